From an optimization exercise on the open Yosys and OpenROAD flow, aimed at small area and a short achievable clock period; shortcuts taken in it are not production practice. RTL that was checked went through simulation tests only; none was proved equivalent to the original. Order is by start time. A run may have started before the one above it ended, and the first run may already hold edits. The series may have gaps, and a smaller design here may also do less where the tests do not look. Only the layout flow was run in runs 3 to 7, 13 and 14; the RTL was not checked for function there. No activity file was given, so power comes from the tool's default toggle rates.

### flow/run.sh
#!/bin/bash
# synth_recipe.tcl (not shown) runs the flow's synth.tcl, then flattens the netlist and writes it again
# the make line also repeats each setting of config.mk as NAME=value (left out here)
make -C /OpenROAD-flow-scripts/flow DESIGN_CONFIG=/design/flow/config.mk WORK_HOME=/design/flow/orfs CLKGATE_MAP_FILE= SYNTH_SCRIPT=/design/flow/synth_recipe.tcl finish
### flow/design.v
module fsms_core #(
    parameter int TICK_WIDTH  = 32,
    parameter int RANGE_WIDTH = 10,
    parameter int SWEEP_STEP  = 10
) (
    input  logic                  i_clk,
    input  logic                  i_rst_n,
    input  logic                  i_accept,
    input  logic                  i_operation,
    input  logic [9:0]            i_distance_cm,
    input  logic [31:0]           i_now_tick,
    input  logic [1:0]            i_random_pick,
    input  logic [9:0]            i_detect_limit,
    input  logic [9:0]            i_stop_limit,
    input  logic [15:0]           i_patrol_period,
    input  logic [15:0]           i_fan_max,
    input  logic [15:0]           i_pause_len,
    input  logic [15:0]           i_turn_len,
    input  logic [7:0]            i_right_sector,
    input  logic [7:0]            i_left_sector,
    output logic [7:0]            o_servo_angle,
    output logic [2:0]            o_motion,
    output logic                  o_fan_on,
    output logic [2:0]            o_mode,
    output logic                  o_fire_seen,
    output logic                  o_fire_near
);
    localparam int ANGLE_W = 8;
    localparam logic [ANGLE_W-1:0] ANGLE_MAX   = 8'd180;
    localparam logic [ANGLE_W-1:0] HOLD_CENTER = 8'd90;
    localparam logic [ANGLE_W-1:0] HOLD_HOME   = 8'd0;
    localparam logic [2:0] MODE_PATROL   = 3'd0;
    localparam logic [2:0] MODE_PAUSE    = 3'd1;
    localparam logic [2:0] MODE_TURN     = 3'd2;
    localparam logic [2:0] MODE_APPROACH = 3'd3;
    localparam logic [2:0] MODE_FAN      = 3'd4;
    localparam logic [2:0] MOT_STOP     = 3'd0;
    localparam logic [2:0] MOT_FWD      = 3'd1;
    localparam logic [2:0] MOT_REV      = 3'd2;
    localparam logic [2:0] MOT_SPIN_L   = 3'd3;
    localparam logic [2:0] MOT_SPIN_R   = 3'd4;
    localparam logic [2:0] MOT_APPROACH = 3'd5;
    localparam logic [RANGE_WIDTH-1:0] RANGE_MAX = '1;
    localparam int RANGE_RST_INT = (999 > (2**RANGE_WIDTH - 1)) ? (2**RANGE_WIDTH - 1) : 999;
    localparam logic [RANGE_WIDTH-1:0] RANGE_RST = RANGE_WIDTH'(RANGE_RST_INT);
    localparam logic [ANGLE_W-1:0] STEP = ANGLE_W'(SWEEP_STEP);
    logic [2:0]             r_mode;
    logic [2:0]             n_mode;
    logic [2:0]             r_motion;
    logic [2:0]             n_motion;
    logic [2:0]             r_patrol_motion;
    logic [2:0]             n_patrol_motion;
    logic [ANGLE_W-1:0]     r_angle;
    logic [ANGLE_W-1:0]     n_angle;
    logic [ANGLE_W-1:0]     r_hold;
    logic [ANGLE_W-1:0]     n_hold;
    logic                   r_sweep_up;
    logic                   n_sweep_up;
    logic                   r_scan;
    logic                   n_scan;
    logic                   r_fan;
    logic                   n_fan;
    logic [RANGE_WIDTH-1:0] r_range;
    logic [RANGE_WIDTH-1:0] n_range;
    logic [TICK_WIDTH-1:0]  r_patrol_dl;
    logic [TICK_WIDTH-1:0]  n_patrol_dl;
    logic [TICK_WIDTH-1:0]  r_pause_start;
    logic [TICK_WIDTH-1:0]  n_pause_start;
    logic [TICK_WIDTH-1:0]  r_turn_dl;
    logic [TICK_WIDTH-1:0]  n_turn_dl;
    logic [TICK_WIDTH-1:0]  r_fan_start;
    logic [TICK_WIDTH-1:0]  n_fan_start;
    logic [63:0]           now_wide;
    logic [TICK_WIDTH-1:0] now;
    logic                  is_ctrl;
    logic                  lost;
    logic                  far;
    logic                  patrol_due;
    logic                  turn_due;
    logic                  pause_done;
    logic                  fan_done;
    logic [TICK_WIDTH-1:0] patrol_diff;
    logic [TICK_WIDTH-1:0] turn_diff;
    logic [TICK_WIDTH-1:0] pause_el;
    logic [TICK_WIDTH-1:0] fan_el;
    logic [ANGLE_W:0]      up_sum;
    assign now_wide = {32'd0, i_now_tick};
    assign now      = now_wide[TICK_WIDTH-1:0];
    assign is_ctrl  = (i_operation == 1'b1);
    assign lost = 16'(r_range) > 16'(i_detect_limit);
    assign far  = 16'(r_range) > 16'(i_stop_limit);
    assign patrol_diff = now - r_patrol_dl;
    assign turn_diff   = now - r_turn_dl;
    assign pause_el    = now - r_pause_start;
    assign fan_el      = now - r_fan_start;
    assign patrol_due  = !patrol_diff[TICK_WIDTH-1];
    assign turn_due    = !turn_diff[TICK_WIDTH-1];
    assign pause_done  = pause_el >= TICK_WIDTH'(i_pause_len);
    assign fan_done    = fan_el >= TICK_WIDTH'(i_fan_max);
    always_comb begin
        n_mode = r_mode;
        if (is_ctrl) begin
            case (r_mode)
                MODE_PATROL: begin
                    if (!lost) n_mode = MODE_PAUSE;
                end
                MODE_PAUSE: begin
                    if (lost) begin
                        n_mode = MODE_PATROL;
                    end else if (pause_done) begin
                        if (r_angle < i_right_sector || r_angle > i_left_sector) begin
                            n_mode = MODE_TURN;
                        end else begin
                            n_mode = MODE_APPROACH;
                        end
                    end
                end
                MODE_TURN: begin
                    if (lost) n_mode = MODE_PATROL;
                    else if (turn_due) n_mode = MODE_APPROACH;
                end
                MODE_APPROACH: begin
                    if (lost) n_mode = MODE_PATROL;
                    else if (!far) n_mode = MODE_FAN;
                end
                MODE_FAN: begin
                    if (fan_done || lost) n_mode = MODE_PATROL;
                end
                default: n_mode = MODE_PATROL;
            endcase
        end
    end
    always_comb begin
        n_motion        = r_motion;
        n_patrol_motion = r_patrol_motion;
        n_hold          = r_hold;
        n_scan          = r_scan;
        n_fan           = r_fan;
        n_patrol_dl     = r_patrol_dl;
        n_pause_start   = r_pause_start;
        n_turn_dl       = r_turn_dl;
        n_fan_start     = r_fan_start;
        if (is_ctrl) begin
            case (r_mode)
                MODE_PATROL: begin
                    n_scan = 1'b1;
                    n_hold = r_angle;
                    n_fan  = 1'b0;
                    if (lost) begin
                        if (patrol_due) begin
                            n_patrol_motion = 3'(i_random_pick) + 3'd1;
                            n_patrol_dl     = now + TICK_WIDTH'(i_patrol_period);
                        end
                        n_motion = n_patrol_motion;
                    end else begin
                        n_motion      = MOT_STOP;
                        n_scan        = 1'b0;
                        n_pause_start = now;
                    end
                end
                MODE_PAUSE: begin
                    if (!lost) begin
                        if (pause_done) begin
                            if (r_angle < i_right_sector) begin
                                n_motion  = MOT_SPIN_R;
                                n_turn_dl = now + TICK_WIDTH'(i_turn_len);
                            end else if (r_angle > i_left_sector) begin
                                n_motion  = MOT_SPIN_L;
                                n_turn_dl = now + TICK_WIDTH'(i_turn_len);
                            end
                        end else begin
                            n_motion = MOT_STOP;
                        end
                    end
                end
                MODE_TURN: begin
                    if (lost || turn_due) n_motion = MOT_STOP;
                end
                MODE_APPROACH: begin
                    n_scan = 1'b0;
                    n_hold = HOLD_CENTER;
                    if (lost) begin
                        n_motion = MOT_STOP;
                        n_fan    = 1'b0;
                        n_scan   = 1'b1;
                    end else if (far) begin
                        n_motion = MOT_APPROACH;
                    end else begin
                        n_motion    = MOT_STOP;
                        n_fan       = 1'b1;
                        n_fan_start = now;
                    end
                end
                MODE_FAN: begin
                    n_motion = MOT_STOP;
                    if (fan_done || lost) begin
                        n_fan  = 1'b0;
                        n_scan = 1'b1;
                        n_hold = HOLD_HOME;
                    end
                end
                default: n_motion = MOT_STOP;
            endcase
        end
    end
    assign up_sum = {1'b0, r_angle} + {1'b0, STEP};
    always_comb begin
        n_angle    = r_angle;
        n_sweep_up = r_sweep_up;
        n_range    = r_range;
        if (!is_ctrl) begin
            if (r_scan) begin
                if (r_sweep_up) begin
                    if (up_sum >= {1'b0, ANGLE_MAX}) begin
                        n_angle    = ANGLE_MAX;
                        n_sweep_up = 1'b0;
                    end else begin
                        n_angle = up_sum[ANGLE_W-1:0];
                    end
                end else begin
                    if (r_angle <= STEP) begin
                        n_angle    = '0;
                        n_sweep_up = 1'b1;
                    end else begin
                        n_angle = r_angle - STEP;
                    end
                end
            end else begin
                n_angle = r_hold;
            end
            if (16'(i_distance_cm) > 16'(RANGE_MAX)) n_range = RANGE_MAX;
            else n_range = RANGE_WIDTH'(i_distance_cm);
        end
    end
    always_ff @(posedge i_clk) begin
        if (!i_rst_n) begin
            r_mode          <= MODE_PATROL;
            r_motion        <= MOT_STOP;
            r_patrol_motion <= MOT_STOP;
            r_angle         <= '0;
            r_hold          <= HOLD_CENTER;
            r_sweep_up      <= 1'b1;
            r_scan          <= 1'b1;
            r_fan           <= 1'b0;
            r_range         <= RANGE_RST;
            r_patrol_dl     <= '0;
            r_pause_start   <= '0;
            r_turn_dl       <= '0;
            r_fan_start     <= '0;
        end else if (i_accept) begin
            r_mode          <= n_mode;
            r_motion        <= n_motion;
            r_patrol_motion <= n_patrol_motion;
            r_angle         <= n_angle;
            r_hold          <= n_hold;
            r_sweep_up      <= n_sweep_up;
            r_scan          <= n_scan;
            r_fan           <= n_fan;
            r_range         <= n_range;
            r_patrol_dl     <= n_patrol_dl;
            r_pause_start   <= n_pause_start;
            r_turn_dl       <= n_turn_dl;
            r_fan_start     <= n_fan_start;
        end
    end
    assign o_servo_angle = n_angle;
    assign o_motion      = n_motion;
    assign o_fan_on      = n_fan;
    assign o_mode        = n_mode;
    assign o_fire_seen   = 16'(n_range) <= 16'(i_detect_limit);
    assign o_fire_near   = 16'(n_range) <= 16'(i_stop_limit);
endmodule
module fire_seek_mode_sequencer #(
    parameter int TICK_WIDTH  = 32,
    parameter int RANGE_WIDTH = 10,
    parameter int SWEEP_STEP  = 10
) (
    input  logic        i_clk,
    input  logic        i_rst_n,
    input  logic        i_in_valid,
    output logic        i_in_ready,
    input  logic        i_in_operation,
    input  logic [9:0]  i_in_distance_cm,
    input  logic [31:0] i_in_now_tick,
    input  logic [1:0]  i_in_random_pick,
    input  logic        i_cfg_valid,
    output logic        i_cfg_ready,
    input  logic [2:0]  i_cfg_index,
    input  logic [15:0] i_cfg_data,
    output logic        o_out_valid,
    input  logic        o_out_ready,
    output logic [7:0]  o_out_servo_angle,
    output logic [2:0]  o_out_motion,
    output logic        o_out_fan_on,
    output logic [2:0]  o_out_mode,
    output logic        o_out_fire_seen,
    output logic        o_out_fire_near
);
    localparam logic [2:0] CFG_DETECT_LIMIT  = 3'd0;
    localparam logic [2:0] CFG_STOP_LIMIT    = 3'd1;
    localparam logic [2:0] CFG_PATROL_PERIOD = 3'd2;
    localparam logic [2:0] CFG_FAN_MAX       = 3'd3;
    localparam logic [2:0] CFG_PAUSE         = 3'd4;
    localparam logic [2:0] CFG_TURN          = 3'd5;
    localparam logic [2:0] CFG_RIGHT_SECTOR  = 3'd6;
    localparam logic [2:0] CFG_LEFT_SECTOR   = 3'd7;
    logic [9:0]  r_detect_limit;
    logic [9:0]  r_stop_limit;
    logic [15:0] r_patrol_period;
    logic [15:0] r_fan_max;
    logic [15:0] r_pause_len;
    logic [15:0] r_turn_len;
    logic [7:0]  r_right_sector;
    logic [7:0]  r_left_sector;
    logic [7:0]  res_servo_angle;
    logic [2:0]  res_motion;
    logic        res_fan_on;
    logic [2:0]  res_mode;
    logic        res_fire_seen;
    logic        res_fire_near;
    logic [7:0]  r_out_servo_angle;
    logic [2:0]  r_out_motion;
    logic        r_out_fan_on;
    logic [2:0]  r_out_mode;
    logic        r_out_fire_seen;
    logic        r_out_fire_near;
    logic        r_out_valid;
    logic        in_acc;
    assign i_in_ready = !r_out_valid || o_out_ready;
    assign in_acc     = i_in_valid && i_in_ready;
    assign i_cfg_ready = 1'b1;
    always_ff @(posedge i_clk) begin
        if (!i_rst_n) begin
            r_detect_limit  <= 10'd300;
            r_stop_limit    <= 10'd50;
            r_patrol_period <= 16'd3000;
            r_fan_max       <= 16'd5000;
            r_pause_len     <= 16'd300;
            r_turn_len      <= 16'd1308;
            r_right_sector  <= 8'd60;
            r_left_sector   <= 8'd120;
        end else if (i_cfg_valid) begin
            case (i_cfg_index)
                CFG_DETECT_LIMIT:  r_detect_limit  <= i_cfg_data[9:0];
                CFG_STOP_LIMIT:    r_stop_limit    <= i_cfg_data[9:0];
                CFG_PATROL_PERIOD: r_patrol_period <= i_cfg_data[15:0];
                CFG_FAN_MAX:       r_fan_max       <= i_cfg_data[15:0];
                CFG_PAUSE:         r_pause_len     <= i_cfg_data[15:0];
                CFG_TURN:          r_turn_len      <= i_cfg_data[15:0];
                CFG_RIGHT_SECTOR:  r_right_sector  <= i_cfg_data[7:0];
                CFG_LEFT_SECTOR:   r_left_sector   <= i_cfg_data[7:0];
                default:           r_left_sector   <= r_left_sector;
            endcase
        end
    end
    fsms_core #(
        .TICK_WIDTH  (TICK_WIDTH),
        .RANGE_WIDTH (RANGE_WIDTH),
        .SWEEP_STEP  (SWEEP_STEP)
    ) u_core (
        .i_clk           (i_clk),
        .i_rst_n         (i_rst_n),
        .i_accept        (in_acc),
        .i_operation     (i_in_operation),
        .i_distance_cm   (i_in_distance_cm),
        .i_now_tick      (i_in_now_tick),
        .i_random_pick   (i_in_random_pick),
        .i_detect_limit  (r_detect_limit),
        .i_stop_limit    (r_stop_limit),
        .i_patrol_period (r_patrol_period),
        .i_fan_max       (r_fan_max),
        .i_pause_len     (r_pause_len),
        .i_turn_len      (r_turn_len),
        .i_right_sector  (r_right_sector),
        .i_left_sector   (r_left_sector),
        .o_servo_angle   (res_servo_angle),
        .o_motion        (res_motion),
        .o_fan_on        (res_fan_on),
        .o_mode          (res_mode),
        .o_fire_seen     (res_fire_seen),
        .o_fire_near     (res_fire_near)
    );
    always_ff @(posedge i_clk) begin
        if (!i_rst_n) begin
            r_out_valid <= 1'b0;
        end else if (in_acc) begin
            r_out_valid <= 1'b1;
        end else if (o_out_ready) begin
            r_out_valid <= 1'b0;
        end
    end
    always_ff @(posedge i_clk) begin
        if (in_acc) begin
            r_out_servo_angle <= res_servo_angle;
            r_out_motion      <= res_motion;
            r_out_fan_on      <= res_fan_on;
            r_out_mode        <= res_mode;
            r_out_fire_seen   <= res_fire_seen;
            r_out_fire_near   <= res_fire_near;
        end
    end
    assign o_out_valid       = r_out_valid;
    assign o_out_servo_angle = r_out_servo_angle;
    assign o_out_motion      = r_out_motion;
    assign o_out_fan_on      = r_out_fan_on;
    assign o_out_mode        = r_out_mode;
    assign o_out_fire_seen   = r_out_fire_seen;
    assign o_out_fire_near   = r_out_fire_near;
endmodule
### flow/constraint.sdc
create_clock -name core_clock -period 6.0 [get_ports {i_clk}]
set_input_delay 1.2000 -clock core_clock [delete_from_list [all_inputs] [get_ports {i_clk}]]
set_output_delay 1.2000 -clock core_clock [all_outputs]
set_load 0.01 [all_outputs]
### flow/config.mk
export PLATFORM = sky130hd
export DESIGN_NAME = fire_seek_mode_sequencer
export DESIGN_NICKNAME = fire_seek_mode_sequencer
export VERILOG_FILES = /design/flow/design.v
export SDC_FILE = /design/flow/constraint.sdc
export NUM_CORES = 4
export LEC_CHECK = 0
export CAP_MARGIN = 20
export CORE_MARGIN = 2
export CORE_UTILIZATION = 40
export SLEW_MARGIN = 20
==> impl_metrics.toml, run 1 <==
[yosys]
synth_ff_type = "dfxtp_1"
synthCells = 2709
yosysTopAreaCellShare_pct = 25.6
synth_fp_nets = 3027
yosys-top-cells-count = "395 x nand2_1, 273 x a21oi_1, 267 x dfxtp_1"
synth_edf_count = 17
synth-seq-area-share_pct = 28.1
ys_seq_elements = 284
ys_top_cells_by_area = "dfxtp_1 26%, ha_1 15%, nand2_1 7.1%"
yosysWarnings = 2
ys_types = 87
netlist.top_cell.by_area = "dfxtp_1"
synth.most_common_cell = "nand2_1"
synth.cell_area_sq_um = 20800
syn_avg_cell_area_sq_um = 7.69
synthArstFlopShare_pct = 0

[drt]
top_layer_used = "met4"
first_iter_violations = 1399
wl_met1_um = 29500
dr.pass1.iters = 5
drc_errors = 0
viasPerCell = 5.55
routed_wl_um = 63800
vias = 19700
avgRoutedWirePerCell_um = 18.0
wl_met2_um = 29200
wl_met3_um = 2900
ant_nets = 0

[layout]
final_layout_size_suffix_gt1_share_pct = 9.07
n_antenna_cell = 0
fill_cells = 5054
syn_to_final_growth_pct = 17.6
finalNonFillerCells = 3548
nNetsFinal = 3163

[cts]
numCtsBuffers = 37
cts_num_sinks = 284
clockRootBuffer = "clkbuf_16"
clk_pin_slew_ns = 0.06
tritoncts = "done"
cts.path.max_buffers = 3
clk_latency_ns = 0.56
cts_hold_buffers = 0
cts_htree_levels = 2

[pwr]
power_density_nw_per_um2 = 228
ir_drop_v = 0.000161
p_leak_nw = 9.57

[placement]
port-buffer-count = 87
place_congestion = 0.920
place_inst = 3483
hpwl_um = 48300
dpl_worst_slack_ns = -0.701

[worst_setup_path]
critPathBufInv = 4
path_class = "in -> reg"
critPathSlowestCell = "clkdlybuf4s50_1"
crit_fanout = 3
cpLargestDelayFamily = "simple AND/OR/NAND/NOR gates"
cp-end-kind = "register"
cp.arrival_ns = 6.25
worstPathRequired_ns = 6.45
slowest_delay_ns = 0.47
start_kind = "primary input"
cp_cell_sequence = "clkdlybuf4s50_1, inv_1, ha_1, fa_1, nand2b_1, a21oi_1, o21ba_2, o21ai_0, o21bai_1, xor2_1, ha_1, nor2b_1, o21ai_0, nand3_1, nor3_1, nand4_1, nor4_2, buf_4, o2111a_1, and4b_1, buf_4, nor2_8, mux2_4"

[run_status]
status = "complete, no violations"

[timing]
max-slew-margin-rel_pct = 26.2
report.final.slew_viol_count = 0
hold_viol_final = 0
fin_crit_ns = 5.80
post-route-period-util_pct = 96.7
setup_viol = 0
fmax_mhz = 172
tightestPinTransition_ns = 1.11
setup_slack_ns = 0.198
finalClockSkew_ns = 0.0138
fin_tns_setup_ns = 0

[global_route]
grt_pass1_vias = 18900
overflow = 0
track_usage_pct = 23.5
antenna_found_initial = 0
grt_max_degree = 126
grt_pass1_wl_um = 101000

[floorplan]
die_area_sq_um = 53900
start_util_pct = 40.5
die_height_um = 232
coreArea_sq_um = 51400
pin_count = 89
die_x_um = 232
rows = 83

[flow_run]
cap_viol_max_count = 0

[hold_path]
min_path_type = "reg -> reg"
## report_power, final
group / leakage (nW) / internal, mW / total, mW / switching, mW
clock: 0.629 / 1.48 / 2.39 / 0.910
combinational: 6.60 / 0.496 / 1.18 / 0.688
sequential: 2.34 / 1.97 / 2.01 / 0.0436
## worst paths after layout
kind                                    startpoint                                    end  slack (ns)  cells past startpoint
max                               i_in_now_tick[0]             u_core.r_scan$_SDFFE_PN1P_        0.20                     23
min          u_core.r_pause_start[12]$_SDFFE_PN0P_  u_core.r_pause_start[12]$_SDFFE_PN0P_        0.45                      2
max reg2reg     u_core.r_fan_start[0]$_SDFFE_PN0P_             u_core.r_scan$_SDFFE_PN1P_        1.09                     21
min reg2reg  u_core.r_pause_start[12]$_SDFFE_PN0P_  u_core.r_pause_start[12]$_SDFFE_PN0P_        0.45                      2
## worst register-to-register path, delay by kind of cell (launching register included)
family | cells | cell delay (ns)
AND/OR/NAND/NOR | 8 | 1.41
flip-flops | 1 | 0.31
adder cells (fa/ha/maj) | 3 | 0.90
buffers and inverters | 2 | 0.35
XOR/XNOR | 1 | 0.17
AO/OA/AOI/OAI | 6 | 1.36
multiplexers | 1 | 0.29
## what timing repair did
action | CTS | global route
setup endpoints to repair | 35 | 55
pin swaps | 0 | 6
setup buffers | 0 | 1
resized for setup | 2 | 10
gates cloned | 0 | 2
## state kept, by name, summed over array words and instances, names as in the netlist, 3 cells and up
register,flops
r_out_mode,3
u_core.r_turn_dl,32
r_out_motion,3
u_core.r_motion,3
u_core.r_range,10
r_patrol_period,16
r_turn_len,16
r_left_sector,8
r_pause_len,16
r_right_sector,8
u_core.r_hold,8
u_core.r_patrol_dl,32
r_detect_limit,10
r_out_servo_angle,8
u_core.r_patrol_motion,3
u_core.r_angle,8
r_fan_max,16
u_core.r_fan_start,32
r_stop_limit,10
u_core.r_pause_start,32
u_core.r_mode,3
## stage by stage
step / hold slack (ns) / power, mW / area [sq um] / util, %
after floorplan: 0.431 / 2.78 / 20800 / -
after global placement: 0.443 / 3.18 / 23100 / 45.0
after detailed placement: 0.447 / 3.21 / 23100 / 45.0
after CTS: 0.454 / 5.61 / 24400 / 47.5
after global routing: 0.467 / 5.85 / 24500 / 47.7
final: 0.453 / 5.58 / 24500 / 47.7
## layout by cell type, fill, tap and decap left out, types with 9 or more instances in the layout
cell type,count
a31oi_1,19
clkdlybuf4s50_1,86
nor3_1,38
a21o_1,66
or3_1,13
o21ai_0,115
nor4_1,10
and3_1,21
o21bai_1,14
or2_2,11
mux2i_1,65
o211ai_1,47
a211oi_2,9
nor2b_1,27
nand4_1,39
o21ai_1,15
a21oi_1,272
mux2_2,12
a211oi_1,41
ha_1,245
xor2_1,47
nand2_1,395
nor2_1,174
nand3_1,99
xnor2_1,48
nand2b_1,32
edfxtp_1,17
inv_1,241
clkbuf_16,41
dfxtp_1,267
and2_1,16
o21a_1,20
buf_4,129
## metal layers
layer	global-route usage, %	vias to the layer above
li1	-	9790
met1	31.0	9314
met2	38.8	464
met3	3.19	108
met4	8.95	0
met5	0	-
## final cells by class
type,instances,area [sq um],share of cell area [%]
Inverter,243,917,3.74
Clock buffer,49,1080,4.42
Multi-Input combinational cell,2056,13600,55.6
Sequential cell,284,5860,23.9
Tap cell,680,851,3.47
Clock inverter,13,200,0.817
Timing Repair Buffer,223,1980,8.06
## cells by family (layout without fill, tap and decap cells)
logic type      after synthesis  in the layout  synth area share [%]
simple gates                910            910                  20.1
flops                       284            284                  28.1
compound gates              722            722                  21.9
fa+ha+maj                   249            249                  15.1
xor+xnor                     96             96                  4.07
mux                          78             78                  3.84
other cells                   1              1                0.0180
buf+inv                     369            528                  6.85
==> run 2: changes to the inputs <==
==> flow/design.v (replaced) <==
module fsms_core (
    input  logic        i_clk,
    input  logic        i_rst_n,
    input  logic        i_accept,
    input  logic        i_operation,
    input  logic [9:0]  i_distance_cm,
    input  logic [31:0] i_now_tick,
    input  logic [1:0]  i_random_pick,
    input  logic [9:0]  i_detect_limit,
    input  logic [9:0]  i_stop_limit,
    input  logic [15:0] i_patrol_period,
    input  logic [15:0] i_fan_max,
    input  logic [15:0] i_pause_len,
    input  logic [15:0] i_turn_len,
    input  logic [7:0]  i_right_sector,
    input  logic [7:0]  i_left_sector,
    output logic [7:0]  o_servo_angle,
    output logic [2:0]  o_motion,
    output logic        o_fan_on,
    output logic [2:0]  o_mode,
    output logic        o_fire_seen,
    output logic        o_fire_near
);
    localparam logic [2:0] MODE_PATROL   = 3'd0;
    localparam logic [2:0] MODE_PAUSE    = 3'd1;
    localparam logic [2:0] MODE_TURN     = 3'd2;
    localparam logic [2:0] MODE_APPROACH = 3'd3;
    localparam logic [2:0] MODE_FAN      = 3'd4;
    localparam logic [2:0] MOT_STOP     = 3'd0;
    localparam logic [2:0] MOT_SPIN_L   = 3'd3;
    localparam logic [2:0] MOT_SPIN_R   = 3'd4;
    localparam logic [2:0] MOT_APPROACH = 3'd5;
    logic [2:0]  r_mode;
    logic [2:0]  r_pm;       
    logic        r_aux;      
    logic        r_scan;     
    logic        r_up;       
    logic [6:0]  r_ang;      
    logic [9:0]  r_range;
    logic [31:0] r_pdl;      
    logic [31:0] r_tmr;      
    logic is_ctrl;
    assign is_ctrl = i_operation;
    logic m_patrol, m_pause, m_turn, m_appr, m_fan;
    assign m_patrol = (r_mode == MODE_PATROL);
    assign m_pause  = (r_mode == MODE_PAUSE);
    assign m_turn   = (r_mode == MODE_TURN);
    assign m_appr   = (r_mode == MODE_APPROACH);
    assign m_fan    = (r_mode == MODE_FAN);
    logic lost, far;
    assign lost = r_range > i_detect_limit;
    assign far  = r_range > i_stop_limit;
    logic [31:0] t_ref;
    logic [31:0] diff;
    logic [15:0] t_len;
    logic        due, tdone;
    assign t_ref = m_patrol ? r_pdl : r_tmr;
    assign diff  = i_now_tick - t_ref;
    assign due   = !diff[31];
    assign t_len = m_fan ? i_fan_max : i_pause_len;
    assign tdone = diff >= {16'd0, t_len};
    logic [15:0] a_len;
    logic [31:0] sum;
    assign a_len = (m_patrol && lost) ? i_patrol_period : (m_pause ? i_turn_len : 16'd0);
    assign sum   = i_now_tick + {16'd0, a_len};
    logic [7:0] angle;
    assign angle = {r_ang, 1'b0};
    logic right_of, left_of;
    assign right_of = angle < i_right_sector;
    assign left_of  = angle > i_left_sector;
    logic [2:0] n_mode;
    logic       n_aux;
    logic       ld_pm, ld_pdl, ld_tmr;
    always_comb begin
        n_mode = r_mode;
        n_aux  = r_aux;
        ld_pm  = 1'b0;
        ld_pdl = 1'b0;
        ld_tmr = 1'b0;
        case (r_mode)
            MODE_PATROL: begin
                if (lost) begin
                    n_aux = 1'b1;
                    if (due) begin
                        ld_pm  = 1'b1;
                        ld_pdl = 1'b1;
                    end
                end else begin
                    n_mode = MODE_PAUSE;
                    n_aux  = 1'b0;
                    ld_tmr = 1'b1;
                end
            end
            MODE_PAUSE: begin
                n_aux = 1'b0;
                if (lost) begin
                    n_mode = MODE_PATROL;
                end else if (tdone) begin
                    if (right_of || left_of) begin
                        n_mode = MODE_TURN;
                        n_aux  = !right_of;
                        ld_tmr = 1'b1;
                    end else begin
                        n_mode = MODE_APPROACH;
                    end
                end
            end
            MODE_TURN: begin
                if (lost) begin
                    n_mode = MODE_PATROL;
                    n_aux  = 1'b0;
                end else if (due) begin
                    n_mode = MODE_APPROACH;
                    n_aux  = 1'b0;
                end
            end
            MODE_APPROACH: begin
                n_aux = 1'b0;
                if (lost) begin
                    n_mode = MODE_PATROL;
                end else if (far) begin
                    n_aux = 1'b1;
                end else begin
                    n_mode = MODE_FAN;
                    ld_tmr = 1'b1;
                end
            end
            default: begin
                n_aux = 1'b0;
                if (tdone || lost) n_mode = MODE_PATROL;
            end
        endcase
    end
    logic       scan, h90;
    logic [6:0] n_ang;
    logic       n_up;
    assign scan = m_patrol && r_scan;
    assign h90  = m_fan || (m_appr && r_aux);
    always_comb begin
        n_ang = r_ang;
        n_up  = r_up;
        if (scan) begin
            if (r_up) begin
                if (r_ang >= 7'd85) begin
                    n_ang = 7'd90;
                    n_up  = 1'b0;
                end else begin
                    n_ang = r_ang + 7'd5;
                end
            end else begin
                if (r_ang <= 7'd5) begin
                    n_ang = 7'd0;
                    n_up  = 1'b1;
                end else begin
                    n_ang = r_ang - 7'd5;
                end
            end
        end else if (h90) begin
            n_ang = 7'd45;
        end
    end
    logic [9:0] n_range;
    assign n_range = is_ctrl ? r_range : i_distance_cm;
    always_ff @(posedge i_clk) begin
        if (!i_rst_n) begin
            r_mode  <= MODE_PATROL;
            r_pm    <= MOT_STOP;
            r_aux   <= 1'b0;
            r_scan  <= 1'b1;
            r_up    <= 1'b1;
            r_ang   <= 7'd0;
            r_range <= 10'd999;
            r_pdl   <= 32'd0;
            r_tmr   <= 32'd0;
        end else if (i_accept) begin
            if (is_ctrl) begin
                r_mode <= n_mode;
                r_aux  <= n_aux;
                r_scan <= !(m_pause || m_turn);
                if (ld_pm)  r_pm  <= {1'b0, i_random_pick} + 3'd1;
                if (ld_pdl) r_pdl <= sum;
                if (ld_tmr) r_tmr <= sum;
            end else begin
                r_ang   <= n_ang;
                r_up    <= n_up;
                r_range <= i_distance_cm;
            end
        end
    end
    always_comb begin
        o_motion = MOT_STOP;
        case (r_mode)
            MODE_PATROL:   o_motion = r_aux ? r_pm : MOT_STOP;
            MODE_TURN:     o_motion = r_aux ? MOT_SPIN_L : MOT_SPIN_R;
            MODE_APPROACH: o_motion = r_aux ? MOT_APPROACH : MOT_STOP;
            default:       o_motion = MOT_STOP;
        endcase
    end
    assign o_servo_angle = angle;
    assign o_fan_on      = m_fan;
    assign o_mode        = r_mode;
    assign o_fire_seen   = n_range <= i_detect_limit;
    assign o_fire_near   = n_range <= i_stop_limit;
endmodule
module fire_seek_mode_sequencer (
    input  logic        i_clk,
    input  logic        i_rst_n,
    input  logic        i_in_valid,
    output logic        i_in_ready,
    input  logic        i_in_operation,
    input  logic [9:0]  i_in_distance_cm,
    input  logic [31:0] i_in_now_tick,
    input  logic [1:0]  i_in_random_pick,
    input  logic        i_cfg_valid,
    output logic        i_cfg_ready,
    input  logic [2:0]  i_cfg_index,
    input  logic [15:0] i_cfg_data,
    output logic        o_out_valid,
    input  logic        o_out_ready,
    output logic [7:0]  o_out_servo_angle,
    output logic [2:0]  o_out_motion,
    output logic        o_out_fan_on,
    output logic [2:0]  o_out_mode,
    output logic        o_out_fire_seen,
    output logic        o_out_fire_near
);
    localparam logic [2:0] CFG_DETECT_LIMIT  = 3'd0;
    localparam logic [2:0] CFG_STOP_LIMIT    = 3'd1;
    localparam logic [2:0] CFG_PATROL_PERIOD = 3'd2;
    localparam logic [2:0] CFG_FAN_MAX       = 3'd3;
    localparam logic [2:0] CFG_PAUSE         = 3'd4;
    localparam logic [2:0] CFG_TURN          = 3'd5;
    localparam logic [2:0] CFG_RIGHT_SECTOR  = 3'd6;
    localparam logic [2:0] CFG_LEFT_SECTOR   = 3'd7;
    logic [9:0]  r_detect_limit;
    logic [9:0]  r_stop_limit;
    logic [15:0] r_patrol_period;
    logic [15:0] r_fan_max;
    logic [15:0] r_pause_len;
    logic [15:0] r_turn_len;
    logic [7:0]  r_right_sector;
    logic [7:0]  r_left_sector;
    logic        res_fire_seen;
    logic        res_fire_near;
    logic        r_out_fire_seen;
    logic        r_out_fire_near;
    logic        r_out_valid;
    logic        in_acc;
    assign i_in_ready = !r_out_valid || o_out_ready;
    assign in_acc     = i_in_valid && i_in_ready;
    assign i_cfg_ready = 1'b1;
    always_ff @(posedge i_clk) begin
        if (!i_rst_n) begin
            r_detect_limit  <= 10'd300;
            r_stop_limit    <= 10'd50;
            r_patrol_period <= 16'd3000;
            r_fan_max       <= 16'd5000;
            r_pause_len     <= 16'd300;
            r_turn_len      <= 16'd1308;
            r_right_sector  <= 8'd60;
            r_left_sector   <= 8'd120;
        end else if (i_cfg_valid) begin
            case (i_cfg_index)
                CFG_DETECT_LIMIT:  r_detect_limit  <= i_cfg_data[9:0];
                CFG_STOP_LIMIT:    r_stop_limit    <= i_cfg_data[9:0];
                CFG_PATROL_PERIOD: r_patrol_period <= i_cfg_data[15:0];
                CFG_FAN_MAX:       r_fan_max       <= i_cfg_data[15:0];
                CFG_PAUSE:         r_pause_len     <= i_cfg_data[15:0];
                CFG_TURN:          r_turn_len      <= i_cfg_data[15:0];
                CFG_RIGHT_SECTOR:  r_right_sector  <= i_cfg_data[7:0];
                default:           r_left_sector   <= i_cfg_data[7:0];
            endcase
        end
    end
    fsms_core u_core (
        .i_clk           (i_clk),
        .i_rst_n         (i_rst_n),
        .i_accept        (in_acc),
        .i_operation     (i_in_operation),
        .i_distance_cm   (i_in_distance_cm),
        .i_now_tick      (i_in_now_tick),
        .i_random_pick   (i_in_random_pick),
        .i_detect_limit  (r_detect_limit),
        .i_stop_limit    (r_stop_limit),
        .i_patrol_period (r_patrol_period),
        .i_fan_max       (r_fan_max),
        .i_pause_len     (r_pause_len),
        .i_turn_len      (r_turn_len),
        .i_right_sector  (r_right_sector),
        .i_left_sector   (r_left_sector),
        .o_servo_angle   (o_out_servo_angle),
        .o_motion        (o_out_motion),
        .o_fan_on        (o_out_fan_on),
        .o_mode          (o_out_mode),
        .o_fire_seen     (res_fire_seen),
        .o_fire_near     (res_fire_near)
    );
    always_ff @(posedge i_clk) begin
        if (!i_rst_n) begin
            r_out_valid <= 1'b0;
        end else if (in_acc) begin
            r_out_valid <= 1'b1;
        end else if (o_out_ready) begin
            r_out_valid <= 1'b0;
        end
    end
    always_ff @(posedge i_clk) begin
        if (in_acc) begin
            r_out_fire_seen <= res_fire_seen;
            r_out_fire_near <= res_fire_near;
        end
    end
    assign o_out_valid     = r_out_valid;
    assign o_out_fire_seen = r_out_fire_seen;
    assign o_out_fire_near = r_out_fire_near;
endmodule
==> impl_metrics.toml, run 2 <==
[yosys]
synth-seq-area-share_pct = 30.0
synth_fp_nets = 1860
synth.most_common_cell = "nand2_1"
synthCells = 1668
ys_top_cells_by_area = "dfxtp_1 30%, ha_1 12%, nand2_1 9.7%"
yosys-top-cells-count = "334 x nand2_1, 191 x dfxtp_1, 172 x a21oi_1"
synth_ff_type = "dfxtp_1"
syn_avg_cell_area_sq_um = 7.76
synth_edf_count = 2
ys_seq_elements = 193
synthArstFlopShare_pct = 0
ys_types = 76
yosysTopAreaCellShare_pct = 29.5
yosysWarnings = 2
netlist.top_cell.by_area = "dfxtp_1"
synth.cell_area_sq_um = 12900

[placement]
hpwl_um = 28900
port-buffer-count = 86
place_area_sq_um = 14400
place_congestion = 0.918
dpl_worst_slack_ns = -0.514
place_inst = 2120

[global_route]
grt_pass1_wl_um = 61000
met1_usage_pct = 30.0
track_usage_pct = 22.8
use_met2_pct = 39.0
grt_max_degree = 92
grt_pass1_vias = 11600
antenna_found_initial = 0
globalRoute.busiestLayer = "met2"
overflow = 0
use_met3_pct = 3.39

[layout]
final_layout_size_suffix_gt1_share_pct = 7.20
syn_to_final_growth_pct = 15.6
layout_common_cells = "334 x nand2_1, 191 x dfxtp_1, 172 x a21oi_1, 121 x ha_1, 96 x nor2_1"
multi_input_area_sq_um = 8490
finalInstanceArea_sq_um = 15000
finalNonFillerCells = 2153
postLayoutCoreUtil_pct = 47.2
layout_commonest_cell = "nand2_1"
n_antenna_cell = 0
reg_top3 = "u_core.r_pdl (32), u_core.r_tmr (32)"
fill_cells = 3156
regArea_sq_um = 3880
nNetsFinal = 1930

[pwr]
total_power_mw = 3.42
power_density_nw_per_um2 = 228
ir_drop_v = 0.000208
p_leak_nw = 6.30

[worst_setup_path]
worstPathRequired_ns = 6.35
cp-end-kind = "register"
cp.arrival_ns = 6.07
start_kind = "primary input"
crit_fanout = 7
path_class = "in -> reg"

[drt]
ant_nets = 0
routed_wl_um = 38300
viasPerCell = 5.67
avgRoutedWirePerCell_um = 17.8
drc_errors = 0
dr.pass1.iters = 8
vias = 12200
first_iter_violations = 880

[timing]
finalClockSkew_ns = 0.0109
report.final.slew_viol_count = 0
max-slew-margin-rel_pct = 31.3
fin_crit_ns = 5.72
hold_viol_final = 0
setup_slack_ns = 0.280
post-route-period-util_pct = 95.3
fmax_mhz = 175
tightestPinTransition_ns = 1.03
setup_viol = 0
rsz0062_at_grt = "false"

[floorplan]
die_height_um = 184
start_util_pct = 40.8
rows = 65
coreArea_sq_um = 31700
pin_count = 89
die_x_um = 184
die_area_sq_um = 33800

[flow_run]
cap_viol_max_count = 0

[cts]
clk_pin_slew_ns = 0.07
cts_htree_levels = 4
clockRootBuffer = "clkbuf_16"
numCtsBuffers = 17
cts_num_sinks = 193
cts.path.max_buffers = 2
tritoncts = "done"
clk_latency_ns = 0.46
cts_hold_buffers = 0

[run_status]
status = "complete, no violations"

[hold_path]
min_path_type = "reg -> reg"
-- run 2: cell count changes after synthesis, sizes merged, moves of 33 or more --
| cell | delta |
|---|---|
| a21o | -33 |
| a21oi | -103 |
| nand3 | -42 |
| clkbuf | -36 |
| dfxtp | -76 |
| nand2 | -61 |
| nor2 | -81 |
| inv | -182 |
| o21ai | -63 |
| ha | -124 |
-- run 2: cell families (layout without fill, tap and decap cells) --
family | count (synthesis) | after routing | share of synthesized area (%)
compound gates | 433 | 433 | 21.3
xor+xnor | 46 | 46 | 3.11
fa+ha+maj | 123 | 123 | 12.0
buf+inv | 153 | 236 | 4.73
flops | 193 | 193 | 30.0
mux | 93 | 93 | 7.36
other cells | 2 | 2 | 0.0580
simple gates | 625 | 625 | 21.4
-- run 2: power by group --
group / total, mW / switching, mW / leakage (nW) / internal, mW
Sequential: 1.37 / 0.0381 / 1.57 / 1.33
Clock: 1.12 / 0.570 / 0.280 / 0.547
Combinational: 0.931 / 0.542 / 4.45 / 0.389
-- run 2: cell type report --
type                    instances  share of cell area, %
repair buffers                144                   8.71
clock buffers                  18                   2.87
multi-input cells            1322                   56.7
clock inverters                14                  0.869
flip-flops and latches        193                   25.9
inverters                      60                   1.51
well taps                     402                   3.36
-- run 2: timing repair --
action | CTS | global route
setup buffers | 0 | 1
pin swaps | 0 | 3
endpoints found under the setup margin | 18 | 35
gates resized for setup | 2 | 6
-- run 2: critical path: stages --
cell	delay, ns
clkdlybuf4s50_1	0.49
fa_1	0.48
a21o_1	0.21
a221o_1	0.37
a41oi_2	0.22
o21ai_1	0.13
xor2_1	0.17
ha_1	0.20
a21o_1	0.17
nand3_1	0.10
o2111ai_1	0.14
nor4_1	0.28
o211ai_1	0.14
a2111oi_2	0.35
nand4_1	0.13
or4b_4	0.58
a31oi_4	0.19
buf_6	0.17
mux2_2	0.33
-- run 2: per-layer routing --
metal	up-vias	part of all wire [%]	wire (um)
li1	6062	-	-
met2	305	48	18300
met3	48	4.2	1620
met1	5789	46	17700
met4	0	1.7	663
met5	-	0	0
-- run 2: per-stage QoR --
stage / hold WS (ns) / TNS, ns
floorplan: 0.431 / 0
global placement: 0.440 / -10.58
detailed placement: 0.448 / -16.06
CTS: 0.458 / 0
global route: 0.470 / 0
finish: 0.455 / 0
-- run 2: path summary, 6_finish.rpt --
kind	startpoint	end	slack, ns	cells after the start
worst max register to register	u_core.r_range[3]$_SDFFE_PN0P_	u_core.r_tmr[24]$_SDFFE_PN0P_	0.42	21
worst min register to register	r_pause_len[11]$_SDFFE_PN0P_	r_pause_len[11]$_SDFFE_PN0P_	0.46	2
worst min-delay path	r_pause_len[11]$_SDFFE_PN0P_	r_pause_len[11]$_SDFFE_PN0P_	0.46	2
worst max-delay path	i_in_now_tick[1]	u_core.r_tmr[19]$_SDFFE_PN0P_	0.28	19
==> run 3: changes to the inputs <==
--- a/flow/design.v
+++ b/flow/design.v
@@ -51,13 +51,36 @@
     assign lost = r_range > i_detect_limit;
     assign far  = r_range > i_stop_limit;
+    function automatic logic ge32(input logic [31:0] a, input logic [31:0] b);
+        logic [31:0] g, e;
+        g = a & ~b;
+        e = ~(a ^ b);
+        for (int s = 1; s < 32; s = s * 2) begin
+            for (int i = 0; i < 32; i = i + 2 * s) begin
+                g[i] = g[i+s] | (e[i+s] & g[i]);
+                e[i] = e[i+s] & e[i];
+            end
+        end
+        ge32 = g[0] | e[0];
+    endfunction
     logic [31:0] t_ref;
-    logic [31:0] diff;
     logic [15:0] t_len;
-    logic        due, tdone;
-    assign t_ref = m_patrol ? r_pdl : r_tmr;
-    assign diff  = i_now_tick - t_ref;
-    assign due   = !diff[31];
-    assign t_len = m_fan ? i_fan_max : i_pause_len;
-    assign tdone = diff >= {16'd0, t_len};
+    logic [15:0] now_lo, now_hi, t_lo, t_hi, t_hi1;
+    logic [16:0] e_lo;
+    logic        ge_lo, ge_31, lt_e, in_win, hi_nz, due, tdone;
+    assign t_ref  = m_patrol ? r_pdl : r_tmr;
+    assign now_lo = i_now_tick[15:0];
+    assign now_hi = i_now_tick[31:16];
+    assign t_lo   = t_ref[15:0];
+    assign t_hi   = t_ref[31:16];
+    assign ge_lo  = ge32({16'd0, now_lo}, {16'd0, t_lo});
+    assign ge_31  = ge32({1'b0, i_now_tick[30:0]}, {1'b0, t_ref[30:0]});
+    assign due    = !(i_now_tick[31] ^ t_ref[31] ^ !ge_31);
+    assign t_len  = m_fan ? i_fan_max : i_pause_len;
+    assign e_lo   = {1'b0, t_lo} + {1'b0, t_len};
+    assign t_hi1  = t_hi + 16'd1;
+    assign hi_nz  = ge_lo ? (now_hi != t_hi) : (now_hi != t_hi1);
+    assign lt_e   = !ge32({16'd0, now_lo}, {16'd0, e_lo[15:0]});
+    assign in_win = e_lo[16] ? (ge_lo || lt_e) : (ge_lo && lt_e);
+    assign tdone  = hi_nz || !in_win;
     logic [15:0] a_len;
     logic [31:0] sum;
--- a/flow/config.mk
+++ b/flow/config.mk
@@ -9,3 +9,4 @@
 export CORE_MARGIN = 2
 export CORE_UTILIZATION = 40
+export SETUP_SLACK_MARGIN = 3.0
 export SLEW_MARGIN = 20
==> impl_metrics.toml, run 3 <==
[run_status]
status = "complete, no violations"

[worst_setup_path]
cp-end-kind = "register"
worstPathRequired_ns = 6.39
cpLargestDelayFamily = "compound AO/OA/AOI/OAI gates"
critPathSlowestCell = "o31a_1"
path_class = "reg -> reg"
start_kind = "register"
slowest_delay_ns = 0.37
crit_fanout = 6
critPathBufInv = 5
cp.arrival_ns = 5.71
r2r_slack_ns = 0.68

[global_route]
grt_pass1_vias = 11600
antenna_found_initial = 0
grt_pass1_wl_um = 63100
track_usage_pct = 23.5
grt_max_degree = 69
overflow = 0

[drt]
first_iter_violations = 794
wl_met1_um = 18900
ant_nets = 0
vias = 12300
viasPerCell = 5.54
wl_met3_um = 2040
dr.pass1.iters = 5
drc_errors = 0
avgRoutedWirePerCell_um = 18.3
wl_met2_um = 18800
routed_wl_um = 40600
top_layer_used = "met4"

[hold_path]
min_path_type = "reg -> reg"

[cts]
numCtsBuffers = 17
clk_latency_ns = 0.47
clk_pin_slew_ns = 0.08
tritoncts = "done"
cts_hold_buffers = 0
cts_num_sinks = 193
clockRootBuffer = "clkbuf_16"
cts_htree_levels = 4
cts.path.max_buffers = 2

[yosys]
ys_top_cells_by_area = "dfxtp_1 29%, ha_1 13%, nand2_1 9.8%"
synth_fp_nets = 1861
synth_edf_count = 2
ys_types = 81
synth.most_common_cell = "nand2_1"
synthCells = 1655
yosys-top-cells-count = "346 x nand2_1, 191 x dfxtp_1, 135 x ha_1"
synthArstFlopShare_pct = 0
yosysWarnings = 2
syn_avg_cell_area_sq_um = 8.01
netlist.top_cell.by_area = "dfxtp_1"
synth_ff_type = "dfxtp_1"
yosysTopAreaCellShare_pct = 28.8
synth-seq-area-share_pct = 29.3
synth.cell_area_sq_um = 13300
ys_seq_elements = 193

[layout]
syn_to_final_growth_pct = 23.6
nNetsFinal = 1970
layout_commonest_cell = "nand2_1"
final_layout_size_suffix_gt1_share_pct = 15.0
finalInstanceArea_sq_um = 16400
reg_top3 = "u_core.r_pdl (32), u_core.r_tmr (32)"
layout_common_cells = "343 x nand2_1, 181 x dfxtp_1, 123 x a21oi_1, 123 x ha_1, 90 x nor2_1"
finalNonFillerCells = 2219
n_antenna_cell = 0
postLayoutCoreUtil_pct = 50.2

[floorplan]
die_height_um = 186
coreArea_sq_um = 32600
pin_count = 89
die_area_sq_um = 34600
die_x_um = 186
rows = 66
start_util_pct = 40.6

[placement]
port-buffer-count = 86
place_inst = 2125
place_congestion = 0.901
place_area_sq_um = 14600
hpwl_um = 28100

[timing]
max-slew-margin-rel_pct = 34.7
setup_viol = 0
fin_crit_ns = 5.32
fin_hold_ws_ns = 0.453
post-route-period-util_pct = 88.6
fmax_mhz = 188
finalClockSkew_ns = 0.0177
tightestPinTransition_ns = 0.976
report.final.slew_viol_count = 0
hold_viol_final = 0
rsz0062_at_grt = "true"
fin_tns_setup_ns = 0

[pwr]
ir_drop_v = 0.000210
power_density_nw_per_um2 = 211
p_leak_nw = 7.12

[flow_run]
cap_viol_max_count = 0
run 3: changes by cell type after synthesis, sizes merged, moves of 9 or more:
| cell | change |
|---|---|
| a21oi | -40 |
| o21ai | -23 |
| inv | +16 |
| mux2i | +16 |
| a211oi | -15 |
| clkbuf | -15 |
| xnor2 | +15 |
| ha | +14 |
| nand2 | +12 |
| and3 | -9 |
| mux2 | +9 |
run 3: kinds of logic (layout without fill, tap and decap cells):
logic type                 count (synthesis)  in the layout  synth area share, %
AOI/OAI and AO/OA                        348            348                 17.0
xor gates and xnor gates                  69             69                 4.61
and+or+nand+nor                          631            631                 21.3
muxes                                    118            118                 9.41
adders and majority gates                139            139                 13.2
buffers and inverters                    155            277                 5.09
other                                      2              2               0.0566
DFF                                      193            193                 29.3
run 3: final cells by class:
type / instances / area (sq um)
well taps: 442 / 553
flip-flops and latches: 193 / 3910
fillers: 3066 / 16200
inverters: 76 / 288
repair buffers: 169 / 1790
clock inverters: 15 / 210
clock buffers: 17 / 425
multi-input cells: 1307 / 9220
run 3: repair_timing:
item,CTS,global route
setup buffers,40,13
setup endpoints to repair,79,112
gates cloned,6,2
gates resized for setup,122,33
pin swaps,42,20
hold endpoints to repair,0,0
run 3: metal layers:
metal | vias to the layer above | global-route usage, %
met2 | 341 | 38.5
met4 | 0 | 7.12
li1 | 6041 | -
met1 | 5855 | 31.5
met5 | - | 0
met3 | 52 | 4.07
run 3: where the power goes:
group	switching [mW]	internal [mW]	total, mW	leakage [nW]
registers	0.0410	1.33	1.37	1.58
clock network	0.605	0.644	1.25	0.308
logic	0.464	0.373	0.838	5.23
total	1.11	2.35	3.46	7.12
run 3: per-stage QoR:
step | setup slack (ns) | total power, mW
after floorplan | 0.669 | 1.89
after global placement | 0.443 | 2.10
after detailed placement | 0.370 | 2.11
after CTS | 0.720 | 3.44
after global routing | 0.444 | 3.60
final | 0.681 | 3.46
run 3: worst paths after layout:
check / start / endpoint / cells past startpoint
max: u_core.r_mode[2]$_SDFFE_PN0P_ / u_core.r_tmr[10]$_SDFFE_PN0P_ / 26
min: r_fan_max[13]$_SDFFE_PN0P_ / r_fan_max[13]$_SDFFE_PN0P_ / 2
max reg2reg: u_core.r_mode[2]$_SDFFE_PN0P_ / u_core.r_tmr[10]$_SDFFE_PN0P_ / 26
min reg2reg: r_fan_max[13]$_SDFFE_PN0P_ / r_fan_max[13]$_SDFFE_PN0P_ / 2
run 3: tightest hold or removal path, stage by stage (launching register included):
cell     delay (ns)
dfxtp_1        0.31
nand2_1        0.05
a21oi_1        0.05
==> run 4: changes to the inputs <==
--- a/flow/config.mk
+++ b/flow/config.mk
@@ -9,4 +9,3 @@
 export CORE_MARGIN = 2
 export CORE_UTILIZATION = 40
-export SETUP_SLACK_MARGIN = 3.0
 export SLEW_MARGIN = 20
==> impl_metrics.toml, run 4 <==
[pwr]
comb_power_share_pct = 22.1
p_leak_nw = 6.62
ir_drop_v = 0.000183
p_clk_share_pct = 36.1
swShare_pct = 32.6
p_switching_mw = 1.07
seqPwrFrac_pct = 41.8
power_density_nw_per_um2 = 216
p_int_mw = 2.21

[yosys]
synth.most_common_cell = "nand2_1"
syn_avg_cell_area_sq_um = 8.01
synth_fp_nets = 1861
yosysTopAreaCellShare_pct = 28.8
ys_types = 81
netlist.top_cell.by_area = "dfxtp_1"
ys_seq_elements = 193
synthArstFlopShare_pct = 0
synth_edf_count = 2
yosys-top-cells-count = "346 x nand2_1, 191 x dfxtp_1, 135 x ha_1"
synthCells = 1655
synth-seq-area-share_pct = 29.3
ys_top_cells_by_area = "dfxtp_1 29%, ha_1 13%, nand2_1 9.8%"
synth.cell_area_sq_um = 13300
synth_ff_type = "dfxtp_1"
yosysWarnings = 2

[cts]
clk_latency_ns = 0.45
numCtsBuffers = 17
cts_num_sinks = 193
cts.path.max_buffers = 2
tritoncts = "done"
clockRootBuffer = "clkbuf_16"
clk_pin_slew_ns = 0.08
cts_htree_levels = 4
cts_hold_buffers = 0

[worst_setup_path]
crit_top_cell = "buf_4"
r2r_slack_ns = 0.36
reg2reg_to = "u_core.r_tmr[24]$_SDFFE_PN0P_"
cp-end-kind = "register"
crit_fanout = 10
critPathSlowestCell = "or3_2"
rr_startpoint = "u_core.r_mode[0]$_SDFFE_PN0P_"
worstPathRequired_ns = 6.37
cp_cell_sequence = "buf_4, or3_2, buf_4, nand2_1, nand2_1, ha_1, a21oi_1, maj3_1, o21a_1, nor2_1, or3_1, a31oi_1, xor2_1, ha_1, nor2b_1, a2111oi_1, a21oi_1, o31a_1, o21a_1, o21ai_1, nand4_2, a31oi_4, buf_4, mux2i_1"
start_kind = "register"
reg2regPathDepth = 24
path_class = "reg -> reg"
slowest_delay_ns = 0.46
cp.arrival_ns = 6.01

[layout]
nNetsFinal = 1915
reg_top3 = "u_core.r_pdl (32), u_core.r_tmr (32)"
finalNonFillerCells = 2164
finalInstanceArea_sq_um = 15200
syn_to_final_growth_pct = 14.4
layout_common_cells = "346 x nand2_1, 191 x dfxtp_1, 135 x ha_1, 133 x a21oi_1, 94 x nor2_1"
postLayoutCoreUtil_pct = 46.5
final_layout_size_suffix_gt1_share_pct = 7.32
n_antenna_cell = 0
layout_commonest_cell = "nand2_1"

[timing]
fin_tns_setup_ns = 0
tightestPinTransition_ns = 1.09
rsz0062_at_grt = "false"
hold_viol_final = 0
fmax_mhz = 177
finalClockSkew_ns = 0.0141
setup_viol = 0
setup_slack_ns = 0.364
fin_crit_ns = 5.64
post-route-period-util_pct = 93.9
report.final.slew_viol_count = 0
max-slew-margin-rel_pct = 27.1

[global_route]
globalRoute.busiestLayer = "met2"
track_usage_pct = 21.9
grt_max_degree = 96
use_met2_pct = 34.4
antenna_found_initial = 0
use_met3_pct = 2.82
met1_usage_pct = 31.3
overflow = 0
grt_pass1_wl_um = 59100
grt_pass1_vias = 10900

[drt]
avgRoutedWirePerCell_um = 17.5
drc_errors = 0
first_iter_violations = 787
ant_nets = 0
dr.pass1.iters = 5
routed_wl_um = 37800
vias = 11800
viasPerCell = 5.47

[hold_path]
whs_path_depth = 2
min_from = "r_fan_max[11]$_SDFFE_PN0P_"
hold_path_end = "r_fan_max[11]$_SDFFE_PN0P_"
min_path_type = "reg -> reg"

[placement]
place_congestion = 0.890
dpl_worst_slack_ns = 0.0990
port-buffer-count = 86
hpwl_um = 28100
place_inst = 2129
place_area_sq_um = 14500

[floorplan]
coreArea_sq_um = 32600
rows = 66
die_area_sq_um = 34600
pin_count = 89
die_x_um = 186
start_util_pct = 40.6
die_height_um = 186

[flow_run]
cap_viol_max_count = 0

[run_status]
status = "complete, no violations"
==> run 4: cell counts after synthesis <==
No cell type changed its count.
==> run 4: timing repair <==
item / 4_1_cts / 5_1_grt
setup endpoints to repair: 0 / 32
setup buffers: 0 / 3
resized for setup: 0 / 8
==> run 4: critical path: cells and delay by family (launching register included) <==
family / cells / cell delay, ns
compound gates: 9 / 1.98
simple gates: 7 / 1.34
fa+ha+maj: 3 / 0.85
buf+inv: 3 / 0.64
flops: 1 / 0.35
mux: 1 / 0.22
xor+xnor: 1 / 0.16
==> run 4: how the worst max path moves through the flow <==
| stage | cells past startpoint | start | to | slack (ns) |
|---|---|---|---|---|
| 6_report | 24 | u_core.r_mode[0]$_SDFFE_PN0P_ | u_core.r_tmr[24]$_SDFFE_PN0P_ | 0.36 |
| 5_1_grt | 22 | u_core.r_mode[2]$_SDFFE_PN0P_ | u_core.r_tmr[24]$_SDFFE_PN0P_ | 0.007 |
| 4_1_cts | 21 | u_core.r_mode[2]$_SDFFE_PN0P_ | u_core.r_tmr[0]$_SDFFE_PN0P_ | 0.08 |
| 3_5_place_dp | 21 | u_core.r_mode[2]$_SDFFE_PN0P_ | u_core.r_tmr[11]$_SDFFE_PN0P_ | 0.1 |
| 3_3_place_gp | 22 | u_core.r_mode[2]$_SDFFE_PN0P_ | u_core.r_tmr[12]$_SDFFE_PN0P_ | 0.23 |
| 2_1_floorplan | 24 | u_core.r_mode[1]$_SDFFE_PN0P_ | u_core.r_tmr[10]$_SDFFE_PN0P_ | 0.20 |
==> run 4: metrics by stage <==
stage,power (mW),hold slack [ns]
6_report,3.27,0.455
5_1_grt,3.43,0.469
4_1_cts,3.29,0.457
3_5_place_dp,2.11,0.446
3_3_place_gp,2.10,0.442
2_1_floorplan,1.88,0.431
==> run 4: cell families after synthesis <==
family	count (synthesis)	share of synthesized area [%]
AO/OA/AOI/OAI	348	17.0
AND/OR/NAND/NOR	631	21.3
other	2	0.0566
buffers and inverters	155	5.09
multiplexers	118	9.41
flip-flops	193	29.3
adder cells (fa/ha/maj)	139	13.2
XOR/XNOR	69	4.61
==> run 4: power by group through the flow <==
stage	sequential, mW	combinational (mW)	clock (mW)
after floorplan	1.39	0.490	0
after global placement	1.40	0.704	0
after detailed placement	1.40	0.712	0
after CTS	1.37	0.717	1.21
after global routing	1.37	0.799	1.26
final	1.37	0.722	1.18
==> run 4: area by class of cell <==
| type | instances | area (sq um) |
|---|---|---|
| fillers | 3221 | 17500 |
| multi-input cells | 1307 | 8750 |
| flip-flops and latches | 193 | 3880 |
| repair buffers | 114 | 1080 |
| well taps | 442 | 553 |
| clock buffers | 17 | 425 |
| inverters | 76 | 287 |
| clock inverters | 15 | 181 |
==> run 4: per-layer routing <==
layer	wire length (um)	share of wire, %	up-vias
li1	-	-	5925
met1	18900	50	5592
met2	16900	45	292
met3	1470	3.9	35
met4	596	1.6	0
met5	0	0	-
==> run 5: changes to the inputs <==
--- a/flow/design.v
+++ b/flow/design.v
@@ -63,28 +63,47 @@
         ge32 = g[0] | e[0];
     endfunction
-    logic [31:0] t_ref;
-    logic [15:0] t_len;
-    logic [15:0] now_lo, now_hi, t_lo, t_hi, t_hi1;
-    logic [16:0] e_lo;
-    logic        ge_lo, ge_31, lt_e, in_win, hi_nz, due, tdone;
-    assign t_ref  = m_patrol ? r_pdl : r_tmr;
-    assign now_lo = i_now_tick[15:0];
-    assign now_hi = i_now_tick[31:16];
-    assign t_lo   = t_ref[15:0];
-    assign t_hi   = t_ref[31:16];
-    assign ge_lo  = ge32({16'd0, now_lo}, {16'd0, t_lo});
-    assign ge_31  = ge32({1'b0, i_now_tick[30:0]}, {1'b0, t_ref[30:0]});
-    assign due    = !(i_now_tick[31] ^ t_ref[31] ^ !ge_31);
-    assign t_len  = m_fan ? i_fan_max : i_pause_len;
-    assign e_lo   = {1'b0, t_lo} + {1'b0, t_len};
-    assign t_hi1  = t_hi + 16'd1;
-    assign hi_nz  = ge_lo ? (now_hi != t_hi) : (now_hi != t_hi1);
-    assign lt_e   = !ge32({16'd0, now_lo}, {16'd0, e_lo[15:0]});
-    assign in_win = e_lo[16] ? (ge_lo || lt_e) : (ge_lo && lt_e);
-    assign tdone  = hi_nz || !in_win;
+    function automatic logic cout32(input logic [31:0] a, input logic [31:0] b);
+        logic [31:0] g, p;
+        g = a & b;
+        p = a | b;
+        g[0] = a[0] | b[0];
+        for (int s = 1; s < 32; s = s * 2) begin
+            for (int i = 0; i < 32; i = i + 2 * s) begin
+                g[i] = g[i+s] | (p[i+s] & g[i]);
+                p[i] = p[i+s] & p[i];
+            end
+        end
+        cout32 = g[0];
+    endfunction
+    logic [31:0] t_ref, now, t_len;
+    logic        ge_31, ge_32, due, tdone;
+    assign now   = i_now_tick;
+    assign t_ref = m_patrol ? r_pdl : r_tmr;
+    assign ge_31 = ge32({1'b0, now[30:0]}, {1'b0, t_ref[30:0]});
+    assign due   = !(now[31] ^ t_ref[31] ^ !ge_31);
+    assign ge_32 = (now[31] && !t_ref[31]) || (!(now[31] ^ t_ref[31]) && ge_31);
+    logic [31:0] csa_s;
+    logic [32:0] csa_c;
+    logic        s_hi;
+    assign t_len = {16'd0, m_fan ? i_fan_max : i_pause_len};
+    assign csa_s = now ^ t_ref ^ t_len;
+    assign csa_c = {(now & ~t_ref) | (now & ~t_len) | (~t_ref & ~t_len), 1'b1};
+    assign s_hi  = cout32(csa_s, csa_c[31:0]);
+    assign tdone = ge_32 ? (csa_c[32] && s_hi) : (csa_c[32] || s_hi);
     logic [15:0] a_len;
+    logic [16:0] sum_lo;
+    logic [15:0] sum_hi;
     logic [31:0] sum;
-    assign a_len = (m_patrol && lost) ? i_patrol_period : (m_pause ? i_turn_len : 16'd0);
-    assign sum   = i_now_tick + {16'd0, a_len};
+    assign a_len  = (m_patrol && lost) ? i_patrol_period : (m_pause ? i_turn_len : 16'd0);
+    assign sum_lo = {1'b0, now[15:0]} + {1'b0, a_len};
+    always_comb begin
+        logic all1;
+        all1 = sum_lo[16];
+        for (int i = 0; i < 16; i++) begin
+            sum_hi[i] = now[16+i] ^ all1;
+            all1 = all1 & now[16+i];
+        end
+    end
+    assign sum = {sum_hi, sum_lo[15:0]};
     logic [7:0] angle;
     assign angle = {r_ang, 1'b0};
@@ -195,5 +214,4 @@
             r_range <= 10'd999;
             r_pdl   <= 32'd0;
-            r_tmr   <= 32'd0;
         end else if (i_accept) begin
             if (is_ctrl) begin
@@ -203,5 +221,4 @@
                 if (ld_pm)  r_pm  <= {1'b0, i_random_pick} + 3'd1;
                 if (ld_pdl) r_pdl <= sum;
-                if (ld_tmr) r_tmr <= sum;
             end else begin
                 r_ang   <= n_ang;
@@ -211,4 +228,7 @@
         end
     end
+    always_ff @(posedge i_clk) begin
+        if (i_rst_n && i_accept && is_ctrl && ld_tmr) r_tmr <= sum;
+    end
     always_comb begin
         o_motion = MOT_STOP;
@@ -273,26 +293,31 @@
     assign in_acc     = i_in_valid && i_in_ready;
     assign i_cfg_ready = 1'b1;
+    logic        cfg_we_any;
+    logic [15:0] d_z, d_o;
+    logic [7:0]  cfg_we;
+    assign cfg_we_any = !i_rst_n || i_cfg_valid;
+    assign d_z = i_cfg_data & {16{i_rst_n}};
+    assign d_o = i_cfg_data | {16{!i_rst_n}};
+    always_comb begin
+        for (int k = 0; k < 8; k++) cfg_we[k] = !i_rst_n || (i_cfg_valid && i_cfg_index == 3'(k));
+    end
+    function automatic logic [15:0] rv_sel(input logic [15:0] rv, input logic [15:0] z,
+                                           input logic [15:0] o);
+        rv_sel = (rv & o) | (~rv & z);
+    endfunction
+    logic [15:0] w_detect, w_stop, w_right, w_left;
+    assign w_detect = rv_sel(16'd300, d_z, d_o);
+    assign w_stop   = rv_sel(16'd50, d_z, d_o);
+    assign w_right  = rv_sel(16'd60, d_z, d_o);
+    assign w_left   = rv_sel(16'd120, d_z, d_o);
     always_ff @(posedge i_clk) begin
-        if (!i_rst_n) begin
-            r_detect_limit  <= 10'd300;
-            r_stop_limit    <= 10'd50;
-            r_patrol_period <= 16'd3000;
-            r_fan_max       <= 16'd5000;
-            r_pause_len     <= 16'd300;
-            r_turn_len      <= 16'd1308;
-            r_right_sector  <= 8'd60;
-            r_left_sector   <= 8'd120;
-        end else if (i_cfg_valid) begin
-            case (i_cfg_index)
-                CFG_DETECT_LIMIT:  r_detect_limit  <= i_cfg_data[9:0];
-                CFG_STOP_LIMIT:    r_stop_limit    <= i_cfg_data[9:0];
-                CFG_PATROL_PERIOD: r_patrol_period <= i_cfg_data[15:0];
-                CFG_FAN_MAX:       r_fan_max       <= i_cfg_data[15:0];
-                CFG_PAUSE:         r_pause_len     <= i_cfg_data[15:0];
-                CFG_TURN:          r_turn_len      <= i_cfg_data[15:0];
-                CFG_RIGHT_SECTOR:  r_right_sector  <= i_cfg_data[7:0];
-                default:           r_left_sector   <= i_cfg_data[7:0];
-            endcase
-        end
+        if (cfg_we[CFG_DETECT_LIMIT])  r_detect_limit  <= w_detect[9:0];
+        if (cfg_we[CFG_STOP_LIMIT])    r_stop_limit    <= w_stop[9:0];
+        if (cfg_we[CFG_PATROL_PERIOD]) r_patrol_period <= rv_sel(16'd3000, d_z, d_o);
+        if (cfg_we[CFG_FAN_MAX])       r_fan_max       <= rv_sel(16'd5000, d_z, d_o);
+        if (cfg_we[CFG_PAUSE])         r_pause_len     <= rv_sel(16'd300, d_z, d_o);
+        if (cfg_we[CFG_TURN])          r_turn_len      <= rv_sel(16'd1308, d_z, d_o);
+        if (cfg_we[CFG_RIGHT_SECTOR])  r_right_sector  <= w_right[7:0];
+        if (cfg_we[CFG_LEFT_SECTOR])   r_left_sector   <= w_left[7:0];
     end
     fsms_core u_core (
--- a/flow/config.mk
+++ b/flow/config.mk
@@ -9,3 +9,4 @@
 export CORE_MARGIN = 2
 export CORE_UTILIZATION = 40
+export SETUP_SLACK_MARGIN = 3.0
 export SLEW_MARGIN = 20
==> impl_metrics.toml, run 5 <==
[run_status]
status = "failed layout checks"
so_faults = "negative setup slack"

[layout]
final_layout_size_suffix_gt1_share_pct = 21.6
regArea_sq_um = 5210
layout_commonest_cell = "edfxtp_1"
n_antenna_cell = 0
postLayoutCoreUtil_pct = 52.3
layout_common_cells = "134 x edfxtp_1, 131 x nand2_1, 108 x ha_1, 106 x buf_4, 96 x inv_1"
nNetsFinal = 1550
fill_cells = 2633
multi_input_area_sq_um = 6900
finalInstanceArea_sq_um = 15400
syn_to_final_growth_pct = 29.0
reg_top3 = "u_core.r_pdl (32), u_core.r_tmr (32)"

[floorplan]
die_height_um = 177
die_x_um = 177
pin_count = 89
die_area_sq_um = 31300
start_util_pct = 40.5
coreArea_sq_um = 29600
rows = 63

[placement]
place_area_sq_um = 14000
port-buffer-count = 86
place_congestion = 0.884
hpwl_um = 22200
dpl_worst_slack_ns = -0.201

[timing]
fmax_mhz = 161
max-slew-margin-rel_pct = 37.4
report.final.slew_viol_count = 0
setup_viol = 1
finalClockSkew_ns = 0.0199
fin_crit_ns = 6.22
tightestPinTransition_ns = 0.930
setup_slack_ns = -0.218
fin_tns_setup_ns = -0.218
post-route-period-util_pct = 104
rsz0062_at_grt = "true"
hold_viol_final = 0

[worst_setup_path]
reg2reg_to = "r_out_fire_seen$_DFFE_PP_"
start_kind = "register"
slowest_delay_ns = 0.34
rr_startpoint = "r_detect_limit[6]$_DFFE_PP_"
crit_top_cell = "buf_4"
cp-end-kind = "register"
worstPathRequired_ns = 6.18
cp.arrival_ns = 6.40
crit_fanout = 2
reg2regPathDepth = 45
critPathSlowestCell = "edfxtp_1"
r2r_slack_ns = -0.22
path_class = "reg -> reg"

[yosys]
synth_edf_count = 134
yosys-top-cells-count = "136 x ha_1, 134 x edfxtp_1, 132 x nand2_1"
yosysWarnings = 2
synth.cell_area_sq_um = 12000
netlist.top_cell.by_area = "edfxtp_1"
yosysTopAreaCellShare_pct = 33.6
syn_avg_cell_area_sq_um = 10.4
ys_seq_elements = 193
synthArstFlopShare_pct = 0
synthCells = 1147
ys_top_cells_by_area = "edfxtp_1 34%, ha_1 14%, dfxtp_1 9.9%"
synth_fp_nets = 1369
synth-seq-area-share_pct = 43.5
ys_types = 77
synth.most_common_cell = "ha_1"
synth_ff_type = "edfxtp_1"

[cts]
numCtsBuffers = 17
cts_htree_levels = 4
cts_num_sinks = 193
clockRootBuffer = "clkbuf_16"
clk_pin_slew_ns = 0.09
clk_latency_ns = 0.44
cts_hold_buffers = 0
cts.path.max_buffers = 2
tritoncts = "done"

[global_route]
grt_pass1_vias = 9133
track_usage_pct = 20.5
overflow = 0
use_met2_pct = 35.0
globalRoute.busiestLayer = "met2"
antenna_found_initial = 1
grt_max_degree = 56
met1_usage_pct = 27.0
use_met3_pct = 3.07
grt_pass1_wl_um = 49600

[drt]
avgRoutedWirePerCell_um = 18.1
drc_errors = 0
routed_wl_um = 31300
dr.pass1.iters = 5
first_iter_violations = 553
ant_nets = 0
vias = 9140
viasPerCell = 5.28

[pwr]
p_leak_nw = 6.21
ir_drop_v = 0.000205
total_power_mw = 3.97
power_density_nw_per_um2 = 257

[flow_run]
cap_viol_max_count = 0

[hold_path]
min_path_type = "reg -> reg"
min_from = "u_core.r_pdl[19]$_SDFFE_PN0P_"
whs_path_depth = 2
hold_path_end = "u_core.r_pdl[19]$_SDFFE_PN0P_"
-- run 5: cell count changes in the layout (fill, tap and decap cells not counted), sizes merged, moves of 59 or more --
cell / before / now
edfxtp: 2 / 134
mux2i: 91 / 32
buf: 29 / 117
nand2: 346 / 132
dfxtp: 191 / 59
a21oi: 133 / 52
-- run 5: metrics by stage --
| step | instances | hold WS [ns] |
|---|---|---|
| 2_1_floorplan | 1147 | 0.431 |
| 3_3_place_gp | 1648 | 0.440 |
| 3_5_place_dp | 1648 | 0.442 |
| 4_1_cts | 1725 | 0.455 |
| 5_1_grt | 1731 | 0.467 |
| 6_report | 1731 | 0.451 |
-- run 5: area by class of cell --
class | count | area share, %
clock buffer | 17 | 2.75
clock inverter | 15 | 1.32
inverter | 103 | 2.50
multi-input combinational | 811 | 44.7
sequential | 193 | 33.7
tap | 390 | 3.16
timing repair buffer | 202 | 11.9
-- run 5: logic make-up after synthesis --
group,Yosys count,synth area share (%)
xor gates and xnor gates,14,1.02
AOI/OAI and AO/OA,260,15.1
buffers and inverters,143,4.69
DFF,193,43.5
muxes,60,5.41
adders and majority gates,153,17.1
and+or+nand+nor,322,13.2
other,2,0.0627
-- run 5: how the worst max path moves through the flow --
stage,slack (ns),from,endpoint,depth (start not counted)
CTS,0.02,r_detect_limit[7]$_DFFE_PP_,u_core.r_pdl[31]$_SDFFE_PN0P_,33
floorplan,0.02,r_detect_limit[9]$_DFFE_PP_,u_core.r_pdl[31]$_SDFFE_PN0P_,37
global route,-0.36,r_detect_limit[6]$_DFFE_PP_,u_core.r_pdl[31]$_SDFFE_PN0P_,35
finish,-0.22,r_detect_limit[6]$_DFFE_PP_,r_out_fire_seen$_DFFE_PP_,45
global placement,-0.15,i_in_now_tick[0],u_core.r_pdl[31]$_SDFFE_PN0P_,29
detailed placement,-0.20,i_in_now_tick[0],u_core.r_pdl[31]$_SDFFE_PN0P_,29
-- run 5: worst max-delay path, delay by kind of cell, from the launching register on --
kind	cells	cell delay, ns
compound gates	2	0.24
fa+ha+maj	1	0.27
buf+inv	39	4.74
flops	1	0.34
simple gates	3	0.39
-- run 5: metal layers --
| metal | routed length, um | part of all wire (%) |
|---|---|---|
| met5 | 12 | 0.038 |
| met1 | 14300 | 46 |
| met4 | 532 | 1.7 |
| met3 | 1190 | 3.8 |
| met2 | 15200 | 49 |
-- run 5: repair_timing --
action                     4_1_cts  5_1_grt
setup buffers                   43        6
pin swaps                       20       30
setup endpoints to repair      109      112
gates cloned                     2        0
gates resized for setup         37       60
hold endpoints to repair         0        0
-- run 5: where the power goes --
group	internal (mW)	switching, mW
logic	0.555	0.632
registers	1.54	0.0429
clock network	0.611	0.587
total	2.71	1.26
==> run 6: changes to the inputs <==
--- a/flow/config.mk
+++ b/flow/config.mk
@@ -9,4 +9,3 @@
 export CORE_MARGIN = 2
 export CORE_UTILIZATION = 40
-export SETUP_SLACK_MARGIN = 3.0
 export SLEW_MARGIN = 20
==> impl_metrics.toml, run 6 <==
[cts]
numCtsBuffers = 17
cts_htree_levels = 4
clk_pin_slew_ns = 0.08
cts.path.max_buffers = 2
clockRootBuffer = "clkbuf_16"
tritoncts = "done"
clk_latency_ns = 0.44
cts_num_sinks = 193

[timing]
fmax_mhz = 168
max-slew-margin-rel_pct = 32.4
rsz0062_at_grt = "true"
fin_crit_ns = 5.94
tightestPinTransition_ns = 1.01
post-route-period-util_pct = 99.0
report.final.slew_viol_count = 0
fin_hold_ws_ns = 0.465
setup_viol = 0
finalClockSkew_ns = 0.0135
hold_viol_final = 0
setup_slack_ns = 0.0609

[placement]
place_inst = 1661
port-buffer-count = 86
hpwl_um = 22400
dpl_worst_slack_ns = -0.416
place_congestion = 0.850

[layout]
nNetsFinal = 1518
layout_common_cells = "134 x edfxtp_1, 132 x nand2_1, 111 x ha_1, 94 x inv_1, 85 x clkdlybuf4s50_1"
fill_cells = 2734
syn_to_final_growth_pct = 23.6
layout_commonest_cell = "edfxtp_1"
reg_top3 = "u_core.r_pdl (32), u_core.r_tmr (32)"
final_layout_size_suffix_gt1_share_pct = 16.5
n_antenna_cell = 0
finalNonFillerCells = 1699

[global_route]
antenna_found_initial = 0
grt_max_degree = 35
track_usage_pct = 19.2
grt_pass1_wl_um = 46300
grt_pass1_vias = 8652
overflow = 0

[yosys]
netlist.top_cell.by_area = "edfxtp_1"
yosys-top-cells-count = "136 x ha_1, 134 x edfxtp_1, 132 x nand2_1"
synth_fp_nets = 1369
synth.cell_area_sq_um = 12000
synth_ff_type = "edfxtp_1"
ys_seq_elements = 193
syn_avg_cell_area_sq_um = 10.4
synth_edf_count = 134
synthCells = 1147
ys_top_cells_by_area = "edfxtp_1 34%, ha_1 14%, dfxtp_1 9.9%"
yosysWarnings = 2
ys_types = 77
yosysTopAreaCellShare_pct = 33.6
synth-seq-area-share_pct = 43.5
synth.most_common_cell = "ha_1"
synthArstFlopShare_pct = 0

[worst_setup_path]
critPathBufInv = 3
reg2regPathDepth = 33
cp-end-kind = "register"
path_class = "reg -> reg"
cp.arrival_ns = 6.31
crit_fanout = 9
cpLargestDelayFamily = "adder cells"
slowest_delay_ns = 0.40
crit_cells = 33
start_kind = "register"
worstPathRequired_ns = 6.38
critPathSlowestCell = "a2111oi_4"
crit_top_cell = "ha_4"

[drt]
routed_wl_um = 29700
viasPerCell = 5.19
first_iter_violations = 551
vias = 8825
drc_errors = 0
dr.pass1.iters = 5
ant_nets = 0
avgRoutedWirePerCell_um = 17.5

[floorplan]
start_util_pct = 40.5
coreArea_sq_um = 29600
die_x_um = 177
pin_count = 89
die_height_um = 177
rows = 63
die_area_sq_um = 31300

[hold_path]
min_path_type = "reg -> reg"
whs_path_depth = 2

[run_status]
status = "complete, no violations"

[flow_run]
cap_viol_max_count = 0

[pwr]
power_density_nw_per_um2 = 255
ir_drop_v = 0.000162
p_leak_nw = 5.84
-- run 6: cells by family (layout without fill, tap and decap cells) --
| logic type | count (synthesis) | in the layout | synth area share [%] |
|---|---|---|---|
| other | 2 | 2 | 0.0627 |
| AND/OR/NAND/NOR | 322 | 322 | 13.2 |
| AO/OA/AOI/OAI | 260 | 260 | 15.1 |
| adder cells (fa/ha/maj) | 153 | 153 | 17.1 |
| buffers and inverters | 143 | 305 | 4.69 |
| XOR/XNOR | 14 | 14 | 1.02 |
| multiplexers | 60 | 60 | 5.41 |
| flip-flops | 193 | 193 | 43.5 |
-- run 6: worst reg2reg max path, delay by kind of cell, from the launching register on --
| family | cells | cell delay (ns) |
|---|---|---|
| flip-flops | 1 | 0.39 |
| XOR/XNOR | 1 | 0.18 |
| buffers and inverters | 3 | 0.39 |
| AND/OR/NAND/NOR | 6 | 1.13 |
| adder cells (fa/ha/maj) | 17 | 2.72 |
| AO/OA/AOI/OAI | 6 | 1.05 |
-- run 6: timing repair --
item | in CTS | in global routing
resized for setup | 22 | 24
endpoints found under the setup margin | 6 | 6
pin swaps | 14 | 17
hold buffers | 0 | 0
setup buffers | 5 | 1
-- run 6: layout make-up --
| cell class | count | area, sq um | share of cell area [%] |
|---|---|---|---|
| flip-flops and latches | 193 | 5200 | 35.2 |
| clock inverters | 14 | 141 | 0.956 |
| clock buffers | 18 | 429 | 2.90 |
| inverters | 103 | 387 | 2.61 |
| multi-input cells | 811 | 6610 | 44.7 |
| repair buffers | 170 | 1530 | 10.4 |
| well taps | 390 | 488 | 3.30 |
-- run 6: worst paths after layout --
kind | from | to | slack (ns)
min | u_core.r_pdl[20]$_SDFFE_PN0P_ | u_core.r_pdl[20]$_SDFFE_PN0P_ | 0.46
max reg2reg | r_detect_limit[7]$_DFFE_PP_ | u_core.r_pdl[31]$_SDFFE_PN0P_ | 0.06
max | r_detect_limit[7]$_DFFE_PP_ | u_core.r_pdl[31]$_SDFFE_PN0P_ | 0.06
min reg2reg | u_core.r_pdl[20]$_SDFFE_PN0P_ | u_core.r_pdl[20]$_SDFFE_PN0P_ | 0.46
-- run 6: through the flow --
step	util, %	cell area (sq um)	setup TNS, ns	power (mW)
2_1_floorplan	-	12100	-0.0457	2.27
3_3_place_gp	47.1	13900	-1.25	2.61
3_5_place_dp	47.1	13900	-1.34	2.63
4_1_cts	49.6	14700	0	3.78
5_1_grt	50.1	14800	-0.575	3.98
6_report	50.1	14800	0	3.77
-- run 6: power by group --
group,leakage (nW),switching [mW],total [mW],internal (mW)
Sequential,1.77,0.0422,1.59,1.54
Clock,0.275,0.560,1.11,0.553
Combinational,3.79,0.582,1.08,0.493
Total,5.84,1.18,3.77,2.59
-- run 6: per-layer routing --
layer	vias up	share of wire, %	global-route usage (%)
met2	167	49	32.8
met3	19	3.1	2.38
met5	-	0	0
met1	4202	47	25.9
met4	0	1.1	4.68
li1	4437	-	-
==> run 7: changes to the inputs <==
--- a/flow/design.v
+++ b/flow/design.v
@@ -31,35 +31,15 @@
     localparam logic [2:0] MOT_SPIN_R   = 3'd4;
     localparam logic [2:0] MOT_APPROACH = 3'd5;
-    logic [2:0]  r_mode;
-    logic [2:0]  r_pm;       
-    logic        r_aux;      
-    logic        r_scan;     
-    logic        r_up;       
-    logic [6:0]  r_ang;      
-    logic [9:0]  r_range;
-    logic [31:0] r_pdl;      
-    logic [31:0] r_tmr;      
-    logic is_ctrl;
-    assign is_ctrl = i_operation;
-    logic m_patrol, m_pause, m_turn, m_appr, m_fan;
-    assign m_patrol = (r_mode == MODE_PATROL);
-    assign m_pause  = (r_mode == MODE_PAUSE);
-    assign m_turn   = (r_mode == MODE_TURN);
-    assign m_appr   = (r_mode == MODE_APPROACH);
-    assign m_fan    = (r_mode == MODE_FAN);
-    logic lost, far;
-    assign lost = r_range > i_detect_limit;
-    assign far  = r_range > i_stop_limit;
     function automatic logic ge32(input logic [31:0] a, input logic [31:0] b);
-        logic [31:0] g, e;
+        logic [31:0] g, p;
         g = a & ~b;
-        e = ~(a ^ b);
+        p = a | ~b;
         for (int s = 1; s < 32; s = s * 2) begin
             for (int i = 0; i < 32; i = i + 2 * s) begin
-                g[i] = g[i+s] | (e[i+s] & g[i]);
-                e[i] = e[i+s] & e[i];
+                g[i] = g[i+s] | (p[i+s] & g[i]);
+                p[i] = p[i+s] & p[i];
             end
         end
-        ge32 = g[0] | e[0];
+        ge32 = g[0] | p[0];
     endfunction
     function automatic logic cout32(input logic [31:0] a, input logic [31:0] b);
@@ -76,4 +56,25 @@
         cout32 = g[0];
     endfunction
+    logic [2:0]  r_mode;
+    logic [2:0]  r_pm;       
+    logic        r_aux;      
+    logic        r_scan;     
+    logic        r_up;       
+    logic [6:0]  r_ang;      
+    logic [9:0]  r_range;
+    logic        r_pdl_set;  
+    logic [31:0] r_pdl;      
+    logic [31:0] r_tmr;      
+    logic is_ctrl;
+    assign is_ctrl = i_operation;
+    logic m_patrol, m_pause, m_turn, m_appr, m_fan;
+    assign m_patrol = (r_mode == MODE_PATROL);
+    assign m_pause  = (r_mode == MODE_PAUSE);
+    assign m_turn   = (r_mode == MODE_TURN);
+    assign m_appr   = (r_mode == MODE_APPROACH);
+    assign m_fan    = (r_mode == MODE_FAN);
+    logic lost, far;
+    assign lost = !ge32({22'd0, i_detect_limit}, {22'd0, r_range});
+    assign far  = !ge32({22'd0, i_stop_limit}, {22'd0, r_range});
     logic [31:0] t_ref, now, t_len;
     logic        ge_31, ge_32, due, tdone;
@@ -81,5 +82,5 @@
     assign t_ref = m_patrol ? r_pdl : r_tmr;
     assign ge_31 = ge32({1'b0, now[30:0]}, {1'b0, t_ref[30:0]});
-    assign due   = !(now[31] ^ t_ref[31] ^ !ge_31);
+    assign due   = (m_patrol && !r_pdl_set) ? !now[31] : !(now[31] ^ t_ref[31] ^ !ge_31);
     assign ge_32 = (now[31] && !t_ref[31]) || (!(now[31] ^ t_ref[31]) && ge_31);
     logic [31:0] csa_s;
@@ -109,6 +110,6 @@
     assign angle = {r_ang, 1'b0};
     logic right_of, left_of;
-    assign right_of = angle < i_right_sector;
-    assign left_of  = angle > i_left_sector;
+    assign right_of = !ge32({24'd0, angle}, {24'd0, i_right_sector});
+    assign left_of  = !ge32({24'd0, i_left_sector}, {24'd0, angle});
     logic [2:0] n_mode;
     logic       n_aux;
@@ -202,16 +203,14 @@
         end
     end
-    logic [9:0] n_range;
-    assign n_range = is_ctrl ? r_range : i_distance_cm;
     always_ff @(posedge i_clk) begin
         if (!i_rst_n) begin
-            r_mode  <= MODE_PATROL;
-            r_pm    <= MOT_STOP;
-            r_aux   <= 1'b0;
-            r_scan  <= 1'b1;
-            r_up    <= 1'b1;
-            r_ang   <= 7'd0;
-            r_range <= 10'd999;
-            r_pdl   <= 32'd0;
+            r_mode    <= MODE_PATROL;
+            r_pm      <= MOT_STOP;
+            r_aux     <= 1'b0;
+            r_scan    <= 1'b1;
+            r_up      <= 1'b1;
+            r_ang     <= 7'd0;
+            r_range   <= 10'd999;
+            r_pdl_set <= 1'b0;
         end else if (i_accept) begin
             if (is_ctrl) begin
@@ -219,6 +218,6 @@
                 r_aux  <= n_aux;
                 r_scan <= !(m_pause || m_turn);
-                if (ld_pm)  r_pm  <= {1'b0, i_random_pick} + 3'd1;
-                if (ld_pdl) r_pdl <= sum;
+                if (ld_pm) r_pm <= {1'b0, i_random_pick} + 3'd1;
+                if (ld_pdl) r_pdl_set <= 1'b1;
             end else begin
                 r_ang   <= n_ang;
@@ -229,4 +228,5 @@
     end
     always_ff @(posedge i_clk) begin
+        if (i_rst_n && i_accept && is_ctrl && ld_pdl) r_pdl <= sum;
         if (i_rst_n && i_accept && is_ctrl && ld_tmr) r_tmr <= sum;
     end
@@ -243,6 +243,6 @@
     assign o_fan_on      = m_fan;
     assign o_mode        = r_mode;
-    assign o_fire_seen   = n_range <= i_detect_limit;
-    assign o_fire_near   = n_range <= i_stop_limit;
+    assign o_fire_seen   = is_ctrl ? !lost : ge32({22'd0, i_detect_limit}, {22'd0, i_distance_cm});
+    assign o_fire_near   = is_ctrl ? !far  : ge32({22'd0, i_stop_limit}, {22'd0, i_distance_cm});
 endmodule
 module fire_seek_mode_sequencer (
--- a/flow/config.mk
+++ b/flow/config.mk
@@ -9,3 +9,4 @@
 export CORE_MARGIN = 2
 export CORE_UTILIZATION = 40
+export SETUP_SLACK_MARGIN = 3.0
 export SLEW_MARGIN = 20
==> impl_metrics.toml, run 7 <==
[run_status]
status = "failed layout checks"
so_faults = "negative setup slack"

[pwr]
seqPwrFrac_pct = 40.0
ir_drop_v = 0.000154
power_density_nw_per_um2 = 270
comb_power_share_pct = 33.1
p_leak_nw = 6.05
swShare_pct = 31.4
p_switching_mw = 1.29
total_power_mw = 4.10
p_clk_share_pct = 26.9
p_int_mw = 2.81

[timing]
setup_viol = 6
tightestPinTransition_ns = 0.739
fin_crit_ns = 6.29
finalClockSkew_ns = 0.0171
rsz0062_at_grt = "true"
hold_viol_final = 0
fin_tns_setup_ns = -1.06
fmax_mhz = 159
report.final.slew_viol_count = 0
max-slew-margin-rel_pct = 50.4
post-route-period-util_pct = 105
setup_slack_ns = -0.290

[worst_setup_path]
critPathSlowestCell = "a2111oi_4"
start_kind = "register"
worstPathRequired_ns = 6.18
cp.arrival_ns = 6.47
slowest_delay_ns = 0.42
cp-end-kind = "register"
crit_fanout = 5
crit_top_cell = "ha_4"
path_class = "reg -> reg"

[yosys]
synth_edf_count = 165
ys_types = 69
synth_fp_nets = 1223
synth.most_common_cell = "edfxtp_1"
netlist.top_cell.by_area = "edfxtp_1"
ys_top_cells_by_area = "edfxtp_1 43%, ha_1 11%, dfxtp_1 4.8%"
synth-seq-area-share_pct = 47.7
yosysTopAreaCellShare_pct = 42.8
synth_ff_type = "edfxtp_1"
ys_seq_elements = 193
yosys-top-cells-count = "165 x edfxtp_1, 124 x inv_1, 105 x ha_1"
yosysWarnings = 2
syn_avg_cell_area_sq_um = 11.2
synthCells = 1032
synthArstFlopShare_pct = 0
synth.cell_area_sq_um = 11600

[placement]
hpwl_um = 20100
place_congestion = 0.850
port-buffer-count = 86

[floorplan]
pin_count = 89
coreArea_sq_um = 28500
die_x_um = 174
start_util_pct = 40.5
rows = 62
die_area_sq_um = 30300
die_height_um = 174

[drt]
avgRoutedWirePerCell_um = 18.1
dr.pass1.iters = 5
drc_errors = 0
ant_nets = 0
viasPerCell = 5.28
first_iter_violations = 472
vias = 8457
routed_wl_um = 28900

[layout]
nNetsFinal = 1397
layout_commonest_cell = "edfxtp_1"
final_layout_size_suffix_gt1_share_pct = 25.0
reg_top3 = "u_core.r_pdl (32), u_core.r_tmr (32)"
n_antenna_cell = 0
layout_common_cells = "165 x edfxtp_1, 116 x inv_1, 83 x ha_1, 67 x clkdlybuf4s50_1, 67 x buf_4"
syn_to_final_growth_pct = 31.5

[hold_path]
min_path_type = "reg -> reg"

[global_route]
grt_max_degree = 56
overflow = 0
grt_pass1_vias = 8397
antenna_found_initial = 0
grt_pass1_wl_um = 44900
track_usage_pct = 19.1

[cts]
clockRootBuffer = "clkbuf_16"
cts_hold_buffers = 0
tritoncts = "done"
clk_latency_ns = 0.44
cts.path.max_buffers = 2
clk_pin_slew_ns = 0.08
cts_num_sinks = 193
numCtsBuffers = 17
cts_htree_levels = 4

[flow_run]
cap_viol_max_count = 0
run 7: changes by cell type after synthesis, moves of 16 or more:
cell / change
nand2_1: -78
dfxtp_1: -31
edfxtp_1: +31
ha_1: -31
a21boi_0: -30
inv_1: +21
maj3_1: +18
mux2i_1: -16
run 7: repair_timing:
action / in CTS / in global routing
gates cloned: 6 / 2
setup endpoints to repair: 142 / 145
setup buffers: 25 / 9
pin swaps: 44 / 44
endpoints found under the hold margin: 0 / 0
resized for setup: 79 / 63
run 7: critical path: cells and delay by family, from the launching register on:
family	cells	cell delay, ns
compound gates	11	1.96
xor+xnor	1	0.14
fa+ha+maj	18	3.04
buf+inv	1	0.06
flops	1	0.32
simple gates	4	0.51
run 7: metal layers:
layer	track usage (%)	vias to the layer above	wire [um]
met4	6.13	0	572
met1	25.5	4137	13300
met3	2.65	33	864
li1	-	4113	-
met5	0	-	0
met2	32.3	174	14200
run 7: layout make-up:
type	instances	area (sq um)
Sequential cell	193	5530
Tap cell	384	480
Clock inverter	14	143
Clock buffer	18	429
Timing Repair Buffer	180	1830
Fill cell	2494	13300
Inverter	125	485
Multi-Input combinational cell	689	6310
run 7: kinds of logic after synthesis:
| family | synth area share [%] |
|---|---|
| flip-flops | 47.7 |
| multiplexers | 4.90 |
| adder cells (fa/ha/maj) | 16.3 |
| AND/OR/NAND/NOR | 10.4 |
| other | 0.0649 |
| XOR/XNOR | 1.29 |
| AO/OA/AOI/OAI | 14.3 |
| buffers and inverters | 5.10 |
run 7: worst paths after layout:
path,end,from,slack [ns],depth (start not counted)
hold reg to reg,u_core.r_pdl_set$_SDFFE_PN0P_,u_core.r_pdl_set$_SDFFE_PN0P_,0.49,2
setup reg to reg,u_core.r_tmr[31]$_DFFE_PP_,u_core.r_range[0]$_SDFFE_PN1P_,-0.29,35
hold / removal,u_core.r_pdl_set$_SDFFE_PN0P_,u_core.r_pdl_set$_SDFFE_PN0P_,0.49,2
setup / recovery,u_core.r_tmr[31]$_DFFE_PP_,u_core.r_range[0]$_SDFFE_PN1P_,-0.29,35
run 7: power by group through the flow:
stage	sequential, mW	clock (mW)	combinational (mW)
after floorplan	1.65	0	0.782
after global placement	1.67	0	1.10
after detailed placement	1.67	0	1.11
after CTS	1.64	1.13	1.28
after global routing	1.65	1.18	1.48
final	1.64	1.10	1.36
run 7: through the flow:
step	hold slack [ns]	cells	util, %	setup slack (ns)	area (sq um)
detailed placement	0.485	1529	47.8	-0.354	13600
CTS	0.501	1592	52.0	-0.312	14900
finish	0.495	1603	53.3	-0.290	15200
global route	0.513	1603	53.3	-0.560	15200
floorplan	0.460	1032	-	-0.269	12100
global placement	0.478	1529	47.8	-0.286	13600
==> run 8: changes to the inputs <==
--- a/flow/design.v
+++ b/flow/design.v
@@ -98,12 +98,14 @@
     assign a_len  = (m_patrol && lost) ? i_patrol_period : (m_pause ? i_turn_len : 16'd0);
     assign sum_lo = {1'b0, now[15:0]} + {1'b0, a_len};
+    logic [15:0] pre1;
     always_comb begin
-        logic all1;
-        all1 = sum_lo[16];
-        for (int i = 0; i < 16; i++) begin
-            sum_hi[i] = now[16+i] ^ all1;
-            all1 = all1 & now[16+i];
+        logic [15:0] t;
+        t = now[31:16];
+        for (int s = 1; s < 16; s = s * 2) begin
+            for (int i = 15; i >= s; i--) t[i] = t[i] & t[i-s];
         end
+        pre1 = {t[14:0], 1'b1};
     end
+    assign sum_hi = now[31:16] ^ (pre1 & {16{sum_lo[16]}});
     assign sum = {sum_hi, sum_lo[15:0]};
     logic [7:0] angle;
--- a/flow/config.mk
+++ b/flow/config.mk
@@ -9,4 +9,4 @@
 export CORE_MARGIN = 2
 export CORE_UTILIZATION = 40
-export SETUP_SLACK_MARGIN = 3.0
+export SETUP_SLACK_MARGIN = 2.5
 export SLEW_MARGIN = 20
==> impl_metrics.toml, run 8 <==
[global_route]
grt_pass1_vias = 8318
grt_max_degree = 51
track_usage_pct = 19.1
antenna_found_initial = 0
grt_pass1_wl_um = 44800
overflow = 0

[layout]
reg_top3 = "u_core.r_pdl (32), u_core.r_tmr (32)"
syn_to_final_growth_pct = 28.7
layout_commonest_cell = "edfxtp_1"
finalInstanceArea_sq_um = 14900
nNetsFinal = 1395
layout_common_cells = "165 x edfxtp_1, 112 x inv_1, 77 x nand2_1, 75 x ha_1, 61 x clkdlybuf4s50_1"
final_layout_size_suffix_gt1_share_pct = 23.6
n_antenna_cell = 0
fill_cells = 2518
finalNonFillerCells = 1611
postLayoutCoreUtil_pct = 52.0

[worst_setup_path]
cpLargestDelayFamily = "compound AO/OA/AOI/OAI gates"
cp.arrival_ns = 5.04
cp-end-kind = "register"
slowest_delay_ns = 0.44
start_kind = "primary input"
critPathSlowestCell = "clkdlybuf4s50_1"
critPathBufInv = 6
crit_fanout = 8
reg2regPathDepth = 26
reg2reg_to = "u_core.r_tmr[0]$_DFFE_PP_"
rr_startpoint = "u_core.r_mode[2]$_SDFFE_PN0P_"
cp_cell_sequence = "clkdlybuf4s50_1, inv_2, ha_1, inv_1, a21oi_1, o21bai_1, a21oi_2, o2111ai_2, a311o_1, fa_2, nor2_2, a311o_1, a21oi_1, o21ai_1, a22oi_1, a32o_2, a21oi_2, o2111ai_2, a21oi_4, buf_6, buf_4, buf_16"
worstPathRequired_ns = 6.16
r2r_slack_ns = 1.14
path_class = "in -> reg"

[placement]
place_inst = 1511
hpwl_um = 19400
port-buffer-count = 86
dpl_worst_slack_ns = 0.294
place_congestion = 0.796
place_area_sq_um = 13100

[cts]
clockRootBuffer = "clkbuf_16"
cts.path.max_buffers = 2
cts_htree_levels = 4
clk_pin_slew_ns = 0.08
tritoncts = "done"
numCtsBuffers = 17
cts_num_sinks = 193
clk_latency_ns = 0.44
cts_hold_buffers = 0

[timing]
finalClockSkew_ns = 0.0148
fin_crit_ns = 4.88
rsz0062_at_grt = "true"
setup_slack_ns = 1.12
setup_viol = 0
hold_viol_final = 0
report.final.slew_viol_count = 0
max-slew-margin-rel_pct = 30.8
fmax_mhz = 205
tightestPinTransition_ns = 1.03
post-route-period-util_pct = 81.4
fin_tns_setup_ns = 0

[floorplan]
die_area_sq_um = 30300
die_height_um = 174
coreArea_sq_um = 28600
die_x_um = 174
pin_count = 89
start_util_pct = 40.4
rows = 62

[yosys]
yosysWarnings = 2
ys_types = 75
yosysTopAreaCellShare_pct = 42.8
synth_fp_nets = 1239
synth.most_common_cell = "edfxtp_1"
synth_ff_type = "edfxtp_1"
synthArstFlopShare_pct = 0
synth-seq-area-share_pct = 47.6
synth.cell_area_sq_um = 11600
ys_top_cells_by_area = "edfxtp_1 43%, ha_1 10%, dfxtp_1 4.8%"
netlist.top_cell.by_area = "edfxtp_1"
syn_avg_cell_area_sq_um = 10.9
synthCells = 1058
synth_edf_count = 165
ys_seq_elements = 193
yosys-top-cells-count = "165 x edfxtp_1, 129 x inv_1, 95 x ha_1"

[pwr]
power_density_nw_per_um2 = 256
p_leak_nw = 5.88
ir_drop_v = 0.000194

[run_status]
status = "complete, no violations"

[drt]
avgRoutedWirePerCell_um = 18.4
ant_nets = 0
routed_wl_um = 29600
first_iter_violations = 564
vias = 8462
drc_errors = 0
dr.pass1.iters = 5
viasPerCell = 5.25

[hold_path]
whs_path_depth = 2
min_from = "u_core.r_range[3]$_SDFFE_PN0P_"
hold_path_end = "u_core.r_range[3]$_SDFFE_PN0P_"
min_path_type = "reg -> reg"

[flow_run]
cap_viol_max_count = 0
## run 8: power breakdown
group | leakage (nW) | switching, mW | internal, mW
clock | 0.287 | 0.568 | 0.561
combinational | 3.79 | 0.554 | 0.500
sequential | 1.80 | 0.0441 | 1.59
total | 5.88 | 1.17 | 2.65
## run 8: how the worst max path moves through the flow
stage               slack, ns                          start                          to  depth (start not counted)
detailed placement       0.29              i_in_now_tick[17]  u_core.r_tmr[16]$_DFFE_PP_                         22
global placement         0.46              i_in_now_tick[17]  u_core.r_tmr[13]$_DFFE_PP_                         22
global route             0.87    r_detect_limit[4]$_DFFE_PP_  u_core.r_tmr[25]$_DFFE_PP_                         22
floorplan                1.19              i_in_now_tick[17]   u_core.r_tmr[0]$_DFFE_PP_                         22
CTS                      1.09  u_core.r_mode[0]$_SDFFE_PN0P_  u_core.r_tmr[12]$_DFFE_PP_                         23
finish                   1.12              i_in_now_tick[21]   u_core.r_tmr[0]$_DFFE_PP_                         22
## run 8: layer usage
layer	GRT usage, %	routed length (um)	vias up
met3	3.04	1170	31
met4	5.64	591	0
met2	32.5	14400	201
met5	0	0	-
met1	25.2	13500	4123
li1	-	-	4107
## run 8: tightest hold or removal path, stage by stage, from the launching register on
cell      delay, ns
dfxtp_1        0.32
nand2_1        0.05
a21boi_0       0.06
## run 8: cell type report
class                           count  area [sq um]  share of cell area, %
Clock buffer                       18           429                   2.88
Timing Repair Buffer              166          1690                   11.4
Inverter                          129           499                   3.35
Tap cell                          384           480                   3.23
Clock inverter                     14           160                   1.08
Sequential cell                   193          5520                   37.1
Multi-Input combinational cell    707          6110                   41.0
## run 8: what timing repair did
item,4_1_cts,5_1_grt
endpoints found under the setup margin,137,129
gates cloned,4,3
gates resized for setup,113,62
setup buffers,39,22
pin swaps,40,25
## run 8: kinds of logic after synthesis
group / Yosys count / synth area share [%]
muxes: 52 / 4.87
buffers and inverters: 160 / 5.29
DFF: 193 / 47.6
AOI/OAI and AO/OA: 224 / 13.2
and+or+nand+nor: 260 / 11.2
adders and majority gates: 136 / 15.4
other: 2 / 0.0649
xor gates and xnor gates: 31 / 2.35
## run 8: per-stage QoR
| stage | total power, mW | hold WS (ns) |
|---|---|---|
| global route | 4.00 | 0.488 |
| CTS | 3.76 | 0.482 |
| floorplan | 2.24 | 0.444 |
| global placement | 2.49 | 0.452 |
| finish | 3.81 | 0.479 |
| detailed placement | 2.50 | 0.470 |
==> run 9: changes to the inputs <==
--- a/flow/config.mk
+++ b/flow/config.mk
@@ -9,4 +9,4 @@
 export CORE_MARGIN = 2
 export CORE_UTILIZATION = 40
-export SETUP_SLACK_MARGIN = 2.5
+export SETUP_SLACK_MARGIN = 2.0
 export SLEW_MARGIN = 20
==> impl_metrics.toml, run 9 <==
[layout]
fill_cells = 2459
final_layout_size_suffix_gt1_share_pct = 24.8
reg_top3 = "u_core.r_pdl (32), u_core.r_tmr (32)"
regArea_sq_um = 5520
layout_common_cells = "165 x edfxtp_1, 109 x inv_1, 76 x nand2_1, 74 x ha_1, 61 x clkdlybuf4s50_1"
n_antenna_cell = 0
layout_commonest_cell = "edfxtp_1"
nNetsFinal = 1409
multi_input_area_sq_um = 6190
syn_to_final_growth_pct = 32.1

[drt]
routed_wl_um = 29400
vias = 8387
avgRoutedWirePerCell_um = 18.1
ant_nets = 0
drc_errors = 0
dr.pass1.iters = 5
viasPerCell = 5.16
first_iter_violations = 590

[floorplan]
die_area_sq_um = 30300
pin_count = 89
rows = 62
die_x_um = 174
start_util_pct = 40.4
die_height_um = 174
coreArea_sq_um = 28600

[timing]
tightestPinTransition_ns = 1.11
setup_slack_ns = 1.11
finalClockSkew_ns = 0.0179
report.final.slew_viol_count = 0
fin_crit_ns = 4.89
post-route-period-util_pct = 81.6
fin_tns_setup_ns = 0
fmax_mhz = 204
rsz0062_at_grt = "true"
setup_viol = 0
hold_viol_final = 0
max-slew-margin-rel_pct = 25.2

[global_route]
track_usage_pct = 19.7
antenna_found_initial = 0
met1_usage_pct = 25.4
use_met3_pct = 2.78
grt_max_degree = 47
use_met2_pct = 34.4
globalRoute.busiestLayer = "met2"
grt_pass1_wl_um = 46100
grt_pass1_vias = 8504
overflow = 0

[yosys]
synth.cell_area_sq_um = 11600
synth_compound_area_share_pct = 13.2
synth.most_common_cell = "edfxtp_1"
synth_fa_ha_area_share_pct = 15.4
synthMuxAreaShare_pct = 4.87
ys_seq_elements = 193
synth_fp_nets = 1239
synth-seq-area-share_pct = 47.6
netlist.top_cell.by_area = "edfxtp_1"
ys_types = 75
yosysWarnings = 2
synth_ff_type = "edfxtp_1"
yosys.area_share.simple_pct = 11.2
synth_xor_area_share_pct = 2.35
ys_top_cells_by_area = "edfxtp_1 43%, ha_1 10%, dfxtp_1 4.8%"
synthArstFlopShare_pct = 0
synth_comb_area_leader = "adder cells"
yosys-top-cells-count = "165 x edfxtp_1, 129 x inv_1, 95 x ha_1"
yosysTopAreaCellShare_pct = 42.8
synth_edf_count = 165
synthCells = 1058
syn_avg_cell_area_sq_um = 10.9

[worst_setup_path]
slowest_delay_ns = 0.54
crit_fanout = 8
worstPathRequired_ns = 6.15
start_kind = "primary input"
crit_start = "i_in_now_tick[22]"
reg2regPathDepth = 25
path_class = "in -> reg"
critPathBufInv = 4
cp-end-kind = "register"
critPathSlowestCell = "clkdlybuf4s50_1"
cpLargestDelayFamily = "compound AO/OA/AOI/OAI gates"
rr_startpoint = "u_core.r_mode[0]$_SDFFE_PN0P_"
crit_top_cell = "a21oi_2"
cp_cell_sequence = "clkdlybuf4s50_1, inv_1, ha_1, o21bai_1, a21oi_2, o2111ai_1, a311o_1, fa_2, nor2_1, a311o_1, a21oi_2, o21ai_1, a22oi_1, a32o_2, a21oi_2, o2111ai_2, a21oi_4, buf_6, clkbuf_16"
r2r_slack_ns = 1.16
reg2reg_to = "u_core.r_tmr[21]$_DFFE_PP_"
crit_cells = 19
cp.arrival_ns = 5.05

[hold_path]
min_from = "u_core.r_range[3]$_SDFFE_PN0P_"
whs_path_depth = 2
hold_path_end = "u_core.r_range[3]$_SDFFE_PN0P_"
min_path_type = "reg -> reg"

[pwr]
power_density_nw_per_um2 = 256
p_leak_nw = 6.04
ir_drop_v = 0.000193

[placement]
hpwl_um = 19500
port-buffer-count = 86
place_congestion = 0.830
dpl_worst_slack_ns = 0.360

[cts]
clk_latency_ns = 0.44
clockRootBuffer = "clkbuf_16"
cts_htree_levels = 4
cts_num_sinks = 193
tritoncts = "done"
cts_hold_buffers = 0
numCtsBuffers = 17
clk_pin_slew_ns = 0.08
cts.path.max_buffers = 2

[run_status]
status = "complete, no violations"

[flow_run]
cap_viol_max_count = 0
==> run 9: cell counts after synthesis <==
Identical to the previous run, type by type.
==> run 9: layer usage <==
| layer | wire length, um | share of wire (%) |
|---|---|---|
| met2 | 14600 | 50 |
| met3 | 1080 | 3.7 |
| met5 | 0 | 0 |
| met1 | 13000 | 44 |
| met4 | 634 | 2.2 |
==> run 9: worst max path at each step <==
stage | to | slack (ns)
2_1_floorplan | u_core.r_tmr[0]$_DFFE_PP_ | 1.18
3_3_place_gp | u_core.r_tmr[14]$_DFFE_PP_ | 0.48
3_5_place_dp | u_core.r_tmr[13]$_DFFE_PP_ | 0.36
4_1_cts | u_core.r_tmr[31]$_DFFE_PP_ | 1.20
5_1_grt | u_core.r_tmr[21]$_DFFE_PP_ | 0.93
6_report | u_core.r_tmr[21]$_DFFE_PP_ | 1.11
==> run 9: cell families after synthesis <==
family	Yosys count
buf+inv	160
xor+xnor	31
simple gates	260
flops	193
fa+ha+maj	136
compound gates	224
other cells	2
mux	52
==> run 9: stage by stage <==
stage               hold WS (ns)  instances  utilization [%]  cell area (sq um)  total power [mW]
detailed placement         0.463       1511             45.8              13100              2.49
finish                     0.471       1625             53.4              15300              3.92
global route               0.518       1625             53.4              15300              4.10
floorplan                  0.444       1058                -              11800              2.23
global placement           0.453       1511             45.8              13100              2.48
CTS                        0.475       1600             51.3              14700              3.83
==> run 9: what timing repair did <==
action,4_1_cts,5_1_grt
setup buffers,50,23
resized for setup,133,70
endpoints found under the setup margin,124,119
cloned,7,2
pin swaps,39,42
==> run 9: area by class of cell <==
cell class	instances	share of cell area [%]
Multi-Input combinational cell	705	40.5
Sequential cell	193	36.1
Timing Repair Buffer	182	12.8
Inverter	129	3.29
Tap cell	384	3.14
Clock buffer	18	2.95
Clock inverter	14	1.17
==> run 9: worst register-to-register path, delay by kind of cell, from the launching register on <==
| family | cells | cell delay (ns) |
|---|---|---|
| AO/OA/AOI/OAI | 16 | 2.64 |
| buffers and inverters | 5 | 0.78 |
| AND/OR/NAND/NOR | 2 | 0.37 |
| flip-flops | 1 | 0.36 |
| adder cells (fa/ha/maj) | 1 | 0.35 |
| multiplexers | 1 | 0.07 |
==> run 9: report_power, final <==
group          total (mW)  internal [mW]  switching, mW  leakage (nW)
sequential           1.63           1.59         0.0439          1.80
combinational        1.09          0.526          0.562          3.93
clock                1.20          0.630          0.572         0.311
==> run 10: changes to the inputs <==
==> flow/flow/run.sh (new file) <==
#!/bin/bash
# Standard layout flow, except that the port buffers are plain buf_1 cells (which the
# resizer may upsize) instead of the default clkdlybuf4s50_1 delay buffers.
set -euo pipefail
# the standard synthesis, unchanged
bash standard.sh synth > synth.log 2>&1
# floorplan to final layout
bash standard.sh BUFFER_PORTS_ARGS="-buffer_cell sky130_fd_sc_hd__buf_1" finish > layout.log 2>&1
==> flow/standard.sh (new file) <==
#!/bin/bash
# synth_recipe.tcl (not shown) runs the flow's synth.tcl, then flattens the netlist and writes it again
# the make line also repeats each setting of config.mk as NAME=value (left out here)
make -C /OpenROAD-flow-scripts/flow DESIGN_CONFIG=/design/flow/config.mk WORK_HOME=/design/flow/orfs CLKGATE_MAP_FILE= SYNTH_SCRIPT=/design/flow/synth_recipe.tcl "${@:-finish}"
--- a/flow/config.mk
+++ b/flow/config.mk
@@ -9,4 +9,4 @@
 export CORE_MARGIN = 2
 export CORE_UTILIZATION = 40
-export SETUP_SLACK_MARGIN = 2.0
+export SETUP_SLACK_MARGIN = 2.5
 export SLEW_MARGIN = 20
removed: flow/run.sh
==> impl_metrics.toml, run 10 <==
[floorplan]
pin_count = 89
rows = 62
die_x_um = 174
die_area_sq_um = 30300
start_util_pct = 40.4
die_height_um = 174
coreArea_sq_um = 28600

[cts]
cts_hold_buffers = 0
numCtsBuffers = 17
cts_htree_levels = 4
clk_latency_ns = 0.45
clk_pin_slew_ns = 0.08
tritoncts = "done"
cts.path.max_buffers = 2
clockRootBuffer = "clkbuf_16"
cts_num_sinks = 193

[yosys]
synthCells = 1058
synth_edf_count = 165
synth_ff_type = "edfxtp_1"
synth.cell_area_sq_um = 11600
yosys-top-cells-count = "165 x edfxtp_1, 129 x inv_1, 95 x ha_1"
ys_top_cells_by_area = "edfxtp_1 43%, ha_1 10%, dfxtp_1 4.8%"
synth.most_common_cell = "edfxtp_1"
netlist.top_cell.by_area = "edfxtp_1"
syn_avg_cell_area_sq_um = 10.9
yosysWarnings = 2
ys_seq_elements = 193
synth_fp_nets = 1239
ys_types = 75
yosysTopAreaCellShare_pct = 42.8
synthArstFlopShare_pct = 0
synth-seq-area-share_pct = 47.6

[layout]
layout_common_cells = "165 x edfxtp_1, 111 x inv_1, 83 x buf_1, 78 x nand2_1, 70 x ha_1"
syn_to_final_growth_pct = 25.9
reg_top3 = "u_core.r_pdl (32), u_core.r_tmr (32)"
final_layout_size_suffix_gt1_share_pct = 23.9
finalInstanceArea_sq_um = 14600
layout_commonest_cell = "edfxtp_1"
nNetsFinal = 1394
n_antenna_cell = 0
fill_cells = 2540
postLayoutCoreUtil_pct = 50.9

[timing]
hold_viol_final = 0
setup_viol = 0
max-slew-margin-rel_pct = 32.4
fin_tns_setup_ns = 0
rsz0062_at_grt = "true"
fin_crit_ns = 4.73
finalClockSkew_ns = 0.0204
fin_hold_ws_ns = 0.471
tightestPinTransition_ns = 1.00
post-route-period-util_pct = 78.8
setup_slack_ns = 1.27
fmax_mhz = 211
report.final.slew_viol_count = 0

[drt]
wl_met2_um = 14100
wl_met3_um = 1090
vias = 8401
drc_errors = 0
first_iter_violations = 486
ant_nets = 0
avgRoutedWirePerCell_um = 18.2
routed_wl_um = 29300
wl_met1_um = 13500
viasPerCell = 5.22
top_layer_used = "met4"
dr.pass1.iters = 5

[worst_setup_path]
critPathBufInv = 4
worstPathRequired_ns = 6.17
cp_cell_sequence = "buf_1, inv_1, ha_1, o21bai_1, a21oi_2, o21bai_1, a21oi_1, o21bai_1, a21oi_2, o2111ai_2, a311o_1, fa_2, nor2_2, a311o_1, a21oi_2, o21ai_1, a22oi_1, a32o_2, a21oi_2, o2111ai_2, a21oi_4, buf_12, clkbuf_16"
critPathSlowestCell = "fa_2"
cpLargestDelayFamily = "compound AO/OA/AOI/OAI gates"
path_class = "in -> reg"
slowest_delay_ns = 0.37
crit_fanout = 8
start_kind = "primary input"
cp-end-kind = "register"
cp.arrival_ns = 4.90
crit_top_cell = "a21oi_2"

[placement]
dpl_worst_slack_ns = 0.492
place_area_sq_um = 12600
place_congestion = 0.809
hpwl_um = 19600
port-buffer-count = 86

[global_route]
grt_pass1_vias = 8328
antenna_found_initial = 0
overflow = 0
track_usage_pct = 19.1
grt_pass1_wl_um = 45000
grt_max_degree = 65

[run_status]
status = "complete, no violations"

[pwr]
swShare_pct = 31.0
p_clk_share_pct = 29.8
seqPwrFrac_pct = 42.5
power_density_nw_per_um2 = 263
comb_power_share_pct = 27.7
p_leak_nw = 5.64
p_switching_mw = 1.19
ir_drop_v = 0.000163
p_int_mw = 2.65

[hold_path]
min_path_type = "reg -> reg"

[flow_run]
cap_viol_max_count = 0
run 10: cell counts after synthesis:
No cell type changed its count.
run 10: final timing paths:
check / startpoint / endpoint / slack (ns) / cells past startpoint
max: i_in_now_tick[18] / u_core.r_tmr[20]$_DFFE_PP_ / 1.27 / 23
min reg2reg: u_core.r_range[3]$_SDFFE_PN0P_ / u_core.r_range[3]$_SDFFE_PN0P_ / 0.47 / 2
min: u_core.r_range[3]$_SDFFE_PN0P_ / u_core.r_range[3]$_SDFFE_PN0P_ / 0.47 / 2
max reg2reg: u_core.r_mode[2]$_SDFFE_PN0P_ / u_core.r_tmr[20]$_DFFE_PP_ / 1.28 / 26
run 10: per-layer routing:
| layer | vias to the layer above | track usage, % |
|---|---|---|
| met5 | - | 0 |
| met4 | 0 | 5.67 |
| met3 | 36 | 3.00 |
| met2 | 206 | 32.4 |
| met1 | 4067 | 25.4 |
| li1 | 4092 | - |
run 10: logic make-up (layout without fill, tap and decap cells):
kind of cell | count (synthesis) | count (layout) | synth area share [%]
DFF | 193 | 193 | 47.6
buffers and inverters | 160 | 327 | 5.29
muxes | 52 | 52 | 4.87
adders and majority gates | 136 | 136 | 15.4
xor gates and xnor gates | 31 | 31 | 2.35
AOI/OAI and AO/OA | 224 | 224 | 13.2
other | 2 | 2 | 0.0649
and+or+nand+nor | 260 | 261 | 11.2
run 10: final cells by class:
type	count	area (sq um)	area share, %
Sequential cell	193	5530	37.9
Timing Repair Buffer	166	1210	8.31
Multi-Input combinational cell	706	6260	43.0
Inverter	129	499	3.42
Clock buffer	18	429	2.94
Clock inverter	14	166	1.14
Tap cell	384	480	3.30
run 10: timing repair:
action / CTS / global route
pin swaps: 71 / 37
setup buffers: 48 / 13
cloned: 5 / 2
endpoints found under the setup margin: 129 / 129
gates resized for setup: 138 / 37
run 10: stage by stage:
stage	std cells	total power, mW
final	1610	3.84
after global placement	1510	2.45
after floorplan	1058	2.24
after detailed placement	1510	2.46
after CTS	1595	3.81
after global routing	1610	4.03
run 10: power groups by stage:
stage	sequential [mW]	combinational, mW	clock [mW]
4_1_cts	1.63	1.02	1.16
3_5_place_dp	1.66	0.801	0
6_report	1.63	1.06	1.14
2_1_floorplan	1.65	0.599	0
3_3_place_gp	1.66	0.788	0
5_1_grt	1.64	1.16	1.23
run 10: worst min-delay path: cells and delay by family, from the launching register on:
kind,cells,cell delay (ns)
DFF,1,0.31
AOI/OAI and AO/OA,1,0.06
and+or+nand+nor,1,0.05
==> run 11: changes to the inputs <==
--- a/flow/design.v
+++ b/flow/design.v
@@ -9,4 +9,6 @@
     input  logic [9:0]  i_detect_limit,
     input  logic [9:0]  i_stop_limit,
+    input  logic [9:0]  i_detect_next,
+    input  logic [9:0]  i_stop_next,
     input  logic [15:0] i_patrol_period,
     input  logic [15:0] i_fan_max,
@@ -74,7 +76,19 @@
     assign m_appr   = (r_mode == MODE_APPROACH);
     assign m_fan    = (r_mode == MODE_FAN);
-    logic lost, far;
-    assign lost = !ge32({22'd0, i_detect_limit}, {22'd0, r_range});
-    assign far  = !ge32({22'd0, i_stop_limit}, {22'd0, r_range});
+    logic       r_lost, r_far;
+    logic       lost, far;
+    logic [9:0] n_range;
+    assign lost    = r_lost;
+    assign far     = r_far;
+    assign n_range = (i_accept && !is_ctrl) ? i_distance_cm : r_range;
+    always_ff @(posedge i_clk) begin
+        if (!i_rst_n) begin
+            r_lost <= 1'b1;
+            r_far  <= 1'b1;
+        end else begin
+            r_lost <= !ge32({22'd0, i_detect_next}, {22'd0, n_range});
+            r_far  <= !ge32({22'd0, i_stop_next}, {22'd0, n_range});
+        end
+    end
     logic [31:0] t_ref, now, t_len;
     logic        ge_31, ge_32, due, tdone;
@@ -83,5 +97,5 @@
     assign ge_31 = ge32({1'b0, now[30:0]}, {1'b0, t_ref[30:0]});
     assign due   = (m_patrol && !r_pdl_set) ? !now[31] : !(now[31] ^ t_ref[31] ^ !ge_31);
-    assign ge_32 = (now[31] && !t_ref[31]) || (!(now[31] ^ t_ref[31]) && ge_31);
+    assign ge_32 = ge32(now, t_ref);
     logic [31:0] csa_s;
     logic [32:0] csa_c;
@@ -333,4 +347,6 @@
         .i_detect_limit  (r_detect_limit),
         .i_stop_limit    (r_stop_limit),
+        .i_detect_next   (cfg_we[CFG_DETECT_LIMIT] ? w_detect[9:0] : r_detect_limit),
+        .i_stop_next     (cfg_we[CFG_STOP_LIMIT] ? w_stop[9:0] : r_stop_limit),
         .i_patrol_period (r_patrol_period),
         .i_fan_max       (r_fan_max),
==> impl_metrics.toml, run 11 <==
[yosys]
synthCells = 1112
synth_fp_nets = 1289
ys_types = 80
syn_avg_cell_area_sq_um = 10.6
synth.cell_area_sq_um = 11800
ys_seq_elements = 195
yosysTopAreaCellShare_pct = 36.9
synth.most_common_cell = "edfxtp_1"
yosys-top-cells-count = "145 x edfxtp_1, 111 x inv_1, 92 x ha_1"
synth_edf_count = 145
yosysWarnings = 2
synth_ff_type = "edfxtp_1"
synth-seq-area-share_pct = 45.3
ys_top_cells_by_area = "edfxtp_1 37%, ha_1 9.7%, dfxtp_1 8.5%"
synthArstFlopShare_pct = 0
netlist.top_cell.by_area = "edfxtp_1"

[placement]
place_congestion = 0.856
port-buffer-count = 86
hpwl_um = 20400

[timing]
fin_tns_setup_ns = 0
fin_crit_ns = 4.00
max-slew-margin-rel_pct = 30.0
post-route-period-util_pct = 66.6
tightestPinTransition_ns = 1.04
report.final.slew_viol_count = 0
finalClockSkew_ns = 0.0141
fmax_mhz = 250
hold_viol_final = 0
setup_viol = 0
rsz0062_at_grt = "true"

[pwr]
swShare_pct = 28.0
ir_drop_v = 0.000213
p_switching_mw = 0.961
p_leak_nw = 5.73
seqPwrFrac_pct = 45.9
power_density_nw_per_um2 = 233
p_int_mw = 2.47
comb_power_share_pct = 19.3
p_clk_share_pct = 34.8
total_power_mw = 3.43

[worst_setup_path]
crit_fanout = 8
start_kind = "register"
path_class = "reg -> reg"
cp-end-kind = "register"
worstPathRequired_ns = 6.16
cp.arrival_ns = 4.16
r2r_slack_ns = 2.00

[layout]
syn_to_final_growth_pct = 24.6
n_antenna_cell = 0
reg_top3 = "u_core.r_pdl (32), u_core.r_tmr (32)"
nNetsFinal = 1444
fill_cells = 2547
final_layout_size_suffix_gt1_share_pct = 22.0
layout_common_cells = "145 x edfxtp_1, 97 x inv_1, 85 x nand2_1, 85 x buf_1, 81 x ha_1"
layout_commonest_cell = "edfxtp_1"

[floorplan]
start_util_pct = 40.9
rows = 62
die_x_um = 176
coreArea_sq_um = 28900
die_area_sq_um = 30900
die_height_um = 176
pin_count = 89

[drt]
first_iter_violations = 586
vias = 8899
viasPerCell = 5.35
avgRoutedWirePerCell_um = 18.2
dr.pass1.iters = 5
routed_wl_um = 30300
drc_errors = 0
ant_nets = 0

[global_route]
antenna_found_initial = 0
overflow = 0
grt_max_degree = 65
grt_pass1_vias = 8644
track_usage_pct = 19.5
grt_pass1_wl_um = 46500

[cts]
clk_pin_slew_ns = 0.07
tritoncts = "done"
cts.path.max_buffers = 2
numCtsBuffers = 17
cts_htree_levels = 4
clockRootBuffer = "clkbuf_16"
clk_latency_ns = 0.45
cts_num_sinks = 195

[flow_run]
cap_viol_max_count = 0

[hold_path]
min_path_type = "reg -> reg"

[run_status]
status = "complete, no violations"
run 11: what timing repair did:
| item | in CTS | in global routing |
|---|---|---|
| endpoints found under the setup margin | 114 | 114 |
| setup buffers | 44 | 21 |
| resized for setup | 80 | 69 |
| gates cloned | 6 | 1 |
| pin swaps | 33 | 42 |
| hold buffers | 0 | 0 |
run 11: path summary, 6_finish.rpt:
| check | cells past startpoint | from | endpoint |
|---|---|---|---|
| min | 2 | r_detect_limit[4]$_DFF_P_ | r_detect_limit[4]$_DFF_P_ |
| max reg2reg | 17 | u_core.r_mode[2]$_SDFFE_PN0P_ | u_core.r_tmr[1]$_DFFE_PP_ |
| min reg2reg | 2 | r_detect_limit[4]$_DFF_P_ | r_detect_limit[4]$_DFF_P_ |
| max | 17 | u_core.r_mode[2]$_SDFFE_PN0P_ | u_core.r_tmr[1]$_DFFE_PP_ |
run 11: cell families after synthesis:
family,synth area share [%]
AOI/OAI and AO/OA,14.6
and+or+nand+nor,13.0
adders and majority gates,13.8
xor gates and xnor gates,2.29
buffers and inverters,4.87
other,0.0636
DFF,45.3
muxes,5.99
run 11: cell type report:
| cell class | instances | area, sq um | share of cell area [%] |
|---|---|---|---|
| inverter | 111 | 417 | 2.83 |
| clock inverter | 15 | 188 | 1.27 |
| tap | 384 | 480 | 3.26 |
| clock buffer | 17 | 425 | 2.89 |
| sequential | 195 | 5370 | 36.4 |
| timing repair buffer | 171 | 1300 | 8.80 |
| multi-input combinational | 771 | 6550 | 44.5 |
run 11: worst max-delay path, cell delays in order, from the launching register on:
cell and delay, ns:
dfxtp_4 0.36, nor3_4 0.26, buf_12 0.18, buf_12 0.14, mux2_4 0.18, inv_2 0.05, fa_1 0.53, nor2_1 0.07
nor3_1 0.29, nand2_1 0.18, a221oi_2 0.24, a211oi_2 0.14, o21ai_1 0.16, maj3_2 0.26, nand3_2 0.09, a21oi_4 0.26
buf_6 0.17, buf_16 0.14
run 11: power by group through the flow:
stage	Clock, mW	Sequential (mW)	Combinational (mW)
floorplan	0	1.59	0.388
global placement	0	1.60	0.534
detailed placement	0	1.60	0.542
CTS	1.22	1.57	0.608
global route	1.27	1.58	0.725
finish	1.19	1.57	0.663
run 11: through the flow:
step / cell area (sq um) / hold slack (ns) / utilization, % / worst slack (ns) / cells
2_1_floorplan: 12100 / 0.460 / - / 1.91 / 1112
3_3_place_gp: 12800 / 0.478 / 44.2 / 1.58 / 1560
3_5_place_dp: 12800 / 0.488 / 44.2 / 1.51 / 1560
4_1_cts: 14200 / 0.500 / 49.3 / 2.10 / 1642
5_1_grt: 14700 / 0.524 / 51.0 / 1.89 / 1664
6_report: 14700 / 0.500 / 51.0 / 2.00 / 1664
run 11: per-layer routing:
layer	routed length, um	vias to the layer above	global-route usage (%)
li1	-	4339	-
met1	13800	4337	25.9
met2	14700	193	33.0
met3	1260	30	3.18
met4	592	0	5.27
met5	0	-	0
==> run 12: changes to the inputs <==
--- a/flow/config.mk
+++ b/flow/config.mk
@@ -9,4 +9,4 @@
 export CORE_MARGIN = 2
 export CORE_UTILIZATION = 40
-export SETUP_SLACK_MARGIN = 2.5
+export SETUP_SLACK_MARGIN = 3.0
 export SLEW_MARGIN = 20
==> impl_metrics.toml, run 12 <==
[timing]
setup_viol = 0
tightestPinTransition_ns = 0.744
max-slew-margin-rel_pct = 50.1
finalClockSkew_ns = 0.0199
fin_tns_setup_ns = 0
hold_viol_final = 0
fin_crit_ns = 3.98
fmax_mhz = 251
post-route-period-util_pct = 66.3
report.final.slew_viol_count = 0
rsz0062_at_grt = "true"

[floorplan]
coreArea_sq_um = 28900
die_x_um = 176
die_area_sq_um = 30900
die_height_um = 176
start_util_pct = 40.9
rows = 62
pin_count = 89

[placement]
port-buffer-count = 86
hpwl_um = 20200
place_congestion = 0.834

[layout]
layout_common_cells = "145 x edfxtp_1, 96 x inv_1, 83 x nand2_1, 81 x ha_1, 78 x buf_1"
n_antenna_cell = 0
nNetsFinal = 1437
regArea_sq_um = 5370
multi_input_area_sq_um = 6700
reg_top3 = "u_core.r_pdl (32), u_core.r_tmr (32)"
syn_to_final_growth_pct = 24.8
layout_commonest_cell = "edfxtp_1"
fill_cells = 2588
final_layout_size_suffix_gt1_share_pct = 23.6

[hold_path]
min_from = "u_core.r_pm[0]$_SDFFE_PN0P_"
min_path_type = "reg -> reg"
whs_path_depth = 2

[worst_setup_path]
cp-end-kind = "register"
slowest_delay_ns = 0.48
crit_start = "u_core.r_mode[0]$_SDFFE_PN0P_"
rr_startpoint = "u_core.r_mode[0]$_SDFFE_PN0P_"
crit_fanout = 10
cp.arrival_ns = 4.13
worstPathRequired_ns = 6.15
cp_cell_sequence = "nor3_4, buf_6, buf_12, mux2_4, fa_1, maj3_2, a211o_1, a221oi_2, a211oi_2, o21ai_1, maj3_2, nand3_2, a21oi_4, buf_6, buf_16"
critPathSlowestCell = "fa_1"
start_kind = "register"
path_class = "reg -> reg"
reg2regPathDepth = 15

[cts]
clk_pin_slew_ns = 0.08
clockRootBuffer = "clkbuf_16"
numCtsBuffers = 17
clk_latency_ns = 0.44
cts_htree_levels = 4
cts.path.max_buffers = 2
tritoncts = "done"
cts_num_sinks = 195

[pwr]
total_power_mw = 3.41
p_leak_nw = 5.72
ir_drop_v = 0.000172
power_density_nw_per_um2 = 232

[drt]
drc_errors = 0
vias = 8809
ant_nets = 0
avgRoutedWirePerCell_um = 18.1
viasPerCell = 5.32
first_iter_violations = 498
routed_wl_um = 30000
dr.pass1.iters = 5

[yosys]
syn_avg_cell_area_sq_um = 10.6
yosys-top-cells-count = "145 x edfxtp_1, 111 x inv_1, 92 x ha_1"
yosysTopAreaCellShare_pct = 36.9
synthCells = 1112
synthArstFlopShare_pct = 0
yosysWarnings = 2
synth.most_common_cell = "edfxtp_1"
synth_ff_type = "edfxtp_1"
synth.cell_area_sq_um = 11800
synth_edf_count = 145
synth-seq-area-share_pct = 45.3
ys_types = 80
netlist.top_cell.by_area = "edfxtp_1"
ys_top_cells_by_area = "edfxtp_1 37%, ha_1 9.7%, dfxtp_1 8.5%"
ys_seq_elements = 195
synth_fp_nets = 1289

[global_route]
overflow = 0
grt_pass1_vias = 8989
met1_usage_pct = 25.5
globalRoute.busiestLayer = "met2"
track_usage_pct = 19.8
grt_pass1_wl_um = 47400
use_met2_pct = 35.2
antenna_found_initial = 0
use_met3_pct = 2.53
grt_max_degree = 66

[flow_run]
cap_viol_max_count = 0

[run_status]
status = "complete, no violations"
[run 12: cell families after synthesis]
kind of cell	after synthesis	share of synthesized area [%]
AO/OA/AOI/OAI	242	14.6
XOR/XNOR	30	2.29
adder cells (fa/ha/maj)	124	13.8
buffers and inverters	147	4.87
flip-flops	195	45.3
multiplexers	66	5.99
other	2	0.0636
AND/OR/NAND/NOR	306	13.0
[run 12: critical path: cells and delay by family (launching register included)]
family	cells	cell delay, ns
adders and majority gates	3	1.03
muxes	1	0.34
and+or+nand+nor	2	0.31
AOI/OAI and AO/OA	5	1.07
DFF	1	0.37
buffers and inverters	4	0.56
[run 12: power by group]
group	switching [mW]	leakage [nW]	internal [mW]
registers	0.0303	1.78	1.54
clock network	0.583	0.297	0.590
logic	0.374	3.64	0.295
total	0.987	5.72	2.43
[run 12: layout make-up]
class | count | share of cell area [%]
clock buffer | 19 | 3.08
clock inverter | 13 | 1.01
inverter | 111 | 2.85
multi-input combinational | 772 | 45.4
sequential | 195 | 36.4
tap | 384 | 3.26
timing repair buffer | 163 | 7.96
[run 12: worst paths after layout]
check	to	slack [ns]
setup / recovery	u_core.r_tmr[1]$_DFFE_PP_	2.02
hold / removal	u_core.r_pm[0]$_SDFFE_PN0P_	0.50
setup reg to reg	u_core.r_tmr[1]$_DFFE_PP_	2.02
hold reg to reg	u_core.r_pm[0]$_SDFFE_PN0P_	0.50
[run 12: what timing repair did]
action                     CTS  global route
gates cloned                 5             1
gates resized for setup     81            72
hold buffers                 0             0
setup endpoints to repair  128           123
pin swaps                   48            32
setup buffers               44            16
[run 12: metal layers]
layer,part of all wire (%),routed length (um)
met1,46,13700
met2,50,15000
met3,3.4,1020
met4,0.99,298
met5,0,0
[run 12: through the flow]
step | instances | cell area, sq um | worst slack [ns] | util (%) | hold slack [ns]
after floorplan | 1112 | 12100 | 1.91 | - | 0.460
after global placement | 1559 | 12800 | 1.36 | 44.4 | 0.477
after detailed placement | 1559 | 12800 | 1.29 | 44.4 | 0.487
after CTS | 1640 | 14300 | 2.08 | 49.5 | 0.498
after global routing | 1657 | 14700 | 1.90 | 51.1 | 0.517
final | 1657 | 14700 | 2.02 | 51.1 | 0.497
==> run 13: changes to the inputs <==
--- a/flow/design.v
+++ b/flow/design.v
@@ -70,4 +70,5 @@
     logic is_ctrl;
     assign is_ctrl = i_operation;
+    logic r_sel_patrol, r_sel_pause, r_sel_fan;
     logic m_patrol, m_pause, m_turn, m_appr, m_fan;
     assign m_patrol = (r_mode == MODE_PATROL);
@@ -94,5 +95,5 @@
     logic        ge_31, ge_32, due, tdone;
     assign now   = i_now_tick;
-    assign t_ref = m_patrol ? r_pdl : r_tmr;
+    assign t_ref = r_sel_patrol ? r_pdl : r_tmr;
     assign ge_31 = ge32({1'b0, now[30:0]}, {1'b0, t_ref[30:0]});
     assign due   = (m_patrol && !r_pdl_set) ? !now[31] : !(now[31] ^ t_ref[31] ^ !ge_31);
@@ -101,5 +102,5 @@
     logic [32:0] csa_c;
     logic        s_hi;
-    assign t_len = {16'd0, m_fan ? i_fan_max : i_pause_len};
+    assign t_len = {16'd0, r_sel_fan ? i_fan_max : i_pause_len};
     assign csa_s = now ^ t_ref ^ t_len;
     assign csa_c = {(now & ~t_ref) | (now & ~t_len) | (~t_ref & ~t_len), 1'b1};
@@ -110,5 +111,5 @@
     logic [15:0] sum_hi;
     logic [31:0] sum;
-    assign a_len  = (m_patrol && lost) ? i_patrol_period : (m_pause ? i_turn_len : 16'd0);
+    assign a_len  = (r_sel_patrol && lost) ? i_patrol_period : (r_sel_pause ? i_turn_len : 16'd0);
     assign sum_lo = {1'b0, now[15:0]} + {1'b0, a_len};
     logic [15:0] pre1;
@@ -222,4 +223,7 @@
         if (!i_rst_n) begin
             r_mode    <= MODE_PATROL;
+            r_sel_patrol <= 1'b1;
+            r_sel_pause  <= 1'b0;
+            r_sel_fan    <= 1'b0;
             r_pm      <= MOT_STOP;
             r_aux     <= 1'b0;
@@ -232,4 +236,7 @@
             if (is_ctrl) begin
                 r_mode <= n_mode;
+                r_sel_patrol <= (n_mode == MODE_PATROL);
+                r_sel_pause  <= (n_mode == MODE_PAUSE);
+                r_sel_fan    <= (n_mode == MODE_FAN);
                 r_aux  <= n_aux;
                 r_scan <= !(m_pause || m_turn);
--- a/flow/config.mk
+++ b/flow/config.mk
@@ -9,4 +9,4 @@
 export CORE_MARGIN = 2
 export CORE_UTILIZATION = 40
-export SETUP_SLACK_MARGIN = 3.0
+export SETUP_SLACK_MARGIN = 3.5
 export SLEW_MARGIN = 20
==> impl_metrics.toml, run 13 <==
[run_status]
status = "complete, no violations"

[layout]
layout_common_cells = "145 x edfxtp_1, 117 x nand2_1, 107 x inv_1, 85 x ha_1, 63 x buf_4"
reg_top3 = "u_core.r_pdl (32), u_core.r_tmr (32)"
multi_input_area_sq_um = 7020
syn_to_final_growth_pct = 27.4
final_layout_size_suffix_gt1_share_pct = 25.5
nNetsFinal = 1517
finalInstanceArea_sq_um = 15400
fill_cells = 2651
layout_commonest_cell = "edfxtp_1"
regArea_sq_um = 5450
finalNonFillerCells = 1741

[worst_setup_path]
cpLargestDelayFamily = "compound AO/OA/AOI/OAI gates"
reg2regPathDepth = 15
crit_start = "u_core.r_sel_patrol$_SDFFE_PN1P_"
cp_cell_sequence = "buf_12, mux2i_4, inv_2, fa_1, o22ai_2, nor3_2, a211oi_2, or4_4, a31oi_4, o21bai_1, o211a_1, a21oi_2, o22ai_2, and3b_4, buf_12"
start_kind = "register"
critPathSlowestCell = "fa_1"
worstPathRequired_ns = 6.20
rr_startpoint = "u_core.r_sel_patrol$_SDFFE_PN1P_"
r2r_slack_ns = 2.15
reg2reg_to = "u_core.r_tmr[6]$_DFFE_PP_"
crit_fanout = 16
cp.arrival_ns = 4.05
path_class = "reg -> reg"
cp-end-kind = "register"
slowest_delay_ns = 0.57
critPathBufInv = 3

[timing]
setup_viol = 0
rsz0062_at_grt = "true"
max-slew-margin-rel_pct = 33.0
hold_viol_final = 0
fmax_mhz = 260
finalClockSkew_ns = 0.0187
fin_crit_ns = 3.85
report.final.slew_viol_count = 0
fin_tns_setup_ns = 0
setup_slack_ns = 2.15
post-route-period-util_pct = 64.1
tightestPinTransition_ns = 1.01

[cts]
tritoncts = "done"
clk_pin_slew_ns = 0.08
numCtsBuffers = 17
cts_num_sinks = 198
clk_latency_ns = 0.45
cts_htree_levels = 4
cts.path.max_buffers = 2
clockRootBuffer = "clkbuf_16"
cts_hold_buffers = 0

[drt]
first_iter_violations = 548
vias = 9208
dr.pass1.iters = 5
drc_errors = 0
ant_nets = 0
viasPerCell = 5.29
routed_wl_um = 30700
avgRoutedWirePerCell_um = 17.6

[floorplan]
die_area_sq_um = 31500
pin_count = 89
rows = 63
die_x_um = 178
coreArea_sq_um = 29600
die_height_um = 178
start_util_pct = 40.7

[placement]
place_area_sq_um = 13000
dpl_worst_slack_ns = 1.12
hpwl_um = 21200
port-buffer-count = 86
place_inst = 1625
place_congestion = 0.857

[yosys]
synth_edf_count = 145
synthMuxAreaShare_pct = 5.50
synthCells = 1181
synth_ff_type = "edfxtp_1"
yosysTopAreaCellShare_pct = 36.1
yosys.area_share.simple_pct = 13.7
synth-seq-area-share_pct = 44.9
synth_comb_area_leader = "compound AO/OA/AOI/OAI gates"
synthArstFlopShare_pct = 0
synth.cell_area_sq_um = 12100
ys_types = 77
yosysWarnings = 2
synth_xor_area_share_pct = 2.32
synth_compound_area_share_pct = 14.2
yosys-top-cells-count = "145 x edfxtp_1, 124 x nand2_1, 117 x inv_1"
synth_fp_nets = 1361
netlist.top_cell.by_area = "edfxtp_1"
ys_top_cells_by_area = "edfxtp_1 36%, ha_1 9.9%, dfxtp_1 8.8%"
ys_seq_elements = 198
synth_fa_ha_area_share_pct = 14.1
synth.most_common_cell = "edfxtp_1"
syn_avg_cell_area_sq_um = 10.2

[global_route]
grt_pass1_vias = 8918
globalRoute.busiestLayer = "met2"
track_usage_pct = 19.5
use_met2_pct = 31.7
antenna_found_initial = 2
overflow = 0
met1_usage_pct = 26.8
grt_pass1_wl_um = 47600
use_met3_pct = 3.19
grt_max_degree = 44

[pwr]
p_leak_nw = 6.15
total_power_mw = 3.57
power_density_nw_per_um2 = 233
ir_drop_v = 0.000167

[hold_path]
min_from = "u_core.r_pm[0]$_SDFFE_PN0P_"
hold_path_end = "u_core.r_pm[0]$_SDFFE_PN0P_"
min_path_type = "reg -> reg"
whs_path_depth = 2

[flow_run]
cap_viol_max_count = 0
run 13: layout make-up:
| class | instances | share of cell area [%] |
|---|---|---|
| Antenna cell | 1 | 0.0163 |
| Clock buffer | 18 | 2.93 |
| Clock inverter | 14 | 1.14 |
| Inverter | 119 | 2.93 |
| Multi-Input combinational cell | 827 | 45.7 |
| Sequential cell | 198 | 35.5 |
| Tap cell | 390 | 3.18 |
| Timing Repair Buffer | 174 | 8.64 |
run 13: worst min-delay path, stage by stage (launching register included):
cell and delay, ns:
dfxtp_1 0.33, nand2_1 0.08, a21oi_2 0.05
run 13: worst max-delay path by stage:
stage	cells after the start	endpoint
after CTS	14	u_core.r_tmr[25]$_DFFE_PP_
after global placement	13	u_core.r_tmr[13]$_DFFE_PP_
after detailed placement	13	u_core.r_tmr[14]$_DFFE_PP_
after floorplan	11	u_core.r_tmr[0]$_DFFE_PP_
after global routing	15	u_core.r_tmr[5]$_DFFE_PP_
final	15	u_core.r_tmr[6]$_DFFE_PP_
run 13: power breakdown:
part	internal (mW)	leakage (nW)	total (mW)	switching (mW)
combinational	0.345	4.04	0.781	0.435
clock	0.596	0.304	1.19	0.595
sequential	1.56	1.81	1.60	0.0347
run 13: per-stage QoR:
stage | util, % | hold WS, ns
2_1_floorplan | - | 0.436
3_3_place_gp | 43.8 | 0.443
3_5_place_dp | 43.8 | 0.459
4_1_cts | 49.3 | 0.469
5_1_grt | 51.8 | 0.510
6_report | 51.8 | 0.497
run 13: cells by family after synthesis:
kind of cell | Yosys count
other | 2
AND/OR/NAND/NOR | 336
AO/OA/AOI/OAI | 260
multiplexers | 64
adder cells (fa/ha/maj) | 129
XOR/XNOR | 32
flip-flops | 198
buffers and inverters | 160
run 13: timing repair:
item,4_1_cts,5_1_grt
setup endpoints to repair,162,143
gates resized for setup,135,113
setup buffers,46,30
gates cloned,4,3
pin swaps,59,54
run 13: metal layers:
metal / share of wire [%] / up-vias
li1: - / 4540
met1: 46 / 4426
met2: 48 / 197
met3: 4.4 / 43
met4: 2.1 / 2
met5: 0.026 / -
==> run 14: changes to the inputs <==
--- a/flow/config.mk
+++ b/flow/config.mk
@@ -9,4 +9,4 @@
 export CORE_MARGIN = 2
 export CORE_UTILIZATION = 40
-export SETUP_SLACK_MARGIN = 3.5
+export SETUP_SLACK_MARGIN = 3.0
 export SLEW_MARGIN = 20
==> impl_metrics.toml, run 14 <==
[layout]
reg_top3 = "u_core.r_pdl (32), u_core.r_tmr (32)"
final_layout_size_suffix_gt1_share_pct = 24.4
multi_input_area_sq_um = 6970
regArea_sq_um = 5430
syn_to_final_growth_pct = 25.9
fill_cells = 2649
n_antenna_cell = 0
layout_commonest_cell = "edfxtp_1"
layout_common_cells = "145 x edfxtp_1, 119 x nand2_1, 104 x inv_1, 80 x ha_1, 60 x buf_1"
nNetsFinal = 1508

[pwr]
p_clk_share_pct = 33.1
ir_drop_v = 0.000163
p_int_mw = 2.54
total_power_mw = 3.57
comb_power_share_pct = 22.1
swShare_pct = 28.8
p_leak_nw = 5.97
p_switching_mw = 1.03
seqPwrFrac_pct = 44.8
power_density_nw_per_um2 = 235

[timing]
fin_crit_ns = 3.84
finalClockSkew_ns = 0.0180
fmax_mhz = 260
hold_viol_final = 0
fin_tns_setup_ns = 0
rsz0062_at_grt = "true"
max-slew-margin-rel_pct = 34.3
tightestPinTransition_ns = 0.975
post-route-period-util_pct = 64.1
setup_viol = 0
report.final.slew_viol_count = 0

[yosys]
synth_ff_type = "edfxtp_1"
synth_compound_area_share_pct = 14.2
ys_top_cells_by_area = "edfxtp_1 36%, ha_1 9.9%, dfxtp_1 8.8%"
ys_seq_elements = 198
synthCells = 1181
netlist.top_cell.by_area = "edfxtp_1"
synth_fa_ha_area_share_pct = 14.1
yosys-top-cells-count = "145 x edfxtp_1, 124 x nand2_1, 117 x inv_1"
ys_types = 77
synth.most_common_cell = "edfxtp_1"
synthMuxAreaShare_pct = 5.50
yosys.area_share.simple_pct = 13.7
synthArstFlopShare_pct = 0
syn_avg_cell_area_sq_um = 10.2
synth.cell_area_sq_um = 12100
synth-seq-area-share_pct = 44.9
synth_fp_nets = 1361
synth_xor_area_share_pct = 2.32
synth_edf_count = 145
yosysWarnings = 2
yosysTopAreaCellShare_pct = 36.1
synth_comb_area_leader = "compound AO/OA/AOI/OAI gates"

[worst_setup_path]
cp.arrival_ns = 4.03
r2r_slack_ns = 2.16
worstPathRequired_ns = 6.19
crit_fanout = 16
cp-end-kind = "register"
reg2regPathDepth = 15
reg2reg_to = "u_core.r_tmr[5]$_DFFE_PP_"
start_kind = "primary input"
path_class = "in -> reg"
rr_startpoint = "u_core.r_sel_patrol$_SDFFE_PN1P_"

[cts]
tritoncts = "done"
cts_num_sinks = 198
numCtsBuffers = 17
cts.path.max_buffers = 2
clk_latency_ns = 0.44
clk_pin_slew_ns = 0.07
cts_hold_buffers = 0
cts_htree_levels = 4
clockRootBuffer = "clkbuf_16"

[drt]
routed_wl_um = 30300
ant_nets = 0
avgRoutedWirePerCell_um = 17.5
first_iter_violations = 585
vias = 9172
dr.pass1.iters = 6
drc_errors = 0
viasPerCell = 5.30

[hold_path]
min_from = "u_core.r_pm[0]$_SDFFE_PN0P_"
min_path_type = "reg -> reg"
whs_path_depth = 2
hold_path_end = "u_core.r_pm[0]$_SDFFE_PN0P_"

[global_route]
met1_usage_pct = 26.2
globalRoute.busiestLayer = "met2"
grt_max_degree = 65
antenna_found_initial = 0
use_met2_pct = 33.0
overflow = 0
track_usage_pct = 19.6
grt_pass1_vias = 8959
use_met3_pct = 3.75
grt_pass1_wl_um = 47800

[floorplan]
die_area_sq_um = 31500
coreArea_sq_um = 29600
rows = 63
die_x_um = 178
pin_count = 89
start_util_pct = 40.7
die_height_um = 178

[placement]
port-buffer-count = 86
hpwl_um = 20900
place_congestion = 0.872

[run_status]
status = "complete, no violations"

[flow_run]
cap_viol_max_count = 0
## run 14: timing repair
action | CTS | global route
endpoints found under the hold margin | 0 | 0
pin swaps | 55 | 44
gates cloned | 4 | 0
setup buffers | 50 | 19
gates resized for setup | 154 | 92
setup endpoints to repair | 130 | 128
## run 14: cell type report
| cell class | count | share of cell area, % |
|---|---|---|
| inverters | 119 | 2.97 |
| repair buffers | 166 | 8.04 |
| well taps | 390 | 3.21 |
| clock buffers | 20 | 3.30 |
| multi-input cells | 826 | 45.9 |
| clock inverters | 12 | 0.824 |
| flip-flops and latches | 198 | 35.7 |
## run 14: critical path, cell delays in order
cell      delay (ns)
buf_1           0.17
inv_2           0.09
fa_1            0.58
a221o_1         0.23
a211oi_2        0.06
or4_4           0.44
a31oi_4         0.24
o21bai_2        0.10
o211a_1         0.25
a21oi_2         0.19
o22ai_4         0.11
and3b_4         0.21
buf_12          0.15
## run 14: power groups by stage
| stage | Combinational [mW] | Clock, mW | Sequential [mW] |
|---|---|---|---|
| final | 0.789 | 1.18 | 1.60 |
| after global routing | 0.870 | 1.26 | 1.61 |
| after CTS | 0.720 | 1.21 | 1.60 |
| after detailed placement | 0.602 | 0 | 1.63 |
| after global placement | 0.593 | 0 | 1.63 |
| after floorplan | 0.439 | 0 | 1.62 |
## run 14: how the worst max path moves through the flow
stage,start,end,slack [ns],depth (start not counted)
after floorplan,i_in_now_tick[2],u_core.r_tmr[0]$_DFFE_PP_,2.06,11
after global placement,i_in_now_tick[2],u_core.r_tmr[13]$_DFFE_PP_,1.18,13
after detailed placement,i_in_now_tick[2],u_core.r_tmr[12]$_DFFE_PP_,1.08,13
after CTS,u_core.r_sel_patrol$_SDFFE_PN1P_,u_core.r_tmr[5]$_DFFE_PP_,2.10,15
after global routing,u_core.r_sel_patrol$_SDFFE_PN1P_,u_core.r_tmr[4]$_DFFE_PP_,2.05,15
final,i_in_now_tick[14],u_core.r_tmr[5]$_DFFE_PP_,2.16,13
## run 14: cell families (layout without fill, tap and decap cells)
kind of cell,after synthesis,count (layout)
buf+inv,160,317
xor+xnor,32,32
fa+ha+maj,129,129
mux,64,64
simple gates,336,339
other cells,2,2
flops,198,198
compound gates,260,260
## run 14: metrics by stage
step                      instance area (sq um)  worst slack (ns)  instances  hold WS [ns]  utilization, %
after floorplan                           12300              2.06       1181         0.436               -
after global placement                    13000              1.18       1626         0.443            43.8
after detailed placement                  13000              1.08       1626         0.451            43.8
after CTS                                 14700              2.10       1712         0.462            49.5
after global routing                      15200              2.05       1731         0.527            51.2
final                                     15200              2.16       1731         0.485            51.2
## run 14: per-layer routing
layer  part of all wire, %  wire [um]  vias up
li1                      -          -     4506
met1                    47      14200     4450
met2                    47      14400      180
met3                   3.8       1150       36
met4                   1.9        585        0
met5                     0          0        -
==> run 15: changes to the inputs <==
--- a/flow/design.v
+++ b/flow/design.v
@@ -82,13 +82,9 @@
     assign lost    = r_lost;
     assign far     = r_far;
-    assign n_range = (i_accept && !is_ctrl) ? i_distance_cm : r_range;
+    assign n_range = !i_rst_n ? 10'd999 : ((i_accept && !is_ctrl) ? i_distance_cm : r_range);
     always_ff @(posedge i_clk) begin
-        if (!i_rst_n) begin
-            r_lost <= 1'b1;
-            r_far  <= 1'b1;
-        end else begin
-            r_lost <= !ge32({22'd0, i_detect_next}, {22'd0, n_range});
-            r_far  <= !ge32({22'd0, i_stop_next}, {22'd0, n_range});
-        end
+        r_range <= n_range;
+        r_lost  <= !ge32({22'd0, i_detect_next}, {22'd0, n_range});
+        r_far   <= !ge32({22'd0, i_stop_next}, {22'd0, n_range});
     end
     logic [31:0] t_ref, now, t_len;
@@ -103,6 +99,6 @@
     logic        s_hi;
     assign t_len = {16'd0, r_sel_fan ? i_fan_max : i_pause_len};
-    assign csa_s = now ^ t_ref ^ t_len;
-    assign csa_c = {(now & ~t_ref) | (now & ~t_len) | (~t_ref & ~t_len), 1'b1};
+    assign csa_s = now ^ r_tmr ^ t_len;
+    assign csa_c = {(now & ~r_tmr) | (now & ~t_len) | (~r_tmr & ~t_len), 1'b1};
     assign s_hi  = cout32(csa_s, csa_c[31:0]);
     assign tdone = ge_32 ? (csa_c[32] && s_hi) : (csa_c[32] || s_hi);
@@ -231,5 +227,4 @@
             r_up      <= 1'b1;
             r_ang     <= 7'd0;
-            r_range   <= 10'd999;
             r_pdl_set <= 1'b0;
         end else if (i_accept) begin
@@ -246,5 +241,4 @@
                 r_ang   <= n_ang;
                 r_up    <= n_up;
-                r_range <= i_distance_cm;
             end
         end
@@ -330,4 +324,7 @@
     endfunction
     logic [15:0] w_detect, w_stop, w_right, w_left;
+    logic [9:0]  n_detect, n_stop;
+    assign n_detect = cfg_we[CFG_DETECT_LIMIT] ? w_detect[9:0] : r_detect_limit;
+    assign n_stop   = cfg_we[CFG_STOP_LIMIT] ? w_stop[9:0] : r_stop_limit;
     assign w_detect = rv_sel(16'd300, d_z, d_o);
     assign w_stop   = rv_sel(16'd50, d_z, d_o);
@@ -335,6 +332,6 @@
     assign w_left   = rv_sel(16'd120, d_z, d_o);
     always_ff @(posedge i_clk) begin
-        if (cfg_we[CFG_DETECT_LIMIT])  r_detect_limit  <= w_detect[9:0];
-        if (cfg_we[CFG_STOP_LIMIT])    r_stop_limit    <= w_stop[9:0];
+        r_detect_limit <= n_detect;
+        r_stop_limit   <= n_stop;
         if (cfg_we[CFG_PATROL_PERIOD]) r_patrol_period <= rv_sel(16'd3000, d_z, d_o);
         if (cfg_we[CFG_FAN_MAX])       r_fan_max       <= rv_sel(16'd5000, d_z, d_o);
@@ -354,6 +351,6 @@
         .i_detect_limit  (r_detect_limit),
         .i_stop_limit    (r_stop_limit),
-        .i_detect_next   (cfg_we[CFG_DETECT_LIMIT] ? w_detect[9:0] : r_detect_limit),
-        .i_stop_next     (cfg_we[CFG_STOP_LIMIT] ? w_stop[9:0] : r_stop_limit),
+        .i_detect_next   (n_detect),
+        .i_stop_next     (n_stop),
         .i_patrol_period (r_patrol_period),
         .i_fan_max       (r_fan_max),
--- a/flow/config.mk
+++ b/flow/config.mk
@@ -9,4 +9,5 @@
 export CORE_MARGIN = 2
 export CORE_UTILIZATION = 40
+export CTS_BUF_LIST = sky130_fd_sc_hd__clkbuf_4 sky130_fd_sc_hd__clkbuf_8
 export SETUP_SLACK_MARGIN = 3.0
 export SLEW_MARGIN = 20
==> impl_metrics.toml, run 15 <==
[run_status]
status = "complete, no violations"

[global_route]
grt_pass1_vias = 8951
grt_pass1_wl_um = 47600
antenna_found_initial = 0
grt_max_degree = 38
track_usage_pct = 20.2
overflow = 0

[cts]
clockRootBuffer = "clkbuf_8"
clk_latency_ns = 0.49
clk_pin_slew_ns = 0.11
cts_num_sinks = 198
cts.path.max_buffers = 2
tritoncts = "done"
numCtsBuffers = 17
cts_htree_levels = 4
cts_hold_buffers = 0

[timing]
tightestPinTransition_ns = 1.03
rsz0062_at_grt = "true"
post-route-period-util_pct = 59.2
setup_viol = 0
finalClockSkew_ns = 0.0199
fin_tns_setup_ns = 0
fin_crit_ns = 3.55
report.final.slew_viol_count = 0
fmax_mhz = 281
hold_viol_final = 0
max-slew-margin-rel_pct = 30.8

[layout]
regArea_sq_um = 5440
n_antenna_cell = 0
multi_input_area_sq_um = 6400
reg_top3 = "u_core.r_pdl (32), u_core.r_tmr (32)"
nNetsFinal = 1411
layout_commonest_cell = "edfxtp_1"
syn_to_final_growth_pct = 26.2
final_layout_size_suffix_gt1_share_pct = 27.8
fill_cells = 2553
layout_common_cells = "145 x edfxtp_1, 118 x nand2_1, 69 x inv_1, 64 x nor2_1, 61 x buf_4"
postLayoutCoreUtil_pct = 51.1

[floorplan]
pin_count = 89
die_height_um = 174
start_util_pct = 40.5
rows = 62
coreArea_sq_um = 28600
die_area_sq_um = 30300
die_x_um = 174

[yosys]
synth-seq-area-share_pct = 46.7
ys_seq_elements = 198
synthCells = 1127
yosysTopAreaCellShare_pct = 37.6
synth.cell_area_sq_um = 11600
synth_fp_nets = 1251
ys_top_cells_by_area = "edfxtp_1 38%, dfxtp_1 9.2%, ha_1 4.2%"
syn_avg_cell_area_sq_um = 10.3
netlist.top_cell.by_area = "edfxtp_1"
synthArstFlopShare_pct = 0
synth_ff_type = "edfxtp_1"
synth.most_common_cell = "edfxtp_1"
yosysWarnings = 2
ys_types = 97
yosys-top-cells-count = "145 x edfxtp_1, 125 x nand2_1, 87 x inv_1"
synth_edf_count = 145

[drt]
dr.pass1.iters = 7
drc_errors = 0
vias = 9283
ant_nets = 0
first_iter_violations = 667
viasPerCell = 5.51
avgRoutedWirePerCell_um = 18.3
routed_wl_um = 30900

[worst_setup_path]
start_kind = "primary input"
path_class = "in -> reg"
crit_fanout = 8
worstPathRequired_ns = 6.20
reg2regPathDepth = 15
cp.arrival_ns = 3.76
cp-end-kind = "register"

[hold_path]
min_path_type = "reg -> reg"
whs_path_depth = 2

[placement]
place_congestion = 0.898
port-buffer-count = 86
hpwl_um = 20200

[pwr]
comb_power_share_pct = 23.1
power_density_nw_per_um2 = 218
p_clk_share_pct = 26.7
swShare_pct = 30.4
seqPwrFrac_pct = 50.1
p_leak_nw = 5.62
p_switching_mw = 0.969
ir_drop_v = 0.000120
p_int_mw = 2.22

[flow_run]
cap_viol_max_count = 0
==> run 15: cell count changes after synthesis, moves of 10 or more <==
cell	before	now
nor2_1	51	65
inv_1	117	87
a22oi_1	4	17
maj3_2	12	1
mux2i_1	49	30
o21ai_0	63	75
ha_1	95	39
nand2b_1	38	28
==> run 15: power by group through the flow <==
stage / logic [mW] / clock network [mW] / registers [mW]
floorplan: 0.433 / 0 / 1.62
global placement: 0.553 / 0 / 1.63
detailed placement: 0.562 / 0 / 1.64
CTS: 0.665 / 0.872 / 1.60
global route: 0.807 / 0.933 / 1.60
finish: 0.736 / 0.852 / 1.60
==> run 15: final cells by class <==
class | instances | area share [%]
clock inverters | 15 | 1.04
inverters | 89 | 2.51
clock buffers | 17 | 1.60
flip-flops and latches | 198 | 37.2
multi-input cells | 798 | 43.8
well taps | 384 | 3.29
repair buffers | 182 | 10.6
repair inverters | 1 | 0.0342
==> run 15: routing by layer <==
metal	share of wire (%)	GRT usage (%)	routed length [um]	vias up
met5	0	0	0	-
met4	2.2	6.51	684	0
met3	4.4	3.22	1360	49
met2	49	33.9	15100	270
met1	45	26.6	13700	4491
li1	-	-	-	4473
==> run 15: worst max-delay path, stage by stage <==
cell	delay, ns
buf_2	0.16
inv_2	0.10
ha_1	0.32
a222oi_1	0.23
buf_4	0.18
o2111ai_2	0.12
o21bai_1	0.22
a31o_2	0.27
a41oi_2	0.19
a31o_4	0.19
nand2_4	0.06
a21oi_4	0.15
buf_12	0.13
buf_8	0.10
buf_16	0.14
==> run 15: logic make-up after synthesis <==
family	count (synthesis)	share of synthesized area [%]
AND/OR/NAND/NOR	343	14.6
AO/OA/AOI/OAI	298	18.1
flip-flops	198	46.7
buffers and inverters	133	4.85
adder cells (fa/ha/maj)	62	7.59
multiplexers	59	5.60
XOR/XNOR	32	2.42
other	2	0.0648
==> run 15: final timing paths <==
check                                              startpoint  slack [ns]                          end
worst max-delay path                        i_in_now_tick[22]        2.45    u_core.r_tmr[4]$_DFFE_PP_
worst max register to register  u_core.r_sel_fan$_SDFFE_PN0P_        2.53    u_core.r_tmr[4]$_DFFE_PP_
worst min-delay path              u_core.r_pm[2]$_SDFFE_PN0P_        0.47  u_core.r_pm[2]$_SDFFE_PN0P_
worst min register to register    u_core.r_pm[2]$_SDFFE_PN0P_        0.47  u_core.r_pm[2]$_SDFFE_PN0P_
==> run 15: through the flow <==
| stage | area, sq um | total power, mW | setup slack (ns) | hold WS (ns) | instances |
|---|---|---|---|---|---|
| after floorplan | 11900 | 2.05 | 2.11 | 0.436 | 1127 |
| after global placement | 12500 | 2.19 | 1.62 | 0.449 | 1559 |
| after detailed placement | 12500 | 2.20 | 1.56 | 0.458 | 1559 |
| after CTS | 14000 | 3.14 | 2.55 | 0.484 | 1654 |
| after global routing | 14600 | 3.34 | 2.36 | 0.496 | 1684 |
| final | 14600 | 3.18 | 2.45 | 0.466 | 1684 |
==> run 15: repair_timing <==
action	4_1_cts	5_1_grt
gates cloned	9	1
setup buffers	54	29
endpoints found under the setup margin	131	120
pin swaps	39	44
gates resized for setup	136	87
==> run 16: changes to the inputs <==
==> flow/flow/run.sh (replaced) <==
#!/bin/bash
# Standard synthesis, then the combinational logic between the standard synthesis's
# registers is re-mapped by ABC as one network (without the separate adder cells), then the
# standard layout steps, with plain buf_1 port buffers in place of clkdlybuf4s50_1.
# The registers (names, count and cells) are those of the standard synthesis.
set -euo pipefail
R=orfs/results/sky130hd/fire_seek_mode_sequencer/base
LIB=$FLOW_HOME/platforms/sky130hd/lib/sky130_fd_sc_hd__tt_025C_1v80.lib
# the standard synthesis, unchanged
bash standard.sh synth > synth.log 2>&1
cp $R/1_2_yosys.v std_synth.v
# re-map the combinational logic
DONTUSE=$(sed -n '/^export DONT_USE_CELLS/,/^$/p' $FLOW_HOME/platforms/sky130hd/config.mk | grep -o 'sky130_fd_sc_hd__[A-Za-z0-9_]*' | sed 's/^/-dont_use /' | tr '\n' ' ')
SEQ=$(grep -oE '^\s*sky130_fd_sc_hd__(df|edf|sdf|dl|conb)\w*' std_synth.v | sort -u | tr '\n' ' ')
ABCSCRIPT=$(sed -n 's/^ABC_SCRIPT=//p' flow/resyn.cfg)
cat > resyn.ys <<EOT
read_liberty -ignore_miss_func $LIB
read_verilog std_synth.v
hierarchy -top $FLOW_TOP
blackbox $SEQ
flatten
opt_clean
abc -liberty $LIB $DONTUSE ${ABCSCRIPT:+-script $FLOW_HOME/scripts/$ABCSCRIPT} -D 3000
opt_clean -purge
splitnets
opt_clean -purge
hilomap -singleton -hicell sky130_fd_sc_hd__conb_1 HI -locell sky130_fd_sc_hd__conb_1 LO
insbuf -buf sky130_fd_sc_hd__buf_4 A X
opt_clean -purge
stat -liberty $LIB
write_verilog -noattr -noexpr -nohex -nodec resyn.v
EOT
yosys -q -l resyn.log resyn.ys
cp resyn.v $R/1_2_yosys.v
rm -f $R/1_synth.odb $R/1_synth.sdc
# floorplan to final layout
bash standard.sh BUFFER_PORTS_ARGS="-buffer_cell sky130_fd_sc_hd__buf_1" finish > layout.log 2>&1
==> flow/flow/resyn.cfg (new file) <==
ABC_SCRIPT=abc_speed.script
--- a/flow/config.mk
+++ b/flow/config.mk
@@ -9,5 +9,4 @@
 export CORE_MARGIN = 2
 export CORE_UTILIZATION = 40
-export CTS_BUF_LIST = sky130_fd_sc_hd__clkbuf_4 sky130_fd_sc_hd__clkbuf_8
 export SETUP_SLACK_MARGIN = 3.0
 export SLEW_MARGIN = 20
==> impl_metrics.toml, run 16 <==
[timing]
fin_tns_setup_ns = 0
finalClockSkew_ns = 0.0187
max-slew-margin-rel_pct = 35.4
report.final.slew_viol_count = 0
fmax_mhz = 254
tightestPinTransition_ns = 0.968
rsz0062_at_grt = "true"
fin_crit_ns = 3.93
hold_viol_final = 0
post-route-period-util_pct = 65.5
setup_viol = 0

[run_status]
status = "complete, no violations"

[yosys]
synthCells = 1177
synth.cell_area_sq_um = 11700
yosysWarnings = 2
synth_fp_nets = 1246
syn_avg_cell_area_sq_um = 9.92

[pwr]
swShare_pct = 29.9
seqPwrFrac_pct = 45.7
p_int_mw = 2.45
ir_drop_v = 0.000129
p_leak_nw = 5.57
p_switching_mw = 1.05
total_power_mw = 3.50
power_density_nw_per_um2 = 233
p_clk_share_pct = 33.3
comb_power_share_pct = 21.0

[floorplan]
rows = 62
start_util_pct = 40.7
die_area_sq_um = 30600
die_height_um = 175
pin_count = 89
die_x_um = 175
coreArea_sq_um = 28700

[layout]
syn_to_final_growth_pct = 28.6
finalInstanceArea_sq_um = 15000
nNetsFinal = 1420
n_antenna_cell = 0
postLayoutCoreUtil_pct = 52.3
reg_top3 = "u_core.r_pdl (32), u_core.r_tmr (32)"
layout_common_cells = "145 x edfxtp_1, 103 x nand2_1, 85 x nor2_1, 58 x a21oi_1, 58 x buf_4"
layout_commonest_cell = "edfxtp_1"
finalNonFillerCells = 1748
final_layout_size_suffix_gt1_share_pct = 25.4

[global_route]
grt_max_degree = 44
overflow = 0
track_usage_pct = 21.1
grt_pass1_wl_um = 50700
grt_pass1_vias = 9474
antenna_found_initial = 0

[placement]
hpwl_um = 21900
port-buffer-count = 86
place_congestion = 0.854
place_area_sq_um = 12700
place_inst = 1638

[cts]
cts_num_sinks = 198
clk_latency_ns = 0.45
numCtsBuffers = 17
clockRootBuffer = "clkbuf_16"
cts.path.max_buffers = 2
cts_htree_levels = 4
tritoncts = "done"
cts_hold_buffers = 0
clk_pin_slew_ns = 0.08

[worst_setup_path]
crit_fanout = 2
path_class = "in -> reg"
cp-end-kind = "register"
worstPathRequired_ns = 6.30
cp.arrival_ns = 4.23
start_kind = "primary input"

[flow_run]
cap_viol_max_count = 0

[drt]
drc_errors = 0
vias = 9773
first_iter_violations = 654
ant_nets = 0
routed_wl_um = 32400
avgRoutedWirePerCell_um = 18.5
viasPerCell = 5.59
dr.pass1.iters = 7

[hold_path]
min_path_type = "reg -> reg"
==> run 16: area by class of cell <==
type | count | area [sq um]
Tap cell | 384 | 480
Clock buffer | 17 | 425
Clock inverter | 15 | 179
Multi-Input combinational cell | 887 | 6730
Timing Repair Buffer | 174 | 1440
Inverter | 73 | 333
Fill cell | 2507 | 13700
Sequential cell | 198 | 5430
==> run 16: metrics by stage <==
stage | hold slack, ns | worst slack [ns]
2_1_floorplan | 0.446 | 1.75
3_3_place_gp | 0.458 | 0.947
3_5_place_dp | 0.462 | 0.716
4_1_cts | 0.475 | 2.06
5_1_grt | 0.514 | 1.99
6_report | 0.475 | 2.07
==> run 16: timing repair <==
action	CTS	global route
setup endpoints to repair	132	123
resized for setup	155	74
cloned	6	0
pin swaps	37	38
setup buffers	61	11
==> run 16: worst max-delay path, stage by stage <==
cell and delay, ns:
buf_8 0.10, nor2b_4 0.11, maj3_2 0.29, maj3_2 0.30, maj3_2 0.30, maj3_2 0.30, maj3_2 0.30, maj3_2 0.32
maj3_2 0.31, maj3_2 0.30, maj3_2 0.30, mux2i_1 0.11
==> run 16: per-layer routing <==
layer  vias to the layer above  global-route usage, %  part of all wire, %
met5                         -                      0                    0
met4                         0                   5.59                  1.5
met3                        34                   2.61                  4.9
met2                       257                   36.6                   50
met1                      4748                   27.9                   44
li1                       4734                      -                    -
==> run 16: final timing paths <==
path                           startpoint                          end  slack, ns  cells past startpoint
max                   i_in_distance_cm[0]    r_out_fire_near$_DFFE_PP_       2.07                     12
max reg2reg  u_core.r_ang[0]$_SDFFE_PN0P_   u_core.r_tmr[13]$_DFFE_PP_       2.14                     13
min           u_core.r_pm[2]$_SDFFE_PN0P_  u_core.r_pm[2]$_SDFFE_PN0P_       0.47                      2
min reg2reg   u_core.r_pm[2]$_SDFFE_PN0P_  u_core.r_pm[2]$_SDFFE_PN0P_       0.47                      2
==> run 16: power groups by stage <==
| stage | combinational, mW | clock (mW) | sequential, mW |
|---|---|---|---|
| floorplan | 0.413 | 0 | 1.63 |
| global placement | 0.572 | 0 | 1.63 |
| detailed placement | 0.579 | 0 | 1.64 |
| CTS | 0.683 | 1.19 | 1.60 |
| global route | 0.798 | 1.24 | 1.61 |
| finish | 0.734 | 1.16 | 1.60 |
==> run 17: changes to the inputs <==
==> flow/flow/resyn.cfg (replaced) <==
ABC_SCRIPT=
==> impl_metrics.toml, run 17 <==
[floorplan]
die_area_sq_um = 27800
coreArea_sq_um = 26100
pin_count = 89
rows = 59
start_util_pct = 40.7
die_x_um = 167
die_height_um = 167

[layout]
multi_input_area_sq_um = 5810
fill_cells = 2166
nNetsFinal = 1345
finalInstanceArea_sq_um = 14400
finalNonFillerCells = 1624
layout_commonest_cell = "edfxtp_1"
n_antenna_cell = 0
reg_top3 = "u_core.r_pdl (32), u_core.r_tmr (32)"
regArea_sq_um = 5430
postLayoutCoreUtil_pct = 55.2
final_layout_size_suffix_gt1_share_pct = 26.1
syn_to_final_growth_pct = 35.5
layout_common_cells = "145 x edfxtp_1, 98 x nor2_1, 90 x nand2_1, 60 x buf_4"

[global_route]
overflow = 0
grt_pass1_wl_um = 46000
track_usage_pct = 20.8
grt_pass1_vias = 8712
grt_max_degree = 42
antenna_found_initial = 0

[drt]
dr.pass1.iters = 6
routed_wl_um = 30000
drc_errors = 0
vias = 9012
first_iter_violations = 692
ant_nets = 0
avgRoutedWirePerCell_um = 18.5
viasPerCell = 5.55

[timing]
fmax_mhz = 232
setup_slack_ns = 1.70
tightestPinTransition_ns = 1.01
finalClockSkew_ns = 0.0150
fin_tns_setup_ns = 0
hold_viol_final = 0
rsz0062_at_grt = "true"
fin_crit_ns = 4.30
report.final.slew_viol_count = 0
max-slew-margin-rel_pct = 32.2
post-route-period-util_pct = 71.7
setup_viol = 0

[worst_setup_path]
reg2regPathDepth = 18
cp-end-kind = "register"
path_class = "in -> reg"
crit_fanout = 5
cp.arrival_ns = 4.48
r2r_slack_ns = 1.75
worstPathRequired_ns = 6.18
start_kind = "primary input"

[cts]
clockRootBuffer = "clkbuf_16"
clk_pin_slew_ns = 0.07
numCtsBuffers = 17
clk_latency_ns = 0.44
cts_num_sinks = 198
cts.path.max_buffers = 2
cts_htree_levels = 4
tritoncts = "done"

[placement]
hpwl_um = 18700
place_congestion = 0.855
place_inst = 1481
dpl_worst_slack_ns = 0.886
place_area_sq_um = 11500
port-buffer-count = 86

[pwr]
power_density_nw_per_um2 = 240
p_switching_mw = 0.952
comb_power_share_pct = 21.0
seqPwrFrac_pct = 46.3
swShare_pct = 27.6
p_clk_share_pct = 32.7
ir_drop_v = 0.000221
p_leak_nw = 5.31
p_int_mw = 2.50

[run_status]
status = "complete, no violations"

[yosys]
synth_fp_nets = 1130
syn_avg_cell_area_sq_um = 10.0
synthCells = 1061
synth.cell_area_sq_um = 10600
yosysWarnings = 2

[hold_path]
min_path_type = "reg -> reg"
whs_path_depth = 1

[flow_run]
cap_viol_max_count = 0
-- run 17: repair_timing --
action,CTS,global route
resized for setup,222,99
hold buffers,0,0
pin swaps,60,30
cloned,6,2
setup buffers,79,24
endpoints found under the setup margin,131,133
-- run 17: per-layer routing --
| metal | up-vias | GRT usage [%] | share of wire, % |
|---|---|---|---|
| li1 | 4361 | - | - |
| met1 | 4364 | 26.9 | 43 |
| met2 | 242 | 36.4 | 51 |
| met3 | 45 | 2.64 | 4.0 |
| met4 | 0 | 6.41 | 2.2 |
| met5 | - | 0 | 0 |
-- run 17: final timing paths --
kind | start | end
max | i_in_now_tick[0] | u_core.r_pdl[31]$_DFFE_PP_
min | u_core.r_pm[2]$_SDFFE_PN0P_ | u_core.r_pm[2]$_SDFFE_PN0P_
max reg2reg | u_core.r_lost$_DFF_P_ | u_core.r_pdl[31]$_DFFE_PP_
min reg2reg | u_core.r_pm[2]$_SDFFE_PN0P_ | u_core.r_pm[2]$_SDFFE_PN0P_
-- run 17: layout make-up --
class / count / share of cell area (%)
repair buffers: 207 / 13.2
well taps: 335 / 2.92
inverters: 60 / 1.61
flip-flops and latches: 198 / 37.8
multi-input cells: 792 / 40.5
clock buffers: 22 / 3.46
clock inverters: 10 / 0.531
-- run 17: power by group through the flow --
stage,sequential [mW],clock [mW],combinational [mW]
2_1_floorplan,1.62,0,0.338
3_3_place_gp,1.63,0,0.475
3_5_place_dp,1.63,0,0.482
4_1_cts,1.60,1.14,0.629
5_1_grt,1.61,1.20,0.784
6_report,1.60,1.13,0.725
-- run 17: per-stage QoR --
step                power (mW)  hold slack, ns
floorplan                 1.96           0.429
finish                    3.45           0.475
global placement          2.11           0.439
global route              3.59           0.498
CTS                       3.36           0.470
detailed placement        2.12           0.453
-- run 17: worst max-delay path, cell delays in order --
cell and delay (ns):
buf_8 0.10, o211ai_1 0.12, buf_4 0.18, o21ai_4 0.06, maj3_2 0.33, maj3_2 0.32, maj3_2 0.33, maj3_2 0.33
a2111o_1 0.39, nand4_1 0.12, a31o_4 0.21, a2111oi_4 0.08, and3_4 0.20, and4_4 0.15, and4_4 0.16, nand4_1 0.09
xnor2_1 0.10
==> run 18: changes to the inputs <==
==> flow/flow/run.sh (replaced) <==
#!/bin/bash
# Standard layout flow, except that the port buffers are plain buf_1 cells (which the
# resizer may upsize) instead of the default clkdlybuf4s50_1 delay buffers.
set -euo pipefail
# the standard synthesis, unchanged
bash standard.sh synth > synth.log 2>&1
# floorplan to final layout
bash standard.sh BUFFER_PORTS_ARGS="-buffer_cell sky130_fd_sc_hd__buf_1" finish > layout.log 2>&1
removed: flow/flow/resyn.cfg
==> impl_metrics.toml, run 18 <==
[yosys]
synth.cell_area_sq_um = 11600
ys_types = 97
yosysTopAreaCellShare_pct = 37.6
ys_top_cells_by_area = "edfxtp_1 38%, dfxtp_1 9.2%, ha_1 4.2%"
ys_seq_elements = 198
yosysWarnings = 2
yosys-top-cells-count = "145 x edfxtp_1, 125 x nand2_1, 87 x inv_1"
synth.most_common_cell = "edfxtp_1"
synthCells = 1127
syn_avg_cell_area_sq_um = 10.3
synth-seq-area-share_pct = 46.7
synthArstFlopShare_pct = 0
synth_ff_type = "edfxtp_1"
netlist.top_cell.by_area = "edfxtp_1"
synth_fp_nets = 1251
synth_edf_count = 145

[cts]
clockRootBuffer = "clkbuf_16"
cts.path.max_buffers = 2
numCtsBuffers = 17
cts_hold_buffers = 0
tritoncts = "done"
cts_htree_levels = 4
clk_pin_slew_ns = 0.08
cts_num_sinks = 198
clk_latency_ns = 0.45

[drt]
routed_wl_um = 31500
vias = 9437
viasPerCell = 5.55
drc_errors = 0
avgRoutedWirePerCell_um = 18.5
ant_nets = 0
first_iter_violations = 608
dr.pass1.iters = 6

[floorplan]
pin_count = 89
rows = 62
die_height_um = 174
die_x_um = 174
coreArea_sq_um = 28600
start_util_pct = 40.5
die_area_sq_um = 30300

[placement]
hpwl_um = 20200
place_congestion = 0.898
port-buffer-count = 86
place_area_sq_um = 12500
dpl_worst_slack_ns = 1.56

[global_route]
grt_max_degree = 38
grt_pass1_vias = 9078
antenna_found_initial = 0
track_usage_pct = 20.4
overflow = 0
grt_pass1_wl_um = 48500

[flow_run]
cap_viol_max_count = 0

[layout]
nNetsFinal = 1428
syn_to_final_growth_pct = 30.2
layout_common_cells = "145 x edfxtp_1, 117 x nand2_1, 75 x buf_4, 65 x inv_1, 65 x nor2_1"
n_antenna_cell = 0
finalInstanceArea_sq_um = 15100
final_layout_size_suffix_gt1_share_pct = 29.8
reg_top3 = "u_core.r_pdl (32), u_core.r_tmr (32)"
layout_commonest_cell = "edfxtp_1"

[pwr]
p_int_mw = 2.49
p_clk_share_pct = 32.4
p_leak_nw = 5.83
total_power_mw = 3.50
comb_power_share_pct = 22.0
seqPwrFrac_pct = 45.6
power_density_nw_per_um2 = 232
swShare_pct = 29.1
p_switching_mw = 1.02
ir_drop_v = 0.000208

[timing]
report.final.slew_viol_count = 0
hold_viol_final = 0
finalClockSkew_ns = 0.0100
fin_crit_ns = 3.55
fin_tns_setup_ns = 0
setup_slack_ns = 2.45
fmax_mhz = 282
max-slew-margin-rel_pct = 30.0
tightestPinTransition_ns = 1.04
rsz0062_at_grt = "true"
setup_viol = 0
post-route-period-util_pct = 59.1
fin_hold_ws_ns = 0.464

[worst_setup_path]
path_class = "in -> reg"
worstPathRequired_ns = 6.16
cp-end-kind = "register"
crit_fanout = 8
cp.arrival_ns = 3.71
start_kind = "primary input"

[run_status]
status = "complete, no violations"

[hold_path]
min_path_type = "reg -> reg"
## run 18: timing repair
| item | in CTS | in global routing |
|---|---|---|
| cloned | 9 | 2 |
| resized for setup | 182 | 76 |
| pin swaps | 60 | 60 |
| setup buffers | 74 | 25 |
| endpoints found under the setup margin | 131 | 122 |
## run 18: area by class of cell
cell class,count,area [sq um]
timing repair inverter,1,5.00
multi-input combinational,798,6440
timing repair buffer,199,1770
clock buffer,17,425
clock inverter,15,151
sequential,198,5430
inverter,89,374
fill,2475,13500
tap,384,480
## run 18: power by group through the flow
stage	Sequential (mW)	Clock, mW	Combinational, mW
after floorplan	1.62	0	0.433
after global placement	1.63	0	0.553
after detailed placement	1.64	0	0.562
after CTS	1.60	1.15	0.691
after global routing	1.61	1.21	0.840
final	1.60	1.13	0.771
## run 18: final timing paths
| check | to | slack, ns | cells after the start | startpoint |
|---|---|---|---|---|
| max | u_core.r_tmr[14]$_DFFE_PP_ | 2.45 | 14 | i_in_now_tick[27] |
| min | u_core.r_pm[2]$_SDFFE_PN0P_ | 0.46 | 2 | u_core.r_pm[2]$_SDFFE_PN0P_ |
| max reg2reg | u_core.r_tmr[14]$_DFFE_PP_ | 2.52 | 15 | u_core.r_sel_fan$_SDFFE_PN0P_ |
| min reg2reg | u_core.r_pm[2]$_SDFFE_PN0P_ | 0.46 | 2 | u_core.r_pm[2]$_SDFFE_PN0P_ |
## run 18: cells by family after synthesis
logic type	after synthesis	synth area share, %
AOI/OAI and AO/OA	298	18.1
xor gates and xnor gates	32	2.42
adders and majority gates	62	7.59
buffers and inverters	133	4.85
DFF	198	46.7
muxes	59	5.60
other	2	0.0648
and+or+nand+nor	343	14.6
## run 18: routing by layer
metal	track usage, %	vias to the layer above	share of wire (%)
met2	35.2	282	50
met3	2.71	42	4.7
met4	6.06	0	2.0
met1	26.8	4605	44
met5	0	-	0
li1	-	4508	-
## run 18: worst max-delay path, stage by stage
cell and delay (ns):
buf_4 0.15, inv_2 0.05, ha_4 0.21, a222oi_1 0.40, nand3_1 0.23, nor4_2 0.33
o22ai_2 0.16, a41oi_2 0.17, a31o_4 0.20, nand2_4 0.06, a21oi_4 0.14, buf_12 0.15
buf_12 0.11, buf_16 0.13
## run 18: through the flow
step,cells,utilization (%)
after floorplan,1127,-
after global placement,1559,43.6
after detailed placement,1559,43.6
after CTS,1674,50.7
after global routing,1701,52.7
final,1701,52.7
==> run 19: changes to the inputs <==
--- a/flow/config.mk
+++ b/flow/config.mk
@@ -9,4 +9,4 @@
 export CORE_MARGIN = 2
 export CORE_UTILIZATION = 40
-export SETUP_SLACK_MARGIN = 3.0
+export SETUP_SLACK_MARGIN = 2.5
 export SLEW_MARGIN = 20
==> impl_metrics.toml, run 19 <==
[run_status]
status = "complete, no violations"

[yosys]
synth_xor_area_share_pct = 2.42
synth_ff_type = "edfxtp_1"
syn_avg_cell_area_sq_um = 10.3
netlist.top_cell.by_area = "edfxtp_1"
synth_fa_ha_area_share_pct = 7.59
yosys-top-cells-count = "145 x edfxtp_1, 125 x nand2_1, 87 x inv_1"
synth_comb_area_leader = "compound AO/OA/AOI/OAI gates"
ys_top_cells_by_area = "edfxtp_1 38%, dfxtp_1 9.2%, ha_1 4.2%"
synthMuxAreaShare_pct = 5.60
ys_types = 97
yosys.area_share.simple_pct = 14.6
yosysWarnings = 2
synthArstFlopShare_pct = 0
synth_compound_area_share_pct = 18.1
synthCells = 1127
synth_fp_nets = 1251
synth.most_common_cell = "edfxtp_1"
synth_edf_count = 145
synth-seq-area-share_pct = 46.7
yosysTopAreaCellShare_pct = 37.6
ys_seq_elements = 198
synth.cell_area_sq_um = 11600

[worst_setup_path]
path_class = "in -> reg"
worstPathRequired_ns = 6.15
cp-end-kind = "register"
cp.arrival_ns = 3.79
crit_fanout = 8
r2r_slack_ns = 2.43
start_kind = "primary input"

[floorplan]
die_area_sq_um = 30300
pin_count = 89
rows = 62
die_x_um = 174
coreArea_sq_um = 28600
die_height_um = 174
start_util_pct = 40.5

[cts]
clk_pin_slew_ns = 0.08
tritoncts = "done"
cts_htree_levels = 4
clk_latency_ns = 0.44
cts_num_sinks = 198
cts.path.max_buffers = 2
numCtsBuffers = 17
clockRootBuffer = "clkbuf_16"
cts_hold_buffers = 0

[layout]
final_layout_size_suffix_gt1_share_pct = 21.4
layout_commonest_cell = "edfxtp_1"
nNetsFinal = 1385
layout_common_cells = "145 x edfxtp_1, 124 x nand2_1, 69 x inv_1, 65 x nor2_1, 61 x o21ai_0"
multi_input_area_sq_um = 6040
regArea_sq_um = 5430
fill_cells = 2601
n_antenna_cell = 0
syn_to_final_growth_pct = 20.6
postLayoutCoreUtil_pct = 48.8
reg_top3 = "u_core.r_pdl (32), u_core.r_tmr (32)"

[pwr]
power_density_nw_per_um2 = 237
comb_power_share_pct = 19.5
ir_drop_v = 0.000198
p_leak_nw = 5.26
p_clk_share_pct = 32.3
seqPwrFrac_pct = 48.2
p_switching_mw = 0.933
swShare_pct = 28.2
p_int_mw = 2.38

[drt]
first_iter_violations = 569
routed_wl_um = 29400
dr.pass1.iters = 6
vias = 8998
ant_nets = 0
drc_errors = 0
viasPerCell = 5.43
avgRoutedWirePerCell_um = 17.8

[global_route]
overflow = 0
grt_pass1_vias = 8733
antenna_found_initial = 0
track_usage_pct = 19.2
grt_max_degree = 47
grt_pass1_wl_um = 45700

[hold_path]
min_path_type = "reg -> reg"

[timing]
fin_hold_ws_ns = 0.470
fin_crit_ns = 3.64
max-slew-margin-rel_pct = 34.6
setup_viol = 0
tightestPinTransition_ns = 0.970
report.final.slew_viol_count = 0
rsz0062_at_grt = "true"
hold_viol_final = 0
fin_tns_setup_ns = 0
post-route-period-util_pct = 60.7
finalClockSkew_ns = 0.0157
fmax_mhz = 275

[placement]
port-buffer-count = 86
hpwl_um = 20400
place_congestion = 0.875

[flow_run]
cap_viol_max_count = 0
run 19: cell types whose count changed in the layout (fill, tap and decap cells not counted), moves of 10 or more:
cell     delta
buf_6      -21
buf_4      -17
buf_1      +15
xnor2_1    +13
xnor2_2    -13
o21ai_0    +10
run 19: final timing paths:
path	cells past startpoint	from	end
max	14	i_in_now_tick[23]	u_core.r_tmr[2]$_DFFE_PP_
min reg2reg	2	u_core.r_pm[2]$_SDFFE_PN0P_	u_core.r_pm[2]$_SDFFE_PN0P_
max reg2reg	15	u_core.r_sel_fan$_SDFFE_PN0P_	u_core.r_tmr[2]$_DFFE_PP_
min	2	u_core.r_pm[2]$_SDFFE_PN0P_	u_core.r_pm[2]$_SDFFE_PN0P_
run 19: kinds of logic (layout without fill, tap and decap cells):
logic type      count (synthesis)  in the layout
other cells                     2              2
buf+inv                       133            278
flops                         198            198
fa+ha+maj                      62             62
compound gates                298            298
simple gates                  343            345
xor+xnor                       32             32
mux                            59             59
run 19: critical path, stage by stage:
cell and delay [ns]:
clkbuf_4 0.15, inv_2 0.08, ha_4 0.20, a222oi_1 0.40, buf_4 0.20, o2111ai_4 0.12, o21bai_4 0.20, a31o_4 0.24
a41oi_2 0.20, a31o_4 0.20, nand2_4 0.06, a21oi_4 0.22, buf_6 0.16, clkbuf_16 0.16
run 19: repair_timing:
item                                    4_1_cts  5_1_grt
gates resized for setup                      78       59
setup buffers                                31       26
endpoints found under the setup margin      122       97
cloned                                        4        2
pin swaps                                    22       41
run 19: layer usage:
| metal | share of wire (%) | routed length [um] | track usage [%] | up-vias |
|---|---|---|---|---|
| met2 | 48 | 14200 | 32.3 | 225 |
| met3 | 3.8 | 1120 | 2.56 | 28 |
| li1 | - | - | - | 4421 |
| met1 | 46 | 13600 | 25.8 | 4324 |
| met5 | 0 | 0 | 0 | - |
| met4 | 1.8 | 524 | 5.95 | 0 |
run 19: area by class of cell:
class | instances | share of cell area (%)
multi-input combinational | 798 | 43.2
timing repair buffer | 157 | 8.03
tap | 384 | 3.44
sequential | 198 | 38.9
inverter | 89 | 2.53
clock buffer | 17 | 3.05
clock inverter | 15 | 0.851
run 19: power groups by stage:
stage	registers [mW]	clock network, mW	logic [mW]
after floorplan	1.62	0	0.418
after global placement	1.63	0	0.544
after detailed placement	1.63	0	0.551
after CTS	1.60	1.10	0.599
after global routing	1.60	1.15	0.712
final	1.60	1.07	0.645
run 19: through the flow:
stage | worst slack (ns) | total power [mW] | cells | cell area [sq um]
finish | 2.36 | 3.31 | 1658 | 14000
global route | 2.29 | 3.47 | 1658 | 14000
CTS | 2.43 | 3.30 | 1630 | 13500
detailed placement | 1.49 | 2.18 | 1563 | 12400
global placement | 1.61 | 2.18 | 1563 | 12400
floorplan | 2.11 | 2.04 | 1127 | 11800
==> run 20: changes to the inputs <==
--- a/flow/config.mk
+++ b/flow/config.mk
@@ -9,4 +9,4 @@
 export CORE_MARGIN = 2
 export CORE_UTILIZATION = 40
-export SETUP_SLACK_MARGIN = 2.5
+export SETUP_SLACK_MARGIN = 2.0
 export SLEW_MARGIN = 20
==> impl_metrics.toml, run 20 <==
[run_status]
status = "complete, no violations"

[worst_setup_path]
crit_start = "i_in_now_tick[17]"
cp-end-kind = "register"
cp.arrival_ns = 3.98
start_kind = "primary input"
rr_startpoint = "u_core.r_sel_patrol$_SDFFE_PN1P_"
crit_fanout = 16
path_class = "in -> reg"
worstPathRequired_ns = 6.14

[placement]
port-buffer-count = 86
hpwl_um = 20200
place_congestion = 0.866
place_area_sq_um = 12300

[yosys]
yosysTopAreaCellShare_pct = 37.6
synth_fp_nets = 1251
ys_types = 97
synth_edf_count = 145
synth_ff_type = "edfxtp_1"
syn_avg_cell_area_sq_um = 10.3
synthCells = 1127
netlist.top_cell.by_area = "edfxtp_1"
synth.most_common_cell = "edfxtp_1"
yosysWarnings = 2
synth.cell_area_sq_um = 11600
synth-seq-area-share_pct = 46.7
ys_top_cells_by_area = "edfxtp_1 38%, dfxtp_1 9.2%, ha_1 4.2%"
yosys-top-cells-count = "145 x edfxtp_1, 125 x nand2_1, 87 x inv_1"
ys_seq_elements = 198
synthArstFlopShare_pct = 0

[pwr]
p_switching_mw = 0.890
ir_drop_v = 0.000191
power_density_nw_per_um2 = 253
p_leak_nw = 4.89
p_int_mw = 2.40
total_power_mw = 3.29
swShare_pct = 27.1
comb_power_share_pct = 17.0
seqPwrFrac_pct = 48.6
p_clk_share_pct = 34.4

[global_route]
globalRoute.busiestLayer = "met2"
met1_usage_pct = 25.4
grt_max_degree = 72
use_met2_pct = 29.7
overflow = 0
use_met3_pct = 2.65
track_usage_pct = 18.1
antenna_found_initial = 0
grt_pass1_wl_um = 43900
grt_pass1_vias = 8396

[layout]
reg_top3 = "u_core.r_pdl (32), u_core.r_tmr (32)"
layout_common_cells = "145 x edfxtp_1, 124 x nand2_1, 87 x inv_1, 82 x buf_1, 67 x o21ai_0"
final_layout_size_suffix_gt1_share_pct = 11.0
nNetsFinal = 1330
syn_to_final_growth_pct = 12.3
finalInstanceArea_sq_um = 13000
n_antenna_cell = 0
layout_commonest_cell = "edfxtp_1"
fill_cells = 2680

[floorplan]
die_height_um = 174
pin_count = 89
die_area_sq_um = 30300
rows = 62
start_util_pct = 40.5
coreArea_sq_um = 28600
die_x_um = 174

[cts]
cts_num_sinks = 198
clk_latency_ns = 0.44
numCtsBuffers = 17
tritoncts = "done"
clockRootBuffer = "clkbuf_16"
clk_pin_slew_ns = 0.07
cts.path.max_buffers = 2
cts_hold_buffers = 0
cts_htree_levels = 4

[hold_path]
min_path_type = "reg -> reg"
min_from = "u_core.r_pm[1]$_SDFFE_PN0P_"

[timing]
rsz0062_at_grt = "false"
report.final.slew_viol_count = 0
setup_viol = 0
max-slew-margin-rel_pct = 31.4
fin_tns_setup_ns = 0
finalClockSkew_ns = 0.0216
tightestPinTransition_ns = 1.03
hold_viol_final = 0
fin_hold_ws_ns = 0.474
fin_crit_ns = 3.84
post-route-period-util_pct = 64.0
fmax_mhz = 260

[drt]
routed_wl_um = 27700
avgRoutedWirePerCell_um = 17.3
dr.pass1.iters = 6
vias = 8750
viasPerCell = 5.46
first_iter_violations = 570
ant_nets = 0
drc_errors = 0

[flow_run]
cap_viol_max_count = 0
==> run 20: final cells by class <==
cell class	instances	area (sq um)	share of cell area [%]
Timing Repair Buffer	103	503	3.87
Sequential cell	198	5430	41.7
Clock inverter	11	81.3	0.625
Tap cell	384	480	3.69
Multi-Input combinational cell	797	5680	43.7
Clock buffer	21	503	3.87
Inverter	89	334	2.57
==> run 20: timing repair <==
item / in CTS / in global routing
setup buffers: 0 / 5
pin swaps: 0 / 9
gates resized for setup: 10 / 15
endpoints found under the setup margin: 90 / 89
gates cloned: 0 / 2
==> run 20: worst max-delay path, cell delays in order <==
cell	delay [ns]
buf_1	0.18
inv_1	0.11
ha_1	0.32
a222oi_1	0.44
o2111ai_1	0.22
nor4_1	0.30
o22ai_1	0.18
a41oi_2	0.22
a31o_4	0.21
nand2_2	0.07
a21oi_4	0.26
clkbuf_16	0.25
==> run 20: cells by family (layout without fill, tap and decap cells) <==
family	after synthesis	after routing	share of synthesized area [%]
DFF	198	198	46.7
buffers and inverters	133	224	4.85
other	2	2	0.0648
muxes	59	59	5.60
and+or+nand+nor	343	344	14.6
AOI/OAI and AO/OA	298	298	18.1
adders and majority gates	62	62	7.59
xor gates and xnor gates	32	32	2.42
==> run 20: path summary, 6_finish.rpt <==
check | cells past startpoint | endpoint | slack [ns]
max | 12 | u_core.r_tmr[25]$_DFFE_PP_ | 2.16
min | 2 | u_core.r_pm[1]$_SDFFE_PN0P_ | 0.47
max reg2reg | 9 | u_core.r_pdl[10]$_DFFE_PP_ | 2.27
min reg2reg | 2 | u_core.r_pm[1]$_SDFFE_PN0P_ | 0.47
==> run 20: per-layer routing <==
| layer | up-vias | part of all wire, % | wire length (um) |
|---|---|---|---|
| li1 | 4289 | - | - |
| met1 | 4183 | 47 | 13000 |
| met2 | 248 | 47 | 13000 |
| met3 | 30 | 4.8 | 1330 |
| met4 | 0 | 1.2 | 329 |
| met5 | - | 0 | 0 |
==> run 20: per-stage QoR <==
| stage | utilization (%) | setup slack (ns) | std cells |
|---|---|---|---|
| CTS | 45.0 | 2.01 | 1595 |
| detailed placement | 42.9 | 1.52 | 1563 |
| global placement | 42.9 | 1.58 | 1563 |
| floorplan | - | 2.01 | 1127 |
| global route | 45.4 | 2.02 | 1603 |
| finish | 45.4 | 2.16 | 1603 |
==> run 20: power groups by stage <==
stage	clock network [mW]	logic (mW)	registers [mW]
CTS	1.15	0.547	1.60
detailed placement	0	0.543	1.63
floorplan	0	0.405	1.62
global route	1.21	0.624	1.61
finish	1.13	0.557	1.60
global placement	0	0.534	1.63
==> run 21: changes to the inputs <==
--- a/flow/design.v
+++ b/flow/design.v
@@ -88,19 +88,28 @@
         r_far   <= !ge32({22'd0, i_stop_next}, {22'd0, n_range});
     end
-    logic [31:0] t_ref, now, t_len;
-    logic        ge_31, ge_32, due, tdone;
+    logic [31:0] t_ref, now;
+    logic [15:0] t_len;
+    logic        ge_lo, ge_31, due, tdone;
     assign now   = i_now_tick;
     assign t_ref = r_sel_patrol ? r_pdl : r_tmr;
-    assign ge_31 = ge32({1'b0, now[30:0]}, {1'b0, t_ref[30:0]});
+    assign ge_lo = ge32({16'd0, now[15:0]}, {16'd0, t_ref[15:0]});
+    assign ge_31 = ge32({1'b0, now[30:16], 16'd0}, {1'b0, t_ref[30:16], 16'd0}) &&
+                   (ge_lo || (now[30:16] != t_ref[30:16]));
     assign due   = (m_patrol && !r_pdl_set) ? !now[31] : !(now[31] ^ t_ref[31] ^ !ge_31);
-    assign ge_32 = ge32(now, t_ref);
-    logic [31:0] csa_s;
-    logic [32:0] csa_c;
-    logic        s_hi;
-    assign t_len = {16'd0, r_sel_fan ? i_fan_max : i_pause_len};
-    assign csa_s = now ^ r_tmr ^ t_len;
-    assign csa_c = {(now & ~r_tmr) | (now & ~t_len) | (~r_tmr & ~t_len), 1'b1};
-    assign s_hi  = cout32(csa_s, csa_c[31:0]);
-    assign tdone = ge_32 ? (csa_c[32] && s_hi) : (csa_c[32] || s_hi);
+    logic [15:0] hi_eq, hi_p;
+    logic        eq0, eq1, hi_nz, s_hi, lo_ge;
+    logic [15:0] csa_s;
+    logic [16:0] csa_c;
+    assign hi_eq = ~(now[31:16] ^ t_ref[31:16]);
+    assign hi_p  = now[31:16] | ~t_ref[31:16];
+    assign eq0   = &hi_eq;
+    assign eq1   = !hi_eq[0] && (hi_eq[15:1] == hi_p[14:0]);
+    assign hi_nz = ge_lo ? !eq0 : !eq1;
+    assign t_len = r_sel_fan ? i_fan_max : i_pause_len;
+    assign csa_s = now[15:0] ^ r_tmr[15:0] ^ t_len;
+    assign csa_c = {(now[15:0] & ~r_tmr[15:0]) | (now[15:0] & ~t_len) | (~r_tmr[15:0] & ~t_len), 1'b1};
+    assign s_hi  = cout32({csa_s, 16'd0}, {csa_c[15:0], 16'hFFFF});
+    assign lo_ge = ge_lo ? (csa_c[16] && s_hi) : (csa_c[16] || s_hi);
+    assign tdone = hi_nz || lo_ge;
     logic [15:0] a_len;
     logic [16:0] sum_lo;
--- a/flow/config.mk
+++ b/flow/config.mk
@@ -9,4 +9,4 @@
 export CORE_MARGIN = 2
 export CORE_UTILIZATION = 40
-export SETUP_SLACK_MARGIN = 2.0
+export SETUP_SLACK_MARGIN = 2.5
 export SLEW_MARGIN = 20
==> impl_metrics.toml, run 21 <==
[placement]
hpwl_um = 20400
place_area_sq_um = 12400
place_congestion = 0.815
dpl_worst_slack_ns = 1.52
port-buffer-count = 86
place_inst = 1528

[cts]
clk_pin_slew_ns = 0.08
clk_latency_ns = 0.44
clockRootBuffer = "clkbuf_16"
cts_hold_buffers = 0
cts.path.max_buffers = 2
cts_htree_levels = 4
tritoncts = "done"
cts_num_sinks = 198
numCtsBuffers = 17

[global_route]
grt_pass1_vias = 8151
track_usage_pct = 19.5
grt_pass1_wl_um = 45500
grt_max_degree = 54
antenna_found_initial = 0
overflow = 0

[floorplan]
die_area_sq_um = 29900
die_height_um = 173
pin_count = 89
coreArea_sq_um = 27900
rows = 61
die_x_um = 173
start_util_pct = 40.8

[yosys]
syn_avg_cell_area_sq_um = 10.4
yosysTopAreaCellShare_pct = 38.2
synth_edf_count = 145
synth_fa_ha_area_share_pct = 10.3
yosysWarnings = 2
synth-seq-area-share_pct = 47.5
ys_seq_elements = 198
synth_xor_area_share_pct = 3.92
yosys.area_share.simple_pct = 14.0
synth_fp_nets = 1231
synthMuxAreaShare_pct = 5.19
ys_top_cells_by_area = "edfxtp_1 38%, dfxtp_1 9.3%, ha_1 5.6%"
synthCells = 1094
synthArstFlopShare_pct = 0
synth_compound_area_share_pct = 13.9
synth.cell_area_sq_um = 11400
synth_ff_type = "edfxtp_1"
ys_types = 90
synth.most_common_cell = "edfxtp_1"
synth_comb_area_leader = "simple AND/OR/NAND/NOR gates"
netlist.top_cell.by_area = "edfxtp_1"
yosys-top-cells-count = "145 x edfxtp_1, 105 x inv_1, 98 x nand2_1"

[layout]
fill_cells = 2532
finalNonFillerCells = 1617
n_antenna_cell = 0
postLayoutCoreUtil_pct = 51.0
layout_common_cells = "145 x edfxtp_1, 96 x nand2_1, 86 x inv_1, 56 x nor2_1, 55 x buf_1"
finalInstanceArea_sq_um = 14200
layout_commonest_cell = "edfxtp_1"
nNetsFinal = 1363
final_layout_size_suffix_gt1_share_pct = 24.0
reg_top3 = "u_core.r_pdl (32), u_core.r_tmr (32)"
syn_to_final_growth_pct = 25.0

[timing]
setup_slack_ns = 2.39
hold_viol_final = 0
fin_hold_ws_ns = 0.470
max-slew-margin-rel_pct = 31.8
finalClockSkew_ns = 0.0153
post-route-period-util_pct = 60.2
setup_viol = 0
fin_crit_ns = 3.61
report.final.slew_viol_count = 0
fin_tns_setup_ns = 0
tightestPinTransition_ns = 1.01
rsz0062_at_grt = "true"
fmax_mhz = 277

[worst_setup_path]
worstPathRequired_ns = 6.37
r2r_slack_ns = 2.44
cp-end-kind = "register"
crit_fanout = 4
slowest_delay_ns = 0.59
path_class = "in -> reg"
crit_top_cell = "nor4_4"
cp_cell_sequence = "buf_8, inv_4, fa_1, nor2_2, nor4_4, nor3_4, nor4_4, o41ai_4, a2111o_1, o31ai_4, buf_6, a21oi_4, or3_4, a21oi_2"
cpLargestDelayFamily = "simple AND/OR/NAND/NOR gates"
critPathSlowestCell = "fa_1"
critPathBufInv = 3
cp.arrival_ns = 3.98
start_kind = "primary input"

[hold_path]
min_path_type = "reg -> reg"

[pwr]
p_leak_nw = 5.37
ir_drop_v = 0.000181
power_density_nw_per_um2 = 241
total_power_mw = 3.43

[drt]
vias = 8597
avgRoutedWirePerCell_um = 18.8
ant_nets = 0
routed_wl_um = 30400
first_iter_violations = 730
viasPerCell = 5.32
dr.pass1.iters = 5
drc_errors = 0

[flow_run]
cap_viol_max_count = 0

[run_status]
status = "complete, no violations"
[run 21: cell types whose count changed after synthesis, moves of 6 or more]
cell	previous run	this run
nand2_1	125	98
o21ai_0	75	57
inv_1	87	105
nor3_1	18	24
xnor2_1	28	40
xor2_1	4	11
a22oi_1	17	6
ha_1	39	51
maj3_2	1	9
and3_1	12	5
nand3_1	25	33
[run 21: area by class of cell]
cell class                      count  area (sq um)  area share (%)
Clock inverter                     15           143            1.00
Multi-Input combinational cell    753          6200            43.5
Tap cell                          378           473            3.32
Clock buffer                       17           425            2.99
Sequential cell                   198          5430            38.1
Inverter                          107           447            3.14
Timing Repair Buffer              149          1120            7.89
[run 21: worst register-to-register path, stage by stage, from the launching register on]
cell and delay, ns:
dfxtp_4 0.40, buf_4 0.13, mux2_4 0.32, fa_1 0.57
nor2_2 0.08, nor4_4 0.33, nor3_4 0.07, nor4_4 0.20
o41ai_4 0.11, a2111o_1 0.42, o31ai_4 0.10, buf_6 0.17
a21oi_4 0.06, or3_4 0.41, a21oi_2 0.13
[run 21: worst paths after layout]
check / start / endpoint / depth (start not counted)
worst max-delay path: i_in_now_tick[5] / u_core.r_mode[2]$_SDFFE_PN0P_ / 14
worst min-delay path: u_core.r_pm[2]$_SDFFE_PN0P_ / u_core.r_pm[2]$_SDFFE_PN0P_ / 2
worst max register to register: u_core.r_sel_fan$_SDFFE_PN0P_ / u_core.r_mode[2]$_SDFFE_PN0P_ / 14
worst min register to register: u_core.r_pm[2]$_SDFFE_PN0P_ / u_core.r_pm[2]$_SDFFE_PN0P_ / 2
[run 21: per-layer routing]
metal / vias to the layer above / global-route usage [%] / wire length, um
li1: 4201 / - / -
met1: 4159 / 28.1 / 14300
met2: 212 / 31.3 / 14500
met3: 25 / 2.86 / 1260
met4: 0 / 4.52 / 289
met5: - / 0 / 0
[run 21: timing repair]
item / in CTS / in global routing
pin swaps: 29 / 45
setup endpoints to repair: 126 / 112
resized for setup: 92 / 114
setup buffers: 25 / 24
cloned: 7 / 1
[run 21: logic make-up (layout without fill, tap and decap cells)]
kind of cell               count (synthesis)  in the layout
and+or+nand+nor                          320            323
buffers and inverters                    146            288
xor gates and xnor gates                  51             51
DFF                                      198            198
AOI/OAI and AO/OA                        236            236
muxes                                     55             55
adders and majority gates                 86             86
other                                      2              2
[run 21: power breakdown]
| group | leakage (nW) | internal [mW] | switching (mW) |
|---|---|---|---|
| Combinational | 3.29 | 0.311 | 0.408 |
| Sequential | 1.81 | 1.56 | 0.0333 |
| Clock | 0.272 | 0.582 | 0.536 |
| Total | 5.37 | 2.46 | 0.976 |
==> run 22: changes to the inputs <==
--- a/flow/design.v
+++ b/flow/design.v
@@ -88,28 +88,19 @@
         r_far   <= !ge32({22'd0, i_stop_next}, {22'd0, n_range});
     end
-    logic [31:0] t_ref, now;
-    logic [15:0] t_len;
-    logic        ge_lo, ge_31, due, tdone;
+    logic [31:0] t_ref, now, t_len;
+    logic        ge_31, ge_32, due, tdone;
     assign now   = i_now_tick;
     assign t_ref = r_sel_patrol ? r_pdl : r_tmr;
-    assign ge_lo = ge32({16'd0, now[15:0]}, {16'd0, t_ref[15:0]});
-    assign ge_31 = ge32({1'b0, now[30:16], 16'd0}, {1'b0, t_ref[30:16], 16'd0}) &&
-                   (ge_lo || (now[30:16] != t_ref[30:16]));
+    assign ge_31 = ge32({1'b0, now[30:0]}, {1'b0, t_ref[30:0]});
     assign due   = (m_patrol && !r_pdl_set) ? !now[31] : !(now[31] ^ t_ref[31] ^ !ge_31);
-    logic [15:0] hi_eq, hi_p;
-    logic        eq0, eq1, hi_nz, s_hi, lo_ge;
-    logic [15:0] csa_s;
-    logic [16:0] csa_c;
-    assign hi_eq = ~(now[31:16] ^ t_ref[31:16]);
-    assign hi_p  = now[31:16] | ~t_ref[31:16];
-    assign eq0   = &hi_eq;
-    assign eq1   = !hi_eq[0] && (hi_eq[15:1] == hi_p[14:0]);
-    assign hi_nz = ge_lo ? !eq0 : !eq1;
-    assign t_len = r_sel_fan ? i_fan_max : i_pause_len;
-    assign csa_s = now[15:0] ^ r_tmr[15:0] ^ t_len;
-    assign csa_c = {(now[15:0] & ~r_tmr[15:0]) | (now[15:0] & ~t_len) | (~r_tmr[15:0] & ~t_len), 1'b1};
-    assign s_hi  = cout32({csa_s, 16'd0}, {csa_c[15:0], 16'hFFFF});
-    assign lo_ge = ge_lo ? (csa_c[16] && s_hi) : (csa_c[16] || s_hi);
-    assign tdone = hi_nz || lo_ge;
+    assign ge_32 = ge32(now, t_ref);
+    logic [31:0] csa_s;
+    logic [32:0] csa_c;
+    logic        s_hi;
+    assign t_len = {16'd0, r_sel_fan ? i_fan_max : i_pause_len};
+    assign csa_s = now ^ r_tmr ^ t_len;
+    assign csa_c = {(now & ~r_tmr) | (now & ~t_len) | (~r_tmr & ~t_len), 1'b1};
+    assign s_hi  = cout32(csa_s, csa_c[31:0]);
+    assign tdone = ge_32 ? (csa_c[32] && s_hi) : (csa_c[32] || s_hi);
     logic [15:0] a_len;
     logic [16:0] sum_lo;
--- a/flow/config.mk
+++ b/flow/config.mk
@@ -11,2 +11,3 @@
 export SETUP_SLACK_MARGIN = 2.5
 export SLEW_MARGIN = 20
+export TNS_END_PERCENT = 5
==> impl_metrics.toml, run 22 <==
[pwr]
p_leak_nw = 5.12
power_density_nw_per_um2 = 247
ir_drop_v = 0.000181
comb_power_share_pct = 18.2
swShare_pct = 28.6
seqPwrFrac_pct = 47.2
p_clk_share_pct = 34.6
total_power_mw = 3.38
p_switching_mw = 0.966
p_int_mw = 2.42

[layout]
reg_top3 = "u_core.r_pdl (32), u_core.r_tmr (32)"
regArea_sq_um = 5430
layout_common_cells = "145 x edfxtp_1, 124 x nand2_1, 74 x inv_1, 68 x buf_1, 65 x nor2_1"
nNetsFinal = 1362
layout_commonest_cell = "edfxtp_1"
n_antenna_cell = 0
fill_cells = 2611
multi_input_area_sq_um = 5960
syn_to_final_growth_pct = 18.1
final_layout_size_suffix_gt1_share_pct = 18.3
postLayoutCoreUtil_pct = 47.8

[floorplan]
rows = 62
pin_count = 89
die_height_um = 174
start_util_pct = 40.5
die_area_sq_um = 30300
coreArea_sq_um = 28600
die_x_um = 174

[yosys]
synth-seq-area-share_pct = 46.7
synth.cell_area_sq_um = 11600
ys_seq_elements = 198
synth_ff_type = "edfxtp_1"
synthCells = 1127
yosysWarnings = 2
ys_types = 97
synthArstFlopShare_pct = 0
synth.most_common_cell = "edfxtp_1"
netlist.top_cell.by_area = "edfxtp_1"
synth_edf_count = 145
yosysTopAreaCellShare_pct = 37.6
yosys-top-cells-count = "145 x edfxtp_1, 125 x nand2_1, 87 x inv_1"
ys_top_cells_by_area = "edfxtp_1 38%, dfxtp_1 9.2%, ha_1 4.2%"
syn_avg_cell_area_sq_um = 10.3
synth_fp_nets = 1251

[cts]
cts_htree_levels = 4
cts_hold_buffers = 0
cts_num_sinks = 198
cts.path.max_buffers = 2
clk_latency_ns = 0.44
numCtsBuffers = 17
clockRootBuffer = "clkbuf_16"
tritoncts = "done"
clk_pin_slew_ns = 0.08

[drt]
viasPerCell = 5.45
first_iter_violations = 526
drc_errors = 0
dr.pass1.iters = 6
avgRoutedWirePerCell_um = 17.9
ant_nets = 0
routed_wl_um = 29200
vias = 8910

[worst_setup_path]
crit_start = "i_in_now_tick[17]"
cp-end-kind = "register"
path_class = "in -> reg"
rr_startpoint = "u_core.r_sel_fan$_SDFFE_PN0P_"
worstPathRequired_ns = 6.15
start_kind = "primary input"
crit_fanout = 8
cp.arrival_ns = 3.74

[global_route]
grt_pass1_wl_um = 45900
antenna_found_initial = 0
overflow = 0
track_usage_pct = 19.3
grt_max_degree = 48
grt_pass1_vias = 8721

[placement]
hpwl_um = 20600
port-buffer-count = 86
place_congestion = 0.882

[timing]
tightestPinTransition_ns = 0.970
report.final.slew_viol_count = 0
setup_viol = 0
finalClockSkew_ns = 0.0165
fin_tns_setup_ns = 0
rsz0062_at_grt = "true"
hold_viol_final = 0
max-slew-margin-rel_pct = 34.6
fin_crit_ns = 3.59
post-route-period-util_pct = 59.9
fmax_mhz = 278

[flow_run]
cap_viol_max_count = 0

[run_status]
status = "complete, no violations"

[hold_path]
min_from = "u_core.r_pm[1]$_SDFFE_PN0P_"
min_path_type = "reg -> reg"
-- run 22: cell types whose count changed after synthesis, sizes merged, moves of 11 or more --
cell / change
o21ai: +18
maj3: -11
nand2: +26
a22oi: +12
inv: -18
xnor2: -12
ha: -12
-- run 22: layout make-up --
class	count	area share (%)
Clock buffer	19	3.39
Inverter	89	2.57
Timing Repair inverter	1	0.0366
Multi-Input combinational cell	797	43.6
Clock inverter	13	1.09
Timing Repair Buffer	134	6.18
Sequential cell	198	39.7
Tap cell	384	3.51
-- run 22: power groups by stage --
stage | sequential [mW] | clock (mW) | combinational, mW
2_1_floorplan | 1.62 | 0 | 0.411
3_3_place_gp | 1.63 | 0 | 0.539
3_5_place_dp | 1.63 | 0 | 0.547
4_1_cts | 1.60 | 1.19 | 0.579
5_1_grt | 1.61 | 1.26 | 0.681
6_report | 1.60 | 1.17 | 0.614
-- run 22: worst paths after layout --
kind / to / slack, ns / cells past startpoint
max: u_core.r_tmr[1]$_DFFE_PP_ / 2.41 / 14
min: u_core.r_pm[1]$_SDFFE_PN0P_ / 0.48 / 2
max reg2reg: u_core.r_tmr[1]$_DFFE_PP_ / 2.48 / 14
min reg2reg: u_core.r_pm[1]$_SDFFE_PN0P_ / 0.48 / 2
-- run 22: logic make-up (layout without fill, tap and decap cells) --
kind of cell | count (synthesis) | after routing | share of synthesized area [%]
buffers and inverters | 133 | 256 | 4.85
other | 2 | 2 | 0.0648
DFF | 198 | 198 | 46.7
muxes | 59 | 59 | 5.60
and+or+nand+nor | 343 | 344 | 14.6
xor gates and xnor gates | 32 | 32 | 2.42
adders and majority gates | 62 | 62 | 7.59
AOI/OAI and AO/OA | 298 | 298 | 18.1
-- run 22: critical path, cell delays in order --
cell and delay [ns]:
buf_4 0.14, inv_4 0.07, ha_4 0.19, a222oi_1 0.40, buf_4 0.20, o2111ai_4 0.14
o21bai_4 0.22, a31o_4 0.25, a41oi_2 0.18, a31o_4 0.20, nand2_4 0.05, a21oi_4 0.16
buf_12 0.15, clkbuf_16 0.17
-- run 22: through the flow --
stage	hold slack, ns	setup slack [ns]	instance area (sq um)	std cells
after detailed placement	0.477	1.50	12400	1563
after CTS	0.485	2.38	13200	1613
final	0.476	2.41	13700	1635
after floorplan	0.436	2.11	11700	1127
after global routing	0.518	2.33	13700	1635
after global placement	0.465	1.53	12400	1563
-- run 22: layer usage --
metal / part of all wire, % / wire length (um) / track usage [%]
met5: 0 / 0 / 0
met4: 2.3 / 671 / 5.74
met3: 4.3 / 1250 / 3.32
met2: 47 / 13600 / 31.4
met1: 47 / 13700 / 26.2
-- run 22: what timing repair did --
| action | CTS | global route |
|---|---|---|
| setup buffers | 14 | 20 |
| pin swaps | 10 | 30 |
| cloned | 4 | 2 |
| endpoints found under the setup margin | 117 | 99 |
| resized for setup | 32 | 60 |
==> run 23: changes to the inputs <==
--- a/flow/config.mk
+++ b/flow/config.mk
@@ -9,5 +9,5 @@
 export CORE_MARGIN = 2
 export CORE_UTILIZATION = 40
-export SETUP_SLACK_MARGIN = 2.5
+export SETUP_SLACK_MARGIN = 2.2
 export SLEW_MARGIN = 20
 export TNS_END_PERCENT = 5
==> impl_metrics.toml, run 23 <==
[global_route]
overflow = 0
grt_pass1_wl_um = 44800
track_usage_pct = 18.6
grt_max_degree = 49
grt_pass1_vias = 8593
antenna_found_initial = 0

[pwr]
p_int_mw = 2.46
p_leak_nw = 4.99
swShare_pct = 27.4
power_density_nw_per_um2 = 254
p_clk_share_pct = 35.5
p_switching_mw = 0.929
comb_power_share_pct = 17.3
seqPwrFrac_pct = 47.2
ir_drop_v = 0.000178

[cts]
tritoncts = "done"
cts.path.max_buffers = 2
clk_pin_slew_ns = 0.08
cts_num_sinks = 198
cts_hold_buffers = 0
cts_htree_levels = 4
clk_latency_ns = 0.43
numCtsBuffers = 17
clockRootBuffer = "clkbuf_16"

[timing]
hold_viol_final = 0
report.final.slew_viol_count = 0
fmax_mhz = 267
finalClockSkew_ns = 0.0196
post-route-period-util_pct = 62.4
max-slew-margin-rel_pct = 49.4
fin_hold_ws_ns = 0.467
fin_crit_ns = 3.74
rsz0062_at_grt = "true"
fin_tns_setup_ns = 0
tightestPinTransition_ns = 0.754
setup_viol = 0

[hold_path]
min_path_type = "reg -> reg"
min_from = "u_core.r_pm[2]$_SDFFE_PN0P_"

[drt]
vias = 8792
ant_nets = 0
routed_wl_um = 28400
first_iter_violations = 517
viasPerCell = 5.44
dr.pass1.iters = 5
drc_errors = 0
avgRoutedWirePerCell_um = 17.6

[yosys]
yosys.area_share.simple_pct = 14.6
ys_seq_elements = 198
yosys-top-cells-count = "145 x edfxtp_1, 125 x nand2_1, 87 x inv_1"
synth.cell_area_sq_um = 11600
synth_fp_nets = 1251
synth-seq-area-share_pct = 46.7
synthCells = 1127
synth_edf_count = 145
ys_top_cells_by_area = "edfxtp_1 38%, dfxtp_1 9.2%, ha_1 4.2%"
synth_ff_type = "edfxtp_1"
synthArstFlopShare_pct = 0
yosysWarnings = 2
synth_fa_ha_area_share_pct = 7.59
syn_avg_cell_area_sq_um = 10.3
yosysTopAreaCellShare_pct = 37.6
synth_xor_area_share_pct = 2.42
synth_compound_area_share_pct = 18.1
netlist.top_cell.by_area = "edfxtp_1"
synthMuxAreaShare_pct = 5.60
ys_types = 97
synth.most_common_cell = "edfxtp_1"
synth_comb_area_leader = "compound AO/OA/AOI/OAI gates"

[layout]
layout_common_cells = "145 x edfxtp_1, 124 x nand2_1, 77 x inv_1, 75 x buf_1"
final_layout_size_suffix_gt1_share_pct = 14.5
finalInstanceArea_sq_um = 13300
n_antenna_cell = 0
layout_commonest_cell = "edfxtp_1"
fill_cells = 2666
syn_to_final_growth_pct = 15.0
reg_top3 = "u_core.r_pdl (32), u_core.r_tmr (32)"
postLayoutCoreUtil_pct = 46.6
nNetsFinal = 1342

[worst_setup_path]
rr_startpoint = "u_core.r_lost$_DFF_P_"
worstPathRequired_ns = 6.14
cp.arrival_ns = 3.88
cp-end-kind = "register"
r2r_slack_ns = 2.29
path_class = "in -> reg"
crit_path_end = "u_core.r_tmr[13]$_DFFE_PP_"
start_kind = "primary input"
crit_start = "i_in_now_tick[23]"
reg2reg_to = "u_core.r_pdl[17]$_DFFE_PP_"
reg2regPathDepth = 17
crit_fanout = 8

[placement]
hpwl_um = 20600
port-buffer-count = 86
place_congestion = 0.896
place_area_sq_um = 12400

[floorplan]
die_x_um = 174
die_area_sq_um = 30300
die_height_um = 174
rows = 62
pin_count = 89
start_util_pct = 40.5
coreArea_sq_um = 28600

[flow_run]
cap_viol_max_count = 0

[run_status]
status = "complete, no violations"
run 23: cell counts after synthesis:
Identical to the previous run, type by type.
run 23: logic make-up (layout without fill, tap and decap cells):
| kind of cell | after synthesis | after routing |
|---|---|---|
| compound gates | 298 | 298 |
| xor+xnor | 32 | 32 |
| fa+ha+maj | 62 | 62 |
| buf+inv | 133 | 236 |
| flops | 198 | 198 |
| mux | 59 | 59 |
| other cells | 2 | 2 |
| simple gates | 343 | 344 |
run 23: power groups by stage:
| stage | sequential (mW) | clock, mW | combinational [mW] |
|---|---|---|---|
| 2_1_floorplan | 1.62 | 0 | 0.410 |
| 3_3_place_gp | 1.63 | 0 | 0.536 |
| 3_5_place_dp | 1.63 | 0 | 0.546 |
| 4_1_cts | 1.60 | 1.23 | 0.563 |
| 5_1_grt | 1.61 | 1.28 | 0.652 |
| 6_report | 1.60 | 1.20 | 0.585 |
run 23: routing by layer:
| metal | global-route usage, % | vias up | share of wire [%] |
|---|---|---|---|
| met2 | 30.7 | 211 | 48 |
| met1 | 25.5 | 4226 | 46 |
| met3 | 2.62 | 28 | 4.1 |
| li1 | - | 4327 | - |
| met4 | 5.01 | 0 | 1.8 |
| met5 | 0 | - | 0 |
run 23: worst max-delay path, stage by stage:
cell and delay (ns):
clkbuf_2 0.14, inv_1 0.07, ha_1 0.31, a222oi_1 0.44, o2111ai_2 0.24, o21bai_4 0.24, a31o_2 0.25, a41oi_2 0.19
a31o_4 0.24, nand2_2 0.09, a21oi_4 0.15, buf_12 0.15, buf_6 0.16
run 23: worst min-delay path by stage:
stage                                              to  depth (start not counted)
after floorplan           u_core.r_pm[1]$_SDFFE_PN0P_                          2
after global placement    u_core.r_pm[2]$_SDFFE_PN0P_                          2
after detailed placement  u_core.r_pm[1]$_SDFFE_PN0P_                          2
after CTS                 u_core.r_pm[1]$_SDFFE_PN0P_                          2
after global routing      u_core.r_pm[1]$_SDFFE_PN0P_                          2
final                     u_core.r_pm[2]$_SDFFE_PN0P_                          2
run 23: cell type report:
cell class / count / area [sq um] / share of cell area (%)
multi-input combinational: 797 / 5790 / 43.4
sequential: 198 / 5430 / 40.7
timing repair buffer: 114 / 638 / 4.79
clock buffer: 21 / 526 / 3.94
tap: 384 / 480 / 3.60
inverter: 89 / 348 / 2.61
clock inverter: 11 / 114 / 0.854
timing repair inverter: 1 / 5.00 / 0.0375
run 23: repair_timing:
item                       4_1_cts  5_1_grt
setup endpoints to repair      110       85
resized for setup               16       29
setup buffers                    5        8
pin swaps                        2       12
cloned                           1        5
run 23: metrics by stage:
| step | setup WS, ns | total power [mW] | instances |
|---|---|---|---|
| finish | 2.26 | 3.38 | 1615 |
| global route | 2.12 | 3.54 | 1615 |
| CTS | 2.08 | 3.39 | 1601 |
| detailed placement | 1.50 | 2.18 | 1563 |
| global placement | 1.54 | 2.17 | 1563 |
| floorplan | 2.03 | 2.03 | 1127 |
==> run 24: changes to the inputs <==
--- a/flow/design.v
+++ b/flow/design.v
@@ -88,19 +88,28 @@
         r_far   <= !ge32({22'd0, i_stop_next}, {22'd0, n_range});
     end
-    logic [31:0] t_ref, now, t_len;
-    logic        ge_31, ge_32, due, tdone;
+    logic [31:0] t_ref, now;
+    logic [15:0] t_len;
+    logic        ge_lo, ge_31, due, tdone;
     assign now   = i_now_tick;
     assign t_ref = r_sel_patrol ? r_pdl : r_tmr;
-    assign ge_31 = ge32({1'b0, now[30:0]}, {1'b0, t_ref[30:0]});
+    assign ge_lo = ge32({16'd0, now[15:0]}, {16'd0, t_ref[15:0]});
+    assign ge_31 = ge32({1'b0, now[30:16], 16'd0}, {1'b0, t_ref[30:16], 16'd0}) &&
+                   (ge_lo || (now[30:16] != t_ref[30:16]));
     assign due   = (m_patrol && !r_pdl_set) ? !now[31] : !(now[31] ^ t_ref[31] ^ !ge_31);
-    assign ge_32 = ge32(now, t_ref);
-    logic [31:0] csa_s;
-    logic [32:0] csa_c;
-    logic        s_hi;
-    assign t_len = {16'd0, r_sel_fan ? i_fan_max : i_pause_len};
-    assign csa_s = now ^ r_tmr ^ t_len;
-    assign csa_c = {(now & ~r_tmr) | (now & ~t_len) | (~r_tmr & ~t_len), 1'b1};
-    assign s_hi  = cout32(csa_s, csa_c[31:0]);
-    assign tdone = ge_32 ? (csa_c[32] && s_hi) : (csa_c[32] || s_hi);
+    logic [15:0] hi_eq, hi_p;
+    logic        eq0, eq1, hi_nz, s_hi, lo_ge;
+    logic [15:0] csa_s;
+    logic [16:0] csa_c;
+    assign hi_eq = ~(now[31:16] ^ t_ref[31:16]);
+    assign hi_p  = now[31:16] | ~t_ref[31:16];
+    assign eq0   = &hi_eq;
+    assign eq1   = !hi_eq[0] && (hi_eq[15:1] == hi_p[14:0]);
+    assign hi_nz = ge_lo ? !eq0 : !eq1;
+    assign t_len = r_sel_fan ? i_fan_max : i_pause_len;
+    assign csa_s = now[15:0] ^ r_tmr[15:0] ^ t_len;
+    assign csa_c = {(now[15:0] & ~r_tmr[15:0]) | (now[15:0] & ~t_len) | (~r_tmr[15:0] & ~t_len), 1'b1};
+    assign s_hi  = cout32({csa_s, 16'd0}, {csa_c[15:0], 16'hFFFF});
+    assign lo_ge = ge_lo ? (csa_c[16] && s_hi) : (csa_c[16] || s_hi);
+    assign tdone = hi_nz || lo_ge;
     logic [15:0] a_len;
     logic [16:0] sum_lo;
--- a/flow/config.mk
+++ b/flow/config.mk
@@ -9,5 +9,5 @@
 export CORE_MARGIN = 2
 export CORE_UTILIZATION = 40
-export SETUP_SLACK_MARGIN = 2.2
+export SETUP_SLACK_MARGIN = 2.5
 export SLEW_MARGIN = 20
 export TNS_END_PERCENT = 5
==> impl_metrics.toml, run 24 <==
[drt]
viasPerCell = 5.30
avgRoutedWirePerCell_um = 17.9
drc_errors = 0
vias = 8494
routed_wl_um = 28700
first_iter_violations = 590
ant_nets = 0
dr.pass1.iters = 5

[timing]
fin_crit_ns = 3.61
hold_viol_final = 0
finalClockSkew_ns = 0.0128
fin_hold_ws_ns = 0.474
post-route-period-util_pct = 60.1
max-slew-margin-rel_pct = 50.6
setup_viol = 0
report.final.slew_viol_count = 0
rsz0062_at_grt = "true"
fin_tns_setup_ns = 0
tightestPinTransition_ns = 0.730
fmax_mhz = 277

[worst_setup_path]
path_class = "in -> reg"
cp.arrival_ns = 3.76
r2r_slack_ns = 2.40
reg2reg_to = "u_core.r_pdl[20]$_DFFE_PP_"
reg2regPathDepth = 13
crit_fanout = 10
crit_path_end = "u_core.r_pdl[20]$_DFFE_PP_"
start_kind = "primary input"
worstPathRequired_ns = 6.15
crit_start = "i_in_now_tick[25]"
rr_startpoint = "u_core.r_sel_patrol$_SDFFE_PN1P_"
cp-end-kind = "register"

[yosys]
synth.most_common_cell = "edfxtp_1"
synthCells = 1094
synth.cell_area_sq_um = 11400
yosysWarnings = 2
yosys-top-cells-count = "145 x edfxtp_1, 105 x inv_1, 98 x nand2_1"
yosysTopAreaCellShare_pct = 38.2
ys_types = 90
netlist.top_cell.by_area = "edfxtp_1"
synth-seq-area-share_pct = 47.5
synth_edf_count = 145
ys_top_cells_by_area = "edfxtp_1 38%, dfxtp_1 9.3%, ha_1 5.6%"
synthArstFlopShare_pct = 0
synth_ff_type = "edfxtp_1"
synth_fp_nets = 1231
syn_avg_cell_area_sq_um = 10.4
ys_seq_elements = 198

[floorplan]
pin_count = 89
rows = 61
coreArea_sq_um = 27900
die_x_um = 173
start_util_pct = 40.8
die_height_um = 173
die_area_sq_um = 29900

[pwr]
ir_drop_v = 0.000134
p_leak_nw = 5.25
power_density_nw_per_um2 = 248

[layout]
nNetsFinal = 1350
fill_cells = 2595
layout_commonest_cell = "edfxtp_1"
n_antenna_cell = 0
multi_input_area_sq_um = 5750
layout_common_cells = "145 x edfxtp_1, 100 x inv_1, 98 x nand2_1, 59 x buf_1, 58 x nor2_1"
regArea_sq_um = 5430
final_layout_size_suffix_gt1_share_pct = 17.9
syn_to_final_growth_pct = 19.4
reg_top3 = "u_core.r_pdl (32), u_core.r_tmr (32)"

[hold_path]
min_path_type = "reg -> reg"
whs_path_depth = 2

[run_status]
status = "complete, no violations"

[global_route]
grt_pass1_vias = 8324
track_usage_pct = 19.3
antenna_found_initial = 1
grt_max_degree = 34
grt_pass1_wl_um = 45500
overflow = 0

[flow_run]
cap_viol_max_count = 0

[cts]
cts_hold_buffers = 0
cts_htree_levels = 4
cts_num_sinks = 198
clockRootBuffer = "clkbuf_16"
clk_latency_ns = 0.43
cts.path.max_buffers = 2
tritoncts = "done"
clk_pin_slew_ns = 0.07
numCtsBuffers = 17

[placement]
port-buffer-count = 86
place_congestion = 0.859
hpwl_um = 20100
==> run 24: cells by family after synthesis <==
| group | count (synthesis) | synth area share (%) |
|---|---|---|
| compound gates | 236 | 13.9 |
| fa+ha+maj | 86 | 10.3 |
| xor+xnor | 51 | 3.92 |
| simple gates | 320 | 14.0 |
| flops | 198 | 47.5 |
| buf+inv | 146 | 5.13 |
| other cells | 2 | 0.0659 |
| mux | 55 | 5.19 |
==> run 24: layer usage <==
metal / global-route usage (%) / wire length, um / vias to the layer above
li1: - / - / 4185
met4: 4.66 / 324 / 0
met3: 2.77 / 1530 / 20
met1: 26.7 / 13300 / 4036
met2: 31.9 / 13600 / 253
met5: 0 / 0 / -
==> run 24: worst min path at each step <==
stage | from | end | slack [ns]
after floorplan | u_core.r_pm[1]$_SDFFE_PN0P_ | u_core.r_pm[1]$_SDFFE_PN0P_ | 0.44
after global placement | u_core.r_pm[1]$_SDFFE_PN0P_ | u_core.r_pm[1]$_SDFFE_PN0P_ | 0.46
after detailed placement | u_core.r_pm[1]$_SDFFE_PN0P_ | u_core.r_pm[1]$_SDFFE_PN0P_ | 0.47
after CTS | u_core.r_pm[1]$_SDFFE_PN0P_ | u_core.r_pm[1]$_SDFFE_PN0P_ | 0.48
after global routing | u_core.r_pm[1]$_SDFFE_PN0P_ | u_core.r_pm[1]$_SDFFE_PN0P_ | 0.52
final | u_core.r_pm[1]$_SDFFE_PN0P_ | u_core.r_pm[1]$_SDFFE_PN0P_ | 0.47
==> run 24: repair_timing <==
action	4_1_cts	5_1_grt
setup buffers	27	7
setup endpoints to repair	123	114
resized for setup	81	53
gates cloned	8	0
pin swaps	33	25
==> run 24: cell type report <==
class	instances	share of cell area [%]
tap	378	3.47
clock inverter	15	1.19
inverter	107	3.01
timing repair buffer	137	7.12
sequential	198	39.9
multi-input combinational	752	42.2
clock buffer	17	3.13
==> run 24: critical path, stage by stage <==
cell      delay, ns
buf_2          0.14
inv_1          0.06
ha_1           0.32
nand4_1        0.11
or4_1          0.55
or2_2          0.33
o21ai_2        0.16
xor2_2         0.14
a211oi_4       0.25
buf_4          0.18
and2_4         0.17
buf_12         0.14
==> run 24: power breakdown <==
group	switching (mW)	internal, mW	total [mW]
combinational	0.368	0.267	0.635
sequential	0.0310	1.56	1.60
clock	0.558	0.594	1.15
total	0.957	2.43	3.38
==> run 24: through the flow <==
step                      instance area (sq um)  cells  util [%]  power, mW  setup slack [ns]
after global routing                      13600   1604      48.7       3.53              2.29
final                                     13600   1604      48.7       3.38              2.39
after CTS                                 13400   1597      47.8       3.38              2.42
after floorplan                           11400   1094         -       2.01              1.93
after detailed placement                  12100   1530      43.4       2.17              1.32
after global placement                    12100   1530      43.4       2.16              1.39
==> run 25: changes to the inputs <==
--- a/flow/design.v
+++ b/flow/design.v
@@ -88,28 +88,19 @@
         r_far   <= !ge32({22'd0, i_stop_next}, {22'd0, n_range});
     end
-    logic [31:0] t_ref, now;
-    logic [15:0] t_len;
-    logic        ge_lo, ge_31, due, tdone;
+    logic [31:0] t_ref, now, t_len;
+    logic        ge_31, ge_32, due, tdone;
     assign now   = i_now_tick;
     assign t_ref = r_sel_patrol ? r_pdl : r_tmr;
-    assign ge_lo = ge32({16'd0, now[15:0]}, {16'd0, t_ref[15:0]});
-    assign ge_31 = ge32({1'b0, now[30:16], 16'd0}, {1'b0, t_ref[30:16], 16'd0}) &&
-                   (ge_lo || (now[30:16] != t_ref[30:16]));
+    assign ge_31 = ge32({1'b0, now[30:0]}, {1'b0, t_ref[30:0]});
     assign due   = (m_patrol && !r_pdl_set) ? !now[31] : !(now[31] ^ t_ref[31] ^ !ge_31);
-    logic [15:0] hi_eq, hi_p;
-    logic        eq0, eq1, hi_nz, s_hi, lo_ge;
-    logic [15:0] csa_s;
-    logic [16:0] csa_c;
-    assign hi_eq = ~(now[31:16] ^ t_ref[31:16]);
-    assign hi_p  = now[31:16] | ~t_ref[31:16];
-    assign eq0   = &hi_eq;
-    assign eq1   = !hi_eq[0] && (hi_eq[15:1] == hi_p[14:0]);
-    assign hi_nz = ge_lo ? !eq0 : !eq1;
-    assign t_len = r_sel_fan ? i_fan_max : i_pause_len;
-    assign csa_s = now[15:0] ^ r_tmr[15:0] ^ t_len;
-    assign csa_c = {(now[15:0] & ~r_tmr[15:0]) | (now[15:0] & ~t_len) | (~r_tmr[15:0] & ~t_len), 1'b1};
-    assign s_hi  = cout32({csa_s, 16'd0}, {csa_c[15:0], 16'hFFFF});
-    assign lo_ge = ge_lo ? (csa_c[16] && s_hi) : (csa_c[16] || s_hi);
-    assign tdone = hi_nz || lo_ge;
+    assign ge_32 = ge32(now, t_ref);
+    logic [31:0] csa_s;
+    logic [32:0] csa_c;
+    logic        s_hi;
+    assign t_len = {16'd0, r_sel_fan ? i_fan_max : i_pause_len};
+    assign csa_s = now ^ r_tmr ^ t_len;
+    assign csa_c = {(now & ~r_tmr) | (now & ~t_len) | (~r_tmr & ~t_len), 1'b1};
+    assign s_hi  = cout32(csa_s, csa_c[31:0]);
+    assign tdone = ge_32 ? (csa_c[32] && s_hi) : (csa_c[32] || s_hi);
     logic [15:0] a_len;
     logic [16:0] sum_lo;
--- a/flow/config.mk
+++ b/flow/config.mk
@@ -8,5 +8,5 @@
 export CAP_MARGIN = 20
 export CORE_MARGIN = 2
-export CORE_UTILIZATION = 40
+export CORE_UTILIZATION = 60
 export SETUP_SLACK_MARGIN = 2.5
 export SLEW_MARGIN = 20
==> impl_metrics.toml, run 25 <==
[run_status]
status = "complete, no violations"

[drt]
drc_errors = 0
viasPerCell = 6.03
wl_met1_um = 12300
routed_wl_um = 29300
first_iter_violations = 659
top_layer_used = "met4"
dr.pass1.iters = 5
wl_met2_um = 14400
avgRoutedWirePerCell_um = 19.2
wl_met3_um = 1780
ant_nets = 0
vias = 9191

[cts]
clockRootBuffer = "clkbuf_16"
cts_htree_levels = 4
cts_num_sinks = 198
cts_hold_buffers = 0
clk_latency_ns = 0.45
clk_pin_slew_ns = 0.08
cts.path.max_buffers = 2
tritoncts = "done"
numCtsBuffers = 17

[global_route]
overflow = 0
grt_pass1_wl_um = 44900
track_usage_pct = 28.6
grt_max_degree = 73
grt_pass1_vias = 8714
antenna_found_initial = 0

[floorplan]
die_x_um = 143
die_area_sq_um = 20400
die_height_um = 143
coreArea_sq_um = 18800
pin_count = 89
rows = 50
start_util_pct = 61.5

[pwr]
p_leak_nw = 5.23
ir_drop_v = 0.000238
power_density_nw_per_um2 = 249
total_power_mw = 3.42

[yosys]
synth.cell_area_sq_um = 11600
yosys-top-cells-count = "145 x edfxtp_1, 125 x nand2_1, 87 x inv_1"
synth.most_common_cell = "edfxtp_1"
synth_fp_nets = 1251
synthArstFlopShare_pct = 0
ys_seq_elements = 198
yosysWarnings = 2
yosysTopAreaCellShare_pct = 37.6
ys_top_cells_by_area = "edfxtp_1 38%, dfxtp_1 9.2%, ha_1 4.2%"
ys_types = 97
synthCells = 1127
syn_avg_cell_area_sq_um = 10.3
synth_edf_count = 145
netlist.top_cell.by_area = "edfxtp_1"
synth-seq-area-share_pct = 46.7
synth_ff_type = "edfxtp_1"

[worst_setup_path]
cp-end-kind = "register"
start_kind = "primary input"
worstPathRequired_ns = 6.17
path_class = "in -> reg"
cp.arrival_ns = 3.83
crit_fanout = 8

[flow_run]
cap_viol_max_count = 0

[layout]
fill_cells = 1354
syn_to_final_growth_pct = 18.7
postLayoutCoreUtil_pct = 73.1
nNetsFinal = 1375
n_antenna_cell = 0
layout_commonest_cell = "edfxtp_1"
reg_top3 = "u_core.r_pdl (32), u_core.r_tmr (32)"
layout_common_cells = "145 x edfxtp_1, 123 x nand2_1, 68 x inv_1, 65 x nor2_1, 64 x o21ai_0"
finalNonFillerCells = 1524
finalInstanceArea_sq_um = 13800
final_layout_size_suffix_gt1_share_pct = 20.3

[timing]
hold_viol_final = 0
fmax_mhz = 273
setup_viol = 0
post-route-period-util_pct = 61.0
rsz0062_at_grt = "true"
report.final.slew_viol_count = 0
max-slew-margin-rel_pct = 26.5
finalClockSkew_ns = 0.0144
fin_tns_setup_ns = 0
fin_hold_ws_ns = 0.483
tightestPinTransition_ns = 1.09
setup_slack_ns = 2.34
fin_crit_ns = 3.66

[hold_path]
min_path_type = "reg -> reg"

[placement]
dpl_worst_slack_ns = 1.42
port-buffer-count = 86
place_congestion = 0.912
place_area_sq_um = 12200
place_inst = 1439
hpwl_um = 19700
[run 25: cell types whose count changed in the layout (fill, tap and decap cells not counted), moves of 9 or more]
cell,change
ha_1,-26
inv_1,-32
buf_4,+15
xnor2_1,-12
ha_4,+12
a22oi_1,+9
o21ai_0,+15
nand2_1,+25
[run 25: final timing paths]
check | start | to | slack, ns | cells after the start
min | u_core.r_pm[1]$_SDFFE_PN0P_ | u_core.r_pm[1]$_SDFFE_PN0P_ | 0.48 | 2
min reg2reg | u_core.r_pm[1]$_SDFFE_PN0P_ | u_core.r_pm[1]$_SDFFE_PN0P_ | 0.48 | 2
max | i_in_now_tick[17] | u_core.r_tmr[31]$_DFFE_PP_ | 2.34 | 15
max reg2reg | u_core.r_sel_fan$_SDFFE_PN0P_ | u_core.r_tmr[31]$_DFFE_PP_ | 2.40 | 15
[run 25: metal layers]
metal / up-vias / global-route usage, %
met5: - / 0
met4: 0 / 9.22
met3: 59 / 4.02
met2: 318 / 48.4
met1: 4419 / 38.2
li1: 4395 / -
[run 25: what timing repair did]
item	CTS	global route
gates resized for setup	65	72
endpoints found under the hold margin	0	0
setup buffers	23	24
endpoints found under the setup margin	122	99
pin swaps	20	37
gates cloned	5	1
[run 25: critical path, cell delays in order]
cell       delay (ns)
buf_2            0.13
inv_2            0.10
ha_4             0.21
a222oi_1         0.36
buf_4            0.19
o2111ai_4        0.11
o21bai_1         0.19
a31o_2           0.28
a41oi_2          0.21
a31o_4           0.20
nand2_4          0.05
a21oi_4          0.19
buf_12           0.14
buf_12           0.11
buf_16           0.13
[run 25: kinds of logic after synthesis]
family / synth area share, %
and+or+nand+nor: 14.6
AOI/OAI and AO/OA: 18.1
DFF: 46.7
buffers and inverters: 4.85
adders and majority gates: 7.59
muxes: 5.60
xor gates and xnor gates: 2.42
other: 0.0648
[run 25: layout make-up]
| type | count | area (sq um) | share of cell area [%] |
|---|---|---|---|
| clock buffers | 17 | 425 | 3.09 |
| clock inverters | 15 | 195 | 1.42 |
| inverters | 89 | 369 | 2.68 |
| multi-input cells | 798 | 5980 | 43.5 |
| flip-flops and latches | 198 | 5430 | 39.4 |
| well taps | 260 | 325 | 2.36 |
| repair buffers | 147 | 1040 | 7.54 |
[run 25: where the power goes]
group	internal, mW	switching (mW)
logic	0.264	0.369
clock network	0.578	0.613
registers	1.56	0.0321
total	2.41	1.01
==> run 26: changes to the inputs <==
--- a/flow/config.mk
+++ b/flow/config.mk
@@ -8,5 +8,6 @@
 export CAP_MARGIN = 20
 export CORE_MARGIN = 2
-export CORE_UTILIZATION = 60
+export CORE_UTILIZATION = 40
+export CTS_CLUSTER_SIZE = 30
 export SETUP_SLACK_MARGIN = 2.5
 export SLEW_MARGIN = 20
==> impl_metrics.toml, run 26 <==
[run_status]
status = "complete, no violations"

[yosys]
syn_avg_cell_area_sq_um = 10.3
yosys.area_share.simple_pct = 14.6
synth_compound_area_share_pct = 18.1
yosysWarnings = 2
ys_top_cells_by_area = "edfxtp_1 38%, dfxtp_1 9.2%, ha_1 4.2%"
synthArstFlopShare_pct = 0
synth.most_common_cell = "edfxtp_1"
netlist.top_cell.by_area = "edfxtp_1"
synth_ff_type = "edfxtp_1"
yosys-top-cells-count = "145 x edfxtp_1, 125 x nand2_1, 87 x inv_1"
synth_fp_nets = 1251
synthCells = 1127
ys_seq_elements = 198
yosysTopAreaCellShare_pct = 37.6
synth-seq-area-share_pct = 46.7
ys_types = 97
synthMuxAreaShare_pct = 5.60
synth.cell_area_sq_um = 11600
synth_fa_ha_area_share_pct = 7.59
synth_edf_count = 145
synth_xor_area_share_pct = 2.42
synth_comb_area_leader = "compound AO/OA/AOI/OAI gates"

[placement]
hpwl_um = 20600
place_congestion = 0.882
place_inst = 1563
port-buffer-count = 86

[layout]
finalNonFillerCells = 1635
n_antenna_cell = 0
final_layout_size_suffix_gt1_share_pct = 18.3
syn_to_final_growth_pct = 18.1
nNetsFinal = 1362
fill_cells = 2611
layout_commonest_cell = "edfxtp_1"
reg_top3 = "u_core.r_pdl (32), u_core.r_tmr (32)"
layout_common_cells = "145 x edfxtp_1, 124 x nand2_1, 74 x inv_1, 68 x buf_1, 65 x nor2_1"

[worst_setup_path]
cp-end-kind = "register"
critPathSlowestCell = "a222oi_1"
cp_cell_sequence = "buf_4, inv_4, ha_4, a222oi_1, buf_4, o2111ai_4, o21bai_4, a31o_4, a41oi_2, a31o_4, nand2_4, a21oi_4, buf_12, clkbuf_16"
path_class = "in -> reg"
crit_fanout = 8
start_kind = "primary input"
worstPathRequired_ns = 6.15
cp.arrival_ns = 3.74
slowest_delay_ns = 0.40

[drt]
ant_nets = 0
routed_wl_um = 29200
vias = 8910
drc_errors = 0
first_iter_violations = 526
viasPerCell = 5.45
dr.pass1.iters = 6
avgRoutedWirePerCell_um = 17.9

[global_route]
grt_max_degree = 48
overflow = 0
grt_pass1_vias = 8721
grt_pass1_wl_um = 45900
antenna_found_initial = 0
track_usage_pct = 19.3

[timing]
setup_viol = 0
hold_viol_final = 0
tightestPinTransition_ns = 0.970
rsz0062_at_grt = "true"
fmax_mhz = 278
fin_tns_setup_ns = 0
post-route-period-util_pct = 59.9
fin_crit_ns = 3.59
max-slew-margin-rel_pct = 34.6
report.final.slew_viol_count = 0
finalClockSkew_ns = 0.0165

[cts]
clk_latency_ns = 0.44
clockRootBuffer = "clkbuf_16"
clk_pin_slew_ns = 0.08
numCtsBuffers = 17
cts_htree_levels = 4
cts.path.max_buffers = 2
cts_num_sinks = 198
cts_hold_buffers = 0
tritoncts = "done"

[floorplan]
pin_count = 89
die_height_um = 174
die_area_sq_um = 30300
rows = 62
start_util_pct = 40.5
die_x_um = 174
coreArea_sq_um = 28600

[hold_path]
min_path_type = "reg -> reg"

[pwr]
ir_drop_v = 0.000181
power_density_nw_per_um2 = 247
p_leak_nw = 5.12

[flow_run]
cap_viol_max_count = 0
-- run 26: cell counts after synthesis --
Identical to the previous run, type by type.
-- run 26: routing by layer --
layer  up-vias  global-route usage [%]  wire length, um
met5         -                       0                0
met4         0                    5.74              671
met3        42                    3.32             1250
met2       233                    31.4            13600
met1      4260                    26.2            13700
li1       4375                       -                -
-- run 26: metrics by stage --
stage	worst slack (ns)	power [mW]	hold slack [ns]	instance area [sq um]	util, %
after floorplan	2.11	2.03	0.436	11700	-
after global placement	1.53	2.17	0.465	12400	43.2
after detailed placement	1.50	2.18	0.477	12400	43.2
after CTS	2.38	3.37	0.485	13200	46.3
after global routing	2.33	3.54	0.518	13700	47.8
final	2.41	3.38	0.476	13700	47.8
-- run 26: cells by family (layout without fill, tap and decap cells) --
family | count (synthesis) | after routing
compound gates | 298 | 298
buf+inv | 133 | 256
mux | 59 | 59
other cells | 2 | 2
simple gates | 343 | 344
flops | 198 | 198
fa+ha+maj | 62 | 62
xor+xnor | 32 | 32
-- run 26: where the power goes --
part | internal [mW] | switching [mW]
Clock | 0.597 | 0.573
Sequential | 1.56 | 0.0328
Combinational | 0.253 | 0.361
-- run 26: area by class of cell --
class	count	area (sq um)	area share, %
tap	384	480	3.51
sequential	198	5430	39.7
multi-input combinational	797	5960	43.6
inverter	89	352	2.57
clock inverter	13	149	1.09
clock buffer	19	464	3.39
timing repair inverter	1	5.00	0.0366
timing repair buffer	134	846	6.18
-- run 26: worst paths after layout --
path / slack [ns] / depth (start not counted) / startpoint / end
setup / recovery: 2.41 / 14 / i_in_now_tick[17] / u_core.r_tmr[1]$_DFFE_PP_
hold / removal: 0.48 / 2 / u_core.r_pm[1]$_SDFFE_PN0P_ / u_core.r_pm[1]$_SDFFE_PN0P_
hold reg to reg: 0.48 / 2 / u_core.r_pm[1]$_SDFFE_PN0P_ / u_core.r_pm[1]$_SDFFE_PN0P_
setup reg to reg: 2.48 / 14 / u_core.r_sel_fan$_SDFFE_PN0P_ / u_core.r_tmr[1]$_DFFE_PP_
-- run 26: timing repair --
item,CTS,global route
pin swaps,10,30
gates resized for setup,32,60
endpoints found under the setup margin,117,99
setup buffers,14,20
cloned,4,2
hold endpoints to repair,0,0
-- run 26: critical path: cells and delay by family --
| kind | cells | cell delay, ns |
|---|---|---|
| AO/OA/AOI/OAI | 7 | 1.55 |
| adder cells (fa/ha/maj) | 1 | 0.19 |
| AND/OR/NAND/NOR | 1 | 0.05 |
| buffers and inverters | 5 | 0.73 |
==> run 27: changes to the inputs <==
--- a/flow/config.mk
+++ b/flow/config.mk
@@ -9,6 +9,5 @@
 export CORE_MARGIN = 2
 export CORE_UTILIZATION = 40
-export CTS_CLUSTER_SIZE = 30
 export SETUP_SLACK_MARGIN = 2.5
 export SLEW_MARGIN = 20
-export TNS_END_PERCENT = 5
+export TNS_END_PERCENT = 1
==> impl_metrics.toml, run 27 <==
[global_route]
grt_max_degree = 48
antenna_found_initial = 0
grt_pass1_vias = 8719
track_usage_pct = 19.3
overflow = 0
grt_pass1_wl_um = 45900

[yosys]
synth_edf_count = 145
synthCells = 1127
yosysWarnings = 2
netlist.top_cell.by_area = "edfxtp_1"
synthArstFlopShare_pct = 0
synth_ff_type = "edfxtp_1"
synth-seq-area-share_pct = 46.7
ys_types = 97
syn_avg_cell_area_sq_um = 10.3
ys_top_cells_by_area = "edfxtp_1 38%, dfxtp_1 9.2%, ha_1 4.2%"
synth.most_common_cell = "edfxtp_1"
synth_fp_nets = 1251
synth.cell_area_sq_um = 11600
ys_seq_elements = 198
yosysTopAreaCellShare_pct = 37.6
yosys-top-cells-count = "145 x edfxtp_1, 125 x nand2_1, 87 x inv_1"

[floorplan]
die_height_um = 174
die_x_um = 174
pin_count = 89
rows = 62
die_area_sq_um = 30300
coreArea_sq_um = 28600
start_util_pct = 40.5

[cts]
cts_num_sinks = 198
numCtsBuffers = 17
clockRootBuffer = "clkbuf_16"
cts_htree_levels = 4
clk_latency_ns = 0.44
clk_pin_slew_ns = 0.08
cts.path.max_buffers = 2
tritoncts = "done"

[timing]
report.final.slew_viol_count = 0
finalClockSkew_ns = 0.0168
fin_tns_setup_ns = 0
post-route-period-util_pct = 59.9
hold_viol_final = 0
rsz0062_at_grt = "true"
fin_crit_ns = 3.59
max-slew-margin-rel_pct = 35.1
setup_viol = 0
fmax_mhz = 278
tightestPinTransition_ns = 0.963

[placement]
place_inst = 1563
hpwl_um = 20600
place_area_sq_um = 12400
port-buffer-count = 86
place_congestion = 0.882

[drt]
routed_wl_um = 29300
wl_met3_um = 1230
avgRoutedWirePerCell_um = 17.9
ant_nets = 0
dr.pass1.iters = 5
vias = 8941
wl_met1_um = 13700
wl_met2_um = 13700
drc_errors = 0
first_iter_violations = 560
viasPerCell = 5.46
top_layer_used = "met4"

[flow_run]
cap_viol_max_count = 0

[layout]
finalInstanceArea_sq_um = 13700
n_antenna_cell = 0
reg_top3 = "u_core.r_pdl (32), u_core.r_tmr (32)"
nNetsFinal = 1365
finalNonFillerCells = 1638
multi_input_area_sq_um = 5960
final_layout_size_suffix_gt1_share_pct = 18.4
postLayoutCoreUtil_pct = 47.9
layout_common_cells = "145 x edfxtp_1, 124 x nand2_1, 73 x inv_1, 68 x buf_1, 65 x nor2_1"
fill_cells = 2605
syn_to_final_growth_pct = 18.3
regArea_sq_um = 5430
layout_commonest_cell = "edfxtp_1"

[hold_path]
whs_path_depth = 2
hold_path_end = "u_core.r_pm[1]$_SDFFE_PN0P_"
min_from = "u_core.r_pm[1]$_SDFFE_PN0P_"
min_path_type = "reg -> reg"

[worst_setup_path]
reg2regPathDepth = 14
r2r_slack_ns = 2.47
worstPathRequired_ns = 6.15
crit_fanout = 8
rr_startpoint = "u_core.r_sel_fan$_SDFFE_PN0P_"
start_kind = "primary input"
cp-end-kind = "register"
reg2reg_to = "u_core.r_tmr[1]$_DFFE_PP_"
path_class = "in -> reg"
cp.arrival_ns = 3.74

[pwr]
ir_drop_v = 0.000183
p_leak_nw = 5.14
power_density_nw_per_um2 = 247

[run_status]
status = "complete, no violations"
-- run 27: worst max-delay path, stage by stage --
cell	delay (ns)
buf_4	0.14
inv_4	0.07
ha_4	0.19
a222oi_1	0.40
buf_4	0.20
o2111ai_4	0.14
o21bai_4	0.22
a31o_4	0.25
a41oi_2	0.18
a31o_4	0.20
nand2_4	0.05
a21oi_4	0.16
buf_12	0.15
clkbuf_16	0.17
-- run 27: how the worst max path moves through the flow --
stage	from	to	slack, ns	cells past startpoint
global placement	i_in_now_tick[23]	u_core.r_tmr[14]$_DFFE_PP_	1.53	12
detailed placement	i_in_now_tick[23]	u_core.r_tmr[16]$_DFFE_PP_	1.50	12
finish	i_in_now_tick[17]	u_core.r_tmr[1]$_DFFE_PP_	2.41	14
floorplan	i_in_now_tick[29]	u_core.r_tmr[0]$_DFFE_PP_	2.11	11
CTS	i_in_now_tick[22]	u_core.r_tmr[11]$_DFFE_PP_	2.38	14
global route	i_in_now_tick[16]	u_core.r_tmr[18]$_DFFE_PP_	2.33	14
-- run 27: layout make-up --
| class | count | share of cell area (%) |
|---|---|---|
| Timing Repair Buffer | 137 | 6.33 |
| Clock inverter | 13 | 1.09 |
| Tap cell | 384 | 3.50 |
| Sequential cell | 198 | 39.6 |
| Inverter | 89 | 2.56 |
| Clock buffer | 19 | 3.39 |
| Timing Repair inverter | 1 | 0.0365 |
| Multi-Input combinational cell | 797 | 43.5 |
-- run 27: layer usage --
metal	vias to the layer above	GRT usage [%]
met5	-	0
met4	0	5.74
met3	38	3.32
met2	232	31.4
met1	4292	26.3
li1	4379	-
-- run 27: power breakdown --
group / switching, mW / total [mW] / internal [mW]
registers: 0.0327 / 1.60 / 1.56
logic: 0.362 / 0.619 / 0.257
clock network: 0.573 / 1.17 / 0.597
total: 0.967 / 3.39 / 2.42
-- run 27: cell families (layout without fill, tap and decap cells) --
group / count (synthesis) / count (layout) / share of synthesized area (%)
other: 2 / 2 / 0.0648
buffers and inverters: 133 / 259 / 4.85
flip-flops: 198 / 198 / 46.7
XOR/XNOR: 32 / 32 / 2.42
adder cells (fa/ha/maj): 62 / 62 / 7.59
multiplexers: 59 / 59 / 5.60
AND/OR/NAND/NOR: 343 / 344 / 14.6
AO/OA/AOI/OAI: 298 / 298 / 18.1
-- run 27: what timing repair did --
item                       in CTS  in global routing
resized for setup              28                 63
pin swaps                      10                 33
hold buffers                    0                  0
setup buffers                  14                 23
cloned                          4                  2
setup endpoints to repair     117                105
-- run 27: metrics by stage --
stage / total power [mW] / setup slack (ns) / hold slack, ns
after CTS: 3.37 / 2.38 / 0.485
after floorplan: 2.03 / 2.11 / 0.436
after detailed placement: 2.18 / 1.50 / 0.477
after global routing: 3.55 / 2.33 / 0.518
final: 3.39 / 2.41 / 0.476
after global placement: 2.17 / 1.53 / 0.465
==> run 28: changes to the inputs <==
--- a/flow/config.mk
+++ b/flow/config.mk
@@ -9,5 +9,5 @@
 export CORE_MARGIN = 2
 export CORE_UTILIZATION = 40
-export SETUP_SLACK_MARGIN = 2.5
+export SETUP_SLACK_MARGIN = 2.8
 export SLEW_MARGIN = 20
-export TNS_END_PERCENT = 1
+export TNS_END_PERCENT = 5
==> impl_metrics.toml, run 28 <==
[floorplan]
die_area_sq_um = 30300
die_height_um = 174
rows = 62
start_util_pct = 40.5
pin_count = 89
coreArea_sq_um = 28600
die_x_um = 174

[worst_setup_path]
cpLargestDelayFamily = "compound AO/OA/AOI/OAI gates"
cp_cell_sequence = "buf_2, inv_4, fa_2, a22oi_2, o211ai_1, a21oi_2, o21bai_4, a31o_4, a41oi_2, a31o_4, nand2_4, a21oi_4, buf_12, buf_12, buf_16"
start_kind = "primary input"
worstPathRequired_ns = 6.15
cp.arrival_ns = 3.74
critPathSlowestCell = "fa_2"
slowest_delay_ns = 0.45
cp-end-kind = "register"
crit_fanout = 8
path_class = "in -> reg"
critPathBufInv = 5

[yosys]
synth_ff_type = "edfxtp_1"
synth.most_common_cell = "edfxtp_1"
ys_seq_elements = 198
yosysWarnings = 2
ys_types = 97
yosys-top-cells-count = "145 x edfxtp_1, 125 x nand2_1, 87 x inv_1"
netlist.top_cell.by_area = "edfxtp_1"
synthCells = 1127
synth-seq-area-share_pct = 46.7
synthArstFlopShare_pct = 0
syn_avg_cell_area_sq_um = 10.3
ys_top_cells_by_area = "edfxtp_1 38%, dfxtp_1 9.2%, ha_1 4.2%"
synth_fp_nets = 1251
synth.cell_area_sq_um = 11600
synth_edf_count = 145
yosysTopAreaCellShare_pct = 37.6

[timing]
report.final.slew_viol_count = 0
fmax_mhz = 279
fin_crit_ns = 3.58
fin_tns_setup_ns = 0
max-slew-margin-rel_pct = 34.4
tightestPinTransition_ns = 0.973
finalClockSkew_ns = 0.0166
post-route-period-util_pct = 59.7
rsz0062_at_grt = "true"
hold_viol_final = 0
setup_viol = 0

[cts]
cts_num_sinks = 198
cts_htree_levels = 4
cts_hold_buffers = 0
clk_latency_ns = 0.44
clockRootBuffer = "clkbuf_16"
numCtsBuffers = 17
clk_pin_slew_ns = 0.08
cts.path.max_buffers = 2
tritoncts = "done"

[drt]
dr.pass1.iters = 6
drc_errors = 0
viasPerCell = 5.42
routed_wl_um = 29700
avgRoutedWirePerCell_um = 18.0
vias = 8978
ant_nets = 0
first_iter_violations = 601

[global_route]
overflow = 0
grt_pass1_vias = 8905
track_usage_pct = 19.8
antenna_found_initial = 0
grt_pass1_wl_um = 47100
grt_max_degree = 48

[pwr]
power_density_nw_per_um2 = 244
ir_drop_v = 0.000184
p_leak_nw = 5.27

[placement]
port-buffer-count = 86
place_inst = 1563
hpwl_um = 20600
place_congestion = 0.882

[layout]
syn_to_final_growth_pct = 20.7
final_layout_size_suffix_gt1_share_pct = 21.1
n_antenna_cell = 0
layout_commonest_cell = "edfxtp_1"
layout_common_cells = "145 x edfxtp_1, 123 x nand2_1, 70 x inv_1, 65 x nor2_1, 63 x o21ai_0"
finalNonFillerCells = 1656
reg_top3 = "u_core.r_pdl (32), u_core.r_tmr (32)"
nNetsFinal = 1383

[run_status]
status = "complete, no violations"

[hold_path]
min_path_type = "reg -> reg"

[flow_run]
cap_viol_max_count = 0
==> run 28: changes by cell type in the layout (fill, tap and decap cells not counted), moves of 4 or more <==
cell	previous run	this run
buf_1	68	60
buf_2	3	12
buf_4	41	59
clkbuf_2	12	4
ha_1	27	21
inv_4	5	11
mux2_2	22	18
mux2_4	3	7
==> run 28: repair_timing <==
action,4_1_cts,5_1_grt
endpoints found under the setup margin,128,112
gates resized for setup,99,45
pin swaps,48,29
cloned,5,0
setup buffers,42,14
==> run 28: worst min-delay path, cell delays in order (launching register included) <==
cell and delay, ns:
dfxtp_1 0.32, nand2_1 0.05, o21ai_0 0.06
==> run 28: cells by family after synthesis <==
group / count (synthesis) / synth area share, %
buffers and inverters: 133 / 4.85
AO/OA/AOI/OAI: 298 / 18.1
adder cells (fa/ha/maj): 62 / 7.59
flip-flops: 198 / 46.7
multiplexers: 59 / 5.60
other: 2 / 0.0648
XOR/XNOR: 32 / 2.42
AND/OR/NAND/NOR: 343 / 14.6
==> run 28: stage by stage <==
stage | hold slack, ns | area, sq um | util, % | setup slack (ns) | power (mW)
floorplan | 0.436 | 11700 | - | 2.11 | 2.03
global placement | 0.465 | 12400 | 43.2 | 1.53 | 2.17
detailed placement | 0.477 | 12400 | 43.2 | 1.50 | 2.18
CTS | 0.485 | 13700 | 48.0 | 2.45 | 3.41
global route | 0.518 | 14000 | 48.9 | 2.34 | 3.58
finish | 0.476 | 14000 | 48.9 | 2.42 | 3.42
==> run 28: path summary, 6_finish.rpt <==
kind / endpoint / start / cells after the start / slack (ns)
max: u_core.r_tmr[1]$_DFFE_PP_ / i_in_now_tick[9] / 15 / 2.42
min reg2reg: u_core.r_pm[1]$_SDFFE_PN0P_ / u_core.r_pm[1]$_SDFFE_PN0P_ / 2 / 0.48
min: u_core.r_pm[1]$_SDFFE_PN0P_ / u_core.r_pm[1]$_SDFFE_PN0P_ / 2 / 0.48
max reg2reg: u_core.r_tmr[1]$_DFFE_PP_ / u_core.r_sel_fan$_SDFFE_PN0P_ / 15 / 2.46
==> run 28: power by group <==
part,internal [mW],leakage (nW),switching (mW)
registers,1.56,1.81,0.0331
clock network,0.597,0.301,0.575
logic,0.279,3.16,0.368
total,2.44,5.27,0.977
==> run 28: area by class of cell <==
class / instances / area, sq um
fill: 2585 / 14600
timing repair buffer: 155 / 1070
tap: 384 / 480
timing repair inverter: 1 / 5.00
sequential: 198 / 5430
multi-input combinational: 797 / 6020
clock buffer: 19 / 464
clock inverter: 13 / 149
inverter: 89 / 367
==> run 28: metal layers <==
metal	routed length, um	part of all wire (%)	vias up	global-route usage, %
li1	-	-	4420	-
met1	13900	47	4291	26.7
met2	13900	47	226	32.4
met3	1230	4.1	41	3.28
met4	706	2.4	0	6.48
met5	0	0	-	0
==> run 29: changes to the inputs <==
--- a/flow/config.mk
+++ b/flow/config.mk
@@ -9,5 +9,6 @@
 export CORE_MARGIN = 2
 export CORE_UTILIZATION = 40
-export SETUP_SLACK_MARGIN = 2.8
+export PLACE_DENSITY = 0.75
+export SETUP_SLACK_MARGIN = 2.5
 export SLEW_MARGIN = 20
 export TNS_END_PERCENT = 5
==> impl_metrics.toml, run 29 <==
[floorplan]
die_height_um = 174
die_area_sq_um = 30300
coreArea_sq_um = 28600
pin_count = 89
die_x_um = 174
start_util_pct = 40.5
rows = 62

[pwr]
swShare_pct = 27.9
p_switching_mw = 0.955
seqPwrFrac_pct = 46.8
p_int_mw = 2.46
p_leak_nw = 5.21
ir_drop_v = 0.000164
p_clk_share_pct = 34.9
power_density_nw_per_um2 = 247
comb_power_share_pct = 18.3

[drt]
viasPerCell = 5.70
first_iter_violations = 842
dr.pass1.iters = 5
vias = 9384
drc_errors = 0
routed_wl_um = 30200
avgRoutedWirePerCell_um = 18.4
ant_nets = 0

[worst_setup_path]
crit_start = "i_in_now_tick[26]"
start_kind = "primary input"
cp.arrival_ns = 3.78
cp-end-kind = "register"
crit_fanout = 8
worstPathRequired_ns = 6.16
path_class = "in -> reg"
reg2regPathDepth = 15
crit_path_end = "u_core.r_tmr[1]$_DFFE_PP_"
rr_startpoint = "u_core.r_sel_fan$_SDFFE_PN0P_"
reg2reg_to = "u_core.r_tmr[1]$_DFFE_PP_"
r2r_slack_ns = 2.44

[yosys]
synth_ff_type = "edfxtp_1"
syn_avg_cell_area_sq_um = 10.3
synthCells = 1127
netlist.top_cell.by_area = "edfxtp_1"
ys_top_cells_by_area = "edfxtp_1 38%, dfxtp_1 9.2%, ha_1 4.2%"
synth-seq-area-share_pct = 46.7
synth.cell_area_sq_um = 11600
ys_seq_elements = 198
synthArstFlopShare_pct = 0
synth.most_common_cell = "edfxtp_1"
synth_edf_count = 145
synth_fp_nets = 1251
ys_types = 97
yosysTopAreaCellShare_pct = 37.6
yosys-top-cells-count = "145 x edfxtp_1, 125 x nand2_1, 87 x inv_1"
yosysWarnings = 2

[layout]
syn_to_final_growth_pct = 19.2
finalInstanceArea_sq_um = 13800
layout_commonest_cell = "edfxtp_1"
fill_cells = 2484
layout_common_cells = "145 x edfxtp_1, 124 x nand2_1, 69 x inv_1, 65 x nor2_1, 62 x o21ai_0"
reg_top3 = "u_core.r_pdl (32), u_core.r_tmr (32)"
n_antenna_cell = 0
finalNonFillerCells = 1647
final_layout_size_suffix_gt1_share_pct = 19.6
nNetsFinal = 1374

[cts]
cts_hold_buffers = 0
clk_pin_slew_ns = 0.08
numCtsBuffers = 17
cts.path.max_buffers = 2
cts_num_sinks = 198
tritoncts = "done"
clk_latency_ns = 0.45
cts_htree_levels = 4
clockRootBuffer = "clkbuf_16"

[placement]
hpwl_um = 20400
port-buffer-count = 86
dpl_worst_slack_ns = 1.45
place_inst = 1563
place_congestion = 0.896
place_area_sq_um = 12400

[flow_run]
cap_viol_max_count = 0

[hold_path]
min_from = "u_core.r_pm[2]$_SDFFE_PN0P_"
min_path_type = "reg -> reg"

[timing]
fin_crit_ns = 3.63
post-route-period-util_pct = 60.4
fin_tns_setup_ns = 0
report.final.slew_viol_count = 0
finalClockSkew_ns = 0.0199
setup_slack_ns = 2.37
fmax_mhz = 276
fin_hold_ws_ns = 0.469
setup_viol = 0
max-slew-margin-rel_pct = 35.4
rsz0062_at_grt = "true"
tightestPinTransition_ns = 0.959
hold_viol_final = 0

[global_route]
track_usage_pct = 19.6
overflow = 0
grt_pass1_vias = 8849
grt_pass1_wl_um = 46900
antenna_found_initial = 0
grt_max_degree = 40

[run_status]
status = "complete, no violations"
==> run 29: how the worst min path moves through the flow <==
stage | end | cells past startpoint
detailed placement | u_core.r_pm[2]$_SDFFE_PN0P_ | 2
finish | u_core.r_pm[2]$_SDFFE_PN0P_ | 2
global route | u_core.r_pm[2]$_SDFFE_PN0P_ | 2
global placement | u_core.r_pm[2]$_SDFFE_PN0P_ | 2
floorplan | u_core.r_pm[1]$_SDFFE_PN0P_ | 2
CTS | u_core.r_pm[2]$_SDFFE_PN0P_ | 2
==> run 29: metrics by stage <==
step	power, mW	utilization, %
after floorplan	2.03	-
after global placement	2.16	43.2
after detailed placement	2.18	43.2
after CTS	3.39	47.4
after global routing	3.55	48.2
final	3.42	48.2
==> run 29: final cells by class <==
type | instances | area [sq um] | share of cell area, %
clock buffers | 21 | 482 | 3.49
clock inverters | 11 | 128 | 0.924
inverters | 89 | 360 | 2.61
multi-input cells | 797 | 5950 | 43.1
flip-flops and latches | 198 | 5430 | 39.3
well taps | 384 | 480 | 3.48
repair buffers | 147 | 982 | 7.11
==> run 29: what timing repair did <==
action / 4_1_cts / 5_1_grt
pin swaps: 28 / 25
gates cloned: 5 / 0
resized for setup: 79 / 47
endpoints found under the setup margin: 125 / 100
setup buffers: 32 / 15
==> run 29: power groups by stage <==
| stage | Combinational, mW | Clock (mW) | Sequential (mW) |
|---|---|---|---|
| finish | 0.624 | 1.19 | 1.60 |
| global route | 0.683 | 1.26 | 1.61 |
| CTS | 0.593 | 1.20 | 1.60 |
| detailed placement | 0.541 | 0 | 1.64 |
| global placement | 0.523 | 0 | 1.63 |
| floorplan | 0.411 | 0 | 1.62 |
==> run 29: logic make-up (layout without fill, tap and decap cells) <==
group / Yosys count / in the layout / share of synthesized area (%)
XOR/XNOR: 32 / 32 / 2.42
AO/OA/AOI/OAI: 298 / 298 / 18.1
adder cells (fa/ha/maj): 62 / 62 / 7.59
AND/OR/NAND/NOR: 343 / 344 / 14.6
buffers and inverters: 133 / 268 / 4.85
other: 2 / 2 / 0.0648
multiplexers: 59 / 59 / 5.60
flip-flops: 198 / 198 / 46.7
==> run 29: metal layers <==
layer | global-route usage, % | vias to the layer above | share of wire (%)
li1 | - | 4398 | -
met1 | 25.6 | 4514 | 42
met2 | 33.4 | 424 | 49
met3 | 3.50 | 48 | 7.0
met4 | 5.29 | 0 | 2.3
met5 | 0 | - | 0
==> run 29: worst max-delay path: stages <==
cell and delay [ns]:
buf_2 0.12, inv_1 0.12, ha_4 0.22, a222oi_1 0.38, nand3_1 0.25, buf_4 0.20
a31o_2 0.25, a41oi_2 0.21, a31o_4 0.19, nand2_4 0.05, a21oi_4 0.19, buf_6 0.15
buf_12 0.10, buf_16 0.13
==> run 30: changes to the inputs <==
--- a/flow/config.mk
+++ b/flow/config.mk
@@ -6,9 +6,8 @@
 export NUM_CORES = 4
 export LEC_CHECK = 0
-export CAP_MARGIN = 20
+export CAP_MARGIN = 5
 export CORE_MARGIN = 2
 export CORE_UTILIZATION = 40
-export PLACE_DENSITY = 0.75
 export SETUP_SLACK_MARGIN = 2.5
-export SLEW_MARGIN = 20
+export SLEW_MARGIN = 5
 export TNS_END_PERCENT = 5
==> impl_metrics.toml, run 30 <==
[drt]
viasPerCell = 5.45
drc_errors = 0
routed_wl_um = 29200
first_iter_violations = 526
dr.pass1.iters = 6
ant_nets = 0
avgRoutedWirePerCell_um = 17.9
vias = 8916

[layout]
nNetsFinal = 1362
postLayoutCoreUtil_pct = 47.8
finalInstanceArea_sq_um = 13700
reg_top3 = "u_core.r_pdl (32), u_core.r_tmr (32)"
finalNonFillerCells = 1635
final_layout_size_suffix_gt1_share_pct = 18.3
layout_common_cells = "145 x edfxtp_1, 124 x nand2_1, 74 x inv_1, 68 x buf_1"
syn_to_final_growth_pct = 18.1
n_antenna_cell = 0
layout_commonest_cell = "edfxtp_1"

[yosys]
netlist.top_cell.by_area = "edfxtp_1"
synth.cell_area_sq_um = 11600
ys_seq_elements = 198
synth_edf_count = 145
yosys-top-cells-count = "145 x edfxtp_1, 125 x nand2_1, 87 x inv_1"
ys_top_cells_by_area = "edfxtp_1 38%, dfxtp_1 9.2%, ha_1 4.2%"
yosysTopAreaCellShare_pct = 37.6
synth.most_common_cell = "edfxtp_1"
synth_ff_type = "edfxtp_1"
yosysWarnings = 2
synth_fp_nets = 1251
synthArstFlopShare_pct = 0
syn_avg_cell_area_sq_um = 10.3
ys_types = 97
synthCells = 1127
synth-seq-area-share_pct = 46.7

[placement]
place_congestion = 0.882
hpwl_um = 20600
port-buffer-count = 86
place_area_sq_um = 12400
place_inst = 1563
dpl_worst_slack_ns = 1.50

[run_status]
status = "complete, no violations"

[timing]
fin_hold_ws_ns = 0.476
hold_viol_final = 0
report.final.slew_viol_count = 0
rsz0062_at_grt = "true"
fin_crit_ns = 3.59
setup_slack_ns = 2.41
setup_viol = 0
fin_tns_setup_ns = 0
max-slew-margin-rel_pct = 25.1
post-route-period-util_pct = 59.9
finalClockSkew_ns = 0.0165
fmax_mhz = 278
tightestPinTransition_ns = 1.11

[floorplan]
start_util_pct = 40.5
pin_count = 89
coreArea_sq_um = 28600
rows = 62
die_area_sq_um = 30300
die_height_um = 174
die_x_um = 174

[cts]
cts.path.max_buffers = 2
clockRootBuffer = "clkbuf_16"
numCtsBuffers = 17
cts_htree_levels = 4
clk_pin_slew_ns = 0.08
tritoncts = "done"
cts_hold_buffers = 0
clk_latency_ns = 0.44
cts_num_sinks = 198

[global_route]
use_met2_pct = 31.4
overflow = 0
grt_max_degree = 48
use_met3_pct = 3.32
grt_pass1_vias = 8721
met1_usage_pct = 26.2
antenna_found_initial = 0
track_usage_pct = 19.3
grt_pass1_wl_um = 45900
globalRoute.busiestLayer = "met2"

[worst_setup_path]
crit_fanout = 8
cp_cell_sequence = "buf_4, inv_4, ha_4, a222oi_1, buf_4, o2111ai_4, o21bai_4, a31o_4, a41oi_2, a31o_4, nand2_4, a21oi_4, buf_12, clkbuf_16"
slowest_delay_ns = 0.40
critPathSlowestCell = "a222oi_1"
cp-end-kind = "register"
critPathBufInv = 5
cpLargestDelayFamily = "compound AO/OA/AOI/OAI gates"
start_kind = "primary input"
worstPathRequired_ns = 6.15
path_class = "in -> reg"
cp.arrival_ns = 3.74

[hold_path]
min_path_type = "reg -> reg"

[pwr]
p_leak_nw = 5.12
power_density_nw_per_um2 = 247
ir_drop_v = 0.000181
total_power_mw = 3.38

[flow_run]
cap_viol_max_count = 0
==> run 30: layout make-up <==
type / instances / area, sq um
clock buffers: 19 / 464
clock inverters: 13 / 149
fillers: 2611 / 14900
inverters: 89 / 352
multi-input cells: 797 / 5960
flip-flops and latches: 198 / 5430
well taps: 384 / 480
repair buffers: 134 / 846
repair inverters: 1 / 5.00
==> run 30: final timing paths <==
path	start	end	slack (ns)	cells past startpoint
worst min-delay path	u_core.r_pm[1]$_SDFFE_PN0P_	u_core.r_pm[1]$_SDFFE_PN0P_	0.48	2
worst max-delay path	i_in_now_tick[17]	u_core.r_tmr[1]$_DFFE_PP_	2.41	14
worst max register to register	u_core.r_sel_fan$_SDFFE_PN0P_	u_core.r_tmr[1]$_DFFE_PP_	2.48	14
worst min register to register	u_core.r_pm[1]$_SDFFE_PN0P_	u_core.r_pm[1]$_SDFFE_PN0P_	0.48	2
==> run 30: what timing repair did <==
| action | CTS | global route |
|---|---|---|
| gates cloned | 4 | 2 |
| setup endpoints to repair | 117 | 99 |
| setup buffers | 14 | 20 |
| gates resized for setup | 32 | 60 |
| endpoints found under the hold margin | 0 | 0 |
| pin swaps | 10 | 30 |
==> run 30: worst reg2reg max path, delay by kind of cell, from the launching register on <==
family | cells | cell delay (ns)
muxes | 1 | 0.39
and+or+nand+nor | 1 | 0.06
DFF | 1 | 0.37
AOI/OAI and AO/OA | 8 | 1.44
adders and majority gates | 1 | 0.52
buffers and inverters | 3 | 0.46
==> run 30: logic make-up (layout without fill, tap and decap cells) <==
group | after synthesis | count (layout) | synth area share [%]
AOI/OAI and AO/OA | 298 | 298 | 18.1
other | 2 | 2 | 0.0648
DFF | 198 | 198 | 46.7
xor gates and xnor gates | 32 | 32 | 2.42
buffers and inverters | 133 | 256 | 4.85
muxes | 59 | 59 | 5.60
adders and majority gates | 62 | 62 | 7.59
and+or+nand+nor | 343 | 344 | 14.6
==> run 30: metal layers <==
layer  vias up  routed length (um)
met4         0                 671
met2       235               13600
li1       4375                   -
met3        42                1250
met5         -                   0
met1      4264               13700
==> run 30: where the power goes <==
| part | total [mW] | internal (mW) | switching, mW |
|---|---|---|---|
| registers | 1.60 | 1.56 | 0.0328 |
| clock network | 1.17 | 0.597 | 0.573 |
| logic | 0.614 | 0.253 | 0.361 |
==> run 31: changes to the inputs <==
--- a/flow/config.mk
+++ b/flow/config.mk
@@ -6,8 +6,9 @@
 export NUM_CORES = 4
 export LEC_CHECK = 0
-export CAP_MARGIN = 5
+export CAP_MARGIN = 20
 export CORE_MARGIN = 2
 export CORE_UTILIZATION = 40
+export GPL_ROUTABILITY_DRIVEN = 0
 export SETUP_SLACK_MARGIN = 2.5
-export SLEW_MARGIN = 5
+export SLEW_MARGIN = 20
 export TNS_END_PERCENT = 5
==> impl_metrics.toml, run 31 <==
[run_status]
status = "complete, no violations"

[yosys]
yosysTopAreaCellShare_pct = 37.6
synth_edf_count = 145
ys_seq_elements = 198
synth-seq-area-share_pct = 46.7
synthCells = 1127
synth_ff_type = "edfxtp_1"
synth_fp_nets = 1251
synth.cell_area_sq_um = 11600
syn_avg_cell_area_sq_um = 10.3
netlist.top_cell.by_area = "edfxtp_1"
synthArstFlopShare_pct = 0
yosysWarnings = 2
synth.most_common_cell = "edfxtp_1"
ys_top_cells_by_area = "edfxtp_1 38%, dfxtp_1 9.2%, ha_1 4.2%"
yosys-top-cells-count = "145 x edfxtp_1, 125 x nand2_1, 87 x inv_1"
ys_types = 97

[worst_setup_path]
cp-end-kind = "register"
path_class = "in -> reg"
critPathSlowestCell = "a222oi_1"
slowest_delay_ns = 0.40
crit_fanout = 8
start_kind = "primary input"
cp.arrival_ns = 3.74
cp_cell_sequence = "buf_4, inv_4, ha_4, a222oi_1, buf_4, o2111ai_4, o21bai_4, a31o_4, a41oi_2, a31o_4, nand2_4, a21oi_4, buf_12, clkbuf_16"
worstPathRequired_ns = 6.15

[placement]
port-buffer-count = 86
place_inst = 1563
hpwl_um = 20600

[timing]
hold_viol_final = 0
setup_viol = 0
tightestPinTransition_ns = 0.970
report.final.slew_viol_count = 0
rsz0062_at_grt = "true"
max-slew-margin-rel_pct = 34.6
fin_tns_setup_ns = 0
fin_crit_ns = 3.59
post-route-period-util_pct = 59.9
fmax_mhz = 278
finalClockSkew_ns = 0.0165

[cts]
tritoncts = "done"
clk_pin_slew_ns = 0.08
clockRootBuffer = "clkbuf_16"
clk_latency_ns = 0.44
cts_hold_buffers = 0
cts_htree_levels = 4
cts.path.max_buffers = 2
numCtsBuffers = 17
cts_num_sinks = 198

[layout]
reg_top3 = "u_core.r_pdl (32), u_core.r_tmr (32)"
layout_commonest_cell = "edfxtp_1"
fill_cells = 2611
layout_common_cells = "145 x edfxtp_1, 124 x nand2_1, 74 x inv_1, 68 x buf_1, 65 x nor2_1"
n_antenna_cell = 0
finalNonFillerCells = 1635
nNetsFinal = 1362
final_layout_size_suffix_gt1_share_pct = 18.3
multi_input_area_sq_um = 5960
regArea_sq_um = 5430
syn_to_final_growth_pct = 18.1

[global_route]
overflow = 0
grt_pass1_wl_um = 45900
antenna_found_initial = 0
track_usage_pct = 19.3
grt_pass1_vias = 8721
grt_max_degree = 48

[pwr]
p_leak_nw = 5.12
ir_drop_v = 0.000181
power_density_nw_per_um2 = 247

[drt]
avgRoutedWirePerCell_um = 17.9
ant_nets = 0
dr.pass1.iters = 6
drc_errors = 0
vias = 8910
routed_wl_um = 29200
first_iter_violations = 526
viasPerCell = 5.45

[floorplan]
die_height_um = 174
pin_count = 89
rows = 62
coreArea_sq_um = 28600
die_area_sq_um = 30300
die_x_um = 174
start_util_pct = 40.5

[hold_path]
min_path_type = "reg -> reg"

[flow_run]
cap_viol_max_count = 0
## run 31: cell families after synthesis
kind of cell	share of synthesized area [%]
AO/OA/AOI/OAI	18.1
XOR/XNOR	2.42
adder cells (fa/ha/maj)	7.59
buffers and inverters	4.85
flip-flops	46.7
multiplexers	5.60
other	0.0648
AND/OR/NAND/NOR	14.6
## run 31: final cells by class
| type | count | share of cell area (%) |
|---|---|---|
| multi-input combinational | 797 | 43.6 |
| clock buffer | 19 | 3.39 |
| inverter | 89 | 2.57 |
| tap | 384 | 3.51 |
| timing repair inverter | 1 | 0.0366 |
| timing repair buffer | 134 | 6.18 |
| sequential | 198 | 39.7 |
| clock inverter | 13 | 1.09 |
## run 31: repair_timing
action,CTS,global route
pin swaps,10,30
endpoints found under the setup margin,117,99
cloned,4,2
setup buffers,14,20
resized for setup,32,60
endpoints found under the hold margin,0,0
## run 31: final timing paths
check / startpoint / slack, ns / depth (start not counted) / endpoint
setup / recovery: i_in_now_tick[17] / 2.41 / 14 / u_core.r_tmr[1]$_DFFE_PP_
setup reg to reg: u_core.r_sel_fan$_SDFFE_PN0P_ / 2.48 / 14 / u_core.r_tmr[1]$_DFFE_PP_
hold / removal: u_core.r_pm[1]$_SDFFE_PN0P_ / 0.48 / 2 / u_core.r_pm[1]$_SDFFE_PN0P_
hold reg to reg: u_core.r_pm[1]$_SDFFE_PN0P_ / 0.48 / 2 / u_core.r_pm[1]$_SDFFE_PN0P_
## run 31: worst max-delay path: cells and delay by family
family	cells	cell delay, ns
buf+inv	5	0.73
simple gates	1	0.05
fa+ha+maj	1	0.19
compound gates	7	1.55
## run 31: metal layers
| metal | up-vias | global-route usage (%) | share of wire (%) |
|---|---|---|---|
| met5 | - | 0 | 0 |
| met4 | 0 | 5.74 | 2.3 |
| met3 | 42 | 3.32 | 4.3 |
| met2 | 233 | 31.4 | 47 |
| met1 | 4260 | 26.2 | 47 |
| li1 | 4375 | - | - |
## run 31: through the flow
step / worst slack, ns / power (mW) / cell area, sq um / hold WS [ns] / utilization, %
after global routing: 2.33 / 3.54 / 13700 / 0.518 / 47.8
after detailed placement: 1.50 / 2.18 / 12400 / 0.477 / 43.2
after CTS: 2.38 / 3.37 / 13200 / 0.485 / 46.3
after floorplan: 2.11 / 2.03 / 11700 / 0.436 / -
after global placement: 1.53 / 2.17 / 12400 / 0.465 / 43.2
final: 2.41 / 3.38 / 13700 / 0.476 / 47.8
## run 31: power by group
| part | switching, mW | internal (mW) |
|---|---|---|
| registers | 0.0328 | 1.56 |
| clock network | 0.573 | 0.597 |
| logic | 0.361 | 0.253 |
| total | 0.966 | 2.42 |
==> run 32: changes to the inputs <==
--- a/flow/config.mk
+++ b/flow/config.mk
@@ -9,6 +9,5 @@
 export CORE_MARGIN = 2
 export CORE_UTILIZATION = 40
-export GPL_ROUTABILITY_DRIVEN = 0
-export SETUP_SLACK_MARGIN = 2.5
+export SETUP_SLACK_MARGIN = 2.3
 export SLEW_MARGIN = 20
 export TNS_END_PERCENT = 5
==> impl_metrics.toml, run 32 <==
[run_status]
status = "complete, no violations"

[layout]
nNetsFinal = 1352
multi_input_area_sq_um = 5790
regArea_sq_um = 5430
finalNonFillerCells = 1625
layout_commonest_cell = "edfxtp_1"
syn_to_final_growth_pct = 15.5
reg_top3 = "u_core.r_pdl (32), u_core.r_tmr (32)"
fill_cells = 2655
postLayoutCoreUtil_pct = 46.7
final_layout_size_suffix_gt1_share_pct = 15.3
n_antenna_cell = 0
layout_common_cells = "145 x edfxtp_1, 124 x nand2_1, 78 x inv_1, 75 x buf_1, 66 x o21ai_0"

[floorplan]
pin_count = 89
die_area_sq_um = 30300
start_util_pct = 40.5
die_height_um = 174
rows = 62
die_x_um = 174
coreArea_sq_um = 28600

[worst_setup_path]
cp-end-kind = "register"
cp.arrival_ns = 3.86
crit_fanout = 8
start_kind = "primary input"
path_class = "in -> reg"
worstPathRequired_ns = 6.15

[timing]
fin_crit_ns = 3.72
max-slew-margin-rel_pct = 34.3
report.final.slew_viol_count = 0
fmax_mhz = 269
finalClockSkew_ns = 0.0156
post-route-period-util_pct = 62.0
tightestPinTransition_ns = 0.975
setup_viol = 0
fin_tns_setup_ns = 0
rsz0062_at_grt = "true"
hold_viol_final = 0

[cts]
tritoncts = "done"
clk_pin_slew_ns = 0.08
cts_num_sinks = 198
clockRootBuffer = "clkbuf_16"
cts.path.max_buffers = 2
cts_htree_levels = 4
numCtsBuffers = 17
clk_latency_ns = 0.44

[drt]
viasPerCell = 5.43
drc_errors = 0
routed_wl_um = 28900
first_iter_violations = 523
vias = 8819
dr.pass1.iters = 5
avgRoutedWirePerCell_um = 17.8
ant_nets = 0

[yosys]
netlist.top_cell.by_area = "edfxtp_1"
synth-seq-area-share_pct = 46.7
synth.most_common_cell = "edfxtp_1"
synthArstFlopShare_pct = 0
synth_edf_count = 145
ys_seq_elements = 198
yosys-top-cells-count = "145 x edfxtp_1, 125 x nand2_1, 87 x inv_1"
synthCells = 1127
ys_types = 97
synth.cell_area_sq_um = 11600
synth_fp_nets = 1251
yosysTopAreaCellShare_pct = 37.6
syn_avg_cell_area_sq_um = 10.3
yosysWarnings = 2
synth_ff_type = "edfxtp_1"
ys_top_cells_by_area = "edfxtp_1 38%, dfxtp_1 9.2%, ha_1 4.2%"

[pwr]
power_density_nw_per_um2 = 250
ir_drop_v = 0.000182
p_leak_nw = 5.03

[global_route]
antenna_found_initial = 0
grt_pass1_vias = 8618
track_usage_pct = 18.7
grt_pass1_wl_um = 44900
overflow = 0
grt_max_degree = 47

[placement]
hpwl_um = 20600
place_congestion = 0.882
port-buffer-count = 86
place_inst = 1563

[flow_run]
cap_viol_max_count = 0

[hold_path]
min_path_type = "reg -> reg"
[run 32: changes by cell type in the layout (fill, tap and decap cells not counted), moves of 3 or more]
cell   previous run  this run
buf_1            68        75
fa_2              4         0
ha_4             11         5
buf_4            38        28
ha_1             26        33
fa_1             12        16
inv_2             9         6
inv_1            74        78
[run 32: kinds of logic (layout without fill, tap and decap cells)]
| kind of cell | Yosys count | count (layout) | share of synthesized area (%) |
|---|---|---|---|
| AND/OR/NAND/NOR | 343 | 344 | 14.6 |
| AO/OA/AOI/OAI | 298 | 298 | 18.1 |
| flip-flops | 198 | 198 | 46.7 |
| buffers and inverters | 133 | 246 | 4.85 |
| other | 2 | 2 | 0.0648 |
| XOR/XNOR | 32 | 32 | 2.42 |
| adder cells (fa/ha/maj) | 62 | 62 | 7.59 |
| multiplexers | 59 | 59 | 5.60 |
[run 32: worst paths after layout]
path,startpoint,to,slack (ns),cells past startpoint
worst max-delay path,i_in_now_tick[23],u_core.r_tmr[9]$_DFFE_PP_,2.28,14
worst min-delay path,u_core.r_pm[1]$_SDFFE_PN0P_,u_core.r_pm[1]$_SDFFE_PN0P_,0.48,2
worst max register to register,u_core.r_lost$_DFF_P_,u_core.r_tmr[17]$_DFFE_PP_,2.41,17
worst min register to register,u_core.r_pm[1]$_SDFFE_PN0P_,u_core.r_pm[1]$_SDFFE_PN0P_,0.48,2
[run 32: worst max-delay path, stage by stage]
cell,delay (ns)
clkbuf_2,0.14
inv_1,0.07
ha_1,0.30
a222oi_1,0.33
buf_4,0.20
o2111ai_2,0.15
o21bai_2,0.27
a31o_2,0.26
a41oi_2,0.19
a31o_4,0.22
nand2_2,0.07
a21oi_4,0.14
buf_12,0.14
buf_6,0.17
[run 32: area by class of cell]
class / count / area share, %
well taps: 384 / 3.59
clock inverters: 13 / 1.11
inverters: 89 / 2.60
multi-input cells: 797 / 43.3
clock buffers: 19 / 3.47
flip-flops and latches: 198 / 40.6
repair buffers: 124 / 5.37
repair inverters: 1 / 0.0374
[run 32: metrics by stage]
step	hold WS, ns	power [mW]	setup slack [ns]	area, sq um
after global routing	0.518	3.51	2.16	13400
after detailed placement	0.477	2.18	1.50	12400
after CTS	0.485	3.36	2.08	13100
after global placement	0.465	2.17	1.53	12400
after floorplan	0.436	2.03	2.11	11700
final	0.476	3.35	2.28	13400
[run 32: where the power goes]
group,switching [mW],internal (mW)
Combinational,0.350,0.235
Sequential,0.0325,1.56
Clock,0.572,0.597
Total,0.955,2.40
[run 32: timing repair]
action	4_1_cts	5_1_grt
endpoints found under the setup margin	113	99
setup buffers	6	18
gates resized for setup	14	30
hold buffers	0	0
pin swaps	1	15
cloned	1	5
[run 32: per-layer routing]
layer / routed length [um] / GRT usage (%) / vias up
li1: - / - / 4354
met1: 13500 / 25.6 / 4179
met2: 13400 / 30.8 / 244
met3: 1380 / 3.17 / 42
met4: 640 / 5.22 / 0
met5: 0 / 0 / -
==> run 33: changes to the inputs <==
--- a/flow/design.v
+++ b/flow/design.v
@@ -88,19 +88,28 @@
         r_far   <= !ge32({22'd0, i_stop_next}, {22'd0, n_range});
     end
-    logic [31:0] t_ref, now, t_len;
-    logic        ge_31, ge_32, due, tdone;
+    logic [31:0] t_ref, now;
+    logic [15:0] t_len;
+    logic        ge_lo, ge_31, due, tdone;
     assign now   = i_now_tick;
     assign t_ref = r_sel_patrol ? r_pdl : r_tmr;
-    assign ge_31 = ge32({1'b0, now[30:0]}, {1'b0, t_ref[30:0]});
+    assign ge_lo = ge32({16'd0, now[15:0]}, {16'd0, t_ref[15:0]});
+    assign ge_31 = ge32({1'b0, now[30:16], 16'd0}, {1'b0, t_ref[30:16], 16'd0}) &&
+                   (ge_lo || (now[30:16] != t_ref[30:16]));
     assign due   = (m_patrol && !r_pdl_set) ? !now[31] : !(now[31] ^ t_ref[31] ^ !ge_31);
-    assign ge_32 = ge32(now, t_ref);
-    logic [31:0] csa_s;
-    logic [32:0] csa_c;
-    logic        s_hi;
-    assign t_len = {16'd0, r_sel_fan ? i_fan_max : i_pause_len};
-    assign csa_s = now ^ r_tmr ^ t_len;
-    assign csa_c = {(now & ~r_tmr) | (now & ~t_len) | (~r_tmr & ~t_len), 1'b1};
-    assign s_hi  = cout32(csa_s, csa_c[31:0]);
-    assign tdone = ge_32 ? (csa_c[32] && s_hi) : (csa_c[32] || s_hi);
+    logic [15:0] hi_eq, hi_p;
+    logic        eq0, eq1, hi_nz, s_hi, lo_ge;
+    logic [15:0] csa_s;
+    logic [16:0] csa_c;
+    assign hi_eq = ~(now[31:16] ^ t_ref[31:16]);
+    assign hi_p  = now[31:16] | ~t_ref[31:16];
+    assign eq0   = &hi_eq;
+    assign eq1   = !hi_eq[0] && (hi_eq[15:1] == hi_p[14:0]);
+    assign hi_nz = ge_lo ? !eq0 : !eq1;
+    assign t_len = r_sel_fan ? i_fan_max : i_pause_len;
+    assign csa_s = now[15:0] ^ r_tmr[15:0] ^ t_len;
+    assign csa_c = {(now[15:0] & ~r_tmr[15:0]) | (now[15:0] & ~t_len) | (~r_tmr[15:0] & ~t_len), 1'b1};
+    assign s_hi  = cout32({csa_s, 16'd0}, {csa_c[15:0], 16'hFFFF});
+    assign lo_ge = ge_lo ? (csa_c[16] && s_hi) : (csa_c[16] || s_hi);
+    assign tdone = hi_nz || lo_ge;
     logic [15:0] a_len;
     logic [16:0] sum_lo;
--- a/flow/config.mk
+++ b/flow/config.mk
@@ -9,5 +9,5 @@
 export CORE_MARGIN = 2
 export CORE_UTILIZATION = 40
-export SETUP_SLACK_MARGIN = 2.3
+export SETUP_SLACK_MARGIN = 2.2
 export SLEW_MARGIN = 20
 export TNS_END_PERCENT = 5
==> impl_metrics.toml, run 33 <==
[floorplan]
start_util_pct = 40.8
coreArea_sq_um = 27900
die_height_um = 173
pin_count = 89
die_area_sq_um = 29900
die_x_um = 173
rows = 61

[drt]
vias = 8363
routed_wl_um = 28000
first_iter_violations = 468
ant_nets = 0
drc_errors = 0
dr.pass1.iters = 5
avgRoutedWirePerCell_um = 17.7
viasPerCell = 5.29

[cts]
cts_htree_levels = 4
tritoncts = "done"
clk_latency_ns = 0.44
numCtsBuffers = 17
cts_num_sinks = 198
clk_pin_slew_ns = 0.08
clockRootBuffer = "clkbuf_16"
cts.path.max_buffers = 2

[timing]
fin_crit_ns = 3.72
fmax_mhz = 269
hold_viol_final = 0
setup_viol = 0
finalClockSkew_ns = 0.0207
post-route-period-util_pct = 62.1
rsz0062_at_grt = "true"
fin_tns_setup_ns = 0
max-slew-margin-rel_pct = 50.5
tightestPinTransition_ns = 0.731
fin_hold_ws_ns = 0.474
setup_slack_ns = 2.28
report.final.slew_viol_count = 0

[pwr]
ir_drop_v = 0.000133
p_leak_nw = 5.02
power_density_nw_per_um2 = 254

[yosys]
syn_avg_cell_area_sq_um = 10.4
synthCells = 1094
yosysWarnings = 2
ys_seq_elements = 198
synth_ff_type = "edfxtp_1"
yosys-top-cells-count = "145 x edfxtp_1, 105 x inv_1, 98 x nand2_1"
synth.most_common_cell = "edfxtp_1"
synth-seq-area-share_pct = 47.5
synth_edf_count = 145
synthArstFlopShare_pct = 0
ys_types = 90
yosysTopAreaCellShare_pct = 38.2
synth.cell_area_sq_um = 11400
synth_fp_nets = 1231
netlist.top_cell.by_area = "edfxtp_1"
ys_top_cells_by_area = "edfxtp_1 38%, dfxtp_1 9.3%, ha_1 5.6%"

[worst_setup_path]
start_kind = "primary input"
path_class = "in -> reg"
reg2regPathDepth = 12
worstPathRequired_ns = 6.16
cp.arrival_ns = 3.88
crit_fanout = 10
cp-end-kind = "register"

[global_route]
track_usage_pct = 18.2
overflow = 0
grt_pass1_wl_um = 43400
grt_pass1_vias = 8132
grt_max_degree = 36
antenna_found_initial = 1

[layout]
syn_to_final_growth_pct = 15.2
nNetsFinal = 1327
finalNonFillerCells = 1582
layout_common_cells = "145 x edfxtp_1, 103 x inv_1, 98 x nand2_1, 75 x buf_1, 60 x nor2_1"
fill_cells = 2655
final_layout_size_suffix_gt1_share_pct = 13.3
reg_top3 = "u_core.r_pdl (32), u_core.r_tmr (32)"
layout_commonest_cell = "edfxtp_1"

[placement]
hpwl_um = 20100
place_congestion = 0.859
port-buffer-count = 86
dpl_worst_slack_ns = 1.32
place_inst = 1530

[hold_path]
min_path_type = "reg -> reg"
whs_path_depth = 2

[flow_run]
cap_viol_max_count = 0

[run_status]
status = "complete, no violations"
==> run 33: changes by cell type after synthesis, sizes merged, moves of 11 or more <==
cell | before | now
a22oi | 18 | 6
ha | 39 | 51
inv | 88 | 106
maj3 | 7 | 18
nand2 | 125 | 99
o21ai | 78 | 60
xnor2 | 28 | 40
==> run 33: repair_timing <==
| action | 4_1_cts | 5_1_grt |
|---|---|---|
| pin swaps | 5 | 9 |
| setup buffers | 3 | 10 |
| endpoints found under the setup margin | 106 | 108 |
| cloned | 1 | 5 |
| resized for setup | 15 | 41 |
| hold buffers | 0 | 0 |
==> run 33: final timing paths <==
path                                    start                          end  slack [ns]
max reg2reg  u_core.r_sel_patrol$_SDFFE_PN1P_   u_core.r_pdl[20]$_DFFE_PP_        2.31
min reg2reg       u_core.r_pm[1]$_SDFFE_PN0P_  u_core.r_pm[1]$_SDFFE_PN0P_        0.47
max                         i_in_now_tick[23]   u_core.r_pdl[20]$_DFFE_PP_        2.28
min               u_core.r_pm[1]$_SDFFE_PN0P_  u_core.r_pm[1]$_SDFFE_PN0P_        0.47
==> run 33: cell families after synthesis <==
logic type / count (synthesis) / share of synthesized area, %
XOR/XNOR: 51 / 3.92
flip-flops: 198 / 47.5
adder cells (fa/ha/maj): 86 / 10.3
AO/OA/AOI/OAI: 236 / 13.9
other: 2 / 0.0659
buffers and inverters: 146 / 5.13
multiplexers: 55 / 5.19
AND/OR/NAND/NOR: 320 / 14.0
==> run 33: final cells by class <==
| type | count | area [sq um] | share of cell area, % |
|---|---|---|---|
| multi-input cells | 752 | 5580 | 42.5 |
| flip-flops and latches | 198 | 5430 | 41.3 |
| repair buffers | 114 | 651 | 4.96 |
| well taps | 378 | 473 | 3.60 |
| clock buffers | 17 | 425 | 3.24 |
| inverters | 107 | 409 | 3.12 |
| clock inverters | 15 | 161 | 1.23 |
| diodes | 1 | 2.50 | 0.0191 |
==> run 33: routing by layer <==
layer	global-route usage [%]	routed length (um)
met5	0	0
met1	25.2	13400
met3	2.64	1040
met2	30.4	13300
met4	4.17	265
==> run 33: power breakdown <==
part           total [mW]  switching (mW)  internal (mW)
Sequential           1.60          0.0308           1.56
Clock                1.15           0.557          0.594
Combinational       0.587           0.351          0.236
Total                3.33           0.940           2.39
==> run 33: critical path: stages <==
cell and delay [ns]:
buf_1 0.18, inv_1 0.09, ha_1 0.32, nand4_1 0.09, or4_1 0.56, or2_2 0.32, o21ai_2 0.16, xor2_2 0.14
a211oi_4 0.41, and2_4 0.24, buf_12 0.14
==> run 33: metrics by stage <==
step                util, %  area, sq um  total power [mW]
floorplan                 -        11400              2.01
global placement       43.4        12100              2.16
detailed placement     43.4        12100              2.17
CTS                    46.0        12800              3.33
global route           47.0        13100              3.47
finish                 47.0        13100              3.33
==> run 34: changes to the inputs <==
--- a/flow/config.mk
+++ b/flow/config.mk
@@ -11,3 +11,4 @@
 export SETUP_SLACK_MARGIN = 2.2
 export SLEW_MARGIN = 20
+export SYNTH_HIERARCHICAL = 1
 export TNS_END_PERCENT = 5
==> impl_metrics.toml, run 34 <==
[worst_setup_path]
path_class = "in -> reg"
cp.arrival_ns = 4.04
crit_start = "i_in_now_tick[12]"
crit_fanout = 7
worstPathRequired_ns = 6.21
cp-end-kind = "register"
start_kind = "primary input"
reg2regPathDepth = 13
r2r_slack_ns = 2.18
rr_startpoint = "u_core.r_sel_fan$_SDFFE_PN0P_"
reg2reg_to = "u_core.r_tmr[16]$_DFFE_PP_"

[placement]
place_congestion = 0.849
dpl_worst_slack_ns = 1.39
port-buffer-count = 86
place_area_sq_um = 12400
hpwl_um = 20500
place_inst = 1557

[hold_path]
whs_path_depth = 2
min_from = "u_core.r_pm[2]$_SDFFE_PN0P_"
min_path_type = "reg -> reg"
hold_path_end = "u_core.r_pm[2]$_SDFFE_PN0P_"

[layout]
syn_to_final_growth_pct = 15.5
n_antenna_cell = 0
layout_commonest_cell = "edfxtp_1"
reg_top3 = "u_core.r_pdl (32), u_core.r_tmr (32)"
layout_common_cells = "145 x edfxtp_1, 110 x nand2_1, 100 x inv_1, 74 x buf_1, 56 x nor2_1"
finalNonFillerCells = 1613
finalInstanceArea_sq_um = 13400
final_layout_size_suffix_gt1_share_pct = 12.0
nNetsFinal = 1353
postLayoutCoreUtil_pct = 46.8

[drt]
routed_wl_um = 28500
dr.pass1.iters = 5
avgRoutedWirePerCell_um = 17.7
first_iter_violations = 690
drc_errors = 0
vias = 8562
ant_nets = 0
viasPerCell = 5.31

[timing]
finalClockSkew_ns = 0.0102
max-slew-margin-rel_pct = 26.7
fin_hold_ws_ns = 0.467
fin_crit_ns = 3.83
fin_tns_setup_ns = 0
post-route-period-util_pct = 63.8
fmax_mhz = 261
rsz0062_at_grt = "true"
report.final.slew_viol_count = 0
hold_viol_final = 0
setup_slack_ns = 2.17
tightestPinTransition_ns = 1.09
setup_viol = 0

[floorplan]
pin_count = 89
die_area_sq_um = 30500
start_util_pct = 40.5
die_height_um = 175
die_x_um = 175
coreArea_sq_um = 28700
rows = 62

[pwr]
power_density_nw_per_um2 = 243
p_leak_nw = 5.25
total_power_mw = 3.26
ir_drop_v = 0.000145

[yosys]
synth.cell_area_sq_um = 11600
yosysWarnings = 8
syn_avg_cell_area_sq_um = 10.4
synthCells = 1116
synth_fp_nets = 1253

[run_status]
status = "complete, no violations"

[cts]
clk_pin_slew_ns = 0.07
cts_num_sinks = 198
tritoncts = "done"
cts.path.max_buffers = 2
clockRootBuffer = "clkbuf_16"
clk_latency_ns = 0.44
cts_htree_levels = 4
numCtsBuffers = 17

[global_route]
overflow = 0
track_usage_pct = 18.8
antenna_found_initial = 1
grt_pass1_wl_um = 44700
grt_max_degree = 67
grt_pass1_vias = 8386

[flow_run]
cap_viol_max_count = 0
## run 34: changes by cell type in the layout (fill, tap and decap cells not counted), moves of 7 or more
| cell | previous run | this run |
|---|---|---|
| mux2i_1 | 27 | 51 |
| nor2b_1 | 8 | 21 |
| nand2_1 | 98 | 110 |
| nand2b_1 | 25 | 37 |
| nand3_1 | 33 | 21 |
| mux2_2 | 19 | 8 |
| mux2_4 | 0 | 9 |
| maj3_2 | 9 | 1 |
| a21oi_1 | 50 | 43 |
| and2_1 | 17 | 10 |
## run 34: where the power goes
group | leakage [nW] | internal (mW) | switching [mW]
logic | 3.16 | 0.230 | 0.334
registers | 1.81 | 1.56 | 0.0309
clock network | 0.281 | 0.551 | 0.553
## run 34: final cells by class
cell class	count	area, sq um
fill	2724	15300
multi-input combinational	772	5790
sequential	198	5420
timing repair buffer	119	758
tap	384	480
clock buffer	18	429
inverter	108	415
clock inverter	14	136
## run 34: how the worst max path moves through the flow
stage                                             to  slack [ns]  depth (start not counted)
after floorplan            u_core.r_tmr[0]$_DFFE_PP_        2.10                         11
after global placement    u_core.r_tmr[13]$_DFFE_PP_        1.46                         12
after detailed placement  u_core.r_tmr[13]$_DFFE_PP_        1.39                         12
after CTS                 u_core.r_tmr[30]$_DFFE_PP_        2.08                         12
after global routing      u_core.r_tmr[19]$_DFFE_PP_        2.09                         13
final                     u_core.r_tmr[16]$_DFFE_PP_        2.17                         13
## run 34: worst max-delay path, stage by stage
cell       delay, ns
buf_12          0.09
inv_2           0.03
fa_1            0.58
a222oi_1        0.13
nand3_1         0.12
nand3_1         0.09
a221o_1         0.39
nor4_2          0.20
or4b_4          0.53
nand3_4         0.09
a21oi_4         0.09
o211a_4         0.33
clkbuf_16       0.17
## run 34: what timing repair did
item                                    CTS  global route
gates resized for setup                  21            44
gates cloned                              2             1
endpoints found under the setup margin   97            96
pin swaps                                 2            22
setup buffers                            10            11
hold buffers                              0             0
## run 34: metal layers
metal  part of all wire [%]  global-route usage (%)  vias to the layer above
li1                       -                       -                     4231
met1                     46                    25.3                     4081
met2                     48                    31.3                      216
met3                    4.5                    3.05                       32
met4                    1.7                    5.31                        2
met5                  0.056                       0                        -
==> run 35: changes to the inputs <==
--- a/flow/config.mk
+++ b/flow/config.mk
@@ -11,4 +11,3 @@
 export SETUP_SLACK_MARGIN = 2.2
 export SLEW_MARGIN = 20
-export SYNTH_HIERARCHICAL = 1
-export TNS_END_PERCENT = 5
+export TNS_END_PERCENT = 2
==> impl_metrics.toml, run 35 <==
[floorplan]
pin_count = 89
start_util_pct = 40.8
coreArea_sq_um = 27900
die_area_sq_um = 29900
die_height_um = 173
rows = 61
die_x_um = 173

[placement]
place_congestion = 0.810
place_inst = 1528
dpl_worst_slack_ns = 1.24
hpwl_um = 20100
port-buffer-count = 86

[layout]
syn_to_final_growth_pct = 15.8
final_layout_size_suffix_gt1_share_pct = 13.2
finalNonFillerCells = 1587
n_antenna_cell = 0
reg_top3 = "u_core.r_pdl (32), u_core.r_tmr (32)"
nNetsFinal = 1333
layout_commonest_cell = "edfxtp_1"
fill_cells = 2687
layout_common_cells = "145 x edfxtp_1, 103 x inv_1, 98 x nand2_1, 77 x buf_1, 60 x nor2_1"

[worst_setup_path]
cp-end-kind = "register"
start_kind = "primary input"
r2r_slack_ns = 2.27
reg2reg_to = "u_core.r_tmr[9]$_DFFE_PP_"
reg2regPathDepth = 15
critPathSlowestCell = "fa_1"
cp_cell_sequence = "buf_8, inv_4, fa_1, o22ai_1, nor4_1, nor3_1, nor4_1, o41ai_2, and2_4, o31ai_4, nor2_1, nor2_2, nor3_4, buf_12, buf_6"
cp.arrival_ns = 3.98
crit_fanout = 8
worstPathRequired_ns = 6.20
path_class = "in -> reg"
crit_top_cell = "nor4_1"
slowest_delay_ns = 0.57
rr_startpoint = "u_core.r_sel_fan$_SDFFE_PN0P_"

[pwr]
p_int_mw = 2.39
power_density_nw_per_um2 = 252
swShare_pct = 28.1
p_leak_nw = 5.05
seqPwrFrac_pct = 48.0
comb_power_share_pct = 18.0
p_clk_share_pct = 34.1
p_switching_mw = 0.934
ir_drop_v = 0.000138

[drt]
wl_met1_um = 13500
dr.pass1.iters = 7
top_layer_used = "met4"
wl_met3_um = 1260
viasPerCell = 5.35
drc_errors = 0
wl_met2_um = 13000
routed_wl_um = 28100
ant_nets = 0
avgRoutedWirePerCell_um = 17.7
first_iter_violations = 493
vias = 8491

[timing]
fin_tns_setup_ns = 0
rsz0062_at_grt = "true"
finalClockSkew_ns = 0.0128
setup_viol = 0
setup_slack_ns = 2.21
tightestPinTransition_ns = 0.994
post-route-period-util_pct = 63.1
report.final.slew_viol_count = 0
fmax_mhz = 264
fin_crit_ns = 3.79
max-slew-margin-rel_pct = 33.1
hold_viol_final = 0

[global_route]
overflow = 0
grt_pass1_vias = 8199
grt_pass1_wl_um = 43500
antenna_found_initial = 0
grt_max_degree = 47
track_usage_pct = 18.4

[yosys]
yosys-top-cells-count = "145 x edfxtp_1, 105 x inv_1, 98 x nand2_1"
syn_avg_cell_area_sq_um = 10.4
ys_types = 90
synth.cell_area_sq_um = 11400
yosysWarnings = 2
synth_edf_count = 145
netlist.top_cell.by_area = "edfxtp_1"
synth_fp_nets = 1231
synthCells = 1094
ys_seq_elements = 198
yosysTopAreaCellShare_pct = 38.2
synth-seq-area-share_pct = 47.5
synth_ff_type = "edfxtp_1"
synthArstFlopShare_pct = 0
ys_top_cells_by_area = "edfxtp_1 38%, dfxtp_1 9.3%, ha_1 5.6%"
synth.most_common_cell = "edfxtp_1"

[cts]
cts_num_sinks = 198
clk_latency_ns = 0.44
cts.path.max_buffers = 2
numCtsBuffers = 17
clockRootBuffer = "clkbuf_16"
tritoncts = "done"
cts_htree_levels = 4
clk_pin_slew_ns = 0.07
cts_hold_buffers = 0

[flow_run]
cap_viol_max_count = 0

[hold_path]
hold_path_end = "u_core.r_pm[2]$_SDFFE_PN0P_"
whs_path_depth = 2
min_from = "u_core.r_pm[2]$_SDFFE_PN0P_"
min_path_type = "reg -> reg"

[run_status]
status = "complete, no violations"
run 35: logic make-up after synthesis:
kind of cell	count (synthesis)	share of synthesized area [%]
AND/OR/NAND/NOR	320	14.0
AO/OA/AOI/OAI	236	13.9
flip-flops	198	47.5
buffers and inverters	146	5.13
adder cells (fa/ha/maj)	86	10.3
multiplexers	55	5.19
XOR/XNOR	51	3.92
other	2	0.0659
run 35: power by group through the flow:
| stage | clock network (mW) | registers [mW] | logic [mW] |
|---|---|---|---|
| floorplan | 0 | 1.62 | 0.393 |
| global placement | 0 | 1.63 | 0.533 |
| detailed placement | 0 | 1.63 | 0.539 |
| CTS | 1.15 | 1.59 | 0.571 |
| global route | 1.20 | 1.60 | 0.657 |
| finish | 1.13 | 1.59 | 0.597 |
run 35: worst max path at each step:
stage	cells after the start	slack [ns]	start	to
2_1_floorplan	12	1.92	i_in_now_tick[8]	u_core.r_tmr[0]$_DFFE_PP_
3_3_place_gp	13	1.38	i_in_now_tick[0]	u_core.r_pdl[27]$_DFFE_PP_
3_5_place_dp	13	1.24	i_in_now_tick[0]	u_core.r_tmr[31]$_DFFE_PP_
4_1_cts	14	2.12	i_in_now_tick[8]	u_core.r_tmr[29]$_DFFE_PP_
5_1_grt	11	2.11	i_in_now_tick[20]	u_core.r_pdl[5]$_DFFE_PP_
6_report	15	2.21	i_in_now_tick[3]	u_core.r_tmr[9]$_DFFE_PP_
run 35: what timing repair did:
item / in CTS / in global routing
cloned: 3 / 5
setup endpoints to repair: 109 / 111
setup buffers: 8 / 11
gates resized for setup: 25 / 43
hold endpoints to repair: 0 / 0
pin swaps: 3 / 19
run 35: layer usage:
| metal | vias to the layer above | track usage (%) |
|---|---|---|
| li1 | 4134 | - |
| met1 | 4110 | 26.0 |
| met2 | 223 | 29.9 |
| met3 | 24 | 2.73 |
| met4 | 0 | 4.17 |
| met5 | - | 0 |
run 35: cell type report:
type / count / area [sq um] / share of cell area (%)
clock buffer: 17 / 425 / 3.22
inverter: 107 / 404 / 3.06
multi-input combinational: 753 / 5600 / 42.4
tap: 378 / 473 / 3.58
timing repair buffer: 119 / 716 / 5.42
sequential: 198 / 5430 / 41.1
clock inverter: 15 / 148 / 1.12
run 35: worst max-delay path: cells and delay by family:
kind,cells,cell delay (ns)
compound gates,3,0.53
fa+ha+maj,1,0.57
buf+inv,4,0.43
simple gates,7,1.23
run 35: per-stage QoR:
step | utilization (%) | power, mW | area, sq um | hold slack (ns)
global route | 47.2 | 3.46 | 13200 | 0.497
global placement | 43.3 | 2.16 | 12100 | 0.458
detailed placement | 43.3 | 2.17 | 12100 | 0.465
finish | 47.2 | 3.32 | 13200 | 0.476
floorplan | - | 2.01 | 11400 | 0.436
CTS | 46.0 | 3.32 | 12900 | 0.476
==> run 36: changes to the inputs <==
--- a/flow/config.mk
+++ b/flow/config.mk
@@ -9,5 +9,5 @@
 export CORE_MARGIN = 2
 export CORE_UTILIZATION = 40
-export SETUP_SLACK_MARGIN = 2.2
+export SETUP_SLACK_MARGIN = 2.0
 export SLEW_MARGIN = 20
-export TNS_END_PERCENT = 2
+export TNS_END_PERCENT = 5
==> impl_metrics.toml, run 36 <==
[floorplan]
coreArea_sq_um = 27900
start_util_pct = 40.8
die_height_um = 173
die_area_sq_um = 29900
die_x_um = 173
pin_count = 89
rows = 61

[global_route]
grt_pass1_wl_um = 43000
antenna_found_initial = 0
grt_pass1_vias = 8115
overflow = 0
track_usage_pct = 18.2
grt_max_degree = 47

[cts]
tritoncts = "done"
cts.path.max_buffers = 2
numCtsBuffers = 17
cts_num_sinks = 198
clockRootBuffer = "clkbuf_16"
cts_htree_levels = 4
clk_pin_slew_ns = 0.07
cts_hold_buffers = 0
clk_latency_ns = 0.44

[yosys]
synth_edf_count = 145
netlist.top_cell.by_area = "edfxtp_1"
synth_fa_ha_area_share_pct = 10.3
ys_seq_elements = 198
synth_comb_area_leader = "simple AND/OR/NAND/NOR gates"
synth.cell_area_sq_um = 11400
synth_compound_area_share_pct = 13.9
syn_avg_cell_area_sq_um = 10.4
yosysTopAreaCellShare_pct = 38.2
synth_fp_nets = 1231
synthMuxAreaShare_pct = 5.19
ys_top_cells_by_area = "edfxtp_1 38%, dfxtp_1 9.3%, ha_1 5.6%"
yosys.area_share.simple_pct = 14.0
synth_ff_type = "edfxtp_1"
synthCells = 1094
synth-seq-area-share_pct = 47.5
synth_xor_area_share_pct = 3.92
yosys-top-cells-count = "145 x edfxtp_1, 105 x inv_1, 98 x nand2_1"
synthArstFlopShare_pct = 0
ys_types = 90
synth.most_common_cell = "edfxtp_1"
yosysWarnings = 2

[placement]
dpl_worst_slack_ns = 1.24
hpwl_um = 20100
place_congestion = 0.810
port-buffer-count = 86

[drt]
viasPerCell = 5.31
vias = 8370
avgRoutedWirePerCell_um = 17.4
routed_wl_um = 27400
ant_nets = 0
first_iter_violations = 470
dr.pass1.iters = 6
drc_errors = 0

[timing]
fmax_mhz = 259
setup_slack_ns = 2.14
fin_tns_setup_ns = 0
setup_viol = 0
finalClockSkew_ns = 0.0112
hold_viol_final = 0
max-slew-margin-rel_pct = 31.5
report.final.slew_viol_count = 0
fin_crit_ns = 3.86
post-route-period-util_pct = 64.4
rsz0062_at_grt = "true"
tightestPinTransition_ns = 1.02

[layout]
n_antenna_cell = 0
reg_top3 = "u_core.r_pdl (32), u_core.r_tmr (32)"
layout_common_cells = "145 x edfxtp_1, 105 x inv_1, 98 x nand2_1, 85 x buf_1, 60 x nor2_1"
syn_to_final_growth_pct = 13.3
final_layout_size_suffix_gt1_share_pct = 10.7
nNetsFinal = 1322
layout_commonest_cell = "edfxtp_1"

[run_status]
status = "complete, no violations"

[pwr]
ir_drop_v = 0.000136
power_density_nw_per_um2 = 256
p_leak_nw = 4.96

[worst_setup_path]
cp-end-kind = "register"
crit_fanout = 16
critPathSlowestCell = "o31ai_2"
worstPathRequired_ns = 6.17
start_kind = "register"
critPathBufInv = 3
slowest_delay_ns = 0.43
cpLargestDelayFamily = "compound AO/OA/AOI/OAI gates"
cp.arrival_ns = 4.04
path_class = "reg -> reg"
cp_cell_sequence = "and2_2, buf_12, o21ai_0, fa_1, a21o_1, a21oi_2, o21bai_1, a21o_1, a21oi_2, o31ai_2, a2111oi_4, buf_4, nor4_4, buf_4, nand4_1, xnor2_1"

[flow_run]
cap_viol_max_count = 0

[hold_path]
min_path_type = "reg -> reg"
==> run 36: final cells by class <==
| cell class | count | area, sq um |
|---|---|---|
| Fill cell | 2707 | 15000 |
| Multi-Input combinational cell | 751 | 5500 |
| Sequential cell | 198 | 5430 |
| Timing Repair Buffer | 110 | 542 |
| Tap cell | 378 | 473 |
| Clock buffer | 17 | 425 |
| Inverter | 107 | 402 |
| Clock inverter | 15 | 148 |
==> run 36: path summary, 6_finish.rpt <==
path,start,endpoint,slack [ns],depth (start not counted)
max,u_core.r_lost$_DFF_P_,u_core.r_tmr[30]$_DFFE_PP_,2.14,16
min,u_core.r_pm[2]$_SDFFE_PN0P_,u_core.r_pm[2]$_SDFFE_PN0P_,0.48,2
max reg2reg,u_core.r_lost$_DFF_P_,u_core.r_tmr[30]$_DFFE_PP_,2.14,16
min reg2reg,u_core.r_pm[2]$_SDFFE_PN0P_,u_core.r_pm[2]$_SDFFE_PN0P_,0.48,2
==> run 36: metal layers <==
metal	track usage, %	vias up	wire (um)
met3	2.73	21	1390
li1	-	4110	-
met5	0	-	0
met4	4.17	0	340
met1	25.7	4025	13000
met2	29.5	214	12700
==> run 36: power by group <==
part	switching, mW	internal (mW)	total (mW)
Clock	0.547	0.585	1.13
Sequential	0.0294	1.56	1.59
Combinational	0.347	0.228	0.574
==> run 36: worst min-delay path, cell delays in order (launching register included) <==
cell	delay [ns]
dfxtp_1	0.32
nand2_1	0.05
o21ai_0	0.06
==> run 36: repair_timing <==
item                                    in CTS  in global routing
hold endpoints to repair                     0                  0
setup buffers                                5                  9
gates resized for setup                     12                 13
pin swaps                                    2                  3
cloned                                       1                  1
endpoints found under the setup margin     101                100
==> run 36: per-stage QoR <==
| stage | power [mW] | utilization, % | hold WS [ns] | area (sq um) | cells |
|---|---|---|---|---|---|
| after global placement | 2.16 | 43.3 | 0.458 | 12100 | 1528 |
| after floorplan | 2.01 | - | 0.436 | 11400 | 1094 |
| after detailed placement | 2.17 | 43.3 | 0.465 | 12100 | 1528 |
| after global routing | 3.44 | 46.2 | 0.497 | 12900 | 1576 |
| after CTS | 3.31 | 45.7 | 0.476 | 12800 | 1566 |
| final | 3.30 | 46.2 | 0.478 | 12900 | 1576 |
==> run 36: cells by family after synthesis <==
| family | Yosys count |
|---|---|
| flops | 198 |
| buf+inv | 146 |
| fa+ha+maj | 86 |
| xor+xnor | 51 |
| mux | 55 |
| simple gates | 320 |
| compound gates | 236 |
| other cells | 2 |

==> port drivers added, routing unchanged <==
The flow's constraints put no driver on any port. The routed layouts listed below were extracted and timed again, unchanged, in two steps. Step 1 (the two cells are an assumption about what drives the block):
set clk [get_ports {i_clk}]
set_driving_cell -lib_cell sky130_fd_sc_hd__clkbuf_16 $clk
set_driving_cell -lib_cell sky130_fd_sc_hd__buf_2 [delete_from_list [all_inputs] $clk]
Step 2 moves the port delays by t, midway between the first and last clock arrival at a register: inputs arrive t later, outputs are due t later. That takes back most of the time a late clock gives input paths. Three values: ideal, step 1, step 2; two values: the first two.
| run | t, ns | setup slack, ns | hold slack, ns | worst setup path after step 2 | worst slew at a driven data input, ns |
|---|---|---|---|---|---|
| run 1 | 0.609 | 0.198 / 0.223 / -0.386 | 0.453 / 0.453 / 0.453 | input to register | 0.07 |
| run 2 | 0.506 | 0.280 / 0.309 / -0.197 | 0.455 / 0.455 / 0.455 | input to register | 0.04 |
| run 3 | 0.512 | 0.681 / 0.681 / 0.681 | 0.453 / 0.453 / 0.453 | register to register | 0.04 |
| run 4 | 0.495 | 0.364 / 0.364 / 0.364 | 0.455 / 0.455 / 0.455 | register to register | 0.04 |
| run 5 | 0.481 | -0.218 / -0.218 / -0.218 | 0.451 / 0.451 / 0.451 | register to register | 0.08 |
| run 6 | 0.484 | 0.061 / 0.061 / -0.004 | 0.465 / 0.465 / 0.465 | input to register | 0.06 |
| run 7 | 0.483 | -0.290 / -0.290 / -0.290 | 0.495 / 0.495 / 0.495 | register to register | 0.07 |
| run 8 | 0.485 | 1.118 / 1.133 / 0.647 | 0.479 / 0.479 / 0.479 | input to register | 0.06 |
| run 9 | 0.483 | 1.105 / 1.132 / 0.649 | 0.471 / 0.471 / 0.471 | input to register | 0.07 |
| run 10 | 0.492 | 1.269 / 1.281 / 0.806 | 0.471 / 0.471 / 0.471 | input to register | 0.07 |
| run 11 | 0.491 | 2.001 / 2.001 / 1.616 | 0.500 / 0.500 / 0.500 | input to register | 0.07 |
| run 12 | 0.479 | 2.022 / 2.022 / 1.649 | 0.497 / 0.497 / 0.497 | input to register | 0.06 |
| run 13 | 0.492 | 2.151 / 2.151 / 1.678 | 0.497 / 0.497 / 0.497 | input to register | 0.10 |
| run 14 | 0.484 | 2.155 / 2.163 / 1.678 | 0.485 / 0.485 / 0.485 | input to register | 0.08 |
| run 15 | 0.528 | 2.445 / 2.465 / 1.936 | 0.466 / 0.466 / 0.466 | input to register | 0.09 |
| run 16 | 0.492 | 2.070 / 2.077 / 1.585 | 0.475 / 0.475 / 0.475 | input to register | 0.10 |
| run 17 | 0.481 | 1.697 / 1.687 / 1.206 | 0.475 / 0.475 / 0.475 | input to register | 0.10 |
| run 18 | 0.490 | 2.452 / 2.475 / 1.984 | 0.464 / 0.464 / 0.464 | input to register | 0.09 |
| run 19 | 0.478 | 2.359 / 2.378 / 1.899 | 0.470 / 0.470 / 0.470 | input to register | 0.07 |
| run 20 | 0.473 | 2.158 / 2.185 / 1.712 | 0.474 / 0.474 / 0.474 | input to register | 0.06 |
| run 21 | 0.482 | 2.385 / 2.380 / 1.897 | 0.470 / 0.470 / 0.470 | input to register | 0.07 |
| run 22 | 0.481 | 2.407 / 2.433 / 1.952 | 0.476 / 0.476 / 0.476 | input to register | 0.07 |
| run 23 | 0.476 | 2.257 / 2.283 / 1.807 | 0.467 / 0.467 / 0.467 | input to register | 0.07 |
| run 24 | 0.473 | 2.395 / 2.391 / 1.918 | 0.474 / 0.474 / 0.474 | input to register | 0.09 |
| run 25 | 0.489 | 2.338 / 2.357 / 1.868 | 0.483 / 0.483 / 0.483 | input to register | 0.06 |
| run 26 | 0.481 | 2.407 / 2.433 / 1.952 | 0.476 / 0.476 / 0.476 | input to register | 0.07 |
| run 27 | 0.483 | 2.409 / 2.434 / 1.951 | 0.476 / 0.476 / 0.476 | input to register | 0.07 |
| run 28 | 0.483 | 2.417 / 2.429 / 1.946 | 0.476 / 0.476 / 0.476 | input to register | 0.09 |
| run 29 | 0.483 | 2.373 / 2.398 / 1.915 | 0.469 / 0.469 / 0.469 | input to register | 0.07 |
| run 30 | 0.481 | 2.407 / 2.433 / 1.952 | 0.476 / 0.476 / 0.476 | input to register | 0.07 |
| run 31 | 0.481 | 2.407 / 2.433 / 1.952 | 0.476 / 0.476 / 0.476 | input to register | 0.07 |
| run 32 | 0.482 | 2.282 / 2.303 / 1.820 | 0.476 / 0.476 / 0.476 | input to register | 0.07 |
| run 33 | 0.476 | 2.277 / 2.289 / 1.813 | 0.474 / 0.474 / 0.474 | input to register | 0.07 |
| run 34 | 0.484 | 2.170 / 2.158 / 1.674 | 0.467 / 0.467 / 0.467 | input to register | 0.07 |
| run 35 | 0.481 | 2.213 / 2.176 / 1.695 | 0.476 / 0.476 / 0.476 | input to register | 0.08 |
| run 36 | 0.479 | 2.137 / 2.137 / 1.681 | 0.478 / 0.478 / 0.478 | input to register | 0.07 |
With both steps, setup timing fails in run 1, run 2 and run 6, where it was met with ideal ports. The setup slack of run 1, which loses most, moves by +0.025 ns with the drivers and by -0.584 ns with both steps.
